This design comes from an exercise in tuning for small area, a short achievable clock period and few clock cycles on the open sky130 flow, not from production work. Where RTL was checked, it was by simulation tests only, not by an equivalence proof against the original. Runs are listed by start time; runs that overlapped did not see each other's results, and the first one shown may already differ from the original design. Some runs may be left out. An edit can pass the tests and still lose a function that they never use. No functional check of the RTL was part of runs 2 to 8, 11 to 15, 17, 32 to 35 and 39. Power is estimated from default activity; no workload was simulated.

$ cat flow/constraint.sdc
create_clock -name core_clock -period 4.0 [get_ports {clk}]
set_input_delay 0.8000 -clock core_clock [delete_from_list [all_inputs] [get_ports {clk}]]
set_output_delay 0.8000 -clock core_clock [all_outputs]
set_load 0.01 [all_outputs]
$ cat flow/design.v
package sbda_pkg;
	localparam int VALUE_WIDTH_DEF = 32;
	localparam int BITS_PER_STAGE = 4;
	localparam logic [7:0] CHAR_ZERO  = 8'd48;
	localparam logic [7:0] CHAR_MINUS = 8'd45;
	localparam logic [3:0] DABBLE_LIMIT = 4'd5;
	localparam logic [3:0] DABBLE_ADD   = 4'd3;
	function automatic int num_digits(input int w);
		num_digits = (w - 1) * 30103 / 100000 + 1;
	endfunction
endpackage
module sbda_conv #(
	parameter int VALUE_WIDTH = sbda_pkg::VALUE_WIDTH_DEF
) (
	input  logic                                 clk,
	input  logic                                 arst_n,
	input  logic                                 up_valid,
	output logic                                 up_ready,
	input  logic signed [VALUE_WIDTH-1:0]        value,
	output logic                                 dn_valid,
	input  logic                                 dn_ready,
	output logic                                 dn_neg,
	output logic [$clog2(sbda_pkg::num_digits(VALUE_WIDTH))-1:0] dn_lead,
	output logic [4*sbda_pkg::num_digits(VALUE_WIDTH)-1:0]       dn_bcd
);
	localparam int W   = VALUE_WIDTH;
	localparam int ND  = sbda_pkg::num_digits(W);
	localparam int BW  = 4 * ND;
	localparam int IW  = $clog2(ND);
	localparam int BPS = sbda_pkg::BITS_PER_STAGE;
	localparam int NST = (W + BPS - 1) / BPS;
	logic          en;
	logic          v_s1;
	logic          neg_s1;
	logic [W-1:0]  mag_s1;
	logic          dd_v_s   [1:NST];
	logic          dd_neg_s [1:NST];
	logic [BW-1:0] dd_bcd_s [1:NST];
	logic [W-1:0]  dd_bin_s [1:NST];
	logic [BW-1:0] stg_bcd_in [1:NST];
	logic [W-1:0]  stg_bin_in [1:NST];
	logic [BW-1:0] stg_bcd_nx [1:NST];
	logic [W-1:0]  stg_bin_nx [1:NST];
	logic          v_sl;
	logic          neg_sl;
	logic [IW-1:0] lead_sl;
	logic [BW-1:0] bcd_sl;
	logic [IW-1:0] lead_nx;
	assign en       = !v_sl || dn_ready;
	assign up_ready = en;
	genvar k;
	generate
		for (k = 1; k <= NST; k++) begin : g_stg
			localparam int LO    = (k - 1) * BPS;
			localparam int STEPS = ((W - LO) < BPS) ? (W - LO) : BPS;
			if (k == 1) begin : g_first
				assign stg_bcd_in[k] = '0;
				assign stg_bin_in[k] = mag_s1;
			end else begin : g_rest
				assign stg_bcd_in[k] = dd_bcd_s[k-1];
				assign stg_bin_in[k] = dd_bin_s[k-1];
			end
			logic [BW-1:0] b;
			logic [W-1:0]  m;
			always_comb begin
				b = stg_bcd_in[k];
				m = stg_bin_in[k];
				for (int j = 0; j < BPS; j++) begin
					if (j < STEPS) begin
						for (int d = 0; d < ND; d++) begin
							if (b[d*4 +: 4] >= sbda_pkg::DABBLE_LIMIT) begin
								b[d*4 +: 4] = b[d*4 +: 4] + sbda_pkg::DABBLE_ADD;
							end
						end
						b = {b[BW-2:0], m[W-1]};
						m = {m[W-2:0], 1'b0};
					end
				end
				stg_bcd_nx[k] = b;
				stg_bin_nx[k] = m;
			end
		end
	endgenerate
	always_comb begin
		lead_nx = '0;
		for (int d = 0; d < ND; d++) begin
			if (dd_bcd_s[NST][d*4 +: 4] != 4'd0) begin
				lead_nx = IW'(d);
			end
		end
	end
	always_ff @(posedge clk or negedge arst_n) begin
		if (!arst_n) begin
			v_s1 <= 1'b0;
			for (int i = 1; i <= NST; i++) begin
				dd_v_s[i] <= 1'b0;
			end
			v_sl <= 1'b0;
		end else if (en) begin
			v_s1 <= up_valid;
			dd_v_s[1] <= v_s1;
			for (int i = 2; i <= NST; i++) begin
				dd_v_s[i] <= dd_v_s[i-1];
			end
			v_sl <= dd_v_s[NST];
		end
	end
	always_ff @(posedge clk) begin
		if (en) begin
			neg_s1 <= value[W-1];
			mag_s1 <= value[W-1] ? (~value + 1'b1) : value;
			dd_neg_s[1] <= neg_s1;
			for (int i = 2; i <= NST; i++) begin
				dd_neg_s[i] <= dd_neg_s[i-1];
			end
			for (int i = 1; i <= NST; i++) begin
				dd_bcd_s[i] <= stg_bcd_nx[i];
				dd_bin_s[i] <= stg_bin_nx[i];
			end
			neg_sl  <= dd_neg_s[NST];
			lead_sl <= lead_nx;
			bcd_sl  <= dd_bcd_s[NST];
		end
	end
	assign dn_valid = v_sl;
	assign dn_neg   = neg_sl;
	assign dn_lead  = lead_sl;
	assign dn_bcd   = bcd_sl;
endmodule
module sbda_ser #(
	parameter int VALUE_WIDTH = sbda_pkg::VALUE_WIDTH_DEF
) (
	input  logic                                 clk,
	input  logic                                 arst_n,
	input  logic                                 up_valid,
	output logic                                 up_ready,
	input  logic                                 up_neg,
	input  logic [$clog2(sbda_pkg::num_digits(VALUE_WIDTH))-1:0] up_lead,
	input  logic [4*sbda_pkg::num_digits(VALUE_WIDTH)-1:0]       up_bcd,
	output logic                                 char_valid,
	input  logic                                 char_ready,
	output logic [7:0]                           character,
	output logic                                 last
);
	localparam int ND = sbda_pkg::num_digits(VALUE_WIDTH);
	localparam int BW = 4 * ND;
	localparam int IW = $clog2(ND);
	logic          busy_q;
	logic          neg_q;
	logic [IW-1:0] idx_q;
	logic [BW-1:0] bcd_q;
	logic          ovld_q;
	logic [7:0]    char_q;
	logic          last_q;
	logic out_free;
	logic emit;
	logic finishing;
	logic load;
	assign out_free  = !ovld_q || char_ready;
	assign emit      = busy_q && out_free;
	assign finishing = emit && !neg_q && (idx_q == '0);
	assign up_ready  = !busy_q || finishing;
	assign load      = up_valid && up_ready;
	always_ff @(posedge clk or negedge arst_n) begin
		if (!arst_n) begin
			busy_q <= 1'b0;
			ovld_q <= 1'b0;
		end else begin
			if (emit) begin
				ovld_q <= 1'b1;
			end else if (char_ready) begin
				ovld_q <= 1'b0;
			end
			if (load) begin
				busy_q <= 1'b1;
			end else if (finishing) begin
				busy_q <= 1'b0;
			end
		end
	end
	always_ff @(posedge clk) begin
		if (emit) begin
			if (neg_q) begin
				char_q <= sbda_pkg::CHAR_MINUS;
				last_q <= 1'b0;
			end else begin
				char_q <= sbda_pkg::CHAR_ZERO + {4'd0, bcd_q[idx_q*4 +: 4]};
				last_q <= (idx_q == '0);
			end
		end
		if (load) begin
			neg_q <= up_neg;
			idx_q <= up_lead;
			bcd_q <= up_bcd;
		end else if (emit) begin
			if (neg_q) begin
				neg_q <= 1'b0;
			end else begin
				idx_q <= idx_q - 1'b1;
			end
		end
	end
	assign char_valid = ovld_q;
	assign character  = char_q;
	assign last       = last_q;
endmodule
module signed_binary_to_decimal_ascii_top #(
	parameter int VALUE_WIDTH = sbda_pkg::VALUE_WIDTH_DEF
) (
	input  logic                          clk,
	input  logic                          arst_n,
	input  logic                          value_valid,
	output logic                          value_ready,
	input  logic signed [VALUE_WIDTH-1:0] value,
	output logic                          char_valid,
	input  logic                          char_ready,
	output logic [7:0]                    character,
	output logic                          last
);
	localparam int ND = sbda_pkg::num_digits(VALUE_WIDTH);
	localparam int IW = $clog2(ND);
	logic            cv_valid;
	logic            cv_ready;
	logic            cv_neg;
	logic [IW-1:0]   cv_lead;
	logic [4*ND-1:0] cv_bcd;
	sbda_conv #(
		.VALUE_WIDTH(VALUE_WIDTH)
	) u_conv (
		.clk      (clk),
		.arst_n   (arst_n),
		.up_valid (value_valid),
		.up_ready (value_ready),
		.value    (value),
		.dn_valid (cv_valid),
		.dn_ready (cv_ready),
		.dn_neg   (cv_neg),
		.dn_lead  (cv_lead),
		.dn_bcd   (cv_bcd)
	);
	sbda_ser #(
		.VALUE_WIDTH(VALUE_WIDTH)
	) u_ser (
		.clk        (clk),
		.arst_n     (arst_n),
		.up_valid   (cv_valid),
		.up_ready   (cv_ready),
		.up_neg     (cv_neg),
		.up_lead    (cv_lead),
		.up_bcd     (cv_bcd),
		.char_valid (char_valid),
		.char_ready (char_ready),
		.character  (character),
		.last       (last)
	);
endmodule
$ cat flow/run.sh
#!/bin/bash
# synth_recipe.tcl (not shown) runs the flow's synth.tcl, then flattens the netlist and writes it again
# the make line also repeats each setting of config.mk as NAME=value (left out here)
make -C /OpenROAD-flow-scripts/flow DESIGN_CONFIG=/design/flow/config.mk WORK_HOME=/design/flow/orfs CLKGATE_MAP_FILE= SYNTH_SCRIPT=/design/flow/synth_recipe.tcl finish
$ cat flow/config.mk
export PLATFORM = sky130hd
export DESIGN_NAME = signed_binary_to_decimal_ascii_top
export DESIGN_NICKNAME = signed_binary_to_decimal_ascii_top
export VERILOG_FILES = /design/flow/design.v
export SDC_FILE = /design/flow/constraint.sdc
export NUM_CORES = 4
export LEC_CHECK = 0
export CAP_MARGIN = 20
export CORE_MARGIN = 2
export CORE_UTILIZATION = 40
export SLEW_MARGIN = 20
==> results of run 1 <==
[cell type report]
cell class / instances / area [µm²] / area share
repair buffers: 88 / 831 / 0.0242
multi-input cells: 2384 / 16600 / 0.482
well taps: 1030 / 1290 / 0.0375
inverters: 189 / 709 / 0.0206
clock inverters: 36 / 339 / 0.00986
flip-flops and latches: 446 / 13300 / 0.388
clock buffers: 56 / 1320 / 0.0383
[Yosys cell counts (10+ instances only)]
library cell	count	area [µm²]
edfxtp_1	434	13000
a21oi_1	251	1260
nor2_1	247	927
o21ai_0	237	1190
nand2_1	201	754
inv_1	185	694
ha_1	146	1830
xnor2_1	146	1280
mux2i_1	86	861
mux2_2	71	800
nand2b_1	67	419
a31oi_1	66	413
clkbuf_1	65	244
o21ai_1	65	325
nor3_1	50	250
nor3b_1	44	330
nand3_1	43	215
a211oi_1	40	300
a21o_1	38	285
nor2b_1	37	231
a21oi_2	32	280
o22ai_1	31	194
o21a_1	29	218
xor2_1	25	219
o211ai_1	23	173
or3_1	23	144
a31o_2	19	166
and2_1	19	119
a22o_1	16	140
o21bai_1	16	120
xnor2_2	16	260
a21boi_0	14	105
a22oi_1	13	97.6
o31ai_1	13	97.6
dfrtp_1	12	300
o221ai_1	12	105
a2bb2oi_1	11	96.3
o22a_1	11	96.3
a221oi_1	10	87.6
and3_1	10	62.6
o32ai_1	10	87.6
or2_2	10	62.6
[state kept, by name, summed over array words and instances, names as in the netlist]
signal	flops
u_conv.dd_bcd_s	185
u_conv.dd_bin_s	112
u_conv.bcd_sl	40
u_ser.bcd_q	40
u_conv.mag_s1	32
u_conv.dd_neg_s	8
u_conv.dd_v_s	8
u_ser.char_q	5
u_conv.lead_sl	4
u_ser.idx_q	4
u_conv.neg_s1	1
u_conv.neg_sl	1
u_conv.v_s1	1
u_conv.v_sl	1
u_ser.busy_q	1
u_ser.last_q	1
u_ser.neg_q	1
u_ser.ovld_q	1
[power breakdown]
group | total (mW) | switching, mW | internal [mW]
Combinational | 6.21 | 3.49 | 2.72
Sequential | 6.02 | 0.198 | 5.82
Clock | 4.57 | 1.92 | 2.65
Total | 16.8 | 5.61 | 11.2
[worst max-delay path by stage]
stage,start,end
floorplan,u_conv.dd_bcd_s[7][32],u_conv.dd_bcd_s[8][37]
global placement,u_conv.dd_bcd_s[7][32],u_conv.dd_bcd_s[8][37]
detailed placement,u_conv.dd_bcd_s[7][32],u_conv.dd_bcd_s[8][37]
CTS,u_ser.idx_q[1],value_ready
global route,u_conv.dd_bcd_s[6][28],u_conv.dd_bcd_s[7][34]
finish,u_conv.dd_bcd_s[7][32],u_conv.dd_bcd_s[8][37]
[layer usage]
layer / vias up / routed length, µm / share of wire
met2: 288 / 24800 / 0.47
met4: 0 / 991 / 0.019
met3: 65 / 2010 / 0.038
li1: 11800 / - / -
met5: - / 0 / 0
met1: 10300 / 24700 / 0.47
[cell families after synthesis]
logic type / count (synthesis) / synth area share
xor gates and xnor gates: 187 / 0.0569
other: 2 / 0.000243
adders and majority gates: 148 / 0.0598
DFF: 446 / 0.432
buffers and inverters: 267 / 0.0333
muxes: 175 / 0.0642
and+or+nand+nor: 808 / 0.129
AOI/OAI and AO/OA: 1063 / 0.225
[per-stage QoR]
stage | util | cells | setup slack (ns) | total power [mW]
2_1_floorplan | - | 3097 | 0.492 | 11.2
3_3_place_gp | 0.429 | 4137 | 0.319 | 12.2
3_5_place_dp | 0.429 | 4137 | 0.238 | 12.3
4_1_cts | 0.451 | 4229 | 0.153 | 17.0
5_1_grt | 0.451 | 4229 | -0.0264 | 18.1
6_report | 0.451 | 4229 | 0.281 | 16.8
[repair_timing]
item                                    4_1_cts  5_1_grt
resized for setup                             0        8
endpoints found under the setup margin        0       10
hold buffers                                  0        0
[cell usage in the layout, fill, tap and decap left out, types with 40 or more instances in the layout]
| master | count |
|---|---|
| a31oi_1 | 65 |
| nor3_1 | 50 |
| clkbuf_16 | 52 |
| clkdlybuf4s50_1 | 43 |
| xnor2_1 | 145 |
| a21oi_1 | 250 |
| ha_1 | 146 |
| nor2_1 | 246 |
| nand2_1 | 201 |
| nand2b_1 | 67 |
| nand3_1 | 42 |
| nor3b_1 | 44 |
| inv_1 | 185 |
| buf_4 | 40 |
| mux2_2 | 71 |
| mux2i_1 | 86 |
| edfxtp_1 | 434 |
| o21ai_1 | 65 |
| o21ai_0 | 237 |
==> out/results.ini, run 1 <==
[status]
status=timing/DRC/antenna clean

[sta]
finalHoldWorstSlack_ns=0.413
setup_violations=0
finalHoldViolations=0
clock_skew_ns=0.0159
relSlewSlack=0.328
drv_slew=0
fin_crit_sh=0.930
finalSetupTns_ns=0
fmax_mhz=269
worst_pin_slew_ns=1.01
min_period_ns=3.72

[global_route]
grt_use_met1=0.168
grt_busiest_layer=met2
grt_max_degree=88
grt_pass1_wl_um=91200
grt_pass1_vias=20400
grt.overflow.total=0
met2_usage=0.230
antenna_found_initial=0
use_met3=0.0233
grt.total_usage=0.132

[setup_path]
slowest_stage=edfxtp_1
cp_num_buf_inv=1
path_cells=inv_1, ha_1, nand2b_1, a21oi_4, mux2_2, a21oi_2, xor2_2, nand2_1, ha_1, and2_0, nor2_2, ha_1, nor2b_1, a221oi_1, o21a_1, xor2_1
cpLargestDelayFamily=simple AND/OR/NAND/NOR gates
path_class=reg2reg
end_kind=flip-flop
cp_max_fo=5
max_stage_delay_ns=0.40
cp.arrival_ns=4.05
crit_cells=16
required_ns=4.33
worst_setup_path_start_kind=flip-flop
r2r_cells=16
critPathMostFrequentCell=ha_1
r2r_slack_ns=0.28
r2r_start=u_conv.dd_bcd_s[7][32]
regToRegEndpoint=u_conv.dd_bcd_s[8][37]

[die]
ioPinCount=47
die_w_um=282
dieHeight_um=282
num_rows=101
start_util=0.405
core_area_um2=76200
die_area_um2=79400

[power_and_ir_drop]
irDropWorstVdd_mv=0.403
power.density_nw_per_um2=488
leakagePower_nw=12.3

[clocking]
cts_tree=done
clock-root-buffer=clkbuf_16
htree_levels=2
clk_pin_slew_worst_paths_ns=0.06
post_cts_buffers=0
cts.path.max_buffers=3
cts_made_buffers=51
worst_skew_pair.late_latency_ns=0.59
cts_sinks=446

[finish]
diodes=0
drive_gt1_frac=0.109
syn_to_final_growth_pct=11.4
fillers=7126
final_nets=3342
final_cell_area_um2=34400

[logic_synthesis]
ys_async_sr_fraction=0.0269
synthDistinctLibCells=119
netlist_area_um2=30900
ys_ff_latch=446
avgSynthCellArea_um2=9.97
synth_warnings=10
yosysSeqAreaShare=0.432
synth_edf_count=434
syn_inst=3096
synth_top_flop_cell=edfxtp_1

[route]
wire_per_inst_um=12.4
vias_per_cell=5.32
drt_iter0_markers=1191
remaining_drc_errors=0
wl_um=52400
dr.pass1.iters=6
ant_nets=0
vias=22500

[placed_design]
port_buffers=43
gp_congestion=0.794
place_area_um2=32700
hpwlAfterDp_um=36800

[min_path]
holdPathEnd=u_conv.dd_bin_s[1][22]
hold_path.class=reg2reg
hp-start=u_conv.mag_s1[18]
hold_depth=0

[job]
cap_violations=0

Testbench counts, summed over its fixed seeds: cycles 18,581.
==> run 2: changes to the inputs <==
==> flow/design.v (replaced) <==
package sbda_pkg;
	localparam int VALUE_WIDTH_DEF = 32;
	localparam int BITS_PER_STAGE = 4;
	localparam int ND = 10;
	localparam int BW = 4 * (ND - 1) + 2;
	function automatic logic [BW-1:0] dabble1(input logic [BW-1:0] b, input logic bit_in);
		logic [4*ND-1:0] t;
		t = {2'b00, b};
		for (int d = 0; d < ND - 1; d++) begin
			if (t[d*4 +: 4] >= 4'd5) t[d*4 +: 4] = t[d*4 +: 4] + 4'd3;
		end
		dabble1 = {t[BW-2:0], bit_in};
	endfunction
endpackage
module sbda_conv #(
	parameter int VALUE_WIDTH = sbda_pkg::VALUE_WIDTH_DEF
) (
	input  logic                          clk,
	input  logic                          arst_n,
	input  logic                          up_valid,
	output logic                          up_ready,
	input  logic [VALUE_WIDTH-1:0]        value,
	output logic                          dn_valid,
	input  logic                          dn_ready,
	output logic                          dn_neg,
	output logic [sbda_pkg::BW-1:0]       dn_bcd
);
	localparam int W  = VALUE_WIDTH;
	localparam int NN = W / 4;
	localparam int CW = $clog2(NN);
	localparam int BW = sbda_pkg::BW;
	logic          neg;
	logic [NN-1:0] nib_z, nib_f, low_z, nz;
	logic [CW-1:0] k0;
	assign neg = value[W-1];
	always_comb begin
		for (int j = 0; j < NN; j++) begin
			nib_z[j] = (value[j*4 +: 4] == 4'h0);
			nib_f[j] = (value[j*4 +: 4] == 4'hF);
		end
		low_z[0] = 1'b1;
		for (int j = 1; j < NN; j++) low_z[j] = low_z[j-1] & nib_z[j-1];
		for (int j = 0; j < NN; j++)
			nz[j] = neg ? (!nib_f[j] || (!nib_z[j] && low_z[j])) : !nib_z[j];
		k0 = '0;
		for (int j = 0; j < NN; j++) if (nz[j]) k0 = CW'(j);
	end
	logic          f_busy;    
	logic          f_wait;    
	logic [CW-1:0] f_cnt;
	logic [CW-1:0] f_idx;
	logic          c_v, c_first, c_last, c_neg, c_bo;
	logic [3:0]    c_nib;
	logic [BW-1:0] bcd;
	logic          d_done, d_neg;
	logic          d_accept, handoff, c_free, c_free_sure;
	logic          fetch_first, fetch_next;
	assign handoff     = d_done && dn_ready;
	assign d_accept    = c_v && (!d_done || dn_ready);
	assign c_free      = !c_v || d_accept;
	assign c_free_sure = !(c_v && c_first && d_done);
	assign f_idx       = f_busy ? f_cnt : k0;
	assign fetch_first = up_valid && !f_busy && !f_wait && c_free;
	assign fetch_next  = f_busy && ((f_cnt == '0) ? c_free_sure : c_free);
	assign up_ready    = f_wait || (f_busy && (f_cnt == '0) && c_free_sure);
	always_ff @(posedge clk or negedge arst_n) begin
		if (!arst_n) begin
			f_busy <= 1'b0;
			f_wait <= 1'b0;
			c_v    <= 1'b0;
			d_done <= 1'b0;
		end else begin
			if (f_wait) f_wait <= 1'b0;
			if (fetch_first) begin
				if (k0 == '0) f_wait <= 1'b1;
				else f_busy <= 1'b1;
			end else if (fetch_next && f_cnt == '0) begin
				f_busy <= 1'b0;
			end
			if (fetch_first || fetch_next) c_v <= 1'b1;
			else if (d_accept) c_v <= 1'b0;
			if (d_accept) d_done <= c_last;
			else if (handoff) d_done <= 1'b0;
		end
	end
	always_ff @(posedge clk) begin
		if (fetch_first) f_cnt <= k0 - 1'b1;
		else if (fetch_next) f_cnt <= f_cnt - 1'b1;
		if (fetch_first || fetch_next) begin
			c_nib   <= value[f_idx*4 +: 4];
			c_bo    <= !low_z[f_idx];
			c_neg   <= neg;
			c_first <= fetch_first;
			c_last  <= f_busy ? (f_cnt == '0) : (k0 == '0);
		end
	end
	logic [3:0]    mbits;
	logic [BW-1:0] b_nx;
	always_comb begin
		logic orb;
		orb = c_bo;
		for (int t = 0; t < 4; t++) begin
			mbits[t] = c_nib[t] ^ (c_neg & orb);
			orb = orb | c_nib[t];
		end
		b_nx = c_first ? '0 : bcd;
		for (int t = 3; t >= 0; t--) b_nx = sbda_pkg::dabble1(b_nx, mbits[t]);
	end
	always_ff @(posedge clk) begin
		if (d_accept) begin
			bcd <= b_nx;
			if (c_first) d_neg <= c_neg;
		end
	end
	assign dn_valid = d_done;
	assign dn_neg   = d_neg;
	assign dn_bcd   = bcd;
endmodule
module sbda_ser (
	input  logic                    clk,
	input  logic                    arst_n,
	input  logic                    up_valid,
	output logic                    up_ready,
	input  logic                    up_neg,
	input  logic [sbda_pkg::BW-1:0] up_bcd,
	output logic                    char_valid,
	input  logic                    char_ready,
	output logic [7:0]              character,
	output logic                    last
);
	localparam int ND = sbda_pkg::ND;
	localparam int BW = sbda_pkg::BW;
	logic          s_busy, s_neg;
	logic [3:0]    s_idx;
	logic [BW-1:0] s_bcd;
	logic          o_v, o_dash, o_last;
	logic [3:0]    o_lo;
	logic          emit, fin, load;
	logic [3:0]    lead, dig;
	logic [4*ND-1:0] bcd_ext;
	assign emit     = s_busy && (!o_v || char_ready);
	assign fin      = emit && !s_neg && (s_idx == 4'd0);
	assign up_ready = !s_busy || fin;
	assign load     = up_valid && up_ready;
	always_comb begin
		lead = 4'd0;
		for (int d = 0; d < ND - 1; d++) if (up_bcd[d*4 +: 4] != 4'd0) lead = 4'(d);
		if (up_bcd[BW-1:BW-2] != 2'd0) lead = 4'(ND - 1);
		bcd_ext = {2'b00, s_bcd};
		dig = bcd_ext[s_idx*4 +: 4];
	end
	always_ff @(posedge clk or negedge arst_n) begin
		if (!arst_n) begin
			s_busy <= 1'b0;
			o_v    <= 1'b0;
		end else begin
			if (load) s_busy <= 1'b1;
			else if (fin) s_busy <= 1'b0;
			if (emit) o_v <= 1'b1;
			else if (char_ready) o_v <= 1'b0;
		end
	end
	always_ff @(posedge clk) begin
		if (emit) begin
			o_dash <= s_neg;
			o_lo   <= s_neg ? 4'hD : dig;
			o_last <= !s_neg && (s_idx == 4'd0);
		end
		if (load) begin
			s_neg <= up_neg;
			s_idx <= lead;
			s_bcd <= up_bcd;
		end else if (emit) begin
			if (s_neg) s_neg <= 1'b0;
			else s_idx <= s_idx - 1'b1;
		end
	end
	assign char_valid = o_v;
	assign character  = {3'b001, !o_dash, o_lo};
	assign last       = o_last;
endmodule
module signed_binary_to_decimal_ascii_top #(
	parameter int VALUE_WIDTH = sbda_pkg::VALUE_WIDTH_DEF
) (
	input  logic                          clk,
	input  logic                          arst_n,
	input  logic                          value_valid,
	output logic                          value_ready,
	input  logic signed [VALUE_WIDTH-1:0] value,
	output logic                          char_valid,
	input  logic                          char_ready,
	output logic [7:0]                    character,
	output logic                          last
);
	logic                    cv_valid;
	logic                    cv_ready;
	logic                    cv_neg;
	logic [sbda_pkg::BW-1:0] cv_bcd;
	sbda_conv #(
		.VALUE_WIDTH(VALUE_WIDTH)
	) u_conv (
		.clk      (clk),
		.arst_n   (arst_n),
		.up_valid (value_valid),
		.up_ready (value_ready),
		.value    (value),
		.dn_valid (cv_valid),
		.dn_ready (cv_ready),
		.dn_neg   (cv_neg),
		.dn_bcd   (cv_bcd)
	);
	sbda_ser u_ser (
		.clk        (clk),
		.arst_n     (arst_n),
		.up_valid   (cv_valid),
		.up_ready   (cv_ready),
		.up_neg     (cv_neg),
		.up_bcd     (cv_bcd),
		.char_valid (char_valid),
		.char_ready (char_ready),
		.character  (character),
		.last       (last)
	);
endmodule
==> run 2 against run 1 <==
Compared with the run above:
- the layout now fails its checks (negative setup slack)
- area after synthesis fell by 70%
- clock power fell by 81%
- synthesized cell count fell by 66%
- final cell count fell by 66%
- via count fell by 64%
- largest power group unchanged
- highest routed layer unchanged
==> out/results.ini, run 2 <==
[setup_path]
cp_max_fo=5  ; unchanged
r2r_cells=17  ; +1
worstSetupEndpoint=u_conv.bcd[2]
required_ns=4.10  ; -0.23 ns
cp-startpoint=u_conv.c_nib[0]
regToRegEndpoint=u_conv.bcd[2]
path_class=reg2reg
worst_setup_path_start_kind=flip-flop
r2r_start=u_conv.c_nib[0]
r2r_slack_ns=-0.008  ; -0.29 ns
end_kind=flip-flop
cp.arrival_ns=4.11  ; +0.06 ns

[global_route]
grt_pass1_vias=7384  ; -64%
grt.total_usage=0.186  ; +0.0546
grt_pass1_wl_um=36800  ; -60%
grt_max_degree=41  ; -53%
grt.overflow.total=0  ; unchanged
antenna_found_initial=0  ; unchanged

[logic_synthesis]
netlist_area_um2=9230  ; -70%
ys_ff_latch=105  ; -76%
yosys-top-cells-count=109 x nor2_1, 99 x edfxtp_1, 86 x nand2_1
avgSynthCellArea_um2=8.71  ; -13%
yosysSeqAreaShare=0.338  ; -0.0935
synth_most_common_cell=nor2_1
ys_async_sr_fraction=0.0571  ; +0.0302
syn_inst=1060  ; -66%
synth_top_flop_cell=edfxtp_1
synth_warnings=2  ; -8
synth_top_area_cell=edfxtp_1
synth_area_leaders=edfxtp_1 32%, mux2i_1 4.4%, nor2_1 4.4%
netlist.area_leader.share=0.322  ; -0.100
synthDistinctLibCells=84  ; -29%
synth_edf_count=99  ; -77%

[clocking]
clk_pin_slew_worst_paths_ns=0.07  ; about the same
clock-root-buffer=clkbuf_16
htree_levels=3  ; +1
cts_tree=done
cts.path.max_buffers=2  ; -1
cts_sinks=105  ; -76%
worst_skew_pair.late_latency_ns=0.36  ; -0.23 ns
cts_made_buffers=9  ; -82%
cts_hold_buf=0  ; unchanged

[sta]
relSlewSlack=0.352  ; +0.0240
worst_pin_slew_ns=0.960  ; -0.0450 ns
setup_ws_ns=-0.00803  ; -0.289 ns
rsz0062_at_grt=yes
setup_violations=1  ; +1
clock_skew_ns=0.0144  ; -0.00148 ns
drv_slew=0  ; unchanged
fmax_mhz=249  ; -7.2%
finalHoldViolations=0  ; unchanged
fin_crit_sh=1.00  ; +0.0721
min_period_ns=4.01  ; +0.289 ns

[die]
core_area_um2=22600  ; -70%
num_rows=55  ; -46%
die_area_um2=24300  ; -69%
start_util=0.408  ; +0.00258
die_w_um=156  ; -45%
ioPinCount=47  ; unchanged
dieHeight_um=156  ; -45%

[power_and_ir_drop]
power.density_nw_per_um2=448  ; -8.2%
leakagePower_nw=3.97  ; -68%
irDropWorstVdd_mv=0.228  ; -43%

[placed_design]
port_buffers=43  ; unchanged
place_inst=1396  ; -66%
place_ws_ns=-0.0342  ; -0.273 ns
gp_congestion=0.849  ; +7.0%
hpwlAfterDp_um=16900  ; -54%
place_area_um2=10300  ; -68%

[min_path]
hold_path.class=reg2reg

[status]
status=finished with violations
check.faults=negative setup slack

[route]
dr.pass1.iters=5  ; -1
ant_nets=0  ; unchanged
wire_per_inst_um=15.9  ; +28%
wl_um=22700  ; -57%
vias_per_cell=5.77  ; +8.4%
vias=8210  ; -64%
remaining_drc_errors=0  ; unchanged
drt_iter0_markers=542  ; -54%

[finish]
fin_cells=1422  ; -66%
final_cell_area_um2=10700  ; -69%
diodes=0  ; unchanged
fillers=2157  ; -70%
final_cell_mix=107 x nor2_1, 99 x edfxtp_1, 86 x nand2_1, 75 x o21ai_0, 71 x buf_4
syn_to_final_growth_pct=15.9
largestRegisters=u_conv.bcd x38, u_ser.s_bcd x38
final_nets=1192  ; -64%
mostFrequentLayoutCell=nor2_1
drive_gt1_frac=0.132  ; +0.0228

[job]
cap_violations=0  ; unchanged

-- run 2: cell count changes after synthesis, moves of 52 or more --
cell	before	now
a21oi_1	251	63
mux2_2	71	8
edfxtp_1	434	99
nand2_1	201	86
xnor2_1	146	30
o21ai_1	65	4
o21ai_0	237	77
ha_1	146	24
nor2_1	247	109
a31oi_1	66	14
inv_1	185	49
-- run 2: worst max-delay path, cell delays in order (launching register included) --
cell and delay, ns:
edfxtp_1 0.44, o41ai_4 0.41, xor2_1 0.26, inv_2 0.06, ha_2 0.16, nand2b_4 0.14
maj3_2 0.31, o21ai_2 0.17, a21oi_2 0.09, xnor2_2 0.25, ha_2 0.23, nand2b_1 0.08
nand2_1 0.07, a21oi_1 0.06, or3b_4 0.43, xnor2_2 0.15, and3_1 0.19, a311o_1 0.27
-- run 2: through the flow --
step | TNS [ns] | hold slack, ns | utilization | power (mW)
final | -0.00803 | 0.477 | 0.473 | 4.80
after global routing | -0.641 | 0.512 | 0.473 | 5.16
after CTS | 0 | 0.475 | 0.469 | 4.74
after detailed placement | -0.0342 | 0.464 | 0.456 | 3.87
after global placement | 0 | 0.444 | 0.456 | 3.85
after floorplan | -0.0910 | 0.424 | - | 3.28
-- run 2: worst min path at each step --
stage	start	to	slack, ns	depth (start not counted)
after floorplan	u_conv.bcd[11]	u_ser.s_bcd[11]	0.42	0
final	u_conv.c_last	u_conv.d_done	0.48	2
after global placement	u_conv.c_last	u_conv.d_done	0.44	2
after detailed placement	u_conv.c_last	u_conv.d_done	0.46	2
after CTS	u_conv.c_last	u_conv.d_done	0.48	2
after global routing	u_conv.bcd[37]	u_ser.s_bcd[37]	0.51	0
-- run 2: timing repair --
action | in CTS | in global routing
setup buffers | 2 | 8
gates resized for setup | 0 | 6
pin swaps | 2 | 8
setup endpoints to repair | 1 | 9
hold endpoints to repair | 0 | 0
-- run 2: per-layer routing --
| metal | track usage | wire length [µm] | part of all wire |
|---|---|---|---|
| met2 | 0.308 | 10700 | 0.47 |
| met5 | 0 | 0 | 0 |
| met4 | 0.0603 | 398 | 0.018 |
| met1 | 0.253 | 10700 | 0.47 |
| met3 | 0.0269 | 809 | 0.036 |
-- run 2: final cells by class --
cell class	instances	area, µm²	share of cell area
Multi-Input combinational cell	850	5760	0.538
Sequential cell	105	3120	0.292
Timing Repair Buffer	116	1000	0.0937
Tap cell	285	357	0.0333
Clock buffer	11	243	0.0227
Inverter	50	188	0.0175
Clock inverter	5	35.0	0.00327
-- run 2: power breakdown --
part	internal, mW	total [mW]	switching (mW)
clock	0.444	0.856	0.412
sequential	1.40	1.50	0.103
combinational	1.10	2.44	1.34
total	2.94	4.80	1.86
-- run 2: kinds of logic (layout without fill, tap and decap cells) --
family	count (synthesis)	after routing	share of synthesized area
adder cells (fa/ha/maj)	28	28	0.0369
AND/OR/NAND/NOR	378	378	0.205
flip-flops	105	105	0.338
other	2	3	0.000813
multiplexers	57	57	0.0737
AO/OA/AOI/OAI	342	342	0.259
XOR/XNOR	42	42	0.0398
buffers and inverters	106	182	0.0461
==> run 3: changes to the inputs <==
--- a/flow/design.v
+++ b/flow/design.v
@@ -4,12 +4,21 @@
 	localparam int ND = 10;
 	localparam int BW = 4 * (ND - 1) + 2;
 	function automatic logic [BW-1:0] dabble1(input logic [BW-1:0] b, input logic bit_in);
-		logic [4*ND-1:0] t;
-		t = {2'b00, b};
+		logic [BW-1:0] r;
+		logic          c;
+		c = bit_in;
 		for (int d = 0; d < ND - 1; d++) begin
-			if (t[d*4 +: 4] >= 4'd5) t[d*4 +: 4] = t[d*4 +: 4] + 4'd3;
-		end
-		dabble1 = {t[BW-2:0], bit_in};
+			logic d3, d2, d1, d0;
+			{d3, d2, d1, d0} = b[d*4 +: 4];
+			r[d*4]     = c;
+			r[d*4 + 1] = (!d3 && !d2 && d0) || (d2 && d1 && !d0) || (d3 && !d0);
+			r[d*4 + 2] = (d3 && !d0) || (!d2 && d1) || (d1 && d0);
+			r[d*4 + 3] = (d3 && d0) || (d2 && !d1 && !d0);
+			c = d3 || (d2 && (d1 || d0));
+		end
+		r[BW-2] = c;
+		r[BW-1] = b[BW-2];
+		dabble1 = r;
 	endfunction
 endpackage
 module sbda_conv #(
==> run 3 against run 2 <==
Compared with the run above:
- now clean on timing, DRC and antenna
- cell area fell by 8.2%
- clock skew fell by 0.0046 ns
- first-iteration DRC count rose by 46%
- sequential share of layout area rose by 2.6 points
- non-clock buffer count fell by 33
- setup slack improved by 0.33 ns
- maximum frequency rose by 9.1%
- sequential cell count did not move
- register-to-register slack improved by 0.57 ns
==> out/results.ini, run 3 <==
[status]
status=timing/DRC/antenna clean

[placed_design]
hpwlAfterDp_um=15800  ; -6.4%
place_inst=1276  ; -8.6%
port_buffers=43  ; unchanged
gp_congestion=0.918  ; +8.1%

[route]
vias=7931  ; -3.4%
ant_nets=0  ; unchanged
drt_iter0_markers=794  ; +46%
vias_per_cell=6.14  ; +6.3%
wl_um=22600  ; -0.30%
wire_per_inst_um=17.5  ; +9.7%
remaining_drc_errors=0  ; unchanged
dr.pass1.iters=5  ; unchanged

[sta]
clock_skew_ns=0.00981  ; -0.00460 ns
setup_violations=0  ; -1
fin_crit_sh=0.919  ; -0.0832
relSlewSlack=0.369  ; +0.0175
rsz0062_at_grt=no
drv_slew=0  ; unchanged
finalHoldViolations=0  ; unchanged
min_period_ns=3.68  ; -0.333 ns
fmax_mhz=272  ; +9.1%
finalSetupTns_ns=0  ; +0.00803 ns
worst_pin_slew_ns=0.922  ; -0.0379 ns
finalHoldWorstSlack_ns=0.456  ; -0.0205 ns

[clocking]
cts_resized=0  ; unchanged
worst_skew_pair.late_latency_ns=0.37  ; about the same
cts_tree=done
post_cts_buffers=0  ; -2
cts_hold_buf=0  ; unchanged
cts_made_buffers=9  ; unchanged
cts.path.max_buffers=2  ; unchanged
clk_pin_slew_worst_paths_ns=0.08  ; about the same
clock-root-buffer=clkbuf_16
htree_levels=3  ; unchanged
cts_sinks=105  ; unchanged

[logic_synthesis]
ys_ff_latch=105  ; unchanged
synthDistinctLibCells=91  ; +8.3%
ys_async_sr_fraction=0.0571  ; unchanged
synth_top_flop_cell=edfxtp_1
netlist_area_um2=8690  ; -5.9%
syn_inst=983  ; -7.3%
avgSynthCellArea_um2=8.84  ; +1.4%
yosys-top-cells-count=99 x edfxtp_1, 91 x nor2_1, 81 x nand2_1
synth_most_common_cell=edfxtp_1
synth_top_area_cell=edfxtp_1
synth_edf_count=99  ; unchanged
synth_warnings=2  ; unchanged
synth_area_leaders=edfxtp_1 34%, nor2_1 3.9%, a21oi_1 3.5%
yosysSeqAreaShare=0.360  ; +0.0213
netlist.area_leader.share=0.342  ; +0.0203

[finish]
mostFrequentLayoutCell=edfxtp_1
drive_gt1_frac=0.0944  ; -0.0375
fin_cells=1292  ; -9.1%
syn_to_final_growth_pct=13.1
diodes=0  ; unchanged
final_cell_mix=99 x edfxtp_1, 91 x nor2_1, 81 x nand2_1, 61 x a21oi_1, 43 x clkdlybuf4s50_1
final_nets=1051  ; -12%
largestRegisters=u_conv.bcd x38, u_ser.s_bcd x38

[die]
num_rows=53  ; -3.6%
dieHeight_um=151  ; -2.9%
core_area_um2=21200  ; -6.6%
ioPinCount=47  ; unchanged
start_util=0.411  ; +0.00275
die_area_um2=22900  ; -5.8%
die_w_um=151  ; -2.9%

[min_path]
hold_path.class=reg2reg
hold_depth=2  ; unchanged

[setup_path]
max_stage_delay_ns=0.62  ; +0.18 ns
end_kind=flip-flop
r2r_cells=8  ; -9
cp_num_buf_inv=2  ; +1
crit_cells=9  ; -8
slowest_stage=or4_1
cpLargestDelayFamily=multiplexers
path_class=in2reg
required_ns=4.12  ; +0.02 ns
worst_setup_path_start_kind=primary input
path_cells=clkdlybuf4s50_1, or4_1, o22ai_1, o31a_1, a211oi_2, o31ai_2, buf_4, mux4_1, mux2_2
cp.arrival_ns=3.79  ; -0.32 ns
cp_max_fo=11  ; +6

[job]
cap_violations=0  ; unchanged

[global_route]
grt_max_degree=64  ; +56%
antenna_found_initial=0  ; unchanged
grt_pass1_wl_um=37600  ; +2.3%
grt_pass1_vias=7225  ; -2.2%
grt.overflow.total=0  ; unchanged
grt.total_usage=0.204  ; +0.0178

## run 3: cell types whose count changed in the layout (fill, tap and decap cells not counted), sizes merged, moves of 13 or more
| cell | delta |
|---|---|
| nor2b | -18 |
| nor4 | +15 |
| o211ai | -13 |
| mux2i | -24 |
| buf | -33 |
| nand3b | -17 |
| inv | -18 |
| ha | -21 |
| nor2 | -18 |
| nor3 | +21 |
## run 3: cells by family (layout without fill, tap and decap cells)
logic type,count (synthesis),count (layout),synth area share
AND/OR/NAND/NOR,373,373,0.222
XOR/XNOR,20,20,0.0202
flip-flops,105,105,0.360
buffers and inverters,96,129,0.0441
adder cells (fa/ha/maj),7,7,0.00893
AO/OA/AOI/OAI,338,338,0.269
other,2,3,0.000865
multiplexers,42,42,0.0753
## run 3: per-stage QoR
step                 util  setup WS, ns  cell area [µm²]
floorplan               -         0.513             8690
global placement    0.450       0.00977             9520
detailed placement  0.450       -0.0117             9520
CTS                 0.464         0.346             9830
global route        0.464         0.194             9830
finish              0.464         0.325             9830
## run 3: per-layer routing
metal,vias up,track usage,part of all wire
met5,-,0,0
met4,0,0.0491,0.014
met3,28,0.0295,0.046
met2,191,0.320,0.46
met1,3775,0.297,0.48
li1,3937,-,-
## run 3: worst min-delay path: stages, from the launching register on
cell      delay (ns)
edfxtp_1        0.33
nand2_1         0.05
nand2_1         0.05
## run 3: cell type report
cell class / count / area, µm²
clock inverter: 7 / 80.1
sequential: 105 / 3120
multi-input combinational: 783 / 5180
inverter: 30 / 113
tap: 275 / 344
clock buffer: 9 / 225
fill: 2018 / 11300
timing repair buffer: 83 / 756
## run 3: final timing paths
path                            startpoint               to  slack, ns
max                              value[12]  u_conv.c_nib[2]       0.32
min                          u_conv.c_last    u_conv.d_done       0.46
max reg2reg                u_conv.c_nib[0]    u_conv.bcd[7]       0.56
min reg2reg                  u_conv.c_last    u_conv.d_done       0.46
max in group asynchronous           arst_n        u_ser.o_v       3.12
min in group asynchronous           arst_n    u_conv.f_busy       0.67
Power of run 3 is not shown: the default activity estimate is doubtful for this run.
==> run 4: changes to the inputs <==
--- a/flow/config.mk
+++ b/flow/config.mk
@@ -5,6 +5,7 @@
 export SDC_FILE = /design/flow/constraint.sdc
 export NUM_CORES = 4
 export LEC_CHECK = 0
+export ABC_AREA = 1
 export CAP_MARGIN = 20
 export CORE_MARGIN = 2
 export CORE_UTILIZATION = 40
==> run 4 against run 3 <==
Compared with the run above:
- still clean on timing, DRC and antenna
- critical path depth up 5
- sequential cell count did not move
- utilization fell by 0.32 points
- register-to-register slack improved by 0.54 ns
- cell area shrank 15%
- final cell count is 1.2% higher
- sequential share of layout area up 5.5 points
- wire length decreased by 26%
- critical path type unchanged
- largest cell class unchanged
==> out/results.ini, run 4 <==
[status]
status=timing/DRC/antenna clean

[logic_synthesis]
synth_most_common_cell=nand2_1
yosys-mux-area-fraction=0  ; -0.0753
yosys-top-cells-count=250 x nand2_1, 195 x inv_1, 123 x nor2_1
synthDistinctLibCells=54  ; -41%
netlist_area_um2=7460  ; -14%
synth_top_area_cell=edfxtp_1
synth_xor_area_frac=0.00587  ; -0.0143
synth_edf_count=99  ; unchanged
yosysSeqAreaShare=0.419  ; +0.0590
syn_inst=1030  ; +4.8%
synth-simple-area-share=0.307  ; +0.0847
synth_comb_area_leader=simple AND/OR/NAND/NOR gates
ys_ff_latch=105  ; unchanged
synth-compound-area-share=0.141  ; -0.128
synth-adder-area-share=0.00503  ; -0.00390
ys_async_sr_fraction=0.0571  ; unchanged
synth_top_flop_cell=edfxtp_1
avgSynthCellArea_um2=7.24  ; -18%
synth_area_leaders=edfxtp_1 40%, nand2_1 13%, inv_1 9.8%
netlist.area_leader.share=0.398  ; +0.0562
synth_warnings=2  ; unchanged

[finish]
multi_input_area_um2=3440  ; -34%
finalCoreUtilization=0.461  ; -0.00323
diodes=0  ; unchanged
seq_area_um2=3120  ; unchanged
final_cell_mix=250 x nand2_1, 195 x inv_1, 123 x nor2_1, 99 x edfxtp_1, 98 x nand3_1
final_nets=1113  ; +5.9%
mostFrequentLayoutCell=nand2_1
syn_to_final_growth_pct=12.2
drive_gt1_frac=0.0686  ; -0.0258
fillers=1804  ; -11%
largestRegisters=u_conv.bcd x38, u_ser.s_bcd x38

[global_route]
grt_use_met1=0.237  ; -0.0600
grt_pass1_wl_um=27900  ; -26%
met2_usage=0.291  ; -0.0291
grt.total_usage=0.173  ; -0.0312
grt_pass1_vias=5984  ; -17%
grt_busiest_layer=met2
use_met3=0.0214  ; -0.00812
grt.overflow.total=0  ; unchanged
grt_max_degree=39  ; -39%
antenna_found_initial=0  ; unchanged

[placed_design]
port_buffers=43  ; unchanged
place_ws_ns=0.565  ; +0.577 ns
gp_congestion=0.912  ; -0.58%
hpwlAfterDp_um=13000  ; -18%

[sta]
fmax_mhz=324  ; +19%
rsz0062_at_grt=no
finalSetupTns_ns=0  ; unchanged
relSlewSlack=0.546  ; +0.176
setup_ws_ns=0.909  ; +0.584 ns
drv_slew=0  ; unchanged
worst_pin_slew_ns=0.674  ; -0.248 ns
fin_crit_sh=0.773  ; -0.146
clock_skew_ns=0.00605  ; -0.00376 ns
setup_violations=0  ; unchanged
finalHoldViolations=0  ; unchanged
min_period_ns=3.09  ; -0.584 ns

[clocking]
cts_hold_buf=0  ; unchanged
cts_sinks=105  ; unchanged
clock-root-buffer=clkbuf_16
clk_pin_slew_worst_paths_ns=0.07  ; about the same
htree_levels=3  ; unchanged
cts_made_buffers=9  ; unchanged
post_cts_buffers=0  ; unchanged
cts_resized=0  ; unchanged
worst_skew_pair.late_latency_ns=0.35  ; -0.02 ns
cts_tree=done
cts.path.max_buffers=2  ; unchanged

[die]
core_area_um2=18100  ; -14%
ioPinCount=47  ; unchanged
die_w_um=141  ; -7.1%
start_util=0.411  ; +0.000529
num_rows=49  ; -7.5%
dieHeight_um=141  ; -7.1%
die_area_um2=19800  ; -14%

[setup_path]
path_class=in2reg
cp_max_fo=19  ; +8
r2r_cells=11  ; +3
critPathMostFrequentCell=nand2_1
path_cells=clkdlybuf4s50_1, clkinv_1, a41oi_1, a21oi_1, nand2_1, nand2_1, nand2_2, nand3_4, nand2_4, nand2_1, nand3_1, nand2_1, nand2_1, nand2_1
end_kind=flip-flop
regToRegEndpoint=u_conv.f_cnt[0]
worst_setup_path_start_kind=primary input
r2r_slack_ns=1.10  ; +0.54 ns
worstSetupEndpoint=u_conv.c_nib[3]
r2r_start=u_ser.s_idx[1]
slowest_stage=clkdlybuf4s50_1
max_stage_delay_ns=0.67  ; +0.05 ns
cp.arrival_ns=3.21  ; -0.58 ns
cp-startpoint=value[31]
required_ns=4.12  ; about the same

[route]
wire_per_inst_um=12.7  ; -27%
drt_iter0_markers=478  ; -40%
vias=6597  ; -17%
vias_per_cell=5.04  ; -18%
wl_um=16700  ; -26%
remaining_drc_errors=0  ; unchanged
ant_nets=0  ; unchanged
dr.pass1.iters=5  ; unchanged

[job]
cap_violations=0  ; unchanged

[min_path]
hold_path.class=reg2reg

## run 4: cell families (layout without fill, tap and decap cells)
kind of cell	Yosys count	in the layout
flops	105	105
compound gates	163	163
fa+ha+maj	3	3
simple gates	527	527
other cells	2	3
xor+xnor	5	5
buf+inv	225	273
## run 4: worst min path at each step
stage	slack, ns	from	depth (start not counted)	end
after floorplan	0.43	u_conv.c_last	2	u_conv.d_done
after global placement	0.44	u_conv.c_last	2	u_conv.d_done
after detailed placement	0.44	u_conv.c_last	2	u_conv.d_done
after CTS	0.45	u_conv.c_last	2	u_conv.d_done
after global routing	0.50	u_conv.bcd[23]	0	u_ser.s_bcd[23]
final	0.45	u_conv.c_last	2	u_conv.d_done
## run 4: worst max-delay path: cells and delay by family
kind | cells | cell delay, ns
AND/OR/NAND/NOR | 10 | 1.06
buffers and inverters | 2 | 0.99
AO/OA/AOI/OAI | 2 | 0.34
## run 4: per-stage QoR
stage | instances | instance area, µm² | hold slack [ns]
floorplan | 1031 | 7460 | 0.426
global placement | 1292 | 8110 | 0.442
detailed placement | 1292 | 8110 | 0.440
CTS | 1308 | 8370 | 0.448
global route | 1308 | 8370 | 0.500
finish | 1308 | 8370 | 0.454
## run 4: final cells by class
cell class	instances	share of cell area
Multi-Input combinational cell	701	0.410
Sequential cell	105	0.373
Inverter	207	0.0928
Timing Repair Buffer	50	0.0577
Tap cell	229	0.0342
Clock buffer	12	0.0283
Clock inverter	4	0.00344
## run 4: layer usage
layer | routed length (µm) | vias up
li1 | - | 3459
met1 | 8060 | 2976
met2 | 7690 | 139
met3 | 627 | 23
met4 | 282 | 0
met5 | 0 | -
Power of run 4 is left out: the tool's default activity adds up to more than one toggle a clock period on the data nets, which glitch-free logic cannot reach.
==> run 5: changes to the inputs <==
--- a/flow/design.v
+++ b/flow/design.v
@@ -41,6 +41,9 @@
 	logic          neg;
 	logic [NN-1:0] nib_z, nib_f, low_z, nz;
 	logic [CW-1:0] k0;
+	logic [NN-1:0] p_f, p_bo;
+	logic [3:0]    p_nib [NN];
+	logic [CW-1:0] p_idx [NN];
 	assign neg = value[W-1];
 	always_comb begin
 		for (int j = 0; j < NN; j++) begin
@@ -51,13 +54,27 @@
 		for (int j = 1; j < NN; j++) low_z[j] = low_z[j-1] & nib_z[j-1];
 		for (int j = 0; j < NN; j++)
 			nz[j] = neg ? (!nib_f[j] || (!nib_z[j] && low_z[j])) : !nib_z[j];
-		k0 = '0;
-		for (int j = 0; j < NN; j++) if (nz[j]) k0 = CW'(j);
+		for (int j = 0; j < NN; j++) begin
+			p_f[j]   = nz[j];
+			p_nib[j] = value[j*4 +: 4];
+			p_bo[j]  = !low_z[j];
+			p_idx[j] = CW'(j);
+		end
+		for (int w = 1; w < NN; w = w * 2) begin
+			for (int j = 0; j + w < NN; j = j + 2 * w) begin
+				if (p_f[j+w]) begin
+					p_nib[j] = p_nib[j+w];
+					p_bo[j]  = p_bo[j+w];
+					p_idx[j] = p_idx[j+w];
+				end
+				p_f[j] = p_f[j] | p_f[j+w];
+			end
+		end
+		k0 = p_idx[0];
 	end
 	logic          f_busy;    
 	logic          f_wait;    
 	logic [CW-1:0] f_cnt;
-	logic [CW-1:0] f_idx;
 	logic          c_v, c_first, c_last, c_neg, c_bo;
 	logic [3:0]    c_nib;
 	logic [BW-1:0] bcd;
@@ -68,7 +85,6 @@
 	assign d_accept    = c_v && (!d_done || dn_ready);
 	assign c_free      = !c_v || d_accept;
 	assign c_free_sure = !(c_v && c_first && d_done);
-	assign f_idx       = f_busy ? f_cnt : k0;
 	assign fetch_first = up_valid && !f_busy && !f_wait && c_free;
 	assign fetch_next  = f_busy && ((f_cnt == '0) ? c_free_sure : c_free);
 	assign up_ready    = f_wait || (f_busy && (f_cnt == '0) && c_free_sure);
@@ -96,8 +112,8 @@
 		if (fetch_first) f_cnt <= k0 - 1'b1;
 		else if (fetch_next) f_cnt <= f_cnt - 1'b1;
 		if (fetch_first || fetch_next) begin
-			c_nib   <= value[f_idx*4 +: 4];
-			c_bo    <= !low_z[f_idx];
+			c_nib   <= f_busy ? value[f_cnt*4 +: 4] : p_nib[0];
+			c_bo    <= f_busy ? !low_z[f_cnt] : p_bo[0];
 			c_neg   <= neg;
 			c_first <= fetch_first;
 			c_last  <= f_busy ? (f_cnt == '0) : (k0 == '0);
@@ -139,7 +155,7 @@
 );
 	localparam int ND = sbda_pkg::ND;
 	localparam int BW = sbda_pkg::BW;
-	logic          s_busy, s_neg;
+	logic          s_busy, s_neg, s_atl;
 	logic [3:0]    s_idx;
 	logic [BW-1:0] s_bcd;
 	logic          o_v, o_dash, o_last;
@@ -148,7 +164,7 @@
 	logic [3:0]    lead, dig;
 	logic [4*ND-1:0] bcd_ext;
 	assign emit     = s_busy && (!o_v || char_ready);
-	assign fin      = emit && !s_neg && (s_idx == 4'd0);
+	assign fin      = emit && s_atl;
 	assign up_ready = !s_busy || fin;
 	assign load     = up_valid && up_ready;
 	always_comb begin
@@ -173,15 +189,21 @@
 		if (emit) begin
 			o_dash <= s_neg;
 			o_lo   <= s_neg ? 4'hD : dig;
-			o_last <= !s_neg && (s_idx == 4'd0);
+			o_last <= s_atl;
 		end
 		if (load) begin
 			s_neg <= up_neg;
 			s_idx <= lead;
 			s_bcd <= up_bcd;
+			s_atl <= !up_neg && (lead == 4'd0);
 		end else if (emit) begin
-			if (s_neg) s_neg <= 1'b0;
-			else s_idx <= s_idx - 1'b1;
+			if (s_neg) begin
+				s_neg <= 1'b0;
+				s_atl <= (s_idx == 4'd0);
+			end else begin
+				s_idx <= s_idx - 1'b1;
+				s_atl <= (s_idx == 4'd1);
+			end
 		end
 	end
 	assign char_valid = o_v;
--- a/flow/config.mk
+++ b/flow/config.mk
@@ -9,4 +9,5 @@
 export CAP_MARGIN = 20
 export CORE_MARGIN = 2
 export CORE_UTILIZATION = 40
+export SETUP_SLACK_MARGIN = 1.5
 export SLEW_MARGIN = 20
==> run 5 against run 4 <==
Compared with the run above:
- still clean on timing, DRC and antenna
- utilization increased by 3.7 points
- sequential cell count increased by 1
- clock skew increased by 0.0035 ns
- maximum frequency increased by 26%
- final cell count increased by 12%
- wire length increased by 21%
- first-iteration DRC count decreased by 12%
- area after synthesis increased by 4.4%
- non-clock buffer count increased by 43
- clock-buffer cell count decreased by 3
- register-to-register slack improved by 0.51 ns
- die area increased by 4.3%
- critical path type is now reg2out
- largest cell class unchanged
- highest routed layer unchanged
==> out/results.ini, run 5 <==
[status]
status=timing/DRC/antenna clean

[logic_synthesis]
yosys-top-cells-count=315 x nand2_1, 154 x inv_1, 130 x nor2_1
ys_ff_latch=106  ; +0.95%
syn_inst=1110  ; +7.8%
synth_edf_count=100  ; +1.0%
synth_area_leaders=edfxtp_1 39%, nand2_1 15%, inv_1 7.4%
synth_top_area_cell=edfxtp_1
synthDistinctLibCells=48  ; -11%
avgSynthCellArea_um2=7.02  ; -3.1%
ys_async_sr_fraction=0.0566  ; -0.000539
synth_top_flop_cell=edfxtp_1
synth_warnings=4  ; +2
netlist_area_um2=7790  ; +4.4%
netlist.area_leader.share=0.386  ; -0.0129
synth_most_common_cell=nand2_1
yosysSeqAreaShare=0.405  ; -0.0138

[sta]
relSlewSlack=0.647  ; +0.101
setup_ws_ns=1.55  ; +0.646 ns
setup_violations=0  ; unchanged
finalHoldViolations=0  ; unchanged
finalHoldWorstSlack_ns=0.457  ; +0.00272 ns
min_period_ns=2.45  ; -0.646 ns
finalSetupTns_ns=0  ; unchanged
clock_skew_ns=0.00952  ; +0.00347 ns
worst_pin_slew_ns=0.529  ; -0.146 ns
rsz0062_at_grt=yes
fin_crit_sh=0.611  ; -0.161
drv_slew=0  ; unchanged
fmax_mhz=409  ; +26%

[die]
dieHeight_um=144  ; +2.1%
die_w_um=144  ; +2.1%
ioPinCount=47  ; unchanged
die_area_um2=20600  ; +4.3%
num_rows=51  ; +4.1%
start_util=0.404  ; -0.00696
core_area_um2=19300  ; +6.2%

[clocking]
clock-root-buffer=clkbuf_16
cts.path.max_buffers=2  ; unchanged
cts_hold_buf=0  ; unchanged
cts_tree=done
cts_sinks=106  ; +0.95%
htree_levels=3  ; unchanged
worst_skew_pair.late_latency_ns=0.36  ; about the same
clk_pin_slew_worst_paths_ns=0.07  ; about the same
cts_made_buffers=9  ; unchanged

[setup_path]
r2r_cells=13  ; +2
cp.arrival_ns=1.65  ; -1.56 ns
required_ns=3.20  ; -0.92 ns
path_class=reg2out
worst_setup_path_start_kind=flip-flop
cp_max_fo=10  ; -9
end_kind=output port

[route]
wire_per_inst_um=13.7  ; +7.5%
drt_iter0_markers=420  ; -12%
vias_per_cell=5.06  ; +0.35%
dr.pass1.iters=6  ; +1
vias=7420  ; +12%
remaining_drc_errors=0  ; unchanged
wl_um=20100  ; +21%
ant_nets=0  ; unchanged

[finish]
drive_gt1_frac=0.200  ; +0.131
final_nets=1235  ; +11%
mostFrequentLayoutCell=nand2_1
diodes=0  ; unchanged
fillers=1916  ; +6.2%
finalCoreUtilization=0.498  ; +0.0369
syn_to_final_growth_pct=23.2
largestRegisters=u_conv.bcd x38, u_ser.s_bcd x38
final_cell_mix=292 x nand2_1, 137 x inv_1, 108 x nand3_1, 102 x nor2_1, 100 x edfxtp_1

[global_route]
antenna_found_initial=0  ; unchanged
grt_use_met1=0.270  ; +0.0332
grt_max_degree=31  ; -21%
grt.overflow.total=0  ; unchanged
grt_busiest_layer=met2
grt_pass1_vias=6354  ; +6.2%
grt.total_usage=0.189  ; +0.0162
grt_pass1_wl_um=31000  ; +11%
met2_usage=0.301  ; +0.00922
use_met3=0.0237  ; +0.00226

[placed_design]
place_ws_ns=0.619  ; +0.0543 ns
hpwlAfterDp_um=14800  ; +14%
gp_congestion=0.900  ; -1.3%
port_buffers=43  ; unchanged

[job]
cap_violations=0  ; unchanged

[min_path]
hold_path.class=reg2reg
hold_depth=2  ; unchanged

run 5: kinds of logic after synthesis:
logic type | Yosys count | share of synthesized area
compound gates | 178 | 0.145
xor+xnor | 6 | 0.00675
fa+ha+maj | 3 | 0.00482
buf+inv | 194 | 0.0986
flops | 106 | 0.405
mux | 1 | 0.00129
other cells | 2 | 0.000964
simple gates | 620 | 0.338
run 5: worst paths after layout:
| check | startpoint | endpoint | slack (ns) |
|---|---|---|---|
| max | u_conv.c_first | value_ready | 1.55 |
| min | u_conv.c_last | u_conv.d_done | 0.46 |
| max reg2reg | u_conv.c_first | u_conv.bcd[14] | 1.61 |
| min reg2reg | u_conv.c_last | u_conv.d_done | 0.46 |
| max in group asynchronous | arst_n | u_conv.c_v | 3.09 |
| min in group asynchronous | arst_n | u_conv.f_busy | 0.69 |
run 5: worst max-delay path, stage by stage, from the launching register on:
cell and delay [ns]:
edfxtp_1 0.49, buf_4 0.20, inv_6 0.14, nor2_1 0.08, nor2_2 0.11, inv_1 0.07
nand2_2 0.09, buf_6 0.10
run 5: cell type report:
type                            count  area [µm²]  share of cell area
Clock buffer                        9         225              0.0235
Clock inverter                      7        58.8             0.00613
Inverter                          174         658              0.0686
Multi-Input combinational cell    811        4380               0.456
Sequential cell                   106        3150               0.328
Tap cell                          265         332              0.0345
Timing Repair Buffer               93         785              0.0817
Timing Repair inverter              1        8.76            0.000912
run 5: stage by stage:
stage / area, µm² / instances
final: 9600 / 1466
after global routing: 9600 / 1466
after CTS: 9080 / 1436
after detailed placement: 8580 / 1408
after global placement: 8580 / 1408
after floorplan: 7860 / 1111
run 5: layer usage:
metal	routed length, µm	up-vias	part of all wire
li1	-	3869	-
met1	9630	3380	0.48
met2	9400	149	0.47
met3	725	22	0.036
met4	320	0	0.016
met5	0	-	0
run 5: repair_timing:
| item | 4_1_cts | 5_1_grt |
|---|---|---|
| setup endpoints to repair | 54 | 82 |
| gates resized for setup | 72 | 146 |
| gates cloned | 0 | 2 |
| pin swaps | 16 | 37 |
| setup buffers | 12 | 28 |
Power of run 5 is not shown: the default activity estimate is doubtful for this run.
==> run 6: changes to the inputs <==
==> flow/flow/run.sh (new file) <==
#!/bin/bash
# Standard layout, with the port buffers made from buf_4 cells instead of the default pick.
bash standard.sh BUFFER_PORTS_ARGS="-buffer_cell sky130_fd_sc_hd__buf_4" finish > standard.log 2>&1
==> flow/standard.sh (new file) <==
#!/bin/bash
# synth_recipe.tcl (not shown) runs the flow's synth.tcl, then flattens the netlist and writes it again
# the make line also repeats each setting of config.mk as NAME=value (left out here)
make -C /OpenROAD-flow-scripts/flow DESIGN_CONFIG=/design/flow/config.mk WORK_HOME=/design/flow/orfs CLKGATE_MAP_FILE= SYNTH_SCRIPT=/design/flow/synth_recipe.tcl "${@:-finish}"
removed: flow/run.sh
==> run 6 against run 5 <==
Compared with the run above:
- still clean
- critical endpoint is now u_conv.f_cnt[2]
- area after synthesis unchanged
- largest cell class unchanged
- setup slack gained 0.039 ns
- utilization fell by 1.9 points
- hold slack lost 0.21 ns
==> out/results.ini, run 6 <==
[clocking]
cts_hold_buf=0  ; unchanged
htree_levels=3  ; unchanged
cts_sinks=106  ; unchanged
cts.path.max_buffers=2  ; unchanged
cts_tree=done
worst_skew_pair.late_latency_ns=0.36  ; about the same
clk_pin_slew_worst_paths_ns=0.06  ; about the same
cts_made_buffers=9  ; unchanged
clock-root-buffer=clkbuf_16

[sta]
relSlewSlack=0.433  ; -0.214
clock_skew_ns=0.0149  ; +0.00543 ns
finalSetupTns_ns=0  ; unchanged
min_period_ns=2.41  ; -0.0392 ns
drv_slew=0  ; unchanged
worst_pin_slew_ns=0.849  ; +0.320 ns
fmax_mhz=416  ; +1.6%
finalHoldViolations=0  ; unchanged
setup_violations=0  ; unchanged
fin_crit_sh=0.602  ; -0.00980
rsz0062_at_grt=yes

[setup_path]
required_ns=4.11  ; +0.91 ns
worst_setup_path_start_kind=primary input
end_kind=flip-flop
path_class=in2reg
cp.arrival_ns=2.51  ; +0.86 ns
cp_max_fo=7  ; -3

[route]
drt_iter0_markers=484  ; +15%
vias=7291  ; -1.7%
ant_nets=0  ; unchanged
vias_per_cell=5.07  ; +0.17%
wl_um=20100  ; unchanged
dr.pass1.iters=5  ; -1
remaining_drc_errors=0  ; unchanged
wire_per_inst_um=14.0  ; +1.9%

[die]
start_util=0.404  ; unchanged
dieHeight_um=144  ; unchanged
die_w_um=144  ; unchanged
ioPinCount=47  ; unchanged
core_area_um2=19300  ; unchanged
die_area_um2=20600  ; unchanged
num_rows=51  ; unchanged

[logic_synthesis]
synth_top_area_cell=edfxtp_1
ys_ff_latch=106  ; unchanged
avgSynthCellArea_um2=7.02  ; unchanged
synth_edf_count=100  ; unchanged
syn_inst=1110  ; unchanged
synth_area_leaders=edfxtp_1 39%, nand2_1 15%, inv_1 7.4%
netlist_area_um2=7790  ; unchanged
synth_warnings=4  ; unchanged
synth_most_common_cell=nand2_1
yosysSeqAreaShare=0.405  ; unchanged
netlist.area_leader.share=0.386  ; unchanged
ys_async_sr_fraction=0.0566  ; unchanged
synthDistinctLibCells=48  ; unchanged
synth_top_flop_cell=edfxtp_1
yosys-top-cells-count=315 x nand2_1, 154 x inv_1, 130 x nor2_1

[job]
cap_violations=0  ; unchanged

[global_route]
grt_pass1_wl_um=30800  ; -0.51%
grt_max_degree=32  ; +3.2%
antenna_found_initial=0  ; unchanged
grt.total_usage=0.189  ; about the same
grt.overflow.total=0  ; unchanged
grt_pass1_vias=6315  ; -0.61%

[status]
status=timing/DRC/antenna clean

[placed_design]
place_inst=1402  ; -0.43%
hpwlAfterDp_um=14800  ; +0.18%
port_buffers=43  ; unchanged
gp_congestion=0.863  ; -4.2%

[finish]
diodes=0  ; unchanged
final_nets=1207  ; -2.3%
finalCoreUtilization=0.480  ; -0.0185
final_cell_mix=304 x nand2_1, 152 x inv_1, 106 x nand3_1, 104 x nor2_1, 100 x edfxtp_1
fillers=1956  ; +2.1%
syn_to_final_growth_pct=18.7
drive_gt1_frac=0.176  ; -0.0242
fin_cells=1438  ; -1.9%
largestRegisters=u_conv.bcd x38, u_ser.s_bcd x38
mostFrequentLayoutCell=nand2_1

[min_path]
hold_path.class=in2async

run 6: final cells by class:
type                            instances  area, µm²  share of cell area
Multi-Input combinational cell        811       4270               0.462
Sequential cell                       106       3150               0.341
Inverter                              174        663              0.0717
Timing Repair Buffer                   63        503              0.0544
Tap cell                              265        332              0.0359
Clock buffer                           10        229              0.0248
Clock inverter                          6       65.1             0.00704
Timing Repair inverter                  3       23.8             0.00257
run 6: path summary, 6_finish.rpt:
check / start / end / slack (ns) / depth (start not counted)
worst min-delay path: arst_n / u_conv.f_busy / 0.25 / 1
worst min register to register: u_conv.c_last / u_conv.d_done / 0.44 / 2
worst max-delay path: value[17] / u_conv.f_cnt[2] / 1.59 / 15
worst max register to register: u_conv.c_first / u_conv.bcd[25] / 1.65 / 12
max in group asynchronous: arst_n / u_ser.s_busy / 3.63 / 1
min in group core_clock: u_conv.c_last / u_conv.d_done / 0.44 / 2
run 6: cells by family after synthesis:
| kind of cell | Yosys count | share of synthesized area |
|---|---|---|
| buffers and inverters | 194 | 0.0986 |
| multiplexers | 1 | 0.00129 |
| adder cells (fa/ha/maj) | 3 | 0.00482 |
| AND/OR/NAND/NOR | 620 | 0.338 |
| AO/OA/AOI/OAI | 178 | 0.145 |
| other | 2 | 0.000964 |
| flip-flops | 106 | 0.405 |
| XOR/XNOR | 6 | 0.00675 |
run 6: timing repair:
item,in CTS,in global routing
cloned,0,4
hold endpoints to repair,0,0
pin swaps,3,15
setup buffers,4,12
endpoints found under the setup margin,18,56
resized for setup,11,87
run 6: metrics by stage:
step / hold slack [ns] / setup slack [ns] / area (µm²)
2_1_floorplan: 0.426 / 1.48 / 7860
4_1_cts: 0.240 / 1.40 / 8790
3_3_place_gp: 0.431 / 0.969 / 8420
6_report: 0.251 / 1.59 / 9240
5_1_grt: 0.244 / 1.46 / 9240
3_5_place_dp: 0.435 / 0.900 / 8420
run 6: routing by layer:
metal,up-vias,GRT usage,share of wire
met3,24,0.0273,0.037
met1,3327,0.265,0.48
met2,125,0.303,0.46
met4,0,0.0593,0.021
met5,-,0,0
li1,3815,-,-
run 6: critical path: stages:
cell,delay (ns)
buf_4,0.12
inv_1,0.08
nand2_1,0.06
nor2_1,0.19
inv_1,0.15
nor2_4,0.16
nand3_4,0.10
nand2_4,0.11
nand2_4,0.08
nand4_1,0.14
nand3_2,0.10
o21ai_2,0.08
ha_2,0.20
nand3b_1,0.10
nand2_1,0.05
Power of run 6 is not shown: default switching activity piles up to over one toggle a cycle in this logic, so the estimate is an artifact.
==> run 7: changes to the inputs <==
--- a/flow/config.mk
+++ b/flow/config.mk
@@ -9,5 +9,5 @@
 export CAP_MARGIN = 20
 export CORE_MARGIN = 2
 export CORE_UTILIZATION = 40
-export SETUP_SLACK_MARGIN = 1.5
+export SETUP_SLACK_MARGIN = 2.0
 export SLEW_MARGIN = 20
==> run 7 against run 6 <==
Compared with the run above:
- die area unchanged
- sequential cell count stayed put
- sequential share of layout area is 7.3 points lower
- utilization increased by 13 points
==> out/results.ini, run 7 <==
[setup_path]
required_ns=4.11  ; about the same
r2r_cells=15  ; +3
cp_max_fo=4  ; -3
regToRegEndpoint=u_conv.bcd[13]
slowest_stage=nor2_4
worst_setup_path_start_kind=primary input
path_class=in2reg
max_stage_delay_ns=0.19  ; about the same
r2r_slack_ns=1.62  ; -0.03 ns
cp.arrival_ns=2.52  ; about the same
path_cells=buf_8, nor2_4, nand2_4, nor2_4, nand3_4, nor2_4, nand3_4, nand2_4, nand2_8, nand4_1, nand3_4, o21ai_4, ha_4, nand3b_1, nand2_1
end_kind=flip-flop
r2r_start=u_conv.c_first

[route]
ant_nets=0  ; unchanged
remaining_drc_errors=0  ; unchanged
vias_per_cell=5.25  ; +3.6%
drt_iter0_markers=560  ; +16%
vias=8156  ; +12%
dr.pass1.iters=5  ; unchanged
wl_um=24200  ; +21%
wire_per_inst_um=15.6  ; +12%

[die]
core_area_um2=19300  ; unchanged
die_w_um=144  ; unchanged
dieHeight_um=144  ; unchanged
start_util=0.404  ; unchanged
die_area_um2=20600  ; unchanged
num_rows=51  ; unchanged
ioPinCount=47  ; unchanged

[finish]
finalCoreUtilization=0.610  ; +0.130
diodes=0  ; unchanged
drive_gt1_frac=0.451  ; +0.275
final_nets=1322  ; +9.5%
fin_cells=1553  ; +8.0%
final_cell_mix=206 x nand2_1, 132 x buf_4, 113 x inv_1, 100 x edfxtp_1, 83 x nand2_2
syn_to_final_growth_pct=50.9
mostFrequentLayoutCell=nand2_1
largestRegisters=u_conv.bcd x38, u_ser.s_bcd x38
fillers=1640  ; -16%

[logic_synthesis]
synth_top_flop_cell=edfxtp_1
synth_warnings=4  ; unchanged
avgSynthCellArea_um2=7.02  ; unchanged
yosys-top-cells-count=315 x nand2_1, 154 x inv_1, 130 x nor2_1
synth_top_area_cell=edfxtp_1
yosysSeqAreaShare=0.405  ; unchanged
netlist.area_leader.share=0.386  ; unchanged
synth_edf_count=100  ; unchanged
netlist_area_um2=7790  ; unchanged
synth_area_leaders=edfxtp_1 39%, nand2_1 15%, inv_1 7.4%
ys_ff_latch=106  ; unchanged
synth_most_common_cell=nand2_1
synthDistinctLibCells=48  ; unchanged
ys_async_sr_fraction=0.0566  ; unchanged
syn_inst=1110  ; unchanged

[min_path]
hold_path.class=in2async

[sta]
fmax_mhz=415  ; -0.19%
finalSetupTns_ns=0  ; unchanged
rsz0062_at_grt=yes
worst_pin_slew_ns=0.785  ; -0.0639 ns
setup_violations=0  ; unchanged
fin_crit_sh=0.603  ; +0.00115
drv_slew=0  ; unchanged
finalHoldViolations=0  ; unchanged
relSlewSlack=0.476  ; +0.0434
clock_skew_ns=0.00769  ; -0.00725 ns
min_period_ns=2.41  ; +0.00460 ns
finalHoldWorstSlack_ns=0.244  ; -0.00692 ns

[placed_design]
gp_congestion=0.930  ; +7.8%
place_inst=1402  ; unchanged
port_buffers=43  ; unchanged
hpwlAfterDp_um=14600  ; -1.7%

[global_route]
grt_pass1_wl_um=35300  ; +15%
grt_max_degree=20  ; -38%
grt_pass1_vias=7237  ; +15%
grt.overflow.total=0  ; unchanged
antenna_found_initial=0  ; unchanged
grt.total_usage=0.216  ; +0.0270

[clocking]
clock-root-buffer=clkbuf_16
cts.path.max_buffers=2  ; unchanged
worst_skew_pair.late_latency_ns=0.36  ; about the same
cts_made_buffers=9  ; unchanged
cts_sinks=106  ; unchanged
clk_pin_slew_worst_paths_ns=0.07  ; about the same
cts_tree=done
cts_hold_buf=0  ; unchanged
htree_levels=3  ; unchanged

[status]
status=timing/DRC/antenna clean

[job]
cap_violations=0  ; unchanged

-- run 7: layout make-up --
cell class / instances / area (µm²) / area share
Tap cell: 265 / 332 / 0.0282
Sequential cell: 106 / 3150 / 0.268
Clock inverter: 6 / 48.8 / 0.00415
Multi-Input combinational cell: 813 / 5670 / 0.483
Timing Repair inverter: 3 / 40.0 / 0.00341
Clock buffer: 10 / 229 / 0.0195
Timing Repair Buffer: 176 / 1570 / 0.133
Inverter: 174 / 711 / 0.0605
-- run 7: logic make-up (layout without fill, tap and decap cells) --
family | Yosys count | count (layout) | share of synthesized area
multiplexers | 1 | 1 | 0.00129
buffers and inverters | 194 | 369 | 0.0986
other | 2 | 3 | 0.000964
AO/OA/AOI/OAI | 178 | 178 | 0.145
flip-flops | 106 | 106 | 0.405
adder cells (fa/ha/maj) | 3 | 3 | 0.00482
AND/OR/NAND/NOR | 620 | 622 | 0.338
XOR/XNOR | 6 | 6 | 0.00675
-- run 7: routing by layer --
layer	GRT usage	vias to the layer above	wire length, µm
met5	0	-	0
met4	0.0764	0	736
met3	0.0367	49	1400
met2	0.363	229	12100
met1	0.281	3827	9980
li1	-	4051	-
-- run 7: critical path, delay by kind of cell --
family,cells,cell delay [ns]
AO/OA/AOI/OAI,1,0.10
AND/OR/NAND/NOR,12,1.37
adder cells (fa/ha/maj),1,0.15
buffers and inverters,1,0.10
-- run 7: worst max path at each step --
stage,cells past startpoint,slack [ns],end,startpoint
4_1_cts,9,1.65,value_ready,u_conv.f_cnt[0]
3_3_place_gp,14,0.98,u_conv.f_cnt[1],value[7]
6_report,15,1.59,u_conv.f_cnt[2],value[1]
3_5_place_dp,14,0.95,u_conv.f_cnt[1],value[1]
5_1_grt,15,1.49,u_conv.f_cnt[2],value[1]
2_1_floorplan,14,1.48,u_conv.f_cnt[2],value[1]
-- run 7: timing repair --
action	4_1_cts	5_1_grt
pin swaps	123	141
cloned	6	0
setup endpoints to repair	129	102
setup buffers	73	56
resized for setup	288	205
-- run 7: per-stage QoR --
stage	setup WS, ns	instance area (µm²)
2_1_floorplan	1.48	8020
3_3_place_gp	0.976	8580
3_5_place_dp	0.945	8580
4_1_cts	1.65	10500
5_1_grt	1.49	11800
6_report	1.59	11800
Power of run 7 is left out for the same reason.
==> run 8: changes to the inputs <==
--- a/flow/config.mk
+++ b/flow/config.mk
@@ -9,5 +9,5 @@
 export CAP_MARGIN = 20
 export CORE_MARGIN = 2
 export CORE_UTILIZATION = 40
-export SETUP_SLACK_MARGIN = 2.0
+export SETUP_SLACK_MARGIN = 2.5
 export SLEW_MARGIN = 20
==> run 8 against run 7 <==
Compared with the run above:
- setup slack better by 0.041 ns
- clock skew rose by 0.0038 ns
- sequential cell count unchanged
- hold slack barely moved
- first-iteration DRC count rose by 3.4%
- sequential share of layout area fell by 2.0 points
- global-route usage increased by 1.0 points
- final cell count is 3.0% higher
- still clean on timing, DRC and antenna
- area after synthesis unchanged
==> out/results.ini, run 8 <==
[logic_synthesis]
avgSynthCellArea_um2=7.02  ; unchanged
syn_inst=1110  ; unchanged
synth_top_area_cell=edfxtp_1
synth_area_leaders=edfxtp_1 39%, nand2_1 15%, inv_1 7.4%
synth_most_common_cell=nand2_1
yosysSeqAreaShare=0.405  ; unchanged
netlist_area_um2=7790  ; unchanged
yosys-top-cells-count=315 x nand2_1, 154 x inv_1, 130 x nor2_1
synth_warnings=4  ; unchanged
synth_edf_count=100  ; unchanged
synth_top_flop_cell=edfxtp_1
synthDistinctLibCells=48  ; unchanged
ys_async_sr_fraction=0.0566  ; unchanged
ys_ff_latch=106  ; unchanged
netlist.area_leader.share=0.386  ; unchanged

[sta]
clock_skew_ns=0.0115  ; +0.00380 ns
setup_violations=0  ; unchanged
finalHoldViolations=0  ; unchanged
fmax_mhz=422  ; +1.7%
fin_crit_sh=0.592  ; -0.0104
min_period_ns=2.37  ; -0.0414 ns
drv_slew=0  ; unchanged
rsz0062_at_grt=yes
finalSetupTns_ns=0  ; unchanged

[finish]
mostFrequentLayoutCell=nand2_1
final_nets=1369  ; +3.6%
syn_to_final_growth_pct=63.1
drive_gt1_frac=0.522  ; +0.0707
final_cell_mix=200 x nand2_1, 151 x buf_4, 100 x edfxtp_1, 95 x inv_1, 75 x nand2_2
largestRegisters=u_conv.bcd x38, u_ser.s_bcd x38
diodes=0  ; unchanged

[min_path]
hold_path.class=in2async

[die]
ioPinCount=47  ; unchanged
dieHeight_um=144  ; unchanged
die_w_um=144  ; unchanged
die_area_um2=20600  ; unchanged
core_area_um2=19300  ; unchanged
start_util=0.404  ; unchanged
num_rows=51  ; unchanged

[global_route]
grt_pass1_vias=7568  ; +4.6%
antenna_found_initial=0  ; unchanged
met2_usage=0.373  ; +0.00977
grt.overflow.total=0  ; unchanged
use_met3=0.0283  ; -0.00833
grt_use_met1=0.298  ; +0.0171
grt_busiest_layer=met2
grt_pass1_wl_um=36600  ; +3.7%
grt_max_degree=19  ; -5.0%
grt.total_usage=0.226  ; +0.0102

[clocking]
clock-root-buffer=clkbuf_16
clk_pin_slew_worst_paths_ns=0.07  ; about the same
cts_made_buffers=9  ; unchanged
cts.path.max_buffers=2  ; unchanged
cts_sinks=106  ; unchanged
cts_tree=done
worst_skew_pair.late_latency_ns=0.35  ; about the same
cts_hold_buf=0  ; unchanged
htree_levels=3  ; unchanged

[setup_path]
required_ns=3.20  ; -0.91 ns
worst_setup_path_start_kind=flip-flop
cp_num_buf_inv=3  ; +2
cpLargestDelayFamily=simple AND/OR/NAND/NOR gates
end_kind=output port
cp_max_fo=2  ; -2
path_cells=nor2_2, inv_2, nor2_4, nand2_2, nor2_2, inv_2, nand2_2, buf_6
max_stage_delay_ns=0.44  ; +0.25 ns
slowest_stage=edfxtp_1
cp.arrival_ns=1.57  ; -0.95 ns
path_class=reg2out

[route]
wl_um=25100  ; +3.5%
vias_per_cell=5.36  ; +2.0%
drt_iter0_markers=579  ; +3.4%
remaining_drc_errors=0  ; unchanged
wire_per_inst_um=15.7  ; +0.50%
vias=8564  ; +5.0%
ant_nets=0  ; unchanged
dr.pass1.iters=6  ; +1

[job]
cap_violations=0  ; unchanged

[placed_design]
gp_congestion=0.933  ; +0.29%
port_buffers=43  ; unchanged
hpwlAfterDp_um=15000  ; +3.1%

[status]
status=timing/DRC/antenna clean

run 8: cell types whose count changed in the layout (fill, tap and decap cells not counted), sizes merged:
cell and delta:
clkinvlp +1, nor2 -1, clkinv -1, buf +46, nand3 +1
run 8: kinds of logic after synthesis:
| logic type | count (synthesis) | share of synthesized area |
|---|---|---|
| adders and majority gates | 3 | 0.00482 |
| muxes | 1 | 0.00129 |
| DFF | 106 | 0.405 |
| AOI/OAI and AO/OA | 178 | 0.145 |
| and+or+nand+nor | 620 | 0.338 |
| buffers and inverters | 194 | 0.0986 |
| xor gates and xnor gates | 6 | 0.00675 |
| other | 2 | 0.000964 |
run 8: per-layer routing:
metal,routed length (µm),vias up
li1,-,4162
met1,10500,4032
met2,12400,290
met3,1230,80
met4,990,0
met5,0,-
run 8: worst paths after layout:
| kind | startpoint | endpoint | cells past startpoint | slack (ns) |
|---|---|---|---|---|
| min in group core_clock | u_conv.bcd[37] | u_ser.s_bcd[37] | 0 | 0.46 |
| min | arst_n | u_conv.f_busy | 1 | 0.24 |
| max | u_conv.f_cnt[0] | value_ready | 8 | 1.63 |
| min reg2reg | u_conv.bcd[37] | u_ser.s_bcd[37] | 0 | 0.46 |
| max in group asynchronous | arst_n | u_ser.o_v | 1 | 3.62 |
| max reg2reg | u_conv.c_first | u_conv.bcd[27] | 14 | 1.65 |
run 8: through the flow:
stage          cell area [µm²]  utilization  hold slack, ns  setup WS (ns)  instances
5_1_grt                  12700        0.659           0.243           1.52       1599
4_1_cts                  11200        0.579           0.240           1.68       1525
3_3_place_gp              9040        0.469           0.432          0.973       1403
3_5_place_dp              9040        0.469           0.439          0.924       1403
6_report                 12700        0.659           0.244           1.63       1599
2_1_floorplan             8480            -           0.426           1.49       1111
run 8: area by class of cell:
type / count / area, µm²
fill: 1545 / 6570
multi-input combinational: 813 / 6060
sequential: 106 / 3160
timing repair buffer: 223 / 2110
inverter: 174 / 739
tap: 265 / 332
clock buffer: 9 / 225
clock inverter: 6 / 41.3
timing repair inverter: 3 / 35.0
run 8: repair_timing:
item	4_1_cts	5_1_grt
endpoints found under the setup margin	161	159
setup buffers	100	72
gates resized for setup	256	265
pin swaps	120	164
endpoints found under the hold margin	0	0
cloned	7	2
Power of run 8 is left out for the same reason.
==> run 9: changes to the inputs <==
--- a/flow/design.v
+++ b/flow/design.v
@@ -40,7 +40,8 @@
 	localparam int BW = sbda_pkg::BW;
 	logic          neg;
 	logic [NN-1:0] nib_z, nib_f, low_z, nz;
-	logic [CW-1:0] k0;
+	logic [CW-1:0] k0m1;
+	logic          k0_z;
 	logic [NN-1:0] p_f, p_bo;
 	logic [3:0]    p_nib [NN];
 	logic [CW-1:0] p_idx [NN];
@@ -53,12 +54,12 @@
 		low_z[0] = 1'b1;
 		for (int j = 1; j < NN; j++) low_z[j] = low_z[j-1] & nib_z[j-1];
 		for (int j = 0; j < NN; j++)
-			nz[j] = neg ? (!nib_f[j] || (!nib_z[j] && low_z[j])) : !nib_z[j];
+			nz[j] = neg ? (!nib_f[j] || (!nib_z[j] && (j == 0 || nib_z[j == 0 ? 0 : j-1]))) : !nib_z[j];
 		for (int j = 0; j < NN; j++) begin
 			p_f[j]   = nz[j];
 			p_nib[j] = value[j*4 +: 4];
 			p_bo[j]  = !low_z[j];
-			p_idx[j] = CW'(j);
+			p_idx[j] = CW'(j - 1);
 		end
 		for (int w = 1; w < NN; w = w * 2) begin
 			for (int j = 0; j + w < NN; j = j + 2 * w) begin
@@ -70,7 +71,8 @@
 				p_f[j] = p_f[j] | p_f[j+w];
 			end
 		end
-		k0 = p_idx[0];
+		k0m1  = p_idx[0];
+		k0_z  = !(|nz[NN-1:1]);
 	end
 	logic          f_busy;    
 	logic          f_wait;    
@@ -87,17 +89,31 @@
 	assign c_free_sure = !(c_v && c_first && d_done);
 	assign fetch_first = up_valid && !f_busy && !f_wait && c_free;
 	assign fetch_next  = f_busy && ((f_cnt == '0) ? c_free_sure : c_free);
-	assign up_ready    = f_wait || (f_busy && (f_cnt == '0) && c_free_sure);
+	logic          rdy_q, rdy_nx;
+	logic          f_wait_nx, f_busy_nx, c_v_nx, c_first_nx, d_done_nx;
+	logic [CW-1:0] f_cnt_nx;
+	always_comb begin
+		f_wait_nx  = fetch_first && k0_z;
+		f_busy_nx  = fetch_first ? !k0_z : (f_busy && !(fetch_next && f_cnt == '0));
+		f_cnt_nx   = fetch_first ? k0m1 : (fetch_next ? f_cnt - 1'b1 : f_cnt);
+		c_v_nx     = (fetch_first || fetch_next) || (c_v && !d_accept);
+		c_first_nx = (fetch_first || fetch_next) ? fetch_first : c_first;
+		d_done_nx  = d_accept ? c_last : (d_done && !handoff);
+		rdy_nx     = f_wait_nx || (f_busy_nx && (f_cnt_nx == '0) && !(c_v_nx && c_first_nx && d_done_nx));
+	end
+	assign up_ready = rdy_q;
 	always_ff @(posedge clk or negedge arst_n) begin
 		if (!arst_n) begin
 			f_busy <= 1'b0;
 			f_wait <= 1'b0;
+			rdy_q  <= 1'b0;
 			c_v    <= 1'b0;
 			d_done <= 1'b0;
 		end else begin
+			rdy_q <= rdy_nx;
 			if (f_wait) f_wait <= 1'b0;
 			if (fetch_first) begin
-				if (k0 == '0) f_wait <= 1'b1;
+				if (k0_z) f_wait <= 1'b1;
 				else f_busy <= 1'b1;
 			end else if (fetch_next && f_cnt == '0) begin
 				f_busy <= 1'b0;
@@ -109,18 +125,18 @@
 		end
 	end
 	always_ff @(posedge clk) begin
-		if (fetch_first) f_cnt <= k0 - 1'b1;
+		if (fetch_first) f_cnt <= k0m1;
 		else if (fetch_next) f_cnt <= f_cnt - 1'b1;
 		if (fetch_first || fetch_next) begin
 			c_nib   <= f_busy ? value[f_cnt*4 +: 4] : p_nib[0];
 			c_bo    <= f_busy ? !low_z[f_cnt] : p_bo[0];
 			c_neg   <= neg;
 			c_first <= fetch_first;
-			c_last  <= f_busy ? (f_cnt == '0) : (k0 == '0);
+			c_last  <= f_busy ? (f_cnt == '0) : k0_z;
 		end
 	end
 	logic [3:0]    mbits;
-	logic [BW-1:0] b_nx;
+	logic [BW-1:0] b_nx, b_dd, b_fv;
 	always_comb begin
 		logic orb;
 		orb = c_bo;
@@ -128,8 +144,11 @@
 			mbits[t] = c_nib[t] ^ (c_neg & orb);
 			orb = orb | c_nib[t];
 		end
-		b_nx = c_first ? '0 : bcd;
-		for (int t = 3; t >= 0; t--) b_nx = sbda_pkg::dabble1(b_nx, mbits[t]);
+		b_dd = bcd;
+		for (int t = 3; t >= 0; t--) b_dd = sbda_pkg::dabble1(b_dd, mbits[t]);
+		b_fv = '0;
+		b_fv[7:0] = (mbits >= 4'd10) ? {4'd1, mbits - 4'd10} : {4'd0, mbits};
+		b_nx = c_first ? b_fv : b_dd;
 	end
 	always_ff @(posedge clk) begin
 		if (d_accept) begin
--- a/flow/config.mk
+++ b/flow/config.mk
@@ -9,5 +9,5 @@
 export CAP_MARGIN = 20
 export CORE_MARGIN = 2
 export CORE_UTILIZATION = 40
-export SETUP_SLACK_MARGIN = 2.5
+export SETUP_SLACK_MARGIN = 2.0
 export SLEW_MARGIN = 20
==> run 9 against run 8 <==
Compared with the run above:
- maximum frequency is 11% higher
- clock skew down 0.0035 ns
- first-iteration DRC count rose by 2.6%
- highest routed layer unchanged
- clock-buffer cell count unchanged
- register-to-register slack better by 0.21 ns
- critical path type is now reg2reg
- critical path depth grew 3
==> out/results.ini, run 9 <==
[setup_path]
r2r_slack_ns=1.86  ; +0.21 ns
path_class=reg2reg
required_ns=4.09  ; +0.89 ns
end_kind=flip-flop
regToRegEndpoint=u_conv.bcd[16]
worst_setup_path_start_kind=flip-flop
cp.arrival_ns=2.22  ; +0.65 ns
cp_max_fo=5  ; +3
r2r_start=u_conv.bcd[12]
r2r_cells=11  ; -3
worstSetupEndpoint=u_conv.bcd[16]
cp-startpoint=u_conv.bcd[12]

[clocking]
cts_made_buffers=9  ; unchanged
htree_levels=3  ; unchanged
clock-root-buffer=clkbuf_16
cts_sinks=107  ; +0.94%
cts_tree=done
clk_pin_slew_worst_paths_ns=0.07  ; about the same
worst_skew_pair.late_latency_ns=0.35  ; about the same
cts.path.max_buffers=2  ; unchanged
cts_hold_buf=0  ; unchanged

[logic_synthesis]
synth_top_flop_cell=edfxtp_1
netlist.area_leader.share=0.360  ; -0.0258
synth_top_area_cell=edfxtp_1
netlist_area_um2=8010  ; +2.9%
yosys-top-cells-count=285 x nand2_1, 142 x inv_1, 142 x nor2_1
avgSynthCellArea_um2=7.03  ; +0.26%
synth_edf_count=96  ; -4.0%
yosysSeqAreaShare=0.392  ; -0.0132
syn_inst=1139  ; +2.6%
synth_warnings=4  ; unchanged
ys_async_sr_fraction=0.0654  ; +0.00882
ys_ff_latch=107  ; +0.94%
synth_most_common_cell=nand2_1
synthDistinctLibCells=48  ; unchanged
synth_area_leaders=edfxtp_1 36%, nand2_1 13%, inv_1 6.7%

[die]
ioPinCount=47  ; unchanged
start_util=0.409  ; +0.00485
die_area_um2=21200  ; +2.8%
dieHeight_um=146  ; +1.4%
core_area_um2=19600  ; +1.7%
num_rows=51  ; unchanged
die_w_um=146  ; +1.4%

[route]
wl_um=22700  ; -9.3%
remaining_drc_errors=0  ; unchanged
ant_nets=0  ; unchanged
dr.pass1.iters=5  ; -1
vias_per_cell=5.23  ; -2.3%
vias=8192  ; -4.3%
drt_iter0_markers=594  ; +2.6%
wire_per_inst_um=14.5  ; -7.4%

[min_path]
hold_path.class=in2async

[sta]
finalHoldWorstSlack_ns=0.253  ; +0.00871 ns
finalHoldViolations=0  ; unchanged
drv_slew=0  ; unchanged
finalSetupTns_ns=0  ; unchanged
fmax_mhz=468  ; +11%
clock_skew_ns=0.00802  ; -0.00347 ns
relSlewSlack=0.596
min_period_ns=2.14  ; -0.231 ns
rsz0062_at_grt=yes
fin_crit_sh=0.534  ; -0.0578
setup_violations=0  ; unchanged
worst_pin_slew_ns=0.606

[global_route]
grt_max_degree=37  ; +18
grt_pass1_wl_um=33600  ; -8.2%
grt_pass1_vias=7178  ; -5.2%
grt.total_usage=0.190  ; -0.0359
grt.overflow.total=0  ; unchanged
antenna_found_initial=0  ; unchanged

[job]
cap_violations=0  ; unchanged

[finish]
diodes=0  ; unchanged
largestRegisters=u_conv.bcd x38, u_ser.s_bcd x38
final_cell_mix=206 x nand2_1, 131 x buf_4, 104 x nor2_1, 96 x edfxtp_1, 92 x inv_1
drive_gt1_frac=0.400  ; -0.121
mostFrequentLayoutCell=nand2_1
syn_to_final_growth_pct=40.3
final_nets=1338  ; -2.3%

[status]
status=timing/DRC/antenna clean

[placed_design]
hpwlAfterDp_um=14400  ; -4.5%
port_buffers=43  ; unchanged
gp_congestion=0.883  ; -5.4%

[run 9: layout make-up]
class | count | area [µm²]
fillers | 1757 | 8350
multi-input cells | 852 | 5430
flip-flops and latches | 107 | 3140
repair buffers | 163 | 1380
inverters | 163 | 673
well taps | 265 | 332
clock buffers | 9 | 225
clock inverters | 6 | 57.6
repair inverters | 1 | 7.51
[run 9: layer usage]
metal | track usage | share of wire | up-vias
met5 | 0 | 0 | -
met4 | 0.0407 | 0.018 | 0
met3 | 0.0317 | 0.044 | 37
met2 | 0.317 | 0.49 | 193
met1 | 0.262 | 0.45 | 3815
li1 | - | - | 4147
[run 9: cell families (layout without fill, tap and decap cells)]
family / count (synthesis) / in the layout / synth area share
simple gates: 600 / 604 / 0.328
compound gates: 235 / 235 / 0.177
buf+inv: 185 / 342 / 0.0890
flops: 107 / 107 / 0.392
fa+ha+maj: 5 / 5 / 0.00781
xor+xnor: 4 / 4 / 0.00437
other cells: 2 / 3 / 0.000937
mux: 1 / 1 / 0.00125
[run 9: worst min path at each step]
| stage | startpoint | endpoint | slack, ns | cells past startpoint |
|---|---|---|---|---|
| 2_1_floorplan | u_conv.bcd[37] | u_ser.s_bcd[37] | 0.43 | 0 |
| 3_3_place_gp | u_conv.bcd[37] | u_ser.s_bcd[37] | 0.44 | 0 |
| 3_5_place_dp | u_conv.bcd[36] | u_ser.s_bcd[36] | 0.46 | 0 |
| 4_1_cts | arst_n | u_conv.c_v | 0.24 | 1 |
| 5_1_grt | arst_n | u_conv.c_v | 0.24 | 1 |
| 6_report | arst_n | u_conv.c_v | 0.25 | 1 |
[run 9: metrics by stage]
step / utilization / area (µm²) / setup slack [ns] / cells
finish: 0.574 / 11200 / 1.86 / 1566
global route: 0.574 / 11200 / 1.74 / 1566
CTS: 0.508 / 9960 / 1.92 / 1509
detailed placement: 0.443 / 8680 / 1.33 / 1431
global placement: 0.443 / 8680 / 1.35 / 1431
floorplan: - / 8100 / 1.75 / 1140
[run 9: what timing repair did]
action                     CTS  global route
gates resized for setup    143           252
pin swaps                   68           123
gates cloned                 2             3
setup buffers               61            54
setup endpoints to repair  101           118
[run 9: worst max-delay path: stages (launching register included)]
cell and delay, ns:
edfxtp_1 0.52, buf_6 0.18, a22oi_2 0.24, buf_6 0.17, buf_6 0.10, nor2_4 0.03, nor2_4 0.17, nor2_2 0.05
inv_2 0.10, nand3_4 0.10, o21ai_1 0.13, a21oi_1 0.08
Testbench counts for the RTL of run 9, summed over its fixed seeds: cycles 22,057.
Power of run 9 is left out for the same reason.
==> run 10: changes to the inputs <==
--- a/flow/config.mk
+++ b/flow/config.mk
@@ -9,5 +9,5 @@
 export CAP_MARGIN = 20
 export CORE_MARGIN = 2
 export CORE_UTILIZATION = 40
-export SETUP_SLACK_MARGIN = 2.0
+export SETUP_SLACK_MARGIN = 1.5
 export SLEW_MARGIN = 20
==> run 10 against run 9 <==
Compared with the run above:
- still clean
- critical path depth stayed put
- sequential cell count stayed put
- critical endpoint is now u_conv.c_bo
- non-clock buffer count is 115 lower
- clock skew hardly changed
- synthesized cell count stayed put
- setup slack worse by 0.086 ns
- clock-buffer cell count is 2 higher
- final cell count is 7.6% lower
- register-to-register slack worse by 0.05 ns
==> out/results.ini, run 10 <==
[status]
status=timing/DRC/antenna clean

[clocking]
clock-root-buffer=clkbuf_16
cts_hold_buf=0  ; unchanged
cts.path.max_buffers=2  ; unchanged
cts_sinks=107  ; unchanged
worst_skew_pair.late_latency_ns=0.35  ; about the same
clk_pin_slew_worst_paths_ns=0.07  ; about the same
htree_levels=3  ; unchanged
cts_tree=done
cts_made_buffers=9  ; unchanged

[setup_path]
worst_setup_path_start_kind=primary input
cp_max_fo=11  ; +6
required_ns=4.10  ; about the same
path_class=in2reg
r2r_cells=12  ; +1
cp-startpoint=value[13]
end_kind=flip-flop
cp.arrival_ns=2.33  ; +0.11 ns
r2r_start=u_conv.bcd[1]

[route]
wl_um=18600  ; -18%
drt_iter0_markers=590  ; -0.67%
dr.pass1.iters=5  ; unchanged
ant_nets=0  ; unchanged
vias=7431  ; -9.3%
vias_per_cell=5.14  ; -1.8%
wire_per_inst_um=12.9  ; -11%
remaining_drc_errors=0  ; unchanged

[sta]
worst_pin_slew_ns=0.822  ; +0.216 ns
setup_violations=0  ; unchanged
finalSetupTns_ns=0  ; unchanged
drv_slew=0  ; unchanged
fmax_mhz=450  ; -3.9%
finalHoldViolations=0  ; unchanged
clock_skew_ns=0.00786  ; -0.000158 ns
rsz0062_at_grt=yes
fin_crit_sh=0.556  ; +0.0216
relSlewSlack=0.451  ; -0.145
min_period_ns=2.22  ; +0.0864 ns

[finish]
largestRegisters=u_conv.bcd x38, u_ser.s_bcd x38
final_cell_mix=285 x nand2_1, 142 x inv_1, 140 x nor2_1, 105 x nand3_1, 96 x edfxtp_1
syn_to_final_growth_pct=11.3
final_nets=1218  ; -9.0%
multi_input_area_um2=4180  ; -23%
seq_area_um2=3140  ; about the same
diodes=0  ; unchanged
drive_gt1_frac=0.133  ; -0.268
mostFrequentLayoutCell=nand2_1
fillers=1992  ; +13%

[die]
die_w_um=146  ; unchanged
start_util=0.409  ; unchanged
dieHeight_um=146  ; unchanged
ioPinCount=47  ; unchanged
die_area_um2=21200  ; unchanged
num_rows=51  ; unchanged
core_area_um2=19600  ; unchanged

[placed_design]
port_buffers=43  ; unchanged
hpwlAfterDp_um=14400  ; about the same
gp_congestion=0.909  ; +2.9%

[logic_synthesis]
yosys-top-cells-count=285 x nand2_1, 142 x inv_1, 142 x nor2_1
synthDistinctLibCells=48  ; unchanged
synth_edf_count=96  ; unchanged
ys_async_sr_fraction=0.0654  ; unchanged
synth_warnings=4  ; unchanged
netlist_area_um2=8010  ; unchanged
synth_top_flop_cell=edfxtp_1
netlist.area_leader.share=0.360  ; unchanged
synth_most_common_cell=nand2_1
syn_inst=1139  ; unchanged
yosysSeqAreaShare=0.392  ; unchanged
ys_ff_latch=107  ; unchanged
avgSynthCellArea_um2=7.03  ; unchanged
synth_area_leaders=edfxtp_1 36%, nand2_1 13%, inv_1 6.7%
synth_top_area_cell=edfxtp_1

[global_route]
grt_max_degree=39  ; +5.4%
grt_pass1_vias=6358  ; -11%
grt.total_usage=0.173  ; -0.0174
antenna_found_initial=0  ; unchanged
grt.overflow.total=0  ; unchanged
grt_pass1_wl_um=30300  ; -9.9%

[job]
cap_violations=0  ; unchanged

[min_path]
hold_path.class=in2async

## run 10: area by class of cell
class	count	area share
multi-input cells	848	0.469
flip-flops and latches	107	0.352
inverters	163	0.0688
repair buffers	48	0.0404
well taps	265	0.0372
clock buffers	11	0.0261
clock inverters	5	0.00673
## run 10: cell families after synthesis
family          count (synthesis)  synth area share
fa+ha+maj                       5           0.00781
compound gates                235             0.177
simple gates                  600             0.328
other cells                     2          0.000937
flops                         107             0.392
xor+xnor                        4           0.00437
mux                             1           0.00125
buf+inv                       185            0.0890
## run 10: worst max-delay path, stage by stage
cell and delay, ns:
buf_4 0.11, inv_1 0.09, nand4_1 0.19, nand2_1 0.12
nand2_1 0.13, inv_1 0.27, nand2_1 0.19, a21oi_1 0.15
o21ai_0 0.11, nand3_1 0.10, nand2_1 0.06
## run 10: per-stage QoR
stage / std cells / utilization / setup slack, ns / cell area [µm²] / hold WS [ns]
floorplan: 1140 / - / 1.55 / 8030 / 0.427
global placement: 1430 / 0.440 / 1.46 / 8610 / 0.451
global route: 1447 / 0.455 / 1.49 / 8920 / 0.237
finish: 1447 / 0.455 / 1.78 / 8920 / 0.246
CTS: 1446 / 0.455 / 1.65 / 8900 / 0.232
detailed placement: 1430 / 0.440 / 1.42 / 8610 / 0.447
## run 10: metal layers
metal | wire, µm | GRT usage | vias to the layer above
met5 | 0 | 0 | -
li1 | - | - | 3892
met1 | 9490 | 0.254 | 3351
met4 | 306 | 0.0559 | 0
met3 | 807 | 0.0266 | 19
met2 | 8010 | 0.261 | 169
## run 10: final timing paths
path                       slack [ns]         endpoint
max                              1.78      u_conv.c_bo
min                              0.25    u_conv.f_wait
max reg2reg                      1.81    u_conv.bcd[9]
min reg2reg                      0.47  u_ser.s_bcd[37]
max in group asynchronous        3.64    u_conv.d_done
min in group core_clock          0.47  u_ser.s_bcd[37]
## run 10: timing repair
action,in CTS,in global routing
gates resized for setup,1,3
setup buffers,0,1
setup endpoints to repair,1,12
hold endpoints to repair,0,0
pin swaps,0,0
Power of run 10 is left out for the same reason.
==> run 11: changes to the inputs <==
--- a/flow/design.v
+++ b/flow/design.v
@@ -42,9 +42,12 @@
 	logic [NN-1:0] nib_z, nib_f, low_z, nz;
 	logic [CW-1:0] k0m1;
 	logic          k0_z;
-	logic [NN-1:0] p_f, p_bo;
-	logic [3:0]    p_nib [NN];
-	logic [CW-1:0] p_idx [NN];
+	logic [NN-1:0] above, top_oh, sel;
+	logic [3:0]    f_nib;
+	logic          f_bo;
+	logic          f_busy;    
+	logic          f_wait;    
+	logic [CW-1:0] f_cnt;
 	assign neg = value[W-1];
 	always_comb begin
 		for (int j = 0; j < NN; j++) begin
@@ -55,28 +58,24 @@
 		for (int j = 1; j < NN; j++) low_z[j] = low_z[j-1] & nib_z[j-1];
 		for (int j = 0; j < NN; j++)
 			nz[j] = neg ? (!nib_f[j] || (!nib_z[j] && (j == 0 || nib_z[j == 0 ? 0 : j-1]))) : !nib_z[j];
+		above[NN-1] = 1'b0;
+		for (int j = NN - 2; j >= 0; j--) above[j] = above[j+1] | nz[j+1];
 		for (int j = 0; j < NN; j++) begin
-			p_f[j]   = nz[j];
-			p_nib[j] = value[j*4 +: 4];
-			p_bo[j]  = !low_z[j];
-			p_idx[j] = CW'(j - 1);
-		end
-		for (int w = 1; w < NN; w = w * 2) begin
-			for (int j = 0; j + w < NN; j = j + 2 * w) begin
-				if (p_f[j+w]) begin
-					p_nib[j] = p_nib[j+w];
-					p_bo[j]  = p_bo[j+w];
-					p_idx[j] = p_idx[j+w];
-				end
-				p_f[j] = p_f[j] | p_f[j+w];
-			end
-		end
-		k0m1  = p_idx[0];
-		k0_z  = !(|nz[NN-1:1]);
-	end
-	logic          f_busy;    
-	logic          f_wait;    
-	logic [CW-1:0] f_cnt;
+			top_oh[j] = (nz[j] || j == 0) && !above[j];
+			sel[j]    = f_busy ? (f_cnt == CW'(j)) : top_oh[j];
+		end
+		k0_z  = !above[0];
+		k0m1  = '0;
+		f_nib = '0;
+		f_bo  = 1'b0;
+		for (int j = 0; j < NN; j++) begin
+			if (top_oh[j]) k0m1 = k0m1 | CW'(j - 1);
+			if (sel[j]) begin
+				f_nib = f_nib | value[j*4 +: 4];
+				f_bo  = f_bo | !low_z[j];
+			end
+		end
+	end
 	logic          c_v, c_first, c_last, c_neg, c_bo;
 	logic [3:0]    c_nib;
 	logic [BW-1:0] bcd;
@@ -128,8 +127,8 @@
 		if (fetch_first) f_cnt <= k0m1;
 		else if (fetch_next) f_cnt <= f_cnt - 1'b1;
 		if (fetch_first || fetch_next) begin
-			c_nib   <= f_busy ? value[f_cnt*4 +: 4] : p_nib[0];
-			c_bo    <= f_busy ? !low_z[f_cnt] : p_bo[0];
+			c_nib   <= f_nib;
+			c_bo    <= f_bo;
 			c_neg   <= neg;
 			c_first <= fetch_first;
 			c_last  <= f_busy ? (f_cnt == '0) : k0_z;
@@ -177,12 +176,21 @@
 	logic          s_busy, s_neg, s_atl;
 	logic [3:0]    s_idx;
 	logic [BW-1:0] s_bcd;
-	logic          o_v, o_dash, o_last;
+	logic          o_v, o_b4, o_last;
 	logic [3:0]    o_lo;
+	logic          k_v, k_b4, k_last;
+	logic [3:0]    k_lo;
+	logic          take;
+	logic          e_b4, e_last;
+	logic [3:0]    e_lo;
 	logic          emit, fin, load;
 	logic [3:0]    lead, dig;
 	logic [4*ND-1:0] bcd_ext;
-	assign emit     = s_busy && (!o_v || char_ready);
+	assign emit     = s_busy && !k_v;
+	assign take     = o_v && char_ready;
+	assign e_b4     = !s_neg;
+	assign e_lo     = s_neg ? 4'hD : dig;
+	assign e_last   = s_atl;
 	assign fin      = emit && s_atl;
 	assign up_ready = !s_busy || fin;
 	assign load     = up_valid && up_ready;
@@ -197,18 +205,31 @@
 		if (!arst_n) begin
 			s_busy <= 1'b0;
 			o_v    <= 1'b0;
+			k_v    <= 1'b0;
 		end else begin
 			if (load) s_busy <= 1'b1;
 			else if (fin) s_busy <= 1'b0;
-			if (emit) o_v <= 1'b1;
-			else if (char_ready) o_v <= 1'b0;
+			if (!o_v || take) o_v <= k_v || emit;
+			if (k_v) k_v <= !take;
+			else k_v <= emit && o_v && !take;
 		end
 	end
 	always_ff @(posedge clk) begin
-		if (emit) begin
-			o_dash <= s_neg;
-			o_lo   <= s_neg ? 4'hD : dig;
-			o_last <= s_atl;
+		if (!o_v || take) begin
+			if (k_v) begin
+				o_b4   <= k_b4;
+				o_lo   <= k_lo;
+				o_last <= k_last;
+			end else if (emit) begin
+				o_b4   <= e_b4;
+				o_lo   <= e_lo;
+				o_last <= e_last;
+			end
+		end
+		if (emit && !k_v) begin
+			k_b4   <= e_b4;
+			k_lo   <= e_lo;
+			k_last <= e_last;
 		end
 		if (load) begin
 			s_neg <= up_neg;
@@ -226,7 +247,7 @@
 		end
 	end
 	assign char_valid = o_v;
-	assign character  = {3'b001, !o_dash, o_lo};
+	assign character  = {3'b001, o_b4, o_lo};
 	assign last       = o_last;
 endmodule
 module signed_binary_to_decimal_ascii_top #(
==> run 11 against run 10 <==
Compared with the run above:
- via count decreased by 4.4%
- maximum frequency about the same
- final cell count decreased by 0.62%
- cell area increased by 2.9%
- clock-buffer cell count increased by 7
- area after synthesis decreased by 0.62%
- critical endpoint is now u_ser.s_atl
- sequential cell count increased by 7
- first-iteration DRC count decreased by 39%
- sequential share of layout area increased by 1.2 points
- synthesized cell count decreased by 2.5%
==> out/results.ini, run 11 <==
[setup_path]
r2r_start=u_ser.k_v
cp.arrival_ns=2.45  ; +0.12 ns
worst_setup_path_start_kind=flip-flop
end_kind=flip-flop
worstSetupEndpoint=u_ser.s_atl
required_ns=4.22  ; +0.12 ns
path_class=reg2reg
r2r_cells=8  ; -4
cp-startpoint=u_ser.k_v
r2r_slack_ns=1.77  ; -0.04 ns
cp_max_fo=45  ; +34
regToRegEndpoint=u_ser.s_atl

[global_route]
use_met3=0.0352  ; +0.00857
grt_use_met1=0.235  ; -0.0197
grt_pass1_wl_um=30300  ; about the same
grt_busiest_layer=met2
grt_pass1_vias=6414  ; +0.88%
grt_max_degree=46  ; +18%
grt.total_usage=0.174  ; +0.00106
grt.overflow.total=0  ; unchanged
met2_usage=0.287  ; +0.0262
antenna_found_initial=0  ; unchanged

[logic_synthesis]
synth_top_area_cell=edfxtp_1
synthDistinctLibCells=51  ; +6.3%
yosys-top-cells-count=328 x nand2_1, 147 x inv_1, 133 x nor2_1
synth_top_flop_cell=edfxtp_1
netlist.area_leader.share=0.385  ; +0.0249
ys_ff_latch=114  ; +6.5%
avgSynthCellArea_um2=7.17  ; +2.0%
synth_most_common_cell=nand2_1
synth_edf_count=102  ; +6.3%
synth_area_leaders=edfxtp_1 38%, nand2_1 15%, inv_1 6.9%
syn_inst=1110  ; -2.5%
ys_async_sr_fraction=0.0702  ; +0.00475
netlist_area_um2=7960  ; -0.62%
yosysSeqAreaShare=0.420  ; +0.0282
synth_warnings=2  ; -2

[sta]
worst_pin_slew_ns=0.801  ; -0.0204 ns
finalSetupTns_ns=0  ; unchanged
drv_slew=0  ; unchanged
min_period_ns=2.23  ; +0.000820 ns
finalHoldWorstSlack_ns=0.195  ; -0.0517 ns
setup_violations=0  ; unchanged
rsz0062_at_grt=no
relSlewSlack=0.465  ; +0.0143
fin_crit_sh=0.556  ; about the same
clock_skew_ns=0.0102  ; +0.00233 ns
finalHoldViolations=0  ; unchanged
fmax_mhz=449  ; about the same

[clocking]
cts.path.max_buffers=2  ; unchanged
cts_sinks=114  ; +6.5%
clock-root-buffer=clkbuf_16
clk_pin_slew_worst_paths_ns=0.05  ; -0.02 ns
worst_skew_pair.late_latency_ns=0.41  ; +0.06 ns
cts_made_buffers=17  ; +8
htree_levels=4  ; +1
cts_tree=done

[route]
vias_per_cell=4.94  ; -3.8%
drt_iter0_markers=358  ; -39%
dr.pass1.iters=6  ; +1
wl_um=18100  ; -2.9%
wire_per_inst_um=12.6  ; -2.3%
remaining_drc_errors=0  ; unchanged
vias=7103  ; -4.4%
ant_nets=0  ; unchanged

[die]
die_area_um2=21100  ; -0.61%
core_area_um2=19500  ; -0.33%
dieHeight_um=145  ; -0.31%
die_w_um=145  ; -0.31%
num_rows=51  ; unchanged
ioPinCount=47  ; unchanged
start_util=0.408  ; -0.00123

[placed_design]
gp_congestion=0.863  ; -5.1%
port_buffers=43  ; unchanged
hpwlAfterDp_um=13700  ; -4.9%

[finish]
drive_gt1_frac=0.122  ; -0.0109
final_nets=1205  ; -1.1%
largestRegisters=u_conv.bcd x38, u_ser.s_bcd x38
diodes=0  ; unchanged
final_cell_mix=328 x nand2_1, 147 x inv_1, 133 x nor2_1, 109 x nand3_1, 102 x edfxtp_1
syn_to_final_growth_pct=15.2
fillers=2011  ; +0.95%
mostFrequentLayoutCell=nand2_1

[status]
status=timing/DRC/antenna clean

[min_path]
hold_path.class=in2async

[job]
cap_violations=0  ; unchanged

[run 11: cell types whose count changed after synthesis, moves of 9 or more]
cell	before	now
inv_2	18	9
o21ai_1	20	5
o21ai_2	15	4
a21oi_1	62	49
o21ai_0	85	60
nand2_2	9	19
nand2_1	285	328
nor2_1	142	133
[run 11: how the worst min path moves through the flow]
stage / from / endpoint / slack [ns]
after detailed placement: u_conv.bcd[36] / u_ser.s_bcd[36] / 0.45
after global routing: arst_n / u_ser.k_v / 0.18
final: arst_n / u_ser.k_v / 0.19
after floorplan: u_conv.bcd[37] / u_ser.s_bcd[37] / 0.43
after global placement: u_conv.bcd[36] / u_ser.s_bcd[36] / 0.44
after CTS: arst_n / u_ser.k_v / 0.18
[run 11: final cells by class]
class                           count  area, µm²  share of cell area
Sequential cell                   114       3340               0.364
Tap cell                          265        332              0.0361
Clock inverter                     13        161              0.0176
Timing Repair Buffer               47        357              0.0389
Inverter                          158        593              0.0647
Clock buffer                       18        429              0.0468
Multi-Input combinational cell    823       3960               0.431
[run 11: metrics by stage]
| step | area (µm²) | std cells | worst slack, ns | utilization |
|---|---|---|---|---|
| after floorplan | 7970 | 1111 | 1.81 | - |
| after global placement | 8570 | 1406 | 1.46 | 0.439 |
| after detailed placement | 8570 | 1406 | 1.43 | 0.439 |
| after CTS | 9160 | 1437 | 1.60 | 0.469 |
| after global routing | 9170 | 1438 | 1.53 | 0.470 |
| final | 9170 | 1438 | 1.77 | 0.470 |
[run 11: routing by layer]
metal	routed length (µm)	share of wire
met2	8500	0.47
met4	206	0.011
met5	0	0
met3	563	0.031
met1	8810	0.49
[run 11: cell families after synthesis]
| logic type | synth area share |
|---|---|
| adders and majority gates | 0.0126 |
| DFF | 0.420 |
| AOI/OAI and AO/OA | 0.126 |
| muxes | 0.00126 |
| buffers and inverters | 0.0842 |
| and+or+nand+nor | 0.350 |
| other | 0.000943 |
| xor gates and xnor gates | 0.00550 |
[run 11: worst max-delay path, stage by stage (launching register included)]
cell and delay, ns:
dfrtp_1 0.50, inv_1 0.24, a21oi_4 0.11, nor2_4 0.09, buf_6 0.33, inv_1 0.13, nor2_1 0.24, nand3_1 0.11
o31ai_1 0.28
[run 11: repair_timing]
| item | 4_1_cts | 5_1_grt |
|---|---|---|
| endpoints found under the setup margin | 0 | 3 |
| setup buffers | 0 | 1 |
| hold buffers | 0 | 0 |
| gates resized for setup | 0 | 1 |
Power of run 11 is left out for the same reason.
==> run 12: changes to the inputs <==
==> flow/flow/run.sh (replaced) <==
#!/bin/bash
# Standard layout, with the port buffers made from buf_4 cells instead of the default pick,
# and downsizing of gates off the critical paths after global routing.
bash standard.sh BUFFER_PORTS_ARGS="-buffer_cell sky130_fd_sc_hd__buf_4" RECOVER_POWER=100 finish > standard.log 2>&1
==> run 12 against run 11 <==
Compared with the run above:
- critical endpoint is now u_conv.c_nib[2]
- synthesized cell count did not move
- global-route usage unchanged
- setup slack lost 0.68 ns
==> out/results.ini, run 12 <==
[placed_design]
hpwlAfterDp_um=13700  ; unchanged
gp_congestion=0.863  ; unchanged
port_buffers=43  ; unchanged

[finish]
final_cell_mix=331 x nand2_1, 149 x inv_1, 139 x nor2_1, 111 x nand3_1, 102 x edfxtp_1
diodes=0  ; unchanged
syn_to_final_growth_pct=13.6
multi_input_area_um2=3870  ; -2.3%
fillers=2040  ; +1.4%
mostFrequentLayoutCell=nand2_1
final_nets=1205  ; unchanged
seq_area_um2=3340  ; unchanged
finalCoreUtilization=0.463  ; -0.00666
drive_gt1_frac=0.0972  ; -0.0247
largestRegisters=u_conv.bcd x38, u_ser.s_bcd x38

[logic_synthesis]
synth_top_area_cell=edfxtp_1
ys_ff_latch=114  ; unchanged
yosysSeqAreaShare=0.420  ; unchanged
netlist_area_um2=7960  ; unchanged
synth_edf_count=102  ; unchanged
synthDistinctLibCells=51  ; unchanged
synth_most_common_cell=nand2_1
yosys-top-cells-count=328 x nand2_1, 147 x inv_1, 133 x nor2_1
avgSynthCellArea_um2=7.17  ; unchanged
netlist.area_leader.share=0.385  ; unchanged
synth_area_leaders=edfxtp_1 38%, nand2_1 15%, inv_1 6.9%
synth_warnings=2  ; unchanged
synth_top_flop_cell=edfxtp_1
ys_async_sr_fraction=0.0702  ; unchanged
syn_inst=1110  ; unchanged

[die]
start_util=0.408  ; unchanged
die_w_um=145  ; unchanged
ioPinCount=47  ; unchanged
die_area_um2=21100  ; unchanged
dieHeight_um=145  ; unchanged
num_rows=51  ; unchanged
core_area_um2=19500  ; unchanged

[setup_path]
regToRegEndpoint=u_conv.bcd[16]
worst_setup_path_start_kind=primary input
max_stage_delay_ns=0.46  ; -0.04 ns
required_ns=4.28  ; +0.06 ns
cp.arrival_ns=3.18  ; +0.73 ns
path_class=in2reg
path_cells=clkbuf_1, or2_1, o21ai_0, nand3_1, nor3_1, nand3_1, nand2_1, nand2_1, nor2_1, nor2_1, nand3_1
r2r_start=u_ser.k_v
critPathMostFrequentCell=nand3_1
r2r_slack_ns=1.40  ; -0.37 ns
slowest_stage=nor3_1
r2r_cells=6  ; -2
cp_max_fo=16  ; -64%
end_kind=flip-flop

[sta]
fin_crit_sh=0.725  ; +0.169
setup_violations=0  ; unchanged
finalHoldWorstSlack_ns=0.289  ; +0.0947 ns
relSlewSlack=0.442  ; -0.0229
clock_skew_ns=0.0108  ; +0.000599 ns
min_period_ns=2.90  ; +0.676 ns
drv_slew=0  ; unchanged
fmax_mhz=345  ; -23%
finalHoldViolations=0  ; unchanged
finalSetupTns_ns=0  ; unchanged
worst_pin_slew_ns=0.836  ; +0.0352 ns
rsz0062_at_grt=no

[global_route]
antenna_found_initial=0  ; unchanged
grt_pass1_vias=6414  ; unchanged
grt_pass1_wl_um=30300  ; unchanged
grt.total_usage=0.174  ; unchanged
grt_max_degree=46  ; unchanged
grt.overflow.total=0  ; unchanged

[clocking]
clock-root-buffer=clkbuf_16
cts.path.max_buffers=2  ; unchanged
worst_skew_pair.late_latency_ns=0.41  ; about the same
cts_sinks=114  ; unchanged
clk_pin_slew_worst_paths_ns=0.05  ; about the same
cts_tree=done
htree_levels=4  ; unchanged
cts_made_buffers=17  ; unchanged

[job]
cap_violations=0  ; unchanged

[status]
status=timing/DRC/antenna clean

[route]
dr.pass1.iters=7  ; +1
wl_um=18100  ; +0.15%
vias_per_cell=4.94  ; about the same
remaining_drc_errors=0  ; unchanged
vias=7097  ; -0.084%
wire_per_inst_um=12.6  ; +0.15%
drt_iter0_markers=388  ; +8.4%
ant_nets=0  ; unchanged

[min_path]
hold_path.class=in2async

-- run 12: layer usage --
layer  global-route usage  routed length, µm
met5                    0                  0
met4               0.0446                191
met3               0.0352                567
met1                0.235               8830
met2                0.287               8510
-- run 12: worst max-delay path: cells and delay by family --
family                 cells  cell delay (ns)
buffers and inverters      1             0.29
AO/OA/AOI/OAI              1             0.41
AND/OR/NAND/NOR            9             1.69
-- run 12: final cells by class --
type | instances | share of cell area
clock buffer | 18 | 0.0475
clock inverter | 13 | 0.0178
inverter | 158 | 0.0656
multi-input combinational | 823 | 0.428
sequential | 114 | 0.370
tap | 265 | 0.0367
timing repair buffer | 47 | 0.0350
-- run 12: logic make-up after synthesis --
| group | synth area share |
|---|---|
| compound gates | 0.126 |
| xor+xnor | 0.00550 |
| fa+ha+maj | 0.0126 |
| buf+inv | 0.0842 |
| flops | 0.420 |
| mux | 0.00126 |
| other cells | 0.000943 |
| simple gates | 0.350 |
-- run 12: per-stage QoR --
stage                     cell area (µm²)  setup WS (ns)  cells
final                                9040           1.10   1438
after global routing                 9040          0.826   1438
after CTS                            9160           1.60   1437
after detailed placement             8570           1.43   1406
after global placement               8570           1.46   1406
after floorplan                      7970           1.81   1111
-- run 12: how the worst max path moves through the flow --
stage          slack, ns  cells past startpoint       from               to
5_1_grt             0.83                     11  value[31]  u_conv.c_nib[2]
2_1_floorplan       1.81                      9  value[29]      u_conv.c_bo
6_report            1.10                     11  value[31]  u_conv.c_nib[2]
3_5_place_dp        1.43                      8  value[31]      u_conv.c_bo
4_1_cts             1.60                      8  u_ser.k_v      u_ser.s_atl
3_3_place_gp        1.46                     13   value[7]      u_conv.c_bo
-- run 12: timing repair --
action | in CTS | in global routing
endpoints found under the hold margin | 0 | 0
setup buffers | 0 | 1
hold buffers | 0 | 0
endpoints found under the setup margin | 0 | 3
resized for setup | 0 | 1
Power of run 12 is left out for the same reason.
==> run 13: changes to the inputs <==
--- a/flow/design.v
+++ b/flow/design.v
@@ -192,7 +192,9 @@
 	assign e_lo     = s_neg ? 4'hD : dig;
 	assign e_last   = s_atl;
 	assign fin      = emit && s_atl;
-	assign up_ready = !s_busy || fin;
+	logic srdy_q;
+	logic s_busy_nx, s_atl_nx, k_v_nx;
+	assign up_ready = srdy_q;
 	assign load     = up_valid && up_ready;
 	always_comb begin
 		lead = 4'd0;
@@ -201,17 +203,24 @@
 		bcd_ext = {2'b00, s_bcd};
 		dig = bcd_ext[s_idx*4 +: 4];
 	end
+	always_comb begin
+		s_busy_nx = load || (s_busy && !fin);
+		if (load) s_atl_nx = !up_neg && (lead == 4'd0);
+		else if (emit) s_atl_nx = s_neg ? (s_idx == 4'd0) : (s_idx == 4'd1);
+		else s_atl_nx = s_atl;
+		k_v_nx = k_v ? !take : (emit && o_v && !take);
+	end
 	always_ff @(posedge clk or negedge arst_n) begin
 		if (!arst_n) begin
 			s_busy <= 1'b0;
+			srdy_q <= 1'b1;
 			o_v    <= 1'b0;
 			k_v    <= 1'b0;
 		end else begin
-			if (load) s_busy <= 1'b1;
-			else if (fin) s_busy <= 1'b0;
+			s_busy <= s_busy_nx;
+			srdy_q <= !s_busy_nx || (s_atl_nx && !k_v_nx);
 			if (!o_v || take) o_v <= k_v || emit;
-			if (k_v) k_v <= !take;
-			else k_v <= emit && o_v && !take;
+			k_v <= k_v_nx;
 		end
 	end
 	always_ff @(posedge clk) begin
@@ -231,19 +240,14 @@
 			k_lo   <= e_lo;
 			k_last <= e_last;
 		end
+		s_atl <= s_atl_nx;
 		if (load) begin
 			s_neg <= up_neg;
 			s_idx <= lead;
 			s_bcd <= up_bcd;
-			s_atl <= !up_neg && (lead == 4'd0);
 		end else if (emit) begin
-			if (s_neg) begin
-				s_neg <= 1'b0;
-				s_atl <= (s_idx == 4'd0);
-			end else begin
-				s_idx <= s_idx - 1'b1;
-				s_atl <= (s_idx == 4'd1);
-			end
+			if (s_neg) s_neg <= 1'b0;
+			else s_idx <= s_idx - 1'b1;
 		end
 	end
 	assign char_valid = o_v;
==> flow/flow/run.sh (replaced) <==
#!/bin/bash
# Standard layout, with the port buffers made from buf_4 cells instead of the default pick.
bash standard.sh BUFFER_PORTS_ARGS="-buffer_cell sky130_fd_sc_hd__buf_4" finish > standard.log 2>&1
==> run 13 against run 12 <==
Compared with the run above:
- area after synthesis rose by 0.38%
- largest cell class unchanged
- sequential cell count rose by 1
- synthesized cell count rose by 0.63%
- cell area rose by 2.1%
- critical path depth fell by 5
- critical endpoint is now u_ser.o_lo[1]
- via count rose by 0.17%
- register-to-register slack improved by 0.26 ns
- global-route usage rose by 0.44 points
- hold slack got worse by 0.089 ns
- die area rose by 0.37%
- wire length rose by 1.1%
- clock-buffer cell count rose by 6
==> out/results.ini, run 13 <==
[sta]
min_period_ns=2.34  ; -0.559 ns
rsz0062_at_grt=no
worst_pin_slew_ns=0.687  ; -0.149 ns
finalHoldWorstSlack_ns=0.200  ; -0.0894 ns
setup_violations=0  ; unchanged
relSlewSlack=0.541  ; +0.0985
drv_slew=0  ; unchanged
fmax_mhz=427  ; +24%
finalSetupTns_ns=0  ; unchanged
fin_crit_sh=0.586  ; -0.140
finalHoldViolations=0  ; unchanged
clock_skew_ns=0.00737  ; -0.00342 ns

[setup_path]
cp.arrival_ns=2.49  ; -0.69 ns
cp_max_fo=21  ; +5
slowest_stage=edfxtp_1
required_ns=4.15  ; -0.13 ns
worst_setup_path_start_kind=flip-flop
path_class=reg2reg
r2r_start=u_ser.s_idx[0]
regToRegEndpoint=u_ser.o_lo[1]
path_cells=inv_1, o21ai_0, o22ai_1, a221o_1, nand2_1, o21ai_0
max_stage_delay_ns=0.75  ; +0.29 ns
r2r_cells=6  ; unchanged
end_kind=flip-flop
critPathMostFrequentCell=o21ai_0
r2r_slack_ns=1.66  ; +0.26 ns
cp_num_buf_inv=1  ; unchanged
cpLargestDelayFamily=compound AO/OA/AOI/OAI gates

[logic_synthesis]
synth-compound-area-share=0.126  ; +0.000466
synth_xor_area_frac=0.00548  ; -0.0000207
yosys-mux-area-fraction=0.00125  ; -0.00000472
synth_warnings=2  ; unchanged
synth_area_leaders=edfxtp_1 38%, nand2_1 16%, nand3_1 7.1%
synth_comb_area_leader=simple AND/OR/NAND/NOR gates
netlist.area_leader.share=0.379  ; -0.00520
synth-simple-area-share=0.345  ; -0.00460
synth_edf_count=101  ; -0.98%
yosys-top-cells-count=335 x nand2_1, 148 x inv_1, 129 x nor2_1
synthDistinctLibCells=48  ; -5.9%
syn_inst=1117  ; +0.63%
synth_top_flop_cell=edfxtp_1
ys_async_sr_fraction=0.0783  ; +0.00809
synth_top_area_cell=edfxtp_1
avgSynthCellArea_um2=7.16  ; -0.25%
yosysSeqAreaShare=0.420  ; +0.000458
netlist_area_um2=7990  ; +0.38%
ys_ff_latch=115  ; +0.88%
synth-adder-area-share=0.0125  ; -0.0000472
synth_most_common_cell=nand2_1

[status]
status=timing/DRC/antenna clean

[finish]
mostFrequentLayoutCell=nand2_1
final_cell_mix=335 x nand2_1, 148 x inv_1, 128 x nor2_1, 113 x nand3_1, 101 x edfxtp_1
syn_to_final_growth_pct=15.5
diodes=0  ; unchanged
final_nets=1211  ; +0.50%
drive_gt1_frac=0.131  ; +0.0333
fillers=1966  ; -3.6%
largestRegisters=u_conv.bcd x38, u_ser.s_bcd x38

[clocking]
cts.path.max_buffers=2  ; unchanged
clk_pin_slew_worst_paths_ns=0.05  ; about the same
clock-root-buffer=clkbuf_16
post_cts_buffers=0  ; unchanged
cts_resized=0  ; unchanged
cts_made_buffers=17  ; unchanged
cts_tree=done
htree_levels=4  ; unchanged
worst_skew_pair.late_latency_ns=0.41  ; about the same
cts_hold_buf=0  ; unchanged
cts_sinks=115  ; +0.88%

[global_route]
grt.total_usage=0.178  ; +0.00436
antenna_found_initial=0  ; unchanged
grt.overflow.total=0  ; unchanged
grt_max_degree=41  ; -11%
grt_pass1_wl_um=31000  ; +2.3%
grt_pass1_vias=6490  ; +1.2%

[route]
dr.pass1.iters=5  ; -2
wire_per_inst_um=12.7  ; +0.63%
vias=7109  ; +0.17%
ant_nets=0  ; unchanged
remaining_drc_errors=0  ; unchanged
wl_um=18300  ; +1.1%
vias_per_cell=4.92  ; -0.32%
drt_iter0_markers=502  ; +29%

[die]
dieHeight_um=145  ; +0.18%
die_area_um2=21100  ; +0.37%
die_w_um=145  ; +0.18%
ioPinCount=47  ; unchanged
core_area_um2=19500  ; unchanged
num_rows=51  ; unchanged
start_util=0.409  ; +0.00154

[placed_design]
gp_congestion=0.906  ; +4.9%
hpwlAfterDp_um=14000  ; +2.1%
port_buffers=43  ; unchanged

[min_path]
hold_path.class=in2async

[job]
cap_violations=0  ; unchanged

-- run 13: cells by family (layout without fill, tap and decap cells) --
group,Yosys count,after routing
buffers and inverters,182,244
multiplexers,1,1
XOR/XNOR,5,5
AND/OR/NAND/NOR,640,640
flip-flops,115,115
other,2,3
adder cells (fa/ha/maj),8,8
AO/OA/AOI/OAI,164,164
-- run 13: layer usage --
layer  wire length [µm]  GRT usage  up-vias
met4                179     0.0441        0
met5                  0          0        -
li1                   -          -     3778
met1               9040      0.248     3196
met2               8430      0.289      119
met3                664     0.0332       16
-- run 13: layout make-up --
cell class / count / area [µm²] / share of cell area
Tap cell: 265 / 332 / 0.0359
Clock buffer: 24 / 546 / 0.0591
Multi-Input combinational cell: 821 / 3940 / 0.427
Timing Repair Buffer: 46 / 365 / 0.0396
Sequential cell: 115 / 3360 / 0.364
Clock inverter: 8 / 58.8 / 0.00637
Inverter: 166 / 627 / 0.0679
-- run 13: worst register-to-register path: stages (launching register included) --
cell and delay [ns]:
edfxtp_1 0.75, inv_1 0.47, o21ai_0 0.28, o22ai_1 0.11, a221o_1 0.32, nand2_1 0.08, o21ai_0 0.07
-- run 13: stage by stage --
| stage | utilization | cells | setup slack, ns | instance area, µm² |
|---|---|---|---|---|
| after floorplan | - | 1118 | 1.92 | 8000 |
| after detailed placement | 0.440 | 1412 | 1.39 | 8590 |
| final | 0.473 | 1445 | 1.66 | 9230 |
| after CTS | 0.471 | 1444 | 1.70 | 9200 |
| after global placement | 0.440 | 1412 | 1.37 | 8590 |
| after global routing | 0.473 | 1445 | 1.52 | 9230 |
-- run 13: worst max path at each step --
stage              startpoint              to  slack (ns)  cells past startpoint
5_1_grt        u_conv.bcd[31]  u_conv.bcd[33]        1.52                     16
3_3_place_gp         value[7]     u_conv.c_bo        1.37                     11
2_1_floorplan        value[7]     u_conv.c_bo        1.92                     10
3_5_place_dp         value[7]     u_conv.c_bo        1.39                     11
6_report       u_ser.s_idx[0]   u_ser.o_lo[1]        1.66                      6
4_1_cts         u_conv.f_busy     u_conv.c_bo        1.70                      7
Power of run 13 is left out for the same reason.
==> run 14: changes to the inputs <==
--- a/flow/config.mk
+++ b/flow/config.mk
@@ -9,5 +9,5 @@
 export CAP_MARGIN = 20
 export CORE_MARGIN = 2
 export CORE_UTILIZATION = 40
-export SETUP_SLACK_MARGIN = 1.5
+export SETUP_SLACK_MARGIN = 1.8
 export SLEW_MARGIN = 20
==> run 14 against run 13 <==
Compared with the run above:
- still clean
- hold slack barely moved
- register-to-register slack improved by 0.26 ns
- cell area rose by 6.4%
- utilization rose by 3.0 points
- first-iteration DRC count fell by 6.8%
- die area did not move
- area after synthesis did not move
==> out/results.ini, run 14 <==
[status]
status=timing/DRC/antenna clean

[global_route]
grt_use_met1=0.249  ; +0.000801
grt_busiest_layer=met2
met2_usage=0.291  ; +0.00166
grt_pass1_vias=6511  ; +0.32%
grt.overflow.total=0  ; unchanged
grt_max_degree=41  ; unchanged
use_met3=0.0332  ; unchanged
grt.total_usage=0.179  ; +0.000873
grt_pass1_wl_um=31100  ; +0.45%
antenna_found_initial=0  ; unchanged

[route]
wl_um=19200  ; +5.1%
remaining_drc_errors=0  ; unchanged
dr.pass1.iters=5  ; unchanged
vias=7305  ; +2.8%
ant_nets=0  ; unchanged
wire_per_inst_um=13.0  ; +2.7%
drt_iter0_markers=468  ; -6.8%
vias_per_cell=4.94  ; +0.46%

[sta]
finalHoldWorstSlack_ns=0.200  ; +0.000146 ns
min_period_ns=2.11  ; -0.237 ns
worst_pin_slew_ns=0.726  ; +0.0393 ns
setup_violations=0  ; unchanged
rsz0062_at_grt=yes
drv_slew=0  ; unchanged
finalSetupTns_ns=0  ; unchanged
relSlewSlack=0.515  ; -0.0258
fin_crit_sh=0.526  ; -0.0593
finalHoldViolations=0  ; unchanged
clock_skew_ns=0.00870  ; +0.00133 ns
setup_ws_ns=1.89  ; +0.237 ns
fmax_mhz=475  ; +11%

[clocking]
cts_made_buffers=17  ; unchanged
clk_pin_slew_worst_paths_ns=0.05  ; about the same
worst_skew_pair.late_latency_ns=0.41  ; about the same
cts.path.max_buffers=2  ; unchanged
cts_tree=done
htree_levels=4  ; unchanged
cts_sinks=115  ; unchanged
clock-root-buffer=clkbuf_16

[placed_design]
port_buffers=43  ; unchanged
hpwlAfterDp_um=14000  ; unchanged
place_ws_ns=1.39  ; unchanged
gp_congestion=0.906  ; unchanged

[die]
num_rows=51  ; unchanged
die_area_um2=21100  ; unchanged
dieHeight_um=145  ; unchanged
core_area_um2=19500  ; unchanged
die_w_um=145  ; unchanged
ioPinCount=47  ; unchanged
start_util=0.409  ; unchanged

[setup_path]
slowest_stage=nor3_4
max_stage_delay_ns=0.24  ; -0.51 ns
cp_num_buf_inv=1  ; unchanged
required_ns=4.15  ; about the same
cp.arrival_ns=2.26  ; -0.23 ns
path_cells=buf_4, nor2_1, nand3_2, nor3_4, nand4_1, nor2_1, nand2_1, o21ai_2, nand3_1, nor2_1, o211ai_1
path_class=in2reg
cpLargestDelayFamily=simple AND/OR/NAND/NOR gates
end_kind=flip-flop
critPathMostFrequentCell=nor2_1
worst_setup_path_start_kind=primary input
cp_max_fo=3  ; -86%

[finish]
largestRegisters=u_conv.bcd x38, u_ser.s_bcd x38
syn_to_final_growth_pct=22.9
drive_gt1_frac=0.217  ; +0.0863
mostFrequentLayoutCell=nand2_1
diodes=0  ; unchanged
final_nets=1244  ; +2.7%
finalCoreUtilization=0.503  ; +0.0303
final_cell_mix=316 x nand2_1, 137 x inv_1, 111 x nor2_1, 102 x nand3_1, 101 x edfxtp_1

[logic_synthesis]
netlist_area_um2=7990  ; unchanged
syn_inst=1117  ; unchanged
yosys-top-cells-count=335 x nand2_1, 148 x inv_1, 129 x nor2_1
synth_area_leaders=edfxtp_1 38%, nand2_1 16%, nand3_1 7.1%
ys_async_sr_fraction=0.0783  ; unchanged
synth_most_common_cell=nand2_1
synth_top_area_cell=edfxtp_1
synth_edf_count=101  ; unchanged
avgSynthCellArea_um2=7.16  ; unchanged
synthDistinctLibCells=48  ; unchanged
synth_top_flop_cell=edfxtp_1
netlist.area_leader.share=0.379  ; unchanged
synth_warnings=2  ; unchanged
ys_ff_latch=115  ; unchanged
yosysSeqAreaShare=0.420  ; unchanged

[min_path]
hold_path.class=in2async

[job]
cap_violations=0  ; unchanged

-- run 14: area by class of cell --
type,instances,area [µm²]
Fill cell,1924,9700
Timing Repair Buffer,79,617
Sequential cell,115,3360
Tap cell,265,332
Clock buffer,24,546
Inverter,166,628
Multi-Input combinational cell,821,4280
Clock inverter,8,58.8
-- run 14: per-stage QoR --
| stage | instances | cell area (µm²) |
|---|---|---|
| 2_1_floorplan | 1118 | 8000 |
| 3_3_place_gp | 1412 | 8590 |
| 3_5_place_dp | 1412 | 8590 |
| 4_1_cts | 1446 | 9220 |
| 5_1_grt | 1478 | 9820 |
| 6_report | 1478 | 9820 |
-- run 14: what timing repair did --
| item | 4_1_cts | 5_1_grt |
|---|---|---|
| resized for setup | 2 | 107 |
| pin swaps | 0 | 20 |
| setup endpoints to repair | 8 | 52 |
| setup buffers | 2 | 31 |
| hold buffers | 0 | 0 |
-- run 14: kinds of logic after synthesis --
group                      Yosys count  share of synthesized area
AOI/OAI and AO/OA                  164                      0.126
xor gates and xnor gates             5                    0.00548
adders and majority gates            8                     0.0125
buffers and inverters              182                     0.0880
DFF                                115                      0.420
muxes                                1                    0.00125
other                                2                   0.000940
and+or+nand+nor                    640                      0.345
-- run 14: per-layer routing --
metal	wire length (µm)	vias up	part of all wire
li1	-	3836	-
met1	9300	3346	0.48
met3	638	17	0.033
met5	0	-	0
met2	9100	106	0.47
met4	196	0	0.010
-- run 14: path summary, 6_finish.rpt --
kind / depth (start not counted) / start / slack (ns) / end
max: 11 / value[8] / 1.89 / u_conv.c_bo
min: 1 / arst_n / 0.20 / u_conv.f_wait
max reg2reg: 11 / u_conv.bcd[32] / 1.92 / u_conv.bcd[36]
min reg2reg: 0 / u_ser.s_atl / 0.43 / u_ser.k_last
max in group asynchronous: 1 / arst_n / 3.59 / u_ser.srdy_q
min in group core_clock: 0 / u_ser.s_atl / 0.43 / u_ser.k_last
-- run 14: worst reg2reg max path: stages (launching register included) --
cell and delay, ns:
edfxtp_1 0.42, inv_1 0.13, nand2_1 0.10, o211ai_1 0.19, buf_4 0.16, nor2_2 0.04, a21oi_2 0.15, inv_1 0.09
nand2_1 0.09, nand3_1 0.15, o21ai_0 0.18, a21oi_1 0.09
Power of run 14 is left out for the same reason.
==> run 15: changes to the inputs <==
--- a/flow/config.mk
+++ b/flow/config.mk
@@ -9,5 +9,5 @@
 export CAP_MARGIN = 20
 export CORE_MARGIN = 2
 export CORE_UTILIZATION = 40
-export SETUP_SLACK_MARGIN = 1.8
+export SETUP_SLACK_MARGIN = 1.2
 export SLEW_MARGIN = 20
==> run 15 against run 14 <==
Compared with the run above:
- still clean
- first-iteration DRC count fell by 9.8%
- area after synthesis did not move
- hold slack got worse by 0.0075 ns
- critical path type is now reg2reg
- highest routed layer unchanged
==> out/results.ini, run 15 <==
[sta]
finalHoldViolations=0  ; unchanged
worst_pin_slew_ns=0.825  ; +0.0988 ns
rsz0062_at_grt=no
setup_violations=0  ; unchanged
clock_skew_ns=0.00743  ; -0.00128 ns
finalHoldWorstSlack_ns=0.192  ; -0.00755 ns
fmax_mhz=410  ; -14%
finalSetupTns_ns=0  ; unchanged
min_period_ns=2.44  ; +0.335 ns
fin_crit_sh=0.610  ; +0.0839
drv_slew=0  ; unchanged
relSlewSlack=0.449  ; -0.0660

[logic_synthesis]
synth_most_common_cell=nand2_1
synth_top_flop_cell=edfxtp_1
ys_ff_latch=115  ; unchanged
synth_top_area_cell=edfxtp_1
synth_area_leaders=edfxtp_1 38%, nand2_1 16%, nand3_1 7.1%
netlist.area_leader.share=0.379  ; unchanged
synth_edf_count=101  ; unchanged
netlist_area_um2=7990  ; unchanged
yosys-top-cells-count=335 x nand2_1, 148 x inv_1, 129 x nor2_1
syn_inst=1117  ; unchanged
ys_async_sr_fraction=0.0783  ; unchanged
avgSynthCellArea_um2=7.16  ; unchanged
yosysSeqAreaShare=0.420  ; unchanged
synthDistinctLibCells=48  ; unchanged
synth_warnings=2  ; unchanged

[finish]
final_cell_area_um2=9220  ; -6.1%
fillers=1989  ; +3.4%
final_nets=1212  ; -2.6%
largestRegisters=u_conv.bcd x38, u_ser.s_bcd x38
mostFrequentLayoutCell=nand2_1
final_cell_mix=335 x nand2_1, 147 x inv_1, 128 x nor2_1, 113 x nand3_1, 101 x edfxtp_1
diodes=0  ; unchanged
drive_gt1_frac=0.130  ; -0.0864
syn_to_final_growth_pct=15.4

[clocking]
cts_resized=0  ; -2
clock-root-buffer=clkbuf_16
cts_sinks=115  ; unchanged
cts.path.max_buffers=2  ; unchanged
cts_made_buffers=17  ; unchanged
cts_hold_buf=0  ; unchanged
htree_levels=4  ; unchanged
worst_skew_pair.late_latency_ns=0.41  ; about the same
clk_pin_slew_worst_paths_ns=0.06  ; about the same
post_cts_buffers=0  ; -2
cts_tree=done

[route]
wl_um=18100  ; -5.8%
wire_per_inst_um=12.5  ; -3.7%
vias_per_cell=4.95  ; +0.10%
drt_iter0_markers=422  ; -9.8%
vias=7154  ; -2.1%
dr.pass1.iters=6  ; +1
ant_nets=0  ; unchanged
remaining_drc_errors=0  ; unchanged

[setup_path]
cpLargestDelayFamily=compound AO/OA/AOI/OAI gates
required_ns=4.15  ; about the same
cp.arrival_ns=2.59  ; +0.33 ns
path_cells=inv_1, o21ai_0, o22ai_1, a221o_1, nand2_1, o21ai_0
end_kind=flip-flop
cp_num_buf_inv=1  ; unchanged
max_stage_delay_ns=0.75  ; +0.51 ns
path_class=reg2reg
slowest_stage=edfxtp_1
crit_cells=6  ; -5
worst_setup_path_start_kind=flip-flop
cp_max_fo=21  ; +18
critPathMostFrequentCell=o21ai_0
r2r_cells=6  ; -5

[global_route]
grt_max_degree=39  ; -4.9%
grt_pass1_vias=6416  ; -1.5%
antenna_found_initial=0  ; unchanged
grt.total_usage=0.174  ; -0.00511
grt_pass1_wl_um=30100  ; -3.4%
grt.overflow.total=0  ; unchanged

[status]
status=timing/DRC/antenna clean

[die]
core_area_um2=19500  ; unchanged
die_area_um2=21100  ; unchanged
ioPinCount=47  ; unchanged
die_w_um=145  ; unchanged
start_util=0.409  ; unchanged
num_rows=51  ; unchanged
dieHeight_um=145  ; unchanged

[placed_design]
gp_congestion=0.902  ; -0.43%
place_area_um2=8590  ; unchanged
port_buffers=43  ; unchanged
hpwlAfterDp_um=13800  ; -1.5%

[job]
cap_violations=0  ; unchanged

[min_path]
hold_path.class=in2async

run 15: logic make-up (layout without fill, tap and decap cells):
kind of cell	after synthesis	count (layout)	share of synthesized area
compound gates	164	164	0.126
simple gates	640	640	0.345
mux	1	1	0.00125
buf+inv	182	245	0.0880
flops	115	115	0.420
other cells	2	3	0.000940
xor+xnor	5	5	0.00548
fa+ha+maj	8	8	0.0125
run 15: area by class of cell:
| cell class | count | area (µm²) | area share |
|---|---|---|---|
| sequential | 115 | 3360 | 0.364 |
| multi-input combinational | 821 | 3940 | 0.427 |
| clock buffer | 19 | 475 | 0.0516 |
| timing repair buffer | 47 | 393 | 0.0426 |
| clock inverter | 13 | 98.8 | 0.0107 |
| inverter | 166 | 623 | 0.0676 |
| tap | 265 | 332 | 0.0360 |
run 15: path summary, 6_finish.rpt:
check | from | endpoint | slack, ns
setup / recovery | u_ser.s_idx[0] | u_ser.o_lo[1] | 1.56
hold / removal | arst_n | u_conv.rdy_q | 0.19
setup reg to reg | u_ser.s_idx[0] | u_ser.o_lo[1] | 1.56
hold reg to reg | u_ser.s_atl | u_ser.k_last | 0.44
max in group asynchronous | arst_n | u_ser.srdy_q | 3.60
min in group core_clock | u_ser.s_atl | u_ser.k_last | 0.44
run 15: through the flow:
stage,setup slack [ns],cells,util
global placement,1.38,1412,0.440
CTS,1.60,1444,0.469
global route,1.41,1446,0.472
detailed placement,1.48,1412,0.440
floorplan,1.38,1118,-
finish,1.56,1446,0.472
run 15: layer usage:
metal	vias up	wire length, µm	track usage
met5	-	0	0
met4	0	261	0.0569
met3	25	658	0.0364
met2	139	8440	0.286
met1	3225	8750	0.231
li1	3765	-	-
Power of run 15 is left out for the same reason.
==> run 16: changes to the inputs <==
--- a/flow/design.v
+++ b/flow/design.v
@@ -176,25 +176,14 @@
 	logic          s_busy, s_neg, s_atl;
 	logic [3:0]    s_idx;
 	logic [BW-1:0] s_bcd;
-	logic          o_v, o_b4, o_last;
+	logic          o_v, o_dash, o_last;
 	logic [3:0]    o_lo;
-	logic          k_v, k_b4, k_last;
-	logic [3:0]    k_lo;
-	logic          take;
-	logic          e_b4, e_last;
-	logic [3:0]    e_lo;
 	logic          emit, fin, load;
 	logic [3:0]    lead, dig;
 	logic [4*ND-1:0] bcd_ext;
-	assign emit     = s_busy && !k_v;
-	assign take     = o_v && char_ready;
-	assign e_b4     = !s_neg;
-	assign e_lo     = s_neg ? 4'hD : dig;
-	assign e_last   = s_atl;
+	assign emit     = s_busy && (!o_v || char_ready);
 	assign fin      = emit && s_atl;
-	logic srdy_q;
-	logic s_busy_nx, s_atl_nx, k_v_nx;
-	assign up_ready = srdy_q;
+	assign up_ready = !s_busy || fin;
 	assign load     = up_valid && up_ready;
 	always_comb begin
 		lead = 4'd0;
@@ -203,55 +192,40 @@
 		bcd_ext = {2'b00, s_bcd};
 		dig = bcd_ext[s_idx*4 +: 4];
 	end
-	always_comb begin
-		s_busy_nx = load || (s_busy && !fin);
-		if (load) s_atl_nx = !up_neg && (lead == 4'd0);
-		else if (emit) s_atl_nx = s_neg ? (s_idx == 4'd0) : (s_idx == 4'd1);
-		else s_atl_nx = s_atl;
-		k_v_nx = k_v ? !take : (emit && o_v && !take);
-	end
 	always_ff @(posedge clk or negedge arst_n) begin
 		if (!arst_n) begin
 			s_busy <= 1'b0;
-			srdy_q <= 1'b1;
 			o_v    <= 1'b0;
-			k_v    <= 1'b0;
 		end else begin
-			s_busy <= s_busy_nx;
-			srdy_q <= !s_busy_nx || (s_atl_nx && !k_v_nx);
-			if (!o_v || take) o_v <= k_v || emit;
-			k_v <= k_v_nx;
+			if (load) s_busy <= 1'b1;
+			else if (fin) s_busy <= 1'b0;
+			if (emit) o_v <= 1'b1;
+			else if (char_ready) o_v <= 1'b0;
 		end
 	end
 	always_ff @(posedge clk) begin
-		if (!o_v || take) begin
-			if (k_v) begin
-				o_b4   <= k_b4;
-				o_lo   <= k_lo;
-				o_last <= k_last;
-			end else if (emit) begin
-				o_b4   <= e_b4;
-				o_lo   <= e_lo;
-				o_last <= e_last;
-			end
-		end
-		if (emit && !k_v) begin
-			k_b4   <= e_b4;
-			k_lo   <= e_lo;
-			k_last <= e_last;
-		end
-		s_atl <= s_atl_nx;
+		if (emit) begin
+			o_dash <= s_neg;
+			o_lo   <= s_neg ? 4'hD : dig;
+			o_last <= s_atl;
+		end
 		if (load) begin
 			s_neg <= up_neg;
 			s_idx <= lead;
 			s_bcd <= up_bcd;
+			s_atl <= !up_neg && (lead == 4'd0);
 		end else if (emit) begin
-			if (s_neg) s_neg <= 1'b0;
-			else s_idx <= s_idx - 1'b1;
+			if (s_neg) begin
+				s_neg <= 1'b0;
+				s_atl <= (s_idx == 4'd0);
+			end else begin
+				s_idx <= s_idx - 1'b1;
+				s_atl <= (s_idx == 4'd1);
+			end
 		end
 	end
 	assign char_valid = o_v;
-	assign character  = {3'b001, o_b4, o_lo};
+	assign character  = {3'b001, !o_dash, o_lo};
 	assign last       = o_last;
 endmodule
 module signed_binary_to_decimal_ascii_top #(
--- a/flow/config.mk
+++ b/flow/config.mk
@@ -9,5 +9,5 @@
 export CAP_MARGIN = 20
 export CORE_MARGIN = 2
 export CORE_UTILIZATION = 40
-export SETUP_SLACK_MARGIN = 1.2
+export SETUP_SLACK_MARGIN = 1.5
 export SLEW_MARGIN = 20
==> run 16 against run 15 <==
Compared with the run above:
- setup slack better by 0.088 ns
- die area down 2.7%
- critical endpoint is now u_conv.bcd[27]
- cell area shrank 5.6%
- hold slack better by 0.050 ns
- via count down 3.4%
- critical path type is now in2reg
- area after synthesis decreased by 2.7%
- largest cell class unchanged
- wire length is 4.0% lower
- clock-buffer cell count decreased by 10
- sequential cell count down 8
- global-route usage grew 0.52 points
- register-to-register slack gained 0.19 ns
- maximum frequency grew 3.7%
==> out/results.ini, run 16 <==
[setup_path]
path_class=in2reg
required_ns=4.08  ; -0.07 ns
worstSetupEndpoint=u_conv.bcd[27]
r2r_start=u_conv.bcd[20]
crit_cells=10  ; +4
worst_setup_path_start_kind=primary input
slowest_stage=a21oi_1
cpLargestDelayFamily=buffers and inverters
cp-startpoint=char_ready
max_stage_delay_ns=0.36  ; -0.39 ns
cp.arrival_ns=2.43  ; -0.16 ns
cp_num_buf_inv=6  ; +5
regToRegEndpoint=u_conv.bcd[26]
r2r_cells=12  ; +6
cp_max_fo=22  ; +4.8%
critPathMostFrequentCell=inv_1
r2r_slack_ns=1.75  ; +0.19 ns
end_kind=flip-flop
path_cells=buf_4, inv_1, nand2_1, a21oi_1, inv_1, nor2_1, inv_1, nand2_1, inv_1, buf_4

[sta]
finalHoldViolations=0  ; unchanged
finalSetupTns_ns=0  ; unchanged
min_period_ns=2.35  ; -0.0879 ns
rsz0062_at_grt=no
drv_slew=0  ; unchanged
fmax_mhz=425  ; +3.7%
relSlewSlack=0.494  ; +0.0447
fin_crit_sh=0.588  ; -0.0220
clock_skew_ns=0.0118  ; +0.00438 ns
setup_violations=0  ; unchanged
worst_pin_slew_ns=0.757  ; -0.0677 ns

[finish]
final_cell_mix=308 x nand2_1, 125 x inv_1, 121 x nor2_1, 98 x nand3_1, 96 x edfxtp_1
syn_to_final_growth_pct=12.0
drive_gt1_frac=0.160  ; +0.0299
final_nets=1168  ; -3.6%
diodes=0  ; unchanged
largestRegisters=u_conv.bcd x38, u_ser.s_bcd x38
mostFrequentLayoutCell=nand2_1

[logic_synthesis]
ys_ff_latch=107  ; -7.0%
ys_async_sr_fraction=0.0654  ; -0.0128
synth_area_leaders=edfxtp_1 37%, nand2_1 15%, nand3_1 6.3%
avgSynthCellArea_um2=7.21  ; +0.78%
synth_edf_count=96  ; -5.0%
synth_top_flop_cell=edfxtp_1
yosys-top-cells-count=308 x nand2_1, 126 x inv_1, 122 x nor2_1
syn_inst=1078  ; -3.5%
synth_most_common_cell=nand2_1
synth_top_area_cell=edfxtp_1
synth_warnings=2  ; unchanged
netlist.area_leader.share=0.371  ; -0.00863
netlist_area_um2=7770  ; -2.7%
yosysSeqAreaShare=0.404  ; -0.0166
synthDistinctLibCells=54  ; +13%

[route]
dr.pass1.iters=5  ; -1
vias=6910  ; -3.4%
wire_per_inst_um=12.5  ; about the same
remaining_drc_errors=0  ; unchanged
drt_iter0_markers=434  ; +2.8%
wl_um=17400  ; -4.0%
ant_nets=0  ; unchanged
vias_per_cell=4.97  ; +0.55%

[die]
num_rows=50  ; -2.0%
die_area_um2=20600  ; -2.7%
die_w_um=143  ; -1.3%
start_util=0.411  ; +0.00213
ioPinCount=47  ; unchanged
core_area_um2=18900  ; -3.2%
dieHeight_um=143  ; -1.3%

[global_route]
antenna_found_initial=0  ; unchanged
grt.overflow.total=0  ; unchanged
grt_pass1_wl_um=29500  ; -1.8%
grt_pass1_vias=6246  ; -2.6%
grt_max_degree=29  ; -26%
grt.total_usage=0.179  ; +0.00520

[placed_design]
port_buffers=43  ; unchanged
gp_congestion=0.838  ; -7.1%
hpwlAfterDp_um=13800  ; +0.24%

[clocking]
clock-root-buffer=clkbuf_16
cts.path.max_buffers=2  ; unchanged
cts_sinks=107  ; -7.0%
htree_levels=3  ; -1
cts_hold_buf=0  ; unchanged
clk_pin_slew_worst_paths_ns=0.08  ; +0.02 ns
worst_skew_pair.late_latency_ns=0.35  ; -0.06 ns
cts_made_buffers=9  ; -8
cts_tree=done

[min_path]
hold_path.class=in2async

[job]
cap_violations=0  ; unchanged

[status]
status=timing/DRC/antenna clean

[run 16: cell count changes in the layout (fill, tap and decap cells not counted), moves of 6 or more]
cell / delta
clkbuf_16: -10
clkinv_4: -6
inv_1: -22
inv_2: +14
nand2_1: -27
nand2_2: +9
nand3_1: -15
nor2_1: -7
o21ai_0: -12
o21ai_1: +13
o22ai_1: +6
[run 16: stage by stage]
stage | std cells | util | hold slack (ns) | setup WS (ns) | cell area (µm²)
2_1_floorplan | 1079 | - | 0.427 | 1.55 | 7780
3_3_place_gp | 1372 | 0.444 | 0.455 | 1.26 | 8390
3_5_place_dp | 1372 | 0.444 | 0.458 | 1.26 | 8390
4_1_cts | 1388 | 0.460 | 0.231 | 1.50 | 8690
5_1_grt | 1389 | 0.461 | 0.228 | 1.50 | 8710
6_report | 1389 | 0.461 | 0.242 | 1.65 | 8710
[run 16: layout make-up]
type                    instances  area [µm²]
fillers                      1931       10200
multi-input cells             800        3980
flip-flops and latches        107        3140
inverters                     159         606
repair buffers                 47         353
well taps                     260         325
clock buffers                   9         225
clock inverters                 7        82.6
[run 16: metal layers]
metal / track usage / routed length (µm)
met1: 0.241 / 8230
met2: 0.301 / 8220
met3: 0.0367 / 798
met4: 0.0366 / 142
met5: 0 / 0
[run 16: worst min-delay path by stage]
stage	start	to	cells past startpoint
after floorplan	u_ser.s_atl	u_ser.o_last	0
after global placement	u_conv.bcd[36]	u_ser.s_bcd[36]	0
after detailed placement	u_conv.bcd[37]	u_ser.s_bcd[37]	0
after CTS	arst_n	u_conv.f_busy	1
after global routing	arst_n	u_conv.f_busy	1
final	arst_n	u_conv.c_v	1
[run 16: logic make-up (layout without fill, tap and decap cells)]
logic type | count (synthesis) | after routing | synth area share
AND/OR/NAND/NOR | 610 | 610 | 0.349
AO/OA/AOI/OAI | 173 | 173 | 0.140
buffers and inverters | 172 | 222 | 0.0863
flip-flops | 107 | 107 | 0.404
adder cells (fa/ha/maj) | 8 | 8 | 0.0129
XOR/XNOR | 4 | 4 | 0.00451
other | 2 | 3 | 0.000966
multiplexers | 2 | 2 | 0.00258
[run 16: what timing repair did]
| action | CTS | global route |
|---|---|---|
| setup buffers | 0 | 1 |
| gates resized for setup | 0 | 1 |
| setup endpoints to repair | 0 | 6 |
Testbench counts for the RTL of run 16, summed over its fixed seeds: cycles 22,057.
Power of run 16 is left out for the same reason.
==> run 17: changes to the inputs <==
==> flow/design.v: back to that of run 13 <==
==> flow/flow/run.sh (replaced) <==
#!/bin/bash
# Standard layout, with the port buffers made from buf_2 cells instead of the default pick.
bash standard.sh BUFFER_PORTS_ARGS="-buffer_cell sky130_fd_sc_hd__buf_2" finish > standard.log 2>&1
--- a/flow/config.mk
+++ b/flow/config.mk
@@ -8,6 +8,7 @@
 export ABC_AREA = 1
 export CAP_MARGIN = 20
 export CORE_MARGIN = 2
-export CORE_UTILIZATION = 40
-export SETUP_SLACK_MARGIN = 1.5
+export CORE_UTILIZATION = 65
+export PLACE_DENSITY = 0.75
+export SETUP_SLACK_MARGIN = 1.8
 export SLEW_MARGIN = 20
==> run 17 against run 16 <==
Compared with the run above:
- utilization grew 34 points
- largest cell class unchanged
- area after synthesis is 2.8% higher
- critical path depth increased by 2
- synthesized cell count grew 3.6%
- hold slack worse by 0.0056 ns
- clock skew down 0.0040 ns
- wire length increased by 17%
- critical endpoint is now u_conv.bcd[8]
- final cell count shrank 1.7%
- register-to-register slack barely moved
- maximum frequency increased by 4.5%
- clock-buffer cell count grew 12
- sequential share of layout area fell by 1.2 points
==> out/results.ini, run 17 <==
[finish]
multi_input_area_um2=4320  ; +8.6%
final_cell_mix=310 x nand2_1, 139 x inv_1, 109 x nor2_1, 101 x edfxtp_1, 96 x nand3_1
drive_gt1_frac=0.228  ; +0.0677
final_nets=1250  ; +7.0%
diodes=0  ; unchanged
seq_area_um2=3360  ; +7.1%
syn_to_final_growth_pct=20.8
largestRegisters=u_conv.bcd x38, u_ser.s_bcd x38
mostFrequentLayoutCell=nand2_1
fillers=824  ; -57%

[sta]
clock_skew_ns=0.00782  ; -0.00399 ns
fmax_mhz=444  ; +4.5%
finalHoldWorstSlack_ns=0.237  ; -0.00561 ns
finalHoldViolations=0  ; unchanged
rsz0062_at_grt=yes
setup_violations=0  ; unchanged
drv_slew=0  ; unchanged
min_period_ns=2.25  ; -0.102 ns
finalSetupTns_ns=0  ; unchanged
relSlewSlack=0.509  ; +0.0155
worst_pin_slew_ns=0.735  ; -0.0223 ns
fin_crit_sh=0.563  ; -0.0256

[global_route]
grt_max_degree=39  ; +34%
grt_pass1_vias=6660  ; +6.6%
antenna_found_initial=0  ; unchanged
grt.overflow.total=0  ; unchanged
grt_pass1_wl_um=30600  ; +3.5%
grt.total_usage=0.293  ; +0.114

[die]
start_util=0.665  ; +0.254
die_area_um2=13200  ; -36%
core_area_um2=12000  ; -36%
num_rows=40  ; -20%
ioPinCount=47  ; unchanged
die_w_um=115  ; -20%
dieHeight_um=115  ; -20%

[placed_design]
port_buffers=43  ; unchanged
hpwlAfterDp_um=13500  ; -2.3%
gp_congestion=0.929  ; +11%

[route]
wire_per_inst_um=14.9  ; +19%
vias=7704  ; +11%
remaining_drc_errors=0  ; unchanged
drt_iter0_markers=693  ; +60%
ant_nets=0  ; unchanged
dr.pass1.iters=5  ; unchanged
wl_um=20300  ; +17%
vias_per_cell=5.64  ; +13%

[logic_synthesis]
synthDistinctLibCells=48  ; -11%
netlist.area_leader.share=0.379  ; +0.00863
synth_top_area_cell=edfxtp_1
synth_area_leaders=edfxtp_1 38%, nand2_1 16%, nand3_1 7.1%
yosys-top-cells-count=335 x nand2_1, 148 x inv_1, 129 x nor2_1
synth_edf_count=101  ; +5.2%
ys_async_sr_fraction=0.0783  ; +0.0128
netlist_area_um2=7990  ; +2.8%
synth_warnings=2  ; unchanged
syn_inst=1117  ; +3.6%
yosysSeqAreaShare=0.420  ; +0.0166
synth_most_common_cell=nand2_1
avgSynthCellArea_um2=7.16  ; -0.77%
ys_ff_latch=115  ; +7.5%
synth_top_flop_cell=edfxtp_1

[clocking]
cts_made_buffers=17  ; +8
clk_pin_slew_worst_paths_ns=0.05  ; -0.03 ns
cts_tree=done
cts_hold_buf=0  ; unchanged
clock-root-buffer=clkbuf_16
cts.path.max_buffers=2  ; unchanged
cts_sinks=115  ; +7.5%
htree_levels=4  ; +1
worst_skew_pair.late_latency_ns=0.41  ; +0.06 ns

[min_path]
hold_path.class=in2async

[setup_path]
end_kind=flip-flop
path_class=reg2reg
cp.arrival_ns=2.40  ; -0.03 ns
cp_max_fo=5  ; -77%
worst_setup_path_start_kind=flip-flop
required_ns=4.15  ; +0.07 ns

[status]
status=timing/DRC/antenna clean

[job]
cap_violations=0  ; unchanged

## run 17: final timing paths
kind,from,end,slack [ns],depth (start not counted)
min in group core_clock,u_ser.s_atl,u_ser.k_last,0.43,0
worst min register to register,u_ser.s_atl,u_ser.k_last,0.43,0
worst max-delay path,u_conv.c_bo,u_conv.bcd[8],1.75,12
worst max register to register,u_conv.c_bo,u_conv.bcd[8],1.75,12
worst min-delay path,arst_n,u_conv.rdy_q,0.24,1
max in group asynchronous,arst_n,u_ser.srdy_q,3.51,1
## run 17: layer usage
layer / GRT usage / vias up / share of wire
li1: - / 3849 / -
met1: 0.407 / 3564 / 0.43
met2: 0.472 / 257 / 0.49
met3: 0.0506 / 34 / 0.054
met4: 0.0956 / 0 / 0.019
met5: 0 / - / 0
## run 17: what timing repair did
action	CTS	global route
endpoints found under the setup margin	11	49
pin swaps	0	25
cloned	0	1
hold endpoints to repair	0	0
gates resized for setup	2	118
setup buffers	3	35
## run 17: cells by family (layout without fill, tap and decap cells)
family | Yosys count | in the layout | synth area share
simple gates | 640 | 640 | 0.345
buf+inv | 182 | 283 | 0.0880
compound gates | 164 | 164 | 0.126
flops | 115 | 115 | 0.420
fa+ha+maj | 8 | 8 | 0.0125
xor+xnor | 5 | 5 | 0.00548
other cells | 2 | 3 | 0.000940
mux | 1 | 1 | 0.00125
## run 17: cell type report
cell class | instances | share of cell area
clock buffers | 21 | 0.0467
multi-input cells | 821 | 0.447
inverters | 166 | 0.0651
repair inverters | 1 | 0.000778
clock inverters | 11 | 0.0166
repair buffers | 84 | 0.0565
well taps | 147 | 0.0191
flip-flops and latches | 115 | 0.348
## run 17: critical path, cell delays in order, from the launching register on
cell and delay, ns:
edfxtp_1 0.43, nor2_2 0.19, nand3_2 0.14, nand2_2 0.10, nand2_2 0.10, nand2_4 0.11
nand2_2 0.08, nand2_1 0.13, nand2_4 0.09, nand2_1 0.11, o21ai_4 0.08, nor3_1 0.32
nor2_1 0.10
## run 17: through the flow
step	cell area, µm²	utilization	setup WS [ns]	std cells
2_1_floorplan	8000	-	1.92	1118
3_3_place_gp	8340	0.694	1.43	1294
3_5_place_dp	8340	0.694	1.41	1294
4_1_cts	8970	0.747	1.81	1329
5_1_grt	9650	0.804	1.69	1366
6_report	9650	0.804	1.75	1366
Power of run 17 is left out for the same reason.
==> run 18: changes to the inputs <==
==> flow/design.v: back to that of run 16 <==
==> flow/flow/run.sh (replaced) <==
#!/bin/bash
# Standard layout, with the port buffers made from buf_4 cells instead of the default pick.
bash standard.sh BUFFER_PORTS_ARGS="-buffer_cell sky130_fd_sc_hd__buf_4" finish > standard.log 2>&1
--- a/flow/config.mk
+++ b/flow/config.mk
@@ -8,7 +8,6 @@
 export ABC_AREA = 1
 export CAP_MARGIN = 20
 export CORE_MARGIN = 2
-export CORE_UTILIZATION = 65
-export PLACE_DENSITY = 0.75
+export CORE_UTILIZATION = 40
 export SETUP_SLACK_MARGIN = 1.8
 export SLEW_MARGIN = 20
==> run 18 against run 17 <==
Compared with the run above:
- first-iteration DRC count shrank 42%
- synthesized cell count shrank 3.5%
- sequential cell count shrank 8
- clock skew grew 0.0010 ns
- hold slack gained 0.020 ns
- die area grew 56%
- cell area shrank 3.7%
- wire length shrank 10%
- sequential share of layout area shrank 1.0 points
- global-route usage shrank 12 points
- setup slack gained 0.12 ns
- critical path type unchanged
- largest cell class unchanged
- highest routed layer unchanged
==> out/results.ini, run 18 <==
[sta]
drv_slew=0  ; unchanged
min_period_ns=2.13  ; -0.123 ns
relSlewSlack=0.529  ; +0.0196
clock_skew_ns=0.00884  ; +0.00102 ns
rsz0062_at_grt=yes
finalSetupTns_ns=0  ; unchanged
finalHoldViolations=0  ; unchanged
fin_crit_sh=0.532  ; -0.0307
setup_violations=0  ; unchanged
fmax_mhz=470  ; +5.8%
worst_pin_slew_ns=0.699  ; -0.0359 ns

[setup_path]
path_class=reg2reg
r2r_start=u_conv.bcd[8]
end_kind=flip-flop
path_cells=inv_2, nand2_4, a21oi_4, nand4_1, a21oi_2, nand2_1, nand2_1, nand2_1, a22oi_1, nor2_1
critPathMostFrequentCell=nand2_1
cp.arrival_ns=2.22  ; -0.18 ns
worstSetupEndpoint=u_conv.bcd[23]
regToRegEndpoint=u_conv.bcd[23]
cp-startpoint=u_conv.bcd[8]
r2r_slack_ns=1.87  ; +0.12 ns
cp_max_fo=5  ; unchanged
max_stage_delay_ns=0.45  ; +0.02 ns
worst_setup_path_start_kind=flip-flop
r2r_cells=10  ; -2
slowest_stage=edfxtp_1
required_ns=4.09  ; -0.06 ns

[logic_synthesis]
syn_inst=1078  ; -3.5%
yosys-top-cells-count=308 x nand2_1, 126 x inv_1, 122 x nor2_1
synth_top_flop_cell=edfxtp_1
synth_area_leaders=edfxtp_1 37%, nand2_1 15%, nand3_1 6.3%
netlist.area_leader.share=0.371  ; -0.00863
ys_async_sr_fraction=0.0654  ; -0.0128
synthDistinctLibCells=54  ; +13%
synth_most_common_cell=nand2_1
synth_top_area_cell=edfxtp_1
yosysSeqAreaShare=0.404  ; -0.0166
avgSynthCellArea_um2=7.21  ; +0.78%
synth_edf_count=96  ; -5.0%
netlist_area_um2=7770  ; -2.7%
ys_ff_latch=107  ; -7.0%
synth_warnings=2  ; unchanged

[route]
vias=7081  ; -8.1%
wl_um=18200  ; -10%
wire_per_inst_um=12.8  ; -14%
ant_nets=0  ; unchanged
dr.pass1.iters=5  ; unchanged
vias_per_cell=4.97  ; -12%
remaining_drc_errors=0  ; unchanged
drt_iter0_markers=405  ; -42%

[placed_design]
gp_congestion=0.835  ; -10%
hpwlAfterDp_um=13700  ; +1.8%
port_buffers=43  ; unchanged

[finish]
mostFrequentLayoutCell=nand2_1
fillers=1909  ; +130%
final_nets=1203  ; -3.8%
final_cell_mix=289 x nand2_1, 117 x inv_1, 113 x nor2_1, 96 x edfxtp_1, 92 x nand3_1
drive_gt1_frac=0.235  ; +0.00648
largestRegisters=u_conv.bcd x38, u_ser.s_bcd x38
diodes=0  ; unchanged
syn_to_final_growth_pct=19.5

[clocking]
cts_made_buffers=9  ; -8
htree_levels=3  ; -1
cts_tree=done
cts.path.max_buffers=2  ; unchanged
worst_skew_pair.late_latency_ns=0.35  ; -0.06 ns
clock-root-buffer=clkbuf_16
clk_pin_slew_worst_paths_ns=0.07  ; +0.02 ns
cts_sinks=107  ; -7.0%

[die]
die_area_um2=20600  ; +56%
num_rows=50  ; +25%
ioPinCount=47  ; unchanged
start_util=0.411  ; -0.254
dieHeight_um=143  ; +25%
die_w_um=143  ; +25%
core_area_um2=18900  ; +57%

[global_route]
antenna_found_initial=0  ; unchanged
grt_max_degree=27  ; -31%
grt_pass1_wl_um=29500  ; -3.5%
grt.total_usage=0.178  ; -0.115
grt_pass1_vias=6371  ; -4.3%
grt.overflow.total=0  ; unchanged

[status]
status=timing/DRC/antenna clean

[job]
cap_violations=0  ; unchanged

[min_path]
hold_path.class=in2async

==> run 18: worst min path at each step <==
stage | slack, ns | depth (start not counted) | startpoint | endpoint
after detailed placement | 0.44 | 0 | u_conv.bcd[36] | u_ser.s_bcd[36]
after CTS | 0.24 | 1 | arst_n | u_ser.o_v
after global placement | 0.43 | 0 | u_conv.bcd[37] | u_ser.s_bcd[37]
after global routing | 0.25 | 1 | arst_n | u_ser.o_v
after floorplan | 0.43 | 0 | u_conv.bcd[37] | u_ser.s_bcd[37]
final | 0.26 | 1 | arst_n | u_ser.o_v
==> run 18: timing repair <==
action,4_1_cts,5_1_grt
resized for setup,2,77
cloned,1,0
hold buffers,0,0
endpoints found under the setup margin,45,78
pin swaps,0,28
setup buffers,0,36
==> run 18: logic make-up after synthesis <==
family	after synthesis	share of synthesized area
AOI/OAI and AO/OA	173	0.140
xor gates and xnor gates	4	0.00451
adders and majority gates	8	0.0129
buffers and inverters	172	0.0863
DFF	107	0.404
muxes	2	0.00258
other	2	0.000966
and+or+nand+nor	610	0.349
==> run 18: layout make-up <==
class / count / area [µm²] / area share
Multi-Input combinational cell: 800 / 4280 / 0.461
Sequential cell: 107 / 3140 / 0.338
Timing Repair Buffer: 81 / 644 / 0.0694
Inverter: 159 / 623 / 0.0671
Tap cell: 260 / 325 / 0.0350
Clock buffer: 11 / 233 / 0.0250
Clock inverter: 5 / 38.8 / 0.00417
Timing Repair inverter: 1 / 7.51 / 0.000808
==> run 18: worst max-delay path, delay by kind of cell, from the launching register on <==
| family | cells | cell delay (ns) |
|---|---|---|
| and+or+nand+nor | 6 | 0.64 |
| AOI/OAI and AO/OA | 3 | 0.65 |
| DFF | 1 | 0.45 |
| buffers and inverters | 1 | 0.13 |
==> run 18: per-stage QoR <==
stage / cell area [µm²] / worst slack (ns) / instances / hold slack, ns / util
3_5_place_dp: 8440 / 1.18 / 1371 / 0.440 / 0.446
6_report: 9290 / 1.87 / 1424 / 0.257 / 0.492
5_1_grt: 9290 / 1.71 / 1424 / 0.248 / 0.492
2_1_floorplan: 7840 / 1.68 / 1079 / 0.427 / -
4_1_cts: 8720 / 1.72 / 1388 / 0.244 / 0.461
3_3_place_gp: 8440 / 1.22 / 1371 / 0.435 / 0.446
==> run 18: per-layer routing <==
layer | vias to the layer above | wire length (µm) | share of wire | track usage
met5 | - | 0 | 0 | 0
met4 | 0 | 260 | 0.014 | 0.0459
met3 | 22 | 687 | 0.038 | 0.0290
met2 | 131 | 8790 | 0.48 | 0.305
met1 | 3201 | 8480 | 0.47 | 0.234
li1 | 3727 | - | - | -
Testbench counts for the RTL of run 18, summed over its fixed seeds: cycles 22,057.
Power of run 18 is left out for the same reason.
==> run 19: changes to the inputs <==
--- a/flow/config.mk
+++ b/flow/config.mk
@@ -9,5 +9,5 @@
 export CAP_MARGIN = 20
 export CORE_MARGIN = 2
 export CORE_UTILIZATION = 40
-export SETUP_SLACK_MARGIN = 1.8
+export SETUP_SLACK_MARGIN = 2.0
 export SLEW_MARGIN = 20
==> run 19 against run 18 <==
Compared with the run above:
- cell area rose by 19%
- non-clock buffer count rose by 70
- maximum frequency rose by 3.5%
- largest cell class unchanged
- highest routed layer unchanged
- register-to-register slack improved by 0.07 ns
- critical endpoint is now u_conv.bcd[17]
- critical path type unchanged
- area after synthesis did not move
- still clean on timing, DRC and antenna
==> out/results.ini, run 19 <==
[placed_design]
port_buffers=43  ; unchanged
hpwlAfterDp_um=13700  ; about the same
gp_congestion=0.822  ; -1.5%
place_inst=1371  ; unchanged

[clocking]
worst_skew_pair.late_latency_ns=0.35  ; about the same
cts_made_buffers=9  ; unchanged
cts_tree=done
cts.path.max_buffers=2  ; unchanged
clk_pin_slew_worst_paths_ns=0.08  ; about the same
clock-root-buffer=clkbuf_16
cts_sinks=107  ; unchanged
htree_levels=3  ; unchanged

[logic_synthesis]
yosys-top-cells-count=308 x nand2_1, 126 x inv_1, 122 x nor2_1
syn_inst=1078  ; unchanged
yosysSeqAreaShare=0.404  ; unchanged
synthDistinctLibCells=54  ; unchanged
synth_warnings=2  ; unchanged
ys_async_sr_fraction=0.0654  ; unchanged
netlist_area_um2=7770  ; unchanged
netlist.area_leader.share=0.371  ; unchanged
ys_ff_latch=107  ; unchanged
synth_most_common_cell=nand2_1
synth_edf_count=96  ; unchanged
synth_area_leaders=edfxtp_1 37%, nand2_1 15%, nand3_1 6.3%
synth_top_area_cell=edfxtp_1
synth_top_flop_cell=edfxtp_1
avgSynthCellArea_um2=7.21  ; unchanged

[global_route]
grt.total_usage=0.186  ; +0.00831
grt_max_degree=27  ; unchanged
grt_pass1_wl_um=30700  ; +4.2%
grt.overflow.total=0  ; unchanged
antenna_found_initial=0  ; unchanged
grt_pass1_vias=6656  ; +4.5%

[die]
dieHeight_um=143  ; unchanged
die_w_um=143  ; unchanged
ioPinCount=47  ; unchanged
die_area_um2=20600  ; unchanged
num_rows=50  ; unchanged
start_util=0.411  ; unchanged
core_area_um2=18900  ; unchanged

[setup_path]
max_stage_delay_ns=0.42  ; -0.03 ns
cp_num_buf_inv=4  ; +3
path_class=reg2reg
end_kind=flip-flop
worst_setup_path_start_kind=flip-flop
critPathMostFrequentCell=nand3_1
cp.arrival_ns=2.17  ; -0.05 ns
path_cells=buf_6, nor2_4, o21ai_4, inv_4, nand2_4, o21ai_4, inv_2, nand3_1, nand3_2, nand3_1, nand3_1, nand2_1, inv_1
cpLargestDelayFamily=simple AND/OR/NAND/NOR gates
required_ns=4.11  ; +0.02 ns
cp_max_fo=4  ; -1
slowest_stage=edfxtp_1

[route]
remaining_drc_errors=0  ; unchanged
wl_um=20600  ; +13%
vias=7579  ; +7.0%
drt_iter0_markers=360  ; -11%
wire_per_inst_um=13.7  ; +7.5%
vias_per_cell=5.07  ; +1.9%
dr.pass1.iters=5  ; unchanged
ant_nets=0  ; unchanged

[finish]
finalCoreUtilization=0.585  ; +0.0928
drive_gt1_frac=0.449  ; +0.215
fin_cells=1495  ; +5.0%
largestRegisters=u_conv.bcd x38, u_ser.s_bcd x38
mostFrequentLayoutCell=nand2_1
diodes=0  ; unchanged
fillers=1713  ; -10%
final_nets=1274  ; +5.9%
syn_to_final_growth_pct=42.1
final_cell_mix=203 x nand2_1, 125 x buf_4, 98 x inv_1, 96 x edfxtp_1, 85 x nand2_2

[sta]
fin_crit_sh=0.514  ; -0.0181
finalHoldViolations=0  ; unchanged
relSlewSlack=0.537  ; +0.00803
min_period_ns=2.06  ; -0.0725 ns
setup_violations=0  ; unchanged
rsz0062_at_grt=yes
fmax_mhz=487  ; +3.5%
finalSetupTns_ns=0  ; unchanged
drv_slew=0  ; unchanged
clock_skew_ns=0.0123  ; +0.00343 ns
worst_pin_slew_ns=0.687  ; -0.0119 ns

[job]
cap_violations=0  ; unchanged

[status]
status=timing/DRC/antenna clean

[min_path]
hold_path.class=in2async

-- run 19: cell type report --
cell class,instances,area [µm²],share of cell area
Multi-Input combinational cell,801,5370,0.486
Sequential cell,107,3140,0.284
Timing Repair Buffer,151,1270,0.115
Inverter,159,631,0.0571
Tap cell,260,325,0.0295
Clock buffer,10,229,0.0207
Clock inverter,6,71.3,0.00646
Timing Repair inverter,1,7.51,0.000680
-- run 19: timing repair --
item                       CTS  global route
resized for setup           82           314
hold buffers                 0             0
setup endpoints to repair  104            47
setup buffers               35            71
cloned                       2             0
pin swaps                   57           149
-- run 19: cell families (layout without fill, tap and decap cells) --
family	after synthesis	after routing	synth area share
other cells	2	3	0.000966
flops	107	107	0.404
buf+inv	172	327	0.0863
fa+ha+maj	8	8	0.0129
mux	2	2	0.00258
xor+xnor	4	4	0.00451
compound gates	173	173	0.140
simple gates	610	611	0.349
-- run 19: routing by layer --
layer / track usage / vias to the layer above / share of wire
li1: - / 3860 / -
met1: 0.243 / 3549 / 0.43
met2: 0.323 / 150 / 0.52
met3: 0.0330 / 20 / 0.039
met4: 0.0418 / 0 / 0.010
met5: 0 / - / 0
-- run 19: path summary, 6_finish.rpt --
path | start | end | slack, ns | cells after the start
setup / recovery | u_conv.bcd[12] | u_conv.bcd[17] | 1.94 | 13
max in group asynchronous | arst_n | u_conv.f_busy | 3.61 | 1
min in group core_clock | u_conv.bcd[37] | u_ser.s_bcd[37] | 0.45 | 0
setup reg to reg | u_conv.bcd[12] | u_conv.bcd[17] | 1.94 | 13
hold reg to reg | u_conv.bcd[37] | u_ser.s_bcd[37] | 0.45 | 0
hold / removal | arst_n | u_conv.f_busy | 0.26 | 1
-- run 19: through the flow --
step / cell area [µm²] / hold WS, ns / setup WS (ns)
after floorplan: 7880 / 0.427 / 1.68
after global placement: 8470 / 0.437 / 1.24
after detailed placement: 8470 / 0.437 / 1.24
after CTS: 9370 / 0.249 / 1.92
after global routing: 11000 / 0.248 / 1.82
final: 11000 / 0.256 / 1.94
Power of run 19 is left out for the same reason.
==> run 20: changes to the inputs <==
--- a/flow/design.v
+++ b/flow/design.v
@@ -173,17 +173,21 @@
 );
 	localparam int ND = sbda_pkg::ND;
 	localparam int BW = sbda_pkg::BW;
-	logic          s_busy, s_neg, s_atl;
+	logic          s_busy, s_neg, s_atl, s_at2;
 	logic [3:0]    s_idx;
 	logic [BW-1:0] s_bcd;
-	logic          o_v, o_dash, o_last;
+	logic          t_v;
+	logic [3:0]    t_lo;
+	logic          o_v, o_b4, o_last;
 	logic [3:0]    o_lo;
-	logic          emit, fin, load;
+	logic          emit, emit_s, fin, early, load;
 	logic [3:0]    lead, dig;
 	logic [4*ND-1:0] bcd_ext;
-	assign emit     = s_busy && (!o_v || char_ready);
-	assign fin      = emit && s_atl;
-	assign up_ready = !s_busy || fin;
+	assign emit     = (s_busy || t_v) && (!o_v || char_ready);
+	assign emit_s   = emit && !t_v;
+	assign fin      = emit_s && s_atl;
+	assign early    = emit_s && s_at2;
+	assign up_ready = !s_busy || fin || early;
 	assign load     = up_valid && up_ready;
 	always_comb begin
 		lead = 4'd0;
@@ -195,37 +199,44 @@
 	always_ff @(posedge clk or negedge arst_n) begin
 		if (!arst_n) begin
 			s_busy <= 1'b0;
+			t_v    <= 1'b0;
 			o_v    <= 1'b0;
 		end else begin
 			if (load) s_busy <= 1'b1;
 			else if (fin) s_busy <= 1'b0;
+			if (load && early) t_v <= 1'b1;
+			else if (emit) t_v <= 1'b0;
 			if (emit) o_v <= 1'b1;
 			else if (char_ready) o_v <= 1'b0;
 		end
 	end
 	always_ff @(posedge clk) begin
 		if (emit) begin
-			o_dash <= s_neg;
-			o_lo   <= s_neg ? 4'hD : dig;
-			o_last <= s_atl;
-		end
+			o_b4   <= t_v || !s_neg;
+			o_lo   <= t_v ? t_lo : (s_neg ? 4'hD : dig);
+			o_last <= t_v || s_atl;
+		end
+		if (load && early) t_lo <= s_bcd[3:0];
 		if (load) begin
 			s_neg <= up_neg;
 			s_idx <= lead;
 			s_bcd <= up_bcd;
 			s_atl <= !up_neg && (lead == 4'd0);
-		end else if (emit) begin
+			s_at2 <= up_neg ? (lead == 4'd0) : (lead == 4'd1);
+		end else if (emit_s) begin
 			if (s_neg) begin
 				s_neg <= 1'b0;
 				s_atl <= (s_idx == 4'd0);
+				s_at2 <= (s_idx == 4'd1);
 			end else begin
 				s_idx <= s_idx - 1'b1;
 				s_atl <= (s_idx == 4'd1);
+				s_at2 <= (s_idx == 4'd2);
 			end
 		end
 	end
 	assign char_valid = o_v;
-	assign character  = {3'b001, !o_dash, o_lo};
+	assign character  = {3'b001, o_b4, o_lo};
 	assign last       = o_last;
 endmodule
 module signed_binary_to_decimal_ascii_top #(
--- a/flow/config.mk
+++ b/flow/config.mk
@@ -9,5 +9,5 @@
 export CAP_MARGIN = 20
 export CORE_MARGIN = 2
 export CORE_UTILIZATION = 40
-export SETUP_SLACK_MARGIN = 2.0
+export SETUP_SLACK_MARGIN = 1.65
 export SLEW_MARGIN = 20
==> run 20 against run 19 <==
Compared with the run above:
- still clean
- cell area is 17% lower
- sequential cell count is 6 higher
- wire length is 11% lower
- register-to-register slack worse by 0.06 ns
==> out/results.ini, run 20 <==
[status]
status=timing/DRC/antenna clean

[clocking]
cts.path.max_buffers=2  ; unchanged
cts_sinks=113  ; +5.6%
htree_levels=4  ; +1
clk_pin_slew_worst_paths_ns=0.06  ; -0.02 ns
cts_made_buffers=17  ; +8
clock-root-buffer=clkbuf_16
worst_skew_pair.late_latency_ns=0.42  ; +0.07 ns
cts_tree=done

[finish]
fillers=1891  ; +10%
final_nets=1188  ; -6.8%
drive_gt1_frac=0.160  ; -0.289
diodes=0  ; unchanged
final_cell_mix=297 x nand2_1, 142 x inv_1, 136 x nor2_1, 103 x nand3_1, 101 x edfxtp_1
mostFrequentLayoutCell=nand2_1
largestRegisters=u_conv.bcd x38, u_ser.s_bcd x38
syn_to_final_growth_pct=15.6

[min_path]
hold_path.class=in2async

[route]
ant_nets=0  ; unchanged
wire_per_inst_um=12.8  ; -6.9%
wl_um=18200  ; -11%
remaining_drc_errors=0  ; unchanged
vias=6965  ; -8.1%
dr.pass1.iters=5  ; unchanged
drt_iter0_markers=499  ; +39%
vias_per_cell=4.90  ; -3.3%

[global_route]
grt.overflow.total=0  ; unchanged
grt_use_met1=0.252  ; +0.00965
grt_busiest_layer=met2
met2_usage=0.272  ; -0.0507
grt_pass1_wl_um=30100  ; -2.0%
use_met3=0.0381  ; +0.00506
grt.total_usage=0.177  ; -0.00950
grt_pass1_vias=6260  ; -5.9%
antenna_found_initial=0  ; unchanged
grt_max_degree=42  ; +56%

[die]
core_area_um2=19500  ; +3.0%
num_rows=51  ; +2.0%
die_area_um2=21000  ; +2.2%
ioPinCount=47  ; unchanged
start_util=0.408  ; -0.00316
die_w_um=145  ; +1.1%
dieHeight_um=145  ; +1.1%

[setup_path]
slowest_stage=o31ai_1
cp_max_fo=13  ; +9
path_class=in2reg
cp.arrival_ns=2.45  ; +0.28 ns
path_cells=buf_4, inv_2, nand2_1, nor2_1, inv_1, nand2_2, nand3_1, nor2_2, nand3_1, nor2_2, nand2_1, o31ai_1, nand2_1, nand3_1
worst_setup_path_start_kind=primary input
r2r_slack_ns=1.88  ; -0.06 ns
required_ns=4.28  ; +0.17 ns
max_stage_delay_ns=0.23  ; -0.19 ns
end_kind=flip-flop

[logic_synthesis]
synth_edf_count=101  ; +5.2%
synth_most_common_cell=nand2_1
avgSynthCellArea_um2=7.29  ; +1.1%
synth_area_leaders=edfxtp_1 38%, nand2_1 14%, inv_1 6.9%
synthDistinctLibCells=49  ; -9.3%
yosysSeqAreaShare=0.417  ; +0.0133
netlist.area_leader.share=0.382  ; +0.0108
synth_top_area_cell=edfxtp_1
synth_top_flop_cell=edfxtp_1
ys_async_sr_fraction=0.0708  ; +0.00538
ys_ff_latch=113  ; +5.6%
netlist_area_um2=7950  ; +2.2%
syn_inst=1090  ; +1.1%
synth_warnings=2  ; unchanged
yosys-top-cells-count=299 x nand2_1, 146 x inv_1, 138 x nor2_1

[sta]
rsz0062_at_grt=yes
finalSetupTns_ns=0  ; unchanged
finalHoldViolations=0  ; unchanged
fmax_mhz=461  ; -5.2%
fin_crit_sh=0.542  ; +0.0283
min_period_ns=2.17  ; +0.113 ns
clock_skew_ns=0.00736  ; -0.00492 ns
worst_pin_slew_ns=0.915  ; +0.227 ns
relSlewSlack=0.385  ; -0.152
setup_violations=0  ; unchanged
drv_slew=0  ; unchanged

[placed_design]
port_buffers=43  ; unchanged
hpwlAfterDp_um=13600  ; -0.37%
gp_congestion=0.857  ; +4.2%

[job]
cap_violations=0  ; unchanged

==> run 20: cell count changes in the layout (fill, tap and decap cells not counted), sizes merged, moves of 8 or more <==
| cell | previous run | this run |
|---|---|---|
| buf | 151 | 47 |
| nand2 | 336 | 312 |
| nor2 | 138 | 155 |
| clkbuf | 10 | 18 |
==> run 20: final timing paths <==
| kind | cells past startpoint | to | start |
|---|---|---|---|
| worst max-delay path | 14 | u_conv.c_bo | value[31] |
| worst min-delay path | 1 | u_ser.t_v | arst_n |
| worst max register to register | 12 | u_conv.bcd[20] | u_conv.bcd[16] |
| worst min register to register | 0 | u_ser.t_lo[1] | u_ser.s_bcd[1] |
| max in group asynchronous | 1 | u_conv.c_v | arst_n |
| min in group core_clock | 0 | u_ser.t_lo[1] | u_ser.s_bcd[1] |
==> run 20: critical path: cells and delay by family <==
kind	cells	cell delay (ns)
AND/OR/NAND/NOR	10	1.09
buffers and inverters	3	0.34
AO/OA/AOI/OAI	1	0.23
==> run 20: repair_timing <==
action | CTS | global route
setup buffers | 1 | 0
hold buffers | 0 | 0
setup endpoints to repair | 8 | 46
cloned | 0 | 1
gates resized for setup | 1 | 7
hold endpoints to repair | 0 | 0
==> run 20: routing by layer <==
layer	wire length [µm]	part of all wire
met4	155	0.0085
met3	608	0.033
met2	8090	0.44
met5	0	0
met1	9340	0.51
==> run 20: cell families after synthesis <==
group                      count (synthesis)  synth area share
adders and majority gates                  9            0.0142
xor gates and xnor gates                   4           0.00535
buffers and inverters                    181            0.0893
AOI/OAI and AO/OA                        173             0.138
DFF                                      113             0.417
muxes                                      1           0.00126
and+or+nand+nor                          607             0.334
other                                      2          0.000945
==> run 20: cell type report <==
type / count / area [µm²] / area share
clock inverters: 14 / 143 / 0.0155
multi-input cells: 797 / 3970 / 0.432
flip-flops and latches: 113 / 3310 / 0.361
well taps: 265 / 332 / 0.0361
clock buffers: 18 / 429 / 0.0467
inverters: 166 / 637 / 0.0694
repair inverters: 1 / 7.51 / 0.000818
repair buffers: 47 / 353 / 0.0384
==> run 20: through the flow <==
stage | std cells | hold slack, ns | worst slack [ns] | area (µm²) | utilization
5_1_grt | 1421 | 0.182 | 1.64 | 9180 | 0.472
2_1_floorplan | 1091 | 0.426 | 1.65 | 7980 | -
3_5_place_dp | 1387 | 0.442 | 1.22 | 8570 | 0.440
4_1_cts | 1420 | 0.184 | 1.65 | 9150 | 0.470
6_report | 1421 | 0.197 | 1.83 | 9180 | 0.472
3_3_place_gp | 1387 | 0.432 | 1.21 | 8570 | 0.440
Testbench counts for the RTL of run 20, summed over its fixed seeds: cycles 21,185.
Power of run 20 is left out for the same reason.
==> run 21: changes to the inputs <==
--- a/flow/config.mk
+++ b/flow/config.mk
@@ -9,5 +9,5 @@
 export CAP_MARGIN = 20
 export CORE_MARGIN = 2
 export CORE_UTILIZATION = 40
-export SETUP_SLACK_MARGIN = 1.65
+export SETUP_SLACK_MARGIN = 1.8
 export SLEW_MARGIN = 20
==> run 21 against run 20 <==
Compared with the run above:
- register-to-register slack better by 0.04 ns
- final cell count rose by 2.0%
- clock-buffer cell count is the same
- critical path type is now reg2reg
- maximum frequency is 4.3% higher
- still clean on timing, DRC and antenna
- cell area increased by 4.8%
- setup slack better by 0.090 ns
- die area stayed put
- non-clock buffer count up 30
- sequential cell count unchanged
- first-iteration DRC count grew 14%
==> out/results.ini, run 21 <==
[logic_synthesis]
synth_xor_area_frac=0.00535  ; unchanged
yosysSeqAreaShare=0.417  ; unchanged
synth_most_common_cell=nand2_1
synth_area_leaders=edfxtp_1 38%, nand2_1 14%, inv_1 6.9%
ys_async_sr_fraction=0.0708  ; unchanged
netlist_area_um2=7950  ; unchanged
synth_edf_count=101  ; unchanged
synth-simple-area-share=0.334  ; unchanged
ys_ff_latch=113  ; unchanged
yosys-mux-area-fraction=0.00126  ; unchanged
synth_comb_area_leader=simple AND/OR/NAND/NOR gates
syn_inst=1090  ; unchanged
synth_top_flop_cell=edfxtp_1
yosys-top-cells-count=299 x nand2_1, 146 x inv_1, 138 x nor2_1
synth_warnings=2  ; unchanged
synth-adder-area-share=0.0142  ; unchanged
synth-compound-area-share=0.138  ; unchanged
netlist.area_leader.share=0.382  ; unchanged
avgSynthCellArea_um2=7.29  ; unchanged
synth_top_area_cell=edfxtp_1
synthDistinctLibCells=49  ; unchanged

[sta]
fin_crit_sh=0.520  ; -0.0225
clock_skew_ns=0.0113  ; +0.00393 ns
finalHoldViolations=0  ; unchanged
min_period_ns=2.08  ; -0.0898 ns
relSlewSlack=0.567  ; +0.182
finalSetupTns_ns=0  ; unchanged
worst_pin_slew_ns=0.642  ; -0.272 ns
drv_slew=0  ; unchanged
setup_violations=0  ; unchanged
rsz0062_at_grt=yes
fmax_mhz=481  ; +4.3%

[route]
remaining_drc_errors=0  ; unchanged
vias=7258  ; +4.2%
wl_um=18700  ; +2.9%
drt_iter0_markers=571  ; +14%
dr.pass1.iters=5  ; unchanged
vias_per_cell=5.01  ; +2.1%
wire_per_inst_um=12.9  ; +0.88%
ant_nets=0  ; unchanged

[setup_path]
cp.arrival_ns=2.25  ; -0.20 ns
required_ns=4.17  ; -0.11 ns
worst_setup_path_start_kind=flip-flop
cp_max_fo=5  ; -8
end_kind=flip-flop
path_class=reg2reg

[placed_design]
gp_congestion=0.862  ; +0.53%
port_buffers=43  ; unchanged
hpwlAfterDp_um=13800  ; +1.1%

[die]
die_area_um2=21000  ; unchanged
start_util=0.408  ; unchanged
dieHeight_um=145  ; unchanged
core_area_um2=19500  ; unchanged
ioPinCount=47  ; unchanged
die_w_um=145  ; unchanged
num_rows=51  ; unchanged

[clocking]
cts_sinks=113  ; unchanged
clock-root-buffer=clkbuf_16
cts_tree=done
htree_levels=4  ; unchanged
clk_pin_slew_worst_paths_ns=0.06  ; about the same
cts.path.max_buffers=2  ; unchanged
worst_skew_pair.late_latency_ns=0.42  ; about the same
cts_hold_buf=0  ; unchanged
cts_made_buffers=17  ; unchanged

[finish]
largestRegisters=u_conv.bcd x38, u_ser.s_bcd x38
final_cell_mix=286 x nand2_1, 132 x inv_1, 126 x nor2_1, 101 x edfxtp_1, 95 x nand3_1
final_nets=1217  ; +2.4%
mostFrequentLayoutCell=nand2_1
syn_to_final_growth_pct=21.1
drive_gt1_frac=0.224  ; +0.0636
diodes=0  ; unchanged

[job]
cap_violations=0  ; unchanged

[status]
status=timing/DRC/antenna clean

[global_route]
grt_max_degree=40  ; -4.8%
grt.overflow.total=0  ; unchanged
grt_pass1_wl_um=30100  ; about the same
antenna_found_initial=0  ; unchanged
grt.total_usage=0.176  ; -0.000501
grt_pass1_vias=6229  ; -0.50%

[min_path]
hold_path.class=in2async

-- run 21: repair_timing --
action | CTS | global route
pin swaps | 0 | 14
resized for setup | 1 | 73
setup endpoints to repair | 9 | 37
cloned | 0 | 0
setup buffers | 1 | 29
-- run 21: path summary, 6_finish.rpt --
kind,startpoint,endpoint,slack (ns),cells past startpoint
worst min-delay path,arst_n,u_conv.f_busy,0.19,1
worst max-delay path,u_conv.bcd[4],u_conv.bcd[13],1.92,15
worst min register to register,u_ser.s_bcd[0],u_ser.t_lo[0],0.45,0
max in group asynchronous,arst_n,u_ser.o_v,3.67,1
worst max register to register,u_conv.bcd[4],u_conv.bcd[13],1.92,15
min in group core_clock,u_ser.s_bcd[0],u_ser.t_lo[0],0.45,0
-- run 21: per-stage QoR --
step | hold WS (ns) | std cells | util | cell area (µm²) | setup slack, ns
3_5_place_dp | 0.436 | 1388 | 0.442 | 8600 | 1.46
2_1_floorplan | 0.426 | 1091 | - | 8000 | 1.67
4_1_cts | 0.180 | 1421 | 0.472 | 9180 | 1.84
5_1_grt | 0.178 | 1450 | 0.495 | 9630 | 1.71
3_3_place_gp | 0.435 | 1388 | 0.442 | 8600 | 1.51
6_report | 0.195 | 1450 | 0.495 | 9630 | 1.92
-- run 21: critical path: stages, from the launching register on --
cell and delay [ns]:
edfxtp_1 0.44, buf_4 0.17, inv_2 0.06, nand3_1 0.11, nand3_4 0.14, inv_2 0.05, nand2_1 0.08, nand2_1 0.05
nand2_1 0.12, nor2_2 0.07, o21ai_2 0.21, inv_1 0.08, nand2_1 0.08, nand3_1 0.08, nand2_1 0.06, inv_1 0.04
-- run 21: per-layer routing --
layer  global-route usage  share of wire
met5                    0              0
met4               0.0411         0.0086
met3               0.0484          0.048
met2                0.270           0.45
met1                0.248           0.49
-- run 21: logic make-up after synthesis --
logic type | count (synthesis)
AND/OR/NAND/NOR | 607
buffers and inverters | 181
AO/OA/AOI/OAI | 173
flip-flops | 113
adder cells (fa/ha/maj) | 9
XOR/XNOR | 4
other | 2
multiplexers | 1
-- run 21: area by class of cell --
class,count,area (µm²)
Fill cell,1896,9840
Multi-Input combinational cell,797,4180
Sequential cell,113,3310
Inverter,166,651
Timing Repair Buffer,77,578
Clock buffer,18,429
Tap cell,265,332
Clock inverter,14,141
Power of run 21 is left out for the same reason.
==> run 22: changes to the inputs <==
--- a/flow/design.v
+++ b/flow/design.v
@@ -173,21 +173,17 @@
 );
 	localparam int ND = sbda_pkg::ND;
 	localparam int BW = sbda_pkg::BW;
-	logic          s_busy, s_neg, s_atl, s_at2;
+	logic          s_busy, s_neg, s_atl;
 	logic [3:0]    s_idx;
 	logic [BW-1:0] s_bcd;
-	logic          t_v;
-	logic [3:0]    t_lo;
-	logic          o_v, o_b4, o_last;
+	logic          o_v, o_dash, o_last;
 	logic [3:0]    o_lo;
-	logic          emit, emit_s, fin, early, load;
+	logic          emit, fin, load;
 	logic [3:0]    lead, dig;
 	logic [4*ND-1:0] bcd_ext;
-	assign emit     = (s_busy || t_v) && (!o_v || char_ready);
-	assign emit_s   = emit && !t_v;
-	assign fin      = emit_s && s_atl;
-	assign early    = emit_s && s_at2;
-	assign up_ready = !s_busy || fin || early;
+	assign emit     = s_busy && (!o_v || char_ready);
+	assign fin      = emit && s_atl;
+	assign up_ready = !s_busy || fin;
 	assign load     = up_valid && up_ready;
 	always_comb begin
 		lead = 4'd0;
@@ -199,44 +195,37 @@
 	always_ff @(posedge clk or negedge arst_n) begin
 		if (!arst_n) begin
 			s_busy <= 1'b0;
-			t_v    <= 1'b0;
 			o_v    <= 1'b0;
 		end else begin
 			if (load) s_busy <= 1'b1;
 			else if (fin) s_busy <= 1'b0;
-			if (load && early) t_v <= 1'b1;
-			else if (emit) t_v <= 1'b0;
 			if (emit) o_v <= 1'b1;
 			else if (char_ready) o_v <= 1'b0;
 		end
 	end
 	always_ff @(posedge clk) begin
 		if (emit) begin
-			o_b4   <= t_v || !s_neg;
-			o_lo   <= t_v ? t_lo : (s_neg ? 4'hD : dig);
-			o_last <= t_v || s_atl;
-		end
-		if (load && early) t_lo <= s_bcd[3:0];
+			o_dash <= s_neg;
+			o_lo   <= s_neg ? 4'hD : dig;
+			o_last <= s_atl;
+		end
 		if (load) begin
 			s_neg <= up_neg;
 			s_idx <= lead;
 			s_bcd <= up_bcd;
 			s_atl <= !up_neg && (lead == 4'd0);
-			s_at2 <= up_neg ? (lead == 4'd0) : (lead == 4'd1);
-		end else if (emit_s) begin
+		end else if (emit) begin
 			if (s_neg) begin
 				s_neg <= 1'b0;
 				s_atl <= (s_idx == 4'd0);
-				s_at2 <= (s_idx == 4'd1);
 			end else begin
 				s_idx <= s_idx - 1'b1;
 				s_atl <= (s_idx == 4'd1);
-				s_at2 <= (s_idx == 4'd2);
 			end
 		end
 	end
 	assign char_valid = o_v;
-	assign character  = {3'b001, o_b4, o_lo};
+	assign character  = {3'b001, !o_dash, o_lo};
 	assign last       = o_last;
 endmodule
 module signed_binary_to_decimal_ascii_top #(
--- a/flow/config.mk
+++ b/flow/config.mk
@@ -9,5 +9,5 @@
 export CAP_MARGIN = 20
 export CORE_MARGIN = 2
 export CORE_UTILIZATION = 40
-export SETUP_SLACK_MARGIN = 1.8
+export SETUP_SLACK_MARGIN = 1.65
 export SLEW_MARGIN = 20
==> run 22 against run 21 <==
Compared with the run above:
- clock skew shrank 0.0056 ns
- maximum frequency decreased by 4.4%
- die area fell by 2.1%
- first-iteration DRC count fell by 29%
- critical path depth fell by 6
- wire length fell by 7.2%
==> out/results.ini, run 22 <==
[route]
wire_per_inst_um=12.4  ; -3.7%
vias=6936  ; -4.4%
wl_um=17400  ; -7.2%
drt_iter0_markers=408  ; -29%
vias_per_cell=4.96  ; -0.81%
dr.pass1.iters=5  ; unchanged
ant_nets=0  ; unchanged
remaining_drc_errors=0  ; unchanged

[setup_path]
worstSetupEndpoint=u_conv.bcd[1]
r2r_start=u_conv.bcd[16]
cp_max_fo=19  ; +14
cp-startpoint=char_ready
r2r_cells=11  ; -4
r2r_slack_ns=1.86  ; -0.06 ns
required_ns=3.97  ; -0.20 ns
cp.arrival_ns=2.14  ; -0.11 ns
path_class=in2reg
worst_setup_path_start_kind=primary input
end_kind=flip-flop
regToRegEndpoint=u_conv.bcd[32]

[sta]
relSlewSlack=0.521  ; -0.0464
drv_slew=0  ; unchanged
setup_ws_ns=1.83  ; -0.0951 ns
rsz0062_at_grt=yes
clock_skew_ns=0.00566  ; -0.00563 ns
worst_pin_slew_ns=0.717  ; +0.0747 ns
finalHoldViolations=0  ; unchanged
finalSetupTns_ns=0  ; unchanged
setup_violations=0  ; unchanged
min_period_ns=2.17  ; +0.0951 ns
fin_crit_sh=0.543  ; +0.0238
finalHoldWorstSlack_ns=0.253  ; +0.0585 ns
fmax_mhz=460  ; -4.4%

[finish]
mostFrequentLayoutCell=nand2_1
diodes=0  ; unchanged
final_cell_mix=305 x nand2_1, 124 x inv_1, 120 x nor2_1, 98 x nand3_1, 96 x edfxtp_1
drive_gt1_frac=0.171  ; -0.0530
fin_cells=1397  ; -3.7%
final_nets=1176  ; -3.4%
syn_to_final_growth_pct=13.1
largestRegisters=u_conv.bcd x38, u_ser.s_bcd x38

[placed_design]
place_inst=1373  ; -1.1%
port_buffers=43  ; unchanged
place_ws_ns=1.16  ; -0.301 ns
hpwlAfterDp_um=13700  ; -0.84%
gp_congestion=0.859  ; -0.29%

[job]
cap_violations=0  ; unchanged

[clocking]
cts_sinks=107  ; -5.3%
cts.path.max_buffers=2  ; unchanged
cts_tree=done
clk_pin_slew_worst_paths_ns=0.07  ; about the same
worst_skew_pair.late_latency_ns=0.35  ; -0.07 ns
clock-root-buffer=clkbuf_16
cts_made_buffers=9  ; -8
cts_hold_buf=0  ; unchanged
htree_levels=3  ; -1

[global_route]
grt_pass1_wl_um=29200  ; -3.1%
grt.total_usage=0.177  ; +0.00141
grt.overflow.total=0  ; unchanged
antenna_found_initial=0  ; unchanged
grt_pass1_vias=6202  ; -0.43%
grt_max_degree=28  ; -30%

[die]
dieHeight_um=143  ; -1.1%
num_rows=50  ; -2.0%
core_area_um2=18900  ; -2.9%
die_area_um2=20600  ; -2.1%
die_w_um=143  ; -1.1%
start_util=0.411  ; +0.00316
ioPinCount=47  ; unchanged

[min_path]
hold_path.class=in2async

[logic_synthesis]
synth_area_leaders=edfxtp_1 37%, nand2_1 15%, nand3_1 6.3%
ys_ff_latch=107  ; -5.3%
synth_top_flop_cell=edfxtp_1
netlist.area_leader.share=0.371  ; -0.0108
yosysSeqAreaShare=0.404  ; -0.0133
netlist_area_um2=7770  ; -2.2%
synth_top_area_cell=edfxtp_1
yosys-top-cells-count=308 x nand2_1, 126 x inv_1, 122 x nor2_1
ys_async_sr_fraction=0.0654  ; -0.00538
synth_warnings=2  ; unchanged
synthDistinctLibCells=54  ; +10%
synth_edf_count=96  ; -5.0%
synth_most_common_cell=nand2_1
avgSynthCellArea_um2=7.21  ; -1.1%
syn_inst=1078  ; -1.1%

[status]
status=timing/DRC/antenna clean

## run 22: final cells by class
class,count,area [µm²]
clock inverters,6,40.0
fillers,1939,10100
well taps,260,325
inverters,159,606
multi-input cells,800,4030
repair buffers,54,418
repair inverters,1,7.51
clock buffers,10,229
flip-flops and latches,107,3140
## run 22: how the worst min path moves through the flow
stage,from,end,slack (ns)
2_1_floorplan,u_conv.bcd[37],u_ser.s_bcd[37],0.43
3_3_place_gp,u_conv.bcd[36],u_ser.s_bcd[36],0.44
3_5_place_dp,u_conv.bcd[36],u_ser.s_bcd[36],0.44
4_1_cts,arst_n,u_ser.o_v,0.24
5_1_grt,arst_n,u_ser.o_v,0.24
6_report,arst_n,u_conv.rdy_q,0.25
## run 22: cells by family (layout without fill, tap and decap cells)
group | count (synthesis) | after routing | share of synthesized area
other cells | 2 | 3 | 0.000966
fa+ha+maj | 8 | 8 | 0.0129
simple gates | 610 | 610 | 0.349
compound gates | 173 | 173 | 0.140
buf+inv | 172 | 230 | 0.0863
mux | 2 | 2 | 0.00258
xor+xnor | 4 | 4 | 0.00451
flops | 107 | 107 | 0.404
## run 22: metrics by stage
step	util	instance area, µm²
3_5_place_dp	0.445	8410
4_1_cts	0.460	8690
2_1_floorplan	-	7800
3_3_place_gp	0.445	8410
6_report	0.465	8790
5_1_grt	0.465	8790
## run 22: critical path, cell delays in order
cell and delay [ns]:
buf_4 0.12, inv_1 0.06, nand2_2 0.07, a21oi_4 0.21
inv_1 0.08, nor2_1 0.08, inv_1 0.05, nand2_1 0.21
clkinvlp_4 0.45
## run 22: layer usage
metal | share of wire | wire length, µm | GRT usage
met5 | 0 | 0 | 0
met1 | 0.48 | 8370 | 0.243
met4 | 0.013 | 225 | 0.0402
met2 | 0.46 | 8070 | 0.291
met3 | 0.040 | 703 | 0.0360
## run 22: timing repair
action | in CTS | in global routing
endpoints found under the hold margin | 0 | 0
pin swaps | 0 | 2
resized for setup | 1 | 7
setup buffers | 0 | 7
endpoints found under the setup margin | 38 | 30
cloned | 1 | 0
Testbench counts for the RTL of run 22, summed over its fixed seeds: cycles 22,057.
Power of run 22 is left out for the same reason.
==> run 23: changes to the inputs <==
==> flow/flow/run.sh (replaced) <==
#!/bin/bash
# Standard layout, with the port buffers made from buf_2 cells instead of the default pick.
bash standard.sh BUFFER_PORTS_ARGS="-buffer_cell sky130_fd_sc_hd__buf_2" finish > standard.log 2>&1
==> run 23 against run 22 <==
Compared with the run above:
- sequential share of layout area rose by 0.19 points
- die area did not move
- area after synthesis stayed put
- hold slack gained 0.011 ns
- wire length up 0.69%
- first-iteration DRC count grew 9.6%
- still clean
- cell area is 0.53% lower
==> out/results.ini, run 23 <==
[global_route]
grt.total_usage=0.178  ; about the same
grt_pass1_wl_um=29300  ; +0.52%
antenna_found_initial=0  ; unchanged
grt.overflow.total=0  ; unchanged
grt_max_degree=27  ; -3.6%
grt_pass1_vias=6326  ; +2.0%

[finish]
fillers=1928  ; -0.57%
syn_to_final_growth_pct=12.5
final_nets=1177  ; +0.085%
seq_area_um2=3140  ; unchanged
largestRegisters=u_conv.bcd x38, u_ser.s_bcd x38
final_cell_mix=304 x nand2_1, 124 x inv_1, 119 x nor2_1, 97 x nand3_1, 96 x edfxtp_1
drive_gt1_frac=0.178  ; +0.00776
mostFrequentLayoutCell=nand2_1
multi_input_area_um2=4050  ; +0.53%
diodes=0  ; unchanged

[sta]
drv_slew=0  ; unchanged
relSlewSlack=0.579  ; +0.0580
setup_violations=0  ; unchanged
clock_skew_ns=0.0141  ; +0.00841 ns
finalHoldViolations=0  ; unchanged
worst_pin_slew_ns=0.625  ; -0.0919 ns
finalHoldWorstSlack_ns=0.264  ; +0.0113 ns
fin_crit_sh=0.556  ; +0.0127
rsz0062_at_grt=yes
min_period_ns=2.22  ; +0.0509 ns
fmax_mhz=450  ; -2.3%
finalSetupTns_ns=0  ; unchanged

[logic_synthesis]
synth_area_leaders=edfxtp_1 37%, nand2_1 15%, nand3_1 6.3%
synth_edf_count=96  ; unchanged
ys_ff_latch=107  ; unchanged
synth_top_area_cell=edfxtp_1
netlist.area_leader.share=0.371  ; unchanged
synthDistinctLibCells=54  ; unchanged
netlist_area_um2=7770  ; unchanged
synth_top_flop_cell=edfxtp_1
syn_inst=1078  ; unchanged
synth_warnings=2  ; unchanged
yosys-top-cells-count=308 x nand2_1, 126 x inv_1, 122 x nor2_1
yosysSeqAreaShare=0.404  ; unchanged
synth_most_common_cell=nand2_1
avgSynthCellArea_um2=7.21  ; unchanged
ys_async_sr_fraction=0.0654  ; unchanged

[die]
ioPinCount=47  ; unchanged
dieHeight_um=143  ; unchanged
die_area_um2=20600  ; unchanged
num_rows=50  ; unchanged
start_util=0.411  ; unchanged
die_w_um=143  ; unchanged
core_area_um2=18900  ; unchanged

[route]
remaining_drc_errors=0  ; unchanged
ant_nets=0  ; unchanged
vias=6939  ; +0.043%
vias_per_cell=4.96  ; about the same
dr.pass1.iters=5  ; unchanged
drt_iter0_markers=447  ; +9.6%
wire_per_inst_um=12.5  ; +0.61%
wl_um=17500  ; +0.69%

[setup_path]
r2r_slack_ns=1.78  ; -0.08 ns
path_class=reg2reg
end_kind=flip-flop
cp.arrival_ns=2.34  ; +0.20 ns
r2r_cells=7  ; -4
cp_max_fo=22  ; +3
required_ns=4.12  ; +0.15 ns
worst_setup_path_start_kind=flip-flop

[placed_design]
port_buffers=43  ; unchanged
gp_congestion=0.876  ; +2.0%
hpwlAfterDp_um=13400  ; -1.7%

[clocking]
htree_levels=3  ; unchanged
cts_hold_buf=0  ; unchanged
cts_tree=done
cts_made_buffers=9  ; unchanged
worst_skew_pair.late_latency_ns=0.36  ; about the same
cts.path.max_buffers=2  ; unchanged
cts_sinks=107  ; unchanged
clock-root-buffer=clkbuf_16
clk_pin_slew_worst_paths_ns=0.07  ; about the same

[min_path]
hold_path.class=in2async

[job]
cap_violations=0  ; unchanged

[status]
status=timing/DRC/antenna clean

## run 23: cell counts after synthesis
Identical to the previous run, type by type.
## run 23: cells by family after synthesis
group | count (synthesis) | share of synthesized area
AOI/OAI and AO/OA | 173 | 0.140
buffers and inverters | 172 | 0.0863
xor gates and xnor gates | 4 | 0.00451
adders and majority gates | 8 | 0.0129
and+or+nand+nor | 610 | 0.349
muxes | 2 | 0.00258
DFF | 107 | 0.404
other | 2 | 0.000966
## run 23: area by class of cell
cell class / instances / share of cell area
multi-input combinational: 800 / 0.463
sequential: 107 / 0.359
inverter: 159 / 0.0692
tap: 260 / 0.0372
timing repair buffer: 55 / 0.0352
clock buffer: 9 / 0.0258
clock inverter: 7 / 0.00987
timing repair inverter: 1 / 0.000858
## run 23: timing repair
action,CTS,global route
gates cloned,1,0
pin swaps,0,3
endpoints found under the setup margin,38,37
resized for setup,1,16
setup buffers,0,9
## run 23: critical path: stages, from the launching register on
cell and delay, ns:
edfxtp_1 0.32, buf_4 0.25, clkinv_1 0.48, o21ai_0 0.35, o22ai_1 0.14, a221o_1 0.33, nand2_1 0.07, inv_1 0.04
## run 23: final timing paths
kind | startpoint | to
worst max-delay path | u_ser.s_idx[0] | u_ser.o_lo[1]
min in group core_clock | u_conv.bcd[37] | u_ser.s_bcd[37]
worst min-delay path | arst_n | u_conv.d_done
worst max register to register | u_ser.s_idx[0] | u_ser.o_lo[1]
worst min register to register | u_conv.bcd[37] | u_ser.s_bcd[37]
max in group asynchronous | arst_n | u_conv.f_busy
## run 23: through the flow
step	std cells	utilization	setup slack [ns]	cell area, µm²
detailed placement	1372	0.439	1.16	8300
floorplan	1079	-	1.64	7800
CTS	1389	0.456	1.73	8620
global placement	1372	0.439	1.20	8300
finish	1398	0.463	1.78	8750
global route	1398	0.463	1.62	8750
## run 23: per-layer routing
metal | track usage | wire length [µm] | up-vias
met5 | 0 | 0 | -
met4 | 0.0464 | 244 | 0
met3 | 0.0380 | 824 | 21
met2 | 0.292 | 8100 | 144
met1 | 0.238 | 8320 | 3106
li1 | - | - | 3668
Power of run 23 is left out for the same reason.
==> run 24: changes to the inputs <==
==> flow/flow/run.sh (replaced) <==
#!/bin/bash
# Standard layout with two changes in how it is made:
#  - the port buffers are buf_4 cells instead of the default pick;
#  - ABC maps the logic with an area-recovering script (flow/abc_area.script) in place of
#    ORFS's abc_area.script; everything else in ORFS's scripts is used as it is.
set -e
rm -rf orfs_scripts
cp -r "$FLOW_HOME/scripts" orfs_scripts
cp flow/abc_area.script orfs_scripts/abc_area.script
bash standard.sh SCRIPTS_DIR="$PWD/orfs_scripts" BUFFER_PORTS_ARGS="-buffer_cell sky130_fd_sc_hd__buf_4" finish > standard.log 2>&1
==> flow/flow/abc_area.script (new file) <==
strash
ifraig
scorr
dc2
strash
dch -f
map -a
topo
==> run 24 against run 23 <==
Compared with the run above:
- register-to-register slack worse by 0.38 ns
- area after synthesis is 10% lower
- non-clock buffer count is 125 higher
- first-iteration DRC count is 7.8% lower
- highest routed layer unchanged
==> out/results.ini, run 24 <==
[status]
status=timing/DRC/antenna clean

[clocking]
cts_tree=done
htree_levels=3  ; unchanged
cts_sinks=107  ; unchanged
clk_pin_slew_worst_paths_ns=0.07  ; about the same
cts_made_buffers=9  ; unchanged
cts_hold_buf=0  ; unchanged
cts.path.max_buffers=2  ; unchanged
worst_skew_pair.late_latency_ns=0.35  ; about the same
clock-root-buffer=clkbuf_16

[logic_synthesis]
synth_most_common_cell=clkinv_1
netlist.area_leader.share=0.412  ; +0.0414
synth_area_leaders=edfxtp_1 41%, clkinv_1 10%, nor2_1 9.3%
netlist_area_um2=6990  ; -10%
yosys-top-cells-count=187 x clkinv_1, 174 x nor2_1, 121 x nand2_1
synth_top_area_cell=edfxtp_1
avgSynthCellArea_um2=7.52  ; +4.3%
yosysSeqAreaShare=0.449  ; +0.0451
synth_top_flop_cell=edfxtp_1
ys_ff_latch=107  ; unchanged
ys_async_sr_fraction=0.0654  ; unchanged
synthDistinctLibCells=35  ; -35%
synth_warnings=2  ; unchanged
syn_inst=930  ; -14%
synth_edf_count=96  ; unchanged

[setup_path]
r2r_start=u_conv.f_busy
cp.arrival_ns=2.91  ; +0.57 ns
path_class=in2reg
r2r_cells=7  ; unchanged
required_ns=4.14  ; +0.02 ns
cp_max_fo=4  ; -82%
regToRegEndpoint=u_conv.c_bo
end_kind=flip-flop
r2r_slack_ns=1.40  ; -0.38 ns
worst_setup_path_start_kind=primary input

[route]
vias=7127  ; +2.7%
remaining_drc_errors=0  ; unchanged
wire_per_inst_um=14.7  ; +17%
drt_iter0_markers=412  ; -7.8%
ant_nets=0  ; unchanged
vias_per_cell=5.28  ; +6.4%
dr.pass1.iters=5  ; unchanged
wl_um=19800  ; +13%

[sta]
drv_slew=0  ; unchanged
relSlewSlack=0.474  ; -0.104
worst_pin_slew_ns=0.781  ; +0.156 ns
fmax_mhz=360  ; -20%
fin_crit_sh=0.694  ; +0.137
finalHoldViolations=0  ; unchanged
finalSetupTns_ns=0  ; unchanged
setup_ws_ns=1.23  ; -0.550 ns
rsz0062_at_grt=yes
setup_violations=0  ; unchanged
clock_skew_ns=0.00923  ; -0.00483 ns
min_period_ns=2.77  ; +0.550 ns

[finish]
final_cell_mix=151 x buf_4, 105 x nand2_1, 102 x clkinv_1, 102 x nor2_1, 96 x edfxtp_1
syn_to_final_growth_pct=52.5
drive_gt1_frac=0.462  ; +0.283
diodes=0  ; unchanged
final_nets=1163  ; -1.2%
final_cell_area_um2=10700  ; +22%
mostFrequentLayoutCell=buf_4
largestRegisters=u_conv.bcd x38, u_ser.s_bcd x38
fillers=1416  ; -27%

[die]
start_util=0.407  ; -0.00433
core_area_um2=17200  ; -9.1%
num_rows=48  ; -4.0%
die_w_um=136  ; -5.0%
ioPinCount=47  ; unchanged
dieHeight_um=136  ; -5.0%
die_area_um2=18600  ; -9.8%

[global_route]
grt.total_usage=0.190  ; +0.0122
grt_max_degree=39  ; +44%
antenna_found_initial=0  ; unchanged
grt_pass1_vias=6158  ; -2.7%
grt.overflow.total=0  ; unchanged
grt_pass1_wl_um=28300  ; -3.4%

[placed_design]
place_ws_ns=0.818  ; -0.337 ns
hpwlAfterDp_um=12000  ; -11%
port_buffers=43  ; unchanged
place_area_um2=7770  ; -6.4%
gp_congestion=0.873  ; -0.34%

[min_path]
hold_path.class=in2async

[job]
cap_violations=0  ; unchanged

[run 24: worst max path at each step]
stage	startpoint	to	slack, ns	cells after the start
after floorplan	value[21]	u_conv.rdy_q	1.32	15
after global placement	value[31]	u_conv.c_bo	0.86	15
after detailed placement	value[31]	u_conv.c_bo	0.82	15
after CTS	value[26]	u_conv.c_bo	1.36	14
after global routing	value[29]	u_conv.c_bo	1.15	14
final	value[25]	u_conv.c_bo	1.23	13
[run 24: cell type report]
type	count	area (µm²)	share of cell area
sequential	107	3140	0.294
clock inverter	7	52.6	0.00493
timing repair buffer	180	1490	0.140
clock buffer	9	225	0.0211
tap	225	282	0.0264
multi-input combinational	634	4710	0.441
inverter	187	766	0.0718
[run 24: cell families (layout without fill, tap and decap cells)]
| logic type | Yosys count | after routing | share of synthesized area |
|---|---|---|---|
| buffers and inverters | 190 | 383 | 0.104 |
| adders and majority gates | 8 | 8 | 0.0143 |
| AOI/OAI and AO/OA | 224 | 224 | 0.191 |
| other | 2 | 3 | 0.00107 |
| xor gates and xnor gates | 4 | 4 | 0.00501 |
| and+or+nand+nor | 395 | 395 | 0.236 |
| DFF | 107 | 107 | 0.449 |
[run 24: critical path, cell delays in order]
cell      delay, ns
buf_8          0.10
nor4_4         0.29
buf_4          0.17
o21ai_4        0.07
nor3_4         0.19
buf_4          0.13
buf_4          0.11
nand3_1        0.12
o21ai_4        0.14
clkinv_1       0.14
o21ai_0        0.21
o311ai_1       0.14
a32oi_1        0.30
[run 24: per-stage QoR]
stage | hold slack (ns) | utilization | std cells
6_report | 0.242 | 0.621 | 1349
5_1_grt | 0.235 | 0.621 | 1349
4_1_cts | 0.238 | 0.530 | 1280
3_5_place_dp | 0.480 | 0.452 | 1198
3_3_place_gp | 0.477 | 0.452 | 1198
2_1_floorplan | 0.446 | - | 931
[run 24: timing repair]
action,4_1_cts,5_1_grt
endpoints found under the setup margin,48,47
setup buffers,66,68
pin swaps,42,114
resized for setup,157,299
[run 24: per-layer routing]
layer | global-route usage | routed length, µm
met1 | 0.251 | 8910
met3 | 0.0250 | 524
met5 | 0 | 0
met4 | 0.0480 | 297
met2 | 0.328 | 10000
Power of run 24 is left out for the same reason.
==> run 25: changes to the inputs <==
==> flow/flow/abc_area.script (replaced) <==
strash
dch
map -a
topo
stime -c
==> run 25 against run 24 <==
Compared with the run above:
- still clean
- first-iteration DRC count up 23%
- register-to-register slack worse by 0.08 ns
- synthesized cell count down 1.8%
- die area down 0.81%
- maximum frequency up 3.7%
- wire length up 9.4%
- utilization up 2.4 points
- setup slack better by 0.098 ns
- non-clock buffer count up 28
- sequential cell count unchanged
- cell area up 3.6%
- final cell count up 0.67%
- critical endpoint is now u_conv.bcd[7]
- largest cell class unchanged
==> out/results.ini, run 25 <==
[logic_synthesis]
synth_most_common_cell=clkinv_1
synth_warnings=2  ; unchanged
synth_top_area_cell=edfxtp_1
netlist_area_um2=6930  ; -0.84%
synth_area_leaders=edfxtp_1 42%, clkinv_1 11%, nor2_1 8.4%
synthDistinctLibCells=37  ; +5.7%
synth_edf_count=96  ; unchanged
ys_async_sr_fraction=0.0654  ; unchanged
yosys-top-cells-count=200 x clkinv_1, 156 x nor2_1, 96 x edfxtp_1
synth_top_flop_cell=edfxtp_1
syn_inst=913  ; -1.8%
ys_ff_latch=107  ; unchanged
netlist.area_leader.share=0.416  ; +0.00350
avgSynthCellArea_um2=7.59  ; +1.0%
yosysSeqAreaShare=0.453  ; +0.00381

[route]
wl_met1_um=8860  ; -0.58%
wl_met3_um=897  ; +71%
vias=7401  ; +3.8%
wire_per_inst_um=15.9  ; +8.7%
vias_per_cell=5.45  ; +3.2%
dr.pass1.iters=5  ; unchanged
ant_nets=0  ; unchanged
drt_iter0_markers=507  ; +23%
wl_um=21600  ; +9.4%
dr.max_layer_used=met4
remaining_drc_errors=0  ; unchanged
wl_met2_um=11500  ; +14%

[sta]
min_period_ns=2.68  ; -0.0979 ns
worst_pin_slew_ns=0.799  ; +0.0177 ns
finalHoldViolations=0  ; unchanged
fmax_mhz=374  ; +3.7%
setup_violations=0  ; unchanged
drv_slew=0  ; unchanged
finalSetupTns_ns=0  ; unchanged
fin_crit_sh=0.669  ; -0.0245
relSlewSlack=0.466  ; -0.00827
rsz0062_at_grt=yes
clock_skew_ns=0.0209  ; +0.0117 ns

[die]
dieHeight_um=136  ; -0.41%
die_area_um2=18400  ; -0.81%
num_rows=48  ; unchanged
die_w_um=136  ; -0.41%
ioPinCount=47  ; unchanged
core_area_um2=17100  ; -0.35%
start_util=0.405  ; -0.00201

[finish]
syn_to_final_growth_pct=59.3
drive_gt1_frac=0.541  ; +0.0793
final_nets=1174  ; +0.95%
diodes=0  ; unchanged
largestRegisters=u_conv.bcd x38, u_ser.s_bcd x38
mostFrequentLayoutCell=buf_4
final_cell_mix=180 x buf_4, 96 x edfxtp_1, 89 x clkinv_1, 75 x nor2_1, 75 x nand2_1

[setup_path]
cp_max_fo=4  ; unchanged
max_stage_delay_ns=0.40  ; +0.10 ns
crit_cells=13  ; unchanged
r2r_start=u_conv.bcd[7]
critPathMostFrequentCell=clkinv_1
end_kind=flip-flop
cpLargestDelayFamily=compound AO/OA/AOI/OAI gates
cp.arrival_ns=2.76  ; -0.15 ns
required_ns=4.09  ; -0.05 ns
cp_num_buf_inv=6  ; +1
r2r_cells=13  ; +6
worst_setup_path_start_kind=flip-flop
path_cells=buf_4, clkinv_1, o22ai_2, clkinv_1, nor2_1, clkinv_1, a21oi_2, clkinv_1, o21ai_1, a21oi_2, buf_4, a22oi_2, nor2_1
path_class=reg2reg
regToRegEndpoint=u_conv.bcd[7]
slowest_stage=edfxtp_1
r2r_slack_ns=1.32  ; -0.08 ns

[clocking]
cts_made_buffers=9  ; unchanged
clock-root-buffer=clkbuf_16
cts_hold_buf=0  ; unchanged
cts_tree=done
cts_sinks=107  ; unchanged
htree_levels=3  ; unchanged
clk_pin_slew_worst_paths_ns=0.07  ; about the same
worst_skew_pair.late_latency_ns=0.36  ; about the same
cts.path.max_buffers=2  ; unchanged

[status]
status=timing/DRC/antenna clean

[global_route]
grt.overflow.total=0  ; unchanged
grt_max_degree=28  ; -28%
grt.total_usage=0.205  ; +0.0148
grt_pass1_vias=6425  ; +4.3%
antenna_found_initial=0  ; unchanged
grt_pass1_wl_um=30200  ; +6.7%

[placed_design]
port_buffers=43  ; unchanged
hpwlAfterDp_um=12000  ; +0.44%
gp_congestion=0.888  ; +1.7%

[min_path]
hold_path.class=in2async

[job]
cap_violations=0  ; unchanged

-- run 25: metrics by stage --
step	area, µm²	setup WS [ns]	cells	hold WS [ns]	util
3_3_place_gp	7890	0.893	1185	0.437	0.461
2_1_floorplan	7250	1.37	914	0.427	-
5_1_grt	11000	1.19	1358	0.239	0.645
4_1_cts	9520	1.39	1293	0.240	0.556
3_5_place_dp	7890	0.903	1185	0.443	0.461
6_report	11000	1.32	1358	0.247	0.645
-- run 25: area by class of cell --
type	instances	area, µm²
clock inverters	5	63.8
well taps	225	282
multi-input cells	604	4790
clock buffers	9	225
flip-flops and latches	107	3140
inverters	200	866
fillers	1288	6070
repair buffers	208	1670
-- run 25: routing by layer --
layer  GRT usage  vias to the layer above
met5           0                        -
met4      0.0486                        0
met3      0.0419                       42
met2       0.355                      214
met1       0.262                     3566
li1            -                     3579
-- run 25: cells by family after synthesis --
family,after synthesis,share of synthesized area
simple gates,331,0.198
compound gates,256,0.214
buf+inv,203,0.112
flops,107,0.453
fa+ha+maj,8,0.0144
xor+xnor,5,0.00632
other cells,2,0.00108
mux,1,0.00162
-- run 25: worst max path at each step --
stage | from | endpoint | slack, ns
after floorplan | value[25] | u_conv.c_nib[3] | 1.37
after global placement | char_ready | u_conv.rdy_q | 0.89
after detailed placement | value[17] | u_conv.c_nib[3] | 0.90
after CTS | u_conv.c_nib[1] | u_conv.bcd[1] | 1.39
after global routing | u_conv.bcd[7] | u_conv.bcd[7] | 1.19
final | u_conv.bcd[7] | u_conv.bcd[7] | 1.32
-- run 25: timing repair --
| item | 4_1_cts | 5_1_grt |
|---|---|---|
| gates resized for setup | 184 | 321 |
| setup buffers | 94 | 65 |
| pin swaps | 52 | 113 |
| endpoints found under the setup margin | 50 | 58 |
Power of run 25 is left out for the same reason.
==> run 26: changes to the inputs <==
==> flow/flow/abc_area.script (replaced) <==
strash
dch -f
map -B 0.9
topo
stime -c
buffer -c
upsize -c
dnsize -c
==> run 26 against run 25 <==
Compared with the run above:
- sequential share of layout area rose by 7.5 points
- final cell count rose by 1.9%
- first-iteration DRC count fell by 5.5%
- maximum frequency rose by 18%
- sequential cell count did not move
- global-route usage fell by 2.6 points
- critical path type is now in2reg
==> out/results.ini, run 26 <==
[finish]
syn_to_final_growth_pct=13.6
final_nets=1189  ; +1.3%
mostFrequentLayoutCell=nand2_1
final_cell_mix=309 x nand2_1, 138 x inv_1, 125 x nor2_1, 112 x nand3_1, 96 x edfxtp_1
diodes=0  ; unchanged
drive_gt1_frac=0.150  ; -0.391
largestRegisters=u_conv.bcd x38, u_ser.s_bcd x38
finalCoreUtilization=0.466  ; -0.179

[placed_design]
hpwlAfterDp_um=13700  ; +14%
gp_congestion=0.892  ; +0.36%
port_buffers=43  ; unchanged
place_ws_ns=1.22  ; +0.313 ns

[setup_path]
end_kind=flip-flop
cp.arrival_ns=2.35  ; -0.41 ns
r2r_cells=12  ; -1
regToRegEndpoint=u_conv.bcd[24]
path_class=in2reg
cp_num_buf_inv=1  ; -5
r2r_start=u_conv.bcd[8]
cpLargestDelayFamily=simple AND/OR/NAND/NOR gates
r2r_slack_ns=1.85  ; +0.53 ns
max_stage_delay_ns=0.29  ; -0.11 ns
path_cells=buf_4, nor2_1, nand2_2, nor2_2, nand3_1, or2_0, or2_2, o21ai_0, nand3_1, nor2_1, nand3_1
cp_max_fo=4  ; unchanged
critPathMostFrequentCell=nand3_1
worst_setup_path_start_kind=primary input
slowest_stage=or2_2
required_ns=4.09  ; about the same

[route]
remaining_drc_errors=0  ; unchanged
dr.pass1.iters=7  ; +2
wire_per_inst_um=12.8  ; -20%
ant_nets=0  ; unchanged
vias_per_cell=5.05  ; -7.4%
drt_iter0_markers=479  ; -5.5%
vias=6988  ; -5.6%
wl_um=17700  ; -18%

[logic_synthesis]
yosys-top-cells-count=314 x nand2_1, 143 x inv_1, 132 x nor2_1
yosysSeqAreaShare=0.408  ; -0.0445
synth_most_common_cell=nand2_1
synth_edf_count=96  ; unchanged
synth_top_flop_cell=edfxtp_1
syn_inst=1091  ; +19%
ys_async_sr_fraction=0.0654  ; unchanged
synthDistinctLibCells=49  ; +32%
ys_ff_latch=107  ; unchanged
avgSynthCellArea_um2=7.05  ; -7.2%
netlist_area_um2=7690  ; +11%
netlist.area_leader.share=0.375  ; -0.0409
synth_top_area_cell=edfxtp_1
synth_warnings=2  ; unchanged
synth_area_leaders=edfxtp_1 37%, nand2_1 15%, nand3_1 7.4%

[die]
die_w_um=143  ; +5.2%
die_area_um2=20400  ; +11%
core_area_um2=18800  ; +9.6%
num_rows=50  ; +4.2%
start_util=0.410  ; +0.00468
ioPinCount=47  ; unchanged
dieHeight_um=143  ; +5.2%

[global_route]
grt_max_degree=27  ; -3.6%
grt.total_usage=0.178  ; -0.0262
grt_pass1_vias=6191  ; -3.6%
grt.overflow.total=0  ; unchanged
antenna_found_initial=0  ; unchanged
grt_pass1_wl_um=29000  ; -4.0%

[clocking]
htree_levels=3  ; unchanged
cts.path.max_buffers=2  ; unchanged
cts_sinks=107  ; unchanged
clk_pin_slew_worst_paths_ns=0.07  ; about the same
cts_made_buffers=9  ; unchanged
cts_tree=done
worst_skew_pair.late_latency_ns=0.36  ; about the same
clock-root-buffer=clkbuf_16

[sta]
rsz0062_at_grt=yes
finalSetupTns_ns=0  ; unchanged
finalHoldWorstSlack_ns=0.242  ; -0.00479 ns
clock_skew_ns=0.0132  ; -0.00766 ns
finalHoldViolations=0  ; unchanged
fmax_mhz=443  ; +18%
setup_violations=0  ; unchanged
relSlewSlack=0.541  ; +0.0751
worst_pin_slew_ns=0.684  ; -0.115 ns
setup_ws_ns=1.74  ; +0.417 ns
drv_slew=0  ; unchanged
min_period_ns=2.26  ; -0.417 ns
fin_crit_sh=0.565  ; -0.104

[min_path]
hold_path.class=in2async

[status]
status=timing/DRC/antenna clean

[job]
cap_violations=0  ; unchanged

run 26: cell count changes after synthesis, moves of 17 or more:
cell / change
nand2_1: +221
clkinv_1: -198
inv_1: +143
nand3_1: +68
o21ai_0: -36
a21oi_1: -25
nor2_1: -24
o22ai_1: -22
inv_2: +17
nand2_2: +17
run 26: worst max path at each step:
stage	startpoint	end	slack, ns	cells past startpoint
3_5_place_dp	char_ready	u_conv.bcd[5]	1.22	9
4_1_cts	u_ser.s_idx[0]	u_ser.s_atl	1.71	5
3_3_place_gp	char_ready	u_conv.bcd[5]	1.28	9
2_1_floorplan	char_ready	u_ser.s_atl	1.65	9
5_1_grt	value[27]	u_conv.c_nib[2]	1.63	15
6_report	value[7]	u_conv.c_bo	1.74	11
run 26: per-stage QoR:
stage,instance area (µm²),std cells
2_1_floorplan,7730,1092
3_3_place_gp,8300,1359
3_5_place_dp,8300,1359
4_1_cts,8620,1376
5_1_grt,8740,1384
6_report,8740,1384
run 26: final cells by class:
cell class | instances | area, µm²
Clock inverter | 6 | 82.6
Tap cell | 234 | 293
Clock buffer | 10 | 229
Timing Repair Buffer | 54 | 405
Sequential cell | 107 | 3140
Multi-Input combinational cell | 809 | 3960
Inverter | 163 | 623
Fill cell | 1859 | 10000
Timing Repair inverter | 1 | 7.51
run 26: metal layers:
metal	global-route usage	share of wire	wire (µm)
met1	0.237	0.47	8370
met2	0.296	0.47	8310
met3	0.0372	0.037	647
met4	0.0505	0.020	360
met5	0	0	0
run 26: timing repair:
| action | in CTS | in global routing |
|---|---|---|
| endpoints found under the setup margin | 40 | 19 |
| gates resized for setup | 2 | 19 |
| setup buffers | 0 | 8 |
| hold buffers | 0 | 0 |
| gates cloned | 1 | 0 |
run 26: cells by family after synthesis:
kind of cell	count (synthesis)	synth area share
xor gates and xnor gates	3	0.00439
and+or+nand+nor	630	0.353
DFF	107	0.408
muxes	1	0.00130
other	2	0.000976
AOI/OAI and AO/OA	164	0.130
adders and majority gates	8	0.0130
buffers and inverters	176	0.0890
Power of run 26 is left out for the same reason.
==> run 27: changes to the inputs <==
==> flow/flow/run.sh (replaced) <==
#!/bin/bash
# Standard layout, with the port buffers made from buf_4 cells instead of the default pick.
bash standard.sh BUFFER_PORTS_ARGS="-buffer_cell sky130_fd_sc_hd__buf_4" finish > standard.log 2>&1
--- a/flow/config.mk
+++ b/flow/config.mk
@@ -5,7 +5,7 @@
 export SDC_FILE = /design/flow/constraint.sdc
 export NUM_CORES = 4
 export LEC_CHECK = 0
-export ABC_AREA = 1
+export ABC_AREA = 0
 export CAP_MARGIN = 20
 export CORE_MARGIN = 2
 export CORE_UTILIZATION = 40
removed: flow/flow/abc_area.script
==> run 27 against run 26 <==
Compared with the run above:
- still clean
- wire length grew 73%
- cell area up 53%
- maximum frequency is 20% lower
- die area increased by 15%
- final cell count grew 16%
- critical endpoint is now u_conv.bcd[9]
- highest routed layer is now met5
==> out/results.ini, run 27 <==
[logic_synthesis]
synth_warnings=2  ; unchanged
yosys-mux-area-fraction=0.0585  ; +0.0572
ys_async_sr_fraction=0.0654  ; unchanged
synth_top_flop_cell=edfxtp_1
yosysSeqAreaShare=0.353  ; -0.0554
avgSynthCellArea_um2=8.42  ; +19%
synth_comb_area_leader=compound AO/OA/AOI/OAI gates
synth-adder-area-share=0.0135  ; +0.000482
netlist.area_leader.share=0.324  ; -0.0509
synth_top_area_cell=edfxtp_1
synth_xor_area_frac=0.0148  ; +0.0104
synth-simple-area-share=0.230  ; -0.123
synth_edf_count=96  ; unchanged
netlist_area_um2=8900  ; +16%
syn_inst=1057  ; -3.1%
ys_ff_latch=107  ; unchanged
synth_area_leaders=edfxtp_1 32%, o21ai_0 4.4%, nand2_1 4.0%
synth-compound-area-share=0.277  ; +0.147
yosys-top-cells-count=96 x edfxtp_1, 96 x nand2_1, 93 x nor2_1
synthDistinctLibCells=85  ; +73%

[sta]
setup_violations=0  ; unchanged
finalSetupTns_ns=0  ; unchanged
rsz0062_at_grt=yes
fmax_mhz=354  ; -20%
min_period_ns=2.83  ; +0.568 ns
finalHoldWorstSlack_ns=0.243  ; +0.000328 ns
fin_crit_sh=0.707  ; +0.142
worst_pin_slew_ns=0.879  ; +0.195 ns
drv_slew=0  ; unchanged
clock_skew_ns=0.0119  ; -0.00131 ns
relSlewSlack=0.414  ; -0.127
finalHoldViolations=0  ; unchanged

[die]
core_area_um2=21800  ; +16%
die_w_um=153  ; +7.4%
die_area_um2=23500  ; +15%
start_util=0.408  ; -0.00199
ioPinCount=47  ; unchanged
dieHeight_um=153  ; +7.4%
num_rows=54  ; +8.0%

[setup_path]
cp_num_buf_inv=3  ; +2
critPathMostFrequentCell=buf_6
r2r_slack_ns=1.17  ; -0.68 ns
crit_cells=11  ; unchanged
end_kind=flip-flop
cp_max_fo=5  ; +1
slowest_stage=edfxtp_1
worst_setup_path_start_kind=flip-flop
max_stage_delay_ns=0.44  ; +0.15 ns
cpLargestDelayFamily=compound AO/OA/AOI/OAI gates
required_ns=4.21  ; +0.12 ns
cp.arrival_ns=3.03  ; +0.68 ns
path_cells=buf_6, o41ai_4, buf_6, xnor2_4, a41oi_2, o21ai_2, a211oi_2, buf_4, or3_1, a211o_1, a31oi_1
r2r_cells=11  ; -1
path_class=reg2reg

[finish]
largestRegisters=u_conv.bcd x38, u_ser.s_bcd x38
diodes=0  ; unchanged
mostFrequentLayoutCell=buf_4
drive_gt1_frac=0.434  ; +0.284
syn_to_final_growth_pct=50.7
fillers=1730  ; -6.9%
final_nets=1358  ; +14%
final_cell_mix=262 x buf_4, 96 x edfxtp_1, 92 x nand2_1, 71 x nor2_1, 49 x o21ai_0

[route]
vias_per_cell=6.19  ; +23%
remaining_drc_errors=0  ; unchanged
dr.pass1.iters=11  ; +4
wl_um=30600  ; +73%
drt_iter0_markers=1029  ; +110%
wire_per_inst_um=19.1  ; +50%
ant_nets=0  ; unchanged
vias=9894  ; +42%

[clocking]
worst_skew_pair.late_latency_ns=0.37  ; about the same
cts_sinks=107  ; unchanged
clock-root-buffer=clkbuf_16
cts_hold_buf=0  ; unchanged
clk_pin_slew_worst_paths_ns=0.08  ; about the same
cts_made_buffers=9  ; unchanged
cts.path.max_buffers=2  ; unchanged
cts_tree=done
htree_levels=3  ; unchanged

[placed_design]
gp_congestion=0.849  ; -4.8%
port_buffers=43  ; unchanged
hpwlAfterDp_um=16400  ; +19%

[global_route]
grt.overflow.total=0  ; unchanged
grt_max_degree=45  ; +67%
grt_pass1_vias=8878  ; +43%
grt_pass1_wl_um=44500  ; +53%
antenna_found_initial=1  ; +1
grt.total_usage=0.228  ; +0.0500

[min_path]
hold_path.class=in2async

[job]
cap_violations=0  ; unchanged

[status]
status=timing/DRC/antenna clean

==> run 27: worst register-to-register path: stages (launching register included) <==
cell      delay [ns]
edfxtp_1        0.44
buf_6           0.15
o41ai_4         0.35
buf_6           0.18
xnor2_4         0.16
a41oi_2         0.19
o21ai_2         0.17
a211oi_2        0.09
buf_4           0.15
or3_1           0.31
a211o_1         0.30
a31oi_1         0.18
==> run 27: cell families (layout without fill, tap and decap cells) <==
logic type,after synthesis,in the layout
compound gates,361,363
xor+xnor,15,15
fa+ha+maj,10,10
buf+inv,120,379
flops,107,107
mux,35,35
other cells,2,3
simple gates,407,407
==> run 27: final cells by class <==
cell class                      instances  area, µm²  share of cell area
Timing Repair Buffer                  317       2610               0.194
Clock buffer                            9        225              0.0168
Tap cell                              280        350              0.0261
Multi-Input combinational cell        833       6820               0.508
Clock inverter                          7       80.1             0.00597
Sequential cell                       107       3140               0.234
Inverter                               46        195              0.0146
==> run 27: worst paths after layout <==
kind	start	endpoint
min in group core_clock	u_conv.bcd[37]	u_ser.s_bcd[37]
hold reg to reg	u_conv.bcd[37]	u_ser.s_bcd[37]
setup / recovery	u_conv.c_nib[0]	u_conv.bcd[9]
setup reg to reg	u_conv.c_nib[0]	u_conv.bcd[9]
max in group asynchronous	arst_n	u_conv.c_v
hold / removal	arst_n	u_ser.s_busy
==> run 27: through the flow <==
step	setup slack (ns)	utilization	area [µm²]	instances
CTS	1.22	0.544	11900	1495
finish	1.17	0.615	13400	1599
global placement	0.867	0.441	9620	1322
floorplan	1.08	-	9210	1058
detailed placement	0.802	0.441	9620	1322
global route	1.06	0.615	13400	1599
==> run 27: timing repair <==
action,CTS,global route
cloned,2,0
resized for setup,168,158
setup buffers,155,104
pin swaps,84,105
setup endpoints to repair,45,46
==> run 27: metal layers <==
metal | vias up | global-route usage | part of all wire
met2 | 449 | 0.366 | 0.49
met3 | 90 | 0.0357 | 0.063
met1 | 4749 | 0.312 | 0.42
met5 | - | 0 | 0.00043
li1 | 4604 | - | -
met4 | 2 | 0.0864 | 0.031
Power of run 27 is left out for the same reason.
==> run 28: changes to the inputs <==
--- a/flow/config.mk
+++ b/flow/config.mk
@@ -5,9 +5,12 @@
 export SDC_FILE = /design/flow/constraint.sdc
 export NUM_CORES = 4
 export LEC_CHECK = 0
-export ABC_AREA = 0
+export ABC_AREA = 1
 export CAP_MARGIN = 20
 export CORE_MARGIN = 2
 export CORE_UTILIZATION = 40
+export CTS_BUF_LIST = sky130_fd_sc_hd__clkbuf_8
+export CTS_CLUSTER_DIAMETER = 100
+export CTS_CLUSTER_SIZE = 40
 export SETUP_SLACK_MARGIN = 1.65
 export SLEW_MARGIN = 20
==> run 28 against run 27 <==
Compared with the run above:
- area after synthesis decreased by 13%
- utilization is 15 points lower
- critical path depth is 2 lower
- setup slack improved by 0.66 ns
- maximum frequency is 30% higher
- non-clock buffer count down 261
- register-to-register slack gained 0.66 ns
- largest cell class unchanged
==> out/results.ini, run 28 <==
[status]
status=timing/DRC/antenna clean

[die]
dieHeight_um=143  ; -6.4%
start_util=0.411  ; +0.00365
core_area_um2=18900  ; -13%
num_rows=50  ; -7.4%
die_area_um2=20600  ; -12%
die_w_um=143  ; -6.4%
ioPinCount=47  ; unchanged

[setup_path]
worst_setup_path_start_kind=primary input
required_ns=3.98  ; -0.23 ns
r2r_slack_ns=1.83  ; +0.66 ns
path_cells=buf_4, inv_1, nand2_2, a21oi_4, inv_1, nor2_1, inv_1, nand2_1, clkinvlp_4
end_kind=flip-flop
path_class=in2reg
critPathMostFrequentCell=inv_1
max_stage_delay_ns=0.46  ; +0.02 ns
cp_num_buf_inv=5  ; +2
regToRegEndpoint=u_conv.bcd[20]
cpLargestDelayFamily=buffers and inverters
r2r_cells=12  ; +1
cp.arrival_ns=2.15  ; -0.88 ns
r2r_start=u_conv.bcd[16]
cp_max_fo=19  ; +14
slowest_stage=clkinvlp_4

[global_route]
grt.overflow.total=0  ; unchanged
grt.total_usage=0.177  ; -0.0513
grt_pass1_vias=6184  ; -30%
grt_max_degree=28  ; -38%
grt_pass1_wl_um=29200  ; -34%
antenna_found_initial=0  ; -1

[route]
drt_iter0_markers=378  ; -63%
ant_nets=0  ; unchanged
wl_um=17400  ; -43%
wire_per_inst_um=12.5  ; -35%
dr.pass1.iters=5  ; -6
remaining_drc_errors=0  ; unchanged
vias_per_cell=4.95  ; -20%
vias=6931  ; -30%

[placed_design]
place_ws_ns=1.16  ; +0.357 ns
gp_congestion=0.859  ; +1.2%
port_buffers=43  ; unchanged
place_inst=1373  ; +3.9%
hpwlAfterDp_um=13700  ; -17%

[sta]
min_period_ns=2.17  ; -0.655 ns
fmax_mhz=461  ; +30%
setup_ws_ns=1.83  ; +0.655 ns
drv_slew=0  ; unchanged
finalHoldViolations=0  ; unchanged
relSlewSlack=0.522  ; +0.108
finalHoldWorstSlack_ns=0.226  ; -0.0165 ns
finalSetupTns_ns=0  ; unchanged
setup_violations=0  ; unchanged
fin_crit_sh=0.543  ; -0.164
rsz0062_at_grt=yes
worst_pin_slew_ns=0.715  ; -0.164 ns
clock_skew_ns=0.00914  ; -0.00279 ns

[finish]
fillers=1945  ; +12%
syn_to_final_growth_pct=12.2
mostFrequentLayoutCell=nand2_1
diodes=0  ; unchanged
fin_cells=1399  ; -13%
drive_gt1_frac=0.175  ; -0.260
final_nets=1178  ; -13%
final_cell_mix=304 x nand2_1, 125 x inv_1, 119 x nor2_1, 98 x nand3_1, 96 x edfxtp_1
largestRegisters=u_conv.bcd x38, u_ser.s_bcd x38

[logic_synthesis]
netlist_area_um2=7770  ; -13%
synth_area_leaders=edfxtp_1 37%, nand2_1 15%, nand3_1 6.3%
avgSynthCellArea_um2=7.21  ; -14%
synth_most_common_cell=nand2_1
synth_edf_count=96  ; unchanged
syn_inst=1078  ; +2.0%
synth_warnings=2  ; unchanged
ys_ff_latch=107  ; unchanged
yosysSeqAreaShare=0.404  ; +0.0511
synth_top_area_cell=edfxtp_1
synthDistinctLibCells=54  ; -36%
yosys-top-cells-count=308 x nand2_1, 126 x inv_1, 122 x nor2_1
ys_async_sr_fraction=0.0654  ; unchanged
synth_top_flop_cell=edfxtp_1
netlist.area_leader.share=0.371  ; +0.0469

[clocking]
cts_hold_buf=0  ; unchanged
htree_levels=3  ; unchanged
worst_skew_pair.late_latency_ns=0.37  ; about the same
cts.path.max_buffers=2  ; unchanged
clk_pin_slew_worst_paths_ns=0.09  ; about the same
clock-root-buffer=clkbuf_8
cts_sinks=107  ; unchanged
cts_made_buffers=9  ; unchanged
cts_tree=done

[min_path]
hold_path.class=in2async

[job]
cap_violations=0  ; unchanged

run 28: cell types whose count changed after synthesis, moves of 32 or more:
cell,delta
nor3_1,-35
nand3_1,+56
o21ai_0,-36
a31oi_1,-32
nand2_1,+212
clkbuf_1,-60
inv_1,+83
run 28: metrics by stage:
stage,utilization,cell area [µm²]
finish,0.462,8720
global route,0.462,8720
CTS,0.455,8590
detailed placement,0.445,8410
global placement,0.445,8410
floorplan,-,7800
run 28: worst max path at each step:
stage / start / endpoint / slack (ns) / cells past startpoint
6_report: char_ready / u_conv.bcd[36] / 1.83 / 9
5_1_grt: u_conv.bcd[16] / u_conv.bcd[21] / 1.63 / 14
4_1_cts: u_conv.bcd[16] / u_conv.bcd[22] / 1.71 / 11
3_5_place_dp: char_ready / u_conv.bcd[33] / 1.16 / 9
3_3_place_gp: char_ready / u_conv.bcd[36] / 1.20 / 9
2_1_floorplan: char_ready / u_ser.s_idx[0] / 1.64 / 6
run 28: area by class of cell:
type | instances | area [µm²] | area share
multi-input combinational | 800 | 4040 | 0.464
sequential | 107 | 3140 | 0.360
inverter | 159 | 606 | 0.0694
timing repair buffer | 56 | 433 | 0.0496
tap | 260 | 325 | 0.0373
clock buffer | 9 | 124 | 0.0142
clock inverter | 7 | 43.8 | 0.00502
timing repair inverter | 1 | 7.51 | 0.000861
run 28: worst reg2reg max path, cell delays in order (launching register included):
cell	delay, ns
edfxtp_1	0.49
inv_2	0.08
nand2_1	0.13
nand2_1	0.07
nand2_1	0.13
nand2_2	0.08
o21ai_2	0.21
inv_2	0.08
nor2_1	0.15
inv_1	0.07
o21ai_1	0.13
o21ai_1	0.12
a21oi_1	0.24
run 28: cells by family (layout without fill, tap and decap cells):
logic type,Yosys count,count (layout),share of synthesized area
buf+inv,172,232,0.0863
other cells,2,3,0.000966
xor+xnor,4,4,0.00451
mux,2,2,0.00258
simple gates,610,610,0.349
compound gates,173,173,0.140
fa+ha+maj,8,8,0.0129
flops,107,107,0.404
run 28: metal layers:
| metal | wire length, µm | track usage | vias up |
|---|---|---|---|
| li1 | - | - | 3687 |
| met1 | 8310 | 0.243 | 3099 |
| met2 | 8130 | 0.292 | 132 |
| met3 | 824 | 0.0363 | 13 |
| met4 | 167 | 0.0341 | 0 |
| met5 | 0 | 0 | - |
run 28: timing repair:
action,4_1_cts,5_1_grt
setup endpoints to repair,38,12
gates resized for setup,1,13
endpoints found under the hold margin,0,0
pin swaps,0,2
cloned,1,0
setup buffers,0,9
Power of run 28 is left out for the same reason.
==> run 29: changes to the inputs <==
--- a/flow/design.v
+++ b/flow/design.v
@@ -173,17 +173,21 @@
 );
 	localparam int ND = sbda_pkg::ND;
 	localparam int BW = sbda_pkg::BW;
-	logic          s_busy, s_neg, s_atl;
+	logic          s_busy, s_neg, s_atl, s_at2;
 	logic [3:0]    s_idx;
 	logic [BW-1:0] s_bcd;
-	logic          o_v, o_dash, o_last;
+	logic          t_v;
+	logic [3:0]    t_lo;
+	logic          o_v, o_b4, o_last;
 	logic [3:0]    o_lo;
-	logic          emit, fin, load;
+	logic          emit, emit_s, fin, early, load;
 	logic [3:0]    lead, dig;
 	logic [4*ND-1:0] bcd_ext;
-	assign emit     = s_busy && (!o_v || char_ready);
-	assign fin      = emit && s_atl;
-	assign up_ready = !s_busy || fin;
+	assign emit     = (s_busy || t_v) && (!o_v || char_ready);
+	assign emit_s   = emit && !t_v;
+	assign fin      = emit_s && s_atl;
+	assign early    = emit_s && s_at2;
+	assign up_ready = !s_busy || fin || early;
 	assign load     = up_valid && up_ready;
 	always_comb begin
 		lead = 4'd0;
@@ -195,37 +199,44 @@
 	always_ff @(posedge clk or negedge arst_n) begin
 		if (!arst_n) begin
 			s_busy <= 1'b0;
+			t_v    <= 1'b0;
 			o_v    <= 1'b0;
 		end else begin
 			if (load) s_busy <= 1'b1;
 			else if (fin) s_busy <= 1'b0;
+			if (load && early) t_v <= 1'b1;
+			else if (emit) t_v <= 1'b0;
 			if (emit) o_v <= 1'b1;
 			else if (char_ready) o_v <= 1'b0;
 		end
 	end
 	always_ff @(posedge clk) begin
 		if (emit) begin
-			o_dash <= s_neg;
-			o_lo   <= s_neg ? 4'hD : dig;
-			o_last <= s_atl;
-		end
+			o_b4   <= t_v || !s_neg;
+			o_lo   <= t_v ? t_lo : (s_neg ? 4'hD : dig);
+			o_last <= t_v || s_atl;
+		end
+		if (load && early) t_lo <= s_bcd[3:0];
 		if (load) begin
 			s_neg <= up_neg;
 			s_idx <= lead;
 			s_bcd <= up_bcd;
 			s_atl <= !up_neg && (lead == 4'd0);
-		end else if (emit) begin
+			s_at2 <= up_neg ? (lead == 4'd0) : (lead == 4'd1);
+		end else if (emit_s) begin
 			if (s_neg) begin
 				s_neg <= 1'b0;
 				s_atl <= (s_idx == 4'd0);
+				s_at2 <= (s_idx == 4'd1);
 			end else begin
 				s_idx <= s_idx - 1'b1;
 				s_atl <= (s_idx == 4'd1);
+				s_at2 <= (s_idx == 4'd2);
 			end
 		end
 	end
 	assign char_valid = o_v;
-	assign character  = {3'b001, !o_dash, o_lo};
+	assign character  = {3'b001, o_b4, o_lo};
 	assign last       = o_last;
 endmodule
 module signed_binary_to_decimal_ascii_top #(
==> run 29 against run 28 <==
Compared with the run above:
- critical endpoint is now u_conv.c_bo
- first-iteration DRC count increased by 28%
- maximum frequency up 1.8%
- cell area increased by 3.0%
- largest cell class unchanged
- die area rose by 2.2%
- highest routed layer unchanged
==> out/results.ini, run 29 <==
[status]
status=timing/DRC/antenna clean

[sta]
fmax_mhz=469  ; +1.8%
min_period_ns=2.13  ; -0.0384 ns
finalHoldViolations=0  ; unchanged
clock_skew_ns=0.0109  ; +0.00176 ns
drv_slew=0  ; unchanged
rsz0062_at_grt=yes
fin_crit_sh=0.533  ; -0.00960
worst_pin_slew_ns=0.911  ; +0.196 ns
finalHoldWorstSlack_ns=0.167  ; -0.0593 ns
finalSetupTns_ns=0  ; unchanged
relSlewSlack=0.387  ; -0.135
setup_ws_ns=1.87  ; +0.0384 ns
setup_violations=0  ; unchanged

[setup_path]
required_ns=4.31  ; +0.33 ns
worst_setup_path_start_kind=primary input
cp_max_fo=13  ; -6
end_kind=flip-flop
path_cells=buf_4, inv_2, nand2_1, nor2_1, inv_1, nand2_2, nand3_1, nor2_2, nand3_1, nor2_2, nand2_1, o31ai_1, nand2_1, nand3_1
cp.arrival_ns=2.44  ; +0.29 ns
max_stage_delay_ns=0.23  ; -0.23 ns
path_class=in2reg
slowest_stage=o31ai_1

[logic_synthesis]
ys_async_sr_fraction=0.0708  ; +0.00538
synth_most_common_cell=nand2_1
netlist_area_um2=7950  ; +2.2%
yosysSeqAreaShare=0.417  ; +0.0133
synthDistinctLibCells=49  ; -9.3%
synth_area_leaders=edfxtp_1 38%, nand2_1 14%, inv_1 6.9%
yosys-top-cells-count=299 x nand2_1, 146 x inv_1, 138 x nor2_1
syn_inst=1090  ; +1.1%
synth_warnings=2  ; unchanged
ys_ff_latch=113  ; +5.6%
synth_top_flop_cell=edfxtp_1
netlist.area_leader.share=0.382  ; +0.0108
avgSynthCellArea_um2=7.29  ; +1.1%
synth_top_area_cell=edfxtp_1
synth_edf_count=101  ; +5.2%

[placed_design]
port_buffers=43  ; unchanged
place_ws_ns=1.22  ; +0.0585 ns
gp_congestion=0.857  ; -0.23%
hpwlAfterDp_um=13600  ; -0.22%

[route]
drt_iter0_markers=484  ; +28%
vias_per_cell=4.92  ; -0.77%
vias=6986  ; +0.79%
dr.pass1.iters=5  ; unchanged
wl_um=18000  ; +3.0%
ant_nets=0  ; unchanged
wire_per_inst_um=12.6  ; +1.4%
remaining_drc_errors=0  ; unchanged

[clocking]
cts_sinks=113  ; +5.6%
cts.path.max_buffers=2  ; unchanged
clk_pin_slew_worst_paths_ns=0.07  ; -0.02 ns
cts_tree=done
cts_made_buffers=17  ; +8
htree_levels=4  ; +1
worst_skew_pair.late_latency_ns=0.44  ; +0.07 ns
clock-root-buffer=clkbuf_8

[global_route]
antenna_found_initial=0  ; unchanged
grt_max_degree=42  ; +50%
grt.total_usage=0.175  ; -0.00243
grt_pass1_wl_um=29800  ; +2.0%
grt_pass1_vias=6231  ; +0.76%
grt.overflow.total=0  ; unchanged

[die]
dieHeight_um=145  ; +1.1%
ioPinCount=47  ; unchanged
die_w_um=145  ; +1.1%
die_area_um2=21000  ; +2.2%
core_area_um2=19500  ; +3.0%
start_util=0.408  ; -0.00316
num_rows=51  ; +2.0%

[finish]
syn_to_final_growth_pct=13.1
final_nets=1188  ; +0.85%
final_cell_mix=297 x nand2_1, 143 x inv_1, 136 x nor2_1, 103 x nand3_1, 101 x edfxtp_1
mostFrequentLayoutCell=nand2_1
largestRegisters=u_conv.bcd x38, u_ser.s_bcd x38
diodes=0  ; unchanged
drive_gt1_frac=0.159  ; -0.0155

[job]
cap_violations=0  ; unchanged

[min_path]
hold_path.class=in2async

-- run 29: cell count changes after synthesis, moves of 9 or more --
cell,change
inv_1,+20
nor2_1,+16
o21ai_0,+15
nand2_2,-14
a21oi_1,-11
o21ai_1,-11
inv_2,-9
nand2_1,-9
-- run 29: worst paths after layout --
kind	startpoint	slack, ns	to	cells past startpoint
worst min-delay path	arst_n	0.17	u_conv.f_busy	1
min in group core_clock	u_ser.s_bcd[3]	0.46	u_ser.t_lo[3]	0
worst max-delay path	value[31]	1.87	u_conv.c_bo	14
max in group asynchronous	arst_n	3.70	u_ser.o_v	1
worst min register to register	u_ser.s_bcd[3]	0.46	u_ser.t_lo[3]	0
worst max register to register	u_conv.bcd[16]	1.88	u_conv.bcd[20]	12
-- run 29: repair_timing --
| item | 4_1_cts | 5_1_grt |
|---|---|---|
| setup buffers | 1 | 0 |
| cloned | 0 | 1 |
| endpoints found under the hold margin | 0 | 0 |
| setup endpoints to repair | 8 | 46 |
| resized for setup | 1 | 6 |
| hold buffers | 0 | 0 |
-- run 29: per-stage QoR --
| stage | instance area [µm²] | cells | utilization |
|---|---|---|---|
| floorplan | 7980 | 1091 | - |
| global placement | 8570 | 1387 | 0.440 |
| detailed placement | 8570 | 1387 | 0.440 |
| CTS | 8960 | 1420 | 0.460 |
| global route | 8980 | 1421 | 0.462 |
| finish | 8980 | 1421 | 0.462 |
-- run 29: layout make-up --
type | instances | area, µm²
fillers | 1920 | 10500
clock inverters | 15 | 146
clock buffers | 17 | 234
flip-flops and latches | 113 | 3310
repair buffers | 47 | 353
inverters | 166 | 637
repair inverters | 1 | 7.51
well taps | 265 | 332
multi-input cells | 797 | 3960
-- run 29: critical path, delay by kind of cell --
family | cells | cell delay, ns
compound gates | 1 | 0.23
buf+inv | 3 | 0.34
simple gates | 10 | 1.09
-- run 29: kinds of logic after synthesis --
logic type,Yosys count,synth area share
compound gates,173,0.138
xor+xnor,4,0.00535
fa+ha+maj,9,0.0142
buf+inv,181,0.0893
flops,113,0.417
mux,1,0.00126
other cells,2,0.000945
simple gates,607,0.334
-- run 29: routing by layer --
layer	routed length [µm]	part of all wire	track usage	vias to the layer above
met5	0	0	0	-
met4	157	0.0087	0.0500	0
met3	673	0.037	0.0352	15
met2	7930	0.44	0.266	126
met1	9190	0.51	0.252	3143
li1	-	-	-	3702
Testbench counts for the RTL of run 29, summed over its fixed seeds: cycles 21,185.
Power of run 29 is left out for the same reason.
==> run 30: changes to the inputs <==
--- a/flow/config.mk
+++ b/flow/config.mk
@@ -12,5 +12,5 @@
 export CTS_BUF_LIST = sky130_fd_sc_hd__clkbuf_8
 export CTS_CLUSTER_DIAMETER = 100
 export CTS_CLUSTER_SIZE = 40
-export SETUP_SLACK_MARGIN = 1.65
+export SETUP_SLACK_MARGIN = 1.75
 export SLEW_MARGIN = 20
==> run 30 against run 29 <==
Compared with the run above:
- maximum frequency increased by 1.4%
- clock skew increased by 0.0039 ns
- utilization increased by 1.1 points
- critical endpoint is now u_conv.c_nib[0]
==> out/results.ini, run 30 <==
[status]
status=timing/DRC/antenna clean

[logic_synthesis]
synth-compound-area-share=0.138  ; unchanged
synth_comb_area_leader=simple AND/OR/NAND/NOR gates
yosys-top-cells-count=299 x nand2_1, 146 x inv_1, 138 x nor2_1
avgSynthCellArea_um2=7.29  ; unchanged
ys_async_sr_fraction=0.0708  ; unchanged
syn_inst=1090  ; unchanged
yosys-mux-area-fraction=0.00126  ; unchanged
synth_xor_area_frac=0.00535  ; unchanged
synth_most_common_cell=nand2_1
synth_edf_count=101  ; unchanged
synth_top_flop_cell=edfxtp_1
yosysSeqAreaShare=0.417  ; unchanged
synth_top_area_cell=edfxtp_1
synth-simple-area-share=0.334  ; unchanged
netlist_area_um2=7950  ; unchanged
synth_area_leaders=edfxtp_1 38%, nand2_1 14%, inv_1 6.9%
synth_warnings=2  ; unchanged
synthDistinctLibCells=49  ; unchanged
synth-adder-area-share=0.0142  ; unchanged
ys_ff_latch=113  ; unchanged
netlist.area_leader.share=0.382  ; unchanged

[min_path]
hold_path.class=in2async

[sta]
finalSetupTns_ns=0  ; unchanged
min_period_ns=2.10  ; -0.0305 ns
setup_violations=0  ; unchanged
relSlewSlack=0.490  ; +0.102
fin_crit_sh=0.526  ; -0.00761
rsz0062_at_grt=yes
drv_slew=0  ; unchanged
fmax_mhz=476  ; +1.4%
clock_skew_ns=0.0148  ; +0.00394 ns
worst_pin_slew_ns=0.759  ; -0.152 ns
finalHoldViolations=0  ; unchanged

[setup_path]
r2r_cells=14  ; +2
end_kind=flip-flop
cp.arrival_ns=2.40  ; -0.04 ns
path_class=in2reg
cpLargestDelayFamily=simple AND/OR/NAND/NOR gates
crit_cells=12  ; -2
slowest_stage=o21ai_0
path_cells=buf_4, nor2_1, nand2_1, nand2_1, nand2_1, nand2_1, nand2_1, o21ai_0, a22oi_1, nand4_1, nor2_1, nand3_1
cp_num_buf_inv=1  ; -2
required_ns=4.30  ; about the same
r2r_slack_ns=1.90  ; +0.02 ns
max_stage_delay_ns=0.49  ; +0.26 ns
worst_setup_path_start_kind=primary input
cp_max_fo=5  ; -8
critPathMostFrequentCell=nand2_1

[clocking]
clock-root-buffer=clkbuf_8
cts_sinks=113  ; unchanged
clk_pin_slew_worst_paths_ns=0.07  ; about the same
cts.path.max_buffers=2  ; unchanged
htree_levels=4  ; unchanged
cts_made_buffers=17  ; unchanged
cts_tree=done
worst_skew_pair.late_latency_ns=0.42  ; -0.02 ns

[route]
ant_nets=0  ; unchanged
vias=7129  ; +2.0%
vias_per_cell=4.96  ; +0.91%
wl_um=18300  ; +2.1%
drt_iter0_markers=479  ; -1.0%
remaining_drc_errors=0  ; unchanged
dr.pass1.iters=5  ; unchanged
wire_per_inst_um=12.8  ; +0.94%

[finish]
syn_to_final_growth_pct=15.8
mostFrequentLayoutCell=nand2_1
finalCoreUtilization=0.473  ; +0.0113
final_cell_area_um2=9200  ; +2.4%
final_cell_mix=292 x nand2_1, 138 x inv_1, 131 x nor2_1, 101 x nand3_1, 101 x edfxtp_1
diodes=0  ; unchanged
largestRegisters=u_conv.bcd x38, u_ser.s_bcd x38
drive_gt1_frac=0.194  ; +0.0345
final_nets=1204  ; +1.3%

[die]
ioPinCount=47  ; unchanged
dieHeight_um=145  ; unchanged
die_w_um=145  ; unchanged
num_rows=51  ; unchanged
die_area_um2=21000  ; unchanged
start_util=0.408  ; unchanged
core_area_um2=19500  ; unchanged

[global_route]
grt.total_usage=0.174  ; -0.000720
grt_pass1_wl_um=30000  ; +0.51%
grt_max_degree=40  ; -4.8%
grt_pass1_vias=6223  ; -0.13%
antenna_found_initial=0  ; unchanged
grt.overflow.total=0  ; unchanged

[placed_design]
hpwlAfterDp_um=13800  ; +1.1%
place_area_um2=8600  ; +0.35%
gp_congestion=0.862  ; +0.53%
port_buffers=43  ; unchanged

[job]
cap_violations=0  ; unchanged

run 30: cell types whose count changed in the layout (fill, tap and decap cells not counted), sizes merged:
| cell | before | now |
|---|---|---|
| clkinvlp | 8 | 7 |
| buf | 47 | 64 |
| inv | 164 | 165 |
| clkinv | 8 | 7 |
run 30: kinds of logic (layout without fill, tap and decap cells):
family / count (synthesis) / after routing
mux: 1 / 1
other cells: 2 / 3
xor+xnor: 4 / 4
buf+inv: 181 / 262
simple gates: 607 / 607
flops: 113 / 113
fa+ha+maj: 9 / 9
compound gates: 173 / 173
run 30: path summary, 6_finish.rpt:
path / startpoint / to
setup / recovery: value[23] / u_conv.c_nib[0]
hold / removal: arst_n / u_conv.rdy_q
setup reg to reg: u_conv.bcd[20] / u_conv.bcd[21]
hold reg to reg: u_ser.s_bcd[0] / u_ser.t_lo[0]
max in group asynchronous: arst_n / u_ser.o_v
min in group core_clock: u_ser.s_bcd[0] / u_ser.t_lo[0]
run 30: per-stage QoR:
stage	instances	setup slack (ns)	hold WS, ns
global placement	1388	1.51	0.435
floorplan	1091	1.67	0.426
CTS	1421	1.83	0.159
global route	1437	1.70	0.152
finish	1437	1.90	0.184
detailed placement	1388	1.46	0.436
run 30: layout make-up:
type	instances	area [µm²]
clock buffers	17	234
clock inverters	15	145
flip-flops and latches	113	3310
repair buffers	64	480
well taps	265	332
fillers	1951	10300
multi-input cells	797	4050
inverters	166	651
run 30: timing repair:
action,4_1_cts,5_1_grt
endpoints found under the hold margin,0,0
gates resized for setup,1,35
setup endpoints to repair,8,26
hold buffers,0,0
setup buffers,1,16
pin swaps,0,4
gates cloned,0,0
run 30: layer usage:
metal	track usage	vias to the layer above	share of wire	wire, µm
met2	0.269	154	0.45	8170
met5	0	-	0	0
met4	0.0450	0	0.010	184
met1	0.247	3217	0.50	9080
met3	0.0396	16	0.049	899
li1	-	3742	-	-
Power of run 30 is left out for the same reason.
==> run 31: changes to the inputs <==
==> flow/flow/run.sh (replaced) <==
#!/bin/bash
# Standard layout, with the port buffering done by flow/ports.tcl (buf_2 on inputs, buf_1 on
# outputs) just before global placement instead of ORFS's own buffer_ports call.
bash standard.sh DONT_BUFFER_PORTS=1 PRE_GLOBAL_PLACE_TCL="$PWD/flow/ports.tcl" finish > standard.log 2>&1
==> flow/flow/ports.tcl (new file) <==
# Port buffers: buf_2 on the inputs, buf_1 on the outputs (each port gets one buffer).
buffer_ports -inputs -buffer_cell sky130_fd_sc_hd__buf_2
buffer_ports -outputs -buffer_cell sky130_fd_sc_hd__buf_1
--- a/flow/config.mk
+++ b/flow/config.mk
@@ -12,5 +12,5 @@
 export CTS_BUF_LIST = sky130_fd_sc_hd__clkbuf_8
 export CTS_CLUSTER_DIAMETER = 100
 export CTS_CLUSTER_SIZE = 40
-export SETUP_SLACK_MARGIN = 1.75
+export SETUP_SLACK_MARGIN = 1.65
 export SLEW_MARGIN = 20
==> run 31 against run 30 <==
Compared with the run above:
- hold slack lost 0.12 ns
- setup slack lost 0.073 ns
- global-route usage is essentially flat
- cell area shrank 5.3%
- die area is the same
- final cell count shrank 3.8%
- critical path type is now reg2reg
==> out/results.ini, run 31 <==
[status]
status=timing/DRC/antenna clean

[logic_synthesis]
synth_top_area_cell=edfxtp_1
yosys-mux-area-fraction=0.00126  ; unchanged
synthDistinctLibCells=49  ; unchanged
avgSynthCellArea_um2=7.29  ; unchanged
netlist_area_um2=7950  ; unchanged
ys_async_sr_fraction=0.0708  ; unchanged
synth_most_common_cell=nand2_1
synth-adder-area-share=0.0142  ; unchanged
yosysSeqAreaShare=0.417  ; unchanged
synth_area_leaders=edfxtp_1 38%, nand2_1 14%, inv_1 6.9%
synth_warnings=2  ; unchanged
ys_ff_latch=113  ; unchanged
yosys-top-cells-count=299 x nand2_1, 146 x inv_1, 138 x nor2_1
synth-simple-area-share=0.334  ; unchanged
synth_edf_count=101  ; unchanged
synth_xor_area_frac=0.00535  ; unchanged
synth_comb_area_leader=simple AND/OR/NAND/NOR gates
syn_inst=1090  ; unchanged
synth_top_flop_cell=edfxtp_1
netlist.area_leader.share=0.382  ; unchanged
synth-compound-area-share=0.138  ; unchanged

[sta]
finalSetupTns_ns=0  ; unchanged
fin_crit_sh=0.544  ; +0.0183
finalHoldViolations=0  ; unchanged
relSlewSlack=0.394  ; -0.0954
min_period_ns=2.18  ; +0.0732 ns
fmax_mhz=460  ; -3.4%
setup_violations=0  ; unchanged
clock_skew_ns=0.0131  ; -0.00170 ns
rsz0062_at_grt=yes
drv_slew=0  ; unchanged
worst_pin_slew_ns=0.901  ; +0.142 ns

[route]
wl_met1_um=9130  ; +0.64%
remaining_drc_errors=0  ; unchanged
wl_um=18200  ; -0.86%
vias=6932  ; -2.8%
ant_nets=0  ; unchanged
dr.pass1.iters=5  ; unchanged
drt_iter0_markers=472  ; -1.5%
wl_met3_um=651  ; -28%
wl_met2_um=8090  ; -0.93%
vias_per_cell=5.01  ; +1.0%
dr.max_layer_used=met4
wire_per_inst_um=13.1  ; +3.0%

[clocking]
clk_pin_slew_worst_paths_ns=0.08  ; about the same
htree_levels=4  ; unchanged
cts_made_buffers=17  ; unchanged
cts.path.max_buffers=2  ; unchanged
cts_hold_buf=0  ; unchanged
clock-root-buffer=clkbuf_8
cts_tree=done
cts_sinks=113  ; unchanged
worst_skew_pair.late_latency_ns=0.42  ; about the same

[finish]
final_nets=1150  ; -4.5%
mostFrequentLayoutCell=nand2_1
diodes=0  ; unchanged
largestRegisters=u_conv.bcd x38, u_ser.s_bcd x38
final_cell_mix=297 x nand2_1, 143 x inv_1, 138 x nor2_1, 103 x nand3_1, 101 x edfxtp_1
drive_gt1_frac=0.131  ; -0.0622
fillers=1979  ; +1.4%
finalCoreUtilization=0.448  ; -0.0250
syn_to_final_growth_pct=9.70
fin_cells=1383  ; -3.8%

[setup_path]
cp_max_fo=5  ; unchanged
cp.arrival_ns=2.36  ; -0.04 ns
r2r_slack_ns=1.82  ; -0.07 ns
path_class=reg2reg
cp-startpoint=u_conv.bcd[8]
regToRegEndpoint=u_conv.bcd[17]
required_ns=4.18  ; -0.12 ns
r2r_cells=14  ; unchanged
worstSetupEndpoint=u_conv.bcd[17]
r2r_start=u_conv.bcd[8]
worst_setup_path_start_kind=flip-flop
end_kind=flip-flop

[die]
start_util=0.408  ; unchanged
die_area_um2=21000  ; unchanged
num_rows=51  ; unchanged
dieHeight_um=145  ; unchanged
die_w_um=145  ; unchanged
ioPinCount=47  ; unchanged
core_area_um2=19500  ; unchanged

[placed_design]
gp_congestion=0.869  ; +0.81%
hpwlAfterDp_um=13700  ; -0.73%
place_inst=1343  ; -3.2%
port_buffers=43  ; unchanged

[global_route]
grt_max_degree=42  ; +5.0%
grt.overflow.total=0  ; unchanged
grt_pass1_wl_um=29600  ; -1.3%
grt_pass1_vias=6206  ; -0.27%
antenna_found_initial=0  ; unchanged
grt.total_usage=0.174  ; -0.000379

[job]
cap_violations=0  ; unchanged

[min_path]
hold_path.class=in2async

==> run 31: worst min path at each step <==
stage / start / end / slack [ns] / depth (start not counted)
floorplan: u_conv.bcd[35] / u_ser.s_bcd[35] / 0.43 / 0
global placement: u_ser.s_bcd[2] / u_ser.t_lo[2] / 0.44 / 0
detailed placement: u_ser.s_bcd[0] / u_ser.t_lo[0] / 0.44 / 0
CTS: arst_n / u_ser.t_v / 0.02 / 0
global route: arst_n / u_ser.o_v / 0.01 / 0
finish: arst_n / u_ser.t_v / 0.06 / 0
==> run 31: metrics by stage <==
| stage | hold slack [ns] | instance area [µm²] | setup slack [ns] |
|---|---|---|---|
| after floorplan | 0.426 | 7980 | 1.65 |
| after global placement | 0.436 | 8240 | 1.30 |
| after detailed placement | 0.436 | 8240 | 1.28 |
| after CTS | 0.0245 | 8650 | 1.61 |
| after global routing | 0.0142 | 8720 | 1.65 |
| final | 0.0603 | 8720 | 1.82 |
==> run 31: routing by layer <==
metal  vias to the layer above  GRT usage
met3                        20     0.0371
li1                       3628          -
met4                         0     0.0604
met1                      3151      0.250
met5                         -          0
met2                       133      0.259
==> run 31: repair_timing <==
action,CTS,global route
pin swaps,0,0
resized for setup,2,5
setup endpoints to repair,47,84
cloned,1,1
setup buffers,1,5
==> run 31: worst max-delay path, cell delays in order, from the launching register on <==
cell and delay, ns:
edfxtp_1 0.43, inv_2 0.12, nand2_1 0.09, a21oi_2 0.29, inv_2 0.07, o21ai_2 0.14, nand2_1 0.12, nor2_1 0.17
nand2_1 0.07, nand2_1 0.11, inv_1 0.07, nand3_1 0.08, nand3_1 0.08, nand2_1 0.07, inv_1 0.04
==> run 31: final cells by class <==
cell class / instances / area, µm² / share of cell area
multi-input combinational: 797 / 3960 / 0.454
sequential: 113 / 3310 / 0.380
inverter: 166 / 637 / 0.0731
tap: 265 / 332 / 0.0380
clock buffer: 18 / 248 / 0.0284
clock inverter: 14 / 144 / 0.0165
timing repair buffer: 8 / 72.6 / 0.00832
timing repair inverter: 2 / 15.0 / 0.00172
==> run 31: cells by family (layout without fill, tap and decap cells) <==
logic type / count (synthesis) / after routing
other: 2 / 3
flip-flops: 113 / 113
adder cells (fa/ha/maj): 9 / 9
AND/OR/NAND/NOR: 607 / 607
multiplexers: 1 / 1
AO/OA/AOI/OAI: 173 / 173
buffers and inverters: 181 / 208
XOR/XNOR: 4 / 4
Power of run 31 is left out for the same reason.
==> run 32: changes to the inputs <==
--- a/flow/design.v
+++ b/flow/design.v
@@ -88,28 +88,14 @@
 	assign c_free_sure = !(c_v && c_first && d_done);
 	assign fetch_first = up_valid && !f_busy && !f_wait && c_free;
 	assign fetch_next  = f_busy && ((f_cnt == '0) ? c_free_sure : c_free);
-	logic          rdy_q, rdy_nx;
-	logic          f_wait_nx, f_busy_nx, c_v_nx, c_first_nx, d_done_nx;
-	logic [CW-1:0] f_cnt_nx;
-	always_comb begin
-		f_wait_nx  = fetch_first && k0_z;
-		f_busy_nx  = fetch_first ? !k0_z : (f_busy && !(fetch_next && f_cnt == '0));
-		f_cnt_nx   = fetch_first ? k0m1 : (fetch_next ? f_cnt - 1'b1 : f_cnt);
-		c_v_nx     = (fetch_first || fetch_next) || (c_v && !d_accept);
-		c_first_nx = (fetch_first || fetch_next) ? fetch_first : c_first;
-		d_done_nx  = d_accept ? c_last : (d_done && !handoff);
-		rdy_nx     = f_wait_nx || (f_busy_nx && (f_cnt_nx == '0) && !(c_v_nx && c_first_nx && d_done_nx));
-	end
-	assign up_ready = rdy_q;
+	assign up_ready = f_wait || (f_busy && (f_cnt == '0) && c_free_sure);
 	always_ff @(posedge clk or negedge arst_n) begin
 		if (!arst_n) begin
 			f_busy <= 1'b0;
 			f_wait <= 1'b0;
-			rdy_q  <= 1'b0;
 			c_v    <= 1'b0;
 			d_done <= 1'b0;
 		end else begin
-			rdy_q <= rdy_nx;
 			if (f_wait) f_wait <= 1'b0;
 			if (fetch_first) begin
 				if (k0_z) f_wait <= 1'b1;
==> flow/flow/run.sh (replaced) <==
#!/bin/bash
# Standard layout, with the port buffers made from buf_4 cells instead of the default pick.
bash standard.sh BUFFER_PORTS_ARGS="-buffer_cell sky130_fd_sc_hd__buf_4" finish > standard.log 2>&1
removed: flow/flow/ports.tcl
==> run 32 against run 31 <==
Compared with the run above:
- maximum frequency down 12%
- hold slack better by 0.15 ns
- wire length about the same
- final cell count up 3.9%
- clock-buffer cell count down 9
- sequential cell count down 1
- clock skew down 0.0022 ns
- utilization up 1.3 points
==> out/results.ini, run 32 <==
[sta]
finalHoldViolations=0  ; unchanged
setup_violations=0  ; unchanged
min_period_ns=2.49  ; +0.310 ns
worst_pin_slew_ns=0.829  ; -0.0724 ns
finalSetupTns_ns=0  ; unchanged
drv_slew=0  ; unchanged
fmax_mhz=402  ; -12%
clock_skew_ns=0.0109  ; -0.00219 ns
rsz0062_at_grt=yes
fin_crit_sh=0.621  ; +0.0775
setup_ws_ns=1.51  ; -0.310 ns
relSlewSlack=0.442  ; +0.0475

[clocking]
clock-root-buffer=clkbuf_8
cts_sinks=112  ; -0.88%
cts.path.max_buffers=2  ; unchanged
htree_levels=3  ; -1
worst_skew_pair.late_latency_ns=0.39  ; -0.03 ns
cts_tree=done
clk_pin_slew_worst_paths_ns=0.11  ; +0.03 ns
cts_made_buffers=9  ; -8
cts_hold_buf=0  ; unchanged

[die]
dieHeight_um=144  ; -0.41%
start_util=0.406  ; -0.00208
num_rows=51  ; unchanged
die_area_um2=20800  ; -0.81%
die_w_um=144  ; -0.41%
ioPinCount=47  ; unchanged
core_area_um2=19400  ; -0.33%

[placed_design]
hpwlAfterDp_um=13700  ; -0.21%
place_ws_ns=1.08  ; -0.194 ns
gp_congestion=0.812  ; -6.5%
port_buffers=43  ; unchanged

[setup_path]
end_kind=output port
path_class=reg2out
cp_max_fo=2  ; -3
required_ns=3.20  ; -0.98 ns
cp.arrival_ns=1.69  ; -0.67 ns
worst_setup_path_start_kind=flip-flop

[finish]
diodes=0  ; unchanged
final_cell_mix=311 x nand2_1, 146 x inv_1, 135 x nor2_1, 127 x nand3_1, 105 x edfxtp_1
finalCoreUtilization=0.461  ; +0.0129
largestRegisters=u_conv.bcd x38, u_ser.s_bcd x38
final_nets=1212  ; +5.4%
drive_gt1_frac=0.143  ; +0.0119
syn_to_final_growth_pct=13.4
mostFrequentLayoutCell=nand2_1

[route]
dr.pass1.iters=5  ; unchanged
wire_per_inst_um=12.6  ; -3.8%
wl_um=18200  ; about the same
vias=7131  ; +2.9%
drt_iter0_markers=540  ; +14%
ant_nets=0  ; unchanged
vias_per_cell=4.96  ; -0.99%
remaining_drc_errors=0  ; unchanged

[logic_synthesis]
synth_edf_count=105  ; +4.0%
synth_most_common_cell=nand2_1
avgSynthCellArea_um2=7.11  ; -2.5%
netlist_area_um2=7880  ; -0.83%
synth_area_leaders=edfxtp_1 40%, nand2_1 15%, nand3_1 8.1%
yosysSeqAreaShare=0.422  ; +0.00541
yosys-top-cells-count=314 x nand2_1, 154 x inv_1, 139 x nor2_1
netlist.area_leader.share=0.400  ; +0.0185
synth_warnings=2  ; unchanged
synth_top_flop_cell=edfxtp_1
synth_top_area_cell=edfxtp_1
syn_inst=1109  ; +1.7%
ys_async_sr_fraction=0.0625  ; -0.00830
ys_ff_latch=112  ; -0.88%
synthDistinctLibCells=43  ; -12%

[global_route]
grt_pass1_vias=6338  ; +2.1%
grt_pass1_wl_um=30000  ; +1.5%
grt.total_usage=0.181  ; +0.00715
grt_max_degree=36  ; -14%
grt.overflow.total=0  ; unchanged
antenna_found_initial=0  ; unchanged

[status]
status=timing/DRC/antenna clean

[min_path]
hold_path.class=in2async

[job]
cap_violations=0  ; unchanged

-- run 32: per-stage QoR --
step / hold WS, ns / instance area [µm²] / instances
finish: 0.208 / 8940 / 1437
global route: 0.185 / 8940 / 1437
CTS: 0.188 / 8800 / 1426
detailed placement: 0.443 / 8510 / 1403
global placement: 0.440 / 8510 / 1403
floorplan: 0.427 / 7930 / 1110
-- run 32: area by class of cell --
cell class | count | area (µm²)
inverters | 169 | 657
clock inverters | 7 | 101
clock buffers | 9 | 124
fillers | 1938 | 10500
multi-input cells | 812 | 3920
repair buffers | 62 | 469
repair inverters | 1 | 7.51
well taps | 265 | 332
flip-flops and latches | 112 | 3330
-- run 32: timing repair --
action                     4_1_cts  5_1_grt
gates resized for setup          7       13
setup buffers                    6       11
gates cloned                     1        0
setup endpoints to repair       42       62
hold endpoints to repair         0        0
pin swaps                        0        3
-- run 32: worst paths after layout --
kind	slack (ns)	start	cells after the start	to
setup / recovery	1.51	u_conv.f_cnt[1]	8	value_ready
hold / removal	0.21	arst_n	1	u_conv.f_wait
setup reg to reg	1.65	u_ser.t_v	9	u_conv.d_neg
hold reg to reg	0.47	u_conv.bcd[37]	0	u_ser.s_bcd[37]
max in group asynchronous	3.67	arst_n	1	u_conv.d_done
min in group core_clock	0.47	u_conv.bcd[37]	0	u_ser.s_bcd[37]
-- run 32: worst max-delay path, stage by stage, from the launching register on --
cell,delay [ns]
edfxtp_1,0.42
inv_2,0.10
ha_4,0.14
inv_4,0.04
nor2_4,0.10
nand2_2,0.08
a31oi_4,0.18
or2_4,0.15
buf_6,0.10
-- run 32: metal layers --
| metal | GRT usage | vias up | part of all wire |
|---|---|---|---|
| met5 | 0 | - | 0 |
| met4 | 0.0470 | 0 | 0.0099 |
| met3 | 0.0242 | 16 | 0.036 |
| met2 | 0.283 | 124 | 0.45 |
| met1 | 0.265 | 3239 | 0.51 |
| li1 | - | 3752 | - |
-- run 32: kinds of logic (layout without fill, tap and decap cells) --
logic type / Yosys count / after routing / synth area share
xor+xnor: 5 / 5 / 0.00556
simple gates: 643 / 643 / 0.350
fa+ha+maj: 9 / 9 / 0.0143
mux: 1 / 1 / 0.00143
compound gates: 151 / 151 / 0.114
other cells: 2 / 3 / 0.000953
buf+inv: 186 / 248 / 0.0911
flops: 112 / 112 / 0.422
Power of run 32 is left out for the same reason.
==> run 33: changes to the inputs <==
--- a/flow/design.v
+++ b/flow/design.v
@@ -164,7 +164,7 @@
 	logic [BW-1:0] s_bcd;
 	logic          t_v;
 	logic [3:0]    t_lo;
-	logic          o_v, o_b4, o_last;
+	logic          o_v, o_last;
 	logic [3:0]    o_lo;
 	logic          emit, emit_s, fin, early, load;
 	logic [3:0]    lead, dig;
@@ -198,7 +198,6 @@
 	end
 	always_ff @(posedge clk) begin
 		if (emit) begin
-			o_b4   <= t_v || !s_neg;
 			o_lo   <= t_v ? t_lo : (s_neg ? 4'hD : dig);
 			o_last <= t_v || s_atl;
 		end
@@ -222,7 +221,7 @@
 		end
 	end
 	assign char_valid = o_v;
-	assign character  = {3'b001, o_b4, o_lo};
+	assign character  = {3'b001, o_lo != 4'hD, o_lo};
 	assign last       = o_last;
 endmodule
 module signed_binary_to_decimal_ascii_top #(
==> run 33 against run 32 <==
Compared with the run above:
- maximum frequency is 2.4% higher
- global-route usage barely moved
- cell area down 1.6%
- synthesized cell count down 1.4%
- clock skew increased by 0.0036 ns
- critical path type unchanged
- highest routed layer unchanged
==> out/results.ini, run 33 <==
[finish]
syn_to_final_growth_pct=12.1
fillers=1937  ; -0.052%
seq_area_um2=3300  ; -0.86%
final_cell_mix=302 x nand2_1, 145 x inv_1, 130 x nor2_1, 118 x nand3_1, 104 x edfxtp_1
largestRegisters=u_conv.bcd x38, u_ser.s_bcd x38
final_nets=1192  ; -1.7%
diodes=0  ; unchanged
fin_cells=1417  ; -1.4%
drive_gt1_frac=0.149  ; +0.00596
mostFrequentLayoutCell=nand2_1
multi_input_area_um2=3910  ; -0.16%

[sta]
relSlewSlack=0.508  ; +0.0665
clock_skew_ns=0.0146  ; +0.00364 ns
drv_slew=0  ; unchanged
fmax_mhz=412  ; +2.4%
finalHoldViolations=0  ; unchanged
finalSetupTns_ns=0  ; unchanged
setup_violations=0  ; unchanged
rsz0062_at_grt=yes
min_period_ns=2.43  ; -0.0580 ns
worst_pin_slew_ns=0.730  ; -0.0987 ns
fin_crit_sh=0.607  ; -0.0145

[setup_path]
cp-startpoint=u_conv.f_cnt[1]
r2r_cells=13  ; +4
max_stage_delay_ns=0.42  ; about the same
path_cells=inv_2, ha_1, inv_1, nor2_1, inv_2, nor3_2, inv_1, nand2_1, buf_4
crit_cells=9  ; +1
end_kind=output port
slowest_stage=edfxtp_1
worst_setup_path_start_kind=flip-flop
r2r_slack_ns=1.86  ; +0.21 ns
path_class=reg2out
cp_num_buf_inv=5  ; +2
cp.arrival_ns=1.63  ; -0.06 ns
required_ns=3.20  ; about the same
cpLargestDelayFamily=flip-flops
cp_max_fo=3  ; +1
r2r_start=u_conv.bcd[32]
worstSetupEndpoint=value_ready
regToRegEndpoint=u_conv.bcd[33]

[die]
core_area_um2=19300  ; -0.33%
num_rows=51  ; unchanged
start_util=0.406  ; -0.000407
die_area_um2=20800  ; -0.42%
die_w_um=144  ; -0.21%
dieHeight_um=144  ; -0.21%
ioPinCount=47  ; unchanged

[global_route]
grt_use_met1=0.272  ; +0.00772
grt.overflow.total=0  ; unchanged
grt_busiest_layer=met2
grt_pass1_wl_um=29900  ; -0.53%
met2_usage=0.273  ; -0.00918
grt_pass1_vias=6210  ; -2.0%
antenna_found_initial=0  ; unchanged
grt_max_degree=40  ; +11%
grt.total_usage=0.181  ; -0.000309
use_met3=0.0295  ; +0.00530

[min_path]
hold_path.class=in2async

[route]
ant_nets=0  ; unchanged
remaining_drc_errors=0  ; unchanged
vias=6952  ; -2.5%
dr.pass1.iters=5  ; unchanged
wire_per_inst_um=12.7  ; +0.12%
drt_iter0_markers=514  ; -4.8%
wl_um=17900  ; -1.3%
vias_per_cell=4.91  ; -1.1%

[placed_design]
gp_congestion=0.861  ; +5.9%
hpwlAfterDp_um=13900  ; +1.5%
place_inst=1392  ; -0.78%
port_buffers=43  ; unchanged

[logic_synthesis]
avgSynthCellArea_um2=7.17  ; +0.94%
synth_top_area_cell=edfxtp_1
synth_edf_count=104  ; -0.95%
ys_async_sr_fraction=0.0631  ; +0.000563
yosysSeqAreaShare=0.420  ; -0.00201
netlist_area_um2=7850  ; -0.43%
synth_area_leaders=edfxtp_1 40%, nand2_1 15%, nand3_1 7.7%
yosys-top-cells-count=304 x nand2_1, 153 x inv_1, 133 x nor2_1
netlist.area_leader.share=0.398  ; -0.00210
synth_most_common_cell=nand2_1
syn_inst=1094  ; -1.4%
synth_top_flop_cell=edfxtp_1
synthDistinctLibCells=45  ; +4.7%
synth_warnings=2  ; unchanged
ys_ff_latch=111  ; -0.89%

[clocking]
htree_levels=3  ; unchanged
clk_pin_slew_worst_paths_ns=0.11  ; about the same
clock-root-buffer=clkbuf_8
worst_skew_pair.late_latency_ns=0.39  ; about the same
cts_made_buffers=9  ; unchanged
cts_tree=done
cts_sinks=111  ; -0.89%
cts.path.max_buffers=2  ; unchanged

[status]
status=timing/DRC/antenna clean

[job]
cap_violations=0  ; unchanged

-- run 33: final cells by class --
| cell class | instances | share of cell area |
|---|---|---|
| flip-flops and latches | 111 | 0.375 |
| clock buffers | 9 | 0.0141 |
| clock inverters | 7 | 0.00612 |
| multi-input cells | 799 | 0.445 |
| repair buffers | 55 | 0.0469 |
| well taps | 265 | 0.0377 |
| inverters | 171 | 0.0752 |
-- run 33: worst register-to-register path, stage by stage, from the launching register on --
cell and delay, ns:
edfxtp_1 0.45, inv_1 0.13, nand2_1 0.10, o211ai_1 0.30
buf_4 0.17, nand3_1 0.06, nand3_1 0.13, nor2_1 0.08
a21oi_2 0.15, inv_1 0.07, nand2_1 0.08, nand3_1 0.09
nand2_1 0.07, inv_1 0.04
-- run 33: cell families after synthesis --
| kind of cell | share of synthesized area |
|---|---|
| xor gates and xnor gates | 0.00558 |
| DFF | 0.420 |
| AOI/OAI and AO/OA | 0.118 |
| and+or+nand+nor | 0.348 |
| adders and majority gates | 0.0144 |
| muxes | 0.00128 |
| other | 0.000957 |
| buffers and inverters | 0.0914 |
-- run 33: repair_timing --
action,in CTS,in global routing
setup buffers,4,5
setup endpoints to repair,9,19
hold buffers,0,0
pin swaps,0,1
resized for setup,4,13
-- run 33: through the flow --
stage               setup slack (ns)  cell area, µm²  utilization  hold WS, ns
floorplan                       1.62            7900            -        0.426
global placement                1.32            8500        0.440        0.438
detailed placement              1.23            8500        0.440        0.445
CTS                             1.53            8710        0.451        0.187
global route                    1.44            8800        0.455        0.180
finish                          1.57            8800        0.455        0.210
-- run 33: per-layer routing --
metal  part of all wire  up-vias  routed length [µm]
met5                  0        -                   0
met4              0.011        0                 198
met3              0.038       16                 685
met2               0.43      111                7740
met1               0.52     3133                9310
li1                   -     3692                   -
-- run 33: worst min-delay path by stage --
stage,from,endpoint,cells past startpoint
finish,arst_n,u_conv.f_busy,1
global route,arst_n,u_conv.f_wait,1
CTS,arst_n,u_conv.c_v,1
detailed placement,u_ser.s_bcd[2],u_ser.t_lo[2],0
global placement,u_ser.s_bcd[1],u_ser.t_lo[1],0
floorplan,u_conv.bcd[31],u_ser.s_bcd[31],0
Power of run 33 is left out for the same reason.
==> run 34: changes to the inputs <==
--- a/flow/design.v
+++ b/flow/design.v
@@ -88,14 +88,28 @@
 	assign c_free_sure = !(c_v && c_first && d_done);
 	assign fetch_first = up_valid && !f_busy && !f_wait && c_free;
 	assign fetch_next  = f_busy && ((f_cnt == '0) ? c_free_sure : c_free);
-	assign up_ready = f_wait || (f_busy && (f_cnt == '0) && c_free_sure);
+	logic          rdy_q, rdy_nx;
+	logic          f_wait_nx, f_busy_nx, c_v_nx, c_first_nx, d_done_nx;
+	logic [CW-1:0] f_cnt_nx;
+	always_comb begin
+		f_wait_nx  = fetch_first && k0_z;
+		f_busy_nx  = fetch_first ? !k0_z : (f_busy && !(fetch_next && f_cnt == '0));
+		f_cnt_nx   = fetch_first ? k0m1 : (fetch_next ? f_cnt - 1'b1 : f_cnt);
+		c_v_nx     = (fetch_first || fetch_next) || (c_v && !d_accept);
+		c_first_nx = (fetch_first || fetch_next) ? fetch_first : c_first;
+		d_done_nx  = d_accept ? c_last : (d_done && !handoff);
+		rdy_nx     = f_wait_nx || (f_busy_nx && (f_cnt_nx == '0) && !(c_v_nx && c_first_nx && d_done_nx));
+	end
+	assign up_ready = rdy_q;
 	always_ff @(posedge clk or negedge arst_n) begin
 		if (!arst_n) begin
 			f_busy <= 1'b0;
 			f_wait <= 1'b0;
+			rdy_q  <= 1'b0;
 			c_v    <= 1'b0;
 			d_done <= 1'b0;
 		end else begin
+			rdy_q <= rdy_nx;
 			if (f_wait) f_wait <= 1'b0;
 			if (fetch_first) begin
 				if (k0_z) f_wait <= 1'b1;
==> run 34 against run 33 <==
Compared with the run above:
- still clean on timing, DRC and antenna
- hold slack improved by 0.0042 ns
- via count increased by 1.1%
- synthesized cell count decreased by 0.18%
- setup slack improved by 0.24 ns
- final cell count decreased by 0.42%
- critical path depth increased by 6
- clock-buffer cell count unchanged
- clock skew increased by 0.0013 ns
- critical endpoint is now u_conv.c_nib[3]
==> out/results.ini, run 34 <==
[sta]
relSlewSlack=0.556  ; +0.0481
fmax_mhz=457  ; +11%
setup_violations=0  ; unchanged
finalHoldViolations=0  ; unchanged
drv_slew=0  ; unchanged
finalSetupTns_ns=0  ; unchanged
rsz0062_at_grt=no
clock_skew_ns=0.0159  ; +0.00131 ns
min_period_ns=2.19  ; -0.239 ns
fin_crit_sh=0.547  ; -0.0599
worst_pin_slew_ns=0.658  ; -0.0715 ns

[finish]
mostFrequentLayoutCell=nand2_1
syn_to_final_growth_pct=11.8
diodes=0  ; unchanged
largestRegisters=u_conv.bcd x38, u_ser.s_bcd x38
final_cell_mix=292 x nand2_1, 135 x inv_1, 124 x nor2_1, 100 x edfxtp_1, 99 x nand3_1
drive_gt1_frac=0.188  ; +0.0383
final_nets=1186  ; -0.50%

[setup_path]
max_stage_delay_ns=0.24  ; -0.18 ns
path_cells=buf_4, nor2_1, nand2_1, nand2_1, nand2_1, nand2_1, nor2_2, nand3_1, o21ai_0, nand2_1, nand2_1, a21oi_1, nand3_1, inv_1, nand3_1
end_kind=flip-flop
cp_max_fo=5  ; +2
worst_setup_path_start_kind=primary input
cpLargestDelayFamily=simple AND/OR/NAND/NOR gates
r2r_cells=10  ; -3
regToRegEndpoint=u_conv.bcd[32]
path_class=in2reg
cp_num_buf_inv=2  ; -3
required_ns=4.12  ; +0.92 ns
r2r_slack_ns=1.85  ; about the same
slowest_stage=o21ai_0
critPathMostFrequentCell=nand2_1
cp.arrival_ns=2.31  ; +0.68 ns
r2r_start=u_conv.bcd[17]

[placed_design]
gp_congestion=0.886  ; +3.0%
hpwlAfterDp_um=13700  ; -0.90%
port_buffers=43  ; unchanged

[global_route]
grt_pass1_wl_um=29900  ; +0.25%
grt.total_usage=0.170  ; -0.0104
grt.overflow.total=0  ; unchanged
antenna_found_initial=0  ; unchanged
grt_pass1_vias=6395  ; +3.0%
grt_max_degree=42  ; +5.0%

[die]
dieHeight_um=146  ; +1.0%
die_w_um=146  ; +1.0%
die_area_um2=21200  ; +2.1%
core_area_um2=19600  ; +1.3%
ioPinCount=47  ; unchanged
start_util=0.409  ; +0.00340
num_rows=51  ; unchanged

[route]
dr.pass1.iters=5  ; unchanged
drt_iter0_markers=550  ; +7.0%
wl_um=18000  ; +0.44%
wire_per_inst_um=12.8  ; +0.87%
vias_per_cell=4.98  ; +1.5%
ant_nets=0  ; unchanged
vias=7026  ; +1.1%
remaining_drc_errors=0  ; unchanged

[status]
status=timing/DRC/antenna clean

[clocking]
cts_sinks=112  ; +0.90%
cts_tree=done
worst_skew_pair.late_latency_ns=0.38  ; about the same
cts_made_buffers=9  ; unchanged
cts_hold_buf=0  ; unchanged
clk_pin_slew_worst_paths_ns=0.11  ; about the same
clock-root-buffer=clkbuf_8
cts.path.max_buffers=2  ; unchanged
htree_levels=3  ; unchanged

[logic_synthesis]
netlist.area_leader.share=0.375  ; -0.0234
ys_ff_latch=112  ; +0.90%
synthDistinctLibCells=51  ; +13%
synth_warnings=2  ; unchanged
synth_area_leaders=edfxtp_1 37%, nand2_1 14%, inv_1 6.5%
syn_inst=1092  ; -0.18%
ys_async_sr_fraction=0.0714  ; +0.00837
netlist_area_um2=8020  ; +2.2%
yosys-top-cells-count=295 x nand2_1, 139 x inv_1, 125 x nor2_1
synth_top_area_cell=edfxtp_1
avgSynthCellArea_um2=7.34  ; +2.4%
synth_most_common_cell=nand2_1
yosysSeqAreaShare=0.410  ; -0.0108
synth_top_flop_cell=edfxtp_1
synth_edf_count=100  ; -3.8%

[min_path]
hold_path.class=in2async

[job]
cap_violations=0  ; unchanged

## run 34: cell count changes after synthesis, sizes merged, moves of 5 or more
cell / delta
o21ai: +8
o22ai: +5
nand3: -22
nand2: -5
a21oi: +5
nor2: +13
a22oi: +5
## run 34: cell type report
| cell class | count | area, µm² |
|---|---|---|
| fillers | 1957 | 10600 |
| multi-input cells | 800 | 4130 |
| flip-flops and latches | 112 | 3280 |
| inverters | 167 | 641 |
| repair buffers | 50 | 375 |
| well taps | 265 | 332 |
| clock buffers | 9 | 124 |
| clock inverters | 7 | 68.8 |
| repair inverters | 1 | 7.51 |
## run 34: layer usage
layer,vias to the layer above,track usage,share of wire
li1,3697,-,-
met1,3197,0.236,0.49
met2,111,0.279,0.46
met3,21,0.0288,0.035
met4,0,0.0392,0.014
met5,-,0,0
## run 34: worst max path at each step
| stage | from | to | cells past startpoint | slack, ns |
|---|---|---|---|---|
| after global placement | char_ready | u_ser.s_idx[0] | 9 | 1.25 |
| after global routing | u_conv.bcd[32] | u_conv.bcd[36] | 12 | 1.63 |
| after CTS | char_ready | u_ser.s_idx[1] | 8 | 1.62 |
| after detailed placement | char_ready | u_ser.s_idx[1] | 8 | 1.20 |
| after floorplan | char_ready | u_ser.s_idx[0] | 8 | 1.66 |
| final | value[23] | u_conv.c_nib[3] | 15 | 1.81 |
## run 34: repair_timing
action / in CTS / in global routing
gates resized for setup: 1 / 15
cloned: 0 / 1
pin swaps: 0 / 1
setup buffers: 1 / 4
endpoints found under the setup margin: 9 / 56
## run 34: logic make-up (layout without fill, tap and decap cells)
family / after synthesis / count (layout) / share of synthesized area
multiplexers: 1 / 1 / 0.00125
other: 2 / 3 / 0.000937
AO/OA/AOI/OAI: 175 / 175 / 0.142
AND/OR/NAND/NOR: 608 / 608 / 0.338
buffers and inverters: 181 / 234 / 0.0872
adder cells (fa/ha/maj): 9 / 9 / 0.0140
XOR/XNOR: 4 / 4 / 0.00671
flip-flops: 112 / 112 / 0.410
## run 34: through the flow
stage          hold slack [ns]  instances  instance area (µm²)  setup WS [ns]   util
2_1_floorplan            0.427       1093                 8060           1.66      -
3_3_place_gp             0.451       1389                 8650           1.25  0.442
3_5_place_dp             0.463       1389                 8650           1.20  0.442
4_1_cts                  0.195       1406                 8860           1.62  0.452
5_1_grt                  0.191       1411                 8960           1.63  0.458
6_report                 0.214       1411                 8960           1.81  0.458
Power of run 34 is left out for the same reason.
==> run 35: changes to the inputs <==
--- a/flow/design.v
+++ b/flow/design.v
@@ -173,21 +173,22 @@
 );
 	localparam int ND = sbda_pkg::ND;
 	localparam int BW = sbda_pkg::BW;
-	logic          s_busy, s_neg, s_atl, s_at2;
+	logic          s_busy, s_neg, s_atl, s_at2, s_at3;
 	logic [3:0]    s_idx;
 	logic [BW-1:0] s_bcd;
-	logic          t_v;
-	logic [3:0]    t_lo;
-	logic          o_v, o_last;
+	logic          t_v, t_v2;
+	logic [3:0]    t_hi, t_lo;
+	logic          o_v, o_b4, o_last;
 	logic [3:0]    o_lo;
-	logic          emit, emit_s, fin, early, load;
+	logic          emit, emit_s, fin, early, early3, load;
 	logic [3:0]    lead, dig;
 	logic [4*ND-1:0] bcd_ext;
 	assign emit     = (s_busy || t_v) && (!o_v || char_ready);
 	assign emit_s   = emit && !t_v;
 	assign fin      = emit_s && s_atl;
 	assign early    = emit_s && s_at2;
-	assign up_ready = !s_busy || fin || early;
+	assign early3   = emit_s && s_at3;
+	assign up_ready = !s_busy || fin || early || early3;
 	assign load     = up_valid && up_ready;
 	always_comb begin
 		lead = 4'd0;
@@ -200,42 +201,50 @@
 		if (!arst_n) begin
 			s_busy <= 1'b0;
 			t_v    <= 1'b0;
+			t_v2   <= 1'b0;
 			o_v    <= 1'b0;
 		end else begin
 			if (load) s_busy <= 1'b1;
 			else if (fin) s_busy <= 1'b0;
-			if (load && early) t_v <= 1'b1;
-			else if (emit) t_v <= 1'b0;
+			if (load && (early || early3)) t_v <= 1'b1;
+			else if (emit && !t_v2) t_v <= 1'b0;
+			if (load && early3) t_v2 <= 1'b1;
+			else if (emit) t_v2 <= 1'b0;
 			if (emit) o_v <= 1'b1;
 			else if (char_ready) o_v <= 1'b0;
 		end
 	end
 	always_ff @(posedge clk) begin
 		if (emit) begin
-			o_lo   <= t_v ? t_lo : (s_neg ? 4'hD : dig);
-			o_last <= t_v || s_atl;
-		end
-		if (load && early) t_lo <= s_bcd[3:0];
+			o_b4   <= t_v || !s_neg;
+			o_lo   <= t_v2 ? t_hi : (t_v ? t_lo : (s_neg ? 4'hD : dig));
+			o_last <= t_v ? !t_v2 : s_atl;
+		end
+		if (load && (early || early3)) t_lo <= s_bcd[3:0];
+		if (load && early3) t_hi <= s_bcd[7:4];
 		if (load) begin
 			s_neg <= up_neg;
 			s_idx <= lead;
 			s_bcd <= up_bcd;
 			s_atl <= !up_neg && (lead == 4'd0);
 			s_at2 <= up_neg ? (lead == 4'd0) : (lead == 4'd1);
+			s_at3 <= up_neg ? (lead == 4'd1) : (lead == 4'd2);
 		end else if (emit_s) begin
 			if (s_neg) begin
 				s_neg <= 1'b0;
 				s_atl <= (s_idx == 4'd0);
 				s_at2 <= (s_idx == 4'd1);
+				s_at3 <= (s_idx == 4'd2);
 			end else begin
 				s_idx <= s_idx - 1'b1;
 				s_atl <= (s_idx == 4'd1);
 				s_at2 <= (s_idx == 4'd2);
+				s_at3 <= (s_idx == 4'd3);
 			end
 		end
 	end
 	assign char_valid = o_v;
-	assign character  = {3'b001, o_lo != 4'hD, o_lo};
+	assign character  = {3'b001, o_b4, o_lo};
 	assign last       = o_last;
 endmodule
 module signed_binary_to_decimal_ascii_top #(
==> run 35 against run 34 <==
Compared with the run above:
- largest cell class unchanged
- final cell count grew 7.0%
- clock-buffer cell count increased by 8
- area after synthesis increased by 4.8%
- sequential cell count increased by 7
- setup slack got worse by 0.083 ns
==> out/results.ini, run 35 <==
[finish]
diodes=0  ; unchanged
final_cell_mix=332 x nand2_1, 136 x inv_1, 132 x nor2_1, 122 x nand3_1, 106 x edfxtp_1
drive_gt1_frac=0.163  ; -0.0249
largestRegisters=u_conv.bcd x38, u_ser.s_bcd x38
mostFrequentLayoutCell=nand2_1
final_cell_area_um2=9590  ; +7.0%
syn_to_final_growth_pct=14.1
finalCoreUtilization=0.461  ; +0.00314
final_nets=1268  ; +6.9%

[die]
core_area_um2=20800  ; +6.3%
dieHeight_um=149  ; +2.3%
die_w_um=149  ; +2.3%
num_rows=53  ; +3.9%
die_area_um2=22200  ; +4.7%
ioPinCount=47  ; unchanged
start_util=0.404  ; -0.00559

[global_route]
grt.total_usage=0.180  ; +0.00969
antenna_found_initial=0  ; unchanged
grt_pass1_vias=6720  ; +5.1%
grt_pass1_wl_um=32000  ; +6.9%
grt_max_degree=29  ; -31%
grt.overflow.total=0  ; unchanged

[route]
drt_iter0_markers=542  ; -1.5%
ant_nets=0  ; unchanged
dr.max_layer_used=met4
remaining_drc_errors=0  ; unchanged
wl_met3_um=784  ; +25%
vias=7437  ; +5.8%
wire_per_inst_um=12.9  ; +0.71%
wl_met1_um=9670  ; +8.6%
wl_um=19400  ; +7.8%
dr.pass1.iters=5  ; unchanged
vias_per_cell=4.93  ; -1.1%
wl_met2_um=8680  ; +5.4%

[logic_synthesis]
synth_top_area_cell=edfxtp_1
netlist_area_um2=8400  ; +4.8%
synth_edf_count=106  ; +6.0%
syn_inst=1161  ; +6.3%
synthDistinctLibCells=51  ; unchanged
synth_warnings=2  ; unchanged
synth_most_common_cell=nand2_1
yosysSeqAreaShare=0.415  ; +0.00551
synth_top_flop_cell=edfxtp_1
netlist.area_leader.share=0.379  ; +0.00415
synth_area_leaders=edfxtp_1 38%, nand2_1 15%, nand3_1 7.3%
ys_ff_latch=119  ; +6.3%
avgSynthCellArea_um2=7.24  ; -1.4%
yosys-top-cells-count=334 x nand2_1, 136 x inv_1, 136 x nor2_1
ys_async_sr_fraction=0.0756  ; +0.00420

[placed_design]
place_area_um2=9030  ; +4.3%
place_ws_ns=1.21  ; +0.00462 ns
gp_congestion=0.851  ; -3.9%
port_buffers=43  ; unchanged
hpwlAfterDp_um=14800  ; +8.0%

[clocking]
cts_sinks=119  ; +6.3%
htree_levels=4  ; +1
clk_pin_slew_worst_paths_ns=0.07  ; -0.04 ns
clock-root-buffer=clkbuf_8
cts_made_buffers=17  ; +8
cts_hold_buf=0  ; unchanged
worst_skew_pair.late_latency_ns=0.44  ; +0.06 ns
cts_tree=done
cts.path.max_buffers=2  ; unchanged

[setup_path]
r2r_start=u_ser.t_v
path_class=reg2reg
worst_setup_path_start_kind=flip-flop
cp.arrival_ns=2.49  ; +0.18 ns
required_ns=4.21  ; +0.09 ns
r2r_slack_ns=1.73  ; -0.12 ns
cp_max_fo=26  ; +21
end_kind=flip-flop
r2r_cells=10  ; unchanged
regToRegEndpoint=u_conv.d_neg

[sta]
finalHoldViolations=0  ; unchanged
drv_slew=0  ; unchanged
fin_crit_sh=0.568  ; +0.0207
min_period_ns=2.27  ; +0.0829 ns
rsz0062_at_grt=yes
clock_skew_ns=0.0101  ; -0.00582 ns
setup_ws_ns=1.73  ; -0.0829 ns
relSlewSlack=0.534  ; -0.0228
finalSetupTns_ns=0  ; unchanged
worst_pin_slew_ns=0.692  ; +0.0338 ns
fmax_mhz=440  ; -3.7%
setup_violations=0  ; unchanged

[job]
cap_violations=0  ; unchanged

[min_path]
hold_path.class=in2async

[status]
status=timing/DRC/antenna clean

run 35: cell types whose count changed after synthesis, sizes merged, moves of 3 or more:
cell / previous run / this run
o21ai: 80 / 76
edfxtp: 100 / 106
nand3: 107 / 134
nor2: 154 / 150
buf: 6 / 9
o22ai: 23 / 17
nor3: 5 / 9
nand2: 319 / 354
run 35: repair_timing:
action | in CTS | in global routing
endpoints found under the hold margin | 0 | 0
endpoints found under the setup margin | 66 | 64
gates cloned | 0 | 1
resized for setup | 1 | 7
pin swaps | 2 | 1
setup buffers | 1 | 11
run 35: cell families after synthesis:
family,synth area share
and+or+nand+nor,0.353
buffers and inverters,0.0884
AOI/OAI and AO/OA,0.121
DFF,0.415
adders and majority gates,0.0149
xor gates and xnor gates,0.00521
other,0.000894
muxes,0.00134
run 35: final cells by class:
cell class	count	area, µm²
flip-flops and latches	119	3490
fillers	2123	11200
inverters	169	641
clock inverters	15	210
clock buffers	17	234
multi-input cells	856	4230
repair buffers	59	447
well taps	275	344
run 35: worst max-delay path by stage:
stage | startpoint | end | slack, ns | depth (start not counted)
after floorplan | char_ready | u_ser.t_hi[0] | 1.38 | 6
after global placement | char_ready | u_conv.d_neg | 1.22 | 12
after detailed placement | char_ready | u_conv.d_neg | 1.21 | 12
after CTS | u_ser.t_v | u_conv.d_neg | 1.66 | 10
after global routing | u_ser.t_v | u_conv.d_neg | 1.60 | 10
final | u_ser.t_v | u_conv.d_neg | 1.73 | 10
run 35: critical path, cell delays in order, from the launching register on:
cell        delay, ns
dfrtp_1          0.46
inv_2            0.18
a31oi_4          0.25
inv_2            0.07
a31oi_4          0.25
nand2_1          0.13
nand2_2          0.10
clkinvlp_4       0.21
buf_6            0.26
nand2_1          0.08
inv_1            0.04
run 35: stage by stage:
step / std cells / hold slack [ns]
floorplan: 1162 / 0.421
global placement: 1465 / 0.437
detailed placement: 1465 / 0.448
CTS: 1498 / 0.148
global route: 1510 / 0.146
finish: 1510 / 0.172
run 35: metal layers:
layer  global-route usage  vias up
met3               0.0309       13
met2                0.278      137
li1                     -     3954
met5                    0        -
met4               0.0538        0
met1                0.258     3333
Power of run 35 is left out for the same reason.
==> run 36: changes to the inputs <==
--- a/flow/design.v
+++ b/flow/design.v
@@ -173,22 +173,21 @@
 );
 	localparam int ND = sbda_pkg::ND;
 	localparam int BW = sbda_pkg::BW;
-	logic          s_busy, s_neg, s_atl, s_at2, s_at3;
+	logic          s_busy, s_neg, s_atl, s_at2;
 	logic [3:0]    s_idx;
 	logic [BW-1:0] s_bcd;
-	logic          t_v, t_v2;
-	logic [3:0]    t_hi, t_lo;
+	logic          t_v;
+	logic [3:0]    t_lo;
 	logic          o_v, o_b4, o_last;
 	logic [3:0]    o_lo;
-	logic          emit, emit_s, fin, early, early3, load;
+	logic          emit, emit_s, fin, early, load;
 	logic [3:0]    lead, dig;
 	logic [4*ND-1:0] bcd_ext;
 	assign emit     = (s_busy || t_v) && (!o_v || char_ready);
 	assign emit_s   = emit && !t_v;
 	assign fin      = emit_s && s_atl;
 	assign early    = emit_s && s_at2;
-	assign early3   = emit_s && s_at3;
-	assign up_ready = !s_busy || fin || early || early3;
+	assign up_ready = !s_busy || fin || early;
 	assign load     = up_valid && up_ready;
 	always_comb begin
 		lead = 4'd0;
@@ -201,15 +200,12 @@
 		if (!arst_n) begin
 			s_busy <= 1'b0;
 			t_v    <= 1'b0;
-			t_v2   <= 1'b0;
 			o_v    <= 1'b0;
 		end else begin
 			if (load) s_busy <= 1'b1;
 			else if (fin) s_busy <= 1'b0;
-			if (load && (early || early3)) t_v <= 1'b1;
-			else if (emit && !t_v2) t_v <= 1'b0;
-			if (load && early3) t_v2 <= 1'b1;
-			else if (emit) t_v2 <= 1'b0;
+			if (load && early) t_v <= 1'b1;
+			else if (emit) t_v <= 1'b0;
 			if (emit) o_v <= 1'b1;
 			else if (char_ready) o_v <= 1'b0;
 		end
@@ -217,29 +213,25 @@
 	always_ff @(posedge clk) begin
 		if (emit) begin
 			o_b4   <= t_v || !s_neg;
-			o_lo   <= t_v2 ? t_hi : (t_v ? t_lo : (s_neg ? 4'hD : dig));
-			o_last <= t_v ? !t_v2 : s_atl;
-		end
-		if (load && (early || early3)) t_lo <= s_bcd[3:0];
-		if (load && early3) t_hi <= s_bcd[7:4];
+			o_lo   <= t_v ? t_lo : (s_neg ? 4'hD : dig);
+			o_last <= t_v || s_atl;
+		end
+		if (load && early) t_lo <= s_bcd[3:0];
 		if (load) begin
 			s_neg <= up_neg;
 			s_idx <= lead;
 			s_bcd <= up_bcd;
 			s_atl <= !up_neg && (lead == 4'd0);
 			s_at2 <= up_neg ? (lead == 4'd0) : (lead == 4'd1);
-			s_at3 <= up_neg ? (lead == 4'd1) : (lead == 4'd2);
 		end else if (emit_s) begin
 			if (s_neg) begin
 				s_neg <= 1'b0;
 				s_atl <= (s_idx == 4'd0);
 				s_at2 <= (s_idx == 4'd1);
-				s_at3 <= (s_idx == 4'd2);
 			end else begin
 				s_idx <= s_idx - 1'b1;
 				s_atl <= (s_idx == 4'd1);
 				s_at2 <= (s_idx == 4'd2);
-				s_at3 <= (s_idx == 4'd3);
 			end
 		end
 	end
--- a/flow/config.mk
+++ b/flow/config.mk
@@ -12,5 +12,5 @@
 export CTS_BUF_LIST = sky130_fd_sc_hd__clkbuf_8
 export CTS_CLUSTER_DIAMETER = 100
 export CTS_CLUSTER_SIZE = 40
-export SETUP_SLACK_MARGIN = 1.65
+export SETUP_SLACK_MARGIN = 1.6
 export SLEW_MARGIN = 20
==> run 36 against run 35 <==
Compared with the run above:
- non-clock buffer count is 8 lower
- area after synthesis is 5.4% lower
- highest routed layer unchanged
- wire length is 5.9% lower
- critical path type unchanged
- utilization is 0.45 points higher
- clock-buffer cell count stayed put
- global-route usage is 0.089 points lower
- synthesized cell count is 6.1% lower
- cell area is 5.6% lower
- maximum frequency is 6.5% higher
- still clean on timing, DRC and antenna
- setup slack better by 0.14 ns
==> out/results.ini, run 36 <==
[status]
status=timing/DRC/antenna clean

[clocking]
cts_made_buffers=17  ; unchanged
cts.path.max_buffers=2  ; unchanged
worst_skew_pair.late_latency_ns=0.43  ; about the same
cts_sinks=113  ; -5.0%
clk_pin_slew_worst_paths_ns=0.07  ; about the same
htree_levels=4  ; unchanged
clock-root-buffer=clkbuf_8
cts_tree=done
cts_hold_buf=0  ; unchanged

[route]
vias=6976  ; -6.2%
ant_nets=0  ; unchanged
wl_um=18300  ; -5.9%
drt_iter0_markers=461  ; -15%
vias_per_cell=4.90  ; -0.53%
dr.pass1.iters=5  ; unchanged
wire_per_inst_um=12.8  ; -0.20%
remaining_drc_errors=0  ; unchanged

[finish]
mostFrequentLayoutCell=nand2_1
final_cell_mix=298 x nand2_1, 143 x inv_1, 135 x nor2_1, 103 x nand3_1, 101 x edfxtp_1
syn_to_final_growth_pct=13.9
drive_gt1_frac=0.160  ; -0.00227
diodes=0  ; unchanged
largestRegisters=u_conv.bcd x38, u_ser.s_bcd x38
fillers=1950  ; -8.1%
final_cell_area_um2=9050  ; -5.6%
finalCoreUtilization=0.465  ; +0.00449
final_nets=1191  ; -6.1%

[die]
die_w_um=145  ; -2.7%
num_rows=51  ; -3.8%
start_util=0.408  ; +0.00468
dieHeight_um=145  ; -2.7%
core_area_um2=19500  ; -6.5%
die_area_um2=21000  ; -5.3%
ioPinCount=47  ; unchanged

[job]
cap_violations=0  ; unchanged

[min_path]
hold_path.class=in2async

[setup_path]
cp_num_buf_inv=2  ; -3
critPathMostFrequentCell=nand2_1
r2r_start=u_conv.bcd[13]
cpLargestDelayFamily=simple AND/OR/NAND/NOR gates
required_ns=4.19  ; -0.02 ns
path_class=reg2reg
cp.arrival_ns=2.32  ; -0.17 ns
cp-startpoint=u_conv.bcd[13]
worst_setup_path_start_kind=flip-flop
end_kind=flip-flop
slowest_stage=edfxtp_1
path_cells=nor2_2, o21ai_0, o21ai_0, nand2_1, nor2_2, nand2_1, o21ai_1, inv_1, nand3_1, nand3_1, nand2_1, inv_1
cp_max_fo=5  ; -81%
r2r_slack_ns=1.87  ; +0.14 ns
max_stage_delay_ns=0.46  ; about the same

[sta]
min_period_ns=2.13  ; -0.138 ns
clock_skew_ns=0.0128  ; +0.00275 ns
finalSetupTns_ns=0  ; unchanged
setup_violations=0  ; unchanged
worst_pin_slew_ns=0.877  ; +0.185 ns
fin_crit_sh=0.533  ; -0.0346
relSlewSlack=0.410  ; -0.124
rsz0062_at_grt=no
finalHoldWorstSlack_ns=0.177  ; +0.00517 ns
drv_slew=0  ; unchanged
fmax_mhz=469  ; +6.5%
finalHoldViolations=0  ; unchanged

[placed_design]
gp_congestion=0.893  ; +4.9%
port_buffers=43  ; unchanged
hpwlAfterDp_um=14100  ; -5.0%
place_area_um2=8560  ; -5.1%

[logic_synthesis]
synth-adder-area-share=0.0142  ; -0.000717
netlist.area_leader.share=0.382  ; +0.00293
synth-simple-area-share=0.334  ; -0.0189
synth_most_common_cell=nand2_1
syn_inst=1090  ; -6.1%
synth_area_leaders=edfxtp_1 38%, nand2_1 14%, inv_1 6.9%
synth_comb_area_leader=simple AND/OR/NAND/NOR gates
yosysSeqAreaShare=0.417  ; +0.00188
ys_ff_latch=113  ; -5.0%
synthDistinctLibCells=49  ; -3.9%
yosys-mux-area-fraction=0.00126  ; -0.0000802
synth_top_flop_cell=edfxtp_1
netlist_area_um2=7950  ; -5.4%
synth_top_area_cell=edfxtp_1
avgSynthCellArea_um2=7.29  ; +0.71%
ys_async_sr_fraction=0.0708  ; -0.00483
synth_warnings=2  ; unchanged
synth_xor_area_frac=0.00535  ; +0.000143
yosys-top-cells-count=299 x nand2_1, 146 x inv_1, 138 x nor2_1
synth-compound-area-share=0.138  ; +0.0168
synth_edf_count=101  ; -4.7%

[global_route]
grt_pass1_vias=6518  ; -3.0%
antenna_found_initial=0  ; unchanged
grt.overflow.total=0  ; unchanged
grt_pass1_wl_um=30800  ; -3.9%
grt_max_degree=39  ; +34%
grt.total_usage=0.179  ; -0.000894

[run 36: cell count changes after synthesis, sizes merged, moves of 4 or more]
| cell | previous run | this run |
|---|---|---|
| o21ai | 76 | 86 |
| nor2 | 150 | 155 |
| nand2 | 354 | 312 |
| clkbuf | 10 | 6 |
| nand3 | 134 | 111 |
| edfxtp | 106 | 101 |
| o22ai | 17 | 22 |
| a21oi | 49 | 44 |
[run 36: area by class of cell]
class                      instances  area (µm²)  area share
sequential                       113        3310       0.366
inverter                         166         634      0.0701
multi-input combinational        797        3940       0.435
tap                              265         332      0.0366
clock buffer                      17         234      0.0258
timing repair buffer              51         383      0.0423
clock inverter                    15         216      0.0239
[run 36: worst register-to-register path, stage by stage (launching register included)]
cell and delay [ns]:
edfxtp_1 0.46, nor2_2 0.18, o21ai_0 0.16, o21ai_0 0.23, nand2_1 0.16, nor2_2 0.17, nand2_1 0.06, o21ai_1 0.14
inv_1 0.09, nand3_1 0.07, nand3_1 0.09, nand2_1 0.07, inv_1 0.04
[run 36: per-stage QoR]
stage,cells,setup slack [ns]
floorplan,1091,1.59
global placement,1388,1.26
detailed placement,1388,1.24
CTS,1421,1.67
finish,1424,1.87
global route,1424,1.60
[run 36: cell families (layout without fill, tap and decap cells)]
kind of cell,Yosys count,after routing
simple gates,607,607
buf+inv,181,249
compound gates,173,173
flops,113,113
fa+ha+maj,9,9
xor+xnor,4,4
other cells,2,3
mux,1,1
[run 36: layer usage]
layer	up-vias	global-route usage	wire, µm
li1	3704	-	-
met4	0	0.0441	175
met5	-	0	0
met2	92	0.278	8130
met1	3165	0.258	9430
met3	15	0.0330	539
[run 36: worst paths after layout]
kind                                       end  cells after the start
worst max register to register  u_conv.bcd[21]                     12
max in group asynchronous        u_conv.f_busy                      1
worst min register to register   u_ser.t_lo[2]                      0
worst max-delay path            u_conv.bcd[21]                     12
min in group core_clock          u_ser.t_lo[2]                      0
worst min-delay path              u_conv.rdy_q                      1
[run 36: repair_timing]
item	4_1_cts	5_1_grt
endpoints found under the setup margin	7	9
gates resized for setup	1	4
setup buffers	1	3
Testbench counts for the RTL of run 36, summed over its fixed seeds: cycles 21,185.
Power of run 36 is left out for the same reason.
==> run 37: changes to the inputs <==
--- a/flow/config.mk
+++ b/flow/config.mk
@@ -12,5 +12,5 @@
 export CTS_BUF_LIST = sky130_fd_sc_hd__clkbuf_8
 export CTS_CLUSTER_DIAMETER = 100
 export CTS_CLUSTER_SIZE = 40
-export SETUP_SLACK_MARGIN = 1.6
+export SETUP_SLACK_MARGIN = 1.7
 export SLEW_MARGIN = 20
==> run 37 against run 36 <==
Compared with the run above:
- synthesized cell count did not move
- critical path depth unchanged
- critical path type is now in2reg
- hold slack improved by 0.0076 ns
- cell area about the same
- final cell count stayed put
==> out/results.ini, run 37 <==
[logic_synthesis]
synth_area_leaders=edfxtp_1 38%, nand2_1 14%, inv_1 6.9%
ys_async_sr_fraction=0.0708  ; unchanged
synthDistinctLibCells=49  ; unchanged
synth_warnings=2  ; unchanged
netlist.area_leader.share=0.382  ; unchanged
synth_top_area_cell=edfxtp_1
yosysSeqAreaShare=0.417  ; unchanged
synth_top_flop_cell=edfxtp_1
synth_edf_count=101  ; unchanged
syn_inst=1090  ; unchanged
yosys-top-cells-count=299 x nand2_1, 146 x inv_1, 138 x nor2_1
synth_most_common_cell=nand2_1
ys_ff_latch=113  ; unchanged
avgSynthCellArea_um2=7.29  ; unchanged
netlist_area_um2=7950  ; unchanged

[sta]
drv_slew=0  ; unchanged
rsz0062_at_grt=yes
fmax_mhz=469  ; about the same
worst_pin_slew_ns=0.790  ; -0.0875 ns
finalSetupTns_ns=0  ; unchanged
min_period_ns=2.13  ; -0.00185 ns
setup_violations=0  ; unchanged
finalHoldViolations=0  ; unchanged
clock_skew_ns=0.0150  ; +0.00215 ns
relSlewSlack=0.469  ; +0.0588
fin_crit_sh=0.533  ; about the same

[min_path]
hold_path.class=in2async

[global_route]
grt_pass1_wl_um=30000  ; -2.6%
grt.overflow.total=0  ; unchanged
grt.total_usage=0.174  ; -0.00485
antenna_found_initial=0  ; unchanged
grt_pass1_vias=6223  ; -4.5%
grt_max_degree=40  ; +2.6%

[setup_path]
cp.arrival_ns=2.43  ; +0.11 ns
cp_max_fo=5  ; unchanged
regToRegEndpoint=u_conv.bcd[17]
required_ns=4.30  ; +0.11 ns
max_stage_delay_ns=0.50  ; +0.04 ns
end_kind=flip-flop
critPathMostFrequentCell=nand2_1
r2r_slack_ns=1.88  ; about the same
slowest_stage=o21ai_0
worst_setup_path_start_kind=primary input
path_class=in2reg
r2r_start=u_conv.bcd[8]
cpLargestDelayFamily=simple AND/OR/NAND/NOR gates
r2r_cells=14  ; +2
cp_num_buf_inv=1  ; -1
path_cells=buf_4, nor2_1, nand2_1, nand2_1, nand2_1, nand2_1, nand2_1, o21ai_0, a22oi_1, nand4_1, nor2_1, nand3_1
cp-startpoint=value[23]

[status]
status=timing/DRC/antenna clean

[die]
die_w_um=145  ; unchanged
ioPinCount=47  ; unchanged
core_area_um2=19500  ; unchanged
num_rows=51  ; unchanged
start_util=0.408  ; unchanged
die_area_um2=21000  ; unchanged
dieHeight_um=145  ; unchanged

[route]
dr.pass1.iters=5  ; unchanged
wl_um=18100  ; -0.86%
vias_per_cell=4.98  ; +1.6%
ant_nets=0  ; unchanged
drt_iter0_markers=528  ; +15%
wire_per_inst_um=12.7  ; -0.86%
vias=7085  ; +1.6%
remaining_drc_errors=0  ; unchanged

[finish]
final_nets=1191  ; unchanged
syn_to_final_growth_pct=13.9  ; about the same
seq_area_um2=3310  ; unchanged
fillers=1961  ; +0.56%
final_cell_mix=297 x nand2_1, 142 x inv_1, 136 x nor2_1, 103 x nand3_1, 101 x edfxtp_1
largestRegisters=u_conv.bcd x38, u_ser.s_bcd x38
diodes=0  ; unchanged
mostFrequentLayoutCell=nand2_1
drive_gt1_frac=0.167  ; +0.00690
multi_input_area_um2=3990  ; +1.3%

[clocking]
worst_skew_pair.late_latency_ns=0.42  ; about the same
clock-root-buffer=clkbuf_8
cts_made_buffers=17  ; unchanged
cts_sinks=113  ; unchanged
clk_pin_slew_worst_paths_ns=0.07  ; about the same
htree_levels=4  ; unchanged
cts_tree=done
cts.path.max_buffers=2  ; unchanged

[placed_design]
port_buffers=43  ; unchanged
hpwlAfterDp_um=13800  ; -2.1%
gp_congestion=0.862  ; -3.5%

[job]
cap_violations=0  ; unchanged

run 37: cell counts after synthesis:
No cell type changed its count.
run 37: through the flow:
step                      hold slack [ns]  worst slack (ns)  instances   util  area, µm²
final                               0.185              1.87       1424  0.465       9050
after global routing                0.152              1.66       1424  0.465       9050
after CTS                           0.159              1.83       1421  0.462       8990
after detailed placement            0.436              1.46       1388  0.442       8600
after global placement              0.435              1.51       1388  0.442       8600
after floorplan                     0.426              1.67       1091      -       8000
run 37: area by class of cell:
| type | count | share of cell area |
|---|---|---|
| well taps | 265 | 0.0366 |
| multi-input cells | 797 | 0.441 |
| repair buffers | 51 | 0.0423 |
| inverters | 166 | 0.0719 |
| clock inverters | 15 | 0.0160 |
| clock buffers | 17 | 0.0259 |
| flip-flops and latches | 113 | 0.366 |
run 37: per-layer routing:
metal | global-route usage | up-vias | wire length (µm)
li1 | - | 3713 | -
met4 | 0.0450 | 0 | 185
met1 | 0.247 | 3194 | 9010
met3 | 0.0396 | 16 | 924
met5 | 0 | - | 0
met2 | 0.269 | 162 | 7990
run 37: logic make-up (layout without fill, tap and decap cells):
| group | after synthesis | in the layout | synth area share |
|---|---|---|---|
| flip-flops | 113 | 113 | 0.417 |
| multiplexers | 1 | 1 | 0.00126 |
| adder cells (fa/ha/maj) | 9 | 9 | 0.0142 |
| XOR/XNOR | 4 | 4 | 0.00535 |
| buffers and inverters | 181 | 249 | 0.0893 |
| AND/OR/NAND/NOR | 607 | 607 | 0.334 |
| AO/OA/AOI/OAI | 173 | 173 | 0.138 |
| other | 2 | 3 | 0.000945 |
run 37: timing repair:
| action | 4_1_cts | 5_1_grt |
|---|---|---|
| pin swaps | 0 | 1 |
| hold buffers | 0 | 0 |
| setup buffers | 1 | 3 |
| endpoints found under the setup margin | 8 | 12 |
| gates resized for setup | 1 | 12 |
run 37: how the worst max path moves through the flow:
stage,slack [ns],endpoint,cells after the start
floorplan,1.67,u_ser.s_idx[0],8
global placement,1.51,u_conv.c_nib[0],12
detailed placement,1.46,u_conv.c_nib[2],10
CTS,1.83,u_conv.bcd[18],12
global route,1.66,u_conv.bcd[36],12
finish,1.87,u_conv.c_nib[0],12
run 37: worst register-to-register path: cells and delay by family, from the launching register on:
family / cells / cell delay [ns]
compound gates: 2 / 0.37
buf+inv: 4 / 0.26
flops: 1 / 0.44
simple gates: 8 / 0.80
Power of run 37 is left out for the same reason.
==> run 38: changes to the inputs <==
--- a/flow/config.mk
+++ b/flow/config.mk
@@ -12,5 +12,6 @@
 export CTS_BUF_LIST = sky130_fd_sc_hd__clkbuf_8
 export CTS_CLUSTER_DIAMETER = 100
 export CTS_CLUSTER_SIZE = 40
-export SETUP_SLACK_MARGIN = 1.7
+export PLACE_DENSITY = 0.75
+export SETUP_SLACK_MARGIN = 1.65
 export SLEW_MARGIN = 20
==> run 38 against run 37 <==
Compared with the run above:
- sequential cell count stayed put
- wire length decreased by 1.6%
- clock skew decreased by 0.0051 ns
- critical path depth fell by 5
- area after synthesis unchanged
- still clean on timing, DRC and antenna
- synthesized cell count stayed put
- maximum frequency decreased by 3.6%
==> out/results.ini, run 38 <==
[die]
num_rows=51  ; unchanged
die_area_um2=21000  ; unchanged
die_w_um=145  ; unchanged
ioPinCount=47  ; unchanged
core_area_um2=19500  ; unchanged
dieHeight_um=145  ; unchanged
start_util=0.408  ; unchanged

[route]
vias_per_cell=5.03  ; +1.1%
wl_um=17800  ; -1.6%
vias=7156  ; +1.0%
ant_nets=0  ; unchanged
dr.pass1.iters=5  ; unchanged
wire_per_inst_um=12.5  ; -1.5%
remaining_drc_errors=0  ; unchanged
drt_iter0_markers=515  ; -2.5%

[sta]
setup_ws_ns=1.79  ; -0.0805 ns
fin_crit_sh=0.553  ; +0.0201
worst_pin_slew_ns=0.798  ; +0.00793 ns
drv_slew=0  ; unchanged
fmax_mhz=452  ; -3.6%
relSlewSlack=0.464  ; -0.00533
finalSetupTns_ns=0  ; unchanged
rsz0062_at_grt=yes
setup_violations=0  ; unchanged
clock_skew_ns=0.00988  ; -0.00509 ns
min_period_ns=2.21  ; +0.0805 ns
finalHoldViolations=0  ; unchanged

[clocking]
cts_sinks=113  ; unchanged
cts_hold_buf=0  ; unchanged
cts.path.max_buffers=2  ; unchanged
cts_tree=done
htree_levels=4  ; unchanged
cts_made_buffers=17  ; unchanged
clock-root-buffer=clkbuf_8
clk_pin_slew_worst_paths_ns=0.06  ; about the same
worst_skew_pair.late_latency_ns=0.43  ; about the same

[placed_design]
place_ws_ns=1.18  ; -0.278 ns
hpwlAfterDp_um=13400  ; -3.0%
gp_congestion=0.853  ; -0.95%
port_buffers=43  ; unchanged

[global_route]
grt_pass1_wl_um=30000  ; +0.16%
grt_pass1_vias=6559  ; +5.4%
grt.total_usage=0.171  ; -0.00336
grt_max_degree=42  ; +5.0%
antenna_found_initial=0  ; unchanged
grt.overflow.total=0  ; unchanged

[logic_synthesis]
synth_top_area_cell=edfxtp_1
synth_most_common_cell=nand2_1
synthDistinctLibCells=49  ; unchanged
netlist.area_leader.share=0.382  ; unchanged
synth_warnings=2  ; unchanged
yosysSeqAreaShare=0.417  ; unchanged
ys_async_sr_fraction=0.0708  ; unchanged
synth_top_flop_cell=edfxtp_1
netlist_area_um2=7950  ; unchanged
synth_edf_count=101  ; unchanged
ys_ff_latch=113  ; unchanged
yosys-top-cells-count=299 x nand2_1, 146 x inv_1, 138 x nor2_1
synth_area_leaders=edfxtp_1 38%, nand2_1 14%, inv_1 6.9%
syn_inst=1090  ; unchanged
avgSynthCellArea_um2=7.29  ; unchanged

[finish]
finalCoreUtilization=0.460  ; -0.00463
diodes=0  ; unchanged
drive_gt1_frac=0.156  ; -0.0109
syn_to_final_growth_pct=12.8
final_nets=1189  ; -0.17%
mostFrequentLayoutCell=nand2_1
final_cell_mix=297 x nand2_1, 149 x inv_1, 137 x nor2_1, 103 x nand3_1, 101 x edfxtp_1
largestRegisters=u_conv.bcd x38, u_ser.s_bcd x38
fillers=1863  ; -5.0%

[status]
status=timing/DRC/antenna clean

[min_path]
hold_path.class=in2async

[setup_path]
cp_max_fo=19  ; +14
worst_setup_path_start_kind=primary input
end_kind=flip-flop
required_ns=4.03  ; -0.27 ns
path_class=in2reg
cp.arrival_ns=2.24  ; -0.19 ns

[job]
cap_violations=0  ; unchanged

## run 38: layer usage
metal / wire (µm) / GRT usage / vias up
met3: 871 / 0.0333 / 16
met5: 0 / 0 / -
met2: 8300 / 0.283 / 182
met1: 8470 / 0.228 / 3246
li1: - / - / 3712
met4: 187 / 0.0460 / 0
## run 38: cell families (layout without fill, tap and decap cells)
kind of cell | count (synthesis) | count (layout) | synth area share
adder cells (fa/ha/maj) | 9 | 9 | 0.0142
AO/OA/AOI/OAI | 173 | 173 | 0.138
other | 2 | 3 | 0.000945
multiplexers | 1 | 1 | 0.00126
flip-flops | 113 | 113 | 0.417
XOR/XNOR | 4 | 4 | 0.00535
AND/OR/NAND/NOR | 607 | 607 | 0.334
buffers and inverters | 181 | 247 | 0.0893
## run 38: timing repair
action,CTS,global route
gates resized for setup,1,4
setup buffers,0,2
gates cloned,1,1
endpoints found under the setup margin,38,51
## run 38: per-stage QoR
stage / std cells / hold slack [ns] / instance area, µm²
after detailed placement: 1386 / 0.447 / 8560
after CTS: 1419 / 0.167 / 8930
final: 1422 / 0.179 / 8960
after floorplan: 1091 / 0.426 / 7980
after global placement: 1386 / 0.438 / 8560
after global routing: 1422 / 0.163 / 8960
## run 38: area by class of cell
cell class	count	area, µm²	share of cell area
Sequential cell	113	3310	0.370
Timing Repair Buffer	47	353	0.0394
Multi-Input combinational cell	797	3960	0.442
Tap cell	265	332	0.0370
Clock inverter	12	81.3	0.00908
Clock buffer	20	275	0.0307
Inverter	166	633	0.0707
Timing Repair inverter	2	15.0	0.00168
## run 38: final timing paths
check                               startpoint             end  slack, ns  cells past startpoint
worst max-delay path                char_ready  u_conv.bcd[24]       1.79                      7
min in group core_clock         u_ser.s_bcd[1]   u_ser.t_lo[1]       0.46                      0
worst max register to register       u_ser.t_v  u_conv.bcd[24]       1.81                      5
max in group asynchronous               arst_n       u_ser.o_v       3.69                      1
worst min register to register  u_ser.s_bcd[1]   u_ser.t_lo[1]       0.46                      0
worst min-delay path                    arst_n    u_conv.rdy_q       0.18                      1
## run 38: critical path: stages
cell        delay (ns)
buf_4             0.12
inv_4             0.05
nand2_4           0.07
a31oi_4           0.22
nand2_2           0.12
o21ai_2           0.36
clkinvlp_4        0.50
Power of run 38 is left out for the same reason.
==> run 39: changes to the inputs <==
--- a/flow/design.v
+++ b/flow/design.v
@@ -39,7 +39,7 @@
 	localparam int CW = $clog2(NN);
 	localparam int BW = sbda_pkg::BW;
 	logic          neg;
-	logic [NN-1:0] nib_z, nib_f, low_z, nz;
+	logic [NN-1:0] nib_z, nib_f, low_z, nz_p, nz_n, above_p, above_n;
 	logic [CW-1:0] k0m1;
 	logic          k0_z;
 	logic [NN-1:0] above, top_oh, sel;
@@ -56,14 +56,21 @@
 		end
 		low_z[0] = 1'b1;
 		for (int j = 1; j < NN; j++) low_z[j] = low_z[j-1] & nib_z[j-1];
-		for (int j = 0; j < NN; j++)
-			nz[j] = neg ? (!nib_f[j] || (!nib_z[j] && (j == 0 || nib_z[j == 0 ? 0 : j-1]))) : !nib_z[j];
-		above[NN-1] = 1'b0;
-		for (int j = NN - 2; j >= 0; j--) above[j] = above[j+1] | nz[j+1];
-		for (int j = 0; j < NN; j++) begin
-			top_oh[j] = (nz[j] || j == 0) && !above[j];
+		for (int j = 0; j < NN; j++) begin
+			nz_p[j] = !nib_z[j];
+			nz_n[j] = !nib_f[j] || (!nib_z[j] && (j == 0 || nib_z[j == 0 ? 0 : j-1]));
+		end
+		above_p[NN-1] = 1'b0;
+		above_n[NN-1] = 1'b0;
+		for (int j = NN - 2; j >= 0; j--) begin
+			above_p[j] = above_p[j+1] | nz_p[j+1];
+			above_n[j] = above_n[j+1] | nz_n[j+1];
+		end
+		for (int j = 0; j < NN; j++) begin
+			top_oh[j] = neg ? ((nz_n[j] || j == 0) && !above_n[j]) : ((nz_p[j] || j == 0) && !above_p[j]);
 			sel[j]    = f_busy ? (f_cnt == CW'(j)) : top_oh[j];
 		end
+		above = neg ? above_n : above_p;
 		k0_z  = !above[0];
 		k0m1  = '0;
 		f_nib = '0;
--- a/flow/config.mk
+++ b/flow/config.mk
@@ -12,6 +12,5 @@
 export CTS_BUF_LIST = sky130_fd_sc_hd__clkbuf_8
 export CTS_CLUSTER_DIAMETER = 100
 export CTS_CLUSTER_SIZE = 40
-export PLACE_DENSITY = 0.75
 export SETUP_SLACK_MARGIN = 1.65
 export SLEW_MARGIN = 20
==> run 39 against run 38 <==
Compared with the run above:
- synthesized cell count increased by 0.55%
- still clean on timing, DRC and antenna
- first-iteration DRC count decreased by 0.39%
- global-route usage increased by 0.70 points
- setup slack improved by 0.029 ns
==> out/results.ini, run 39 <==
[status]
status=timing/DRC/antenna clean

[finish]
diodes=0  ; unchanged
final_cell_mix=273 x nand2_1, 128 x inv_1, 120 x nor2_1, 101 x edfxtp_1, 95 x nand3_1
final_nets=1209  ; +1.7%
syn_to_final_growth_pct=15.6
drive_gt1_frac=0.218  ; +0.0611
mostFrequentLayoutCell=nand2_1
largestRegisters=u_conv.bcd x38, u_ser.s_bcd x38

[setup_path]
path_class=reg2reg
regToRegEndpoint=u_conv.bcd[21]
cp-startpoint=u_conv.bcd[13]
r2r_cells=15  ; +10
cp_max_fo=4  ; -15
end_kind=flip-flop
r2r_start=u_conv.bcd[13]
r2r_slack_ns=1.82  ; about the same
cp.arrival_ns=2.38  ; +0.14 ns
worst_setup_path_start_kind=flip-flop
required_ns=4.20  ; +0.17 ns

[clocking]
cts.path.max_buffers=2  ; unchanged
clock-root-buffer=clkbuf_8
cts_tree=done
htree_levels=4  ; unchanged
cts_made_buffers=17  ; unchanged
cts_hold_buf=0  ; unchanged
cts_sinks=113  ; unchanged
clk_pin_slew_worst_paths_ns=0.07  ; about the same
worst_skew_pair.late_latency_ns=0.44  ; about the same

[global_route]
grt_pass1_vias=6708  ; +2.3%
grt.total_usage=0.178  ; +0.00698
antenna_found_initial=0  ; unchanged
grt.overflow.total=0  ; unchanged
grt_pass1_wl_um=31200  ; +3.9%
grt_max_degree=39  ; -7.1%

[route]
dr.pass1.iters=5  ; unchanged
remaining_drc_errors=0  ; unchanged
wire_per_inst_um=13.0  ; +3.5%
ant_nets=0  ; unchanged
wl_um=18800  ; +5.3%
vias_per_cell=5.00  ; -0.67%
vias=7233  ; +1.1%
drt_iter0_markers=513  ; -0.39%

[sta]
min_period_ns=2.18  ; -0.0294 ns
relSlewSlack=0.498  ; +0.0345
clock_skew_ns=0.0122  ; +0.00231 ns
rsz0062_at_grt=yes
fin_crit_sh=0.545  ; -0.00735
worst_pin_slew_ns=0.752  ; -0.0457 ns
fmax_mhz=458  ; +1.3%
drv_slew=0  ; unchanged
finalSetupTns_ns=0  ; unchanged
finalHoldViolations=0  ; unchanged
setup_violations=0  ; unchanged

[placed_design]
gp_congestion=0.832  ; -2.6%
hpwlAfterDp_um=14200  ; +6.2%
port_buffers=43  ; unchanged

[logic_synthesis]
yosys-top-cells-count=276 x nand2_1, 134 x inv_1, 122 x nor2_1
ys_ff_latch=113  ; unchanged
synth_top_flop_cell=edfxtp_1
avgSynthCellArea_um2=7.42  ; +1.8%
synth_area_leaders=edfxtp_1 37%, nand2_1 13%, inv_1 6.2%
netlist_area_um2=8140  ; +2.4%
synth_warnings=2  ; unchanged
synth_most_common_cell=nand2_1
netlist.area_leader.share=0.373  ; -0.00886
ys_async_sr_fraction=0.0708  ; unchanged
synth_top_area_cell=edfxtp_1
yosysSeqAreaShare=0.407  ; -0.00968
syn_inst=1096  ; +0.55%
synthDistinctLibCells=53  ; +8.2%
synth_edf_count=101  ; unchanged

[die]
ioPinCount=47  ; unchanged
die_area_um2=21500  ; +2.3%
dieHeight_um=147  ; +1.1%
die_w_um=147  ; +1.1%
start_util=0.405  ; -0.00364
num_rows=52  ; +2.0%
core_area_um2=20100  ; +3.3%

[job]
cap_violations=0  ; unchanged

[min_path]
hold_path.class=in2async

-- run 39: timing repair --
item | in CTS | in global routing
setup buffers | 1 | 13
setup endpoints to repair | 1 | 27
pin swaps | 0 | 4
gates cloned | 0 | 2
resized for setup | 0 | 21
-- run 39: metal layers --
layer	GRT usage	up-vias	wire length, µm
li1	-	3787	-
met1	0.233	3259	8730
met2	0.301	162	9000
met3	0.0322	25	707
met4	0.0519	0	326
met5	0	-	0
-- run 39: cells by family (layout without fill, tap and decap cells) --
kind of cell             Yosys count  after routing  share of synthesized area
XOR/XNOR                           3              3                    0.00554
AND/OR/NAND/NOR                  601            601                      0.340
multiplexers                       1              1                    0.00138
adder cells (fa/ha/maj)            9              9                     0.0138
other                              2              3                   0.000923
AO/OA/AOI/OAI                    181            181                      0.143
flip-flops                       113            113                      0.407
buffers and inverters            186            266                     0.0878
-- run 39: cell type report --
type	instances	area, µm²
Clock buffer	17	234
Clock inverter	15	186
Fill cell	1985	10700
Inverter	172	673
Multi-Input combinational cell	798	4200
Sequential cell	113	3310
Tap cell	270	338
Timing Repair Buffer	60	450
Timing Repair inverter	2	10.0
-- run 39: worst max path at each step --
| stage | slack (ns) | end |
|---|---|---|
| floorplan | 1.61 | u_ser.s_idx[3] |
| global placement | 1.27 | u_ser.s_idx[3] |
| detailed placement | 1.24 | u_ser.s_idx[3] |
| CTS | 1.70 | u_conv.bcd[33] |
| global route | 1.60 | u_conv.bcd[33] |
| finish | 1.82 | u_conv.bcd[21] |
-- run 39: critical path, cell delays in order (launching register included) --
cell and delay (ns):
edfxtp_1 0.46, inv_2 0.11, nand2_2 0.07, o21ai_2 0.23, inv_2 0.07, or2_1 0.24
nand2_2 0.09, nand2_2 0.08, nor2_2 0.12, nand2_1 0.06, nand2_1 0.10, inv_1 0.06
nand3_1 0.07, nand3_1 0.09, nand2_1 0.06, inv_1 0.04
-- run 39: through the flow --
step | cell area [µm²] | util | instances | setup slack (ns) | hold slack (ns)
6_report | 9400 | 0.468 | 1447 | 1.82 | 0.164
5_1_grt | 9400 | 0.468 | 1447 | 1.60 | 0.154
4_1_cts | 9230 | 0.459 | 1432 | 1.70 | 0.145
3_5_place_dp | 8800 | 0.438 | 1399 | 1.24 | 0.435
3_3_place_gp | 8800 | 0.438 | 1399 | 1.27 | 0.442
2_1_floorplan | 8180 | - | 1097 | 1.61 | 0.427
Power of run 39 is left out for the same reason.
==> run 40: changes to the inputs <==
--- a/flow/design.v
+++ b/flow/design.v
@@ -39,7 +39,7 @@
 	localparam int CW = $clog2(NN);
 	localparam int BW = sbda_pkg::BW;
 	logic          neg;
-	logic [NN-1:0] nib_z, nib_f, low_z, nz_p, nz_n, above_p, above_n;
+	logic [NN-1:0] nib_z, nib_f, low_z, nz;
 	logic [CW-1:0] k0m1;
 	logic          k0_z;
 	logic [NN-1:0] above, top_oh, sel;
@@ -56,21 +56,14 @@
 		end
 		low_z[0] = 1'b1;
 		for (int j = 1; j < NN; j++) low_z[j] = low_z[j-1] & nib_z[j-1];
+		for (int j = 0; j < NN; j++)
+			nz[j] = neg ? (!nib_f[j] || (!nib_z[j] && (j == 0 || nib_z[j == 0 ? 0 : j-1]))) : !nib_z[j];
+		above[NN-1] = 1'b0;
+		for (int j = NN - 2; j >= 0; j--) above[j] = above[j+1] | nz[j+1];
 		for (int j = 0; j < NN; j++) begin
-			nz_p[j] = !nib_z[j];
-			nz_n[j] = !nib_f[j] || (!nib_z[j] && (j == 0 || nib_z[j == 0 ? 0 : j-1]));
-		end
-		above_p[NN-1] = 1'b0;
-		above_n[NN-1] = 1'b0;
-		for (int j = NN - 2; j >= 0; j--) begin
-			above_p[j] = above_p[j+1] | nz_p[j+1];
-			above_n[j] = above_n[j+1] | nz_n[j+1];
-		end
-		for (int j = 0; j < NN; j++) begin
-			top_oh[j] = neg ? ((nz_n[j] || j == 0) && !above_n[j]) : ((nz_p[j] || j == 0) && !above_p[j]);
+			top_oh[j] = (nz[j] || j == 0) && !above[j];
 			sel[j]    = f_busy ? (f_cnt == CW'(j)) : top_oh[j];
 		end
-		above = neg ? above_n : above_p;
 		k0_z  = !above[0];
 		k0m1  = '0;
 		f_nib = '0;
--- a/flow/config.mk
+++ b/flow/config.mk
@@ -10,7 +10,5 @@
 export CORE_MARGIN = 2
 export CORE_UTILIZATION = 40
 export CTS_BUF_LIST = sky130_fd_sc_hd__clkbuf_8
-export CTS_CLUSTER_DIAMETER = 100
-export CTS_CLUSTER_SIZE = 40
 export SETUP_SLACK_MARGIN = 1.65
 export SLEW_MARGIN = 20
==> run 40 against run 39 <==
Compared with the run above:
- cell area shrank 4.5%
- first-iteration DRC count shrank 5.7%
- sequential cell count is the same
- final cell count shrank 1.8%
- non-clock buffer count shrank 13
- setup slack gained 0.049 ns
- wire length shrank 4.3%
- die area shrank 2.3%
- still clean
- sequential share of layout area grew 1.6 points
==> out/results.ini, run 40 <==
[setup_path]
worst_setup_path_start_kind=primary input
r2r_slack_ns=1.88  ; +0.06 ns
cp_max_fo=13  ; +9
end_kind=flip-flop
required_ns=4.31  ; +0.11 ns
cp.arrival_ns=2.44  ; +0.06 ns
path_class=in2reg
r2r_start=u_conv.bcd[16]
cp-startpoint=value[31]

[logic_synthesis]
ys_ff_latch=113  ; unchanged
synth_warnings=2  ; unchanged
netlist.area_leader.share=0.382  ; +0.00886
synth_most_common_cell=nand2_1
synth_area_leaders=edfxtp_1 38%, nand2_1 14%, inv_1 6.9%
synthDistinctLibCells=49  ; -7.5%
avgSynthCellArea_um2=7.29  ; -1.8%
ys_async_sr_fraction=0.0708  ; unchanged
synth_top_flop_cell=edfxtp_1
synth_edf_count=101  ; unchanged
netlist_area_um2=7950  ; -2.3%
yosys-top-cells-count=299 x nand2_1, 146 x inv_1, 138 x nor2_1
yosysSeqAreaShare=0.417  ; +0.00968
synth_top_area_cell=edfxtp_1
syn_inst=1090  ; -0.55%

[clocking]
cts_sinks=113  ; unchanged
htree_levels=4  ; unchanged
cts_hold_buf=0  ; unchanged
clock-root-buffer=clkbuf_8
cts_made_buffers=17  ; unchanged
clk_pin_slew_worst_paths_ns=0.07  ; about the same
cts_tree=done
worst_skew_pair.late_latency_ns=0.44  ; about the same
cts.path.max_buffers=2  ; unchanged

[finish]
fillers=1920  ; -3.3%
drive_gt1_frac=0.159  ; -0.0583
syn_to_final_growth_pct=13.1
final_cell_mix=297 x nand2_1, 143 x inv_1, 136 x nor2_1, 103 x nand3_1, 101 x edfxtp_1
final_nets=1188  ; -1.7%
fin_cells=1421  ; -1.8%
diodes=0  ; unchanged
mostFrequentLayoutCell=nand2_1
largestRegisters=u_conv.bcd x38, u_ser.s_bcd x38
final_cell_area_um2=8980  ; -4.5%

[sta]
finalHoldWorstSlack_ns=0.167  ; +0.00303 ns
min_period_ns=2.13  ; -0.0489 ns
worst_pin_slew_ns=0.911  ; +0.159 ns
drv_slew=0  ; unchanged
finalSetupTns_ns=0  ; unchanged
rsz0062_at_grt=yes
fmax_mhz=469  ; +2.3%
finalHoldViolations=0  ; unchanged
clock_skew_ns=0.0109  ; -0.00129 ns
setup_violations=0  ; unchanged
fin_crit_sh=0.533  ; -0.0122
relSlewSlack=0.387  ; -0.111

[route]
remaining_drc_errors=0  ; unchanged
dr.pass1.iters=5  ; unchanged
drt_iter0_markers=484  ; -5.7%
wl_met2_um=7930  ; -12%
wl_met3_um=673  ; -4.8%
dr.max_layer_used=met4
wl_met1_um=9190  ; +5.3%
wire_per_inst_um=12.6  ; -2.6%
vias_per_cell=4.92  ; -1.6%
wl_um=18000  ; -4.3%
ant_nets=0  ; unchanged
vias=6986  ; -3.4%

[global_route]
grt_max_degree=42  ; +7.7%
grt_pass1_wl_um=29800  ; -4.4%
grt_pass1_vias=6231  ; -7.1%
grt.total_usage=0.175  ; -0.00290
grt.overflow.total=0  ; unchanged
antenna_found_initial=0  ; unchanged

[placed_design]
hpwlAfterDp_um=13600  ; -3.9%
port_buffers=43  ; unchanged
place_area_um2=8570  ; -2.6%
place_inst=1387  ; -0.86%
gp_congestion=0.857  ; +3.1%

[status]
status=timing/DRC/antenna clean

[min_path]
hold_path.class=in2async

[die]
die_w_um=145  ; -1.1%
dieHeight_um=145  ; -1.1%
num_rows=51  ; -1.9%
core_area_um2=19500  ; -3.2%
start_util=0.408  ; +0.00364
die_area_um2=21000  ; -2.3%
ioPinCount=47  ; unchanged

[job]
cap_violations=0  ; unchanged

[run 40: cell types whose count changed after synthesis, moves of 10 or more]
cell / before / now
nand4_1: 23 / 13
inv_1: 134 / 146
nand2_2: 26 / 10
o21ai_1: 22 / 12
inv_2: 36 / 20
nand2_1: 276 / 299
nor2_1: 122 / 138
o21ai_0: 48 / 58
[run 40: area by class of cell]
cell class,count,area (µm²),area share
timing repair inverter,1,7.51,0.000836
timing repair buffer,47,353,0.0393
inverter,166,637,0.0709
sequential,113,3310,0.369
tap,265,332,0.0369
clock inverter,15,146,0.0163
clock buffer,17,234,0.0260
multi-input combinational,797,3960,0.441
[run 40: per-stage QoR]
step | util | setup WS, ns
final | 0.462 | 1.87
after global routing | 0.462 | 1.64
after CTS | 0.460 | 1.68
after detailed placement | 0.440 | 1.22
after global placement | 0.440 | 1.21
after floorplan | - | 1.65
[run 40: metal layers]
layer,vias up,global-route usage
met5,-,0
met4,0,0.0500
met3,15,0.0352
met2,126,0.266
met1,3143,0.252
li1,3702,-
[run 40: kinds of logic after synthesis]
family | share of synthesized area
mux | 0.00126
other cells | 0.000945
xor+xnor | 0.00535
fa+ha+maj | 0.0142
flops | 0.417
simple gates | 0.334
compound gates | 0.138
buf+inv | 0.0893
[run 40: critical path, cell delays in order]
cell and delay [ns]:
buf_4 0.17, inv_2 0.11, nand2_1 0.06, nor2_1 0.12, inv_1 0.06, nand2_2 0.08
nand3_1 0.09, nor2_2 0.16, nand3_1 0.12, nor2_2 0.15, nand2_1 0.07, o31ai_1 0.23
nand2_1 0.12, nand3_1 0.12
[run 40: worst paths after layout]
path,end,depth (start not counted)
setup / recovery,u_conv.c_bo,14
hold / removal,u_conv.f_busy,1
setup reg to reg,u_conv.bcd[20],12
hold reg to reg,u_ser.t_lo[3],0
max in group asynchronous,u_ser.o_v,1
min in group core_clock,u_ser.t_lo[3],0
[run 40: timing repair]
item / CTS / global route
gates resized for setup: 1 / 6
setup buffers: 1 / 0
endpoints found under the setup margin: 8 / 46
cloned: 0 / 1
hold endpoints to repair: 0 / 0
pin swaps: 0 / 0
Testbench counts for the RTL of run 40, summed over its fixed seeds: cycles 21,185.
Power of run 40 is left out for the same reason.
==> run 41: changes to the inputs <==
--- a/flow/config.mk
+++ b/flow/config.mk
@@ -9,6 +9,8 @@
 export CAP_MARGIN = 20
 export CORE_MARGIN = 2
 export CORE_UTILIZATION = 40
-export CTS_BUF_LIST = sky130_fd_sc_hd__clkbuf_8
+export CTS_BUF_LIST = sky130_fd_sc_hd__clkbuf_8 sky130_fd_sc_hd__clkbuf_4
+export CTS_CLUSTER_DIAMETER = 60
+export CTS_CLUSTER_SIZE = 25
 export SETUP_SLACK_MARGIN = 1.65
 export SLEW_MARGIN = 20
==> run 41 against run 40 <==
Compared with the run above:
- setup slack improved by 0.0055 ns
- global-route usage about the same
- register-to-register slack is essentially flat
- hold slack is essentially flat
- maximum frequency rose by 0.26%
- synthesized cell count is the same
- cell area hardly changed
- die area did not move
- critical endpoint unchanged
- highest routed layer unchanged
==> out/results.ini, run 41 <==
[status]
status=timing/DRC/antenna clean

[global_route]
antenna_found_initial=0  ; unchanged
grt.overflow.total=0  ; unchanged
grt_pass1_wl_um=29800  ; about the same
grt_pass1_vias=6233  ; +0.032%
grt_max_degree=42  ; unchanged
grt.total_usage=0.175  ; about the same

[setup_path]
worst_setup_path_start_kind=primary input
slowest_stage=o31ai_1
path_class=in2reg
max_stage_delay_ns=0.23  ; about the same
cp_max_fo=13  ; unchanged
required_ns=4.31  ; about the same
cpLargestDelayFamily=simple AND/OR/NAND/NOR gates
cp_num_buf_inv=3  ; unchanged
path_cells=buf_4, inv_2, nand2_1, nor2_1, inv_1, nand2_2, nand3_1, nor2_2, nand3_1, nor2_2, nand2_1, o31ai_1, nand2_1, nand3_1
end_kind=flip-flop
cp.arrival_ns=2.44  ; about the same
r2r_slack_ns=1.88  ; about the same

[logic_synthesis]
synth_top_flop_cell=edfxtp_1
syn_inst=1090  ; unchanged
yosysSeqAreaShare=0.417  ; unchanged
synth_area_leaders=edfxtp_1 38%, nand2_1 14%, inv_1 6.9%
synth_edf_count=101  ; unchanged
netlist.area_leader.share=0.382  ; unchanged
ys_async_sr_fraction=0.0708  ; unchanged
netlist_area_um2=7950  ; unchanged
synthDistinctLibCells=49  ; unchanged
synth_warnings=2  ; unchanged
synth_most_common_cell=nand2_1
ys_ff_latch=113  ; unchanged
synth_top_area_cell=edfxtp_1
yosys-top-cells-count=299 x nand2_1, 146 x inv_1, 138 x nor2_1
avgSynthCellArea_um2=7.29  ; unchanged

[die]
num_rows=51  ; unchanged
die_area_um2=21000  ; unchanged
die_w_um=145  ; unchanged
dieHeight_um=145  ; unchanged
core_area_um2=19500  ; unchanged
ioPinCount=47  ; unchanged
start_util=0.408  ; unchanged

[clocking]
clk_pin_slew_worst_paths_ns=0.07  ; about the same
cts_made_buffers=17  ; unchanged
worst_skew_pair.late_latency_ns=0.44  ; about the same
cts_sinks=113  ; unchanged
cts_tree=done
htree_levels=4  ; unchanged
cts.path.max_buffers=2  ; unchanged
clock-root-buffer=clkbuf_8

[placed_design]
hpwlAfterDp_um=13600  ; unchanged
port_buffers=43  ; unchanged
gp_congestion=0.857  ; unchanged

[route]
vias=6965  ; -0.30%
wl_um=18000  ; about the same
ant_nets=0  ; unchanged
wire_per_inst_um=12.6  ; about the same
remaining_drc_errors=0  ; unchanged
vias_per_cell=4.90  ; -0.30%
drt_iter0_markers=498  ; +2.9%
dr.pass1.iters=5  ; unchanged

[sta]
setup_violations=0  ; unchanged
finalHoldViolations=0  ; unchanged
worst_pin_slew_ns=0.902  ; -0.00899 ns
rsz0062_at_grt=yes
finalSetupTns_ns=0  ; unchanged
fin_crit_sh=0.532  ; -0.00139
fmax_mhz=470  ; +0.26%
drv_slew=0  ; unchanged
relSlewSlack=0.393  ; +0.00604
clock_skew_ns=0.00979  ; -0.00110 ns
min_period_ns=2.13  ; -0.00555 ns

[finish]
drive_gt1_frac=0.160  ; +0.000865
final_cell_mix=297 x nand2_1, 142 x inv_1, 136 x nor2_1, 103 x nand3_1, 101 x edfxtp_1
largestRegisters=u_conv.bcd x38, u_ser.s_bcd x38
mostFrequentLayoutCell=nand2_1
diodes=0  ; unchanged
syn_to_final_growth_pct=13.1  ; about the same
final_nets=1188  ; unchanged

[job]
cap_violations=0  ; unchanged

[min_path]
hold_path.class=in2async

run 41: cell types whose count changed in the layout (fill, tap and decap cells not counted), sizes merged:
cell and delta:
clkbuf +1, inv -1
run 41: area by class of cell:
cell class / instances / area, µm²
fillers: 1919 / 10500
multi-input cells: 797 / 3960
flip-flops and latches: 113 / 3310
inverters: 166 / 637
repair buffers: 47 / 353
well taps: 265 / 332
clock buffers: 18 / 241
clock inverters: 14 / 143
repair inverters: 1 / 7.51
run 41: metal layers:
metal / up-vias / track usage / wire length, µm
met5: - / 0 / 0
met4: 0 / 0.0500 / 157
met3: 15 / 0.0352 / 625
met2: 114 / 0.266 / 7980
met1: 3132 / 0.252 / 9200
li1: 3704 / - / -
run 41: path summary, 6_finish.rpt:
check,startpoint,to,cells after the start
worst max-delay path,value[31],u_conv.c_bo,14
worst min-delay path,arst_n,u_conv.f_busy,1
worst max register to register,u_conv.bcd[16],u_conv.bcd[20],12
worst min register to register,u_ser.s_bcd[3],u_ser.t_lo[3],0
max in group asynchronous,arst_n,u_ser.o_v,1
min in group core_clock,u_ser.s_bcd[3],u_ser.t_lo[3],0
run 41: kinds of logic after synthesis:
kind of cell,Yosys count,synth area share
simple gates,607,0.334
buf+inv,181,0.0893
compound gates,173,0.138
flops,113,0.417
fa+ha+maj,9,0.0142
xor+xnor,4,0.00535
other cells,2,0.000945
mux,1,0.00126
run 41: through the flow:
stage                     setup WS [ns]  utilization  cells  area, µm²  hold slack [ns]
final                              1.87        0.462   1421       8990            0.166
after CTS                          1.68        0.461   1420       8960            0.138
after floorplan                    1.65            -   1091       7980            0.426
after global placement             1.21        0.440   1387       8570            0.432
after detailed placement           1.22        0.440   1387       8570            0.442
after global routing               1.64        0.462   1421       8990            0.139
run 41: worst register-to-register path: stages (launching register included):
cell	delay, ns
edfxtp_1	0.43
inv_1	0.14
nand2_1	0.09
nand2_1	0.08
nand2_1	0.09
nand2_1	0.10
nor2_1	0.04
a21oi_1	0.25
inv_1	0.10
nand3_1	0.11
nand3_1	0.14
o21ai_0	0.21
a21oi_1	0.09
run 41: repair_timing:
action | in CTS | in global routing
hold buffers | 0 | 0
setup buffers | 1 | 0
endpoints found under the setup margin | 8 | 46
gates resized for setup | 1 | 6
cloned | 0 | 1
Power of run 41 is left out for the same reason.
==> run 42: changes to the inputs <==
--- a/flow/config.mk
+++ b/flow/config.mk
@@ -9,8 +9,9 @@
 export CAP_MARGIN = 20
 export CORE_MARGIN = 2
 export CORE_UTILIZATION = 40
-export CTS_BUF_LIST = sky130_fd_sc_hd__clkbuf_8 sky130_fd_sc_hd__clkbuf_4
-export CTS_CLUSTER_DIAMETER = 60
-export CTS_CLUSTER_SIZE = 25
+export CTS_BUF_LIST = sky130_fd_sc_hd__clkbuf_8
+export CTS_CLUSTER_DIAMETER = 100
+export CTS_CLUSTER_SIZE = 40
 export SETUP_SLACK_MARGIN = 1.65
 export SLEW_MARGIN = 20
+export TNS_END_PERCENT = 0
==> run 42 against run 41 <==
Compared with the run above:
- area after synthesis is the same
- sequential cell count is the same
- setup slack lost 0.049 ns
- critical path type is now reg2reg
==> out/results.ini, run 42 <==
[setup_path]
cp.arrival_ns=2.36  ; -0.08 ns
cpLargestDelayFamily=simple AND/OR/NAND/NOR gates
r2r_slack_ns=1.82  ; -0.06 ns
end_kind=flip-flop
critPathMostFrequentCell=nand2_1
path_class=reg2reg
path_cells=nor2_1, o21ai_0, o21ai_0, nand2_1, nor2_1, nand2_1, o21ai_1, inv_1, nand3_1, nand3_1, nand2_1, inv_1
worst_setup_path_start_kind=flip-flop
cp_num_buf_inv=2  ; -1
max_stage_delay_ns=0.44  ; +0.21 ns
slowest_stage=edfxtp_1
required_ns=4.19  ; -0.12 ns
cp_max_fo=5  ; -8

[die]
core_area_um2=19500  ; unchanged
die_area_um2=21000  ; unchanged
die_w_um=145  ; unchanged
num_rows=51  ; unchanged
ioPinCount=47  ; unchanged
start_util=0.408  ; unchanged
dieHeight_um=145  ; unchanged

[finish]
mostFrequentLayoutCell=nand2_1
final_nets=1189  ; +0.084%
drive_gt1_frac=0.157  ; -0.00273
diodes=0  ; unchanged
largestRegisters=u_conv.bcd x38, u_ser.s_bcd x38
final_cell_mix=298 x nand2_1, 143 x inv_1, 137 x nor2_1, 103 x nand3_1, 101 x edfxtp_1
syn_to_final_growth_pct=13.7

[logic_synthesis]
synth_top_area_cell=edfxtp_1
avgSynthCellArea_um2=7.29  ; unchanged
synth_top_flop_cell=edfxtp_1
ys_ff_latch=113  ; unchanged
yosysSeqAreaShare=0.417  ; unchanged
netlist_area_um2=7950  ; unchanged
synth_warnings=2  ; unchanged
syn_inst=1090  ; unchanged
synth_edf_count=101  ; unchanged
synth_area_leaders=edfxtp_1 38%, nand2_1 14%, inv_1 6.9%
synthDistinctLibCells=49  ; unchanged
ys_async_sr_fraction=0.0708  ; unchanged
synth_most_common_cell=nand2_1
netlist.area_leader.share=0.382  ; unchanged
yosys-top-cells-count=299 x nand2_1, 146 x inv_1, 138 x nor2_1

[route]
remaining_drc_errors=0  ; unchanged
ant_nets=0  ; unchanged
wire_per_inst_um=12.8  ; +1.5%
wl_um=18200  ; +1.6%
dr.pass1.iters=5  ; unchanged
vias=7009  ; +0.63%
drt_iter0_markers=497  ; -0.20%
vias_per_cell=4.93  ; +0.56%

[job]
cap_violations=0  ; unchanged

[placed_design]
hpwlAfterDp_um=14100  ; +3.2%
port_buffers=43  ; unchanged
gp_congestion=0.893  ; +4.1%

[status]
status=timing/DRC/antenna clean

[sta]
rsz0062_at_grt=yes
worst_pin_slew_ns=0.893  ; -0.00881 ns
drv_slew=0  ; unchanged
fin_crit_sh=0.544  ; +0.0121
min_period_ns=2.18  ; +0.0485 ns
finalSetupTns_ns=0  ; unchanged
finalHoldViolations=0  ; unchanged
relSlewSlack=0.399  ; +0.00592
fmax_mhz=460  ; -2.2%
setup_violations=0  ; unchanged
clock_skew_ns=0.0128  ; +0.00296 ns

[clocking]
cts_hold_buf=0  ; unchanged
htree_levels=4  ; unchanged
clock-root-buffer=clkbuf_8
worst_skew_pair.late_latency_ns=0.43  ; about the same
cts_made_buffers=17  ; unchanged
cts_tree=done
cts_sinks=113  ; unchanged
cts.path.max_buffers=2  ; unchanged
clk_pin_slew_worst_paths_ns=0.07  ; about the same

[global_route]
grt_max_degree=39  ; -7.1%
grt.total_usage=0.179  ; +0.00420
grt_pass1_vias=6518  ; +4.6%
grt_pass1_wl_um=30800  ; +3.2%
antenna_found_initial=0  ; unchanged
grt.overflow.total=0  ; unchanged

[min_path]
hold_path.class=in2async

[run 42: routing by layer]
layer / vias to the layer above / GRT usage / wire length, µm
met4: 0 / 0.0441 / 175
met3: 15 / 0.0330 / 652
li1: 3700 / - / -
met1: 3177 / 0.258 / 9280
met2: 117 / 0.278 / 8130
met5: - / 0 / 0
[run 42: cells by family after synthesis]
logic type      after synthesis  share of synthesized area
other cells                   2                   0.000945
flops                       113                      0.417
xor+xnor                      4                    0.00535
mux                           1                    0.00126
simple gates                607                      0.334
fa+ha+maj                     9                     0.0142
compound gates              173                      0.138
buf+inv                     181                     0.0893
[run 42: worst paths after layout]
path / start / end / depth (start not counted)
setup / recovery: u_conv.bcd[13] / u_conv.bcd[21] / 12
hold / removal: arst_n / u_conv.rdy_q / 1
setup reg to reg: u_conv.bcd[13] / u_conv.bcd[21] / 12
hold reg to reg: u_ser.s_bcd[2] / u_ser.t_lo[2] / 0
max in group asynchronous: arst_n / u_conv.f_busy / 1
min in group core_clock: u_ser.s_bcd[2] / u_ser.t_lo[2] / 0
[run 42: stage by stage]
stage,setup WS (ns),util,instances,cell area (µm²),hold slack (ns)
6_report,1.82,0.464,1422,9030,0.177
5_1_grt,1.53,0.464,1422,9030,0.151
4_1_cts,1.67,0.464,1421,9020,0.157
3_5_place_dp,1.24,0.440,1388,8560,0.434
3_3_place_gp,1.26,0.440,1388,8560,0.434
2_1_floorplan,1.59,-,1091,7960,0.426
[run 42: layout make-up]
| type | instances | area, µm² |
|---|---|---|
| Clock buffer | 17 | 234 |
| Clock inverter | 15 | 216 |
| Fill cell | 1944 | 10400 |
| Inverter | 166 | 634 |
| Multi-Input combinational cell | 797 | 3940 |
| Sequential cell | 113 | 3310 |
| Tap cell | 265 | 332 |
| Timing Repair Buffer | 49 | 368 |
[run 42: what timing repair did]
action                     4_1_cts  5_1_grt
setup endpoints to repair        8       10
gates resized for setup          1        1
setup buffers                    1        1
Power of run 42 is left out for the same reason.
==> run 43: changes to the inputs <==
--- a/flow/config.mk
+++ b/flow/config.mk
@@ -14,4 +14,4 @@
 export CTS_CLUSTER_SIZE = 40
 export SETUP_SLACK_MARGIN = 1.65
 export SLEW_MARGIN = 20
-export TNS_END_PERCENT = 0
+export TNS_END_PERCENT = 25
==> run 43 against run 42 <==
Compared with the run above:
- still clean on timing, DRC and antenna
- final cell count about the same
- critical path depth decreased by 7
- via count increased by 0.60%
- sequential cell count unchanged
- utilization decreased by 0.57 points
- critical path type unchanged
- largest cell class unchanged
==> out/results.ini, run 43 <==
[placed_design]
hpwlAfterDp_um=14000  ; -0.77%
place_inst=1387  ; -0.072%
place_area_um2=8560  ; about the same
port_buffers=43  ; unchanged
gp_congestion=0.867  ; -2.9%

[setup_path]
required_ns=3.88  ; -0.31 ns
max_stage_delay_ns=0.79  ; +0.35 ns
path_cells=inv_2, a31oi_4, nand2_1, nand2_4, clkinvlp_2
cp-startpoint=u_ser.t_v
slowest_stage=clkinvlp_2
cp_max_fo=20  ; +15
r2r_start=u_ser.t_v
path_class=reg2reg
end_kind=flip-flop
worst_setup_path_start_kind=flip-flop
cp.arrival_ns=2.38  ; +0.02 ns
r2r_slack_ns=1.51  ; -0.32 ns

[die]
die_area_um2=21000  ; unchanged
num_rows=51  ; unchanged
core_area_um2=19500  ; unchanged
start_util=0.408  ; unchanged
die_w_um=145  ; unchanged
dieHeight_um=145  ; unchanged
ioPinCount=47  ; unchanged

[sta]
worst_pin_slew_ns=0.952  ; +0.0587 ns
finalHoldViolations=0  ; unchanged
rsz0062_at_grt=yes
finalSetupTns_ns=0  ; unchanged
fin_crit_sh=0.623  ; +0.0794
min_period_ns=2.49  ; +0.318 ns
drv_slew=0  ; unchanged
finalHoldWorstSlack_ns=0.168  ; -0.00893 ns
clock_skew_ns=0.0133  ; +0.000523 ns
relSlewSlack=0.362  ; -0.0375
setup_violations=0  ; unchanged
fmax_mhz=401  ; -13%

[route]
wl_um=18300  ; +0.12%
wire_per_inst_um=12.8  ; +0.19%
remaining_drc_errors=0  ; unchanged
vias_per_cell=4.96  ; +0.67%
drt_iter0_markers=491  ; -1.2%
ant_nets=0  ; unchanged
dr.pass1.iters=5  ; unchanged
vias=7051  ; +0.60%

[clocking]
cts_tree=done
cts_made_buffers=17  ; unchanged
cts_sinks=113  ; unchanged
clk_pin_slew_worst_paths_ns=0.08  ; about the same
clock-root-buffer=clkbuf_8
htree_levels=4  ; unchanged
cts.path.max_buffers=2  ; unchanged
cts_hold_buf=0  ; unchanged
worst_skew_pair.late_latency_ns=0.44  ; about the same

[finish]
mostFrequentLayoutCell=nand2_1
fillers=1989  ; +2.3%
fin_cells=1421  ; -0.070%
drive_gt1_frac=0.157  ; -0.000729
final_nets=1188  ; -0.084%
final_cell_area_um2=8920  ; -1.2%
final_cell_mix=298 x nand2_1, 143 x inv_1, 138 x nor2_1, 103 x nand3_1, 101 x edfxtp_1
syn_to_final_growth_pct=12.3
largestRegisters=u_conv.bcd x38, u_ser.s_bcd x38
diodes=0  ; unchanged

[status]
status=timing/DRC/antenna clean

[global_route]
grt_pass1_vias=6265  ; -3.9%
grt_pass1_wl_um=30200  ; -1.8%
antenna_found_initial=0  ; unchanged
grt.overflow.total=0  ; unchanged
grt.total_usage=0.176  ; -0.00247
grt_max_degree=42  ; +7.7%

[logic_synthesis]
synthDistinctLibCells=49  ; unchanged
avgSynthCellArea_um2=7.29  ; unchanged
synth_top_flop_cell=edfxtp_1
synth_most_common_cell=nand2_1
synth_top_area_cell=edfxtp_1
yosysSeqAreaShare=0.417  ; unchanged
syn_inst=1090  ; unchanged
synth_area_leaders=edfxtp_1 38%, nand2_1 14%, inv_1 6.9%
netlist.area_leader.share=0.382  ; unchanged
synth_warnings=2  ; unchanged
yosys-top-cells-count=299 x nand2_1, 146 x inv_1, 138 x nor2_1
ys_ff_latch=113  ; unchanged
ys_async_sr_fraction=0.0708  ; unchanged
synth_edf_count=101  ; unchanged
netlist_area_um2=7950  ; unchanged

[min_path]
hold_path.class=in2async

[job]
cap_violations=0  ; unchanged

run 43: stage by stage:
stage | util | setup WS (ns)
global route | 0.458 | 1.31
floorplan | - | 1.62
CTS | 0.458 | 1.58
detailed placement | 0.440 | 1.14
global placement | 0.440 | 1.19
finish | 0.458 | 1.51
run 43: kinds of logic after synthesis:
family / share of synthesized area
multiplexers: 0.00126
other: 0.000945
adder cells (fa/ha/maj): 0.0142
XOR/XNOR: 0.00535
AND/OR/NAND/NOR: 0.334
AO/OA/AOI/OAI: 0.138
flip-flops: 0.417
buffers and inverters: 0.0893
run 43: final cells by class:
| class | count | area (µm²) | share of cell area |
|---|---|---|---|
| multi-input cells | 797 | 3940 | 0.441 |
| clock inverters | 15 | 113 | 0.0126 |
| clock buffers | 17 | 234 | 0.0262 |
| repair inverters | 1 | 5.00 | 0.000561 |
| repair buffers | 47 | 353 | 0.0395 |
| well taps | 265 | 332 | 0.0372 |
| flip-flops and latches | 113 | 3310 | 0.371 |
| inverters | 166 | 634 | 0.0711 |
run 43: layer usage:
layer | GRT usage | routed length, µm | up-vias
li1 | - | - | 3706
met1 | 0.253 | 9240 | 3208
met2 | 0.276 | 8180 | 128
met3 | 0.0302 | 734 | 9
met4 | 0.0460 | 101 | 0
met5 | 0 | 0 | -
run 43: final timing paths:
path | endpoint | cells after the start
setup / recovery | u_ser.s_bcd[19] | 5
hold / removal | u_conv.f_wait | 1
setup reg to reg | u_ser.s_bcd[19] | 5
hold reg to reg | u_ser.t_lo[2] | 0
max in group asynchronous | u_conv.rdy_q | 1
min in group core_clock | u_ser.t_lo[2] | 0
run 43: worst max-delay path, delay by kind of cell, from the launching register on:
family	cells	cell delay (ns)
and+or+nand+nor	2	0.32
buffers and inverters	2	0.94
DFF	1	0.48
AOI/OAI and AO/OA	1	0.20
run 43: what timing repair did:
item / CTS / global route
cloned: 0 / 1
resized for setup: 1 / 0
setup endpoints to repair: 47 / 52
setup buffers: 1 / 0
Power of run 43 is left out for the same reason.

## afterwards: timing with drivers on the ports
The flow's constraints put no driver on any port. The routed layouts listed below were extracted and timed again, unchanged, in two steps.
Step 1: set_driving_cell puts a clkbuf_16 on clk and a buf_2 on each other input, an assumption about the parent block.
Step 2 adds t to the input delays and takes it off the output delays; t is the mean of the earliest and latest rising clock arrival at the registers after step 1. Input paths then give back, and output paths get back, about the clock's delay inside the block.
Three values: no drivers, after step 1, after step 2; two values: the first two.
run | t (ns) | slack for setup (ns) | worst setup path at the end | worst slew at a driven data input, ns
run 1 | 0.647 | 0.281 / 0.225 / 0.281 | register to register | 0.05
run 2 | 0.397 | -0.008 / -0.008 / -0.008 | register to register | 0.05
run 3 | 0.409 | 0.325 / 0.350 / -0.059 | input to register | 0.05
run 4 | 0.387 | 0.909 / 0.922 / 0.535 | input to register | 0.04
run 5 | 0.395 | 1.555 / 1.512 / 1.219 | input to register | 0.05
run 6 | 0.391 | 1.594 / 1.576 / 1.224 | input to register | 0.05
run 7 | 0.396 | 1.589 / 1.594 / 1.198 | input to register | 0.06
run 8 | 0.391 | 1.631 / 1.589 / 1.252 | input to register | 0.06
run 9 | 0.386 | 1.862 / 1.862 / 1.551 | input to register | 0.06
run 10 | 0.389 | 1.776 / 1.791 / 1.403 | input to register | 0.03
run 11 | 0.452 | 1.775 / 1.775 / 1.407 | input to register | 0.04
run 12 | 0.451 | 1.099 / 1.122 / 0.671 | input to register | 0.04
run 13 | 0.451 | 1.658 / 1.658 / 1.310 | input to register | 0.04
run 14 | 0.454 | 1.895 / 1.920 / 1.466 | input to register | 0.04
run 15 | 0.458 | 1.559 / 1.559 / 1.450 | input to register | 0.04
run 16 | 0.390 | 1.647 / 1.668 / 1.278 | input to register | 0.05
run 17 | 0.454 | 1.749 / 1.749 / 1.475 | input to register | 0.04
run 18 | 0.388 | 1.872 / 1.872 / 1.501 | input to register | 0.04
run 19 | 0.391 | 1.945 / 1.945 / 1.668 | input to register | 0.06
run 20 | 0.458 | 1.832 / 1.855 / 1.397 | input to register | 0.05
run 21 | 0.453 | 1.921 / 1.921 / 1.501 | input to register | 0.05
run 22 | 0.387 | 1.826 / 1.845 / 1.459 | input to register | 0.05
run 23 | 0.396 | 1.775 / 1.775 / 1.476 | input to register | 0.04
run 24 | 0.389 | 1.226 / 1.231 / 0.842 | input to register | 0.05
run 25 | 0.391 | 1.324 / 1.324 / 0.964 | input to register | 0.05
run 26 | 0.397 | 1.741 / 1.762 / 1.365 | input to register | 0.03
run 27 | 0.410 | 1.173 / 1.173 / 0.987 | input to register | 0.05
run 28 | 0.401 | 1.829 / 1.831 / 1.444 | input to register | 0.05
run 29 | 0.476 | 1.867 / 1.877 / 1.410 | input to register | 0.05
run 30 | 0.457 | 1.898 / 1.903 / 1.457 | input to register | 0.05
run 31 | 0.460 | 1.824 / 1.824 / 1.381 | input to register | 0.27
run 32 | 0.424 | 1.515 / 1.472 / 1.233 | input to register | 0.05
run 33 | 0.416 | 1.573 / 1.536 / 1.459 | input to register | 0.04
run 34 | 0.409 | 1.812 / 1.819 / 1.410 | input to register | 0.04
run 35 | 0.474 | 1.729 / 1.729 / 1.350 | input to register | 0.06
run 36 | 0.463 | 1.868 / 1.868 / 1.432 | input to register | 0.05
run 37 | 0.457 | 1.869 / 1.876 / 1.433 | input to register | 0.05
run 38 | 0.461 | 1.789 / 1.801 / 1.340 | input to register | 0.05
run 39 | 0.473 | 1.818 / 1.818 / 1.404 | input to register | 0.04
run 40 | 0.476 | 1.867 / 1.877 / 1.410 | input to register | 0.05
run 41 | 0.476 | 1.873 / 1.879 / 1.415 | input to register | 0.05
run 42 | 0.463 | 1.824 / 1.824 / 1.426 | input to register | 0.05
run 43 | 0.468 | 1.507 / 1.507 / 1.082 | input to register | 0.05
Met with ideal ports but missed after step 2: setup timing in run 3. The setup slack of run 41, which loses most, moves by +0.006 ns with the drivers and by -0.458 ns with both steps.
